Background: an optimization exercise with open tools, aiming at small area, a short achievable clock period and few clock cycles. Do not read the settings as production practice.
Where RTL was checked, it was by simulation tests only, not by an equivalence proof against the original.
Runs are listed by start time; runs that overlapped did not see each other's results, and the first one shown may already differ from the original design.
Some runs may be left out. An edit can pass the tests and still lose a function that they never use.
Function not checked in runs 2 to 4, 7, 17 and 23: the RTL went through the layout flow alone.

[run.sh]
#!/bin/bash
# synth_recipe.tcl (not shown) runs the flow's synth.tcl, then flattens the netlist and writes it again
# the make line also repeats each setting of config.mk as NAME=value (left out here)
make -C /OpenROAD-flow-scripts/flow DESIGN_CONFIG=/design/flow/config.mk WORK_HOME=/design/flow/orfs CLKGATE_MAP_FILE= SYNTH_SCRIPT=/design/flow/synth_recipe.tcl finish
[config.mk]
export PLATFORM = sky130hd
export DESIGN_NAME = dcache_port
export DESIGN_NICKNAME = dcache_port
export VERILOG_FILES = /design/flow/design.v
export SDC_FILE = /design/flow/constraint.sdc
export NUM_CORES = 4
export LEC_CHECK = 0
export CAP_MARGIN = 20
export CORE_MARGIN = 2
export CORE_UTILIZATION = 40
export SETUP_SLACK_MARGIN = 0.2
export SLEW_MARGIN = 20
[constraint.sdc]
create_clock -name core_clock -period 6.5 [get_ports {clk}]
set_input_delay 1.3000 -clock core_clock [delete_from_list [all_inputs] [get_ports {clk}]]
set_output_delay 1.3000 -clock core_clock [all_outputs]
set_load 0.01 [all_outputs]
[design.v]
`default_nettype none
package dcache_pkg;
    localparam int unsigned XLEN   = 64;
    localparam int unsigned STRB_W = XLEN / 8;
    localparam int unsigned OFFS_W = $clog2(STRB_W);   
    typedef logic [XLEN-1:0]   data_t;
    typedef logic [XLEN-1:0]   addr_t;
    typedef logic [STRB_W-1:0] strb_t;
    typedef enum logic [1:0] {
        SIZE_B,
        SIZE_H,
        SIZE_W,
        SIZE_D
    } size_e;
    typedef enum logic [1:0] {
        MEM_LOAD,
        MEM_STORE,
        MEM_AMO
    } mem_op_e;
    typedef enum logic [3:0] {
        AMO_SWAP,
        AMO_ADD,
        AMO_XOR,
        AMO_AND,
        AMO_OR,
        AMO_MIN,
        AMO_MAX,
        AMO_MINU,
        AMO_MAXU
    } amo_op_e;
    typedef enum logic {
        EXC_LOAD_MISALIGN,
        EXC_STORE_MISALIGN
    } exc_cause_e;
    typedef struct packed {
        addr_t   address;
        data_t   value;         
        mem_op_e op;
        size_e   size;
        logic    is_unsigned;   
        amo_op_e amo;
    } cache_req_t;
    typedef struct packed {
        data_t value;
    } cache_resp_t;
    typedef struct packed {
        exc_cause_e cause;
        addr_t      tval;
    } cache_exc_t;
    typedef struct packed {
        data_t data;
        strb_t strb;
    } mem_w_t;
    function automatic logic [OFFS_W-1:0] size_mask(input size_e size);
        size_mask = OFFS_W'((1 << size) - 1);
    endfunction
endpackage
`default_nettype wire
`timescale 1ns/1ps
`default_nettype none
module amo_alu (
    input  dcache_pkg::amo_op_e op,
    input  dcache_pkg::data_t   old_value,
    input  dcache_pkg::data_t   operand,
    output dcache_pkg::data_t   result
);
    logic lt_signed;
    logic lt_unsigned;
    assign lt_signed   = $signed(old_value) < $signed(operand);
    assign lt_unsigned = old_value < operand;
    always_comb begin
        unique case (op)
            dcache_pkg::AMO_SWAP: result = operand;
            dcache_pkg::AMO_ADD:  result = old_value + operand;
            dcache_pkg::AMO_XOR:  result = old_value ^ operand;
            dcache_pkg::AMO_AND:  result = old_value & operand;
            dcache_pkg::AMO_OR:   result = old_value | operand;
            dcache_pkg::AMO_MIN:  result = lt_signed ? old_value : operand;
            dcache_pkg::AMO_MAX:  result = lt_signed ? operand : old_value;
            dcache_pkg::AMO_MINU: result = lt_unsigned ? old_value : operand;
            dcache_pkg::AMO_MAXU: result = lt_unsigned ? operand : old_value;
            default:              result = operand;
        endcase
    end
endmodule
`default_nettype wire
`timescale 1ns/1ps
`default_nettype none
module load_align (
    input  logic                          clk,
    input  dcache_pkg::data_t             beat,
    input  logic [dcache_pkg::OFFS_W-1:0] offset,
    input  dcache_pkg::size_e             size,
    input  logic                          is_unsigned,
    output dcache_pkg::data_t             value
);
    dcache_pkg::data_t shifted;
    assign shifted = beat >> {offset, 3'b000};
    always_comb begin
        unique case (size)
            dcache_pkg::SIZE_B: begin
                if (is_unsigned) value = dcache_pkg::data_t'(shifted[7:0]);
                else value = dcache_pkg::data_t'($signed(shifted[7:0]));
            end
            dcache_pkg::SIZE_H: begin
                if (is_unsigned) value = dcache_pkg::data_t'(shifted[15:0]);
                else value = dcache_pkg::data_t'($signed(shifted[15:0]));
            end
            dcache_pkg::SIZE_W: begin
                if (is_unsigned) value = dcache_pkg::data_t'(shifted[31:0]);
                else value = dcache_pkg::data_t'($signed(shifted[31:0]));
            end
            default: value = beat;   
        endcase
    end
endmodule
`default_nettype wire
`timescale 1ns/1ps
`default_nettype none
module store_align (
    input  dcache_pkg::data_t             src,
    input  logic [dcache_pkg::OFFS_W-1:0] offset,
    input  dcache_pkg::size_e             size,
    output dcache_pkg::mem_w_t            beat
);
    dcache_pkg::strb_t strb_base;
    always_comb begin
        unique case (size)
            dcache_pkg::SIZE_B: strb_base = dcache_pkg::strb_t'(8'h01);
            dcache_pkg::SIZE_H: strb_base = dcache_pkg::strb_t'(8'h03);
            dcache_pkg::SIZE_W: strb_base = dcache_pkg::strb_t'(8'h0f);
            default:            strb_base = '1;
        endcase
    end
    assign beat.data = src << {offset, 3'b000};
    assign beat.strb = strb_base << offset;
endmodule
`default_nettype wire
`timescale 1ns/1ps
`default_nettype none
module dcache_ctrl (
    input  logic                          clk,
    input  logic                          rstn,
    input  logic                          req_valid,
    input  dcache_pkg::cache_req_t        req,
    output logic                          req_ready,
    output logic                          resp_valid,
    output dcache_pkg::cache_resp_t       resp,
    output logic                          ex_valid,
    output dcache_pkg::cache_exc_t        ex,
    output logic                          ar_valid,
    output dcache_pkg::addr_t             ar_addr,
    input  logic                          ar_ready,
    input  logic                          r_valid,
    output logic                          aw_valid,
    output dcache_pkg::addr_t             aw_addr,
    input  logic                          aw_ready,
    output logic                          w_valid,
    output dcache_pkg::mem_w_t            w,
    input  logic                          w_ready,
    input  logic                          b_valid,
    output logic [dcache_pkg::OFFS_W-1:0] load_offset,
    output dcache_pkg::size_e             load_size,
    output logic                          load_unsigned,
    input  dcache_pkg::data_t             load_value,
    output logic [dcache_pkg::OFFS_W-1:0] store_offset,
    output dcache_pkg::size_e             store_size,
    output dcache_pkg::data_t             store_src,
    input  dcache_pkg::mem_w_t            store_beat,
    output dcache_pkg::amo_op_e           amo_op,
    output dcache_pkg::data_t             amo_old,
    output dcache_pkg::data_t             amo_operand,
    input  dcache_pkg::data_t             amo_result
);
    typedef enum logic [1:0] {
        IDLE,
        WAIT_R,    
        AMO,       
        WAIT_W     
    } state_e;
    state_e                 state;
    dcache_pkg::cache_req_t req_q;
    logic                   accept;
    logic                   aligned;
    assign req_ready = state == IDLE;
    assign accept    = req_valid && req_ready;
    assign aligned   = (req.address[dcache_pkg::OFFS_W-1:0]
                        & dcache_pkg::size_mask(req.size)) == '0;
    assign ar_addr = req_q.address;
    assign aw_addr = req_q.address;
    assign load_offset   = req_q.address[dcache_pkg::OFFS_W-1:0];
    assign load_size     = req_q.size;
    assign load_unsigned = req_q.is_unsigned && req_q.op != dcache_pkg::MEM_AMO;
    assign store_offset = state == AMO ? req_q.address[dcache_pkg::OFFS_W-1:0]
                                       : req.address[dcache_pkg::OFFS_W-1:0];
    assign store_size   = state == AMO ? req_q.size : req.size;
    assign store_src    = state == AMO ? amo_result : req.value;
    assign amo_op      = req_q.amo;
    assign amo_old     = resp.value;
    assign amo_operand = req_q.size == dcache_pkg::SIZE_W
                       ? dcache_pkg::data_t'($signed(req_q.value[31:0])) : req_q.value;
    always_ff @(posedge clk or negedge rstn) begin
        if (!rstn) begin
            state      <= IDLE;
            req_q      <= '0;
            resp_valid <= 1'b0;
            ex_valid   <= 1'b0;
            ar_valid   <= 1'b0;
            aw_valid   <= 1'b0;
            w_valid    <= 1'b0;
        end else begin
            resp_valid <= 1'b0;
            ex_valid   <= 1'b0;
            unique case (state)
                IDLE: begin
                    if (accept && !aligned) begin
                        ex_valid <= 1'b1;
                    end else if (accept) begin
                        req_q <= req;
                        if (req.op == dcache_pkg::MEM_STORE) begin
                            aw_valid <= 1'b1;
                            w_valid  <= 1'b1;
                            state    <= WAIT_W;
                        end else begin
                            ar_valid <= 1'b1;
                            state    <= WAIT_R;
                        end
                    end
                end
                WAIT_R: begin
                    if (ar_ready) ar_valid <= 1'b0;
                    if (r_valid) begin
                        if (req_q.op == dcache_pkg::MEM_AMO) begin
                            state <= AMO;
                        end else begin
                            resp_valid <= 1'b1;
                            state      <= IDLE;
                        end
                    end
                end
                AMO: begin
                    aw_valid <= 1'b1;
                    w_valid  <= 1'b1;
                    state    <= WAIT_W;
                end
                WAIT_W: begin
                    if (aw_ready) aw_valid <= 1'b0;
                    if (w_ready) w_valid <= 1'b0;
                    if (b_valid) begin
                        resp_valid <= 1'b1;   
                        state      <= IDLE;
                    end
                end
                default: state <= IDLE;
            endcase
        end
    end
    always_ff @(posedge clk) begin
        if (accept && !aligned) begin
            ex.cause <= req.op == dcache_pkg::MEM_LOAD ? dcache_pkg::EXC_LOAD_MISALIGN
                                                       : dcache_pkg::EXC_STORE_MISALIGN;
            ex.tval  <= req.address;
        end
        if (accept || state == AMO) w <= store_beat;
        if (state == WAIT_R && r_valid) resp.value <= load_value;
    end
endmodule
`default_nettype wire
`timescale 1ns/1ps
`default_nettype none
module dcache_uncached (
    input  logic                    clk,
    input  logic                    rstn,
    input  logic                    req_valid,
    input  dcache_pkg::cache_req_t  req,
    output logic                    req_ready,
    output logic                    resp_valid,
    output dcache_pkg::cache_resp_t resp,
    output logic                    ex_valid,
    output dcache_pkg::cache_exc_t  ex,
    output logic                    ar_valid,
    output dcache_pkg::addr_t       ar_addr,
    input  logic                    ar_ready,
    input  logic                    r_valid,
    input  dcache_pkg::data_t       r_data,
    output logic                    aw_valid,
    output dcache_pkg::addr_t       aw_addr,
    input  logic                    aw_ready,
    output logic                    w_valid,
    output dcache_pkg::mem_w_t      w,
    input  logic                    w_ready,
    input  logic                    b_valid
);
    logic [dcache_pkg::OFFS_W-1:0] load_offset;
    dcache_pkg::size_e             load_size;
    logic                          load_unsigned;
    dcache_pkg::data_t             load_value;
    logic [dcache_pkg::OFFS_W-1:0] store_offset;
    dcache_pkg::size_e             store_size;
    dcache_pkg::data_t             store_src;
    dcache_pkg::mem_w_t            store_beat;
    dcache_pkg::amo_op_e           amo_op;
    dcache_pkg::data_t             amo_old;
    dcache_pkg::data_t             amo_operand;
    dcache_pkg::data_t             amo_result;
    dcache_ctrl ctrl0 (.*);
    load_align load0 (
        .clk         (clk),
        .beat        (r_data),
        .offset      (load_offset),
        .size        (load_size),
        .is_unsigned (load_unsigned),
        .value       (load_value)
    );
    store_align store0 (
        .src    (store_src),
        .offset (store_offset),
        .size   (store_size),
        .beat   (store_beat)
    );
    amo_alu alu0 (
        .op        (amo_op),
        .old_value (amo_old),
        .operand   (amo_operand),
        .result    (amo_result)
    );
endmodule
`default_nettype wire
`timescale 1ns/1ps
`default_nettype none
module dcache_port (
    input  logic        clk,
    input  logic        rstn,
    input  logic        req_valid,
    input  logic [63:0] req_address,
    input  logic [63:0] req_value,
    input  logic [1:0]  req_op,
    input  logic [1:0]  req_size,
    input  logic        req_unsigned,
    input  logic [3:0]  req_amo,
    output logic        req_ready,
    output logic        resp_valid,
    output logic [63:0] resp_value,
    output logic        ex_valid,
    output logic        ex_cause,
    output logic [63:0] ex_tval,
    output logic        ar_valid,
    output logic [63:0] ar_addr,
    input  logic        ar_ready,
    input  logic        r_valid,
    input  logic [63:0] r_data,
    output logic        aw_valid,
    output logic [63:0] aw_addr,
    input  logic        aw_ready,
    output logic        w_valid,
    output logic [63:0] w_data,
    output logic [7:0]  w_strb,
    input  logic        w_ready,
    input  logic        b_valid
);
    dcache_pkg::cache_req_t  req;
    dcache_pkg::cache_resp_t resp;
    dcache_pkg::cache_exc_t  ex;
    dcache_pkg::mem_w_t      w;
    assign req.address     = req_address;
    assign req.value       = req_value;
    assign req.op          = dcache_pkg::mem_op_e'(req_op);
    assign req.size        = dcache_pkg::size_e'(req_size);
    assign req.is_unsigned = req_unsigned;
    assign req.amo         = dcache_pkg::amo_op_e'(req_amo);
    assign resp_value = resp.value;
    assign ex_cause   = ex.cause;
    assign ex_tval    = ex.tval;
    assign w_data     = w.data;
    assign w_strb     = w.strb;
    dcache_uncached core0 (
        .clk        (clk),
        .rstn       (rstn),
        .req_valid  (req_valid),
        .req        (req),
        .req_ready  (req_ready),
        .resp_valid (resp_valid),
        .resp       (resp),
        .ex_valid   (ex_valid),
        .ex         (ex),
        .ar_valid   (ar_valid),
        .ar_addr    (ar_addr),
        .ar_ready   (ar_ready),
        .r_valid    (r_valid),
        .r_data     (r_data),
        .aw_valid   (aw_valid),
        .aw_addr    (aw_addr),
        .aw_ready   (aw_ready),
        .w_valid    (w_valid),
        .w          (w),
        .w_ready    (w_ready),
        .b_valid    (b_valid)
    );
endmodule
`default_nettype wire
==> qor.txt, run 1 <==
Rows: 94
Count leader, synth: nor2_1
CP Capture Point: core0.ctrl0.w[49]
Worst R2R Setup Slack: 0.17 ns
Sum Neg Setup Slack: 0 ns
Slew @ Worst Pin: 1.17 ns
Cts bufs inserted: 42
#FFs+latches synth: 345
Die width: 262 um
Worst path most repeated cell: buf_4
Skew final: 0.0307 ns
DR iter-0 viols: 3482
Most common library cells after synthesis: 235 x nor2_1, 223 x a21oi_1, 201 x edfxtp_1, 199 x o21ai_0, 192 x ha_1
Routed len/inst: 31.1 um
Max-slew headroom: 0.223
Crit start category: flip-flop
Layout Nets: 3653
CP required: 6.82 ns
Initial antenna violation count: 2
Seq/Total Area, Yosys: 0.361
Yosys warning count: 4
Reg2Reg Capture Point: core0.ctrl0.w[49]
Syn Nets: 3281
Sinks on Clock Net: 345
Post-route cell area: 34000 um^2
Final Hold Fails: 0
Yosys top cell by area: edfxtp_1
H-tree Lvls: 2
Syn_area_per_cell: 9.26 um^2
Vias/cell: 6.28
Non-filler cells, final: 4150
Post-route ant nets: 0
Area of the mapped netlist: 26700 um^2
Area contributors post-synth: edfxtp_1 23%, dfrtp_1 14%, ha_1 9.0%
GRT Util Overall: 0.361
Core Util, Final: 0.516
TritonCTS clock tree: done
First-pass GRT wire length: 184000 um
CTS Buffer Depth: 3
Initial DRT Pass Iterations: 8
Crit path time final: 6.33 ns
Placed inst area: 32400 um^2
Post-synth top flop: edfxtp_1
Final setup vio count: 0
Placed insts: 4068
Ys async rst share: 0.417
Synth top area share: 0.226
Peak fanout along the critical path: 11
Final slew viol count: 0
Layout cell share with drive strength beyond 1: 0.125
Via Count: 26100
CP Launch Point: core0.ctrl0.req_q[5]
EDFF count, synth: 201
Max-cap violations: 0
Drt drc: 0
Worst Hold Class: reg -> reg
CTS root buffer: clkbuf_16
Worst-path cell chain: nand2b_1 > buf_4 > buf_4 > a21o_1 > inv_1 > ha_1 > nor2b_1 > o21ai_0 > a21oi_1 > nor4_1 > o2111ai_1 > buf_4 > or2_1 > o311ai_4 > buf_4 > nor3_1 > o41ai_1 > buf_4 > nor2_1 > o21ai_1 > nand2_1
Core ar.: 65900 um^2
Clock latency on the worst-skew pair: 0.59 ns
Period utilisation layout: 0.973
Die H: 262 um
Post-Route WL: 129000 um
Area delta synth->final: 27.4%
CP endpoint kind: flip-flop
Status: no timing/DRC/antenna violations
Port-buffer cells: 543
Reg2reg start: core0.ctrl0.req_q[5]
Global route overflow: 0
RSZ-0062 raised after global routing: true
Num ports: 544
Fmax: 158 MHz
Kind of critical path: reg -> reg
Vias in the first global route: 25200
CP max stage delay: 0.68 ns
Synth Instances: 2879
Pin count of the biggest net entering global routing: 96
Initial Utilization: 0.405
Die area: 68800 um^2
Slowest CP cell: o41ai_1
Distinct cell type count after synthesis: 85
Fillers: 6024
Clock slew seen by the registers of the worst setup and hold paths: 0.06 ns
Detail Placement HPWL: 99700 um
Gp weighted congestion: 1.03
Worst r2r path cells: 21
CP arrival: 6.65 ns
==> worst max-delay path, delay by kind of cell (launching register included) <==
family | cells | cell delay (ns)
AOI/OAI and AO/OA | 7 | 2.28
adders and majority gates | 1 | 0.50
buffers and inverters | 6 | 1.38
DFF | 1 | 0.35
and+or+nand+nor | 7 | 1.49
==> kinds of logic after synthesis <==
logic type | after synthesis | share of synthesized area
buffers and inverters | 503 | 0.0907
AND/OR/NAND/NOR | 654 | 0.113
adder cells (fa/ha/maj) | 193 | 0.0908
multiplexers | 236 | 0.104
XOR/XNOR | 33 | 0.0108
AO/OA/AOI/OAI | 915 | 0.230
flip-flops | 345 | 0.361
==> final cells by class <==
type / instances / area, um^2 / area share
Inverter: 167 / 627 / 0.0185
Multi-Input combinational cell: 2031 / 14800 / 0.435
Timing Repair Buffer: 664 / 6380 / 0.188
Clock buffer: 51 / 1160 / 0.0341
Antenna cell: 1 / 2.50 / 0.0000737
Sequential cell: 345 / 9640 / 0.284
Clock inverter: 27 / 288 / 0.00847
Tap cell: 864 / 1080 / 0.0318
==> how the worst min path moves through the flow <==
| stage | from | slack [ns] | depth (start not counted) | end |
|---|---|---|---|---|
| CTS | core0.ctrl0.req_q[7] | 0.50 | 1 | core0.ctrl0.req_q[7] |
| finish | core0.ctrl0.req_q[7] | 0.50 | 1 | core0.ctrl0.req_q[7] |
| detailed placement | core0.ctrl0.req_q[7] | 0.49 | 1 | core0.ctrl0.req_q[7] |
| global placement | core0.ctrl0.req_q[7] | 0.48 | 1 | core0.ctrl0.req_q[7] |
| floorplan | core0.ctrl0.req_q[7] | 0.47 | 1 | core0.ctrl0.req_q[7] |
| global route | core0.ctrl0.req_q[56] | 0.53 | 1 | core0.ctrl0.req_q[56] |
==> sequential cells by signal, indices dropped and copies added (netlist names) <==
name	cells
core0.ctrl0.aw_valid	1
core0.ctrl0.resp	64
core0.ctrl0.w	72
core0.ctrl0.w_valid	1
core0.ctrl0.ar_valid	1
core0.ctrl0.req_q	137
core0.ctrl0.resp_valid	1
core0.ctrl0.ex_valid	1
core0.ctrl0.ex	65
core0.ctrl0.state	2
==> routing by layer <==
layer | track usage | wire (um)
met1 | 0.517 | 54500
met2 | 0.535 | 55800
met3 | 0.0886 | 14600
met4 | 0.112 | 4210
met5 | 0 | 0
==> through the flow <==
| step | hold slack [ns] | setup WS, ns |
|---|---|---|
| after floorplan | 0.470 | 0.931 |
| after global placement | 0.480 | 0.433 |
| after detailed placement | 0.488 | 0.275 |
| after CTS | 0.500 | 0.245 |
| after global routing | 0.529 | 0.200 |
| final | 0.497 | 0.175 |
==> layout by cell type, fill, tap and decap left out, drive strengths merged, types with 14 or more instances in the layout <==
cell type and count:
xnor2 20, a221oi 48, a21o 88, mux2i 73, o221ai 18, inv 171, o22ai 18, mux2 145
and2 18, and3 22, buf 121, nor3 56, clkbuf 52, mux4 18, nor2b 21, nand3 39
clkinv 14, nand4 26, edfxtp 201, o21ai 205, a211oi 35, nor2 237, a22oi 27, a221o 22
clkdlybuf4s50 542, nand2b 15, a21oi 224, dfrtp 144, nand2 178, a31oi 32, o211ai 20, ha 192
o2bb2ai 14, o21bai 17
==> what timing repair did <==
| action | 4_1_cts | 5_1_grt |
|---|---|---|
| resized for setup | 0 | 10 |
| hold buffers | 0 | 0 |
| setup endpoints to repair | 0 | 33 |
| setup buffers | 0 | 2 |
Testbench counts, summed over its fixed seeds: cycles 23,233.
Power of run 1 is not shown: the default activity estimate is doubtful for this run.
==> inputs of run 2 (changes only) <==
==> design.v (replaced) <==
`timescale 1ns/1ps
`default_nettype none
module dcache_port (
    input  logic        clk,
    input  logic        rstn,
    input  logic        req_valid,
    input  logic [63:0] req_address,
    input  logic [63:0] req_value,
    input  logic [1:0]  req_op,
    input  logic [1:0]  req_size,
    input  logic        req_unsigned,
    input  logic [3:0]  req_amo,
    output logic        req_ready,
    output logic        resp_valid,
    output logic [63:0] resp_value,
    output logic        ex_valid,
    output logic        ex_cause,
    output logic [63:0] ex_tval,
    output logic        ar_valid,
    output logic [63:0] ar_addr,
    input  logic        ar_ready,
    input  logic        r_valid,
    input  logic [63:0] r_data,
    output logic        aw_valid,
    output logic [63:0] aw_addr,
    input  logic        aw_ready,
    output logic        w_valid,
    output logic [63:0] w_data,
    output logic [7:0]  w_strb,
    input  logic        w_ready,
    input  logic        b_valid
);
    logic busy_q;    
    logic ex_q;      
    logic arp_q;     
    logic rw_q;      
    logic awp_q;     
    logic wp_q;      
    logic bw_q;      
    logic calc_q;    
    logic        ld_q;
    logic [63:0] addr_q;
    logic [63:0] val_q;     
    logic [63:0] old_q;     
    logic [1:0]  size_q;
    logic        uns_q;
    logic [3:0]  amo_q;
    logic        cause_q;
    logic is_load, is_store, misal;
    assign is_load  = req_op == 2'd0;
    assign is_store = req_op == 2'd1;
    always_comb begin
        unique case (req_size)
            2'd0: misal = 1'b0;
            2'd1: misal = req_address[0];
            2'd2: misal = |req_address[1:0];
            default: misal = |req_address[2:0];
        endcase
    end
    logic rdone, done, acc, acc_rd, acc_st, amo_rd;
    assign rdone     = rw_q & r_valid;
    assign amo_rd    = rdone & ~ld_q;
    assign resp_valid = (rdone & ld_q) | (bw_q & b_valid);
    assign done      = resp_valid | ex_q;
    assign req_ready = ~busy_q | done;
    assign acc       = req_valid & req_ready;
    assign acc_rd    = acc & ~misal & ~is_store;
    assign acc_st    = acc & ~misal & is_store;
    assign ex_valid = ex_q;
    assign ex_cause = cause_q;
    assign ex_tval  = addr_q;
    assign ar_valid = arp_q | acc_rd;
    assign ar_addr  = arp_q ? addr_q : req_address;
    logic [63:0] shifted, aligned;
    assign shifted = r_data >> {addr_q[2:0], 3'b000};
    always_comb begin
        unique case (size_q)
            2'd0: aligned = {{56{shifted[7]  & ~uns_q}}, shifted[7:0]};
            2'd1: aligned = {{48{shifted[15] & ~uns_q}}, shifted[15:0]};
            2'd2: aligned = {{32{shifted[31] & ~uns_q}}, shifted[31:0]};
            default: aligned = r_data;
        endcase
    end
    assign resp_value = ld_q ? aligned : old_q;
    logic [63:0] wsrc;
    logic [1:0]  wsize;
    logic [2:0]  woff;
    logic [7:0]  strb_base;
    assign wsrc  = wp_q ? val_q : req_value;
    assign wsize = wp_q ? size_q : req_size;
    assign woff  = wp_q ? addr_q[2:0] : req_address[2:0];
    always_comb begin
        unique case (wsize)
            2'd0: begin w_data = {8{wsrc[7:0]}};  strb_base = 8'h01; end
            2'd1: begin w_data = {4{wsrc[15:0]}}; strb_base = 8'h03; end
            2'd2: begin w_data = {2{wsrc[31:0]}}; strb_base = 8'h0f; end
            default: begin w_data = wsrc;         strb_base = 8'hff; end
        endcase
    end
    assign w_strb   = strb_base << woff;
    assign aw_valid = awp_q | acc_st;
    assign aw_addr  = awp_q ? addr_q : req_address;
    assign w_valid  = wp_q | acc_st;
    logic [63:0] opnd, sum, alu;
    logic        lt_s, lt_u;
    assign opnd = size_q == 2'd2 ? {{32{val_q[31]}}, val_q[31:0]} : val_q;
    assign sum  = old_q + opnd;
    assign lt_s = $signed(old_q) < $signed(opnd);
    assign lt_u = old_q < opnd;
    always_comb begin
        unique case (amo_q)
            4'd1: alu = sum;
            4'd2: alu = old_q ^ opnd;
            4'd3: alu = old_q & opnd;
            4'd4: alu = old_q | opnd;
            4'd5: alu = lt_s ? old_q : opnd;
            4'd6: alu = lt_s ? opnd : old_q;
            4'd7: alu = lt_u ? old_q : opnd;
            4'd8: alu = lt_u ? opnd : old_q;
            default: alu = opnd;
        endcase
    end
    always_ff @(posedge clk or negedge rstn) begin
        if (!rstn) begin
            busy_q <= 1'b0;
            ex_q   <= 1'b0;
            arp_q  <= 1'b0;
            rw_q   <= 1'b0;
            awp_q  <= 1'b0;
            wp_q   <= 1'b0;
            bw_q   <= 1'b0;
            calc_q <= 1'b0;
        end else begin
            busy_q <= acc | (busy_q & ~done);
            ex_q   <= acc & misal;
            arp_q  <= ar_valid & ~ar_ready;
            rw_q   <= acc_rd | (rw_q & ~r_valid);
            awp_q  <= (aw_valid & ~aw_ready) | amo_rd;
            wp_q   <= (w_valid & ~w_ready) | calc_q;
            bw_q   <= acc_st | amo_rd | (bw_q & ~b_valid);
            calc_q <= amo_rd;
        end
    end
    always_ff @(posedge clk) begin
        if (acc) begin
            ld_q    <= is_load;
            addr_q  <= req_address;
            size_q  <= req_size;
            uns_q   <= req_unsigned & is_load;
            amo_q   <= req_amo;
            cause_q <= ~is_load;
        end
        if (acc) val_q <= req_value;
        else if (calc_q) val_q <= alu;
        if (amo_rd) old_q <= aligned;
    end
endmodule
`default_nettype wire
==> qor.txt, run 2 <==
Hold Path Sink: rw_q (was core0.ctrl0.req_q[7])
Skew final: 0.0351 ns (was 0.0307 ns)
Max-cap violations: 0 (unchanged)
Final Hold Fails: 0 (unchanged)
Max-slew headroom: 0.251 (was 0.223)
Reg2Reg Capture Point: val_q[37] (was core0.ctrl0.w[49])
Syn_area_per_cell: 8.40 um^2 (was 9.26 um^2)
Postcts setup bufs: 0 (unchanged)
Area delta synth->final: 32.4% (was 27.4%)
Layout cell share with drive strength beyond 1: 0.109 (was 0.125)
GR Util met3: 0.0981 (was 0.0886)
Post-route cell area: 29800 um^2 (was 34000 um^2)
Cts bufs inserted: 29 (was 42)
Pin count of the biggest net entering global routing: 93 (was 96)
Crit path time final: 6.08 ns (was 6.33 ns)
Slowest CP cell: clkdlybuf4s50_1 (was o41ai_1)
Core ar.: 55300 um^2 (was 65900 um^2)
Period utilisation layout: 0.935 (was 0.973)
EDFF count, synth: 201 (unchanged)
Via Count: 24900 (was 26100)
TritonCTS clock tree: done (unchanged)
First-pass GRT wire length: 171000 um (was 184000 um)
Clock latency on the worst-skew pair: 0.62 ns (was 0.59 ns)
RSZ-0062 raised after global routing: false (was true)
Die area: 58100 um^2 (was 68800 um^2)
Cts hold-fix bufs: 0 (unchanged)
Distinct cell type count after synthesis: 86 (was 85)
Biggest regs: addr_q (64), old_q (64), val_q (64) (was core0.ctrl0.req_q (137), core0.ctrl0.w (72), core0.ctrl0.ex (65))
Vias in the first global route: 23600 (was 25200)
Initial antenna violation count: 24 (was 2)
Final setup vio count: 0 (unchanged)
CP endpoint kind: primary output (was flip-flop)
#FFs+latches synth: 209 (was 345)
Sinks on Clock Net: 209 (was 345)
Worst-path cell chain: clkdlybuf4s50_1 > nand2_1 > o221ai_1 > o21ai_0 > mux2i_1 > a22oi_1 > nor3_2 > buf_4 > a21o_1 > nand2_1 > o21ai_0 > clkdlybuf4s50_1 (was nand2b_1 > buf_4 > buf_4 > a21o_1 > inv_1 > ha_1 > nor2b_1 > o21ai_0 > a21oi_1 > nor4_1 > o2111ai_1 > buf_4 > or2_1 > o311ai_4 > buf_4 > nor3_1 > o41ai_1 > buf_4 > nor2_1 > o21ai_1 > nand2_1)
Ys async rst share: 0.0383 (was 0.417)
Routed len/inst: 31.7 um (was 31.1 um)
Detail Placement HPWL: 95900 um (was 99700 um)
Most Crowded Layer GR: met2 (unchanged)
Post-route ant nets: 0 (unchanged)
Die H: 241 um (was 262 um)
CP max stage delay: 0.69 ns (was 0.68 ns)
Yosys top cell by area: edfxtp_1 (unchanged)
Clock slew seen by the registers of the worst setup and hold paths: 0.06 ns (about the same)
Post-synth top flop: edfxtp_1 (unchanged)
Synth Instances: 2677 (was 2879)
Vias/cell: 6.37 (was 6.28)
Synth top area share: 0.268 (was 0.226)
Most common library cells after synthesis: 261 x a21oi_1, 247 x o21ai_0, 243 x nand2_1, 211 x nor2_1, 201 x edfxtp_1 (was 235 x nor2_1, 223 x a21oi_1, 201 x edfxtp_1, 199 x o21ai_0, 192 x ha_1)
Seq/Total Area, Yosys: 0.277 (was 0.361)
Worst r2r path cells: 15 (was 21)
Worst Hold Class: reg -> reg (unchanged)
Resized cells post-CTS: 0 (unchanged)
Worst R2R Setup Slack: 1.06 ns (was 0.17 ns)
Num ports: 544 (unchanged)
CTS root buffer: clkbuf_16 (unchanged)
Met1 usage: 0.514 (was 0.517)
Port-buffer cells: 543 (unchanged)
Kind of critical path: in -> out (was reg -> reg)
GRT Util Overall: 0.410 (was 0.361)
Sum Neg Setup Slack: 0 ns (unchanged)
Yosys warning count: 1 (was 4)
Slew @ Worst Pin: 1.12 ns (was 1.17 ns)
Die width: 241 um (was 262 um)
Status: no timing/DRC/antenna violations (unchanged)
CTS Buffer Depth: 3 (unchanged)
Most frequent cells in the layout: 543 x clkdlybuf4s50_1, 261 x a21oi_1, 247 x o21ai_0 (was 542 x clkdlybuf4s50_1, 229 x nor2_1, 222 x a21oi_1)
Fmax: 165 MHz (was 158 MHz)
DR iter-0 viols: 2993 (was 3482)
Placed inst area: 28700 um^2 (was 32400 um^2)
Area contributors post-synth: edfxtp_1 27%, ha_1 11%, mux2_2 8.1% (was edfxtp_1 23%, dfrtp_1 14%, ha_1 9.0%)
H-tree Lvls: 1 (was 2)
Post-Route WL: 124000 um (was 129000 um)
Rows: 86 (was 94)
Commonest non-fill, non-tap cell in the layout: clkdlybuf4s50_1 (unchanged)
Hold path cells: 1 (unchanged)
Reg2reg start: size_q[0] (was core0.ctrl0.req_q[5])
Area of the mapped netlist: 22500 um^2 (was 26700 um^2)
CP arrival: 4.78 ns (was 6.65 ns)
Layout Nets: 3514 (was 3653)
Count leader, synth: a21oi_1 (was nor2_1)
Global route overflow: 0 (unchanged)
Drt drc: 0 (unchanged)
Initial DRT Pass Iterations: 6 (was 8)
Met2 Track Usage GR: 0.633 (was 0.535)
Crit start category: input port (was flip-flop)
Gp weighted congestion: 1.05 (was 1.03)
Syn Nets: 3079 (was 3281)
Initial Utilization: 0.407 (was 0.405)
CP required: 5.20 ns (was 6.82 ns)
Peak fanout along the critical path: 25 (was 11)
Hold Crit Start: rw_q (was core0.ctrl0.req_q[7])
Final slew viol count: 0 (unchanged)
run 2: critical path: cells and delay by family:
kind | cells | cell delay (ns)
simple gates | 3 | 0.64
buf+inv | 3 | 1.71
mux | 1 | 0.27
compound gates | 5 | 0.83
run 2: layout make-up:
cell class | count | area, um^2
Fill cell | 5168 | 25500
Multi-Input combinational cell | 2081 | 14800
Sequential cell | 209 | 6240
Timing Repair Buffer | 611 | 5980
Tap cell | 748 | 936
Clock buffer | 37 | 796
Inverter | 180 | 678
Clock inverter | 17 | 254
Antenna cell | 21 | 52.6
run 2: routing by layer:
layer	vias to the layer above	share of wire
li1	10800	-
met3	340	0.11
met5	-	0.00032
met1	12100	0.39
met2	1666	0.44
met4	6	0.066
run 2: cells by family (layout without fill, tap and decap cells):
logic type	count (synthesis)	in the layout	synth area share
AO/OA/AOI/OAI	916	916	0.259
XOR/XNOR	28	28	0.0109
adder cells (fa/ha/maj)	193	193	0.108
buffers and inverters	387	845	0.0659
flip-flops	209	209	0.277
multiplexers	288	288	0.148
other	0	21	0
AND/OR/NAND/NOR	656	656	0.132
run 2: worst max path at each step:
| stage | startpoint | to | slack [ns] |
|---|---|---|---|
| floorplan | size_q[0] | val_q[0] | 1.02 |
| global placement | r_data[55] | resp_value[33] | 0.70 |
| detailed placement | r_data[55] | resp_value[37] | 0.52 |
| CTS | r_data[55] | resp_value[37] | 0.51 |
| global route | r_data[55] | resp_value[35] | 0.31 |
| finish | r_data[55] | resp_value[37] | 0.42 |
run 2: stage by stage:
stage | setup WS (ns) | util | hold slack [ns] | instances
final | 0.421 | 0.539 | 0.522 | 3904
after global routing | 0.309 | 0.539 | 0.538 | 3902
after CTS | 0.510 | 0.537 | 0.519 | 3883
after detailed placement | 0.519 | 0.518 | 0.505 | 3829
after global placement | 0.696 | 0.518 | 0.478 | 3829
after floorplan | 1.02 | - | 0.440 | 2677
Power of run 2 is not shown: the default activity estimate is doubtful for this run.
==> inputs of run 3 (changes only) <==
--- a/design.v
+++ b/design.v
@@ -102,21 +102,20 @@
     assign aw_addr  = awp_q ? addr_q : req_address;
     assign w_valid  = wp_q | acc_st;
     logic [63:0] opnd, sum, alu;
-    logic        lt_s, lt_u;
-    assign opnd = size_q == 2'd2 ? {{32{val_q[31]}}, val_q[31:0]} : val_q;
-    assign sum  = old_q + opnd;
-    assign lt_s = $signed(old_q) < $signed(opnd);
-    assign lt_u = old_q < opnd;
+    logic        lt_u, lt, take_old;
+    assign opnd     = size_q == 2'd2 ? {{32{val_q[31]}}, val_q[31:0]} : val_q;
+    assign sum      = old_q + opnd;
+    assign lt_u     = old_q < opnd;
+    assign lt       = (~amo_q[3] & ~(amo_q[1] & amo_q[0]) & (old_q[63] ^ opnd[63]))
+                    ? old_q[63] : lt_u;
+    assign take_old = lt ^ (amo_q[3] | (amo_q[1] & ~amo_q[0]));
     always_comb begin
         unique case (amo_q)
             4'd1: alu = sum;
             4'd2: alu = old_q ^ opnd;
             4'd3: alu = old_q & opnd;
             4'd4: alu = old_q | opnd;
-            4'd5: alu = lt_s ? old_q : opnd;
-            4'd6: alu = lt_s ? opnd : old_q;
-            4'd7: alu = lt_u ? old_q : opnd;
-            4'd8: alu = lt_u ? opnd : old_q;
+            4'd5, 4'd6, 4'd7, 4'd8: alu = take_old ? old_q : opnd;
             default: alu = opnd;
         endcase
     end
--- a/config.mk
+++ b/config.mk
@@ -8,5 +8,5 @@
 export CAP_MARGIN = 20
 export CORE_MARGIN = 2
 export CORE_UTILIZATION = 40
-export SETUP_SLACK_MARGIN = 0.2
+export SETUP_SLACK_MARGIN = 2.9
 export SLEW_MARGIN = 20
==> qor.txt, run 3 <==
Slew @ Worst Pin: 1.28 ns (was 1.12 ns)
Seq/Total Area, Yosys: 0.275 (was 0.277)
Crit start category: input port (unchanged)
Distinct cell type count after synthesis: 94 (was 86)
Area contributors post-synth: edfxtp_1 27%, mux2_2 10%, ha_1 10% (was edfxtp_1 27%, ha_1 11%, mux2_2 8.1%)
Syn Nets: 3068 (was 3079)
Crit path time final: 4.75 ns (was 6.08 ns)
Initial antenna violation count: 35 (was 24)
Num ports: 544 (unchanged)
Syn_area_per_cell: 8.48 um^2 (was 8.40 um^2)
Post-synth top flop: edfxtp_1 (unchanged)
First-pass GRT wire length: 189000 um (was 171000 um)
Initial Utilization: 0.403 (was 0.407)
Pin count of the biggest net entering global routing: 70 (was 93)
DR iter-0 viols: 2977 (was 2993)
CP max stage delay: 0.27 ns (was 0.69 ns)
Hold Crit Start: bw_q (was rw_q)
Clock latency on the worst-skew pair: 0.63 ns (was 0.62 ns)
Clock slew seen by the registers of the worst setup and hold paths: 0.06 ns (about the same)
Post-route ant nets: 0 (unchanged)
Biggest regs: addr_q (64), old_q (64), val_q (64) (unchanged)
Detail Placement HPWL: 97100 um (was 95900 um)
Gp weighted congestion: 1.05 (about the same)
Hold Path Sink: bw_q (was rw_q)
Kind of critical path: in -> out (unchanged)
Cts hold-fix bufs: 0 (unchanged)
H-tree Lvls: 1 (unchanged)
EDFF count, synth: 201 (unchanged)
Fillers: 4677 (was 5168)
Worst r2r path cells: 19 (was 15)
Rows: 87 (was 86)
Yosys top cell by area: edfxtp_1 (unchanged)
Count leader, synth: a21oi_1 (unchanged)
Hold path cells: 1 (unchanged)
Placed insts: 3835 (was 3829)
Commonest non-fill, non-tap cell in the layout: buf_4 (was clkdlybuf4s50_1)
GRT Util Overall: 0.439 (was 0.410)
Skew final: 0.0333 ns (was 0.0351 ns)
Sum Neg Setup Slack: 0 ns (unchanged)
Port-buffer cells: 543 (unchanged)
Global route overflow: 0 (unchanged)
Die H: 242 um (was 241 um)
Slowest CP cell: mux2_4 (was clkdlybuf4s50_1)
Routed len/inst: 32.6 um (was 31.7 um)
Core ar.: 56300 um^2 (was 55300 um^2)
Worst Hold Class: reg -> reg (unchanged)
Area of the mapped netlist: 22700 um^2 (was 22500 um^2)
Layout cell share with drive strength beyond 1: 0.391 (was 0.109)
RSZ-0062 raised after global routing: true (was false)
Final slew viol count: 0 (unchanged)
Worst path most repeated cell: mux2_4
Vias in the first global route: 25900 (was 23600)
CTS Buffer Depth: 3 (unchanged)
CP required: 5.20 ns (about the same)
Reg area: 6250 um^2 (was 6240 um^2)
Synth top area share: 0.266 (was 0.268)
TritonCTS clock tree: done (unchanged)
CTS root buffer: clkbuf_16 (unchanged)
Reg2Reg Capture Point: val_q[55] (was val_q[37])
Most common library cells after synthesis: 275 x a21oi_1, 242 x nor2_1, 216 x nand2_1, 208 x mux2_2, 201 x edfxtp_1 (was 261 x a21oi_1, 247 x o21ai_0, 243 x nand2_1, 211 x nor2_1, 201 x edfxtp_1)
Via Count: 27400 (was 24900)
Drt drc: 0 (unchanged)
#FFs+latches synth: 209 (unchanged)
Ys async rst share: 0.0383 (unchanged)
Reg2reg start: size_q[0] (unchanged)
Max-cap violations: 0 (unchanged)
Most frequent cells in the layout: 212 x buf_4, 207 x nor2_1, 201 x edfxtp_1 (was 543 x clkdlybuf4s50_1, 261 x a21oi_1, 247 x o21ai_0)
Peak fanout along the critical path: 7 (was 25)
Multi-input logic area: 17900 um^2 (was 14800 um^2)
Layout Nets: 3834 (was 3514)
Cts bufs inserted: 30 (was 29)
Yosys warning count: 1 (unchanged)
Non-filler cells, final: 4237 (was 3904)
Post-Route WL: 138000 um (was 124000 um)
Max-slew headroom: 0.145 (was 0.251)
Vias/cell: 6.46 (was 6.37)
Sinks on Clock Net: 209 (unchanged)
Worst R2R Setup Slack: 2.00 ns (was 1.06 ns)
Die width: 242 um (was 241 um)
CP arrival: 3.45 ns (was 4.78 ns)
Final setup vio count: 0 (unchanged)
Worst-path cell chain: buf_8 > mux2_4 > o211ai_1 > o31a_1 > nor2_2 > o21ai_2 > a21boi_4 > nor3_4 > buf_12 > buf_16 > a21o_1 > mux2_4 > buf_6 (was clkdlybuf4s50_1 > nand2_1 > o221ai_1 > o21ai_0 > mux2i_1 > a22oi_1 > nor3_2 > buf_4 > a21o_1 > nand2_1 > o21ai_0 > clkdlybuf4s50_1)
Synth Instances: 2676 (was 2677)
Status: no timing/DRC/antenna violations (unchanged)
Final Hold Fails: 0 (unchanged)
Initial DRT Pass Iterations: 7 (was 6)
Area delta synth->final: 59.8% (was 32.4%)
Die area: 58600 um^2 (was 58100 um^2)
CP endpoint kind: primary output (unchanged)
Period utilisation layout: 0.731 (was 0.935)
Fmax: 211 MHz (was 165 MHz)
run 3: cell types whose count changed after synthesis, sizes merged, moves of 22 or more:
cell | previous run | this run
nand2 | 243 | 216
nor2 | 211 | 243
a31oi | 14 | 51
nand3 | 23 | 53
mux2 | 162 | 208
o21ai | 253 | 192
a22oi | 34 | 12
run 3: final cells by class:
class | count | share of cell area
inverter | 166 | 0.0176
sequential | 209 | 0.172
clock inverter | 22 | 0.00607
tap | 756 | 0.0261
clock buffer | 32 | 0.0209
timing repair buffer | 938 | 0.262
antenna | 17 | 0.00117
multi-input combinational | 2097 | 0.494
run 3: critical path: cells and delay by family:
family | cells | cell delay, ns
AOI/OAI and AO/OA | 5 | 0.95
buffers and inverters | 4 | 0.52
muxes | 2 | 0.54
and+or+nand+nor | 2 | 0.12
run 3: how the worst max path moves through the flow:
stage	from	endpoint	slack, ns	cells after the start
after detailed placement	r_data[15]	resp_value[36]	0.84	12
after global placement	r_data[15]	resp_value[49]	0.85	12
after floorplan	size_q[1]	val_q[0]	2.11	18
after CTS	r_data[39]	resp_value[53]	1.81	13
final	r_data[39]	resp_value[58]	1.75	13
after global routing	r_data[23]	resp_value[53]	1.70	14
run 3: timing repair:
action | 4_1_cts | 5_1_grt
setup buffers | 234 | 71
endpoints found under the hold margin | 0 | 0
pin swaps | 157 | 102
cloned | 20 | 6
gates resized for setup | 1760 | 347
endpoints found under the setup margin | 464 | 312
run 3: per-stage QoR:
stage	area (um^2)	setup slack, ns	utilization	hold WS, ns
final	36300	1.75	0.644	0.506
after global routing	36300	1.70	0.644	0.524
after CTS	34400	1.81	0.612	0.502
after detailed placement	29200	0.836	0.519	0.488
after global placement	29200	0.854	0.518	0.479
after floorplan	23100	2.11	-	0.441
run 3: cell families (layout without fill, tap and decap cells):
group           after synthesis  count (layout)  share of synthesized area
fa+ha+maj                   183             183                      0.101
simple gates                672             676                      0.133
other cells                   0              17                          0
flops                       209             209                      0.275
xor+xnor                     17              17                    0.00656
buf+inv                     376            1158                     0.0661
mux                         337             339                      0.168
compound gates              882             882                      0.250
run 3: layer usage:
layer  vias up  routed length [um]  GRT usage
li1      11500                   -          -
met4         6               11400      0.289
met5         -                  37          0
met1     13400               50900      0.544
met2      1925               60500      0.679
met3       495               15300      0.110
Power of run 3 is not shown: the default activity estimate is doubtful for this run.
==> inputs of run 4 (changes only) <==
--- a/design.v
+++ b/design.v
@@ -58,28 +58,46 @@
         endcase
     end
     logic rdone, done, acc, acc_rd, acc_st, amo_rd;
-    assign rdone     = rw_q & r_valid;
-    assign amo_rd    = rdone & ~ld_q;
+    assign rdone      = rw_q & r_valid;
+    assign amo_rd     = rdone & ~ld_q;
     assign resp_valid = (rdone & ld_q) | (bw_q & b_valid);
-    assign done      = resp_valid | ex_q;
-    assign req_ready = ~busy_q | done;
-    assign acc       = req_valid & req_ready;
-    assign acc_rd    = acc & ~misal & ~is_store;
-    assign acc_st    = acc & ~misal & is_store;
+    assign done       = resp_valid | ex_q;
+    assign req_ready  = ~busy_q | done;
+    assign acc        = req_valid & req_ready;
+    assign acc_rd     = acc & ~misal & ~is_store;
+    assign acc_st     = acc & ~misal & is_store;
     assign ex_valid = ex_q;
     assign ex_cause = cause_q;
     assign ex_tval  = addr_q;
+    logic [63:0] addr_out;
+    assign addr_out = (arp_q | awp_q) ? addr_q : req_address;
     assign ar_valid = arp_q | acc_rd;
-    assign ar_addr  = arp_q ? addr_q : req_address;
-    logic [63:0] shifted, aligned;
-    assign shifted = r_data >> {addr_q[2:0], 3'b000};
+    assign ar_addr  = addr_out;
+    assign aw_valid = awp_q | acc_st;
+    assign aw_addr  = addr_out;
+    logic [2:0]  off;
+    logic [7:0]  lb [8];
+    logic [7:0]  fb [8];
+    logic        sgn, ext;
+    logic [63:0] aligned;
+    assign off = addr_q[2:0];
     always_comb begin
+        for (int k = 0; k < 8; k++) lb[k] = r_data[8*k +: 8];
+        fb[0] = lb[off];
+        fb[1] = lb[{off[2:1], 1'b1}];
+        fb[2] = lb[{off[2], 2'b10}];
+        fb[3] = lb[{off[2], 2'b11}];
+        for (int k = 4; k < 8; k++) fb[k] = lb[k];
         unique case (size_q)
-            2'd0: aligned = {{56{shifted[7]  & ~uns_q}}, shifted[7:0]};
-            2'd1: aligned = {{48{shifted[15] & ~uns_q}}, shifted[15:0]};
-            2'd2: aligned = {{32{shifted[31] & ~uns_q}}, shifted[31:0]};
-            default: aligned = r_data;
+            2'd0: sgn = fb[0][7];
+            2'd1: sgn = fb[1][7];
+            default: sgn = fb[3][7];
         endcase
+        ext = sgn & ~uns_q;
+        aligned[7:0] = fb[0];
+        aligned[15:8]  = size_q == 2'd0 ? {8{ext}} : fb[1];
+        aligned[31:16] = size_q[1] ? {fb[3], fb[2]} : {16{ext}};
+        aligned[63:32] = size_q == 2'd3 ? {fb[7], fb[6], fb[5], fb[4]} : {32{ext}};
     end
     assign resp_value = ld_q ? aligned : old_q;
     logic [63:0] wsrc;
@@ -97,28 +115,42 @@
             default: begin w_data = wsrc;         strb_base = 8'hff; end
         endcase
     end
-    assign w_strb   = strb_base << woff;
-    assign aw_valid = awp_q | acc_st;
-    assign aw_addr  = awp_q ? addr_q : req_address;
-    assign w_valid  = wp_q | acc_st;
-    logic [63:0] opnd, sum, alu;
-    logic        lt_u, lt, take_old;
-    assign opnd     = size_q == 2'd2 ? {{32{val_q[31]}}, val_q[31:0]} : val_q;
-    assign sum      = old_q + opnd;
-    assign lt_u     = old_q < opnd;
-    assign lt       = (~amo_q[3] & ~(amo_q[1] & amo_q[0]) & (old_q[63] ^ opnd[63]))
-                    ? old_q[63] : lt_u;
+    assign w_strb  = strb_base << woff;
+    assign w_valid = wp_q | acc_st;
+    logic        sub, word, lt_u, lt, take_old, is_add, c32, c64;
+    logic [63:0] bop, sum, lres, alu;
+    logic [65:0] wide;
+    logic [3:0]  t;
+    assign sub  = amo_q[3] | (amo_q[2] & amo_q[0]) | (amo_q[2] & amo_q[1]);
+    assign word = size_q == 2'd2;
+    assign bop  = val_q ^ {64{sub}};
+    assign wide = {1'b0, old_q, 1'b1} + {1'b0, bop, sub};
+    assign sum  = wide[64:1];
+    assign c64  = wide[65];
+    assign c32  = wide[33] ^ old_q[32] ^ bop[32];
+    assign lt_u = word ? ~c32 : ~c64;
+    always_comb begin
+        logic so, sv, signed_op;
+        so = word ? old_q[31] : old_q[63];
+        sv = word ? val_q[31] : val_q[63];
+        signed_op = ~amo_q[3] & ~(amo_q[1] & amo_q[0]);
+        lt = (signed_op & (so ^ sv)) ? so : lt_u;
+    end
     assign take_old = lt ^ (amo_q[3] | (amo_q[1] & ~amo_q[0]));
+    assign is_add   = amo_q == 4'd1;
     always_comb begin
         unique case (amo_q)
-            4'd1: alu = sum;
-            4'd2: alu = old_q ^ opnd;
-            4'd3: alu = old_q & opnd;
-            4'd4: alu = old_q | opnd;
-            4'd5, 4'd6, 4'd7, 4'd8: alu = take_old ? old_q : opnd;
-            default: alu = opnd;
+            4'd2: t = 4'b0110;
+            4'd3: t = 4'b1000;
+            4'd4: t = 4'b1110;
+            4'd5, 4'd6, 4'd7, 4'd8: t = take_old ? 4'b1100 : 4'b1010;
+            default: t = 4'b1010;
         endcase
     end
+    always_comb begin
+        for (int i = 0; i < 64; i++) lres[i] = t[{old_q[i], val_q[i]}];
+    end
+    assign alu = is_add ? sum : lres;
     always_ff @(posedge clk or negedge rstn) begin
         if (!rstn) begin
             busy_q <= 1'b0;
==> qor.txt, run 4 <==
Status: no timing/DRC/antenna violations (unchanged)
Top delay family on crit path: compound AO/OA/AOI/OAI gates (unchanged)
Kind of critical path: reg -> reg (was in -> out)
Initial Utilization: 0.406 (was 0.403)
Initial antenna violation count: 21 (was 35)
Yosys warning count: 3 (was 1)
Period utilisation layout: 0.797 (was 0.731)
Final slew viol count: 0 (unchanged)
Worst Hold Class: reg -> reg (unchanged)
RSZ-0062 raised after global routing: true (unchanged)
Biggest regs: addr_q (64), old_q (64), val_q (64) (unchanged)
Post-Route WL: 125000 um (was 138000 um)
Worst-path cell chain: buf_6 > o21ai_4 > nor2b_4 > buf_6 > buf_12 > buf_12 > buf_16 > xnor2_2 > ha_1 > buf_4 > nand2_1 > o21ai_2 > nand4_1 > a21oi_4 > nor3_4 > a31o_4 > buf_6 > o32ai_4 > o221ai_4 > or3_4 > buf_4 > o41a_1 > a21oi_1 (was buf_8 > mux2_4 > o211ai_1 > o31a_1 > nor2_2 > o21ai_2 > a21boi_4 > nor3_4 > buf_12 > buf_16 > a21o_1 > mux2_4 > buf_6)
Syn_area_per_cell: 8.79 um^2 (was 8.48 um^2)
Final Hold Fails: 0 (unchanged)
TritonCTS clock tree: done (unchanged)
Syn Nets: 2488 (was 3068)
Fmax: 193 MHz (was 211 MHz)
Initial DRT Pass Iterations: 9 (was 7)
DR iter-0 viols: 2795 (was 2977)
#FFs+latches synth: 209 (unchanged)
Core ar.: 47900 um^2 (was 56300 um^2)
Rows: 80 (was 87)
Vias in the first global route: 22700 (was 25900)
Num ports: 544 (unchanged)
Worst r2r path cells: 23 (was 19)
Post-route ant nets: 0 (unchanged)
Final setup vio count: 0 (unchanged)
CP max stage delay: 0.44 ns (was 0.27 ns)
Fillers: 3567 (was 4677)
CTS root buffer: clkbuf_16 (unchanged)
Post-synth top flop: edfxtp_1 (unchanged)
CP endpoint kind: flip-flop (was primary output)
Sum Neg Setup Slack: 0 ns (unchanged)
Non-filler cells, final: 3716 (was 4237)
Die width: 225 um (was 242 um)
Placed inst area: 25800 um^2 (was 29200 um^2)
Via Count: 24400 (was 27400)
Area delta synth->final: 72.4% (was 59.8%)
Multi-input logic area: 14900 um^2 (was 17900 um^2)
Reg area: 6240 um^2 (was 6250 um^2)
Buffers plus inverters on the worst setup path: 8 (was 4)
Layout cell share with drive strength beyond 1: 0.423 (was 0.391)
Pre-CTS WS: 0.575 ns (was 0.836 ns)
Peak fanout along the critical path: 8 (was 7)
Area of the mapped netlist: 19500 um^2 (was 22700 um^2)
WL met1: 42600 um (was 50900 um)
Seq/Total Area, Yosys: 0.320 (was 0.275)
Max-cap violations: 0 (unchanged)
Routed len/inst: 33.6 um (was 32.6 um)
WL met2: 54800 um (was 60500 um)
Met3 WL: 14800 um (was 15300 um)
Commonest non-fill, non-tap cell in the layout: buf_4 (unchanged)
Clock slew seen by the registers of the worst setup and hold paths: 0.06 ns (about the same)
Clock latency on the worst-skew pair: 0.60 ns (was 0.63 ns)
Sinks on Clock Net: 209 (unchanged)
Crit path time final: 5.18 ns (was 4.75 ns)
Worst R2R Setup Slack: 1.32 ns (was 2.00 ns)
Reg2reg start: amo_q[1] (was size_q[0])
Die H: 225 um (was 242 um)
Vias/cell: 6.58 (was 6.46)
Placed insts: 3230 (was 3835)
Most frequent cells in the layout: 256 x buf_4, 237 x buf_6, 201 x edfxtp_1 (was 212 x buf_4, 207 x nor2_1, 201 x edfxtp_1)
First-pass GRT wire length: 164000 um (was 189000 um)
Drt drc: 0 (unchanged)
Yosys top cell by area: edfxtp_1 (unchanged)
Ys async rst share: 0.0383 (unchanged)
Slowest CP cell: or3_4 (was mux2_4)
Cts bufs inserted: 27 (was 30)
EDFF count, synth: 201 (unchanged)
Post-route cell area: 33600 um^2 (was 36300 um^2)
Hold path cells: 1 (unchanged)
Reg2Reg Capture Point: val_q[16] (was val_q[55])
Hold Path Sink: wp_q (was bw_q)
Synth top area share: 0.310 (was 0.266)
Pin count of the biggest net entering global routing: 70 (unchanged)
CP arrival: 5.58 ns (was 3.45 ns)
Count leader, synth: nand2_1 (was a21oi_1)
Crit start category: flip-flop (was input port)
Detail Placement HPWL: 81700 um (was 97100 um)
Worst path most repeated cell: buf_6 (was mux2_4)
Distinct cell type count after synthesis: 90 (was 94)
GRT Util Overall: 0.453 (was 0.439)
Skew final: 0.0401 ns (was 0.0333 ns)
CTS Buffer Depth: 3 (unchanged)
Hold Crit Start: calc_q (was bw_q)
Max-slew headroom: 0.211 (was 0.145)
Most common library cells after synthesis: 220 x nand2_1, 201 x edfxtp_1, 189 x a21oi_1, 175 x nor2_1, 154 x mux2_2 (was 275 x a21oi_1, 242 x nor2_1, 216 x nand2_1, 208 x mux2_2, 201 x edfxtp_1)
Slew @ Worst Pin: 1.18 ns (was 1.28 ns)
CP required: 6.90 ns (was 5.20 ns)
Global route overflow: 0 (unchanged)
Area contributors post-synth: edfxtp_1 31%, mux2_2 8.9%, a21oi_1 4.9% (was edfxtp_1 27%, mux2_2 10%, ha_1 10%)
Setup slack after layout: 1.32 ns (was 1.75 ns)
H-tree Lvls: 1 (unchanged)
Max layer used: met5 (unchanged)
Port-buffer cells: 543 (unchanged)
Synth Instances: 2215 (was 2676)
Gp weighted congestion: 0.972 (was 1.05)
Layout Nets: 3334 (was 3834)
Die area: 50500 um^2 (was 58600 um^2)
## run 4: cell types whose count changed in the layout (fill, tap and decap cells not counted), moves of 24 or more
cell / previous run / this run
ha_1: 161 / 43
clkdlybuf4s50_1: 135 / 165
xnor2_1: 12 / 83
nand3b_1: 5 / 29
nor2_1: 207 / 144
buf_4: 212 / 256
inv_1: 161 / 57
mux2_4: 51 / 75
xor2_1: 4 / 30
a21oi_1: 194 / 126
buf_6: 176 / 237
o21ai_0: 108 / 73
mux2i_1: 85 / 46
mux2_2: 158 / 83
## run 4: routing by layer
metal / global-route usage / vias up
li1: - / 9975
met4: 0.364 / 4
met2: 0.711 / 2019
met5: 0 / -
met3: 0.120 / 634
met1: 0.523 / 11800
## run 4: worst max path at each step
stage | endpoint | startpoint | cells past startpoint | slack (ns)
2_1_floorplan | resp_value[43] | r_data[23] | 11 | 2.09
3_5_place_dp | resp_value[12] | r_data[39] | 12 | 0.58
5_1_grt | val_q[16] | amo_q[1] | 22 | 1.20
3_3_place_gp | resp_value[15] | r_data[39] | 12 | 0.58
4_1_cts | val_q[58] | amo_q[1] | 22 | 1.57
6_report | val_q[16] | amo_q[1] | 23 | 1.32
## run 4: final cells by class
cell class | instances | share of cell area
Antenna cell | 20 | 0.00149
Clock buffer | 33 | 0.0214
Clock inverter | 16 | 0.00511
Inverter | 60 | 0.00693
Multi-Input combinational cell | 1734 | 0.443
Sequential cell | 209 | 0.186
Tap cell | 615 | 0.0229
Timing Repair Buffer | 1029 | 0.313
## run 4: per-stage QoR
stage / util / hold slack, ns
6_report: 0.700 / 0.469
5_1_grt: 0.700 / 0.492
4_1_cts: 0.645 / 0.462
3_5_place_dp: 0.538 / 0.448
3_3_place_gp: 0.537 / 0.449
2_1_floorplan: - / 0.429
## run 4: timing repair
item | 4_1_cts | 5_1_grt
setup endpoints to repair | 398 | 282
setup buffers | 254 | 129
hold buffers | 0 | 0
pin swaps | 143 | 157
gates cloned | 29 | 5
resized for setup | 1637 | 436
## run 4: kinds of logic after synthesis
family                   Yosys count  share of synthesized area
adder cells (fa/ha/maj)           64                     0.0411
multiplexers                     227                      0.132
AO/OA/AOI/OAI                    702                      0.232
AND/OR/NAND/NOR                  606                      0.147
XOR/XNOR                         128                     0.0583
flip-flops                       209                      0.320
buffers and inverters            279                     0.0700
Power of run 4 is not shown: the default activity estimate is doubtful for this run.
==> inputs of run 5 (changes only) <==
--- a/design.v
+++ b/design.v
@@ -38,13 +38,14 @@
     logic wp_q;      
     logic bw_q;      
     logic calc_q;    
+    logic mm_q;      
     logic        ld_q;
     logic [63:0] addr_q;
     logic [63:0] val_q;     
     logic [63:0] old_q;     
     logic [1:0]  size_q;
     logic        uns_q;
-    logic [3:0]  amo_q;
+    logic        sub_q, add_q, kp_q, kg_q, kv_q, sgn_q, max_q;   
     logic        cause_q;
     logic is_load, is_store, misal;
     assign is_load  = req_op == 2'd0;
@@ -76,35 +77,49 @@
     assign aw_valid = awp_q | acc_st;
     assign aw_addr  = addr_out;
     logic [2:0]  off;
+    logic [7:0]  o1, sg;
+    logic [3:0]  o2;
+    logic [1:0]  o4;
+    logic        f1, f2, f4;
     logic [7:0]  lb [8];
-    logic [7:0]  fb [8];
-    logic        sgn, ext;
+    logic [7:0]  b0, b1, b2, b3;
+    logic        ext;
     logic [63:0] aligned;
     assign off = addr_q[2:0];
     always_comb begin
+        logic [2:0] top;
         for (int k = 0; k < 8; k++) lb[k] = r_data[8*k +: 8];
-        fb[0] = lb[off];
-        fb[1] = lb[{off[2:1], 1'b1}];
-        fb[2] = lb[{off[2], 2'b10}];
-        fb[3] = lb[{off[2], 2'b11}];
-        for (int k = 4; k < 8; k++) fb[k] = lb[k];
-        unique case (size_q)
-            2'd0: sgn = fb[0][7];
-            2'd1: sgn = fb[1][7];
-            default: sgn = fb[3][7];
-        endcase
-        ext = sgn & ~uns_q;
-        aligned[7:0] = fb[0];
-        aligned[15:8]  = size_q == 2'd0 ? {8{ext}} : fb[1];
-        aligned[31:16] = size_q[1] ? {fb[3], fb[2]} : {16{ext}};
-        aligned[63:32] = size_q == 2'd3 ? {fb[7], fb[6], fb[5], fb[4]} : {32{ext}};
+        top = off | (size_q == 2'd0 ? 3'd0 : size_q == 2'd1 ? 3'd1 : 3'd3);
+        for (int k = 0; k < 8; k++) begin
+            o1[k] = off == 3'(k);
+            sg[k] = top == 3'(k) && !uns_q && size_q != 2'd3;
+        end
+        for (int k = 0; k < 4; k++) o2[k] = off[2:1] == 2'(k);
+        for (int k = 0; k < 2; k++) o4[k] = off[2] == 1'(k);
+        f1 = size_q != 2'd0;
+        f2 = size_q[1];
+        f4 = size_q == 2'd3;
+        b0 = '0; b1 = '0; b2 = '0; b3 = '0; ext = 1'b0;
+        for (int k = 0; k < 8; k++) begin
+            b0  |= lb[k] & {8{o1[k]}};
+            ext |= lb[k][7] & sg[k];
+        end
+        for (int k = 0; k < 4; k++) b1 |= lb[2*k+1] & {8{o2[k]}};
+        for (int k = 0; k < 2; k++) begin
+            b2 |= lb[4*k+2] & {8{o4[k]}};
+            b3 |= lb[4*k+3] & {8{o4[k]}};
+        end
+        aligned[7:0]   = b0;
+        aligned[15:8]  = (b1 & {8{f1}}) | {8{ext & ~f1}};
+        aligned[31:16] = ({b3, b2} & {16{f2}}) | {16{ext & ~f2}};
+        aligned[63:32] = (r_data[63:32] & {32{f4}}) | {32{ext & ~f4}};
     end
     assign resp_value = ld_q ? aligned : old_q;
     logic [63:0] wsrc;
     logic [1:0]  wsize;
     logic [2:0]  woff;
     logic [7:0]  strb_base;
-    assign wsrc  = wp_q ? val_q : req_value;
+    assign wsrc  = ~wp_q ? req_value : mm_q ? old_q : val_q;
     assign wsize = wp_q ? size_q : req_size;
     assign woff  = wp_q ? addr_q[2:0] : req_address[2:0];
     always_comb begin
@@ -118,39 +133,52 @@
     assign w_strb  = strb_base << woff;
     assign w_valid = wp_q | acc_st;
     logic        sub, word, lt_u, lt, take_old, is_add, c32, c64;
-    logic [63:0] bop, sum, lres, alu;
-    logic [65:0] wide;
-    logic [3:0]  t;
-    assign sub  = amo_q[3] | (amo_q[2] & amo_q[0]) | (amo_q[2] & amo_q[1]);
+    logic [63:0] pg_p, pg_g, cy, lres, alu;
+    assign sub  = sub_q;
     assign word = size_q == 2'd2;
-    assign bop  = val_q ^ {64{sub}};
-    assign wide = {1'b0, old_q, 1'b1} + {1'b0, bop, sub};
-    assign sum  = wide[64:1];
-    assign c64  = wide[65];
-    assign c32  = wide[33] ^ old_q[32] ^ bop[32];
+    assign pg_p = old_q ^ val_q;
+    assign pg_g = old_q & val_q;
+    always_comb begin
+        logic [63:0] gg, pp;
+        gg = pg_g;
+        pp = pg_p;
+        gg[0] = pg_g[0] | (pg_p[0] & sub);
+        for (int l = 1; l <= 6; l++)
+            for (int j = (1 << l) - 1; j < 64; j += (1 << l)) begin
+                gg[j] = gg[j] | (pp[j] & gg[j - (1 << (l - 1))]);
+                pp[j] = pp[j] & pp[j - (1 << (l - 1))];
+            end
+        for (int l = 6; l > 0; l--)
+            for (int j = (1 << l) + (1 << (l - 1)) - 1; j < 64; j += (1 << l)) begin
+                gg[j] = gg[j] | (pp[j] & gg[j - (1 << (l - 1))]);
+                pp[j] = pp[j] & pp[j - (1 << (l - 1))];
+            end
+        cy  = {gg[62:0], sub};
+        c64 = gg[63];
+    end
+    assign c32  = cy[32];
     assign lt_u = word ? ~c32 : ~c64;
     always_comb begin
-        logic so, sv, signed_op;
+        logic so, sv;
         so = word ? old_q[31] : old_q[63];
-        sv = word ? val_q[31] : val_q[63];
-        signed_op = ~amo_q[3] & ~(amo_q[1] & amo_q[0]);
-        lt = (signed_op & (so ^ sv)) ? so : lt_u;
-    end
-    assign take_old = lt ^ (amo_q[3] | (amo_q[1] & ~amo_q[0]));
-    assign is_add   = amo_q == 4'd1;
-    always_comb begin
-        unique case (amo_q)
-            4'd2: t = 4'b0110;
-            4'd3: t = 4'b1000;
-            4'd4: t = 4'b1110;
-            4'd5, 4'd6, 4'd7, 4'd8: t = take_old ? 4'b1100 : 4'b1010;
-            default: t = 4'b1010;
-        endcase
-    end
-    always_comb begin
-        for (int i = 0; i < 64; i++) lres[i] = t[{old_q[i], val_q[i]}];
-    end
-    assign alu = is_add ? sum : lres;
+        sv = word ? ~val_q[31] : ~val_q[63];
+        lt = (sgn_q & (so ^ sv)) ? so : lt_u;
+    end
+    assign take_old = lt ^ max_q;
+    assign is_add   = add_q;
+    always_comb begin
+        lres = (pg_p & {64{kp_q}}) | (pg_g & {64{kg_q}}) | (val_q & {64{kv_q}})
+             | (~val_q & {64{sub_q}});
+    end
+    assign alu = is_add ? pg_p ^ cy : lres;
+    logic acc_inv, d_add, d_kp, d_kg, d_sgn, d_max;
+    assign acc_inv = req_op == 2'd2
+                   & (req_amo[3] | (req_amo[2] & req_amo[0]) | (req_amo[2] & req_amo[1]));
+    assign d_add   = req_amo == 4'd1;
+    assign d_kp    = req_amo == 4'd2 || req_amo == 4'd4;
+    assign d_kg    = req_amo == 4'd3 || req_amo == 4'd4;
+    assign d_sgn   = req_amo == 4'd5 || req_amo == 4'd6;
+    assign d_max   = req_amo == 4'd6 || req_amo == 4'd8;
     always_ff @(posedge clk or negedge rstn) begin
         if (!rstn) begin
             busy_q <= 1'b0;
@@ -161,6 +189,7 @@
             wp_q   <= 1'b0;
             bw_q   <= 1'b0;
             calc_q <= 1'b0;
+            mm_q   <= 1'b0;
         end else begin
             busy_q <= acc | (busy_q & ~done);
             ex_q   <= acc & misal;
@@ -170,6 +199,8 @@
             wp_q   <= (w_valid & ~w_ready) | calc_q;
             bw_q   <= acc_st | amo_rd | (bw_q & ~b_valid);
             calc_q <= amo_rd;
+            if (acc) mm_q <= 1'b0;
+            else if (calc_q) mm_q <= sub & take_old;
         end
     end
     always_ff @(posedge clk) begin
@@ -178,10 +209,16 @@
             addr_q  <= req_address;
             size_q  <= req_size;
             uns_q   <= req_unsigned & is_load;
-            amo_q   <= req_amo;
+            sub_q   <= acc_inv;
+            add_q   <= d_add;
+            kp_q    <= d_kp;
+            kg_q    <= d_kg;
+            kv_q    <= ~(acc_inv | d_add | d_kp | d_kg);
+            sgn_q   <= d_sgn;
+            max_q   <= d_max;
             cause_q <= ~is_load;
         end
-        if (acc) val_q <= req_value;
+        if (acc) val_q <= req_value ^ {64{acc_inv}};
         else if (calc_q) val_q <= alu;
         if (amo_rd) old_q <= aligned;
     end
==> flow/run.sh (new file) <==
#!/bin/bash
set -euo pipefail
bash standard.sh BUFFER_PORTS_ARGS="-buffer_cell sky130_fd_sc_hd__buf_1" finish > make_finish.log 2>&1
==> standard.sh (new file) <==
#!/bin/bash
# synth_recipe.tcl (not shown) runs the flow's synth.tcl, then flattens the netlist and writes it again
# the make line also repeats each setting of config.mk as NAME=value (left out here)
make -C /OpenROAD-flow-scripts/flow DESIGN_CONFIG=/design/flow/config.mk WORK_HOME=/design/flow/orfs CLKGATE_MAP_FILE= SYNTH_SCRIPT=/design/flow/synth_recipe.tcl "${@:-finish}"
--- a/config.mk
+++ b/config.mk
@@ -8,5 +8,5 @@
 export CAP_MARGIN = 20
 export CORE_MARGIN = 2
 export CORE_UTILIZATION = 40
-export SETUP_SLACK_MARGIN = 2.9
+export SETUP_SLACK_MARGIN = 2.7
 export SLEW_MARGIN = 20
removed: run.sh
==> qor.txt, run 5 <==
Status: no timing/DRC/antenna violations (unchanged)
Hold Crit Start: rw_q (was calc_q)
Fmax: 231 MHz (was 193 MHz)
Slowest CP cell: mux4_2 (was or3_4)
Distinct cell type count after synthesis: 77 (was 90)
Vias in the first global route: 18400 (was 22700)
Synth top area share: 0.338 (was 0.310)
Peak fanout along the critical path: 6 (was 8)
Placed insts: 2934 (was 3230)
RSZ-0062 raised after global routing: true (unchanged)
Syn Nets: 2298 (was 2488)
Core Util, Final: 0.557 (was 0.700)
Die area: 47000 um^2 (was 50500 um^2)
Routed len/inst: 29.7 um (was 33.6 um)
Vias/cell: 6.36 (was 6.58)
Pin count of the biggest net entering global routing: 88 (was 70)
Count leader, synth: nand2_1 (unchanged)
Max-cap violations: 0 (unchanged)
Worst Hold Class: reg -> reg (unchanged)
Yosys top cell by area: edfxtp_1 (unchanged)
CP max stage delay: 0.54 ns (was 0.44 ns)
Initial Utilization: 0.407 (was 0.406)
Ys async rst share: 0.0423 (was 0.0383)
Post-route ant nets: 0 (unchanged)
Yosys warning count: 2 (was 3)
Reg2reg start: sub_q (was amo_q[1])
Commonest non-fill, non-tap cell in the layout: buf_1 (was buf_4)
Fillers: 3970 (was 3567)
Core ar.: 44500 um^2 (was 47900 um^2)
Initial antenna violation count: 13 (was 21)
Final slew viol count: 0 (unchanged)
DR iter-0 viols: 2452 (was 2795)
CTS root buffer: clkbuf_16 (unchanged)
TritonCTS clock tree: done (unchanged)
Seq/Total Area, Yosys: 0.350 (was 0.320)
Clock latency on the worst-skew pair: 0.59 ns (was 0.60 ns)
Post-synth top flop: edfxtp_1 (unchanged)
#FFs+latches synth: 213 (was 209)
CP endpoint kind: primary output (was flip-flop)
Crit path time final: 4.33 ns (was 5.18 ns)
Setup slack after layout: 2.17 ns (was 1.32 ns)
Num ports: 544 (unchanged)
Port-buffer cells: 543 (unchanged)
Global route overflow: 0 (unchanged)
Final Hold Fails: 0 (unchanged)
Non-filler cells, final: 3146 (was 3716)
Pre-CTS WS: 1.82 ns (was 0.575 ns)
CTS Buffer Depth: 3 (unchanged)
Initial DRT Pass Iterations: 9 (unchanged)
Gp weighted congestion: 1.01 (was 0.972)
CP arrival: 3.03 ns (was 5.58 ns)
Slew @ Worst Pin: 1.09 ns (was 1.18 ns)
Detail Placement HPWL: 63800 um (was 81700 um)
Layout cell share with drive strength beyond 1: 0.275 (was 0.423)
Skew final: 0.0294 ns (was 0.0401 ns)
Multi-input logic area: 12200 um^2 (was 14900 um^2)
H-tree Lvls: 1 (unchanged)
Most common library cells after synthesis: 249 x nand2_1, 204 x edfxtp_1, 204 x o21ai_0, 158 x nor2_1, 141 x a21oi_1 (was 220 x nand2_1, 201 x edfxtp_1, 189 x a21oi_1, 175 x nor2_1, 154 x mux2_2)
Post-Route WL: 93600 um (was 125000 um)
Layout Nets: 2830 (was 3334)
Sinks on Clock Net: 213 (was 209)
Clock slew seen by the registers of the worst setup and hold paths: 0.06 ns (about the same)
Reg area: 6360 um^2 (was 6240 um^2)
First-pass GRT wire length: 128000 um (was 164000 um)
Syn_area_per_cell: 9.10 um^2 (was 8.79 um^2)
Crit start category: flip-flop (unchanged)
Final setup vio count: 0 (unchanged)
EDFF count, synth: 204 (was 201)
Die H: 217 um (was 225 um)
Die width: 217 um (was 225 um)
CP Launch Point: size_q[0] (was amo_q[1])
Synth Instances: 1992 (was 2215)
GRT Util Overall: 0.374 (was 0.453)
Via Count: 20000 (was 24400)
Drt drc: 0 (unchanged)
Worst-path cell chain: buf_12 > nor3_4 > mux4_2 > nand2_2 > a21oi_4 > nor2_4 > buf_6 > buf_12 > a21oi_2 > mux2_4 > buf_6 (was buf_6 > o21ai_4 > nor2b_4 > buf_6 > buf_12 > buf_12 > buf_16 > xnor2_2 > ha_1 > buf_4 > nand2_1 > o21ai_2 > nand4_1 > a21oi_4 > nor3_4 > a31o_4 > buf_6 > o32ai_4 > o221ai_4 > or3_4 > buf_4 > o41a_1 > a21oi_1)
Sum Neg Setup Slack: 0 ns (unchanged)
Reg2Reg Capture Point: val_q[58] (was val_q[16])
Biggest regs: addr_q (64), old_q (64), val_q (64) (unchanged)
CP Capture Point: resp_value[22] (was val_q[16])
Worst R2R Setup Slack: 2.80 ns (was 1.32 ns)
Period utilisation layout: 0.666 (was 0.797)
CP required: 5.20 ns (was 6.90 ns)
Kind of critical path: reg -> out (was reg -> reg)
Max-slew headroom: 0.273 (was 0.211)
Area delta synth->final: 36.8% (was 72.4%)
Worst r2r path cells: 17 (was 23)
Cts bufs inserted: 28 (was 27)
Area contributors post-synth: edfxtp_1 34%, mux2_2 7.0%, o21ai_0 5.6% (was edfxtp_1 31%, mux2_2 8.9%, a21oi_1 4.9%)
Most frequent cells in the layout: 415 x buf_1, 214 x nand2_1, 204 x edfxtp_1 (was 256 x buf_4, 237 x buf_6, 201 x edfxtp_1)
Rows: 77 (was 80)
Area of the mapped netlist: 18100 um^2 (was 19500 um^2)
run 5: cell count changes after synthesis, sizes merged, moves of 41 or more:
cell,previous run,this run
a21o,70,23
a21oi,194,144
a31oi,92,43
mux2,154,113
o21ai,139,208
xnor2,97,26
run 5: area by class of cell:
cell class,count,area share
multi-input combinational,1519,0.490
sequential,213,0.256
timing repair buffer,710,0.180
tap,592,0.0299
clock buffer,33,0.0290
inverter,52,0.00863
clock inverter,18,0.00535
antenna,9,0.000908
run 5: through the flow:
stage	hold WS, ns	instance area [um^2]
3_5_place_dp	0.498	20100
5_1_grt	0.551	24800
3_3_place_gp	0.484	20100
6_report	0.530	24800
2_1_floorplan	0.463	18200
4_1_cts	0.521	23300
run 5: repair_timing:
item / in CTS / in global routing
resized for setup: 365 / 319
gates cloned: 21 / 2
pin swaps: 33 / 56
hold buffers: 0 / 0
endpoints found under the setup margin: 256 / 182
setup buffers: 86 / 43
run 5: worst max-delay path, delay by kind of cell, from the launching register on:
kind,cells,cell delay [ns]
buffers and inverters,4,0.55
DFF,1,0.50
AOI/OAI and AO/OA,2,0.12
muxes,2,0.86
and+or+nand+nor,3,0.39
run 5: worst min path at each step:
stage / cells past startpoint / slack (ns) / end
2_1_floorplan: 1 / 0.46 / bw_q
3_3_place_gp: 1 / 0.48 / bw_q
3_5_place_dp: 1 / 0.50 / rw_q
4_1_cts: 1 / 0.52 / rw_q
5_1_grt: 1 / 0.55 / bw_q
6_report: 1 / 0.53 / rw_q
run 5: cells by family (layout without fill, tap and decap cells):
logic type | count (synthesis) | after routing | synth area share
buffers and inverters | 272 | 813 | 0.0726
adders and majority gates | 97 | 97 | 0.0806
and+or+nand+nor | 523 | 530 | 0.125
muxes | 207 | 212 | 0.123
other | 0 | 9 | 0
DFF | 213 | 213 | 0.350
AOI/OAI and AO/OA | 607 | 607 | 0.212
xor gates and xnor gates | 73 | 73 | 0.0353
run 5: layer usage:
| metal | global-route usage | up-vias | wire length (um) |
|---|---|---|---|
| met5 | 0 | - | 0 |
| met4 | 0.261 | 0 | 8260 |
| met3 | 0.0630 | 368 | 10000 |
| met2 | 0.607 | 1515 | 42700 |
| met1 | 0.454 | 9701 | 32600 |
| li1 | - | 8420 | - |
Testbench counts for the RTL of run 5, summed over its fixed seeds: cycles 15,767.
Power of run 5 is not shown: the default activity estimate is doubtful for this run.
==> inputs of run 6 (changes only) <==
--- a/config.mk
+++ b/config.mk
@@ -8,5 +8,5 @@
 export CAP_MARGIN = 20
 export CORE_MARGIN = 2
 export CORE_UTILIZATION = 40
-export SETUP_SLACK_MARGIN = 2.7
+export SETUP_SLACK_MARGIN = 1.5
 export SLEW_MARGIN = 20
==> qor.txt, run 6 <==
Non-filler cells, final: 2999 (was 3146)
CP arrival: 3.58 ns (was 3.03 ns)
Final slew viol count: 0 (unchanged)
Hold Slack: 0.498 ns (was 0.530 ns)
Final Hold Fails: 0 (unchanged)
Crit start category: flip-flop (unchanged)
CP required: 5.20 ns (about the same)
Initial antenna violation count: 12 (was 13)
Global route overflow: 0 (unchanged)
Commonest non-fill, non-tap cell in the layout: buf_1 (unchanged)
Syn Nets: 2298 (unchanged)
Placed insts: 2935 (was 2934)
Worst Hold Class: reg -> reg (unchanged)
Period utilisation layout: 0.750 (was 0.666)
Final setup vio count: 0 (unchanged)
Count leader, synth: nand2_1 (unchanged)
Peak fanout along the critical path: 64 (was 6)
#FFs+latches synth: 213 (unchanged)
Post-synth top flop: edfxtp_1 (unchanged)
Worst R2R Setup Slack: 1.97 ns (was 2.80 ns)
Sum Neg Setup Slack: 0 ns (unchanged)
Biggest regs: addr_q (64), old_q (64), val_q (64) (unchanged)
Met2 Track Usage GR: 0.538 (was 0.607)
Initial DRT Pass Iterations: 7 (was 9)
Synth top area share: 0.338 (unchanged)
Most common library cells after synthesis: 249 x nand2_1, 204 x edfxtp_1, 204 x o21ai_0, 158 x nor2_1, 141 x a21oi_1 (unchanged)
Vias/cell: 6.10 (was 6.36)
Clock latency on the worst-skew pair: 0.57 ns (was 0.59 ns)
Sinks on Clock Net: 213 (unchanged)
Gp weighted congestion: 0.989 (was 1.01)
RSZ-0062 raised after global routing: false (was true)
Skew final: 0.0167 ns (was 0.0294 ns)
Cts bufs inserted: 28 (unchanged)
GRT Util Overall: 0.335 (was 0.374)
Area of the mapped netlist: 18100 um^2 (unchanged)
Post-route ant nets: 0 (unchanged)
Rows: 77 (unchanged)
Die H: 217 um (unchanged)
H-tree Lvls: 1 (unchanged)
Ys async rst share: 0.0423 (unchanged)
Pin count of the biggest net entering global routing: 103 (was 88)
Yosys top cell by area: edfxtp_1 (unchanged)
Kind of critical path: reg -> out (unchanged)
CP endpoint kind: primary output (unchanged)
Core ar.: 44500 um^2 (unchanged)
Status: no timing/DRC/antenna violations (unchanged)
Fmax: 205 MHz (was 231 MHz)
Most Crowded Layer GR: met2 (unchanged)
Via Count: 18300 (was 20000)
Most frequent cells in the layout: 543 x buf_1, 248 x nand2_1, 204 x edfxtp_1 (was 415 x buf_1, 214 x nand2_1, 204 x edfxtp_1)
Routed len/inst: 27.3 um (was 29.7 um)
Distinct cell type count after synthesis: 77 (unchanged)
Slew @ Worst Pin: 1.13 ns (was 1.09 ns)
Yosys warning count: 2 (unchanged)
GR Util met3: 0.0482 (was 0.0630)
Max-cap violations: 0 (unchanged)
EDFF count, synth: 204 (unchanged)
Die area: 47000 um^2 (unchanged)
Seq/Total Area, Yosys: 0.350 (unchanged)
Met1 usage: 0.431 (was 0.454)
Synth Instances: 1992 (unchanged)
Syn_area_per_cell: 9.10 um^2 (unchanged)
Die width: 217 um (unchanged)
Crit path time final: 4.88 ns (was 4.33 ns)
Initial Utilization: 0.407 (unchanged)
Detail Placement HPWL: 61800 um (was 63800 um)
First-pass GRT wire length: 116000 um (was 128000 um)
Area contributors post-synth: edfxtp_1 34%, mux2_2 7.0%, o21ai_0 5.6% (unchanged)
Drt drc: 0 (unchanged)
CTS root buffer: clkbuf_16 (unchanged)
Num ports: 544 (unchanged)
Layout Nets: 2680 (was 2830)
Clock slew seen by the registers of the worst setup and hold paths: 0.06 ns (about the same)
Max-slew headroom: 0.246 (was 0.273)
Vias in the first global route: 17100 (was 18400)
TritonCTS clock tree: done (unchanged)
Port-buffer cells: 543 (unchanged)
Post-Route WL: 81900 um (was 93600 um)
CTS Buffer Depth: 3 (unchanged)
DR iter-0 viols: 2223 (was 2452)
Layout cell share with drive strength beyond 1: 0.0960 (was 0.275)
Area delta synth->final: 16.4% (was 36.8%)
-- run 6: cell counts after synthesis --
Identical to the previous run, type by type.
-- run 6: area by class of cell --
type | instances | area (um^2)
Clock inverter | 23 | 265
Fill cell | 4401 | 23400
Tap cell | 592 | 741
Timing Repair Buffer | 572 | 2260
Clock buffer | 29 | 704
Sequential cell | 213 | 6360
Multi-Input combinational cell | 1507 | 10500
Inverter | 52 | 200
Antenna cell | 11 | 27.5
-- run 6: stage by stage --
stage,setup WS [ns],util,instance area [um^2]
finish,1.62,0.474,21100
detailed placement,1.56,0.451,20100
CTS,1.50,0.473,21100
global route,1.51,0.474,21100
global placement,1.59,0.451,20100
floorplan,1.68,-,18100
-- run 6: routing by layer --
layer | wire, um | part of all wire | vias to the layer above
li1 | - | - | 8092
met1 | 31800 | 0.39 | 8840
met4 | 5090 | 0.062 | 2
met3 | 7160 | 0.087 | 191
met5 | 13 | 0.00016 | -
met2 | 37900 | 0.46 | 1160
-- run 6: critical path, cell delays in order, from the launching register on --
cell     delay [ns]
dfrtp_4        0.75
buf_6          0.47
nor2_1         0.10
a21oi_1        0.67
nand2_1        0.09
o21ai_0        0.24
nor2_1         0.10
a21oi_1        0.32
buf_1          0.20
-- run 6: logic make-up (layout without fill, tap and decap cells) --
| logic type | after synthesis | in the layout | share of synthesized area |
|---|---|---|---|
| other | 0 | 11 | 0 |
| AO/OA/AOI/OAI | 607 | 607 | 0.212 |
| XOR/XNOR | 73 | 73 | 0.0353 |
| buffers and inverters | 272 | 676 | 0.0726 |
| flip-flops | 213 | 213 | 0.350 |
| adder cells (fa/ha/maj) | 97 | 97 | 0.0806 |
| AND/OR/NAND/NOR | 523 | 523 | 0.125 |
| multiplexers | 207 | 207 | 0.123 |
-- run 6: final timing paths --
kind,start,endpoint,depth (start not counted)
max reg2reg,sub_q,val_q[25],16
max in group asynchronous,rstn,mm_q,1
min reg2reg,bw_q,bw_q,1
min,bw_q,bw_q,1
max,wp_q,w_data[41],8
min in group asynchronous,rstn,ex_q,1
-- run 6: timing repair --
action	CTS	global route
hold buffers	0	0
resized for setup	1	2
setup buffers	1	0
setup endpoints to repair	23	6
pin swaps	0	0
Power of run 6 is not shown: the default activity estimate is doubtful for this run.
==> inputs of run 7 (changes only) <==
--- a/design.v
+++ b/design.v
@@ -43,8 +43,9 @@
     logic [63:0] addr_q;
     logic [63:0] val_q;     
     logic [63:0] old_q;     
-    logic [1:0]  size_q;
-    logic        uns_q;
+    logic [7:0]  o1_q;                   
+    logic        f1_q, f2_q, f4_q;       
+    logic        sx_q;                   
     logic        sub_q, add_q, kp_q, kg_q, kv_q, sgn_q, max_q;   
     logic        cause_q;
     logic is_load, is_store, misal;
@@ -76,43 +77,33 @@
     assign ar_addr  = addr_out;
     assign aw_valid = awp_q | acc_st;
     assign aw_addr  = addr_out;
-    logic [2:0]  off;
-    logic [7:0]  o1, sg;
-    logic [3:0]  o2;
-    logic [1:0]  o4;
-    logic        f1, f2, f4;
     logic [7:0]  lb [8];
+    logic [7:0]  sg;
     logic [7:0]  b0, b1, b2, b3;
     logic        ext;
     logic [63:0] aligned;
-    assign off = addr_q[2:0];
-    always_comb begin
-        logic [2:0] top;
+    always_comb begin
         for (int k = 0; k < 8; k++) lb[k] = r_data[8*k +: 8];
-        top = off | (size_q == 2'd0 ? 3'd0 : size_q == 2'd1 ? 3'd1 : 3'd3);
         for (int k = 0; k < 8; k++) begin
-            o1[k] = off == 3'(k);
-            sg[k] = top == 3'(k) && !uns_q && size_q != 2'd3;
-        end
-        for (int k = 0; k < 4; k++) o2[k] = off[2:1] == 2'(k);
-        for (int k = 0; k < 2; k++) o4[k] = off[2] == 1'(k);
-        f1 = size_q != 2'd0;
-        f2 = size_q[1];
-        f4 = size_q == 2'd3;
+            sg[k] = o1_q[k] & ~f1_q;
+            if (k % 2 == 1) sg[k] = sg[k] | (o1_q[k-1] & f1_q & ~f2_q);
+            if (k % 4 == 3) sg[k] = sg[k] | (o1_q[k-3] & f2_q & ~f4_q);
+            sg[k] = sg[k] & sx_q;
+        end
         b0 = '0; b1 = '0; b2 = '0; b3 = '0; ext = 1'b0;
         for (int k = 0; k < 8; k++) begin
-            b0  |= lb[k] & {8{o1[k]}};
+            b0  |= lb[k] & {8{o1_q[k]}};
             ext |= lb[k][7] & sg[k];
         end
-        for (int k = 0; k < 4; k++) b1 |= lb[2*k+1] & {8{o2[k]}};
+        for (int k = 0; k < 4; k++) b1 |= lb[2*k+1] & {8{o1_q[2*k]}};
         for (int k = 0; k < 2; k++) begin
-            b2 |= lb[4*k+2] & {8{o4[k]}};
-            b3 |= lb[4*k+3] & {8{o4[k]}};
+            b2 |= lb[4*k+2] & {8{o1_q[4*k]}};
+            b3 |= lb[4*k+3] & {8{o1_q[4*k]}};
         end
         aligned[7:0]   = b0;
-        aligned[15:8]  = (b1 & {8{f1}}) | {8{ext & ~f1}};
-        aligned[31:16] = ({b3, b2} & {16{f2}}) | {16{ext & ~f2}};
-        aligned[63:32] = (r_data[63:32] & {32{f4}}) | {32{ext & ~f4}};
+        aligned[15:8]  = (b1 & {8{f1_q}}) | {8{ext & ~f1_q}};
+        aligned[31:16] = ({b3, b2} & {16{f2_q}}) | {16{ext & ~f2_q}};
+        aligned[63:32] = (r_data[63:32] & {32{f4_q}}) | {32{ext & ~f4_q}};
     end
     assign resp_value = ld_q ? aligned : old_q;
     logic [63:0] wsrc;
@@ -120,7 +111,7 @@
     logic [2:0]  woff;
     logic [7:0]  strb_base;
     assign wsrc  = ~wp_q ? req_value : mm_q ? old_q : val_q;
-    assign wsize = wp_q ? size_q : req_size;
+    assign wsize = wp_q ? {f2_q, (f1_q & ~f2_q) | f4_q} : req_size;
     assign woff  = wp_q ? addr_q[2:0] : req_address[2:0];
     always_comb begin
         unique case (wsize)
@@ -135,7 +126,7 @@
     logic        sub, word, lt_u, lt, take_old, is_add, c32, c64;
     logic [63:0] pg_p, pg_g, cy, lres, alu;
     assign sub  = sub_q;
-    assign word = size_q == 2'd2;
+    assign word = f2_q & ~f4_q;
     assign pg_p = old_q ^ val_q;
     assign pg_g = old_q & val_q;
     always_comb begin
@@ -207,8 +198,11 @@
         if (acc) begin
             ld_q    <= is_load;
             addr_q  <= req_address;
-            size_q  <= req_size;
-            uns_q   <= req_unsigned & is_load;
+            o1_q    <= 8'd1 << req_address[2:0];
+            f1_q    <= req_size != 2'd0;
+            f2_q    <= req_size[1];
+            f4_q    <= req_size == 2'd3;
+            sx_q    <= ~(req_unsigned & is_load);
             sub_q   <= acc_inv;
             add_q   <= d_add;
             kp_q    <= d_kp;
==> qor.txt, run 7 <==
CP arrival: 3.56 ns (was 3.58 ns)
Count leader, synth: edfxtp_1 (was nand2_1)
RSZ-0062 raised after global routing: false (unchanged)
Area delta synth->final: 16.4% (about the same)
Commonest non-fill, non-tap cell in the layout: buf_1 (unchanged)
H-tree Lvls: 1 (unchanged)
Synth top area share: 0.346 (was 0.338)
Gp weighted congestion: 0.955 (was 0.989)
Layout Nets: 2632 (was 2680)
Post-synth top flop: edfxtp_1 (unchanged)
WL met2: 40300 um (was 37900 um)
Clock slew seen by the registers of the worst setup and hold paths: 0.06 ns (about the same)
Num ports: 544 (unchanged)
Core Util, Final: 0.473 (was 0.474)
Syn_area_per_cell: 9.57 um^2 (was 9.10 um^2)
Post-route ant nets: 0 (unchanged)
Worst Hold Class: reg -> reg (unchanged)
Kind of critical path: in -> out (was reg -> out)
Yosys top cell by area: edfxtp_1 (unchanged)
Final Hold Fails: 0 (unchanged)
Crit start category: input port (was flip-flop)
Die area: 47900 um^2 (was 47000 um^2)
Most frequent cells in the layout: 543 x buf_1, 213 x edfxtp_1, 198 x nand2_1 (was 543 x buf_1, 248 x nand2_1, 204 x edfxtp_1)
Area of the mapped netlist: 18500 um^2 (was 18100 um^2)
CP endpoint kind: primary output (unchanged)
Detail Placement HPWL: 63300 um (was 61800 um)
Die width: 219 um (was 217 um)
Status: no timing/DRC/antenna violations (unchanged)
Final setup vio count: 0 (unchanged)
#FFs+latches synth: 222 (was 213)
CP required: 5.20 ns (about the same)
Buffers plus inverters on the worst setup path: 3 (was 2)
Drt drc: 0 (unchanged)
Syn Nets: 2236 (was 2298)
Clock latency on the worst-skew pair: 0.58 ns (was 0.57 ns)
Max layer used: met4 (was met5)
GRT Util Overall: 0.338 (was 0.335)
Slew @ Worst Pin: 1.13 ns (about the same)
Die H: 219 um (was 217 um)
Worst-path cell chain: buf_1 > mux2_2 > nor2_1 > buf_4 > nand2_1 > o21ai_0 > buf_1 (was buf_6 > nor2_1 > a21oi_1 > nand2_1 > o21ai_0 > nor2_1 > a21oi_1 > buf_1)
Top delay family on crit path: simple AND/OR/NAND/NOR gates (was compound AO/OA/AOI/OAI gates)
Yosys warning count: 2 (unchanged)
WL met1: 31400 um (was 31800 um)
Worst path most repeated cell: buf_1
Worst r2r path cells: 16 (unchanged)
CTS Buffer Depth: 3 (unchanged)
Seq/Total Area, Yosys: 0.358 (was 0.350)
CTS root buffer: clkbuf_16 (unchanged)
Initial antenna violation count: 11 (was 12)
Most common library cells after synthesis: 213 x edfxtp_1, 198 x nand2_1, 180 x o21ai_0, 129 x mux2_2 (was 249 x nand2_1, 204 x edfxtp_1, 204 x o21ai_0, 158 x nor2_1, 141 x a21oi_1)
Vias in the first global route: 16900 (was 17100)
Initial Utilization: 0.406 (was 0.407)
Met3 WL: 7010 um (was 7160 um)
Cts bufs inserted: 28 (unchanged)
Sinks on Clock Net: 222 (was 213)
EDFF count, synth: 213 (was 204)
DR iter-0 viols: 1877 (was 2223)
Vias/cell: 6.18 (was 6.10)
First-pass GRT wire length: 118000 um (was 116000 um)
CP max stage delay: 0.77 ns (was 0.75 ns)
Global route overflow: 0 (unchanged)
Placed insts: 2893 (was 2935)
Slowest CP cell: nor2_1 (was dfrtp_4)
Synth Instances: 1930 (was 1992)
Hold path cells: 1 (unchanged)
Max-cap violations: 0 (unchanged)
Sum Neg Setup Slack: 0 ns (unchanged)
Port-buffer cells: 543 (unchanged)
Core ar.: 45500 um^2 (was 44500 um^2)
Skew final: 0.0254 ns (was 0.0167 ns)
Max-slew headroom: 0.244 (was 0.246)
Ys async rst share: 0.0405 (was 0.0423)
TritonCTS clock tree: done (unchanged)
Rows: 78 (was 77)
Peak fanout along the critical path: 21 (was 64)
Fmax: 206 MHz (was 205 MHz)
WP depth: 7 (was 8)
Crit path time final: 4.86 ns (was 4.88 ns)
Final slew viol count: 0 (unchanged)
Non-filler cells, final: 2957 (was 2999)
Area contributors post-synth: edfxtp_1 35%, mux2_2 7.9%, o21ai_0 4.9% (was edfxtp_1 34%, mux2_2 7.0%, o21ai_0 5.6%)
Pin count of the biggest net entering global routing: 139 (was 103)
Layout cell share with drive strength beyond 1: 0.109 (was 0.0960)
Via Count: 18300 (about the same)
Distinct cell type count after synthesis: 74 (was 77)
Initial DRT Pass Iterations: 7 (unchanged)
Post-Route WL: 84500 um (was 81900 um)
Biggest regs: addr_q (64), old_q (64), val_q (64) (unchanged)
Routed len/inst: 28.6 um (was 27.3 um)
Period utilisation layout: 0.748 (was 0.750)
## run 7: changes by cell type in the layout (fill, tap and decap cells not counted), sizes merged, moves of 13 or more
cell / delta
a21oi: -13
nand3: -36
a22oi: +53
mux2: +16
a31oi: -35
mux2i: -21
nor2: -38
o21ai: -21
a21o: +44
nand2: -51
## run 7: stage by stage
stage	worst slack [ns]	hold slack, ns	instance area [um^2]
final	1.64	0.498	21500
after global routing	1.59	0.522	21500
after CTS	1.60	0.500	21500
after detailed placement	1.56	0.486	20500
after global placement	1.64	0.477	20500
after floorplan	1.62	0.463	18500
## run 7: logic make-up after synthesis
group                      after synthesis  synth area share
muxes                                  200             0.117
AOI/OAI and AO/OA                      654             0.238
xor gates and xnor gates                73            0.0346
buffers and inverters                  258            0.0692
and+or+nand+nor                        426             0.104
adders and majority gates               97            0.0791
DFF                                    222             0.358
## run 7: area by class of cell
class / instances / area, um^2
Sequential cell: 222 / 6630
Timing Repair Buffer: 575 / 2300
Multi-Input combinational cell: 1450 / 10600
Fill cell: 4508 / 24000
Inverter: 49 / 186
Tap cell: 600 / 751
Antenna cell: 10 / 25.0
Clock inverter: 18 / 243
Clock buffer: 33 / 741
## run 7: what timing repair did
| item | CTS | global route |
|---|---|---|
| endpoints found under the setup margin | 3 | 2 |
| setup buffers | 3 | 0 |
| hold buffers | 0 | 0 |
| resized for setup | 0 | 2 |
## run 7: path summary, 6_finish.rpt
kind,startpoint,end,slack [ns]
max reg2reg,sub_q,val_q[47],1.90
min reg2reg,bw_q,bw_q,0.50
max,req_size[1],w_data[15],1.64
min in group asynchronous,rstn,mm_q,0.80
max in group asynchronous,rstn,wp_q,5.10
min,bw_q,bw_q,0.50
## run 7: per-layer routing
layer / vias to the layer above / track usage
met5: - / 0
li1: 8020 / -
met4: 0 / 0.210
met2: 1137 / 0.560
met3: 204 / 0.0478
met1: 8902 / 0.416
Power of run 7 is not shown: the default activity estimate is doubtful for this run.
==> inputs of run 8 (changes only) <==
==> design.v: back to that of run 5 <==
--- a/config.mk
+++ b/config.mk
@@ -8,5 +8,5 @@
 export CAP_MARGIN = 20
 export CORE_MARGIN = 2
 export CORE_UTILIZATION = 40
-export SETUP_SLACK_MARGIN = 1.5
+export SETUP_SLACK_MARGIN = 1.0
 export SLEW_MARGIN = 20
==> qor.txt, run 8 <==
Fillers: 4397 (was 4508)
Crit start category: flip-flop (was input port)
Die H: 217 um (was 219 um)
Sinks on Clock Net: 213 (was 222)
Most frequent cells in the layout: 543 x buf_1, 248 x nand2_1, 204 x edfxtp_1 (was 543 x buf_1, 213 x edfxtp_1, 198 x nand2_1)
Yosys top cell by area: edfxtp_1 (unchanged)
RSZ-0062 raised after global routing: false (unchanged)
Post-route ant nets: 0 (unchanged)
Crit path time final: 5.09 ns (was 4.86 ns)
Distinct cell type count after synthesis: 77 (was 74)
Seq/Total Area, Yosys: 0.350 (was 0.358)
Rows: 77 (was 78)
Die width: 217 um (was 219 um)
Max layer used: met5 (was met4)
Skew final: 0.0156 ns (was 0.0254 ns)
Port-buffer cells: 543 (unchanged)
Status: no timing/DRC/antenna violations (unchanged)
TritonCTS clock tree: done (unchanged)
First-pass GRT wire length: 116000 um (was 118000 um)
CP arrival: 3.79 ns (was 3.56 ns)
Yosys warning count: 2 (unchanged)
Initial DRT Pass Iterations: 7 (unchanged)
Area delta synth->final: 16.3% (was 16.4%)
GRT Util Overall: 0.334 (was 0.338)
Vias/cell: 6.06 (was 6.18)
#FFs+latches synth: 213 (was 222)
Die area: 47000 um^2 (was 47900 um^2)
Final setup vio count: 0 (unchanged)
Period utilisation layout: 0.782 (was 0.748)
Peak fanout along the critical path: 64 (was 21)
Pin count of the biggest net entering global routing: 103 (was 139)
Met3 WL: 7260 um (was 7010 um)
CP required: 5.20 ns (about the same)
Initial Utilization: 0.407 (was 0.406)
Commonest non-fill, non-tap cell in the layout: buf_1 (unchanged)
Count leader, synth: nand2_1 (was edfxtp_1)
Slew @ Worst Pin: 1.11 ns (was 1.13 ns)
Cts bufs inserted: 28 (unchanged)
Postcts setup bufs: 0 (was 3)
Post-Route WL: 81600 um (was 84500 um)
Clock slew seen by the registers of the worst setup and hold paths: 0.06 ns (about the same)
Layout Nets: 2680 (was 2632)
Syn_area_per_cell: 9.10 um^2 (was 9.57 um^2)
Core ar.: 44500 um^2 (was 45500 um^2)
Gp weighted congestion: 0.989 (was 0.955)
WL met1: 31700 um (was 31400 um)
CTS root buffer: clkbuf_16 (unchanged)
Post-synth top flop: edfxtp_1 (unchanged)
Area of the mapped netlist: 18100 um^2 (was 18500 um^2)
CP endpoint kind: primary output (unchanged)
Vias in the first global route: 17100 (was 16900)
Fmax: 197 MHz (was 206 MHz)
Most common library cells after synthesis: 249 x nand2_1, 204 x edfxtp_1, 204 x o21ai_0, 158 x nor2_1, 141 x a21oi_1 (was 213 x edfxtp_1, 198 x nand2_1, 180 x o21ai_0, 129 x mux2_2)
Biggest regs: addr_q (64), old_q (64), val_q (64) (unchanged)
Max-cap violations: 0 (unchanged)
Synth top area share: 0.338 (was 0.346)
H-tree Lvls: 1 (unchanged)
Kind of critical path: reg -> out (was in -> out)
EDFF count, synth: 204 (was 213)
Worst Hold Class: reg -> reg (unchanged)
Detail Placement HPWL: 61800 um (was 63300 um)
Global route overflow: 0 (unchanged)
Area contributors post-synth: edfxtp_1 34%, mux2_2 7.0%, o21ai_0 5.6% (was edfxtp_1 35%, mux2_2 7.9%, o21ai_0 4.9%)
Final slew viol count: 0 (unchanged)
Sum Neg Setup Slack: 0 ns (unchanged)
Num ports: 544 (unchanged)
Synth Instances: 1992 (was 1930)
CTS Buffer Depth: 3 (unchanged)
Routed len/inst: 27.2 um (was 28.6 um)
Initial antenna violation count: 12 (was 11)
DR iter-0 viols: 2197 (was 1877)
Clock latency on the worst-skew pair: 0.57 ns (was 0.58 ns)
Via Count: 18200 (was 18300)
Final Hold Fails: 0 (unchanged)
WL met2: 37300 um (was 40300 um)
Cts hold-fix bufs: 0 (unchanged)
Hold Slack: 0.497 ns (was 0.498 ns)
Syn Nets: 2298 (was 2236)
Layout cell share with drive strength beyond 1: 0.0956 (was 0.109)
Drt drc: 0 (unchanged)
Resized cells post-CTS: 0 (unchanged)
Max-slew headroom: 0.257 (was 0.244)
Ys async rst share: 0.0423 (was 0.0405)
[run 8: worst max-delay path: stages, from the launching register on]
cell and delay [ns]:
dfrtp_4 0.74, buf_4 0.64, nor2_1 0.11, a21oi_1 0.75
nand2_1 0.08, o21ai_0 0.22, nor2_1 0.12, a21oi_1 0.30
buf_1 0.20
[run 8: through the flow]
step,util,cell area [um^2],std cells,worst slack (ns)
floorplan,-,18100,1992,1.68
global placement,0.451,20100,2935,1.59
detailed placement,0.451,20100,2935,1.56
CTS,0.473,21000,2987,1.26
global route,0.474,21100,2997,1.31
finish,0.474,21100,2997,1.41
[run 8: layout make-up]
cell class	count	area [um^2]	area share
Antenna cell	9	22.5	0.00107
Clock buffer	29	704	0.0334
Clock inverter	23	265	0.0126
Inverter	52	200	0.00950
Multi-Input combinational cell	1507	10500	0.499
Sequential cell	213	6360	0.302
Tap cell	592	741	0.0351
Timing Repair Buffer	572	2260	0.107
[run 8: final timing paths]
path                        from          to  slack (ns)  cells after the start
max                         wp_q  w_data[45]        1.41                      8
min                         bw_q        bw_q        0.50                      1
max reg2reg                sub_q   val_q[47]        1.95                     17
min reg2reg                 bw_q        bw_q        0.50                      1
max in group asynchronous   rstn        wp_q        5.40                      1
min in group asynchronous   rstn        ex_q        0.69                      1
[run 8: logic make-up (layout without fill, tap and decap cells)]
| family | count (synthesis) | after routing | share of synthesized area |
|---|---|---|---|
| AOI/OAI and AO/OA | 607 | 607 | 0.212 |
| and+or+nand+nor | 523 | 523 | 0.125 |
| buffers and inverters | 272 | 676 | 0.0726 |
| DFF | 213 | 213 | 0.350 |
| muxes | 207 | 207 | 0.123 |
| adders and majority gates | 97 | 97 | 0.0806 |
| xor gates and xnor gates | 73 | 73 | 0.0353 |
| other | 0 | 9 | 0 |
[run 8: routing by layer]
layer / up-vias / global-route usage
met2: 1161 / 0.536
li1: 8103 / -
met4: 2 / 0.198
met5: - / 0
met3: 212 / 0.0467
met1: 8686 / 0.432
Testbench counts for the RTL of run 8, summed over its fixed seeds: cycles 15,767.
Power of run 8 is not shown: the default activity estimate is doubtful for this run.
==> inputs of run 9 (changes only) <==
--- a/config.mk
+++ b/config.mk
@@ -7,6 +7,6 @@
 export LEC_CHECK = 0
 export CAP_MARGIN = 20
 export CORE_MARGIN = 2
-export CORE_UTILIZATION = 40
-export SETUP_SLACK_MARGIN = 1.0
+export CORE_UTILIZATION = 65
+export SETUP_SLACK_MARGIN = 1.5
 export SLEW_MARGIN = 20
==> qor.txt, run 9 <==
Crit start category: flip-flop (unchanged)
H-tree Lvls: 1 (unchanged)
CP arrival: 3.74 ns (was 3.79 ns)
Rows: 61 (was 77)
Global route overflow: 0 (unchanged)
Yosys warning count: 2 (unchanged)
Initial antenna violation count: 16 (was 12)
Biggest regs: addr_q (64), old_q (64), val_q (64) (unchanged)
RSZ-0062 raised after global routing: true (was false)
Via Count: 19400 (was 18200)
Pin count of the biggest net entering global routing: 88 (was 103)
Die width: 171 um (was 217 um)
Fmax: 198 MHz (was 197 MHz)
Skew final: 0.0264 ns (was 0.0156 ns)
Die H: 171 um (was 217 um)
Slew @ Worst Pin: 1.22 ns (was 1.11 ns)
Placed insts: 2722 (was 2935)
Max-cap violations: 0 (unchanged)
Count leader, synth: nand2_1 (unchanged)
Pre-CTS WS: 1.53 ns (was 1.56 ns)
Hold Path Sink: bw_q (unchanged)
Vias/cell: 7.00 (was 6.06)
EDFF count, synth: 204 (unchanged)
#FFs+latches synth: 213 (unchanged)
Period utilisation layout: 0.776 (was 0.782)
Hold path cells: 1 (unchanged)
Most common library cells after synthesis: 249 x nand2_1, 204 x edfxtp_1, 204 x o21ai_0, 158 x nor2_1, 141 x a21oi_1 (unchanged)
Reg2reg start: sub_q (unchanged)
CP endpoint kind: primary output (unchanged)
Ys async rst share: 0.0423 (unchanged)
Port-buffer cells: 543 (unchanged)
Layout cell share with drive strength beyond 1: 0.0934 (was 0.0956)
Post-Route WL: 81100 um (was 81600 um)
Status: no timing/DRC/antenna violations (unchanged)
Initial DRT Pass Iterations: 8 (was 7)
Setup slack after layout: 1.46 ns (was 1.41 ns)
Commonest non-fill, non-tap cell in the layout: buf_1 (unchanged)
Seq/Total Area, Yosys: 0.350 (unchanged)
Area contributors post-synth: edfxtp_1 34%, mux2_2 7.0%, o21ai_0 5.6% (unchanged)
DR iter-0 viols: 3458 (was 2197)
First-pass GRT wire length: 114000 um (was 116000 um)
Routed len/inst: 29.2 um (was 27.2 um)
Kind of critical path: reg -> out (unchanged)
Worst R2R Setup Slack: 2.22 ns (was 1.95 ns)
Worst r2r path cells: 17 (unchanged)
Area delta synth->final: 14.1% (was 16.3%)
TritonCTS clock tree: done (unchanged)
Distinct cell type count after synthesis: 77 (unchanged)
Yosys top cell by area: edfxtp_1 (unchanged)
CP required: 5.20 ns (about the same)
Sum Neg Setup Slack: 0 ns (unchanged)
Hold Crit Start: bw_q (unchanged)
Hold Slack: 0.504 ns (was 0.497 ns)
Post-synth top flop: edfxtp_1 (unchanged)
Core ar.: 27600 um^2 (was 44500 um^2)
Sinks on Clock Net: 213 (unchanged)
Num ports: 544 (unchanged)
Synth top area share: 0.338 (unchanged)
Syn_area_per_cell: 9.10 um^2 (unchanged)
Crit path time final: 5.04 ns (was 5.09 ns)
Area of the mapped netlist: 18100 um^2 (unchanged)
Layout Nets: 2679 (was 2680)
Syn Nets: 2298 (unchanged)
Non-filler cells, final: 2778 (was 2997)
Final Hold Fails: 0 (unchanged)
Die area: 29200 um^2 (was 47000 um^2)
CTS root buffer: clkbuf_16 (unchanged)
Max-slew headroom: 0.181 (was 0.257)
Peak fanout along the critical path: 61 (was 64)
Most frequent cells in the layout: 543 x buf_1, 248 x nand2_1, 204 x edfxtp_1 (unchanged)
Vias in the first global route: 17200 (was 17100)
GRT Util Overall: 0.536 (was 0.334)
Cts bufs inserted: 25 (was 28)
Clock latency on the worst-skew pair: 0.55 ns (was 0.57 ns)
Final setup vio count: 0 (unchanged)
Synth Instances: 1992 (unchanged)
Cts hold-fix bufs: 0 (unchanged)
Worst Hold Class: reg -> reg (unchanged)
Gp weighted congestion: 1.06 (was 0.989)
Initial Utilization: 0.656 (was 0.407)
Reg2Reg Capture Point: val_q[55] (was val_q[47])
Post-route ant nets: 0 (unchanged)
CTS Buffer Depth: 3 (unchanged)
Final slew viol count: 0 (unchanged)
Detail Placement HPWL: 60200 um (was 61800 um)
Drt drc: 0 (unchanged)
Clock slew seen by the registers of the worst setup and hold paths: 0.06 ns (about the same)
run 9: cell counts after synthesis:
No cell type changed its count.
run 9: per-layer routing:
| layer | GRT usage | part of all wire |
|---|---|---|
| met1 | 0.687 | 0.34 |
| met2 | 0.714 | 0.39 |
| met3 | 0.267 | 0.18 |
| met4 | 0.327 | 0.077 |
| met5 | 0.0365 | 0.0032 |
run 9: metrics by stage:
step,util,cell area (um^2)
2_1_floorplan,-,18100
6_report,0.749,20700
3_5_place_dp,0.717,19800
5_1_grt,0.748,20700
4_1_cts,0.746,20600
3_3_place_gp,0.717,19800
run 9: worst max-delay path by stage:
stage	depth (start not counted)	endpoint	start	slack (ns)
floorplan	7	val_q[45]	r_valid	1.68
global placement	7	resp_value[39]	r_data[7]	1.57
detailed placement	6	w_data[49]	req_size[0]	1.53
CTS	6	w_data[49]	req_size[0]	1.52
global route	5	w_data[62]	wp_q	1.50
finish	6	w_data[49]	wp_q	1.46
run 9: logic make-up (layout without fill, tap and decap cells):
logic type | Yosys count | in the layout | synth area share
compound gates | 607 | 607 | 0.212
simple gates | 523 | 523 | 0.125
buf+inv | 272 | 667 | 0.0726
flops | 213 | 213 | 0.350
mux | 207 | 207 | 0.123
fa+ha+maj | 97 | 97 | 0.0806
xor+xnor | 73 | 73 | 0.0353
other cells | 0 | 13 | 0
run 9: what timing repair did:
item | 4_1_cts | 5_1_grt
gates resized for setup | 1 | 3
setup buffers | 1 | 0
pin swaps | 0 | 0
endpoints found under the setup margin | 3 | 7
hold endpoints to repair | 0 | 0
run 9: critical path, stage by stage (launching register included):
cell     delay, ns
dfrtp_4       0.91
buf_4         0.54
o21ai_0       0.40
o21ai_0       0.62
nor2_1        0.11
a21oi_1       0.40
buf_1         0.20
run 9: layout make-up:
type | instances | area [um^2]
multi-input cells | 1507 | 10500
fillers | 2060 | 6950
flip-flops and latches | 213 | 6360
repair buffers | 574 | 2300
clock buffers | 27 | 633
well taps | 378 | 473
inverters | 52 | 200
clock inverters | 14 | 148
diodes | 13 | 32.5
Power of run 9 is not shown: the default activity estimate is doubtful for this run.
==> inputs of run 10 (changes only) <==
--- a/config.mk
+++ b/config.mk
@@ -7,6 +7,6 @@
 export LEC_CHECK = 0
 export CAP_MARGIN = 20
 export CORE_MARGIN = 2
-export CORE_UTILIZATION = 65
-export SETUP_SLACK_MARGIN = 1.5
+export CORE_UTILIZATION = 40
+export SETUP_SLACK_MARGIN = 2.3
 export SLEW_MARGIN = 20
==> qor.txt, run 10 <==
Crit path time final: 4.32 ns (was 5.04 ns)
Core ar.: 44500 um^2 (was 27600 um^2)
Commonest non-fill, non-tap cell in the layout: buf_1 (unchanged)
Post-synth top flop: edfxtp_1 (unchanged)
Multi-input logic area: 11200 um^2 (was 10500 um^2)
Syn_area_per_cell: 9.10 um^2 (unchanged)
Ys async rst share: 0.0423 (unchanged)
Met2 Track Usage GR: 0.588 (was 0.714)
TritonCTS clock tree: done (unchanged)
Post-route ant nets: 0 (unchanged)
Layout Nets: 2722 (was 2679)
RSZ-0062 raised after global routing: true (unchanged)
Layout cell share with drive strength beyond 1: 0.158 (was 0.0934)
Met1 usage: 0.424 (was 0.687)
Initial Utilization: 0.407 (was 0.656)
Gp weighted congestion: 0.972 (was 1.06)
CP endpoint kind: primary output (unchanged)
Count leader, synth: nand2_1 (unchanged)
Worst-path cell chain: buf_6 > buf_6 > mux4_2 > nand2_2 > a21oi_4 > nor2_4 > buf_12 > a31oi_2 > mux2_4 > buf_6 (was buf_4 > o21ai_0 > o21ai_0 > nor2_1 > a21oi_1 > buf_1)
CTS root buffer: clkbuf_16 (unchanged)
Xor/xnor share of the synthesized area: 0.0353 (unchanged)
Core Util, Final: 0.502 (was 0.749)
Max-cap violations: 0 (unchanged)
Via Count: 18800 (was 19400)
Fillers: 4282 (was 2060)
Simple-gate share of the synthesized area: 0.125 (unchanged)
Port-buffer cells: 543 (unchanged)
Initial antenna violation count: 9 (was 16)
First-pass GRT wire length: 121000 um (was 114000 um)
Worst Hold Class: reg -> reg (unchanged)
Fmax: 231 MHz (was 198 MHz)
Sinks on Clock Net: 213 (unchanged)
CP max stage delay: 0.48 ns (was 0.91 ns)
GRT Util Overall: 0.350 (was 0.536)
Mux share of post-synthesis cell area: 0.123 (unchanged)
Hold Slack: 0.500 ns (was 0.504 ns)
Routed len/inst: 28.5 um (was 29.2 um)
EDFF count, synth: 204 (unchanged)
Seq/Total Area, Yosys: 0.350 (unchanged)
Worst path most repeated cell: buf_6 (was o21ai_0)
Sum Neg Setup Slack: 0 ns (unchanged)
Die H: 217 um (was 171 um)
Max-slew headroom: 0.223 (was 0.181)
Clock latency on the worst-skew pair: 0.58 ns (was 0.55 ns)
Peak fanout along the critical path: 8 (was 61)
Area of the mapped netlist: 18100 um^2 (unchanged)
Top delay family on crit path: multiplexers (was compound AO/OA/AOI/OAI gates)
Distinct cell type count after synthesis: 77 (unchanged)
Period utilisation layout: 0.665 (was 0.776)
Global route overflow: 0 (unchanged)
Num ports: 544 (unchanged)
Synth Instances: 1992 (unchanged)
Buffers plus inverters on the worst setup path: 4 (was 2)
CTS Buffer Depth: 3 (unchanged)
Die area: 47000 um^2 (was 29200 um^2)
Pin count of the biggest net entering global routing: 123 (was 88)
Drt drc: 0 (unchanged)
Syn Nets: 2298 (unchanged)
Die width: 217 um (was 171 um)
Kind of critical path: in -> out (was reg -> out)
Final slew viol count: 0 (unchanged)
Area contributors post-synth: edfxtp_1 34%, mux2_2 7.0%, o21ai_0 5.6% (unchanged)
Yosys top cell by area: edfxtp_1 (unchanged)
Compound-Gate Fraction of Synth Area: 0.212 (unchanged)
Synth top area share: 0.338 (unchanged)
Cts bufs inserted: 27 (was 25)
Reg area: 6360 um^2 (unchanged)
Post-Route WL: 86500 um (was 81100 um)
GR Util met3: 0.0544 (was 0.267)
#FFs+latches synth: 213 (unchanged)
Vias in the first global route: 17300 (was 17200)
Yosys warning count: 2 (unchanged)
Detail Placement HPWL: 61800 um (was 60200 um)
Area delta synth->final: 23.2% (was 14.1%)
H-tree Lvls: 1 (unchanged)
Initial DRT Pass Iterations: 6 (was 8)
Clock slew seen by the registers of the worst setup and hold paths: 0.06 ns (about the same)
Biggest regs: addr_q (64), old_q (64), val_q (64) (unchanged)
Rows: 77 (was 61)
Skew final: 0.0166 ns (was 0.0264 ns)
Slew @ Worst Pin: 1.15 ns (was 1.22 ns)
CP required: 5.20 ns (about the same)
Cts hold-fix bufs: 0 (unchanged)
Slowest CP cell: mux4_2 (was dfrtp_4)
DR iter-0 viols: 2126 (was 3458)
Crit start category: input port (was flip-flop)
Status: no timing/DRC/antenna violations (unchanged)
Final Hold Fails: 0 (unchanged)
Most frequent cells in the layout: 494 x buf_1, 241 x nand2_1, 204 x edfxtp_1 (was 543 x buf_1, 248 x nand2_1, 204 x edfxtp_1)
Vias/cell: 6.21 (was 7.00)
Most Crowded Layer GR: met2 (unchanged)
Most common library cells after synthesis: 249 x nand2_1, 204 x edfxtp_1, 204 x o21ai_0, 158 x nor2_1, 141 x a21oi_1 (unchanged)
Adder-cell area share of the yosys netlist: 0.0806 (unchanged)
Final setup vio count: 0 (unchanged)
CP arrival: 3.02 ns (was 3.74 ns)
Main combinational cell family by area after synthesis: compound AO/OA/AOI/OAI gates (unchanged)
run 10: cell counts after synthesis:
Identical to the previous run, type by type.
run 10: worst register-to-register path: cells and delay by family, from the launching register on:
family	cells	cell delay [ns]
compound gates	11	2.03
fa+ha+maj	3	1.04
buf+inv	2	0.17
flops	1	0.42
run 10: logic make-up after synthesis:
kind of cell	after synthesis
AO/OA/AOI/OAI	607
AND/OR/NAND/NOR	523
buffers and inverters	272
flip-flops	213
multiplexers	207
adder cells (fa/ha/maj)	97
XOR/XNOR	73
run 10: layer usage:
metal / vias up / wire (um)
met5: - / 8
met1: 9096 / 31500
li1: 8190 / -
met4: 2 / 6770
met2: 1252 / 40500
met3: 274 / 7790
run 10: area by class of cell:
cell class / instances / share of cell area
antenna: 4 / 0.000448
clock buffer: 29 / 0.0306
clock inverter: 20 / 0.00700
inverter: 52 / 0.00896
multi-input combinational: 1512 / 0.502
sequential: 213 / 0.285
tap: 592 / 0.0332
timing repair buffer: 610 / 0.133
run 10: path summary, 6_finish.rpt:
kind	from	endpoint	slack, ns	cells past startpoint
max	r_data[39]	resp_value[25]	2.18	10
min	bw_q	bw_q	0.50	1
max reg2reg	val_q[0]	val_q[25]	2.57	16
min reg2reg	bw_q	bw_q	0.50	1
max in group asynchronous	rstn	mm_q	5.22	1
min in group asynchronous	rstn	wp_q	0.75	1
run 10: what timing repair did:
| item | CTS | global route |
|---|---|---|
| pin swaps | 3 | 8 |
| gates resized for setup | 116 | 136 |
| setup buffers | 22 | 9 |
| cloned | 4 | 2 |
| endpoints found under the setup margin | 141 | 101 |
| endpoints found under the hold margin | 0 | 0 |
run 10: stage by stage:
step | std cells | setup slack, ns | cell area [um^2]
after CTS | 3017 | 2.11 | 21800
after global routing | 3029 | 2.14 | 22300
after detailed placement | 2942 | 1.50 | 20100
final | 3032 | 2.18 | 22300
after global placement | 2942 | 1.45 | 20100
after floorplan | 1992 | 2.56 | 18100
Power of run 10 is not shown: the default activity estimate is doubtful for this run.
==> inputs of run 11 (changes only) <==
--- a/design.v
+++ b/design.v
@@ -43,8 +43,9 @@
     logic [63:0] addr_q;
     logic [63:0] val_q;     
     logic [63:0] old_q;     
-    logic [1:0]  size_q;
-    logic        uns_q;
+    logic [7:0]  o1_q;                   
+    logic        f1_q, f2_q, f4_q;       
+    logic        sx_q;                   
     logic        sub_q, add_q, kp_q, kg_q, kv_q, sgn_q, max_q;   
     logic        cause_q;
     logic is_load, is_store, misal;
@@ -76,51 +77,46 @@
     assign ar_addr  = addr_out;
     assign aw_valid = awp_q | acc_st;
     assign aw_addr  = addr_out;
-    logic [2:0]  off;
-    logic [7:0]  o1, sg;
-    logic [3:0]  o2;
-    logic [1:0]  o4;
+    logic [7:0]  lb [8];
+    logic [7:0]  sg, o1;
     logic        f1, f2, f4;
-    logic [7:0]  lb [8];
     logic [7:0]  b0, b1, b2, b3;
     logic        ext;
     logic [63:0] aligned;
-    assign off = addr_q[2:0];
-    always_comb begin
-        logic [2:0] top;
+    always_comb begin
         for (int k = 0; k < 8; k++) lb[k] = r_data[8*k +: 8];
-        top = off | (size_q == 2'd0 ? 3'd0 : size_q == 2'd1 ? 3'd1 : 3'd3);
+        o1 = o1_q & {8{rw_q}};
+        f1 = f1_q & rw_q;
+        f2 = f2_q & rw_q;
+        f4 = f4_q & rw_q;
         for (int k = 0; k < 8; k++) begin
-            o1[k] = off == 3'(k);
-            sg[k] = top == 3'(k) && !uns_q && size_q != 2'd3;
-        end
-        for (int k = 0; k < 4; k++) o2[k] = off[2:1] == 2'(k);
-        for (int k = 0; k < 2; k++) o4[k] = off[2] == 1'(k);
-        f1 = size_q != 2'd0;
-        f2 = size_q[1];
-        f4 = size_q == 2'd3;
+            sg[k] = o1[k] & ~f1_q;
+            if (k % 2 == 1) sg[k] = sg[k] | (o1[k-1] & f1_q & ~f2_q);
+            if (k % 4 == 3) sg[k] = sg[k] | (o1[k-3] & f2_q & ~f4_q);
+            sg[k] = sg[k] & sx_q;
+        end
         b0 = '0; b1 = '0; b2 = '0; b3 = '0; ext = 1'b0;
         for (int k = 0; k < 8; k++) begin
             b0  |= lb[k] & {8{o1[k]}};
             ext |= lb[k][7] & sg[k];
         end
-        for (int k = 0; k < 4; k++) b1 |= lb[2*k+1] & {8{o2[k]}};
+        for (int k = 0; k < 4; k++) b1 |= lb[2*k+1] & {8{o1[2*k]}};
         for (int k = 0; k < 2; k++) begin
-            b2 |= lb[4*k+2] & {8{o4[k]}};
-            b3 |= lb[4*k+3] & {8{o4[k]}};
+            b2 |= lb[4*k+2] & {8{o1[4*k]}};
+            b3 |= lb[4*k+3] & {8{o1[4*k]}};
         end
         aligned[7:0]   = b0;
-        aligned[15:8]  = (b1 & {8{f1}}) | {8{ext & ~f1}};
-        aligned[31:16] = ({b3, b2} & {16{f2}}) | {16{ext & ~f2}};
-        aligned[63:32] = (r_data[63:32] & {32{f4}}) | {32{ext & ~f4}};
-    end
-    assign resp_value = ld_q ? aligned : old_q;
+        aligned[15:8]  = (b1 & {8{f1}}) | {8{ext & ~f1_q}};
+        aligned[31:16] = ({b3, b2} & {16{f2}}) | {16{ext & ~f2_q}};
+        aligned[63:32] = (r_data[63:32] & {32{f4}}) | {32{ext & ~f4_q}};
+    end
+    assign resp_value = aligned | (old_q & {64{~rw_q}});
     logic [63:0] wsrc;
     logic [1:0]  wsize;
     logic [2:0]  woff;
     logic [7:0]  strb_base;
     assign wsrc  = ~wp_q ? req_value : mm_q ? old_q : val_q;
-    assign wsize = wp_q ? size_q : req_size;
+    assign wsize = wp_q ? {f2_q, (f1_q & ~f2_q) | f4_q} : req_size;
     assign woff  = wp_q ? addr_q[2:0] : req_address[2:0];
     always_comb begin
         unique case (wsize)
@@ -135,7 +131,7 @@
     logic        sub, word, lt_u, lt, take_old, is_add, c32, c64;
     logic [63:0] pg_p, pg_g, cy, lres, alu;
     assign sub  = sub_q;
-    assign word = size_q == 2'd2;
+    assign word = f2_q & ~f4_q;
     assign pg_p = old_q ^ val_q;
     assign pg_g = old_q & val_q;
     always_comb begin
@@ -207,8 +203,11 @@
         if (acc) begin
             ld_q    <= is_load;
             addr_q  <= req_address;
-            size_q  <= req_size;
-            uns_q   <= req_unsigned & is_load;
+            o1_q    <= 8'd1 << req_address[2:0];
+            f1_q    <= req_size != 2'd0;
+            f2_q    <= req_size[1];
+            f4_q    <= req_size == 2'd3;
+            sx_q    <= ~(req_unsigned & is_load);
             sub_q   <= acc_inv;
             add_q   <= d_add;
             kp_q    <= d_kp;
--- a/config.mk
+++ b/config.mk
@@ -8,5 +8,5 @@
 export CAP_MARGIN = 20
 export CORE_MARGIN = 2
 export CORE_UTILIZATION = 40
-export SETUP_SLACK_MARGIN = 2.3
+export SETUP_SLACK_MARGIN = 2.0
 export SLEW_MARGIN = 20
==> qor.txt, run 11 <==
Post-route ant nets: 0 (unchanged)
Fmax: 221 MHz (was 231 MHz)
Layout cell share with drive strength beyond 1: 0.0913 (was 0.158)
Distinct cell type count after synthesis: 76 (was 77)
Clock latency on the worst-skew pair: 0.59 ns (was 0.58 ns)
Area delta synth->final: 18.2% (was 23.2%)
Crit path time final: 4.52 ns (was 4.32 ns)
CP required: 5.20 ns (about the same)
Cts bufs inserted: 28 (was 27)
First-pass GRT wire length: 119000 um (was 121000 um)
Most frequent cells in the layout: 541 x buf_1, 213 x edfxtp_1, 206 x o21ai_0 (was 494 x buf_1, 241 x nand2_1, 204 x edfxtp_1)
Detail Placement HPWL: 63300 um (was 61800 um)
Die area: 46900 um^2 (was 47000 um^2)
CP endpoint kind: primary output (unchanged)
#FFs+latches synth: 222 (was 213)
Routed len/inst: 28.9 um (was 28.5 um)
Post-synth top flop: edfxtp_1 (unchanged)
Hold path cells: 1 (unchanged)
Die H: 217 um (about the same)
Peak fanout along the critical path: 8 (unchanged)
GR Util met3: 0.0490 (was 0.0544)
Worst Hold Class: reg -> reg (unchanged)
Pin count of the biggest net entering global routing: 82 (was 123)
Synth top area share: 0.354 (was 0.338)
Met2 Track Usage GR: 0.570 (was 0.588)
Worst r2r path cells: 18 (was 16)
Final Hold Fails: 0 (unchanged)
Layout Nets: 2628 (was 2722)
Crit start category: input port (unchanged)
Global route overflow: 0 (unchanged)
Period utilisation layout: 0.695 (was 0.665)
Met1 usage: 0.422 (was 0.424)
Main combinational cell family by area after synthesis: compound AO/OA/AOI/OAI gates (unchanged)
Vias/cell: 6.23 (was 6.21)
Syn Nets: 2212 (was 2298)
Post-route cell area: 21400 um^2 (was 22300 um^2)
Worst R2R Setup Slack: 2.28 ns (was 2.57 ns)
Initial antenna violation count: 16 (was 9)
EDFF count, synth: 213 (was 204)
CTS root buffer: clkbuf_16 (unchanged)
Syn_area_per_cell: 9.48 um^2 (was 9.10 um^2)
Yosys warning count: 2 (unchanged)
Pre-CTS WS: 1.58 ns (was 1.50 ns)
Post-Route WL: 85200 um (was 86500 um)
DR iter-0 viols: 1972 (was 2126)
Hold Crit Start: bw_q (unchanged)
Hold Path Sink: bw_q (unchanged)
Reg2Reg Capture Point: val_q[59] (was val_q[25])
Ys async rst share: 0.0405 (was 0.0423)
Port-buffer cells: 543 (unchanged)
Most Crowded Layer GR: met2 (unchanged)
Seq/Total Area, Yosys: 0.367 (was 0.350)
Setup slack after layout: 1.98 ns (was 2.18 ns)
CP arrival: 3.22 ns (was 3.02 ns)
Most common library cells after synthesis: 213 x edfxtp_1, 209 x o21ai_0, 196 x nand2_1, 124 x a21o_1, 113 x nor2_1 (was 249 x nand2_1, 204 x edfxtp_1, 204 x o21ai_0, 158 x nor2_1, 141 x a21oi_1)
Xor/xnor share of the synthesized area: 0.0354 (was 0.0353)
Status: no timing/DRC/antenna violations (unchanged)
Clock slew seen by the registers of the worst setup and hold paths: 0.06 ns (about the same)
Rows: 77 (unchanged)
Vias in the first global route: 17000 (was 17300)
Area of the mapped netlist: 18100 um^2 (about the same)
Slew @ Worst Pin: 1.08 ns (was 1.15 ns)
Drt drc: 0 (unchanged)
CTS Buffer Depth: 3 (unchanged)
Kind of critical path: in -> out (unchanged)
H-tree Lvls: 1 (unchanged)
Skew final: 0.0232 ns (was 0.0166 ns)
Final setup vio count: 0 (unchanged)
Commonest non-fill, non-tap cell in the layout: buf_1 (unchanged)
Max-slew headroom: 0.278 (was 0.223)
Initial DRT Pass Iterations: 6 (unchanged)
Adder-cell area share of the yosys netlist: 0.0809 (was 0.0806)
Count leader, synth: edfxtp_1 (was nand2_1)
Core ar.: 44400 um^2 (was 44500 um^2)
Biggest regs: addr_q (64), old_q (64), val_q (64) (unchanged)
Cts hold-fix bufs: 0 (unchanged)
Num ports: 544 (unchanged)
Area contributors post-synth: edfxtp_1 35%, o21ai_0 5.8%, a21o_1 5.2% (was edfxtp_1 34%, mux2_2 7.0%, o21ai_0 5.6%)
Compound-Gate Fraction of Synth Area: 0.269 (was 0.212)
Sinks on Clock Net: 222 (was 213)
Synth Instances: 1906 (was 1992)
Max-cap violations: 0 (unchanged)
Initial Utilization: 0.407 (about the same)
TritonCTS clock tree: done (unchanged)
Yosys top cell by area: edfxtp_1 (unchanged)
RSZ-0062 raised after global routing: true (unchanged)
Gp weighted congestion: 1.01 (was 0.972)
GRT Util Overall: 0.345 (was 0.350)
Reg2reg start: old_q[0] (was val_q[0])
Die width: 217 um (about the same)
Simple-gate share of the synthesized area: 0.101 (was 0.125)
Final slew viol count: 0 (unchanged)
Mux share of post-synthesis cell area: 0.0800 (was 0.123)
Hold Slack: 0.502 ns (was 0.500 ns)
Sum Neg Setup Slack: 0 ns (unchanged)
Via Count: 18400 (was 18800)
Placed inst area: 20000 um^2 (was 20100 um^2)
==> run 11: changes by cell type in the layout (fill, tap and decap cells not counted), sizes merged, moves of 12 or more <==
cell and delta:
a22o +15, mux2i -23, nor2 -46, a22oi +27, a21o +103, nand3 -29, buf -12, mux2 -46
a31oi -36, a21oi -40, nand2 -59
==> run 11: cells by family after synthesis <==
kind of cell / count (synthesis)
adders and majority gates: 97
AOI/OAI and AO/OA: 714
muxes: 136
xor gates and xnor gates: 73
DFF: 222
and+or+nand+nor: 409
buffers and inverters: 255
==> run 11: through the flow <==
| stage | util | instances |
|---|---|---|
| global placement | 0.451 | 2859 |
| global route | 0.481 | 2946 |
| floorplan | - | 1906 |
| detailed placement | 0.451 | 2859 |
| finish | 0.481 | 2946 |
| CTS | 0.476 | 2919 |
==> run 11: cell type report <==
class	instances	area [um^2]
fill	4346	23100
multi-input combinational	1430	10300
sequential	222	6630
timing repair buffer	593	2500
tap	592	741
clock buffer	34	723
clock inverter	17	230
inverter	47	179
antenna	11	27.5
==> run 11: worst max-delay path: stages <==
cell	delay (ns)
clkbuf_2	0.14
a22o_1	0.26
o21ai_2	0.18
o32ai_2	0.11
o21ai_2	0.32
nand2b_2	0.27
o21ai_0	0.22
a21o_1	0.28
buf_1	0.14
==> run 11: routing by layer <==
layer  wire length, um  up-vias  part of all wire
li1                  -     8000                 -
met1             31700     8901              0.37
met2             40000     1195              0.47
met3              7130      264             0.084
met4              6320        4             0.074
met5                22        -           0.00026
==> run 11: what timing repair did <==
item	4_1_cts	5_1_grt
hold endpoints to repair	0	0
gates cloned	0	1
setup endpoints to repair	104	73
pin swaps	1	1
setup buffers	9	15
gates resized for setup	13	15
==> run 11: worst max-delay path by stage <==
stage	start	slack, ns	depth (start not counted)	endpoint
floorplan	sub_q	2.10	18	val_q[59]
global placement	r_data[39]	1.62	9	resp_value[31]
detailed placement	req_size[1]	1.58	8	w_data[61]
CTS	r_data[15]	2.02	9	resp_value[31]
global route	req_size[1]	1.98	8	w_data[51]
finish	r_data[15]	1.98	9	resp_value[10]
Testbench counts for the RTL of run 11, summed over its fixed seeds: cycles 15,767.
Power of run 11 is not shown: the default activity estimate is doubtful for this run.
==> inputs of run 12 (changes only) <==
==> design.v: back to that of run 5 <==
==> qor.txt, run 12 <==
Met2 Track Usage GR: 0.573 (was 0.570)
Global route overflow: 0 (unchanged)
Fillers: 4428 (was 4346)
Layout Nets: 2699 (was 2628)
Die H: 217 um (about the same)
Rows: 77 (unchanged)
Area contributors post-synth: edfxtp_1 34%, mux2_2 7.0%, o21ai_0 5.6% (was edfxtp_1 35%, o21ai_0 5.8%, a21o_1 5.2%)
Commonest non-fill, non-tap cell in the layout: buf_1 (unchanged)
Post-route ant nets: 0 (unchanged)
Met1 usage: 0.430 (was 0.422)
Ys async rst share: 0.0423 (was 0.0405)
Routed len/inst: 28.5 um (was 28.9 um)
Distinct cell type count after synthesis: 77 (was 76)
Max-slew headroom: 0.241 (was 0.278)
RSZ-0062 raised after global routing: false (was true)
Count leader, synth: nand2_1 (was edfxtp_1)
Yosys top cell by area: edfxtp_1 (unchanged)
#FFs+latches synth: 213 (was 222)
Worst R2R Setup Slack: 2.39 ns (was 2.28 ns)
Layout cell share with drive strength beyond 1: 0.108 (was 0.0913)
Kind of critical path: reg -> out (was in -> out)
CTS root buffer: clkbuf_16 (unchanged)
Crit path time final: 4.44 ns (was 4.52 ns)
Initial Utilization: 0.407 (about the same)
Final Hold Fails: 0 (unchanged)
Worst r2r path cells: 17 (was 18)
Syn_area_per_cell: 9.10 um^2 (was 9.48 um^2)
CTS Buffer Depth: 3 (unchanged)
Multi-input logic area: 10600 um^2 (was 10300 um^2)
Syn Nets: 2298 (was 2212)
CP required: 5.20 ns (about the same)
GR Util met3: 0.0541 (was 0.0490)
Post-route cell area: 21400 um^2 (about the same)
Period utilisation layout: 0.683 (was 0.695)
Area delta synth->final: 17.8% (was 18.2%)
Most common library cells after synthesis: 249 x nand2_1, 204 x edfxtp_1, 204 x o21ai_0, 158 x nor2_1, 141 x a21oi_1 (was 213 x edfxtp_1, 209 x o21ai_0, 196 x nand2_1, 124 x a21o_1, 113 x nor2_1)
Hold path cells: 1 (unchanged)
Gp weighted congestion: 0.986 (was 1.01)
Vias/cell: 6.11 (was 6.23)
Via Count: 18400 (about the same)
H-tree Lvls: 1 (unchanged)
Fmax: 225 MHz (was 221 MHz)
Worst path most repeated cell: o21ai_0 (was o21ai_2)
TritonCTS clock tree: done (unchanged)
Die area: 47000 um^2 (was 46900 um^2)
Pin count of the biggest net entering global routing: 92 (was 82)
Post-Route WL: 85700 um (was 85200 um)
Num ports: 544 (unchanged)
Post-synth top flop: edfxtp_1 (unchanged)
DR iter-0 viols: 1923 (was 1972)
Crit start category: flip-flop (was input port)
Final slew viol count: 0 (unchanged)
Most frequent cells in the layout: 539 x buf_1, 247 x nand2_1, 204 x edfxtp_1 (was 541 x buf_1, 213 x edfxtp_1, 206 x o21ai_0)
CP Capture Point: w_strb[4] (was resp_value[10])
Detail Placement HPWL: 63500 um (was 63300 um)
CP max stage delay: 0.69 ns (was 0.32 ns)
Worst Hold Class: reg -> reg (unchanged)
Clock slew seen by the registers of the worst setup and hold paths: 0.06 ns (about the same)
Port-buffer cells: 543 (unchanged)
Yosys warning count: 2 (unchanged)
Cts bufs inserted: 27 (was 28)
Slew @ Worst Pin: 1.14 ns (was 1.08 ns)
Placed inst area: 20100 um^2 (was 20000 um^2)
Final setup vio count: 0 (unchanged)
Status: no timing/DRC/antenna violations (unchanged)
Peak fanout along the critical path: 49 (was 8)
Core Util, Final: 0.480 (was 0.481)
Initial DRT Pass Iterations: 7 (was 6)
Core ar.: 44500 um^2 (was 44400 um^2)
Initial antenna violation count: 9 (was 16)
Vias in the first global route: 17500 (was 17000)
Max-cap violations: 0 (unchanged)
Reg area: 6360 um^2 (was 6630 um^2)
EDFF count, synth: 204 (was 213)
CP arrival: 3.14 ns (was 3.22 ns)
Worst-path cell chain: buf_6 > mux2_2 > nand2_1 > a21oi_1 > o21ai_0 > o21ai_0 > buf_1 (was clkbuf_2 > a22o_1 > o21ai_2 > o32ai_2 > o21ai_2 > nand2b_2 > o21ai_0 > a21o_1 > buf_1)
Clock latency on the worst-skew pair: 0.57 ns (was 0.59 ns)
CP endpoint kind: primary output (unchanged)
Seq/Total Area, Yosys: 0.350 (was 0.367)
Drt drc: 0 (unchanged)
First-pass GRT wire length: 121000 um (was 119000 um)
Reg2Reg Capture Point: val_q[47] (was val_q[59])
Sum Neg Setup Slack: 0 ns (unchanged)
Skew final: 0.0207 ns (was 0.0232 ns)
GRT Util Overall: 0.352 (was 0.345)
Die width: 217 um (about the same)
Synth top area share: 0.338 (was 0.354)
Slowest CP cell: dfrtp_4 (was o21ai_2)
Area of the mapped netlist: 18100 um^2 (about the same)
Most Crowded Layer GR: met2 (unchanged)
CP Launch Point: wp_q (was r_data[15])
Cts hold-fix bufs: 0 (unchanged)
Sinks on Clock Net: 213 (was 222)
Biggest regs: addr_q (64), old_q (64), val_q (64) (unchanged)
Synth Instances: 1992 (was 1906)
Reg2reg start: old_q[0] (unchanged)
==> run 12: changes by cell type after synthesis, moves of 27 or more <==
| cell | delta |
|---|---|
| nand3_1 | +29 |
| a21o_1 | -103 |
| a21oi_1 | +40 |
| a31oi_1 | +36 |
| nor2_1 | +45 |
| nand2_1 | +53 |
| a22oi_1 | -27 |
| mux2_2 | +46 |
==> run 12: per-layer routing <==
metal	part of all wire	up-vias
li1	-	8123
met1	0.37	8869
met2	0.47	1159
met3	0.086	247
met4	0.080	0
met5	0	-
==> run 12: how the worst min path moves through the flow <==
stage | startpoint | endpoint | slack, ns
final | bw_q | bw_q | 0.50
after global placement | bw_q | bw_q | 0.49
after detailed placement | bw_q | bw_q | 0.48
after global routing | bw_q | bw_q | 0.52
after CTS | bw_q | bw_q | 0.50
after floorplan | bw_q | bw_q | 0.46
==> run 12: cells by family after synthesis <==
| group | synth area share |
|---|---|
| AND/OR/NAND/NOR | 0.125 |
| XOR/XNOR | 0.0353 |
| adder cells (fa/ha/maj) | 0.0806 |
| flip-flops | 0.350 |
| multiplexers | 0.123 |
| AO/OA/AOI/OAI | 0.212 |
| buffers and inverters | 0.0726 |
==> run 12: cell type report <==
type | instances | share of cell area
multi-input combinational | 1507 | 0.496
timing repair buffer | 592 | 0.117
clock inverter | 11 | 0.00979
inverter | 52 | 0.00938
tap | 592 | 0.0347
sequential | 213 | 0.298
antenna | 8 | 0.000938
clock buffer | 34 | 0.0343
==> run 12: critical path: cells and delay by family, from the launching register on <==
family / cells / cell delay (ns)
muxes: 1 / 0.48
and+or+nand+nor: 1 / 0.10
buffers and inverters: 2 / 0.56
AOI/OAI and AO/OA: 3 / 0.71
DFF: 1 / 0.69
==> run 12: through the flow <==
stage / setup slack [ns] / cells / hold slack, ns
floorplan: 2.26 / 1992 / 0.463
global placement: 1.52 / 2939 / 0.490
detailed placement: 1.53 / 2939 / 0.483
CTS: 1.98 / 2991 / 0.500
global route: 2.01 / 3007 / 0.517
finish: 2.06 / 3009 / 0.501
==> run 12: timing repair <==
item | in CTS | in global routing
endpoints found under the hold margin | 0 | 0
setup buffers | 7 | 10
pin swaps | 1 | 0
resized for setup | 16 | 10
setup endpoints to repair | 115 | 41
Testbench counts for the RTL of run 12, summed over its fixed seeds: cycles 15,767.
Power of run 12 is not shown: the default activity estimate is doubtful for this run.
==> inputs of run 13 (changes only) <==
==> design.v: back to that of run 11 <==
--- a/config.mk
+++ b/config.mk
@@ -8,5 +8,5 @@
 export CAP_MARGIN = 20
 export CORE_MARGIN = 2
 export CORE_UTILIZATION = 40
-export SETUP_SLACK_MARGIN = 2.0
+export SETUP_SLACK_MARGIN = 2.5
 export SLEW_MARGIN = 20
==> qor.txt, run 13 <==
Status: no timing/DRC/antenna violations (unchanged)
EDFF count, synth: 213 (was 204)
Buffers plus inverters on the worst setup path: 2 (unchanged)
Final slew viol count: 0 (unchanged)
Ys async rst share: 0.0405 (was 0.0423)
CP max stage delay: 0.30 ns (was 0.69 ns)
Synth Instances: 1906 (was 1992)
Post-Route WL: 88700 um (was 85700 um)
Kind of critical path: in -> out (was reg -> out)
Count leader, synth: edfxtp_1 (was nand2_1)
CP endpoint kind: primary output (unchanged)
Slowest CP cell: nand2b_4 (was dfrtp_4)
Sum Neg Setup Slack: 0 ns (unchanged)
Routed len/inst: 29.2 um (was 28.5 um)
Area delta synth->final: 26.6% (was 17.8%)
Max-slew headroom: 0.213 (was 0.241)
Die width: 217 um (about the same)
Die H: 217 um (about the same)
Most frequent cells in the layout: 494 x buf_1, 213 x edfxtp_1, 191 x nand2_1 (was 539 x buf_1, 247 x nand2_1, 204 x edfxtp_1)
Distinct cell type count after synthesis: 76 (was 77)
Post-synth top flop: edfxtp_1 (unchanged)
Cts bufs inserted: 28 (was 27)
Period utilisation layout: 0.652 (was 0.683)
CTS root buffer: clkbuf_16 (unchanged)
Commonest non-fill, non-tap cell in the layout: buf_1 (unchanged)
Vias/cell: 6.20 (was 6.11)
Crit start category: input port (was flip-flop)
Biggest regs: addr_q (64), old_q (64), val_q (64) (unchanged)
Rows: 77 (unchanged)
H-tree Lvls: 1 (unchanged)
Post-route ant nets: 0 (unchanged)
DR iter-0 viols: 2148 (was 1923)
Vias in the first global route: 17500 (about the same)
RSZ-0062 raised after global routing: true (was false)
Slew @ Worst Pin: 1.17 ns (was 1.14 ns)
Worst-path cell chain: buf_2 > a22o_1 > o21ai_2 > o32ai_2 > o21ai_2 > nand2b_4 > o21ai_4 > a21o_1 > buf_2 (was buf_6 > mux2_2 > nand2_1 > a21oi_1 > o21ai_0 > o21ai_0 > buf_1)
Layout Nets: 2713 (was 2699)
Worst Hold Class: reg -> reg (unchanged)
Crit path time final: 4.24 ns (was 4.44 ns)
Sinks on Clock Net: 222 (was 213)
Top delay family on crit path: compound AO/OA/AOI/OAI gates (unchanged)
Syn Nets: 2212 (was 2298)
GRT Util Overall: 0.359 (was 0.352)
Layout cell share with drive strength beyond 1: 0.175 (was 0.108)
#FFs+latches synth: 222 (was 213)
Pin count of the biggest net entering global routing: 82 (was 92)
CTS Buffer Depth: 3 (unchanged)
Area contributors post-synth: edfxtp_1 35%, o21ai_0 5.8%, a21o_1 5.2% (was edfxtp_1 34%, mux2_2 7.0%, o21ai_0 5.6%)
CP required: 5.20 ns (about the same)
Seq/Total Area, Yosys: 0.367 (was 0.350)
Die area: 46900 um^2 (was 47000 um^2)
Num ports: 544 (unchanged)
Yosys top cell by area: edfxtp_1 (unchanged)
Synth top area share: 0.354 (was 0.338)
Drt drc: 0 (unchanged)
Syn_area_per_cell: 9.48 um^2 (was 9.10 um^2)
Clock slew seen by the registers of the worst setup and hold paths: 0.06 ns (about the same)
Max-cap violations: 0 (unchanged)
Port-buffer cells: 543 (unchanged)
Yosys warning count: 2 (unchanged)
Peak fanout along the critical path: 8 (was 49)
Fmax: 236 MHz (was 225 MHz)
Final setup vio count: 0 (unchanged)
Core Util, Final: 0.515 (was 0.480)
CP arrival: 2.94 ns (was 3.14 ns)
Area of the mapped netlist: 18100 um^2 (about the same)
TritonCTS clock tree: done (unchanged)
Via Count: 18800 (was 18400)
Initial Utilization: 0.407 (about the same)
Detail Placement HPWL: 63300 um (was 63500 um)
Core ar.: 44400 um^2 (was 44500 um^2)
Global route overflow: 0 (unchanged)
Initial antenna violation count: 14 (was 9)
Final Hold Fails: 0 (unchanged)
Initial DRT Pass Iterations: 9 (was 7)
Most common library cells after synthesis: 213 x edfxtp_1, 209 x o21ai_0, 196 x nand2_1, 124 x a21o_1, 113 x nor2_1 (was 249 x nand2_1, 204 x edfxtp_1, 204 x o21ai_0, 158 x nor2_1, 141 x a21oi_1)
Skew final: 0.0250 ns (was 0.0207 ns)
Clock latency on the worst-skew pair: 0.58 ns (was 0.57 ns)
First-pass GRT wire length: 123000 um (was 121000 um)
Gp weighted congestion: 0.968 (was 0.986)
run 13: per-stage QoR:
stage / area [um^2] / instances / worst slack (ns) / hold slack, ns
2_1_floorplan: 18100 / 1906 / 2.50 / 0.463
3_3_place_gp: 20100 / 2862 / 1.55 / 0.480
3_5_place_dp: 20100 / 2862 / 1.49 / 0.481
4_1_cts: 22200 / 2991 / 2.32 / 0.497
5_1_grt: 22900 / 3032 / 2.24 / 0.534
6_report: 22900 / 3035 / 2.26 / 0.496
run 13: final timing paths:
path	from	endpoint	slack [ns]	depth (start not counted)
setup / recovery	r_data[47]	resp_value[14]	2.26	9
hold / removal	bw_q	bw_q	0.50	1
setup reg to reg	rw_q	old_q[8]	2.47	24
hold reg to reg	bw_q	bw_q	0.50	1
max in group asynchronous	rstn	wp_q	5.29	1
min in group asynchronous	rstn	busy_q	0.73	1
run 13: per-layer routing:
metal | global-route usage | vias up | wire [um]
met5 | 0 | - | 0
met4 | 0.253 | 0 | 7180
met3 | 0.0563 | 278 | 8420
met2 | 0.579 | 1318 | 41000
met1 | 0.440 | 9042 | 32100
li1 | - | 8188 | -
run 13: layout make-up:
type / instances / area, um^2
fill: 4185 / 21500
multi-input combinational: 1434 / 10800
sequential: 222 / 6630
timing repair buffer: 673 / 3530
tap: 592 / 741
clock buffer: 28 / 701
clock inverter: 24 / 241
inverter: 47 / 193
antenna: 14 / 35.0
timing repair inverter: 1 / 8.76
run 13: repair_timing:
action,CTS,global route
gates resized for setup,162,140
cloned,6,2
hold buffers,0,0
setup endpoints to repair,238,132
pin swaps,14,30
setup buffers,71,28
run 13: cell families after synthesis:
logic type / share of synthesized area
xor gates and xnor gates: 0.0354
and+or+nand+nor: 0.101
DFF: 0.367
adders and majority gates: 0.0809
muxes: 0.0800
buffers and inverters: 0.0677
AOI/OAI and AO/OA: 0.269
Testbench counts for the RTL of run 13, summed over its fixed seeds: cycles 15,767.
Power of run 13 is not shown: the default activity estimate is doubtful for this run.
==> inputs of run 14 (changes only) <==
--- a/config.mk
+++ b/config.mk
@@ -8,5 +8,6 @@
 export CAP_MARGIN = 20
 export CORE_MARGIN = 2
 export CORE_UTILIZATION = 40
-export SETUP_SLACK_MARGIN = 2.5
+export SETUP_SLACK_MARGIN = 2.8
 export SLEW_MARGIN = 20
+export TNS_END_PERCENT = 0
==> qor.txt, run 14 <==
Status: no timing/DRC/antenna violations (unchanged)
Global route overflow: 0 (unchanged)
CP required: 5.20 ns (about the same)
Commonest non-fill, non-tap cell in the layout: buf_1 (unchanged)
Sum Neg Setup Slack: 0 ns (unchanged)
Synth Instances: 1906 (unchanged)
Peak fanout along the critical path: 8 (unchanged)
Skew final: 0.0244 ns (was 0.0250 ns)
Sinks on Clock Net: 222 (unchanged)
Max layer used: met5 (was met4)
Seq/Total Area, Yosys: 0.367 (unchanged)
Initial DRT Pass Iterations: 6 (was 9)
Count leader, synth: edfxtp_1 (unchanged)
Via Count: 18300 (was 18800)
Post-Route WL: 85300 um (was 88700 um)
Non-filler cells, final: 2953 (was 3035)
Pre-CTS WS: 1.58 ns (was 1.49 ns)
Rows: 77 (unchanged)
Clock slew seen by the registers of the worst setup and hold paths: 0.06 ns (about the same)
DR iter-0 viols: 1855 (was 2148)
CTS root buffer: clkbuf_16 (unchanged)
Yosys warning count: 2 (unchanged)
Port-buffer cells: 543 (unchanged)
Post-route ant nets: 0 (unchanged)
Vias in the first global route: 17100 (was 17500)
Initial antenna violation count: 15 (was 14)
Initial Utilization: 0.407 (unchanged)
Kind of critical path: in -> out (unchanged)
Crit start category: input port (unchanged)
Area delta synth->final: 19.4% (was 26.6%)
CTS Buffer Depth: 3 (unchanged)
Cts bufs inserted: 28 (unchanged)
Gp weighted congestion: 1.01 (was 0.968)
Clock latency on the worst-skew pair: 0.58 ns (about the same)
Num ports: 544 (unchanged)
TritonCTS clock tree: done (unchanged)
Layout Nets: 2636 (was 2713)
CP endpoint kind: primary output (unchanged)
Placed inst area: 20000 um^2 (was 20100 um^2)
Setup slack after layout: 2.12 ns (was 2.26 ns)
Yosys top cell by area: edfxtp_1 (unchanged)
Die width: 217 um (unchanged)
Final Hold Fails: 0 (unchanged)
Syn_area_per_cell: 9.48 um^2 (unchanged)
Fmax: 228 MHz (was 236 MHz)
Slowest CP cell: o21ai_2 (was nand2b_4)
Area contributors post-synth: edfxtp_1 35%, o21ai_0 5.8%, a21o_1 5.2% (unchanged)
First-pass GRT wire length: 120000 um (was 123000 um)
Post-route cell area: 21600 um^2 (was 22900 um^2)
Pin count of the biggest net entering global routing: 82 (unchanged)
CP max stage delay: 0.27 ns (was 0.30 ns)
Max-slew headroom: 0.289 (was 0.213)
Layout cell share with drive strength beyond 1: 0.103 (was 0.175)
Most frequent cells in the layout: 532 x buf_1, 213 x edfxtp_1, 197 x o21ai_0 (was 494 x buf_1, 213 x edfxtp_1, 191 x nand2_1)
Biggest regs: addr_q (64), old_q (64), val_q (64) (unchanged)
Die area: 46900 um^2 (unchanged)
WL met2: 40200 um (was 41000 um)
WL met1: 31600 um (was 32100 um)
Ys async rst share: 0.0405 (unchanged)
Post-synth top flop: edfxtp_1 (unchanged)
Max-cap violations: 0 (unchanged)
Cts hold-fix bufs: 0 (unchanged)
Die H: 217 um (unchanged)
Slew @ Worst Pin: 1.07 ns (was 1.17 ns)
Core ar.: 44400 um^2 (unchanged)
Most common library cells after synthesis: 213 x edfxtp_1, 209 x o21ai_0, 196 x nand2_1, 124 x a21o_1, 113 x nor2_1 (unchanged)
H-tree Lvls: 1 (unchanged)
Routed len/inst: 28.9 um (was 29.2 um)
#FFs+latches synth: 222 (unchanged)
Syn Nets: 2212 (unchanged)
Distinct cell type count after synthesis: 76 (unchanged)
Area of the mapped netlist: 18100 um^2 (unchanged)
Period utilisation layout: 0.675 (was 0.652)
GRT Util Overall: 0.347 (was 0.359)
RSZ-0062 raised after global routing: true (unchanged)
Placed insts: 2859 (was 2862)
EDFF count, synth: 213 (unchanged)
Crit path time final: 4.38 ns (was 4.24 ns)
Worst-path cell chain: buf_6 > a22oi_2 > a41o_1 > nor2_1 > o21ai_2 > buf_4 > nand2b_4 > o21ai_1 > a21o_1 > buf_1 (was buf_2 > a22o_1 > o21ai_2 > o32ai_2 > o21ai_2 > nand2b_4 > o21ai_4 > a21o_1 > buf_2)
Detail Placement HPWL: 63300 um (about the same)
Drt drc: 0 (unchanged)
Worst Hold Class: reg -> reg (unchanged)
Vias/cell: 6.20 (about the same)
Met3 WL: 7180 um (was 8420 um)
Final slew viol count: 0 (unchanged)
Synth top area share: 0.354 (unchanged)
CP arrival: 3.08 ns (was 2.94 ns)
Final setup vio count: 0 (unchanged)
## run 14: cell counts after synthesis
No cell type changed its count.
## run 14: cells by family (layout without fill, tap and decap cells)
| group | after synthesis | count (layout) | synth area share |
|---|---|---|---|
| AOI/OAI and AO/OA | 714 | 714 | 0.269 |
| and+or+nand+nor | 409 | 410 | 0.101 |
| buffers and inverters | 255 | 699 | 0.0677 |
| DFF | 222 | 222 | 0.367 |
| muxes | 136 | 136 | 0.0800 |
| adders and majority gates | 97 | 97 | 0.0809 |
| xor gates and xnor gates | 73 | 73 | 0.0354 |
| other | 0 | 10 | 0 |
## run 14: final cells by class
| cell class | instances | area, um^2 |
|---|---|---|
| clock inverters | 17 | 230 |
| multi-input cells | 1430 | 10400 |
| well taps | 592 | 741 |
| clock buffers | 34 | 723 |
| fillers | 4323 | 22800 |
| inverters | 47 | 179 |
| flip-flops and latches | 222 | 6630 |
| diodes | 10 | 25.0 |
| repair buffers | 601 | 2660 |
## run 14: path summary, 6_finish.rpt
path                       slack [ns]  depth (start not counted)             end       start
setup / recovery                 2.12                         10  resp_value[18]  r_data[39]
hold / removal                   0.50                          1            bw_q        bw_q
setup reg to reg                 2.29                         18       val_q[59]    old_q[0]
hold reg to reg                  0.50                          1            bw_q        bw_q
max in group asynchronous        5.29                          1            mm_q        rstn
min in group asynchronous        0.72                          1            wp_q        rstn
## run 14: timing repair
item	CTS	global route
cloned	2	0
endpoints found under the setup margin	234	313
setup buffers	19	12
resized for setup	70	9
pin swaps	10	5
## run 14: metal layers
| layer | vias to the layer above | GRT usage |
|---|---|---|
| met5 | - | 0 |
| met1 | 8855 | 0.421 |
| met3 | 245 | 0.0552 |
| met4 | 4 | 0.232 |
| li1 | 8019 | - |
| met2 | 1188 | 0.572 |
## run 14: stage by stage
step	hold slack, ns	util
after detailed placement	0.487	0.451
final	0.502	0.486
after CTS	0.501	0.482
after global routing	0.518	0.486
after global placement	0.473	0.451
after floorplan	0.463	-
## run 14: worst max-delay path, delay by kind of cell
family / cells / cell delay (ns)
AO/OA/AOI/OAI: 5 / 1.07
buffers and inverters: 3 / 0.40
AND/OR/NAND/NOR: 2 / 0.31
Power of run 14 is not shown: the default activity estimate is doubtful for this run.
==> inputs of run 15 (changes only) <==
--- a/config.mk
+++ b/config.mk
@@ -8,6 +8,6 @@
 export CAP_MARGIN = 20
 export CORE_MARGIN = 2
 export CORE_UTILIZATION = 40
-export SETUP_SLACK_MARGIN = 2.8
+export SETUP_SLACK_MARGIN = 2.3
 export SLEW_MARGIN = 20
 export TNS_END_PERCENT = 0
==> qor.txt, run 15 <==
Status: no timing/DRC/antenna violations (unchanged)
Synth top area share: 0.354 (unchanged)
Crit path time final: 4.34 ns (was 4.38 ns)
Peak fanout along the critical path: 27 (was 8)
Count leader, synth: edfxtp_1 (unchanged)
Synth Instances: 1906 (unchanged)
Biggest regs: addr_q (64), old_q (64), val_q (64) (unchanged)
Most frequent cells in the layout: 539 x buf_1, 213 x edfxtp_1, 202 x o21ai_0 (was 532 x buf_1, 213 x edfxtp_1, 197 x o21ai_0)
Final slew viol count: 0 (unchanged)
EDFF count, synth: 213 (unchanged)
Fmax: 230 MHz (was 228 MHz)
Sinks on Clock Net: 222 (unchanged)
Clock slew seen by the registers of the worst setup and hold paths: 0.06 ns (about the same)
Distinct cell type count after synthesis: 76 (unchanged)
Worst Hold Class: reg -> reg (unchanged)
Initial antenna violation count: 15 (unchanged)
Max-slew headroom: 0.250 (was 0.289)
Global route overflow: 0 (unchanged)
Vias in the first global route: 16800 (was 17100)
CP required: 5.20 ns (about the same)
Placed inst area: 20100 um^2 (was 20000 um^2)
Layout cell share with drive strength beyond 1: 0.0874 (was 0.103)
Syn Nets: 2212 (unchanged)
Post-Route WL: 84700 um (was 85300 um)
Via Count: 18100 (was 18300)
GRT Util Overall: 0.345 (was 0.347)
CP endpoint kind: primary output (unchanged)
Hold Crit Start: bw_q (unchanged)
Die area: 46900 um^2 (unchanged)
CTS root buffer: clkbuf_16 (unchanged)
Most common library cells after synthesis: 213 x edfxtp_1, 209 x o21ai_0, 196 x nand2_1, 124 x a21o_1, 113 x nor2_1 (unchanged)
Initial DRT Pass Iterations: 5 (was 6)
Commonest non-fill, non-tap cell in the layout: buf_1 (unchanged)
Rows: 77 (unchanged)
Clock latency on the worst-skew pair: 0.58 ns (about the same)
Core ar.: 44400 um^2 (unchanged)
Initial Utilization: 0.407 (unchanged)
CP arrival: 3.04 ns (was 3.08 ns)
First-pass GRT wire length: 119000 um (was 120000 um)
Final setup vio count: 0 (unchanged)
Post-route ant nets: 0 (unchanged)
DR iter-0 viols: 1765 (was 1855)
CTS Buffer Depth: 3 (unchanged)
Area of the mapped netlist: 18100 um^2 (unchanged)
Pin count of the biggest net entering global routing: 132 (was 82)
Fillers: 4371 (was 4323)
Core Util, Final: 0.477 (was 0.486)
Yosys warning count: 2 (unchanged)
Skew final: 0.0271 ns (was 0.0244 ns)
Hold Slack: 0.527 ns (was 0.502 ns)
Max-cap violations: 0 (unchanged)
Vias/cell: 6.17 (was 6.20)
Area contributors post-synth: edfxtp_1 35%, o21ai_0 5.8%, a21o_1 5.2% (unchanged)
H-tree Lvls: 1 (unchanged)
Sum Neg Setup Slack: 0 ns (unchanged)
Seq/Total Area, Yosys: 0.367 (unchanged)
Period utilisation layout: 0.668 (was 0.675)
Cts bufs inserted: 27 (was 28)
Ys async rst share: 0.0405 (unchanged)
Port-buffer cells: 543 (unchanged)
Reg2reg start: old_q[0] (unchanged)
Crit start category: flip-flop (was input port)
Syn_area_per_cell: 9.48 um^2 (unchanged)
#FFs+latches synth: 222 (unchanged)
Die H: 217 um (unchanged)
Yosys top cell by area: edfxtp_1 (unchanged)
Detail Placement HPWL: 63700 um (was 63300 um)
Routed len/inst: 28.8 um (was 28.9 um)
Layout Nets: 2618 (was 2636)
Area delta synth->final: 17.2% (was 19.4%)
Kind of critical path: reg -> out (was in -> out)
Num ports: 544 (unchanged)
Gp weighted congestion: 0.974 (was 1.01)
Final Hold Fails: 0 (unchanged)
Multi-input logic area: 10300 um^2 (was 10400 um^2)
Post-route cell area: 21200 um^2 (was 21600 um^2)
TritonCTS clock tree: done (unchanged)
Post-synth top flop: edfxtp_1 (unchanged)
Reg area: 6630 um^2 (about the same)
CP Launch Point: mm_q (was r_data[39])
Slew @ Worst Pin: 1.11 ns (was 1.07 ns)
Drt drc: 0 (unchanged)
Cts hold-fix bufs: 0 (unchanged)
Die width: 217 um (unchanged)
RSZ-0062 raised after global routing: true (unchanged)
run 15: metrics by stage:
step	instances	worst slack, ns
finish	2938	2.16
detailed placement	2860	1.57
global placement	2860	1.61
floorplan	1906	1.91
CTS	2919	2.12
global route	2935	2.07
run 15: final timing paths:
path / to / slack (ns) / cells after the start
max in group asynchronous: wp_q / 5.28 / 1
worst min register to register: bw_q / 0.53 / 1
worst max-delay path: w_data[40] / 2.16 / 6
worst min-delay path: bw_q / 0.53 / 1
worst max register to register: val_q[59] / 2.25 / 17
min in group asynchronous: arp_q / 0.72 / 1
run 15: final cells by class:
| class | instances | share of cell area |
|---|---|---|
| diodes | 13 | 0.00154 |
| inverters | 47 | 0.00857 |
| flip-flops and latches | 222 | 0.313 |
| clock inverters | 12 | 0.00408 |
| clock buffers | 38 | 0.0348 |
| well taps | 592 | 0.0350 |
| multi-input cells | 1430 | 0.488 |
| repair buffers | 584 | 0.115 |
run 15: logic make-up after synthesis:
| kind of cell | count (synthesis) | synth area share |
|---|---|---|
| AOI/OAI and AO/OA | 714 | 0.269 |
| xor gates and xnor gates | 73 | 0.0354 |
| adders and majority gates | 97 | 0.0809 |
| buffers and inverters | 255 | 0.0677 |
| DFF | 222 | 0.367 |
| muxes | 136 | 0.0800 |
| and+or+nand+nor | 409 | 0.101 |
run 15: repair_timing:
item	CTS	global route
endpoints found under the hold margin	0	0
setup endpoints to repair	144	139
cloned	1	1
resized for setup	22	13
setup buffers	8	5
pin swaps	2	2
run 15: metal layers:
layer,track usage,vias to the layer above,part of all wire
met2,0.573,1120,0.48
met4,0.210,4,0.067
li1,-,7995,-
met5,0,-,0.00032
met1,0.422,8814,0.37
met3,0.0528,206,0.083
run 15: worst max-delay path, stage by stage (launching register included):
cell and delay [ns]:
dfrtp_4 0.77, buf_6 0.42, mux2i_1 0.13, a21oi_1 0.51
o21ai_0 0.15, o21ai_0 0.28, buf_1 0.19
Power of run 15 is not shown: the default activity estimate is doubtful for this run.
==> inputs of run 16 (changes only) <==
--- a/config.mk
+++ b/config.mk
@@ -8,6 +8,8 @@
 export CAP_MARGIN = 20
 export CORE_MARGIN = 2
 export CORE_UTILIZATION = 40
+export CTS_CLUSTER_DIAMETER = 100
+export CTS_CLUSTER_SIZE = 30
 export SETUP_SLACK_MARGIN = 2.3
 export SLEW_MARGIN = 20
 export TNS_END_PERCENT = 0
==> qor.txt, run 16 <==
Status: no timing/DRC/antenna violations (unchanged)
Slowest CP cell: dfrtp_4 (unchanged)
RSZ-0062 raised after global routing: true (unchanged)
Layout Nets: 2602 (was 2618)
Peak fanout along the critical path: 131 (was 27)
CTS root buffer: clkbuf_16 (unchanged)
Synth Instances: 1906 (unchanged)
Area contributors post-synth: edfxtp_1 35%, o21ai_0 5.8%, a21o_1 5.2% (unchanged)
Clock slew seen by the registers of the worst setup and hold paths: 0.11 ns (was 0.06 ns)
Yosys warning count: 2 (unchanged)
Synth top area share: 0.354 (unchanged)
Initial antenna violation count: 16 (was 15)
Slew @ Worst Pin: 1.13 ns (was 1.11 ns)
Detail Placement HPWL: 63700 um (unchanged)
First-pass GRT wire length: 118000 um (was 119000 um)
Count leader, synth: edfxtp_1 (unchanged)
Seq/Total Area, Yosys: 0.367 (unchanged)
Skew final: 0.0268 ns (was 0.0271 ns)
Worst-path cell chain: buf_12 > mux2_2 > and2_1 > a221o_1 > a21oi_1 > buf_1 (was buf_6 > mux2i_1 > a21oi_1 > o21ai_0 > o21ai_0 > buf_1)
Die area: 46900 um^2 (unchanged)
Commonest non-fill, non-tap cell in the layout: buf_1 (unchanged)
Fmax: 228 MHz (was 230 MHz)
CP endpoint kind: primary output (unchanged)
CP arrival: 3.09 ns (was 3.04 ns)
Crit path time final: 4.39 ns (was 4.34 ns)
Initial DRT Pass Iterations: 7 (was 5)
Gp weighted congestion: 0.974 (unchanged)
Post-Route WL: 83900 um (was 84700 um)
Global route overflow: 0 (unchanged)
Initial Utilization: 0.407 (unchanged)
Most frequent cells in the layout: 539 x buf_1, 213 x edfxtp_1, 202 x o21ai_0 (unchanged)
Distinct cell type count after synthesis: 76 (unchanged)
Die H: 217 um (unchanged)
Max-slew headroom: 0.240 (was 0.250)
CTS Buffer Depth: 3 (unchanged)
Rows: 77 (unchanged)
#FFs+latches synth: 222 (unchanged)
Most common library cells after synthesis: 213 x edfxtp_1, 209 x o21ai_0, 196 x nand2_1, 124 x a21o_1, 113 x nor2_1 (unchanged)
Period utilisation layout: 0.676 (was 0.668)
Num ports: 544 (unchanged)
Pin count of the biggest net entering global routing: 132 (unchanged)
Vias in the first global route: 16700 (was 16800)
Syn_area_per_cell: 9.48 um^2 (unchanged)
Via Count: 18100 (about the same)
Area of the mapped netlist: 18100 um^2 (unchanged)
GRT Util Overall: 0.343 (was 0.345)
Routed len/inst: 28.9 um (was 28.8 um)
Cts hold-fix bufs: 0 (unchanged)
DR iter-0 viols: 1971 (was 1765)
Worst Hold Class: reg -> reg (unchanged)
TritonCTS clock tree: done (unchanged)
Yosys top cell by area: edfxtp_1 (unchanged)
Syn Nets: 2212 (unchanged)
EDFF count, synth: 213 (unchanged)
Clock latency on the worst-skew pair: 0.53 ns (was 0.58 ns)
Final Hold Fails: 0 (unchanged)
Sinks on Clock Net: 222 (unchanged)
Biggest regs: addr_q (64), old_q (64), val_q (64) (unchanged)
Cts bufs inserted: 15 (was 27)
Buffers plus inverters on the worst setup path: 2 (unchanged)
Max-cap violations: 0 (unchanged)
Vias/cell: 6.22 (was 6.17)
H-tree Lvls: 1 (unchanged)
Ys async rst share: 0.0405 (unchanged)
CP max stage delay: 0.55 ns (was 0.77 ns)
Final setup vio count: 0 (unchanged)
CP required: 5.20 ns (about the same)
Top delay family on crit path: buffers and inverters (was compound AO/OA/AOI/OAI gates)
Post-route ant nets: 0 (unchanged)
Post-synth top flop: edfxtp_1 (unchanged)
Layout cell share with drive strength beyond 1: 0.0808 (was 0.0874)
Kind of critical path: reg -> out (unchanged)
Sum Neg Setup Slack: 0 ns (unchanged)
Crit start category: flip-flop (unchanged)
Port-buffer cells: 543 (unchanged)
Final slew viol count: 0 (unchanged)
Drt drc: 0 (unchanged)
Core ar.: 44400 um^2 (unchanged)
Area delta synth->final: 15.1% (was 17.2%)
Die width: 217 um (unchanged)
[run 16: cell types whose count changed in the layout (fill, tap and decap cells not counted), moves of 2 or more]
| cell | before | now |
|---|---|---|
| clkbuf_16 | 28 | 15 |
| clkbuf_1 | 9 | 0 |
| clkinv_2 | 8 | 1 |
| buf_4 | 35 | 32 |
| clkbuf_8 | 2 | 0 |
| clkinv_1 | 3 | 1 |
| clkinv_8 | 0 | 2 |
| inv_16 | 0 | 2 |
[run 16: logic make-up after synthesis]
| family | share of synthesized area |
|---|---|
| xor gates and xnor gates | 0.0354 |
| buffers and inverters | 0.0677 |
| DFF | 0.367 |
| and+or+nand+nor | 0.101 |
| AOI/OAI and AO/OA | 0.269 |
| muxes | 0.0800 |
| adders and majority gates | 0.0809 |
[run 16: per-layer routing]
layer | share of wire | wire (um) | track usage
met1 | 0.37 | 31100 | 0.421
met3 | 0.080 | 6700 | 0.0451
met5 | 0.00032 | 27 | 0
met4 | 0.065 | 5430 | 0.208
met2 | 0.48 | 40600 | 0.576
[run 16: cell type report]
type / count / area, um^2
Multi-Input combinational cell: 1430 / 10300
Tap cell: 592 / 741
Timing Repair Buffer: 580 / 2370
Antenna cell: 12 / 30.0
Clock buffer: 15 / 375
Inverter: 47 / 181
Sequential cell: 222 / 6630
Fill cell: 4393 / 23600
Clock inverter: 9 / 115
[run 16: final timing paths]
kind                            cells past startpoint   endpoint  slack, ns      from
worst max-delay path                                6  w_strb[6]       2.11      wp_q
worst min-delay path                                1       wp_q       0.54    calc_q
worst max register to register                     17  val_q[59]       2.26  old_q[0]
worst min register to register                      1       wp_q       0.54    calc_q
max in group asynchronous                           1       mm_q       5.23      rstn
min in group asynchronous                           1      arp_q       0.77      rstn
[run 16: timing repair]
action	CTS	global route
resized for setup	25	10
setup buffers	8	2
cloned	1	0
setup endpoints to repair	144	137
pin swaps	2	2
[run 16: metrics by stage]
stage / hold WS [ns] / utilization / setup WS [ns] / instance area, um^2 / instances
floorplan: 0.463 / - / 1.91 / 18100 / 1906
detailed placement: 0.506 / 0.452 / 1.57 / 20100 / 2860
global route: 0.547 / 0.468 / 2.03 / 20800 / 2906
finish: 0.536 / 0.468 / 2.11 / 20800 / 2907
global placement: 0.482 / 0.452 / 1.61 / 20100 / 2860
CTS: 0.534 / 0.466 / 2.16 / 20700 / 2893
Power of run 16 is not shown: the default activity estimate is doubtful for this run.
==> inputs of run 17 (changes only) <==
--- a/design.v
+++ b/design.v
@@ -38,7 +38,7 @@
     logic wp_q;      
     logic bw_q;      
     logic calc_q;    
-    logic mm_q;      
+    logic        mm0_q, mm1_q, mm2_q, mm4_q, mm6_q;
     logic        ld_q;
     logic [63:0] addr_q;
     logic [63:0] val_q;     
@@ -85,10 +85,10 @@
     logic [63:0] aligned;
     always_comb begin
         for (int k = 0; k < 8; k++) lb[k] = r_data[8*k +: 8];
-        o1 = o1_q & {8{rw_q}};
-        f1 = f1_q & rw_q;
-        f2 = f2_q & rw_q;
-        f4 = f4_q & rw_q;
+        o1 = o1_q;
+        f1 = f1_q;
+        f2 = f2_q;
+        f4 = f4_q & o1_q[0];
         for (int k = 0; k < 8; k++) begin
             sg[k] = o1[k] & ~f1_q;
             if (k % 2 == 1) sg[k] = sg[k] | (o1[k-1] & f1_q & ~f2_q);
@@ -111,22 +111,32 @@
         aligned[63:32] = (r_data[63:32] & {32{f4}}) | {32{ext & ~f4_q}};
     end
     assign resp_value = aligned | (old_q & {64{~rw_q}});
-    logic [63:0] wsrc;
-    logic [1:0]  wsize;
-    logic [2:0]  woff;
-    logic [7:0]  strb_base;
-    assign wsrc  = ~wp_q ? req_value : mm_q ? old_q : val_q;
-    assign wsize = wp_q ? {f2_q, (f1_q & ~f2_q) | f4_q} : req_size;
-    assign woff  = wp_q ? addr_q[2:0] : req_address[2:0];
-    always_comb begin
-        unique case (wsize)
-            2'd0: begin w_data = {8{wsrc[7:0]}};  strb_base = 8'h01; end
-            2'd1: begin w_data = {4{wsrc[15:0]}}; strb_base = 8'h03; end
-            2'd2: begin w_data = {2{wsrc[31:0]}}; strb_base = 8'h0f; end
-            default: begin w_data = wsrc;         strb_base = 8'hff; end
+    function automatic logic [63:0] repl(input logic [63:0] v, input logic [1:0] sz);
+        unique case (sz)
+            2'd0: repl = {8{v[7:0]}};
+            2'd1: repl = {4{v[15:0]}};
+            2'd2: repl = {2{v[31:0]}};
+            default: repl = v;
         endcase
-    end
-    assign w_strb  = strb_base << woff;
+    endfunction
+    function automatic logic [7:0] strb(input logic [2:0] off, input logic [1:0] sz);
+        unique case (sz)
+            2'd0: strb = 8'h01 << off;
+            2'd1: strb = 8'h03 << off;
+            2'd2: strb = 8'h0f << off;
+            default: strb = 8'hff;
+        endcase
+    endfunction
+    logic [1:0] size_r;
+    assign size_r  = {f2_q, (f1_q & ~f2_q) | f4_q};
+    logic [63:0] wsrc_r;
+    assign wsrc_r[7:0]   = mm0_q ? old_q[7:0]   : val_q[7:0];
+    assign wsrc_r[15:8]  = mm1_q ? old_q[15:8]  : val_q[15:8];
+    assign wsrc_r[31:16] = mm2_q ? old_q[31:16] : val_q[31:16];
+    assign wsrc_r[47:32] = mm4_q ? old_q[47:32] : val_q[47:32];
+    assign wsrc_r[63:48] = mm6_q ? old_q[63:48] : val_q[63:48];
+    assign w_data  = wp_q ? repl(wsrc_r, size_r) : repl(req_value, req_size);
+    assign w_strb  = wp_q ? strb(addr_q[2:0], size_r) : strb(req_address[2:0], req_size);
     assign w_valid = wp_q | acc_st;
     logic        sub, word, lt_u, lt, take_old, is_add, c32, c64;
     logic [63:0] pg_p, pg_g, cy, lres, alu;
@@ -185,7 +195,6 @@
             wp_q   <= 1'b0;
             bw_q   <= 1'b0;
             calc_q <= 1'b0;
-            mm_q   <= 1'b0;
         end else begin
             busy_q <= acc | (busy_q & ~done);
             ex_q   <= acc & misal;
@@ -195,19 +204,15 @@
             wp_q   <= (w_valid & ~w_ready) | calc_q;
             bw_q   <= acc_st | amo_rd | (bw_q & ~b_valid);
             calc_q <= amo_rd;
-            if (acc) mm_q <= 1'b0;
-            else if (calc_q) mm_q <= sub & take_old;
         end
     end
     always_ff @(posedge clk) begin
         if (acc) begin
             ld_q    <= is_load;
             addr_q  <= req_address;
-            o1_q    <= 8'd1 << req_address[2:0];
             f1_q    <= req_size != 2'd0;
             f2_q    <= req_size[1];
             f4_q    <= req_size == 2'd3;
-            sx_q    <= ~(req_unsigned & is_load);
             sub_q   <= acc_inv;
             add_q   <= d_add;
             kp_q    <= d_kp;
@@ -217,9 +222,29 @@
             max_q   <= d_max;
             cause_q <= ~is_load;
         end
+        if (acc) begin
+            o1_q <= 8'd1 << req_address[2:0];
+            sx_q <= ~(req_unsigned & is_load);
+        end else if (rdone) begin
+            o1_q <= '0;
+            sx_q <= 1'b0;
+        end
         if (acc) val_q <= req_value ^ {64{acc_inv}};
         else if (calc_q) val_q <= alu;
         if (amo_rd) old_q <= aligned;
+        if (acc) begin
+            mm0_q <= 1'b0;
+            mm1_q <= 1'b0;
+            mm2_q <= 1'b0;
+            mm4_q <= 1'b0;
+            mm6_q <= 1'b0;
+        end else if (calc_q) begin
+            mm0_q <= sub & take_old;
+            mm1_q <= sub & take_old & f1_q;
+            mm2_q <= sub & take_old & f2_q;
+            mm4_q <= sub & take_old & f4_q;
+            mm6_q <= sub & take_old & f4_q & ~addr_q[0];
+        end
     end
 endmodule
 `default_nettype wire
--- a/config.mk
+++ b/config.mk
@@ -8,8 +8,6 @@
 export CAP_MARGIN = 20
 export CORE_MARGIN = 2
 export CORE_UTILIZATION = 40
-export CTS_CLUSTER_DIAMETER = 100
-export CTS_CLUSTER_SIZE = 30
-export SETUP_SLACK_MARGIN = 2.3
+export SETUP_SLACK_MARGIN = 2.6
 export SLEW_MARGIN = 20
 export TNS_END_PERCENT = 0
==> qor.txt, run 17 <==
Status: no timing/DRC/antenna violations (unchanged)
Fillers: 4700 (was 4393)
Rows: 80 (was 77)
Max layer used: met5 (unchanged)
Routed len/inst: 30.3 um (was 28.9 um)
Detail Placement HPWL: 71600 um (was 63700 um)
Via Count: 20000 (was 18100)
Reg2reg start: old_q[0] (unchanged)
Max-slew headroom: 0.252 (was 0.240)
Fmax: 221 MHz (was 228 MHz)
Crit start category: input port (was flip-flop)
Area of the mapped netlist: 19100 um^2 (was 18100 um^2)
Num ports: 544 (unchanged)
Initial antenna violation count: 19 (was 16)
Core ar.: 47400 um^2 (was 44400 um^2)
Slew @ Worst Pin: 1.12 ns (was 1.13 ns)
Cts hold-fix bufs: 0 (unchanged)
Die H: 223 um (was 217 um)
Layout Nets: 2768 (was 2602)
Initial DRT Pass Iterations: 7 (unchanged)
Reg2Reg Capture Point: val_q[63] (was val_q[59])
Die area: 49600 um^2 (was 46900 um^2)
Synth Instances: 2071 (was 1906)
Yosys warning count: 2 (unchanged)
TritonCTS clock tree: done (unchanged)
Pin count of the biggest net entering global routing: 129 (was 132)
Post-Route WL: 93800 um (was 83900 um)
Vias/cell: 6.44 (was 6.22)
Post-synth top flop: edfxtp_1 (unchanged)
Synth top area share: 0.334 (was 0.354)
Final Hold Fails: 0 (unchanged)
Die width: 223 um (was 217 um)
CTS Buffer Depth: 3 (unchanged)
CTS root buffer: clkbuf_16 (unchanged)
Period utilisation layout: 0.695 (was 0.676)
Most frequent cells in the layout: 539 x buf_1, 213 x edfxtp_1, 185 x o21ai_0 (was 539 x buf_1, 213 x edfxtp_1, 202 x o21ai_0)
Ys async rst share: 0.0354 (was 0.0405)
CP required: 5.20 ns (about the same)
Clock slew seen by the registers of the worst setup and hold paths: 0.06 ns (was 0.11 ns)
Clock latency on the worst-skew pair: 0.58 ns (was 0.53 ns)
Final setup vio count: 0 (unchanged)
Gp weighted congestion: 0.980 (was 0.974)
Port-buffer cells: 543 (unchanged)
Max-cap violations: 0 (unchanged)
Hold path cells: 1 (unchanged)
Skew final: 0.0148 ns (was 0.0268 ns)
Hold Path Sink: mm2_q (was wp_q)
Seq/Total Area, Yosys: 0.350 (was 0.367)
DR iter-0 viols: 2681 (was 1971)
WL met2: 43700 um (was 40600 um)
WL met1: 33100 um (was 31100 um)
Final slew viol count: 0 (unchanged)
Sinks on Clock Net: 226 (was 222)
Syn Nets: 2385 (was 2212)
Post-route ant nets: 0 (unchanged)
Distinct cell type count after synthesis: 68 (was 76)
Worst R2R Setup Slack: 2.15 ns (was 2.26 ns)
Area contributors post-synth: edfxtp_1 33%, mux2_2 6.2%, a21o_1 5.5% (was edfxtp_1 35%, o21ai_0 5.8%, a21o_1 5.2%)
Worst Hold Class: reg -> reg (unchanged)
CP endpoint kind: primary output (unchanged)
H-tree Lvls: 1 (unchanged)
Initial Utilization: 0.404 (was 0.407)
Drt drc: 0 (unchanged)
Yosys top cell by area: edfxtp_1 (unchanged)
Biggest regs: addr_q (64), old_q (64), val_q (64) (unchanged)
Hold Crit Start: mm2_q (was calc_q)
Met3 WL: 9490 um (was 6700 um)
Kind of critical path: in -> out (was reg -> out)
Worst r2r path cells: 18 (was 17)
RSZ-0062 raised after global routing: true (unchanged)
#FFs+latches synth: 226 (was 222)
GRT Util Overall: 0.364 (was 0.343)
Count leader, synth: edfxtp_1 (unchanged)
CP arrival: 3.22 ns (was 3.09 ns)
Peak fanout along the critical path: 34 (was 131)
Sum Neg Setup Slack: 0 ns (unchanged)
First-pass GRT wire length: 132000 um (was 118000 um)
Syn_area_per_cell: 9.25 um^2 (was 9.48 um^2)
Most common library cells after synthesis: 213 x edfxtp_1, 190 x o21ai_0, 174 x a21oi_1, 153 x nand2_1, 141 x a21o_1 (was 213 x edfxtp_1, 209 x o21ai_0, 196 x nand2_1, 124 x a21o_1, 113 x nor2_1)
Global route overflow: 0 (unchanged)
Layout cell share with drive strength beyond 1: 0.0995 (was 0.0808)
EDFF count, synth: 213 (unchanged)
Commonest non-fill, non-tap cell in the layout: buf_1 (unchanged)
Crit path time final: 4.52 ns (was 4.39 ns)
Area delta synth->final: 17.2% (was 15.1%)
Vias in the first global route: 18800 (was 16700)
Cts bufs inserted: 29 (was 15)
## run 17: kinds of logic after synthesis
| group | Yosys count | share of synthesized area |
|---|---|---|
| AOI/OAI and AO/OA | 815 | 0.283 |
| and+or+nand+nor | 420 | 0.0997 |
| buffers and inverters | 285 | 0.0689 |
| DFF | 226 | 0.350 |
| muxes | 145 | 0.0827 |
| adders and majority gates | 106 | 0.0821 |
| xor gates and xnor gates | 74 | 0.0338 |
## run 17: repair_timing
item                       in CTS  in global routing
pin swaps                       4                  6
cloned                          1                  1
setup endpoints to repair     232                262
resized for setup              34                 22
setup buffers                   3                  4
## run 17: worst max-delay path by stage
stage | startpoint | endpoint | slack, ns | cells past startpoint
after global placement | req_size[1] | w_valid | 1.67 | 10
after floorplan | req_size[1] | w_data[55] | 2.07 | 10
after detailed placement | req_size[1] | w_valid | 1.65 | 10
final | req_size[1] | w_data[29] | 1.98 | 9
after global routing | r_data[47] | resp_value[39] | 1.89 | 11
after CTS | r_data[7] | resp_value[23] | 1.93 | 10
## run 17: worst max-delay path, stage by stage
cell      delay, ns
buf_1          0.10
buf_6          0.20
ha_1           0.19
buf_6          0.30
or2_4          0.25
buf_4          0.21
a211oi_1       0.09
a21oi_1        0.36
buf_1          0.20
## run 17: area by class of cell
cell class | count | area, um^2 | area share
repair buffers | 582 | 2450 | 0.109
flip-flops and latches | 226 | 6700 | 0.299
diodes | 9 | 22.5 | 0.00100
clock buffers | 36 | 815 | 0.0363
inverters | 55 | 210 | 0.00937
clock inverters | 14 | 159 | 0.00708
well taps | 615 | 769 | 0.0343
multi-input cells | 1560 | 11300 | 0.504
## run 17: per-stage QoR
stage / hold WS [ns] / utilization / cells / worst slack [ns] / area [um^2]
2_1_floorplan: 0.449 / - / 2071 / 2.07 / 19200
3_3_place_gp: 0.466 / 0.445 / 3027 / 1.67 / 21100
3_5_place_dp: 0.477 / 0.445 / 3029 / 1.65 / 21100
4_1_cts: 0.492 / 0.470 / 3083 / 1.93 / 22300
5_1_grt: 0.526 / 0.473 / 3096 / 1.89 / 22400
6_report: 0.490 / 0.473 / 3097 / 1.98 / 22400
## run 17: metal layers
metal,vias up,global-route usage
met4,4,0.247
met3,306,0.0768
li1,8534,-
met1,9676,0.427
met2,1440,0.598
met5,-,0
Power of run 17 is not shown: the default activity estimate is doubtful for this run.
==> inputs of run 18 (changes only) <==
==> design.v: back to that of run 11 <==
--- a/config.mk
+++ b/config.mk
@@ -8,6 +8,9 @@
 export CAP_MARGIN = 20
 export CORE_MARGIN = 2
 export CORE_UTILIZATION = 40
-export SETUP_SLACK_MARGIN = 2.6
+export CTS_CLUSTER_DIAMETER = 100
+export CTS_CLUSTER_SIZE = 30
+export PLACE_DENSITY = 0.75
+export SETUP_SLACK_MARGIN = 2.3
 export SLEW_MARGIN = 20
 export TNS_END_PERCENT = 0
==> qor.txt, run 18 <==
Yosys warning count: 2 (unchanged)
Via Count: 18500 (was 20000)
TritonCTS clock tree: done (unchanged)
H-tree Lvls: 1 (unchanged)
Gp weighted congestion: 0.986 (was 0.980)
Met2 Track Usage GR: 0.605 (was 0.598)
Period utilisation layout: 0.670 (was 0.695)
Post-Route WL: 86900 um (was 93800 um)
Drt drc: 0 (unchanged)
Final setup vio count: 0 (unchanged)
Rows: 77 (was 80)
RSZ-0062 raised after global routing: true (unchanged)
Fillers: 4256 (was 4700)
Global route overflow: 0 (unchanged)
Max-slew headroom: 0.275 (was 0.252)
Sum Neg Setup Slack: 0 ns (unchanged)
Post-route cell area: 20900 um^2 (was 22400 um^2)
CP endpoint kind: primary output (unchanged)
Peak fanout along the critical path: 8 (was 34)
Worst Hold Class: reg -> reg (unchanged)
Pin count of the biggest net entering global routing: 82 (was 129)
Post-route ant nets: 0 (unchanged)
Area of the mapped netlist: 18100 um^2 (was 19100 um^2)
CP Launch Point: r_data[39] (was req_size[1])
GRT Util Overall: 0.355 (was 0.364)
Reg2reg start: old_q[0] (unchanged)
CP arrival: 3.05 ns (was 3.22 ns)
Skew final: 0.0393 ns (was 0.0148 ns)
Area delta synth->final: 15.7% (was 17.2%)
Met1 usage: 0.391 (was 0.427)
#FFs+latches synth: 222 (was 226)
DR iter-0 viols: 2091 (was 2681)
Seq/Total Area, Yosys: 0.367 (was 0.350)
Slew @ Worst Pin: 1.09 ns (was 1.12 ns)
EDFF count, synth: 213 (unchanged)
Initial DRT Pass Iterations: 7 (unchanged)
Cts bufs inserted: 15 (was 29)
Yosys top cell by area: edfxtp_1 (unchanged)
Max-cap violations: 0 (unchanged)
Syn Nets: 2212 (was 2385)
Clock latency on the worst-skew pair: 0.55 ns (was 0.58 ns)
Sinks on Clock Net: 222 (was 226)
CTS Buffer Depth: 3 (unchanged)
Port-buffer cells: 543 (unchanged)
Placed inst area: 20100 um^2 (was 21100 um^2)
Fmax: 230 MHz (was 221 MHz)
Syn_area_per_cell: 9.48 um^2 (was 9.25 um^2)
Most Crowded Layer GR: met2 (unchanged)
Final slew viol count: 0 (unchanged)
Status: no timing/DRC/antenna violations (unchanged)
Non-filler cells, final: 2912 (was 3097)
Clock slew seen by the registers of the worst setup and hold paths: 0.12 ns (was 0.06 ns)
Vias/cell: 6.35 (was 6.44)
Ys async rst share: 0.0405 (was 0.0354)
Crit path time final: 4.35 ns (was 4.52 ns)
Commonest non-fill, non-tap cell in the layout: buf_1 (unchanged)
Core ar.: 44400 um^2 (was 47400 um^2)
Initial Utilization: 0.407 (was 0.404)
Hold Crit Start: bw_q (was mm2_q)
Hold Slack: 0.514 ns (was 0.490 ns)
Routed len/inst: 29.8 um (was 30.3 um)
Layout Nets: 2605 (was 2768)
CP required: 5.20 ns (about the same)
Post-synth top flop: edfxtp_1 (unchanged)
Vias in the first global route: 17100 (was 18800)
CTS root buffer: clkbuf_16 (unchanged)
First-pass GRT wire length: 121000 um (was 132000 um)
Die area: 46900 um^2 (was 49600 um^2)
Distinct cell type count after synthesis: 76 (was 68)
Synth top area share: 0.354 (was 0.334)
Final Hold Fails: 0 (unchanged)
Count leader, synth: edfxtp_1 (unchanged)
Cts hold-fix bufs: 0 (unchanged)
Initial antenna violation count: 23 (was 19)
Kind of critical path: in -> out (unchanged)
Placed insts: 2860 (was 3029)
Layout cell share with drive strength beyond 1: 0.0841 (was 0.0995)
Detail Placement HPWL: 66200 um (was 71600 um)
Die H: 217 um (was 223 um)
Synth Instances: 1906 (was 2071)
Die width: 217 um (was 223 um)
Num ports: 544 (unchanged)
Biggest regs: addr_q (64), old_q (64), val_q (64) (unchanged)
Most common library cells after synthesis: 213 x edfxtp_1, 209 x o21ai_0, 196 x nand2_1, 124 x a21o_1, 113 x nor2_1 (was 213 x edfxtp_1, 190 x o21ai_0, 174 x a21oi_1, 153 x nand2_1, 141 x a21o_1)
Crit start category: input port (unchanged)
GR Util met3: 0.0657 (was 0.0768)
Area contributors post-synth: edfxtp_1 35%, o21ai_0 5.8%, a21o_1 5.2% (was edfxtp_1 33%, mux2_2 6.2%, a21o_1 5.5%)
Most frequent cells in the layout: 538 x buf_1, 213 x edfxtp_1, 203 x o21ai_0 (was 539 x buf_1, 213 x edfxtp_1, 185 x o21ai_0)
-- run 18: changes by cell type after synthesis, sizes merged, moves of 24 or more --
cell     before  now
a21oi       175  104
clkbuf      137  104
mux2        106   67
mux2i        39   69
nand2       153  197
o2111ai      11   35
-- run 18: critical path: stages --
cell and delay (ns):
buf_1 0.14, a22oi_2 0.26, a41o_1 0.23, nor2_1 0.06, o21ai_2 0.23, buf_4 0.16, nand2b_4 0.20, o21ai_1 0.11
a21o_1 0.23, buf_1 0.14
-- run 18: per-layer routing --
metal / routed length [um] / share of wire
met3: 8500 / 0.098
met5: 34 / 0.00039
met1: 28600 / 0.33
met2: 41500 / 0.48
met4: 8270 / 0.095
-- run 18: stage by stage --
step                setup WS (ns)   util
global route                 2.07  0.470
floorplan                    1.91      -
global placement             1.66  0.452
finish                       2.15  0.471
CTS                          2.15  0.468
detailed placement           1.54  0.452
-- run 18: cell type report --
cell class / instances / area, um^2 / area share
inverters: 47 / 179 / 0.00856
multi-input cells: 1430 / 10300 / 0.495
clock inverters: 11 / 176 / 0.00844
clock buffers: 15 / 375 / 0.0180
flip-flops and latches: 222 / 6630 / 0.317
diodes: 12 / 30.0 / 0.00144
repair buffers: 583 / 2420 / 0.116
well taps: 592 / 741 / 0.0354
-- run 18: cells by family (layout without fill, tap and decap cells) --
| group | after synthesis | count (layout) | synth area share |
|---|---|---|---|
| xor gates and xnor gates | 73 | 73 | 0.0354 |
| and+or+nand+nor | 409 | 410 | 0.101 |
| DFF | 222 | 222 | 0.367 |
| buffers and inverters | 255 | 656 | 0.0677 |
| muxes | 136 | 136 | 0.0800 |
| other | 0 | 12 | 0 |
| adders and majority gates | 97 | 97 | 0.0809 |
| AOI/OAI and AO/OA | 714 | 714 | 0.269 |
-- run 18: repair_timing --
action / CTS / global route
pin swaps: 4 / 3
resized for setup: 27 / 12
endpoints found under the setup margin: 140 / 143
setup buffers: 10 / 3
cloned: 1 / 0
-- run 18: final timing paths --
path	slack, ns	cells after the start	to
max	2.15	10	resp_value[27]
min	0.51	1	bw_q
max reg2reg	2.30	18	val_q[59]
min reg2reg	0.51	1	bw_q
max in group asynchronous	5.24	1	mm_q
min in group asynchronous	0.75	1	awp_q
Testbench counts for the RTL of run 18, summed over its fixed seeds: cycles 15,767.
Power of run 18 is not shown: the default activity estimate is doubtful for this run.
==> inputs of run 19 (changes only) <==
--- a/design.v
+++ b/design.v
@@ -139,16 +139,12 @@
         gg = pg_g;
         pp = pg_p;
         gg[0] = pg_g[0] | (pg_p[0] & sub);
-        for (int l = 1; l <= 6; l++)
-            for (int j = (1 << l) - 1; j < 64; j += (1 << l)) begin
-                gg[j] = gg[j] | (pp[j] & gg[j - (1 << (l - 1))]);
-                pp[j] = pp[j] & pp[j - (1 << (l - 1))];
-            end
-        for (int l = 6; l > 0; l--)
-            for (int j = (1 << l) + (1 << (l - 1)) - 1; j < 64; j += (1 << l)) begin
-                gg[j] = gg[j] | (pp[j] & gg[j - (1 << (l - 1))]);
-                pp[j] = pp[j] & pp[j - (1 << (l - 1))];
-            end
+        for (int l = 0; l < 6; l++)
+            for (int j = 0; j < 64; j++)
+                if (j[l]) begin
+                    gg[j] = gg[j] | (pp[j] & gg[((j >> l) << l) - 1]);
+                    pp[j] = pp[j] & pp[((j >> l) << l) - 1];
+                end
         cy  = {gg[62:0], sub};
         c64 = gg[63];
     end
--- a/config.mk
+++ b/config.mk
@@ -8,9 +8,6 @@
 export CAP_MARGIN = 20
 export CORE_MARGIN = 2
 export CORE_UTILIZATION = 40
-export CTS_CLUSTER_DIAMETER = 100
-export CTS_CLUSTER_SIZE = 30
-export PLACE_DENSITY = 0.75
-export SETUP_SLACK_MARGIN = 2.3
+export SETUP_SLACK_MARGIN = 2.5
 export SLEW_MARGIN = 20
 export TNS_END_PERCENT = 0
==> qor.txt, run 19 <==
DR iter-0 viols: 2364 (was 2091)
Yosys warning count: 2 (unchanged)
Initial DRT Pass Iterations: 8 (was 7)
Global route overflow: 0 (unchanged)
Vias/cell: 6.48 (was 6.35)
Final setup vio count: 0 (unchanged)
Worst R2R Setup Slack: 2.45 ns (was 2.30 ns)
Area of the mapped netlist: 17800 um^2 (was 18100 um^2)
First-pass GRT wire length: 122000 um (was 121000 um)
Max-cap violations: 0 (unchanged)
CP max stage delay: 0.71 ns (was 0.26 ns)
Routed len/inst: 30.8 um (was 29.8 um)
Biggest regs: addr_q (64), old_q (64), val_q (64) (unchanged)
#FFs+latches synth: 222 (unchanged)
Die H: 215 um (was 217 um)
Layout cell share with drive strength beyond 1: 0.124 (was 0.0841)
Core ar.: 44000 um^2 (was 44400 um^2)
Syn Nets: 2132 (was 2212)
Reg2reg start: val_q[0] (was old_q[0])
CP arrival: 3.00 ns (was 3.05 ns)
CP endpoint kind: primary output (unchanged)
EDFF count, synth: 213 (unchanged)
Rows: 77 (unchanged)
CTS root buffer: clkbuf_16 (unchanged)
GRT Util Overall: 0.359 (was 0.355)
Post-route ant nets: 0 (unchanged)
Synth Instances: 1852 (was 1906)
TritonCTS clock tree: done (unchanged)
Post-Route WL: 89000 um (was 86900 um)
Num ports: 544 (unchanged)
CP required: 5.20 ns (about the same)
Synth top area share: 0.360 (was 0.354)
Layout Nets: 2550 (was 2605)
Post-synth top flop: edfxtp_1 (unchanged)
Vias in the first global route: 16700 (was 17100)
Sum Neg Setup Slack: 0 ns (unchanged)
Final slew viol count: 0 (unchanged)
Crit path time final: 4.30 ns (was 4.35 ns)
Slew @ Worst Pin: 1.10 ns (was 1.09 ns)
H-tree Lvls: 1 (unchanged)
Cts bufs inserted: 27 (was 15)
Reg area: 6630 um^2 (unchanged)
Worst r2r path cells: 16 (was 18)
Port-buffer cells: 543 (unchanged)
Seq/Total Area, Yosys: 0.373 (was 0.367)
Reg2Reg Capture Point: val_q[33] (was val_q[59])
Clock slew seen by the registers of the worst setup and hold paths: 0.06 ns (was 0.12 ns)
Final Hold Fails: 0 (unchanged)
Yosys top cell by area: edfxtp_1 (unchanged)
Cts hold-fix bufs: 0 (unchanged)
Via Count: 18700 (was 18500)
Kind of critical path: in -> out (unchanged)
Skew final: 0.0141 ns (was 0.0393 ns)
Multi-input logic area: 10300 um^2 (about the same)
Placed insts: 2801 (was 2860)
Peak fanout along the critical path: 5 (was 8)
Gp weighted congestion: 0.994 (was 0.986)
Die area: 46100 um^2 (was 46900 um^2)
Worst Hold Class: reg -> reg (unchanged)
Crit start category: input port (unchanged)
Hold Path Sink: bw_q (unchanged)
Non-filler cells, final: 2891 (was 2912)
Area contributors post-synth: edfxtp_1 36%, a21o_1 5.1%, ha_1 4.5% (was edfxtp_1 35%, o21ai_0 5.8%, a21o_1 5.2%)
Status: no timing/DRC/antenna violations (unchanged)
CTS Buffer Depth: 3 (unchanged)
Pin count of the biggest net entering global routing: 91 (was 82)
Period utilisation layout: 0.661 (was 0.670)
Sinks on Clock Net: 222 (unchanged)
Die width: 215 um (was 217 um)
Most common library cells after synthesis: 213 x edfxtp_1, 167 x nand2_1, 154 x a21oi_1, 151 x o21ai_0 (was 213 x edfxtp_1, 209 x o21ai_0, 196 x nand2_1, 124 x a21o_1, 113 x nor2_1)
Commonest non-fill, non-tap cell in the layout: buf_1 (unchanged)
Syn_area_per_cell: 9.60 um^2 (was 9.48 um^2)
Distinct cell type count after synthesis: 79 (was 76)
Hold Slack: 0.518 ns (was 0.514 ns)
Hold Crit Start: bw_q (unchanged)
Core Util, Final: 0.486 (was 0.471)
Drt drc: 0 (unchanged)
Detail Placement HPWL: 64900 um (was 66200 um)
Most frequent cells in the layout: 505 x buf_1, 213 x edfxtp_1, 163 x nand2_1 (was 538 x buf_1, 213 x edfxtp_1, 203 x o21ai_0)
Initial antenna violation count: 16 (was 23)
Worst-path cell chain: buf_1 > nor2_1 > a21oi_1 > nand2_1 > o21ai_1 > nor2_1 > a21oi_1 > buf_1 (was buf_1 > a22oi_2 > a41o_1 > nor2_1 > o21ai_2 > buf_4 > nand2b_4 > o21ai_1 > a21o_1 > buf_1)
Max-slew headroom: 0.267 (was 0.275)
Hold path cells: 1 (unchanged)
RSZ-0062 raised after global routing: true (unchanged)
Ys async rst share: 0.0405 (unchanged)
Initial Utilization: 0.404 (was 0.407)
Clock latency on the worst-skew pair: 0.59 ns (was 0.55 ns)
Count leader, synth: edfxtp_1 (unchanged)
Area delta synth->final: 20.5% (was 15.7%)
Fillers: 4211 (was 4256)
Fmax: 233 MHz (was 230 MHz)
Slowest CP cell: a21oi_1 (was a22oi_2)
==> run 19: cell count changes after synthesis, moves of 16 or more <==
cell	previous run	this run
nor2_1	113	85
o21ai_0	209	151
a222oi_1	6	29
inv_1	43	24
a21oi_1	101	154
clkbuf_1	104	120
nand2_1	196	167
buf_2	21	3
o2111ai_1	35	11
o211ai_1	36	9
fa_1	33	7
xor2_1	44	69
==> run 19: how the worst max path moves through the flow <==
stage                 start        endpoint  slack [ns]  depth (start not counted)
2_1_floorplan       r_valid        val_q[0]        1.92                          6
3_3_place_gp     r_data[55]  resp_value[31]        1.70                          8
3_5_place_dp        r_valid        aw_valid        1.68                         10
4_1_cts             r_valid        aw_valid        2.02                         10
5_1_grt          r_data[31]  resp_value[36]        2.18                         11
6_report       req_value[4]      w_data[52]        2.20                          8
==> run 19: area by class of cell <==
type | count | share of cell area
tap | 592 | 0.0346
antenna | 8 | 0.000935
timing repair buffer | 593 | 0.124
clock buffer | 33 | 0.0345
clock inverter | 17 | 0.00958
multi-input combinational | 1396 | 0.480
inverter | 28 | 0.00619
timing repair inverter | 2 | 0.00105
sequential | 222 | 0.310
==> run 19: critical path: cells and delay by family <==
family	cells	cell delay, ns
AND/OR/NAND/NOR	3	0.23
AO/OA/AOI/OAI	3	1.09
buffers and inverters	2	0.36
==> run 19: logic make-up (layout without fill, tap and decap cells) <==
group | after synthesis | count (layout) | synth area share
simple gates | 359 | 359 | 0.0914
compound gates | 709 | 709 | 0.278
mux | 150 | 151 | 0.0894
xor+xnor | 106 | 106 | 0.0522
other cells | 0 | 8 | 0
buf+inv | 235 | 673 | 0.0634
fa+ha+maj | 71 | 71 | 0.0529
flops | 222 | 222 | 0.373
==> run 19: through the flow <==
step                setup WS (ns)  instance area (um^2)
CTS                          2.02                 20800
floorplan                    1.92                 17800
finish                       2.20                 21400
global placement             1.70                 19700
global route                 2.18                 21400
detailed placement           1.68                 19700
==> run 19: what timing repair did <==
item,in CTS,in global routing
pin swaps,0,12
setup buffers,9,17
cloned,0,6
endpoints found under the setup margin,182,220
gates resized for setup,28,106
==> run 19: metal layers <==
| layer | GRT usage | up-vias | part of all wire |
|---|---|---|---|
| met5 | 0 | - | 0.00033 |
| met4 | 0.122 | 6 | 0.042 |
| met3 | 0.0661 | 206 | 0.10 |
| met2 | 0.597 | 1386 | 0.47 |
| li1 | - | 7964 | - |
| met1 | 0.471 | 9175 | 0.39 |
Testbench counts for the RTL of run 19, summed over its fixed seeds: cycles 15,767.
Power of run 19 is not shown: the default activity estimate is doubtful for this run.
==> inputs of run 20 (changes only) <==
--- a/config.mk
+++ b/config.mk
@@ -8,6 +8,8 @@
 export CAP_MARGIN = 20
 export CORE_MARGIN = 2
 export CORE_UTILIZATION = 40
+export CTS_CLUSTER_DIAMETER = 60
+export CTS_CLUSTER_SIZE = 20
 export SETUP_SLACK_MARGIN = 2.5
 export SLEW_MARGIN = 20
 export TNS_END_PERCENT = 0
==> qor.txt, run 20 <==
Status: no timing/DRC/antenna violations (unchanged)
Peak fanout along the critical path: 8 (was 5)
Worst-path cell chain: buf_4 > a22oi_2 > a41o_1 > o221ai_2 > nand2_2 > nor2_4 > buf_6 > buf_16 > a21o_1 > a21o_1 > buf_2 (was buf_1 > nor2_1 > a21oi_1 > nand2_1 > o21ai_1 > nor2_1 > a21oi_1 > buf_1)
Synth Instances: 1852 (unchanged)
Routed len/inst: 30.6 um (was 30.8 um)
WL met1: 33400 um (was 34300 um)
Met3 WL: 9550 um (was 9180 um)
CTS root buffer: clkbuf_16 (unchanged)
Crit path time final: 4.19 ns (was 4.30 ns)
Initial Utilization: 0.404 (unchanged)
TritonCTS clock tree: done (unchanged)
Post-route cell area: 21400 um^2 (about the same)
Die H: 215 um (unchanged)
Die area: 46100 um^2 (unchanged)
Port-buffer cells: 543 (unchanged)
Gp weighted congestion: 0.994 (unchanged)
Most common library cells after synthesis: 213 x edfxtp_1, 167 x nand2_1, 154 x a21oi_1, 151 x o21ai_0 (unchanged)
RSZ-0062 raised after global routing: true (unchanged)
Worst R2R Setup Slack: 2.41 ns (was 2.45 ns)
Area of the mapped netlist: 17800 um^2 (unchanged)
Max-slew headroom: 0.240 (was 0.267)
Drt drc: 0 (unchanged)
Layout cell share with drive strength beyond 1: 0.125 (was 0.124)
Vias/cell: 6.43 (was 6.48)
Clock latency on the worst-skew pair: 0.58 ns (was 0.59 ns)
EDFF count, synth: 213 (unchanged)
Final slew viol count: 0 (unchanged)
Cts hold-fix bufs: 0 (unchanged)
Area contributors post-synth: edfxtp_1 36%, a21o_1 5.1%, ha_1 4.5% (unchanged)
Global route overflow: 0 (unchanged)
Vias in the first global route: 16900 (was 16700)
Sum Neg Setup Slack: 0 ns (unchanged)
Core ar.: 44000 um^2 (unchanged)
Initial antenna violation count: 15 (was 16)
First-pass GRT wire length: 124000 um (was 122000 um)
Area delta synth->final: 20.3% (was 20.5%)
CP required: 5.20 ns (about the same)
Kind of critical path: in -> out (unchanged)
Reg2reg start: val_q[0] (unchanged)
Hold Crit Start: calc_q (was bw_q)
Yosys top cell by area: edfxtp_1 (unchanged)
Via Count: 18500 (was 18700)
Cts bufs inserted: 24 (was 27)
#FFs+latches synth: 222 (unchanged)
Fmax: 239 MHz (was 233 MHz)
Slowest CP cell: a41o_1 (was a21oi_1)
CP max stage delay: 0.23 ns (was 0.71 ns)
Commonest non-fill, non-tap cell in the layout: buf_1 (unchanged)
Seq/Total Area, Yosys: 0.373 (unchanged)
Final Hold Fails: 0 (unchanged)
Worst path most repeated cell: a21o_1
Clock slew seen by the registers of the worst setup and hold paths: 0.09 ns (was 0.06 ns)
Detail Placement HPWL: 64900 um (unchanged)
Syn_area_per_cell: 9.60 um^2 (unchanged)
Slew @ Worst Pin: 1.13 ns (was 1.10 ns)
Hold Slack: 0.516 ns (was 0.518 ns)
Post-route ant nets: 0 (unchanged)
CP arrival: 2.89 ns (was 3.00 ns)
GRT Util Overall: 0.363 (was 0.359)
Synth top area share: 0.360 (unchanged)
Syn Nets: 2132 (unchanged)
WL met2: 41600 um (was 41800 um)
Pin count of the biggest net entering global routing: 91 (unchanged)
Yosys warning count: 2 (unchanged)
Num ports: 544 (unchanged)
Worst Hold Class: reg -> reg (unchanged)
Sinks on Clock Net: 222 (unchanged)
Most frequent cells in the layout: 501 x buf_1, 213 x edfxtp_1, 163 x nand2_1 (was 505 x buf_1, 213 x edfxtp_1, 163 x nand2_1)
Layout Nets: 2542 (was 2550)
Post-Route WL: 88100 um (was 89000 um)
Period utilisation layout: 0.645 (was 0.661)
H-tree Lvls: 1 (unchanged)
Max layer used: met5 (unchanged)
Biggest regs: addr_q (64), old_q (64), val_q (64) (unchanged)
DR iter-0 viols: 2402 (was 2364)
Skew final: 0.0357 ns (was 0.0141 ns)
Post-synth top flop: edfxtp_1 (unchanged)
Rows: 77 (unchanged)
Ys async rst share: 0.0405 (unchanged)
CP endpoint kind: primary output (unchanged)
Die width: 215 um (unchanged)
Distinct cell type count after synthesis: 79 (unchanged)
Fillers: 4201 (was 4211)
CP Launch Point: r_data[39] (was req_value[4])
CTS Buffer Depth: 3 (unchanged)
Initial DRT Pass Iterations: 7 (was 8)
Count leader, synth: edfxtp_1 (unchanged)
Crit start category: input port (unchanged)
Placed inst area: 19700 um^2 (unchanged)
Max-cap violations: 0 (unchanged)
Final setup vio count: 0 (unchanged)
[run 20: through the flow]
step           utilization  instances  setup WS (ns)
6_report             0.486       2882           2.31
3_5_place_dp         0.448       2801           1.68
2_1_floorplan            -       1852           1.92
4_1_cts              0.483       2869           2.30
3_3_place_gp         0.448       2801           1.70
5_1_grt              0.485       2876           2.24
[run 20: what timing repair did]
action	CTS	global route
setup buffers	18	3
hold endpoints to repair	0	0
pin swaps	9	8
gates resized for setup	131	25
gates cloned	6	0
endpoints found under the setup margin	187	211
[run 20: critical path, delay by kind of cell]
family / cells / cell delay, ns
AO/OA/AOI/OAI: 5 / 0.83
buffers and inverters: 4 / 0.56
AND/OR/NAND/NOR: 2 / 0.19
[run 20: layout make-up]
type	instances	area, um^2	share of cell area
clock buffer	26	608	0.0284
tap	592	741	0.0347
timing repair buffer	588	2660	0.124
inverter	28	123	0.00574
antenna	10	25.0	0.00117
timing repair inverter	1	8.76	0.000410
sequential	222	6630	0.310
clock inverter	18	250	0.0117
multi-input combinational	1397	10300	0.483
[run 20: path summary, 6_finish.rpt]
| check | end | cells past startpoint |
|---|---|---|
| max in group asynchronous | mm_q | 1 |
| worst min register to register | wp_q | 1 |
| min in group asynchronous | wp_q | 1 |
| worst max-delay path | resp_value[57] | 11 |
| worst min-delay path | wp_q | 1 |
| worst max register to register | val_q[33] | 16 |
[run 20: layer usage]
metal,vias to the layer above,GRT usage
met1,9052,0.462
met5,-,0
met2,1321,0.608
li1,7959,-
met4,8,0.129
met3,205,0.0805
[run 20: cell families after synthesis]
| group | Yosys count | synth area share |
|---|---|---|
| compound gates | 709 | 0.278 |
| simple gates | 359 | 0.0914 |
| buf+inv | 235 | 0.0634 |
| flops | 222 | 0.373 |
| mux | 150 | 0.0894 |
| xor+xnor | 106 | 0.0522 |
| fa+ha+maj | 71 | 0.0529 |
Power of run 20 is not shown: the default activity estimate is doubtful for this run.
==> inputs of run 21 (changes only) <==
--- a/config.mk
+++ b/config.mk
@@ -8,8 +8,7 @@
 export CAP_MARGIN = 20
 export CORE_MARGIN = 2
 export CORE_UTILIZATION = 40
-export CTS_CLUSTER_DIAMETER = 60
-export CTS_CLUSTER_SIZE = 20
-export SETUP_SLACK_MARGIN = 2.5
+export CTS_BUF_LIST = sky130_fd_sc_hd__clkbuf_8
+export SETUP_SLACK_MARGIN = 2.8
 export SLEW_MARGIN = 20
 export TNS_END_PERCENT = 0
==> qor.txt, run 21 <==
H-tree Lvls: 2 (was 1)
Ys async rst share: 0.0405 (unchanged)
Vias/cell: 6.37 (was 6.43)
Area of the mapped netlist: 17800 um^2 (unchanged)
Die H: 215 um (unchanged)
Main combinational cell family by area after synthesis: compound AO/OA/AOI/OAI gates (unchanged)
Setup slack after layout: 2.27 ns (was 2.31 ns)
Sinks on Clock Net: 222 (unchanged)
Mux share of post-synthesis cell area: 0.0894 (unchanged)
Seq/Total Area, Yosys: 0.373 (unchanged)
GRT Util Overall: 0.367 (was 0.363)
Area contributors post-synth: edfxtp_1 36%, a21o_1 5.1%, ha_1 4.5% (unchanged)
CTS Buffer Depth: 3 (unchanged)
Status: no timing/DRC/antenna violations (unchanged)
Worst r2r path cells: 16 (unchanged)
First-pass GRT wire length: 125000 um (was 124000 um)
Skew final: 0.0377 ns (was 0.0357 ns)
Final Hold Fails: 0 (unchanged)
Simple-gate share of the synthesized area: 0.0914 (unchanged)
Compound-Gate Fraction of Synth Area: 0.278 (unchanged)
Post-route ant nets: 0 (unchanged)
Max-cap violations: 0 (unchanged)
DR iter-0 viols: 2443 (was 2402)
Sum Neg Setup Slack: 0 ns (unchanged)
Initial DRT Pass Iterations: 9 (was 7)
Vias in the first global route: 17100 (was 16900)
CTS root buffer: clkbuf_8 (was clkbuf_16)
Slew @ Worst Pin: 1.13 ns (about the same)
Pre-CTS WS: 1.68 ns (unchanged)
Routed len/inst: 30.4 um (was 30.6 um)
Post-Route WL: 88600 um (was 88100 um)
Commonest non-fill, non-tap cell in the layout: buf_1 (unchanged)
Global route overflow: 0 (unchanged)
Hold Path Sink: wp_q (unchanged)
Max-slew headroom: 0.244 (was 0.240)
Initial antenna violation count: 18 (was 15)
Layout Nets: 2560 (was 2542)
Syn_area_per_cell: 9.60 um^2 (unchanged)
Reg2Reg Capture Point: val_q[33] (unchanged)
Most common library cells after synthesis: 213 x edfxtp_1, 167 x nand2_1, 154 x a21oi_1, 151 x o21ai_0 (unchanged)
Period utilisation layout: 0.650 (was 0.645)
Count leader, synth: edfxtp_1 (unchanged)
Num ports: 544 (unchanged)
Rows: 77 (unchanged)
Post-synth top flop: edfxtp_1 (unchanged)
Core ar.: 44000 um^2 (unchanged)
Die area: 46100 um^2 (unchanged)
Syn Nets: 2132 (unchanged)
Drt drc: 0 (unchanged)
Initial Utilization: 0.404 (unchanged)
Clock latency on the worst-skew pair: 0.62 ns (was 0.58 ns)
Crit start category: input port (unchanged)
Synth Instances: 1852 (unchanged)
Fillers: 4238 (was 4201)
Kind of critical path: in -> out (unchanged)
Synth top area share: 0.360 (unchanged)
Xor/xnor share of the synthesized area: 0.0522 (unchanged)
Layout cell share with drive strength beyond 1: 0.133 (was 0.125)
Adder-cell area share of the yosys netlist: 0.0529 (unchanged)
Via Count: 18500 (about the same)
Most frequent cells in the layout: 501 x buf_1, 213 x edfxtp_1, 163 x nand2_1 (unchanged)
Final slew viol count: 0 (unchanged)
Distinct cell type count after synthesis: 79 (unchanged)
Pin count of the biggest net entering global routing: 91 (unchanged)
Area delta synth->final: 20.2% (was 20.3%)
Detail Placement HPWL: 64900 um (unchanged)
RSZ-0062 raised after global routing: true (unchanged)
Crit path time final: 4.23 ns (was 4.19 ns)
Port-buffer cells: 543 (unchanged)
Final setup vio count: 0 (unchanged)
Hold Crit Start: calc_q (unchanged)
Placed insts: 2801 (unchanged)
Worst R2R Setup Slack: 2.40 ns (was 2.41 ns)
Gp weighted congestion: 0.994 (unchanged)
Fmax: 237 MHz (was 239 MHz)
EDFF count, synth: 213 (unchanged)
Die width: 215 um (unchanged)
Clock slew seen by the registers of the worst setup and hold paths: 0.07 ns (was 0.09 ns)
Cts bufs inserted: 42 (was 24)
Non-filler cells, final: 2913 (was 2882)
Biggest regs: addr_q (64), old_q (64), val_q (64) (unchanged)
#FFs+latches synth: 222 (unchanged)
Yosys top cell by area: edfxtp_1 (unchanged)
Peak fanout along the critical path: 8 (unchanged)
Reg2reg start: val_q[0] (unchanged)
CP required: 5.20 ns (about the same)
CP arrival: 2.93 ns (was 2.89 ns)
Yosys warning count: 2 (unchanged)
Hold path cells: 1 (unchanged)
CP endpoint kind: primary output (unchanged)
TritonCTS clock tree: done (unchanged)
Worst Hold Class: reg -> reg (unchanged)
## run 21: final cells by class
class	instances	area (um^2)	share of cell area
Tap cell	592	741	0.0347
Antenna cell	8	20.0	0.000937
Inverter	28	123	0.00574
Multi-Input combinational cell	1397	10400	0.485
Sequential cell	222	6630	0.310
Timing Repair Buffer	588	2650	0.124
Clock inverter	32	218	0.0102
Clock buffer	45	619	0.0290
Timing Repair inverter	1	8.76	0.000410
## run 21: logic make-up (layout without fill, tap and decap cells)
logic type	Yosys count	in the layout
AOI/OAI and AO/OA	709	709
xor gates and xnor gates	106	106
adders and majority gates	71	71
buffers and inverters	235	694
DFF	222	222
muxes	150	150
other	0	8
and+or+nand+nor	359	361
## run 21: worst max path at each step
| stage | start | end | slack (ns) | depth (start not counted) |
|---|---|---|---|---|
| floorplan | r_valid | val_q[0] | 1.92 | 6 |
| global placement | r_data[55] | resp_value[31] | 1.70 | 8 |
| detailed placement | r_valid | aw_valid | 1.68 | 10 |
| CTS | r_data[23] | resp_value[14] | 2.31 | 10 |
| global route | r_data[63] | resp_value[56] | 2.24 | 11 |
| finish | r_data[31] | resp_value[21] | 2.27 | 9 |
## run 21: layer usage
metal / global-route usage / up-vias / part of all wire
li1: - / 7982 / -
met1: 0.462 / 9063 / 0.38
met2: 0.605 / 1283 / 0.47
met3: 0.0909 / 209 / 0.10
met4: 0.145 / 12 / 0.045
met5: 0 / - / 0.00088
## run 21: worst max-delay path, cell delays in order
cell and delay [ns]:
buf_8 0.08, a22oi_2 0.06, a41o_1 0.30, o221ai_2 0.19, buf_4 0.20, nand3_4 0.21
o21ai_1 0.20, a21o_1 0.19, buf_1 0.18
## run 21: repair_timing
item,in CTS,in global routing
resized for setup,137,22
setup endpoints to repair,313,287
cloned,6,0
hold buffers,0,0
pin swaps,10,8
setup buffers,18,3
## run 21: stage by stage
step	instance area [um^2]	hold slack, ns	utilization
floorplan	17800	0.463	-
global placement	19700	0.475	0.448
detailed placement	19700	0.498	0.448
CTS	21300	0.519	0.483
global route	21400	0.547	0.485
finish	21400	0.516	0.485
Power of run 21 is not shown: the default activity estimate is doubtful for this run.
==> inputs of run 22 (changes only) <==
--- a/config.mk
+++ b/config.mk
@@ -9,6 +9,6 @@
 export CORE_MARGIN = 2
 export CORE_UTILIZATION = 40
 export CTS_BUF_LIST = sky130_fd_sc_hd__clkbuf_8
-export SETUP_SLACK_MARGIN = 2.8
+export SETUP_SLACK_MARGIN = 2.5
 export SLEW_MARGIN = 20
 export TNS_END_PERCENT = 0
==> qor.txt, run 22 <==
Status: no timing/DRC/antenna violations (unchanged)
Clock slew seen by the registers of the worst setup and hold paths: 0.07 ns (about the same)
CP endpoint kind: primary output (unchanged)
CP required: 5.20 ns (about the same)
Max-cap violations: 0 (unchanged)
Yosys warning count: 2 (unchanged)
Global route overflow: 0 (unchanged)
Syn_area_per_cell: 9.60 um^2 (unchanged)
Initial antenna violation count: 16 (was 18)
Routed len/inst: 30.4 um (about the same)
Initial DRT Pass Iterations: 8 (was 9)
Synth top area share: 0.360 (unchanged)
GRT Util Overall: 0.367 (about the same)
Cts hold-fix bufs: 0 (unchanged)
Yosys top cell by area: edfxtp_1 (unchanged)
Post-synth top flop: edfxtp_1 (unchanged)
CP arrival: 2.91 ns (was 2.93 ns)
Top delay family on crit path: compound AO/OA/AOI/OAI gates (unchanged)
Worst Hold Class: reg -> reg (unchanged)
CP max stage delay: 0.30 ns (about the same)
Die area: 46100 um^2 (unchanged)
Syn Nets: 2132 (unchanged)
Drt drc: 0 (unchanged)
Die width: 215 um (unchanged)
Slowest CP cell: a41o_1 (unchanged)
Post-route ant nets: 0 (unchanged)
Biggest regs: addr_q (64), old_q (64), val_q (64) (unchanged)
Period utilisation layout: 0.647 (was 0.650)
Die H: 215 um (unchanged)
Final setup vio count: 0 (unchanged)
Fmax: 238 MHz (was 237 MHz)
Area contributors post-synth: edfxtp_1 36%, a21o_1 5.1%, ha_1 4.5% (unchanged)
TritonCTS clock tree: done (unchanged)
Max-slew headroom: 0.248 (was 0.244)
Distinct cell type count after synthesis: 79 (unchanged)
Pin count of the biggest net entering global routing: 91 (unchanged)
Peak fanout along the critical path: 8 (unchanged)
Commonest non-fill, non-tap cell in the layout: buf_1 (unchanged)
Post-Route WL: 88600 um (about the same)
Non-filler cells, final: 2912 (was 2913)
Sum Neg Setup Slack: 0 ns (unchanged)
Most frequent cells in the layout: 501 x buf_1, 213 x edfxtp_1, 163 x nand2_1 (unchanged)
Via Count: 18600 (was 18500)
Rows: 77 (unchanged)
#FFs+latches synth: 222 (unchanged)
Layout Nets: 2560 (unchanged)
Ys async rst share: 0.0405 (unchanged)
First-pass GRT wire length: 124000 um (was 125000 um)
Worst-path cell chain: buf_8 > a22oi_2 > a41o_1 > o221ai_2 > buf_4 > nand3_4 > o21ai_1 > a21o_1 > buf_1 (unchanged)
Skew final: 0.0347 ns (was 0.0377 ns)
DR iter-0 viols: 2430 (was 2443)
Placed insts: 2801 (unchanged)
Slew @ Worst Pin: 1.13 ns (about the same)
CTS Buffer Depth: 3 (unchanged)
Synth Instances: 1852 (unchanged)
Clock latency on the worst-skew pair: 0.62 ns (about the same)
Buffers plus inverters on the worst setup path: 3 (unchanged)
Port-buffer cells: 543 (unchanged)
Initial Utilization: 0.404 (unchanged)
Seq/Total Area, Yosys: 0.373 (unchanged)
Vias/cell: 6.39 (was 6.37)
Detail Placement HPWL: 64900 um (unchanged)
Area delta synth->final: 20.2% (about the same)
Crit start category: input port (unchanged)
H-tree Lvls: 2 (unchanged)
Num ports: 544 (unchanged)
CTS root buffer: clkbuf_8 (unchanged)
Core ar.: 44000 um^2 (unchanged)
EDFF count, synth: 213 (unchanged)
Most common library cells after synthesis: 213 x edfxtp_1, 167 x nand2_1, 154 x a21oi_1, 151 x o21ai_0 (unchanged)
Kind of critical path: in -> out (unchanged)
Layout cell share with drive strength beyond 1: 0.133 (unchanged)
Final slew viol count: 0 (unchanged)
Crit path time final: 4.21 ns (was 4.23 ns)
Area of the mapped netlist: 17800 um^2 (unchanged)
Final Hold Fails: 0 (unchanged)
Gp weighted congestion: 0.994 (unchanged)
Vias in the first global route: 17100 (about the same)
Count leader, synth: edfxtp_1 (unchanged)
RSZ-0062 raised after global routing: true (unchanged)
Sinks on Clock Net: 222 (unchanged)
Cts bufs inserted: 42 (unchanged)
-- run 22: cell counts after synthesis --
Identical to the previous run, type by type.
-- run 22: metrics by stage --
stage                     worst slack, ns  instance area [um^2]  utilization  hold WS [ns]
after global routing                 2.24                 21400        0.485         0.546
after global placement               1.70                 19700        0.448         0.475
after floorplan                      1.92                 17800            -         0.463
after CTS                            2.31                 21200        0.483         0.519
after detailed placement             1.68                 19700        0.448         0.498
final                                2.29                 21400        0.485         0.520
-- run 22: final timing paths --
kind	depth (start not counted)	end	startpoint	slack (ns)
min in group asynchronous	1	wp_q	rstn	0.65
min reg2reg	1	wp_q	calc_q	0.52
max	9	resp_value[21]	r_data[31]	2.29
max reg2reg	16	val_q[33]	old_q[0]	2.56
min	1	wp_q	calc_q	0.52
max in group asynchronous	1	mm_q	rstn	5.40
-- run 22: cells by family after synthesis --
group	Yosys count	synth area share
DFF	222	0.373
xor gates and xnor gates	106	0.0522
muxes	150	0.0894
AOI/OAI and AO/OA	709	0.278
adders and majority gates	71	0.0529
buffers and inverters	235	0.0634
and+or+nand+nor	359	0.0914
-- run 22: area by class of cell --
type | count | area (um^2)
Fill cell | 4232 | 22700
Clock buffer | 45 | 619
Sequential cell | 222 | 6630
Antenna cell | 7 | 17.5
Timing Repair Buffer | 588 | 2650
Multi-Input combinational cell | 1397 | 10400
Timing Repair inverter | 1 | 8.76
Inverter | 28 | 123
Clock inverter | 32 | 218
Tap cell | 592 | 741
-- run 22: what timing repair did --
action                     CTS  global route
setup buffers               18             3
pin swaps                   10             8
gates cloned                 6             0
resized for setup          135            25
setup endpoints to repair  245           213
-- run 22: per-layer routing --
| layer | part of all wire | global-route usage |
|---|---|---|
| met1 | 0.38 | 0.466 |
| met2 | 0.47 | 0.604 |
| met3 | 0.10 | 0.0870 |
| met4 | 0.047 | 0.141 |
| met5 | 0.00045 | 0 |
-- run 22: worst register-to-register path: cells and delay by family, from the launching register on --
| kind | cells | cell delay, ns |
|---|---|---|
| adder cells (fa/ha/maj) | 3 | 1.02 |
| buffers and inverters | 3 | 0.33 |
| AO/OA/AOI/OAI | 6 | 1.31 |
| flip-flops | 1 | 0.46 |
| AND/OR/NAND/NOR | 4 | 0.52 |
Power of run 22 is not shown: the default activity estimate is doubtful for this run.
==> inputs of run 23 (changes only) <==
--- a/design.v
+++ b/design.v
@@ -30,7 +30,8 @@
     input  logic        w_ready,
     input  logic        b_valid
 );
-    logic busy_q;    
+    logic nrdy_q;    
+    logic ldw_q;     
     logic ex_q;      
     logic arp_q;     
     logic rw_q;      
@@ -46,8 +47,7 @@
     logic [7:0]  o1_q;                   
     logic        f1_q, f2_q, f4_q;       
     logic        sx_q;                   
-    logic        sub_q, add_q, kp_q, kg_q, kv_q, sgn_q, max_q;   
-    logic        cause_q;
+    logic        sub_q, add_q, kp_q, kg_q, sgn_q, max_q;   
     logic is_load, is_store, misal;
     assign is_load  = req_op == 2'd0;
     assign is_store = req_op == 2'd1;
@@ -59,17 +59,16 @@
             default: misal = |req_address[2:0];
         endcase
     end
-    logic rdone, done, acc, acc_rd, acc_st, amo_rd;
+    logic rdone, acc, acc_rd, acc_st, amo_rd;
     assign rdone      = rw_q & r_valid;
     assign amo_rd     = rdone & ~ld_q;
-    assign resp_valid = (rdone & ld_q) | (bw_q & b_valid);
-    assign done       = resp_valid | ex_q;
-    assign req_ready  = ~busy_q | done;
+    assign resp_valid = (ldw_q & r_valid) | (bw_q & b_valid);
+    assign req_ready  = ~nrdy_q | resp_valid;
     assign acc        = req_valid & req_ready;
     assign acc_rd     = acc & ~misal & ~is_store;
     assign acc_st     = acc & ~misal & is_store;
     assign ex_valid = ex_q;
-    assign ex_cause = cause_q;
+    assign ex_cause = ~ld_q;
     assign ex_tval  = addr_q;
     logic [63:0] addr_out;
     assign addr_out = (arp_q | awp_q) ? addr_q : req_address;
@@ -159,7 +158,7 @@
     assign take_old = lt ^ max_q;
     assign is_add   = add_q;
     always_comb begin
-        lres = (pg_p & {64{kp_q}}) | (pg_g & {64{kg_q}}) | (val_q & {64{kv_q}})
+        lres = (pg_p & {64{kp_q}}) | (pg_g & {64{kg_q}}) | (val_q & {64{~(sub_q | add_q | kp_q | kg_q)}})
              | (~val_q & {64{sub_q}});
     end
     assign alu = is_add ? pg_p ^ cy : lres;
@@ -173,7 +172,8 @@
     assign d_max   = req_amo == 4'd6 || req_amo == 4'd8;
     always_ff @(posedge clk or negedge rstn) begin
         if (!rstn) begin
-            busy_q <= 1'b0;
+            nrdy_q <= 1'b0;
+            ldw_q  <= 1'b0;
             ex_q   <= 1'b0;
             arp_q  <= 1'b0;
             rw_q   <= 1'b0;
@@ -183,7 +183,8 @@
             calc_q <= 1'b0;
             mm_q   <= 1'b0;
         end else begin
-            busy_q <= acc | (busy_q & ~done);
+            nrdy_q <= acc ? ~misal : nrdy_q & ~resp_valid;
+            ldw_q  <= acc ? ~misal & is_load : ldw_q & ~r_valid;
             ex_q   <= acc & misal;
             arp_q  <= ar_valid & ~ar_ready;
             rw_q   <= acc_rd | (rw_q & ~r_valid);
@@ -208,10 +209,8 @@
             add_q   <= d_add;
             kp_q    <= d_kp;
             kg_q    <= d_kg;
-            kv_q    <= ~(acc_inv | d_add | d_kp | d_kg);
             sgn_q   <= d_sgn;
             max_q   <= d_max;
-            cause_q <= ~is_load;
         end
         if (acc) val_q <= req_value ^ {64{acc_inv}};
         else if (calc_q) val_q <= alu;
==> qor.txt, run 23 <==
Count leader, synth: edfxtp_1 (unchanged)
Worst Hold Class: reg -> reg (unchanged)
CP arrival: 2.98 ns (was 2.91 ns)
GRT Util Overall: 0.355 (was 0.367)
Crit start category: input port (unchanged)
Initial Utilization: 0.406 (was 0.404)
Biggest regs: addr_q (64), old_q (64), val_q (64) (unchanged)
Reg2Reg Capture Point: val_q[33] (unchanged)
Peak fanout along the critical path: 4 (was 8)
Most common library cells after synthesis: 211 x edfxtp_1, 188 x o21ai_0, 176 x nand2_1, 168 x a21oi_1, 116 x a21o_1 (was 213 x edfxtp_1, 167 x nand2_1, 154 x a21oi_1, 151 x o21ai_0)
CTS root buffer: clkbuf_8 (unchanged)
Max-cap violations: 0 (unchanged)
Fmax: 234 MHz (was 238 MHz)
Rows: 77 (unchanged)
Post-synth top flop: edfxtp_1 (unchanged)
Distinct cell type count after synthesis: 78 (was 79)
#FFs+latches synth: 221 (was 222)
Vias/cell: 6.23 (was 6.39)
DR iter-0 viols: 2036 (was 2430)
Hold Crit Start: bw_q (was calc_q)
Die H: 216 um (was 215 um)
Sum Neg Setup Slack: 0 ns (unchanged)
Vias in the first global route: 17300 (was 17100)
Final setup vio count: 0 (unchanged)
Synth Instances: 1937 (was 1852)
Commonest non-fill, non-tap cell in the layout: buf_1 (unchanged)
Global route overflow: 0 (unchanged)
TritonCTS clock tree: done (unchanged)
Sinks on Clock Net: 221 (was 222)
Drt drc: 0 (unchanged)
Final slew viol count: 0 (unchanged)
Routed len/inst: 28.8 um (was 30.4 um)
CP required: 5.20 ns (about the same)
Most Crowded Layer GR: met2 (unchanged)
Met1 usage: 0.432 (was 0.466)
Max-slew headroom: 0.293 (was 0.248)
CP endpoint kind: primary output (unchanged)
Initial DRT Pass Iterations: 6 (was 8)
EDFF count, synth: 211 (was 213)
Slew @ Worst Pin: 1.06 ns (was 1.13 ns)
Status: no timing/DRC/antenna violations (unchanged)
Cts bufs inserted: 43 (was 42)
Synth top area share: 0.353 (was 0.360)
Cts hold-fix bufs: 0 (unchanged)
Seq/Total Area, Yosys: 0.367 (was 0.373)
Final Hold Fails: 0 (unchanged)
Worst r2r path cells: 15 (was 16)
Worst R2R Setup Slack: 2.66 ns (was 2.56 ns)
Via Count: 18800 (was 18600)
Num ports: 544 (unchanged)
Detail Placement HPWL: 63700 um (was 64900 um)
Area of the mapped netlist: 17900 um^2 (was 17800 um^2)
Post-route ant nets: 0 (unchanged)
Clock latency on the worst-skew pair: 0.62 ns (about the same)
Met2 Track Usage GR: 0.562 (was 0.604)
Fillers: 4306 (was 4232)
Crit path time final: 4.28 ns (was 4.21 ns)
Pin count of the biggest net entering global routing: 80 (was 91)
Area contributors post-synth: edfxtp_1 35%, o21ai_0 5.2%, a21o_1 4.9% (was edfxtp_1 36%, a21o_1 5.1%, ha_1 4.5%)
RSZ-0062 raised after global routing: true (unchanged)
Syn Nets: 2217 (was 2132)
Kind of critical path: in -> out (unchanged)
Initial antenna violation count: 14 (was 16)
GR Util met3: 0.0830 (was 0.0870)
Gp weighted congestion: 1.05 (was 0.994)
Core ar.: 44200 um^2 (was 44000 um^2)
H-tree Lvls: 2 (unchanged)
Layout Nets: 2656 (was 2560)
CTS Buffer Depth: 3 (unchanged)
Die area: 46600 um^2 (was 46100 um^2)
Hold path cells: 1 (unchanged)
First-pass GRT wire length: 121000 um (was 124000 um)
Reg2reg start: val_q[0] (was old_q[0])
Hold Path Sink: bw_q (was wp_q)
Area delta synth->final: 19.3% (was 20.2%)
Syn_area_per_cell: 9.26 um^2 (was 9.60 um^2)
Die width: 216 um (was 215 um)
Clock slew seen by the registers of the worst setup and hold paths: 0.06 ns (was 0.07 ns)
Post-Route WL: 86800 um (was 88600 um)
Layout cell share with drive strength beyond 1: 0.120 (was 0.133)
Most frequent cells in the layout: 523 x buf_1, 211 x edfxtp_1, 173 x nand2_1 (was 501 x buf_1, 213 x edfxtp_1, 163 x nand2_1)
Period utilisation layout: 0.658 (was 0.647)
Port-buffer cells: 543 (unchanged)
Skew final: 0.0484 ns (was 0.0347 ns)
Yosys warning count: 2 (unchanged)
Yosys top cell by area: edfxtp_1 (unchanged)
Ys async rst share: 0.0452 (was 0.0405)
==> run 23: changes by cell type in the layout (fill, tap and decap cells not counted), sizes merged, moves of 17 or more <==
cell,previous run,this run
o21ai,156,195
a222oi,29,3
xor2,69,52
xnor2,37,58
a221o,3,27
o2111a,26,0
o211ai,9,26
nor2,86,112
==> run 23: area by class of cell <==
type | count | area [um^2] | area share
flip-flops and latches | 221 | 6600 | 0.308
clock buffers | 49 | 674 | 0.0315
inverters | 33 | 126 | 0.00590
diodes | 13 | 32.5 | 0.00152
multi-input cells | 1478 | 10500 | 0.488
repair buffers | 599 | 2620 | 0.122
clock inverters | 29 | 160 | 0.00748
well taps | 592 | 741 | 0.0346
==> run 23: how the worst max path moves through the flow <==
stage | startpoint | end | slack [ns] | cells past startpoint
finish | r_data[7] | resp_value[63] | 2.22 | 10
global placement | r_data[47] | resp_value[42] | 1.55 | 10
global route | r_data[47] | resp_value[55] | 2.18 | 10
detailed placement | r_data[47] | resp_value[38] | 1.52 | 10
CTS | r_data[23] | resp_value[63] | 2.29 | 10
floorplan | r_valid | old_q[0] | 1.91 | 2
==> run 23: per-stage QoR <==
stage | worst slack, ns | hold slack, ns | instances | instance area [um^2] | utilization
final | 2.22 | 0.502 | 3014 | 21400 | 0.484
after global routing | 2.18 | 0.516 | 3010 | 21400 | 0.484
after CTS | 2.29 | 0.499 | 2998 | 21300 | 0.482
after detailed placement | 1.52 | 0.485 | 2894 | 20000 | 0.451
after global placement | 1.55 | 0.476 | 2894 | 20000 | 0.451
after floorplan | 1.91 | 0.451 | 1937 | 17900 | -
==> run 23: routing by layer <==
metal  vias to the layer above  wire, um
li1                       8200         -
met1                      8981     32200
met2                      1308     39400
met3                       271      8820
met4                         4      6260
met5                         -        27
==> run 23: worst max-delay path, cell delays in order <==
cell and delay (ns):
buf_4 0.12, a22oi_1 0.09, a41o_1 0.25, o221ai_2 0.22
nand2_2 0.15, nor2_4 0.25, buf_6 0.15, a21o_1 0.10
a21o_1 0.17, buf_2 0.16
==> run 23: logic make-up after synthesis <==
| group | after synthesis | synth area share |
|---|---|---|
| adder cells (fa/ha/maj) | 71 | 0.0524 |
| AO/OA/AOI/OAI | 740 | 0.273 |
| XOR/XNOR | 110 | 0.0537 |
| AND/OR/NAND/NOR | 405 | 0.101 |
| flip-flops | 221 | 0.367 |
| buffers and inverters | 241 | 0.0650 |
| multiplexers | 149 | 0.0880 |
==> run 23: repair_timing <==
action,4_1_cts,5_1_grt
hold endpoints to repair,0,0
pin swaps,6,5
setup buffers,22,3
setup endpoints to repair,159,162
cloned,4,0
gates resized for setup,96,24
Power of run 23 is not shown: the default activity estimate is doubtful for this run.
==> inputs of run 24 (changes only) <==
==> design.v: back to that of run 19 <==
--- a/config.mk
+++ b/config.mk
@@ -11,4 +11,4 @@
 export CTS_BUF_LIST = sky130_fd_sc_hd__clkbuf_8
 export SETUP_SLACK_MARGIN = 2.5
 export SLEW_MARGIN = 20
-export TNS_END_PERCENT = 0
+export TNS_END_PERCENT = 10
==> qor.txt, run 24 <==
Cts bufs inserted: 43 (unchanged)
Sum Neg Setup Slack: 0 ns (unchanged)
RSZ-0062 raised after global routing: true (unchanged)
Count leader, synth: edfxtp_1 (unchanged)
Via Count: 18800 (about the same)
Ys async rst share: 0.0405 (was 0.0452)
Most common library cells after synthesis: 213 x edfxtp_1, 167 x nand2_1, 154 x a21oi_1, 151 x o21ai_0 (was 211 x edfxtp_1, 188 x o21ai_0, 176 x nand2_1, 168 x a21oi_1, 116 x a21o_1)
Cts hold-fix bufs: 0 (unchanged)
Die H: 215 um (was 216 um)
Final Hold Fails: 0 (unchanged)
CP Launch Point: r_data[47] (was r_data[7])
Xor/xnor share of the synthesized area: 0.0522 (was 0.0537)
CP endpoint kind: primary output (unchanged)
Drt drc: 0 (unchanged)
Commonest non-fill, non-tap cell in the layout: buf_1 (unchanged)
#FFs+latches synth: 222 (was 221)
Rows: 77 (unchanged)
Post-route ant nets: 0 (unchanged)
Peak fanout along the critical path: 16 (was 4)
Fmax: 233 MHz (was 234 MHz)
GRT Util Overall: 0.371 (was 0.355)
Vias in the first global route: 17300 (about the same)
Distinct cell type count after synthesis: 79 (was 78)
Pin count of the biggest net entering global routing: 73 (was 80)
Synth Instances: 1852 (was 1937)
TritonCTS clock tree: done (unchanged)
CTS root buffer: clkbuf_8 (unchanged)
Layout Nets: 2605 (was 2656)
EDFF count, synth: 213 (was 211)
Area contributors post-synth: edfxtp_1 36%, a21o_1 5.1%, ha_1 4.5% (was edfxtp_1 35%, o21ai_0 5.2%, a21o_1 4.9%)
Gp weighted congestion: 0.989 (was 1.05)
Period utilisation layout: 0.660 (was 0.658)
Port-buffer cells: 543 (unchanged)
Crit start category: input port (unchanged)
Yosys warning count: 2 (unchanged)
Worst path most repeated cell: a21o_1 (unchanged)
Status: no timing/DRC/antenna violations (unchanged)
Final slew viol count: 0 (unchanged)
Max-cap violations: 0 (unchanged)
CTS Buffer Depth: 3 (unchanged)
Die width: 215 um (was 216 um)
Area delta synth->final: 23.0% (was 19.3%)
Max-slew headroom: 0.299 (was 0.293)
Compound-Gate Fraction of Synth Area: 0.278 (was 0.273)
Top delay family on crit path: compound AO/OA/AOI/OAI gates (unchanged)
Adder-cell area share of the yosys netlist: 0.0529 (was 0.0524)
Hold Crit Start: bw_q (unchanged)
H-tree Lvls: 2 (unchanged)
Clock slew seen by the registers of the worst setup and hold paths: 0.07 ns (was 0.06 ns)
Setup slack after layout: 2.21 ns (was 2.22 ns)
Crit path time final: 4.29 ns (was 4.28 ns)
Global route overflow: 0 (unchanged)
Sinks on Clock Net: 222 (was 221)
Mux share of post-synthesis cell area: 0.0894 (was 0.0880)
Yosys top cell by area: edfxtp_1 (unchanged)
Vias/cell: 6.37 (was 6.23)
Reg area: 6630 um^2 (was 6600 um^2)
Seq/Total Area, Yosys: 0.373 (was 0.367)
Worst Hold Class: reg -> reg (unchanged)
Biggest regs: addr_q (64), old_q (64), val_q (64) (unchanged)
First-pass GRT wire length: 125000 um (was 121000 um)
Simple-gate share of the synthesized area: 0.0914 (was 0.101)
Routed len/inst: 30.7 um (was 28.8 um)
Final setup vio count: 0 (unchanged)
Skew final: 0.0283 ns (was 0.0484 ns)
Pre-CTS WS: 1.70 ns (was 1.52 ns)
Buffers plus inverters on the worst setup path: 3 (unchanged)
Post-Route WL: 90900 um (was 86800 um)
Kind of critical path: in -> out (unchanged)
Area of the mapped netlist: 17800 um^2 (was 17900 um^2)
DR iter-0 viols: 2804 (was 2036)
Multi-input logic area: 10400 um^2 (was 10500 um^2)
Worst-path cell chain: buf_4 > a22oi_2 > a41o_1 > o221ai_4 > nand2_2 > nor2_4 > bufbuf_16 > a21o_1 > a21o_1 > buf_1 (was buf_4 > a22oi_1 > a41o_1 > o221ai_2 > nand2_2 > nor2_4 > buf_6 > a21o_1 > a21o_1 > buf_2)
Clock latency on the worst-skew pair: 0.65 ns (was 0.62 ns)
Initial DRT Pass Iterations: 8 (was 6)
Synth top area share: 0.360 (was 0.353)
Fillers: 4232 (was 4306)
Num ports: 544 (unchanged)
Initial antenna violation count: 16 (was 14)
Post-synth top flop: edfxtp_1 (unchanged)
CP arrival: 2.99 ns (was 2.98 ns)
Layout cell share with drive strength beyond 1: 0.154 (was 0.120)
Main combinational cell family by area after synthesis: compound AO/OA/AOI/OAI gates (unchanged)
Core ar.: 44000 um^2 (was 44200 um^2)
CP max stage delay: 0.32 ns (was 0.25 ns)
Most frequent cells in the layout: 503 x buf_1, 213 x edfxtp_1, 162 x nand2_1 (was 523 x buf_1, 211 x edfxtp_1, 173 x nand2_1)
Slew @ Worst Pin: 1.05 ns (was 1.06 ns)
Detail Placement HPWL: 65800 um (was 63700 um)
CP required: 5.20 ns (about the same)
Initial Utilization: 0.404 (was 0.406)
Syn_area_per_cell: 9.60 um^2 (was 9.26 um^2)
Slowest CP cell: bufbuf_16 (was a41o_1)
Die area: 46100 um^2 (was 46600 um^2)
Syn Nets: 2132 (was 2217)
Reg2reg start: o1_q[6] (was val_q[0])
==> run 24: through the flow <==
step | util | cell area [um^2] | hold WS [ns] | instances
floorplan | - | 17800 | 0.463 | 1852
global placement | 0.449 | 19800 | 0.479 | 2806
detailed placement | 0.449 | 19800 | 0.499 | 2806
CTS | 0.487 | 21400 | 0.513 | 2926
global route | 0.497 | 21900 | 0.538 | 2955
finish | 0.497 | 21900 | 0.538 | 2956
==> run 24: layer usage <==
layer  vias up  global-route usage  wire length [um]
li1       8066                   -                 -
met1      9233               0.476             35000
met2      1316               0.599             42100
met3       206              0.0773              9300
met4         4               0.174              4450
met5         -                   0                23
==> run 24: cell families (layout without fill, tap and decap cells) <==
family | Yosys count | count (layout)
simple gates | 359 | 362
xor+xnor | 106 | 106
mux | 150 | 151
buf+inv | 235 | 736
fa+ha+maj | 71 | 71
flops | 222 | 222
compound gates | 709 | 709
other cells | 0 | 7
==> run 24: cell type report <==
class / instances / area share
Timing Repair Buffer: 629 / 0.136
Multi-Input combinational cell: 1399 / 0.477
Clock buffer: 47 / 0.0296
Tap cell: 592 / 0.0339
Clock inverter: 30 / 0.0117
Inverter: 28 / 0.00618
Sequential cell: 222 / 0.303
Timing Repair inverter: 2 / 0.00103
Antenna cell: 7 / 0.000801
==> run 24: final timing paths <==
path | end | slack, ns | cells after the start
max | resp_value[50] | 2.21 | 10
min | bw_q | 0.54 | 1
max reg2reg | old_q[16] | 2.41 | 25
min reg2reg | bw_q | 0.54 | 1
max in group asynchronous | mm_q | 5.28 | 1
min in group asynchronous | wp_q | 0.68 | 1
==> run 24: repair_timing <==
action,CTS,global route
setup buffers,38,19
pin swaps,13,12
setup endpoints to repair,207,178
gates resized for setup,127,62
gates cloned,5,4
Testbench counts for the RTL of run 24, summed over its fixed seeds: cycles 15,767.
Power of run 24 is not shown: the default activity estimate is doubtful for this run.
==> inputs of run 25 (changes only) <==
--- a/design.v
+++ b/design.v
@@ -213,8 +213,8 @@
             max_q   <= d_max;
             cause_q <= ~is_load;
         end
-        if (acc) val_q <= req_value ^ {64{acc_inv}};
-        else if (calc_q) val_q <= alu;
+        if (acc) val_q <= req_value;
+        else if (calc_q || (amo_rd && sub)) val_q <= alu;
         if (amo_rd) old_q <= aligned;
     end
 endmodule
--- a/config.mk
+++ b/config.mk
@@ -11,4 +11,4 @@
 export CTS_BUF_LIST = sky130_fd_sc_hd__clkbuf_8
 export SETUP_SLACK_MARGIN = 2.5
 export SLEW_MARGIN = 20
-export TNS_END_PERCENT = 10
+export TNS_END_PERCENT = 0
==> qor.txt, run 25 <==
Layout Nets: 2585 (was 2605)
#FFs+latches synth: 222 (unchanged)
CTS root buffer: clkbuf_8 (unchanged)
Worst path most repeated cell: buf_1 (was a21o_1)
Final slew viol count: 0 (unchanged)
CP arrival: 2.96 ns (was 2.99 ns)
Final Hold Fails: 0 (unchanged)
First-pass GRT wire length: 115000 um (was 125000 um)
Vias in the first global route: 16500 (was 17300)
Gp weighted congestion: 1.01 (was 0.989)
Post-Route WL: 83100 um (was 90900 um)
Detail Placement HPWL: 62600 um (was 65800 um)
Synth Instances: 1875 (was 1852)
Cts bufs inserted: 43 (unchanged)
Peak fanout along the critical path: 3 (was 16)
Syn_area_per_cell: 9.26 um^2 (was 9.60 um^2)
Initial antenna violation count: 20 (was 16)
Period utilisation layout: 0.655 (was 0.660)
Drt drc: 0 (unchanged)
Top delay family on crit path: compound AO/OA/AOI/OAI gates (unchanged)
Sum Neg Setup Slack: 0 ns (unchanged)
CTS Buffer Depth: 3 (unchanged)
Post-synth top flop: edfxtp_1 (unchanged)
Initial Utilization: 0.404 (about the same)
Port-buffer cells: 543 (unchanged)
Commonest non-fill, non-tap cell in the layout: buf_1 (unchanged)
Synth top area share: 0.368 (was 0.360)
Area contributors post-synth: edfxtp_1 37%, o21ai_0 5.4%, a21oi_1 5.0% (was edfxtp_1 36%, a21o_1 5.1%, ha_1 4.5%)
TritonCTS clock tree: done (unchanged)
Max-cap violations: 0 (unchanged)
Num ports: 544 (unchanged)
EDFF count, synth: 213 (unchanged)
Clock slew seen by the registers of the worst setup and hold paths: 0.06 ns (was 0.07 ns)
Crit start category: input port (unchanged)
Buffers plus inverters on the worst setup path: 2 (was 3)
Die width: 212 um (was 215 um)
CP endpoint kind: primary output (unchanged)
Distinct cell type count after synthesis: 79 (unchanged)
Worst Hold Class: reg -> reg (unchanged)
Status: no timing/DRC/antenna violations (unchanged)
Syn Nets: 2155 (was 2132)
Crit path time final: 4.26 ns (was 4.29 ns)
Global route overflow: 0 (unchanged)
Slew @ Worst Pin: 1.12 ns (was 1.05 ns)
Core ar.: 43000 um^2 (was 44000 um^2)
Slowest CP cell: a221oi_1 (was bufbuf_16)
CP required: 5.20 ns (about the same)
Die area: 45100 um^2 (was 46100 um^2)
Most common library cells after synthesis: 213 x edfxtp_1, 187 x o21ai_0, 186 x nand2_1, 174 x a21oi_1, 118 x nor2_1 (was 213 x edfxtp_1, 167 x nand2_1, 154 x a21oi_1, 151 x o21ai_0)
Biggest regs: addr_q (64), old_q (64), val_q (64) (unchanged)
Layout cell share with drive strength beyond 1: 0.116 (was 0.154)
GRT Util Overall: 0.353 (was 0.371)
H-tree Lvls: 2 (unchanged)
Yosys warning count: 2 (unchanged)
Max-slew headroom: 0.252 (was 0.299)
Ys async rst share: 0.0405 (unchanged)
Yosys top cell by area: edfxtp_1 (unchanged)
Worst-path cell chain: buf_1 > a22o_1 > a221oi_1 > o21ai_2 > a21o_1 > buf_1 (was buf_4 > a22oi_2 > a41o_1 > o221ai_4 > nand2_2 > nor2_4 > bufbuf_16 > a21o_1 > a21o_1 > buf_1)
Rows: 76 (was 77)
Vias/cell: 6.19 (was 6.37)
Die H: 212 um (was 215 um)
Kind of critical path: in -> out (unchanged)
CP max stage delay: 0.74 ns (was 0.32 ns)
Via Count: 18200 (was 18800)
Area of the mapped netlist: 17400 um^2 (was 17800 um^2)
Pin count of the biggest net entering global routing: 73 (unchanged)
Fillers: 4239 (was 4232)
Initial DRT Pass Iterations: 8 (unchanged)
Skew final: 0.0385 ns (was 0.0283 ns)
RSZ-0062 raised after global routing: true (unchanged)
Fmax: 235 MHz (was 233 MHz)
Area delta synth->final: 19.4% (was 23.0%)
Count leader, synth: edfxtp_1 (unchanged)
Clock latency on the worst-skew pair: 0.60 ns (was 0.65 ns)
Final setup vio count: 0 (unchanged)
Seq/Total Area, Yosys: 0.381 (was 0.373)
Sinks on Clock Net: 222 (unchanged)
Most frequent cells in the layout: 507 x buf_1, 213 x edfxtp_1, 186 x o21ai_0 (was 503 x buf_1, 213 x edfxtp_1, 162 x nand2_1)
Post-route ant nets: 0 (unchanged)
Routed len/inst: 28.3 um (was 30.7 um)
DR iter-0 viols: 2378 (was 2804)
==> run 25: worst register-to-register path, delay by kind of cell, from the launching register on <==
family | cells | cell delay, ns
xor gates and xnor gates | 1 | 0.19
DFF | 1 | 0.54
and+or+nand+nor | 2 | 0.38
buffers and inverters | 2 | 0.23
adders and majority gates | 2 | 0.62
AOI/OAI and AO/OA | 6 | 1.54
==> run 25: metrics by stage <==
stage / hold WS [ns] / cell area (um^2) / cells / utilization / worst slack, ns
2_1_floorplan: 0.463 / 17400 / 1875 / - / 1.92
3_3_place_gp: 0.482 / 19400 / 2825 / 0.450 / 1.75
3_5_place_dp: 0.484 / 19400 / 2825 / 0.450 / 1.73
4_1_cts: 0.498 / 20300 / 2912 / 0.473 / 2.14
5_1_grt: 0.531 / 20700 / 2935 / 0.482 / 2.22
6_report: 0.501 / 20700 / 2940 / 0.482 / 2.24
==> run 25: worst paths after layout <==
check / slack [ns] / cells after the start / to / startpoint
worst min register to register: 0.50 / 1 / bw_q / bw_q
worst max register to register: 2.75 / 13 / val_q[27] / old_q[0]
min in group asynchronous: 0.67 / 1 / mm_q / rstn
worst max-delay path: 2.24 / 6 / resp_value[14] / r_data[30]
worst min-delay path: 0.50 / 1 / bw_q / bw_q
max in group asynchronous: 5.39 / 1 / wp_q / rstn
==> run 25: cells by family (layout without fill, tap and decap cells) <==
group,Yosys count,in the layout,share of synthesized area
AO/OA/AOI/OAI,747,747,0.285
AND/OR/NAND/NOR,413,413,0.105
buffers and inverters,234,698,0.0650
flip-flops,222,222,0.381
multiplexers,149,149,0.0908
adder cells (fa/ha/maj),71,71,0.0542
XOR/XNOR,39,39,0.0197
other,0,16,0
==> run 25: what timing repair did <==
item	CTS	global route
cloned	0	2
hold buffers	0	0
endpoints found under the setup margin	182	219
gates resized for setup	23	88
setup buffers	8	10
pin swaps	0	12
==> run 25: layout make-up <==
class | instances | area, um^2 | share of cell area
inverters | 31 | 119 | 0.00573
clock inverters | 31 | 161 | 0.00779
flip-flops and latches | 222 | 6630 | 0.320
multi-input cells | 1419 | 9780 | 0.472
diodes | 16 | 40.0 | 0.00193
well taps | 585 | 732 | 0.0353
clock buffers | 48 | 661 | 0.0319
repair buffers | 588 | 2600 | 0.126
==> run 25: metal layers <==
| metal | GRT usage | vias to the layer above | part of all wire |
|---|---|---|---|
| li1 | - | 8012 | - |
| met1 | 0.462 | 8828 | 0.39 |
| met2 | 0.551 | 1178 | 0.45 |
| met3 | 0.0914 | 162 | 0.12 |
| met4 | 0.151 | 10 | 0.040 |
| met5 | 0 | - | 0.00075 |
Testbench counts for the RTL of run 25, summed over its fixed seeds: cycles 15,767.
Power of run 25 is not shown: the default activity estimate is doubtful for this run.
==> inputs of run 26 (changes only) <==
--- a/design.v
+++ b/design.v
@@ -72,7 +72,9 @@
     assign ex_cause = cause_q;
     assign ex_tval  = addr_q;
     logic [63:0] addr_out;
-    assign addr_out = (arp_q | awp_q) ? addr_q : req_address;
+    logic        hold_a, hold_v;
+    assign hold_a   = arp_q | awp_q | wp_q | (rw_q & ~ld_q);
+    assign addr_out = hold_a ? addr_q : req_address;
     assign ar_valid = arp_q | acc_rd;
     assign ar_addr  = addr_out;
     assign aw_valid = awp_q | acc_st;
@@ -115,7 +117,10 @@
     logic [1:0]  wsize;
     logic [2:0]  woff;
     logic [7:0]  strb_base;
-    assign wsrc  = ~wp_q ? req_value : mm_q ? old_q : val_q;
+    logic [63:0] wbase;
+    assign hold_v = wp_q | (rw_q & ~ld_q);
+    assign wbase  = hold_v ? val_q : req_value;
+    assign wsrc   = mm_q ? old_q : wbase;
     assign wsize = wp_q ? {f2_q, (f1_q & ~f2_q) | f4_q} : req_size;
     assign woff  = wp_q ? addr_q[2:0] : req_address[2:0];
     always_comb begin
@@ -191,14 +196,13 @@
             wp_q   <= (w_valid & ~w_ready) | calc_q;
             bw_q   <= acc_st | amo_rd | (bw_q & ~b_valid);
             calc_q <= amo_rd;
-            if (acc) mm_q <= 1'b0;
-            else if (calc_q) mm_q <= sub & take_old;
+            if (calc_q) mm_q <= sub & take_old;
+            else if (w_valid & w_ready) mm_q <= 1'b0;
         end
     end
     always_ff @(posedge clk) begin
         if (acc) begin
             ld_q    <= is_load;
-            addr_q  <= req_address;
             o1_q    <= 8'd1 << req_address[2:0];
             f1_q    <= req_size != 2'd0;
             f2_q    <= req_size[1];
@@ -213,9 +217,9 @@
             max_q   <= d_max;
             cause_q <= ~is_load;
         end
-        if (acc) val_q <= req_value;
-        else if (calc_q || (amo_rd && sub)) val_q <= alu;
-        if (amo_rd) old_q <= aligned;
+        addr_q <= addr_out;
+        val_q  <= (calc_q || (amo_rd && sub)) ? alu : wbase;
+        old_q  <= resp_value;
     end
 endmodule
 `default_nettype wire
==> qor.txt, run 26 <==
Status: no timing/DRC/antenna violations (unchanged)
CTS Buffer Depth: 3 (unchanged)
Port-buffer cells: 543 (unchanged)
Layout Nets: 2543 (was 2585)
Non-filler cells, final: 2820 (was 2940)
Sum Neg Setup Slack: 0 ns (unchanged)
Most frequent cells in the layout: 518 x buf_1, 192 x dfxtp_1, 127 x nand2_1 (was 507 x buf_1, 213 x edfxtp_1, 186 x o21ai_0)
Multi-input logic area: 10100 um^2 (was 9780 um^2)
Crit path time final: 4.34 ns (was 4.26 ns)
Reg area: 4710 um^2 (was 6630 um^2)
Most common library cells after synthesis: 192 x dfxtp_1, 132 x a21oi_1, 131 x nand2_1, 121 x clkbuf_1, 116 x nor2_1 (was 213 x edfxtp_1, 187 x o21ai_0, 186 x nand2_1, 174 x a21oi_1, 118 x nor2_1)
Gp weighted congestion: 0.997 (was 1.01)
Commonest non-fill, non-tap cell in the layout: buf_1 (unchanged)
Kind of critical path: in -> out (unchanged)
CTS root buffer: clkbuf_8 (unchanged)
Adder-cell area share of the yosys netlist: 0.0603 (was 0.0542)
Post-route ant nets: 0 (unchanged)
Slowest CP cell: a221o_1 (was a221oi_1)
DR iter-0 viols: 2206 (was 2378)
Xor/xnor share of the synthesized area: 0.0253 (was 0.0197)
TritonCTS clock tree: done (unchanged)
Cts bufs inserted: 45 (was 43)
Pin count of the biggest net entering global routing: 70 (was 73)
Core ar.: 38600 um^2 (was 43000 um^2)
Max-slew headroom: 0.308 (was 0.252)
Syn_area_per_cell: 8.77 um^2 (was 9.26 um^2)
Area delta synth->final: 26.3% (was 19.4%)
Synth top area share: 0.246 (was 0.368)
Compound-Gate Fraction of Synth Area: 0.281 (was 0.285)
Seq/Total Area, Yosys: 0.301 (was 0.381)
Initial antenna violation count: 11 (was 20)
Via Count: 18000 (was 18200)
Fmax: 230 MHz (was 235 MHz)
Area of the mapped netlist: 15600 um^2 (was 17400 um^2)
Final Hold Fails: 0 (unchanged)
Placed insts: 2668 (was 2825)
Fillers: 3887 (was 4239)
Final slew viol count: 0 (unchanged)
Ys async rst share: 0.0405 (unchanged)
Yosys top cell by area: dfxtp_1 (was edfxtp_1)
Final setup vio count: 0 (unchanged)
Vias in the first global route: 16400 (was 16500)
Buffers plus inverters on the worst setup path: 4 (was 2)
Slew @ Worst Pin: 1.04 ns (was 1.12 ns)
First-pass GRT wire length: 119000 um (was 115000 um)
Synth Instances: 1779 (was 1875)
Global route overflow: 0 (unchanged)
Area contributors post-synth: dfxtp_1 25%, mux2i_1 6.2%, ha_1 5.1% (was edfxtp_1 37%, o21ai_0 5.4%, a21oi_1 5.0%)
Top delay family on crit path: compound AO/OA/AOI/OAI gates (unchanged)
Syn Nets: 2059 (was 2155)
#FFs+latches synth: 222 (unchanged)
Layout cell share with drive strength beyond 1: 0.154 (was 0.116)
Max-cap violations: 0 (unchanged)
Crit start category: input port (unchanged)
Vias/cell: 6.39 (was 6.19)
Initial DRT Pass Iterations: 12 (was 8)
Period utilisation layout: 0.668 (was 0.655)
RSZ-0062 raised after global routing: true (unchanged)
Num ports: 544 (unchanged)
Mux share of post-synthesis cell area: 0.140 (was 0.0908)
CP arrival: 3.04 ns (was 2.96 ns)
Simple-gate share of the synthesized area: 0.109 (was 0.105)
Biggest regs: addr_q (64), old_q (64), val_q (64) (unchanged)
Routed len/inst: 30.5 um (was 28.3 um)
CP required: 5.20 ns (about the same)
Worst Hold Class: reg -> reg (unchanged)
Initial Utilization: 0.404 (about the same)
Cts hold-fix bufs: 0 (unchanged)
Rows: 72 (was 76)
Die width: 201 um (was 212 um)
Detail Placement HPWL: 63400 um (was 62600 um)
H-tree Lvls: 2 (unchanged)
Post-synth top flop: dfxtp_1 (was edfxtp_1)
Main combinational cell family by area after synthesis: compound AO/OA/AOI/OAI gates (unchanged)
Drt drc: 0 (unchanged)
CP endpoint kind: primary output (unchanged)
Clock slew seen by the registers of the worst setup and hold paths: 0.06 ns (about the same)
Yosys warning count: 2 (unchanged)
Worst-path cell chain: buf_6 > a22oi_2 > and4_1 > o22ai_1 > a22o_1 > nand2_2 > nor2_4 > buf_6 > buf_16 > a221o_1 > buf_2 (was buf_1 > a22o_1 > a221oi_1 > o21ai_2 > a21o_1 > buf_1)
Sinks on Clock Net: 222 (unchanged)
Count leader, synth: dfxtp_1 (was edfxtp_1)
GRT Util Overall: 0.403 (was 0.353)
Peak fanout along the critical path: 8 (was 3)
EDFF count, synth: 21 (was 213)
Die H: 201 um (was 212 um)
CP max stage delay: 0.34 ns (was 0.74 ns)
Die area: 40600 um^2 (was 45100 um^2)
Clock latency on the worst-skew pair: 0.65 ns (was 0.60 ns)
Post-Route WL: 86100 um (was 83100 um)
Worst path most repeated cell: buf_6 (was buf_1)
Skew final: 0.0373 ns (was 0.0385 ns)
Distinct cell type count after synthesis: 91 (was 79)
## run 26: layout make-up
cell class,instances,share of cell area
timing repair buffer,638,0.161
clock buffer,54,0.0377
antenna,7,0.000889
inverter,53,0.0113
clock inverter,25,0.00610
sequential,222,0.239
timing repair inverter,1,0.000445
tap,518,0.0329
multi-input combinational,1302,0.511
## run 26: kinds of logic after synthesis
| group | count (synthesis) |
|---|---|
| flip-flops | 222 |
| adder cells (fa/ha/maj) | 71 |
| AO/OA/AOI/OAI | 612 |
| XOR/XNOR | 45 |
| multiplexers | 202 |
| buffers and inverters | 257 |
| AND/OR/NAND/NOR | 370 |
## run 26: path summary, 6_finish.rpt
kind                             from             end  slack [ns]  cells past startpoint
max                        r_data[63]  resp_value[55]        2.16                     11
min                              bw_q            bw_q        0.50                      1
max reg2reg                     sub_q       val_q[22]        2.42                     14
min reg2reg                      bw_q            bw_q        0.50                      1
max in group asynchronous        rstn            rw_q        5.34                      1
min in group asynchronous        rstn           awp_q        0.67                      1
## run 26: stage by stage
stage / setup slack, ns / hold WS (ns) / utilization / instance area (um^2)
finish: 2.16 / 0.499 / 0.511 / 19700
global route: 2.03 / 0.523 / 0.511 / 19700
CTS: 2.18 / 0.496 / 0.503 / 19400
detailed placement: 1.38 / 0.483 / 0.453 / 17500
global placement: 1.44 / 0.476 / 0.453 / 17500
floorplan: 2.50 / 0.463 / - / 15600
## run 26: what timing repair did
action,in CTS,in global routing
pin swaps,18,9
resized for setup,132,39
setup buffers,40,17
cloned,8,1
endpoints found under the setup margin,261,232
## run 26: routing by layer
metal,GRT usage,share of wire,wire length [um],vias up
met5,0,0.00015,13,-
li1,-,-,-,7715
met1,0.497,0.37,31600,8620
met2,0.598,0.42,36100,1356
met3,0.0943,0.11,9800,339
met4,0.329,0.10,8560,2
Testbench counts for the RTL of run 26, summed over its fixed seeds: cycles 15,767.
Power of run 26 is not shown: the default activity estimate is doubtful for this run.
==> inputs of run 27 (changes only) <==
--- a/config.mk
+++ b/config.mk
@@ -9,6 +9,6 @@
 export CORE_MARGIN = 2
 export CORE_UTILIZATION = 40
 export CTS_BUF_LIST = sky130_fd_sc_hd__clkbuf_8
-export SETUP_SLACK_MARGIN = 2.5
+export SETUP_SLACK_MARGIN = 2.0
 export SLEW_MARGIN = 20
 export TNS_END_PERCENT = 0
==> qor.txt, run 27 <==
Final slew viol count: 0 (unchanged)
Port-buffer cells: 543 (unchanged)
Count leader, synth: dfxtp_1 (unchanged)
Pin count of the biggest net entering global routing: 67 (was 70)
Initial DRT Pass Iterations: 9 (was 12)
Layout cell share with drive strength beyond 1: 0.0985 (was 0.154)
Drt drc: 0 (unchanged)
CTS root buffer: clkbuf_8 (unchanged)
Yosys warning count: 2 (unchanged)
Max-cap violations: 0 (unchanged)
Post-route ant nets: 0 (unchanged)
Synth top area share: 0.246 (unchanged)
Biggest regs: addr_q (64), old_q (64), val_q (64) (unchanged)
Yosys top cell by area: dfxtp_1 (unchanged)
Most frequent cells in the layout: 542 x buf_1, 192 x dfxtp_1, 131 x a21oi_1 (was 518 x buf_1, 192 x dfxtp_1, 127 x nand2_1)
Slew @ Worst Pin: 1.03 ns (was 1.04 ns)
Fmax: 207 MHz (was 230 MHz)
H-tree Lvls: 2 (unchanged)
Crit path time final: 4.83 ns (was 4.34 ns)
Die area: 40600 um^2 (unchanged)
Layout Nets: 2483 (was 2543)
Initial Utilization: 0.404 (unchanged)
Gp weighted congestion: 1.04 (was 0.997)
Status: no timing/DRC/antenna violations (unchanged)
Syn Nets: 2059 (unchanged)
Fillers: 3977 (was 3887)
Cts bufs inserted: 44 (was 45)
Kind of critical path: reg -> out (was in -> out)
Final Hold Fails: 0 (unchanged)
Detail Placement HPWL: 63000 um (was 63400 um)
Post-synth top flop: dfxtp_1 (unchanged)
CP max stage delay: 0.58 ns (was 0.34 ns)
Final setup vio count: 0 (unchanged)
Core ar.: 38600 um^2 (unchanged)
Cts hold-fix bufs: 0 (unchanged)
Rows: 72 (unchanged)
Crit start category: flip-flop (was input port)
Multi-input logic area: 9720 um^2 (was 10100 um^2)
Max-slew headroom: 0.299 (was 0.308)
Area contributors post-synth: dfxtp_1 25%, mux2i_1 6.2%, ha_1 5.1% (unchanged)
Clock slew seen by the registers of the worst setup and hold paths: 0.06 ns (about the same)
Routed len/inst: 29.8 um (was 30.5 um)
EDFF count, synth: 21 (unchanged)
CP required: 5.20 ns (about the same)
Num ports: 544 (unchanged)
Ys async rst share: 0.0405 (unchanged)
Global route overflow: 0 (unchanged)
Top delay family on crit path: multiplexers (was compound AO/OA/AOI/OAI gates)
First-pass GRT wire length: 114000 um (was 119000 um)
Period utilisation layout: 0.744 (was 0.668)
Peak fanout along the critical path: 36 (was 8)
Clock latency on the worst-skew pair: 0.66 ns (was 0.65 ns)
GRT Util Overall: 0.386 (was 0.403)
CP endpoint kind: primary output (unchanged)
Buffers plus inverters on the worst setup path: 4 (unchanged)
CP arrival: 3.53 ns (was 3.04 ns)
Area delta synth->final: 18.8% (was 26.3%)
Die H: 201 um (unchanged)
Post-Route WL: 82300 um (was 86100 um)
Most common library cells after synthesis: 192 x dfxtp_1, 132 x a21oi_1, 131 x nand2_1, 121 x clkbuf_1, 116 x nor2_1 (unchanged)
Worst-path cell chain: inv_8 > nor2_1 > nor2_4 > buf_12 > buf_12 > mux2i_1 > mux2i_1 > a21oi_1 > a21oi_1 > buf_1 (was buf_6 > a22oi_2 > and4_1 > o22ai_1 > a22o_1 > nand2_2 > nor2_4 > buf_6 > buf_16 > a221o_1 > buf_2)
Vias/cell: 6.35 (was 6.39)
Vias in the first global route: 16000 (was 16400)
Die width: 201 um (unchanged)
Distinct cell type count after synthesis: 91 (unchanged)
CTS Buffer Depth: 3 (unchanged)
#FFs+latches synth: 222 (unchanged)
Seq/Total Area, Yosys: 0.301 (unchanged)
Via Count: 17500 (was 18000)
Slowest CP cell: mux2i_1 (was a221o_1)
Sinks on Clock Net: 222 (unchanged)
Area of the mapped netlist: 15600 um^2 (unchanged)
TritonCTS clock tree: done (unchanged)
RSZ-0062 raised after global routing: true (unchanged)
Skew final: 0.0451 ns (was 0.0373 ns)
Synth Instances: 1779 (unchanged)
Worst Hold Class: reg -> reg (unchanged)
Syn_area_per_cell: 8.77 um^2 (unchanged)
Commonest non-fill, non-tap cell in the layout: buf_1 (unchanged)
Sum Neg Setup Slack: 0 ns (unchanged)
DR iter-0 viols: 2079 (was 2206)
Initial antenna violation count: 10 (was 11)
Reg area: 4700 um^2 (was 4710 um^2)
==> run 27: cell counts after synthesis <==
Identical to the previous run, type by type.
==> run 27: repair_timing <==
| item | 4_1_cts | 5_1_grt |
|---|---|---|
| gates resized for setup | 23 | 1 |
| pin swaps | 1 | 0 |
| gates cloned | 1 | 0 |
| setup buffers | 9 | 2 |
| setup endpoints to repair | 256 | 138 |
==> run 27: kinds of logic after synthesis <==
group | share of synthesized area
muxes | 0.140
and+or+nand+nor | 0.109
AOI/OAI and AO/OA | 0.281
buffers and inverters | 0.0829
adders and majority gates | 0.0603
xor gates and xnor gates | 0.0253
DFF | 0.301
==> run 27: metal layers <==
layer | track usage | part of all wire | routed length (um)
met1 | 0.480 | 0.38 | 30900
met2 | 0.598 | 0.44 | 36300
met3 | 0.0841 | 0.10 | 8570
met4 | 0.265 | 0.079 | 6510
met5 | 0 | 0.00023 | 19
==> run 27: path summary, 6_finish.rpt <==
kind                            startpoint    endpoint  slack (ns)  depth (start not counted)
min in group asynchronous             rstn        rw_q        0.67                          1
worst max-delay path                  rw_q  w_data[59]        1.67                         10
max in group asynchronous             rstn        wp_q        5.35                          1
worst min register to register  addr_q[39]  addr_q[39]        0.50                          1
worst min-delay path            addr_q[39]  addr_q[39]        0.50                          1
worst max register to register       sub_q   val_q[32]        2.52                         13
==> run 27: final cells by class <==
cell class,count,area share
antenna,9,0.00122
clock buffer,48,0.0357
tap,518,0.0350
timing repair buffer,581,0.128
multi-input combinational,1301,0.525
clock inverter,29,0.0103
inverter,53,0.0113
sequential,222,0.254
==> run 27: per-stage QoR <==
step | utilization | setup WS, ns | hold WS [ns] | instance area, um^2 | instances
after floorplan | - | 2.26 | 0.463 | 15600 | 1779
after global placement | 0.453 | 1.54 | 0.485 | 17500 | 2663
after detailed placement | 0.453 | 1.50 | 0.485 | 17500 | 2663
after CTS | 0.479 | 1.78 | 0.502 | 18500 | 2750
after global routing | 0.480 | 1.56 | 0.521 | 18500 | 2758
final | 0.480 | 1.67 | 0.503 | 18500 | 2761
==> run 27: worst reg2reg max path: stages (launching register included) <==
cell and delay, ns:
edfxtp_1 0.49, inv_1 0.11, fa_1 0.36, inv_1 0.08
fa_1 0.32, a211oi_1 0.15, o21a_1 0.26, a2111oi_2 0.59
o31a_1 0.40, nor2_1 0.10, inv_1 0.23, fa_1 0.47
o211ai_1 0.16, o21ai_0 0.10
Power of run 27 is not shown: the default activity estimate is doubtful for this run.
==> inputs of run 28 (changes only) <==
--- a/config.mk
+++ b/config.mk
@@ -9,6 +9,6 @@
 export CORE_MARGIN = 2
 export CORE_UTILIZATION = 40
 export CTS_BUF_LIST = sky130_fd_sc_hd__clkbuf_8
-export SETUP_SLACK_MARGIN = 2.0
+export SETUP_SLACK_MARGIN = 2.2
 export SLEW_MARGIN = 20
 export TNS_END_PERCENT = 0
==> qor.txt, run 28 <==
Vias in the first global route: 16100 (was 16000)
Most common library cells after synthesis: 192 x dfxtp_1, 132 x a21oi_1, 131 x nand2_1, 121 x clkbuf_1, 116 x nor2_1 (unchanged)
Hold path cells: 1 (unchanged)
Sinks on Clock Net: 222 (unchanged)
Rows: 72 (unchanged)
CP max stage delay: 0.47 ns (was 0.58 ns)
Fillers: 3895 (was 3977)
Adder-cell area share of the yosys netlist: 0.0603 (unchanged)
Num ports: 544 (unchanged)
Simple-gate share of the synthesized area: 0.109 (unchanged)
TritonCTS clock tree: done (unchanged)
Clock latency on the worst-skew pair: 0.67 ns (was 0.66 ns)
Cts hold-fix bufs: 0 (unchanged)
Initial DRT Pass Iterations: 6 (was 9)
Kind of critical path: reg -> out (unchanged)
Final setup vio count: 0 (unchanged)
Post-route ant nets: 0 (unchanged)
RSZ-0062 raised after global routing: true (unchanged)
Ys async rst share: 0.0405 (unchanged)
Slew @ Worst Pin: 1.08 ns (was 1.03 ns)
CTS root buffer: clkbuf_8 (unchanged)
H-tree Lvls: 2 (unchanged)
Area delta synth->final: 24.0% (was 18.8%)
CP required: 5.20 ns (about the same)
Post-synth top flop: dfxtp_1 (unchanged)
Most frequent cells in the layout: 517 x buf_1, 192 x dfxtp_1, 128 x nand2_1 (was 542 x buf_1, 192 x dfxtp_1, 131 x a21oi_1)
Drt drc: 0 (unchanged)
Slowest CP cell: dfrtp_2 (was mux2i_1)
Skew final: 0.0541 ns (was 0.0451 ns)
Port-buffer cells: 543 (unchanged)
Reg2Reg Capture Point: val_q[32] (unchanged)
Biggest regs: addr_q (64), old_q (64), val_q (64) (unchanged)
Final Hold Fails: 0 (unchanged)
Count leader, synth: dfxtp_1 (unchanged)
Pin count of the biggest net entering global routing: 67 (unchanged)
Sum Neg Setup Slack: 0 ns (unchanged)
CTS Buffer Depth: 3 (unchanged)
EDFF count, synth: 21 (unchanged)
Die H: 201 um (unchanged)
Layout Nets: 2519 (was 2483)
Compound-Gate Fraction of Synth Area: 0.281 (unchanged)
Routed len/inst: 30.1 um (was 29.8 um)
Crit path time final: 4.35 ns (was 4.83 ns)
Worst R2R Setup Slack: 2.55 ns (was 2.52 ns)
Synth Instances: 1779 (unchanged)
GRT Util Overall: 0.388 (was 0.386)
Xor/xnor share of the synthesized area: 0.0253 (unchanged)
Reg2reg start: val_q[0] (was sub_q)
Crit start category: flip-flop (unchanged)
Yosys top cell by area: dfxtp_1 (unchanged)
Initial Utilization: 0.404 (unchanged)
CP endpoint kind: primary output (unchanged)
Area of the mapped netlist: 15600 um^2 (unchanged)
Layout cell share with drive strength beyond 1: 0.144 (was 0.0985)
CP arrival: 3.05 ns (was 3.53 ns)
Die area: 40600 um^2 (unchanged)
Syn_area_per_cell: 8.77 um^2 (unchanged)
Max-slew headroom: 0.265 (was 0.299)
Via Count: 17900 (was 17500)
Initial antenna violation count: 7 (was 10)
#FFs+latches synth: 222 (unchanged)
Mux share of post-synthesis cell area: 0.140 (unchanged)
Status: no timing/DRC/antenna violations (unchanged)
Main combinational cell family by area after synthesis: compound AO/OA/AOI/OAI gates (unchanged)
First-pass GRT wire length: 115000 um (was 114000 um)
Area contributors post-synth: dfxtp_1 25%, mux2i_1 6.2%, ha_1 5.1% (unchanged)
Die width: 201 um (unchanged)
Worst Hold Class: reg -> reg (unchanged)
Synth top area share: 0.246 (unchanged)
Period utilisation layout: 0.670 (was 0.744)
Seq/Total Area, Yosys: 0.301 (unchanged)
Hold Crit Start: addr_q[39] (unchanged)
Worst-path cell chain: clkinv_8 > nor2_4 > nor2_4 > buf_12 > buf_12 > mux2_2 > o211ai_1 > o311ai_2 > buf_1 (was inv_8 > nor2_1 > nor2_4 > buf_12 > buf_12 > mux2i_1 > mux2i_1 > a21oi_1 > a21oi_1 > buf_1)
Fmax: 230 MHz (was 207 MHz)
Syn Nets: 2059 (unchanged)
Detail Placement HPWL: 63000 um (unchanged)
Peak fanout along the critical path: 25 (was 36)
Clock slew seen by the registers of the worst setup and hold paths: 0.06 ns (about the same)
Vias/cell: 6.39 (was 6.35)
Post-Route WL: 84200 um (was 82300 um)
Distinct cell type count after synthesis: 91 (unchanged)
Worst r2r path cells: 13 (unchanged)
Gp weighted congestion: 1.04 (unchanged)
Global route overflow: 0 (unchanged)
Yosys warning count: 2 (unchanged)
DR iter-0 viols: 2202 (was 2079)
Core ar.: 38600 um^2 (unchanged)
Cts bufs inserted: 44 (unchanged)
Max-cap violations: 0 (unchanged)
Commonest non-fill, non-tap cell in the layout: buf_1 (unchanged)
Final slew viol count: 0 (unchanged)
Hold Path Sink: addr_q[39] (unchanged)
run 28: worst max path at each step:
stage | start | endpoint | slack, ns | cells past startpoint
floorplan | r_valid | w_valid | 2.26 | 6
global placement | rw_q | w_data[46] | 1.54 | 8
detailed placement | rw_q | w_data[46] | 1.50 | 8
CTS | rw_q | w_data[47] | 1.87 | 10
global route | rw_q | w_data[45] | 2.11 | 15
finish | rw_q | w_data[46] | 2.15 | 9
run 28: critical path, delay by kind of cell, from the launching register on:
kind	cells	cell delay (ns)
compound gates	2	0.76
buf+inv	4	0.62
mux	1	0.37
flops	1	0.47
simple gates	2	0.14
run 28: area by class of cell:
class                      count  area [um^2]  share of cell area
timing repair inverter         1         6.26            0.000324
multi-input combinational   1301        10000               0.518
sequential                   222         4700               0.243
clock inverter                29          190             0.00984
antenna                        7         17.5            0.000906
timing repair buffer         616         2880               0.149
tap                          518          648              0.0335
clock buffer                  48          661              0.0342
inverter                      53          219              0.0113
run 28: what timing repair did:
action                                  4_1_cts  5_1_grt
hold endpoints to repair                      0        0
setup buffers                                11       29
endpoints found under the setup margin      279      198
pin swaps                                     1       14
gates resized for setup                      33      128
gates cloned                                  2        6
run 28: cell families after synthesis:
group / count (synthesis)
adder cells (fa/ha/maj): 71
multiplexers: 202
buffers and inverters: 257
AND/OR/NAND/NOR: 370
AO/OA/AOI/OAI: 612
XOR/XNOR: 45
flip-flops: 222
run 28: per-stage QoR:
| stage | utilization | hold slack [ns] | instances | area, um^2 | setup WS (ns) |
|---|---|---|---|---|---|
| 2_1_floorplan | - | 0.463 | 1779 | 15600 | 2.26 |
| 3_3_place_gp | 0.453 | 0.485 | 2663 | 17500 | 1.54 |
| 3_5_place_dp | 0.453 | 0.485 | 2663 | 17500 | 1.50 |
| 4_1_cts | 0.481 | 0.502 | 2753 | 18500 | 1.87 |
| 5_1_grt | 0.501 | 0.521 | 2793 | 19300 | 2.11 |
| 6_report | 0.501 | 0.504 | 2795 | 19300 | 2.15 |
run 28: metal layers:
metal / GRT usage / vias up / share of wire
met5: 0 / - / 0.00013
met4: 0.264 / 2 / 0.082
met3: 0.0939 / 283 / 0.11
met2: 0.601 / 1286 / 0.44
met1: 0.477 / 8595 / 0.37
li1: - / 7685 / -
Power of run 28 is not shown: the default activity estimate is doubtful for this run.
==> inputs of run 29 (changes only) <==
--- a/design.v
+++ b/design.v
@@ -46,8 +46,7 @@
     logic [7:0]  o1_q;                   
     logic        f1_q, f2_q, f4_q;       
     logic        sx_q;                   
-    logic        sub_q, add_q, kp_q, kg_q, kv_q, sgn_q, max_q;   
-    logic        cause_q;
+    logic        sub_q, add_q, kp_q, kg_q, sgn_q, max_q;   
     logic is_load, is_store, misal;
     assign is_load  = req_op == 2'd0;
     assign is_store = req_op == 2'd1;
@@ -69,7 +68,7 @@
     assign acc_rd     = acc & ~misal & ~is_store;
     assign acc_st     = acc & ~misal & is_store;
     assign ex_valid = ex_q;
-    assign ex_cause = cause_q;
+    assign ex_cause = ~ld_q;
     assign ex_tval  = addr_q;
     logic [63:0] addr_out;
     logic        hold_a, hold_v;
@@ -164,7 +163,7 @@
     assign take_old = lt ^ max_q;
     assign is_add   = add_q;
     always_comb begin
-        lres = (pg_p & {64{kp_q}}) | (pg_g & {64{kg_q}}) | (val_q & {64{kv_q}})
+        lres = (pg_p & {64{kp_q}}) | (pg_g & {64{kg_q}}) | (val_q & {64{~(sub_q | add_q | kp_q | kg_q)}})
              | (~val_q & {64{sub_q}});
     end
     assign alu = is_add ? pg_p ^ cy : lres;
@@ -212,10 +211,8 @@
             add_q   <= d_add;
             kp_q    <= d_kp;
             kg_q    <= d_kg;
-            kv_q    <= ~(acc_inv | d_add | d_kp | d_kg);
             sgn_q   <= d_sgn;
             max_q   <= d_max;
-            cause_q <= ~is_load;
         end
         addr_q <= addr_out;
         val_q  <= (calc_q || (amo_rd && sub)) ? alu : wbase;
==> qor.txt, run 29 <==
Status: no timing/DRC/antenna violations (unchanged)
Area of the mapped netlist: 15500 um^2 (was 15600 um^2)
CP arrival: 3.10 ns (was 3.05 ns)
Post-synth top flop: dfxtp_1 (unchanged)
Num ports: 544 (unchanged)
First-pass GRT wire length: 113000 um (was 115000 um)
Reg area: 4650 um^2 (was 4700 um^2)
Cts hold-fix bufs: 0 (unchanged)
Global route overflow: 0 (unchanged)
Worst Hold Class: reg -> reg (unchanged)
Worst-path cell chain: nor2b_4 > nor2_4 > buf_12 > buf_4 > buf_4 > buf_4 > mux2i_4 > mux2_4 > buf_4 > a21oi_1 > buf_1 (was clkinv_8 > nor2_4 > nor2_4 > buf_12 > buf_12 > mux2_2 > o211ai_1 > o311ai_2 > buf_1)
CP endpoint kind: primary output (unchanged)
Distinct cell type count after synthesis: 80 (was 91)
Crit start category: flip-flop (unchanged)
Post-Route WL: 80100 um (was 84200 um)
EDFF count, synth: 19 (was 21)
Setup slack after layout: 2.10 ns (was 2.15 ns)
Area contributors post-synth: dfxtp_1 25%, mux2_2 6.8%, a21oi_1 5.4% (was dfxtp_1 25%, mux2i_1 6.2%, ha_1 5.1%)
Seq/Total Area, Yosys: 0.300 (was 0.301)
Ys async rst share: 0.0409 (was 0.0405)
Initial antenna violation count: 9 (was 7)
Most common library cells after synthesis: 192 x dfxtp_1, 167 x a21oi_1, 136 x nor2_1, 129 x nand2_1, 112 x clkbuf_1 (was 192 x dfxtp_1, 132 x a21oi_1, 131 x nand2_1, 121 x clkbuf_1, 116 x nor2_1)
Pre-CTS WS: 1.47 ns (was 1.50 ns)
Worst path most repeated cell: buf_4
Detail Placement HPWL: 60300 um (was 63000 um)
Sum Neg Setup Slack: 0 ns (unchanged)
Slew @ Worst Pin: 1.02 ns (was 1.08 ns)
Biggest regs: addr_q (64), old_q (64), val_q (64) (unchanged)
Period utilisation layout: 0.677 (was 0.670)
Area delta synth->final: 21.4% (was 24.0%)
Syn_area_per_cell: 8.53 um^2 (was 8.77 um^2)
Pin count of the biggest net entering global routing: 86 (was 67)
Cts bufs inserted: 43 (was 44)
Layout cell share with drive strength beyond 1: 0.121 (was 0.144)
Die width: 201 um (about the same)
Fillers: 3953 (was 3895)
Core ar.: 38400 um^2 (was 38600 um^2)
Die H: 201 um (about the same)
Post-route ant nets: 0 (unchanged)
Placed inst area: 17400 um^2 (was 17500 um^2)
Synth Instances: 1811 (was 1779)
H-tree Lvls: 2 (unchanged)
Routed len/inst: 28.5 um (was 30.1 um)
Syn Nets: 2091 (was 2059)
Slowest CP cell: edfxtp_1 (was dfrtp_2)
Hold Slack: 0.494 ns (was 0.504 ns)
Final slew viol count: 0 (unchanged)
CP max stage delay: 0.44 ns (was 0.47 ns)
Fmax: 227 MHz (was 230 MHz)
Rows: 72 (unchanged)
Post-route cell area: 18800 um^2 (was 19300 um^2)
CTS root buffer: clkbuf_8 (unchanged)
Yosys warning count: 2 (unchanged)
Gp weighted congestion: 1.05 (was 1.04)
Die area: 40200 um^2 (was 40600 um^2)
Layout Nets: 2529 (was 2519)
Max-cap violations: 0 (unchanged)
Crit path time final: 4.40 ns (was 4.35 ns)
Yosys top cell by area: dfxtp_1 (unchanged)
#FFs+latches synth: 220 (was 222)
Skew final: 0.0521 ns (was 0.0541 ns)
RSZ-0062 raised after global routing: true (unchanged)
Peak fanout along the critical path: 6 (was 25)
Multi-input logic area: 9930 um^2 (was 10000 um^2)
CP required: 5.20 ns (about the same)
Clock slew seen by the registers of the worst setup and hold paths: 0.06 ns (about the same)
Most frequent cells in the layout: 536 x buf_1, 192 x dfxtp_1, 162 x a21oi_1 (was 517 x buf_1, 192 x dfxtp_1, 128 x nand2_1)
Commonest non-fill, non-tap cell in the layout: buf_1 (unchanged)
DR iter-0 viols: 2038 (was 2202)
Final Hold Fails: 0 (unchanged)
Count leader, synth: dfxtp_1 (unchanged)
Synth top area share: 0.249 (was 0.246)
Vias/cell: 6.28 (was 6.39)
Final setup vio count: 0 (unchanged)
Initial Utilization: 0.403 (was 0.404)
Sinks on Clock Net: 220 (was 222)
Drt drc: 0 (unchanged)
Kind of critical path: reg -> out (unchanged)
TritonCTS clock tree: done (unchanged)
Max-slew headroom: 0.319 (was 0.265)
Via Count: 17600 (was 17900)
Port-buffer cells: 543 (unchanged)
Vias in the first global route: 16200 (was 16100)
Clock latency on the worst-skew pair: 0.65 ns (was 0.67 ns)
Initial DRT Pass Iterations: 8 (was 6)
GRT Util Overall: 0.380 (was 0.388)
CTS Buffer Depth: 3 (unchanged)
[run 29: cell types whose count changed after synthesis, moves of 16 or more]
cell       previous run  this run
nor2_1              116       136
a21oi_1             132       167
nand3_1              20        43
a221o_1              36        52
a222oi_1             17         0
mux2_2               71        93
a22oi_1              42        26
o2111ai_1            21         0
mux2i_1              97        65
[run 29: layout make-up]
type,instances,share of cell area
antenna,9,0.00120
clock buffer,49,0.0359
clock inverter,27,0.00840
inverter,58,0.0116
multi-input combinational,1339,0.529
sequential,220,0.248
tap,518,0.0345
timing repair buffer,587,0.132
[run 29: cell families (layout without fill, tap and decap cells)]
| logic type | count (synthesis) | after routing | synth area share |
|---|---|---|---|
| buf+inv | 255 | 721 | 0.0784 |
| other cells | 0 | 9 | 0 |
| fa+ha+maj | 71 | 71 | 0.0609 |
| xor+xnor | 51 | 51 | 0.0289 |
| flops | 220 | 220 | 0.300 |
| simple gates | 403 | 404 | 0.119 |
| mux | 187 | 188 | 0.135 |
| compound gates | 624 | 625 | 0.278 |
[run 29: worst max-delay path, delay by kind of cell (launching register included)]
| kind | cells | cell delay [ns] |
|---|---|---|
| compound gates | 1 | 0.22 |
| flops | 1 | 0.44 |
| mux | 2 | 0.58 |
| buf+inv | 6 | 1.00 |
| simple gates | 2 | 0.24 |
[run 29: stage by stage]
stage,cells,util
after floorplan,1811,-
after global placement,2695,0.453
after detailed placement,2695,0.453
after CTS,2796,0.486
after global routing,2803,0.489
final,2807,0.489
[run 29: metal layers]
metal	vias to the layer above	track usage	wire, um
met3	285	0.0823	7730
met4	4	0.291	6800
met2	1204	0.598	35800
met5	-	0	27
li1	7651	-	-
met1	8479	0.454	29700
[run 29: path summary, 6_finish.rpt]
check,to,cells after the start,startpoint,slack [ns]
setup / recovery,w_data[48],11,ld_q,2.10
hold / removal,bw_q,1,bw_q,0.49
setup reg to reg,val_q[33],15,sub_q,2.29
hold reg to reg,bw_q,1,bw_q,0.49
max in group asynchronous,wp_q,1,rstn,5.44
min in group asynchronous,mm_q,1,rstn,0.64
[run 29: what timing repair did]
| item | in CTS | in global routing |
|---|---|---|
| pin swaps | 4 | 2 |
| setup endpoints to repair | 256 | 147 |
| gates cloned | 3 | 0 |
| gates resized for setup | 50 | 16 |
| setup buffers | 22 | 2 |
Testbench counts for the RTL of run 29, summed over its fixed seeds: cycles 15,767.
Power of run 29 is not shown: the default activity estimate is doubtful for this run.
==> inputs of run 30 (changes only) <==
--- a/config.mk
+++ b/config.mk
@@ -9,6 +9,6 @@
 export CORE_MARGIN = 2
 export CORE_UTILIZATION = 40
 export CTS_BUF_LIST = sky130_fd_sc_hd__clkbuf_8
-export SETUP_SLACK_MARGIN = 2.2
+export SETUP_SLACK_MARGIN = 2.4
 export SLEW_MARGIN = 20
 export TNS_END_PERCENT = 0
==> qor.txt, run 30 <==
Status: no timing/DRC/antenna violations (unchanged)
Num ports: 544 (unchanged)
Detail Placement HPWL: 60800 um (was 60300 um)
TritonCTS clock tree: done (unchanged)
Final setup vio count: 0 (unchanged)
Fmax: 232 MHz (was 227 MHz)
H-tree Lvls: 2 (unchanged)
Kind of critical path: in -> out (was reg -> out)
Post-synth top flop: dfxtp_1 (unchanged)
Die area: 40200 um^2 (unchanged)
Layout cell share with drive strength beyond 1: 0.144 (was 0.121)
Routed len/inst: 28.5 um (about the same)
Slowest CP cell: o221ai_1 (was edfxtp_1)
Vias/cell: 6.22 (was 6.28)
Layout Nets: 2552 (was 2529)
Crit start category: input port (was flip-flop)
Post-route cell area: 19300 um^2 (was 18800 um^2)
Slew @ Worst Pin: 1.01 ns (was 1.02 ns)
Distinct cell type count after synthesis: 80 (unchanged)
Yosys top cell by area: dfxtp_1 (unchanged)
Max-cap violations: 0 (unchanged)
Final Hold Fails: 0 (unchanged)
CTS Buffer Depth: 3 (unchanged)
Pre-CTS WS: 1.47 ns (about the same)
CP required: 5.20 ns (about the same)
First-pass GRT wire length: 113000 um (about the same)
Synth top area share: 0.249 (unchanged)
Worst-path cell chain: buf_8 > a22oi_2 > and4_1 > o22ai_1 > a22o_2 > buf_4 > nand3_4 > o221ai_1 > buf_1 (was nor2b_4 > nor2_4 > buf_12 > buf_4 > buf_4 > buf_4 > mux2i_4 > mux2_4 > buf_4 > a21oi_1 > buf_1)
CTS root buffer: clkbuf_8 (unchanged)
Max-slew headroom: 0.324 (was 0.319)
Count leader, synth: dfxtp_1 (unchanged)
Pin count of the biggest net entering global routing: 84 (was 86)
GRT Util Overall: 0.382 (was 0.380)
Ys async rst share: 0.0409 (unchanged)
Syn Nets: 2091 (unchanged)
Biggest regs: addr_q (64), old_q (64), val_q (64) (unchanged)
Worst r2r path cells: 15 (unchanged)
Sinks on Clock Net: 220 (unchanged)
Seq/Total Area, Yosys: 0.300 (unchanged)
Clock slew seen by the registers of the worst setup and hold paths: 0.05 ns (was 0.06 ns)
RSZ-0062 raised after global routing: true (unchanged)
Setup slack after layout: 2.19 ns (was 2.10 ns)
Area delta synth->final: 24.6% (was 21.4%)
Global route overflow: 0 (unchanged)
Die width: 201 um (unchanged)
Sum Neg Setup Slack: 0 ns (unchanged)
Post-Route WL: 80600 um (was 80100 um)
CP arrival: 3.01 ns (was 3.10 ns)
Period utilisation layout: 0.663 (was 0.677)
Rows: 72 (unchanged)
Final slew viol count: 0 (unchanged)
Hold Slack: 0.505 ns (was 0.494 ns)
Area contributors post-synth: dfxtp_1 25%, mux2_2 6.8%, a21oi_1 5.4% (unchanged)
Initial DRT Pass Iterations: 6 (was 8)
Drt drc: 0 (unchanged)
Cts bufs inserted: 43 (unchanged)
Clock latency on the worst-skew pair: 0.63 ns (was 0.65 ns)
Most common library cells after synthesis: 192 x dfxtp_1, 167 x a21oi_1, 136 x nor2_1, 129 x nand2_1, 112 x clkbuf_1 (unchanged)
Post-route ant nets: 0 (unchanged)
Port-buffer cells: 543 (unchanged)
CP endpoint kind: primary output (unchanged)
EDFF count, synth: 19 (unchanged)
Synth Instances: 1811 (unchanged)
Skew final: 0.0376 ns (was 0.0521 ns)
Peak fanout along the critical path: 16 (was 6)
Die H: 201 um (unchanged)
Core ar.: 38400 um^2 (unchanged)
Area of the mapped netlist: 15500 um^2 (unchanged)
DR iter-0 viols: 2083 (was 2038)
Vias in the first global route: 16400 (was 16200)
Worst R2R Setup Slack: 2.45 ns (was 2.29 ns)
#FFs+latches synth: 220 (unchanged)
Yosys warning count: 2 (unchanged)
Worst Hold Class: reg -> reg (unchanged)
Placed inst area: 17400 um^2 (about the same)
Commonest non-fill, non-tap cell in the layout: buf_1 (unchanged)
CP max stage delay: 0.31 ns (was 0.44 ns)
Gp weighted congestion: 0.952 (was 1.05)
Hold path cells: 1 (unchanged)
Via Count: 17600 (about the same)
Initial antenna violation count: 15 (was 9)
Initial Utilization: 0.403 (unchanged)
Syn_area_per_cell: 8.53 um^2 (unchanged)
Most frequent cells in the layout: 518 x buf_1, 192 x dfxtp_1, 162 x a21oi_1 (was 536 x buf_1, 192 x dfxtp_1, 162 x a21oi_1)
Crit path time final: 4.31 ns (was 4.40 ns)
[run 30: metrics by stage]
stage                      util  instances
after floorplan               -       1811
after global placement    0.452       2695
after detailed placement  0.452       2696
after CTS                 0.497       2814
after global routing      0.502       2829
final                     0.502       2831
[run 30: routing by layer]
layer,up-vias,routed length [um],share of wire,GRT usage
met5,-,67,0.00083,0
met4,12,6260,0.078,0.270
met3,252,8270,0.10,0.0860
met2,1238,36200,0.45,0.605
met1,8402,29800,0.37,0.459
li1,7700,-,-,-
[run 30: layout make-up]
class                      instances  area (um^2)
antenna                            7         17.5
clock buffer                      61          840
clock inverter                    18          170
fill                            3831        19100
inverter                          58          218
multi-input combinational       1339         9940
sequential                       220         4650
tap                              518          648
timing repair buffer             610         2780
[run 30: critical path, delay by kind of cell]
kind	cells	cell delay, ns
AOI/OAI and AO/OA	4	0.80
buffers and inverters	3	0.47
and+or+nand+nor	2	0.42
[run 30: what timing repair did]
action | CTS | global route
resized for setup | 97 | 23
hold buffers | 0 | 0
endpoints found under the setup margin | 258 | 240
pin swaps | 11 | 4
cloned | 5 | 0
setup buffers | 34 | 10
[run 30: path summary, 6_finish.rpt]
| check | startpoint | end |
|---|---|---|
| worst max-delay path | r_data[15] | resp_value[19] |
| worst min-delay path | bw_q | bw_q |
| worst max register to register | sub_q | val_q[33] |
| worst min register to register | bw_q | bw_q |
| max in group asynchronous | rstn | wp_q |
| min in group asynchronous | rstn | ex_q |
[run 30: cells by family (layout without fill, tap and decap cells)]
group                    count (synthesis)  in the layout  share of synthesized area
other                                    0              7                          0
AND/OR/NAND/NOR                        403            404                      0.119
AO/OA/AOI/OAI                          624            624                      0.278
flip-flops                             220            220                      0.300
multiplexers                           187            189                      0.135
XOR/XNOR                                51             51                     0.0289
buffers and inverters                  255            747                     0.0784
adder cells (fa/ha/maj)                 71             71                     0.0609
Power of run 30 is not shown: the default activity estimate is doubtful for this run.

## afterwards: timing with drivers on the ports
No port has a modelled driver above. Below, the same layouts with a new extraction and two added sets of constraints.
Step 1 (the two cells are an assumption about what drives the block):
set clk [get_ports {clk}]
set_driving_cell -lib_cell sky130_fd_sc_hd__clkbuf_16 $clk
set_driving_cell -lib_cell sky130_fd_sc_hd__buf_2 [delete_from_list [all_inputs] $clk]
Step 2 times the ports against the registers' clock, not the clock port: input delays grow and output delays shrink by t, the midpoint of the rising clock arrivals with the driver on.
Three values: ideal ports, drivers, drivers and shift; two values: the first two.
run | shift t [ns] | slack for setup (ns) | worst register clock-pin slew, ns | pins driven straight from the clock port
run 1 | 0.633 | 0.175 / 0.175 / 0.175 | 0.07 / 0.07 | 1
run 2 | 0.671 | 0.421 / 0.391 / 0.391 | 0.07 / 0.07 | 1
run 3 | 0.689 | 1.751 / 1.708 / 1.708 | 0.07 / 0.07 | 1
run 4 | 0.642 | 1.319 / 1.319 / 1.319 | 0.07 / 0.07 | 1
run 5 | 0.636 | 2.172 / 2.089 / 2.089 | 0.06 / 0.06 | 1
run 6 | 0.623 | 1.625 / 1.568 / 1.666 | 0.07 / 0.07 | 1
run 7 | 0.625 | 1.639 / 1.578 / 1.598 | 0.07 / 0.07 | 1
run 8 | 0.621 | 1.414 / 1.358 / 1.483 | 0.07 / 0.07 | 1
run 9 | 0.597 | 1.459 / 1.402 / 1.452 | 0.07 / 0.07 | 1
run 10 | 0.627 | 2.180 / 2.124 / 2.125 | 0.07 / 0.07 | 1
run 11 | 0.633 | 1.983 / 1.911 / 1.911 | 0.07 / 0.07 | 1
run 12 | 0.618 | 2.059 / 1.996 / 2.029 | 0.06 / 0.06 | 1
run 13 | 0.625 | 2.263 / 2.203 / 1.806 | 0.07 / 0.07 | 1
run 14 | 0.633 | 2.115 / 2.032 / 1.905 | 0.07 / 0.07 | 1
run 15 | 0.631 | 2.156 / 2.070 / 2.070 | 0.07 / 0.07 | 1
run 16 | 0.579 | 2.108 / 2.046 / 2.054 | 0.11 / 0.11 | 1
run 17 | 0.635 | 1.981 / 1.904 / 1.904 | 0.07 / 0.07 | 1
run 18 | 0.584 | 2.147 / 2.125 / 2.125 | 0.12 / 0.12 | 1
run 19 | 0.639 | 2.204 / 2.065 / 2.029 | 0.07 / 0.07 | 1
run 20 | 0.627 | 2.308 / 2.168 / 1.998 | 0.09 / 0.09 | 1
run 21 | 0.657 | 2.274 / 2.132 / 1.960 | 0.07 / 0.07 | 1
run 22 | 0.657 | 2.292 / 2.159 / 1.993 | 0.07 / 0.07 | 1
run 23 | 0.655 | 2.223 / 2.053 / 1.694 | 0.08 / 0.08 | 1
run 24 | 0.686 | 2.210 / 2.080 / 1.644 | 0.08 / 0.08 | 1
run 25 | 0.641 | 2.240 / 2.173 / 2.173 | 0.07 / 0.07 | 1
run 26 | 0.683 | 2.159 / 2.067 / 2.067 | 0.07 / 0.07 | 1
run 27 | 0.697 | 1.666 / 1.608 / 1.646 | 0.07 / 0.07 | 1
run 28 | 0.700 | 2.145 / 2.089 / 2.104 | 0.07 / 0.07 | 1
run 29 | 0.676 | 2.097 / 2.042 / 2.092 | 0.07 / 0.07 | 1
run 30 | 0.669 | 2.191 / 2.103 / 2.103 | 0.07 / 0.07 | 1
After both steps every run listed still meets setup and hold. The setup slack of run 24, which loses most, moves by -0.130 ns with the drivers and by -0.566 ns with both steps.
